Source: an optimization exercise on an open RTL-to-GDS flow (aim: small area, a short achievable clock period and few clock cycles per item). Production flows keep margins and buffers that such runs may drop. At most, simulation tests tie the RTL to the original design; equivalence was not proved. The runs stand in the order in which they began. Some may have run side by side, so a run need not build on the results above it, and the first need not be the original design. Not every run is shown, and edits may drop behaviour that the tests do not exercise. The RTL of runs 4 to 6, 9 to 14, 17, 18, 23 to 25, 27 and 30 was laid out without a check of its function. Power figures rest on the tool's default switching activity, not on a simulated workload. The clock port is modelled as an ideal driver; clocking choices that lean on that would not hold on a real chip.

### flow/config.mk
export PLATFORM = sky130hd
export DESIGN_NAME = bus_uart_bridge_fifo_core
export DESIGN_NICKNAME = bus_uart_bridge_fifo_core
export VERILOG_FILES = /design/flow/design.v
export SDC_FILE = /design/flow/constraint.sdc
export NUM_CORES = 4
export LEC_CHECK = 0
export CAP_MARGIN = 20
export CORE_MARGIN = 2
export CORE_UTILIZATION = 45
export PLACE_DENSITY = 0.6
export SLEW_MARGIN = 20
### flow/constraint.sdc
create_clock -name core_clock -period 4.8 [get_ports {clk}]
set_input_delay 0.9600 -clock core_clock [delete_from_list [all_inputs] [get_ports {clk}]]
set_output_delay 0.9600 -clock core_clock [all_outputs]
set_load 0.01 [all_outputs]
### flow/design.v
`default_nettype none
package bubf_pkg;
    localparam int FUNC_W = 3;
    localparam int BYTE_W = 8;
    localparam int DIV_W  = 13;
    localparam int OUT_BITS = 2 * BYTE_W + DIV_W + 4;
    localparam int OUT_W    = ((OUT_BITS + 7) / 8) * 8;
    localparam logic [FUNC_W-1:0] FUNC_RD_DATA   = 3'd0;
    localparam logic [FUNC_W-1:0] FUNC_RD_STATUS = 3'd1;
    localparam logic [FUNC_W-1:0] FUNC_WR_DATA   = 3'd2;
    localparam logic [FUNC_W-1:0] FUNC_WR_CMD    = 3'd3;
    localparam logic [FUNC_W-1:0] FUNC_RX_BYTE   = 3'd4;
    localparam logic [FUNC_W-1:0] FUNC_TX_READY  = 3'd5;
    localparam logic [BYTE_W-1:0] ASCII_0 = 8'h30;
    localparam logic [BYTE_W-1:0] ASCII_9 = 8'h39;
    localparam logic [BYTE_W-1:0] STATUS_READY = 8'hFF;
    localparam int unsigned ClockHz = 20000000;
    localparam int unsigned Oversample = 16;
    localparam int unsigned DIV_300     = ClockHz / Oversample / 300 - 1;
    localparam int unsigned DIV_600     = ClockHz / Oversample / 600 - 1;
    localparam int unsigned DIV_1200    = ClockHz / Oversample / 1200 - 1;
    localparam int unsigned DIV_2400    = ClockHz / Oversample / 2400 - 1;
    localparam int unsigned DIV_4800    = ClockHz / Oversample / 4800 - 1;
    localparam int unsigned DIV_9600    = ClockHz / Oversample / 9600 - 1;
    localparam int unsigned DIV_19200   = ClockHz / Oversample / 19200 - 1;
    localparam int unsigned DIV_38400   = ClockHz / Oversample / 38400 - 1;
    localparam int unsigned DIV_125000  = ClockHz / Oversample / 125000 - 1;
    localparam int unsigned DIV_1250000 = ClockHz / Oversample / 1250000 - 1;
    localparam int unsigned DIV_250000  = ClockHz / Oversample / 250000 - 1;
    localparam logic [DIV_W-1:0] DIV_RESET = DIV_W'(DIV_250000);
    localparam logic [DIV_W-1:0] DIV_MAX   = DIV_W'(DIV_300);
    typedef struct packed {
        logic [FUNC_W-1:0] func;
        logic              hit;        
        logic              rx_avail;   
        logic              overflow;
        logic [DIV_W-1:0]  divisor;
    } s1_ctrl_t;
    function automatic logic [DIV_W-1:0] divisor_lookup(input logic [BYTE_W-1:0] b);
        logic [DIV_W-1:0] d;
        d = DIV_W'(DIV_38400);
        if (b >= ASCII_0 && b <= ASCII_9)
        begin
            case (4'(b - ASCII_0))
                4'd0:    d = DIV_W'(DIV_300);
                4'd1:    d = DIV_W'(DIV_600);
                4'd2:    d = DIV_W'(DIV_1200);
                4'd3:    d = DIV_W'(DIV_2400);
                4'd4:    d = DIV_W'(DIV_4800);
                4'd5:    d = DIV_W'(DIV_9600);
                4'd6:    d = DIV_W'(DIV_19200);
                4'd7:    d = DIV_W'(DIV_38400);
                4'd8:    d = DIV_W'(DIV_125000);
                4'd9:    d = DIV_W'(DIV_1250000);
                default: d = DIV_W'(DIV_38400);
            endcase
        end
        divisor_lookup = d;
    endfunction
endpackage
`default_nettype wire
`default_nettype none
module bubf_ring_ram (
    input  wire logic       clk,
    input  wire logic       rst_n,
    input  wire logic [3:0] ph,
    input  wire logic       push,
    input  wire logic       pop,
    input  wire logic [7:0] din,
    output logic      [7:0] dout,
    output logic            empty,
    output logic            full
);
    logic [7:0]   head, tail, cnt;
    logic         empty_r, full_r;
    logic [15:0]  pend, hv;
    logic [127:0] wbuf, hreg;
    logic [127:0] tap;
    logic [15:0]  fire, cap, wt, rdl, ld;
    assign empty = empty_r;
    assign full  = full_r;
    assign dout  = hreg[tail[3:0]*8 +: 8];
    logic eq_h0, eq_h1, eq_t0, eq_t1, cnt_lt16, cnt_gt16;
    assign eq_h0    = (ph == head[7:4]);
    assign eq_h1    = (ph == 4'(head[7:4] - 4'd1));
    assign eq_t0    = (ph == tail[7:4]);
    assign eq_t1    = (ph == 4'(tail[7:4] + 4'd1));
    assign cnt_lt16 = (cnt < 8'd16);
    assign cnt_gt16 = (cnt > 8'd16);
    genvar l;
    generate
        for (l = 0; l < 16; l = l + 1)
        begin : g_loop
            logic [127:0] sr;
            logic [3:0]   off;
            logic         nextgen, pushed;
            assign fire[l] = pend[l] && ((4'(l) >= head[3:0]) ? eq_h1 : eq_h0);
            assign tap[l*8 +: 8] = fire[l] ? wbuf[l*8 +: 8] : sr[127:120];
            always_ff @(posedge clk)
            begin
                sr <= {sr[119:0], tap[l*8 +: 8]};
            end
            assign rdl[l]   = pop && (tail[3:0] == 4'(l));
            assign off      = 4'(4'(l) - tail[3:0]);
            assign nextgen  = (4'(l) < tail[3:0]) || ((4'(l) == tail[3:0]) && hv[l]);
            assign pushed   = ((4'(l) == tail[3:0]) && hv[l]) ? cnt_gt16 : ({4'd0, off} < cnt);
            assign cap[l]   = (!hv[l] || rdl[l]) && pushed && (nextgen ? eq_t1 : eq_t0);
            assign ld[l]    = push && (head[3:0] == 4'(l));
            assign wt[l]    = ld[l] && cnt_lt16;
            always_ff @(posedge clk)
            begin
                if (ld[l])
                    wbuf[l*8 +: 8] <= din;
                if (wt[l] || cap[l])
                    hreg[l*8 +: 8] <= wt[l] ? din : tap[l*8 +: 8];
            end
            always_ff @(posedge clk or negedge rst_n)
            begin
                if (!rst_n)
                begin
                    pend[l] <= 1'b0;
                    hv[l]   <= 1'b0;
                end
                else
                begin
                    pend[l] <= ld[l] || (pend[l] && !fire[l]);
                    hv[l]   <= wt[l] || cap[l] || (hv[l] && !rdl[l]);
                end
            end
        end
    endgenerate
    always_ff @(posedge clk or negedge rst_n)
    begin
        if (!rst_n)
        begin
            head    <= '0;
            tail    <= '0;
            cnt     <= '0;
            empty_r <= 1'b1;
            full_r  <= 1'b0;
        end
        else
        begin
            if (push)
            begin
                head    <= head + 8'd1;
                cnt     <= cnt + 8'd1;
                empty_r <= 1'b0;
                full_r  <= (cnt == 8'd254);
            end
            else if (pop)
            begin
                tail    <= tail + 8'd1;
                cnt     <= cnt - 8'd1;
                empty_r <= (cnt == 8'd1);
                full_r  <= 1'b0;
            end
        end
    end
endmodule
`default_nettype wire
`default_nettype none
module bus_uart_bridge_fifo_core #(
    parameter int RING_DEPTH = 256
) (
    input  wire logic        clk,
    input  wire logic        rst_n,
    input  wire logic        s_tvalid,
    output logic             s_tready,
    input  wire logic [7:0]  s_tdata,    
    input  wire logic [2:0]  s_tuser,    
    output logic             m_tvalid,
    input  wire logic        m_tready,
    output logic [bubf_pkg::OUT_W-1:0] m_tdata
);
    logic       in_v, sk_v;
    logic [2:0] in_f, sk_f;
    logic [7:0] in_d, sk_d;
    logic       out_valid;
    logic [7:0] out_bus_data, out_tx_byte;
    logic       out_bus_drive, out_wait_release, out_tx_valid, out_overflow;
    logic [bubf_pkg::DIV_W-1:0] divisor_reg;
    logic [3:0] ph;
    logic       adv, take, acc;
    logic       rx_empty, rx_full, tx_empty, tx_full;
    logic       rx_push, rx_pop, tx_push, tx_pop;
    logic [7:0] rx_dout, tx_dout;
    assign s_tready = !sk_v;
    assign acc      = s_tvalid && !sk_v;
    assign adv      = !out_valid || m_tready;
    assign take     = in_v && adv;
    assign rx_pop  = take && (in_f == bubf_pkg::FUNC_RD_DATA)  && !rx_empty;
    assign tx_push = take && (in_f == bubf_pkg::FUNC_WR_DATA)  && !tx_full;
    assign rx_push = take && (in_f == bubf_pkg::FUNC_RX_BYTE)  && !rx_full;
    assign tx_pop  = take && (in_f == bubf_pkg::FUNC_TX_READY) && !tx_empty;
    bubf_ring_ram u_rx_ram (
        .clk   (clk),
        .rst_n (rst_n),
        .ph    (ph),
        .push  (rx_push),
        .pop   (rx_pop),
        .din   (in_d),
        .dout  (rx_dout),
        .empty (rx_empty),
        .full  (rx_full)
    );
    bubf_ring_ram u_tx_ram (
        .clk   (clk),
        .rst_n (rst_n),
        .ph    (ph),
        .push  (tx_push),
        .pop   (tx_pop),
        .din   (in_d),
        .dout  (tx_dout),
        .empty (tx_empty),
        .full  (tx_full)
    );
    logic [7:0] bus_data_n, tx_byte_n;
    logic       bus_drive_n, wait_release_n, tx_valid_n, overflow_n;
    always_comb
    begin
        bus_data_n     = '0;
        bus_drive_n    = 1'b0;
        wait_release_n = 1'b0;
        tx_byte_n      = '0;
        tx_valid_n     = 1'b0;
        overflow_n     = 1'b0;
        case (in_f)
            bubf_pkg::FUNC_RD_DATA:
            begin
                wait_release_n = 1'b1;
                if (!rx_empty)
                begin
                    bus_data_n  = rx_dout;
                    bus_drive_n = 1'b1;
                end
            end
            bubf_pkg::FUNC_RD_STATUS:
            begin
                wait_release_n = 1'b1;
                bus_drive_n    = 1'b1;
                bus_data_n     = rx_empty ? 8'h00 : bubf_pkg::STATUS_READY;
            end
            bubf_pkg::FUNC_WR_DATA:
            begin
                wait_release_n = 1'b1;
                overflow_n     = tx_full;
            end
            bubf_pkg::FUNC_WR_CMD:
            begin
                wait_release_n = 1'b1;
            end
            bubf_pkg::FUNC_RX_BYTE:
            begin
                overflow_n = rx_full;
            end
            bubf_pkg::FUNC_TX_READY:
            begin
                if (!tx_empty)
                begin
                    tx_byte_n  = tx_dout;
                    tx_valid_n = 1'b1;
                end
            end
            default:
            begin
            end
        endcase
    end
    always_ff @(posedge clk or negedge rst_n)
    begin
        if (!rst_n)
        begin
            ph          <= '0;
            in_v        <= 1'b0;
            sk_v        <= 1'b0;
            out_valid   <= 1'b0;
            divisor_reg <= bubf_pkg::DIV_RESET;
        end
        else
        begin
            ph <= ph + 4'd1;
            if (!in_v || adv)
            begin
                in_v <= sk_v || acc;
                sk_v <= 1'b0;
            end
            else if (acc)
            begin
                sk_v <= 1'b1;
            end
            if (adv)
            begin
                out_valid <= in_v;
            end
            if (take && (in_f == bubf_pkg::FUNC_WR_CMD))
            begin
                divisor_reg <= bubf_pkg::divisor_lookup(in_d);
            end
        end
    end
    always_ff @(posedge clk)
    begin
        if (!in_v || adv)
        begin
            in_f <= sk_v ? sk_f : s_tuser;
            in_d <= sk_v ? sk_d : s_tdata;
        end
        if (acc)
        begin
            sk_f <= s_tuser;
            sk_d <= s_tdata;
        end
        if (adv)
        begin
            out_bus_data     <= bus_data_n;
            out_bus_drive    <= bus_drive_n;
            out_wait_release <= wait_release_n;
            out_tx_byte      <= tx_byte_n;
            out_tx_valid     <= tx_valid_n;
            out_overflow     <= overflow_n;
        end
    end
    assign m_tvalid = out_valid;
    assign m_tdata  = {
        (bubf_pkg::OUT_W - bubf_pkg::OUT_BITS)'(0),
        out_overflow, divisor_reg, out_tx_valid, out_tx_byte,
        out_wait_release, out_bus_drive, out_bus_data
    };
endmodule
`default_nettype wire
### flow/run.sh
#!/bin/bash
# synth_recipe.tcl (not shown) runs the flow's synth.tcl, then flattens the netlist and writes it again
# the make line also repeats each setting of config.mk as NAME=value (left out here)
make -C /OpenROAD-flow-scripts/flow DESIGN_CONFIG=/design/flow/config.mk WORK_HOME=/design/flow/orfs CLKGATE_MAP_FILE= SYNTH_SCRIPT=/design/flow/synth_recipe.tcl finish
==> results of run 1 <==
power by group through the flow:
stage / combinational, µW / sequential (µW) / clock (µW)
2_1_floorplan: 4970 / 43600 / 0
3_3_place_gp: 7700 / 43900 / 0
3_5_place_dp: 7790 / 43900 / 0
4_1_cts: 7840 / 43000 / 33900
5_1_grt: 8470 / 43100 / 35500
6_report: 7870 / 43000 / 33000
metal layers:
metal	part of all wire (%)	track usage, %	wire length (µm)
met3	4.4	2.75	8930
met5	0	0	0
met2	47	24.9	95100
met1	45	20.1	92500
met4	3.3	5.65	6800
layout by cell type, fill, tap and decap left out, drive strengths merged, types with 9 or more instances in the layout:
cell	n
nand3	87
a22o	10
edfxtp	554
nor3b	10
ha	108
dfrtp	132
mux2	527
nor2	91
nor3	42
o21ai	88
mux2i	13
bufinv	17
a21oi	84
a21o	25
dfxtp	4108
nand4	21
xor2	26
mux4	80
clkinv	102
nand2	132
or3	12
clkbuf	614
buf	101
nor4	9
o21a	23
a21boi	12
a31o	13
nand2b	12
clkdlybuf4s50	48
and2	25
xnor2	59
and3	23
nor2b	17
inv	100
cell usage after synthesis, types with 6 or more instances:
library cell,count
mux2_2,510
dfxtp_1,4108
nand3_1,84
mux2_1,17
buf_4,14
xor2_1,24
a211o_1,7
and3_1,23
nor3b_1,10
nand2_1,125
ha_1,108
nor2_1,90
a22o_1,10
o21ai_0,82
o21a_1,23
nand2_2,7
clkbuf_1,84
a21boi_2,9
a21o_1,25
nand4_1,21
a21oi_1,84
nor2b_1,17
mux2i_1,13
nor3_1,39
xnor2_1,59
buf_2,22
edfxtp_1,554
dfrtp_1,132
nor4_1,6
inv_1,74
nand2b_1,12
o22a_1,6
or3_1,12
a31oi_1,6
o31ai_1,7
mux4_2,80
buf_1,14
o22ai_1,6
and2_1,23
a31o_2,13
worst paths after layout:
check | endpoint | slack [ns] | cells after the start
setup / recovery | u_rx_ram.hreg[27] | 0.79 | 6
hold / removal | u_tx_ram.pend[1] | 0.06 | 1
setup reg to reg | u_rx_ram.hreg[27] | 0.79 | 6
hold reg to reg | u_rx_ram.g_loop[0].sr[105] | 0.28 | 0
max in group asynchronous | divisor_reg[2] | 3.67 | 2
min in group core_clock | u_rx_ram.g_loop[0].sr[105] | 0.28 | 0
per-stage QoR:
| step | util (%) | std cells | hold slack (ns) | setup slack (ns) |
|---|---|---|---|---|
| after detailed placement | 47.1 | 10200 | 0.312 | 0.171 |
| final | 52.4 | 11000 | 0.0553 | 0.794 |
| after global placement | 47.1 | 10200 | 0.310 | 0.100 |
| after CTS | 52.4 | 11000 | 0.0229 | 0.652 |
| after floorplan | - | 6684 | 0.310 | 1.17 |
| after global routing | 52.4 | 11000 | 0.0639 | 0.562 |
logic make-up (layout without fill, tap and decap cells):
kind of cell / Yosys count / count (layout)
buf+inv: 214 / 990
simple gates: 512 / 512
compound gates: 338 / 338
fa+ha+maj: 108 / 108
flops: 4797 / 4797
xor+xnor: 88 / 88
other cells: 1 / 13
mux: 620 / 620
area by class of cell:
type                    instances  area (µm²)
clock buffers                 614       12400
inverters                      78         293
clock inverters               149        1570
well taps                    3515        4400
fillers                     20700      125000
repair buffers                149        1240
flip-flops and latches       4797      102000
diodes                          6        15.0
multi-input cells            1673       15100
==> reports/metrics.csv, run 1 <==
stage,metric,value,unit
power,post-route total power,83900,µW
clocking,Num CTS Buffers,417,
sta,Sum Neg Setup Slack,0,ns
setup_path,worst path buffer plus inverter count,1,
synthesis,top_reg_cell synth,dfxtp_1,
min_path,worst min path class,in2async,
synthesis,Simple-Gate Fraction of Synth Area,2.25,%
sta,"Setup violations, final",0,
clocking,clk slew on worst S/H paths,0.06,ns
grt,vias in the first global route,49500,
synthesis,#FFs+latches synth,4797,
place,DP HPWL,127,mm
clocking,H-tree depth,5,
synthesis,Syn Area/Cell,17.7,µm²
synthesis,multiplexer area fraction after synthesis,6.66,%
power,share of total power in sequential cells,51.3,%
power,worst vdd ir,0.455,mV
setup_path,Crit. Startpoint,in_f[2],
synthesis,post-synthesis cell area,0.118,mm²
synthesis,XOR/XNOR Fraction of Synth Area,0.700,%
place,Post-DP Area,0.123,mm²
synthesis,warnings from Yosys,2,
routing,number of detailed-route iterations in the first pass,5,
routing,DR vias/cell,4.46,
finish,Largest regs,"u_rx_ram.g_loop.sr x2048, u_tx_ram.g_loop.sr x2048",
synthesis,sequential area share after synthesis,86.5,%
routing,Iter 0 DRT Violations,3094,
setup_path,origin of the critical flop-to-flop path,in_f[2],
synthesis,ranking of synthesized cells by area,"dfxtp_1 70%, edfxtp_1 14%, mux2_2 4.9%",
place,IO Port Bufs,49,
grt,largest net degree at the start of global routing,59,
clocking,postcts setup bufs,0,
clocking,clk buf depth,4,
floorplan,Rows,188,
sta,Peak Freq,250,MHz
synthesis,compound-gate portion of the synthesized area,1.94,%
routing,DRT antenna net count,0,
power,Pint,64100,µW
power,leakage power,0.0543,µW
sta,Slew @ Worst Pin,1.07,ns
synthesis,"EDFF count, synth",554,
grt,Overflow after GRT,0,
setup_path,CP Capture Type,flip-flop,
routing,total routed wirelength,203,mm
floorplan,initial core utilization,45.1,%
floorplan,number of placed I/O pins,57,
sta,clock skew,0.0600,ns
grt,initial antenna violation count,14,
clocking,Sink Count,4797,
finish,Area Overhead vs Synth,16.2,%
finish,final instance area,0.137,mm²
floorplan,full die area,0.267,mm²
power,NetSw,19800,µW
floorplan,Core Region,0.262,mm²
setup_path,crit path cell chain,"nor3_2, nand4_1, buf_4, nor2_1, a21boi_0, o21ai_0",
floorplan,Die X,516,µm
finish,fin nets,7239,
setup_path,Setup Crit Path Kind,reg2reg,
power,clock power share,39.3,%
power,Sw Ratio,23.6,%
sta,Tcrit/Tclk final,83.5,%
power,Logic pwr share,9.4,%
clocking,later-pin clock latency in the skew report,0.92,ns
routing,vias,49000,
synthesis,synth unique cells,93,
routing,WL/cell,18.5,µm
power,Power Dens Cells,611,mW/mm²
synthesis,post-synth top area share,69.6,%
place,GPL Wtd Cong,0.910,
clocking,post-cts resize count,0,
setup_path,CP arrival,4.49,ns
synthesis,synthesized instance count,6678,
synthesis,leading area contributor after synthesis,dfxtp_1,
setup_path,"CP delay by family, top",simple AND/OR/NAND/NOR gates,
grt,first-pass GRT wire length,306,mm
clocking,CTS tree,built,
sta,Slew Limit Fails,0,
sta,RSZ-0062 raised after global routing,false,
setup_path,CP peak stage delay,0.88,ns
sta,Final Hold Fails,0,
clocking,CTS Hold Bufs,0,
run_status,outcome,finished clean,
synthesis,largest family of logic cells by synthesized area,multiplexers,
setup_path,crit start category,flip-flop,
grt,Total Routing Usage GR,15.2,%
clocking,root buf cell,clkbuf_16,
floorplan,die height,516,µm
routing,DRC errors left,0,
sta,min cycle time layout,4.01,ns
synthesis,adder-cell share of the synthesized area,1.14,%
setup_path,CP Data Required Time,5.29,ns
synthesis,asr flop ratio synth,2.81,%
sta,Slew HR,27.8,%
setup_path,Slowest cell on crit path,o21ai_0,
finish,share of cells above drive strength 1,19.1,%
setup_path,crit-path max FO,11,
run,max cap viols,0,
Testbench counts, summed over its fixed seeds: cycles 48,016, items 48,000.
==> run 2, diff against run 1 <==
--- a/flow/config.mk
+++ b/flow/config.mk
@@ -6,7 +6,10 @@
 export NUM_CORES = 4
 export LEC_CHECK = 0
+export ABC_CLOCK_PERIOD_IN_PS = 2500
 export CAP_MARGIN = 20
 export CORE_MARGIN = 2
-export CORE_UTILIZATION = 45
-export PLACE_DENSITY = 0.6
+export CORE_UTILIZATION = 60
+export CTS_BUF_LIST = sky130_fd_sc_hd__clkbuf_8
+export PLACE_DENSITY = 0.7
+export SETUP_SLACK_MARGIN = 2.2
 export SLEW_MARGIN = 20
==> run 2 against run 1 <==
Critical endpoint is now u_tx_ram.hreg[60]. Still clean on timing, DRC and antenna. Die area decreased by 25%. Register-to-register slack better by 1.1 ns. Fmax increased by 37%.
==> reports/metrics.csv, run 2 <==
stage,metric,value,unit,change
sta,Slew @ Worst Pin,1.11,ns,was 1.07 ns
grt,Total Routing Usage GR,22.7,%,was 15.2%
grt,vias in the first global route,55700,,was 49500
sta,RSZ-0062 raised after global routing,true,,was false
clocking,clk buf depth,4,,unchanged
clocking,root buf cell,clkbuf_8,,was clkbuf_16
place,Post-DP Area,0.123,mm²,about the same
floorplan,Die X,448,µm,was 516 µm
sta,Tcrit/Tclk final,60.9,%,was 83.5%
run_status,outcome,finished clean,,unchanged
synthesis,asr flop ratio synth,2.81,%,unchanged
clocking,Sink Count,4797,,unchanged
sta,Fin Hold WS,0.266,ns,was 0.0553 ns
sta,Peak Freq,342,MHz,was 250 MHz
floorplan,full die area,0.200,mm²,was 0.267 mm²
setup_path,reg2reg end,u_tx_ram.hreg[60],,was u_rx_ram.hreg[27]
routing,DR vias/cell,4.92,,was 4.46
floorplan,initial core utilization,60.5,%,was 45.1%
sta,min cycle time layout,2.92,ns,was 4.01 ns
routing,vias,53700,,was 49000
grt,first-pass GRT wire length,337,mm,was 306 mm
setup_path,origin of the critical flop-to-flop path,ph[2],,was in_f[2]
setup_path,worst reg-to-reg path cell count,8,,was 6
routing,WL/cell,21.2,µm,was 18.5 µm
synthesis,top_reg_cell synth,dfxtp_1,,unchanged
synthesis,synth unique cells,93,,unchanged
clocking,later-pin clock latency in the skew report,1.05,ns,was 0.92 ns
synthesis,post-synth top area share,69.6,%,unchanged
min_path,HP Start,u_rx_ram.g_loop[15].sr[87],,
synthesis,top-count cell post-synth,dfxtp_1,,unchanged
routing,total routed wirelength,231,mm,was 203 mm
setup_path,CP Capture Type,flip-flop,,unchanged
finish,fin nets,7906,,was 7239
power,Power Dens Cells,597,mW/mm²,was 611 mW/mm²
setup_path,CP Data Required Time,5.59,ns,was 5.29 ns
clocking,Num CTS Buffers,677,,was 417
floorplan,Core Region,0.195,mm²,was 0.262 mm²
routing,DRT antenna net count,0,,unchanged
power,worst vdd ir,0.476,mV,was 0.455 mV
sta,Sum Neg Setup Slack,0,ns,unchanged
synthesis,sequential area share after synthesis,86.5,%,unchanged
synthesis,synthesized instance count,6678,,unchanged
synthesis,#FFs+latches synth,4797,,unchanged
finish,fin util,73.9,%,was 52.4%
setup_path,crit path cell chain,"buf_12, xnor3_1, nand3_4, buf_12, or4b_4, o21ai_4, mux2_4, mux2_2",,"was nor3_2, nand4_1, buf_4, nor2_1, a21boi_0, o21ai_0"
setup_path,crit start category,flip-flop,,unchanged
floorplan,number of placed I/O pins,57,,unchanged
setup_path,CP arrival,3.71,ns,was 4.49 ns
clocking,H-tree depth,6,,was 5
power,post-route total power,86200,µW,was 83900 µW
setup_path,CP peak stage delay,0.49,ns,was 0.88 ns
finish,share of cells above drive strength 1,30.1,%,was 19.1%
sta,Slew HR,25.9,%,was 27.8%
setup_path,crit-path max FO,8,,was 11
routing,number of detailed-route iterations in the first pass,7,,was 5
grt,largest net degree at the start of global routing,72,,was 59
synthesis,leading area contributor after synthesis,dfxtp_1,,unchanged
min_path,worst min path class,reg2reg,,was in2async
finish,"commonest non-fill, non-tap cell in the layout",dfxtp_1,,unchanged
run,max cap viols,0,,unchanged
synthesis,ranking of synthesized cells by area,"dfxtp_1 70%, edfxtp_1 14%, mux2_2 4.9%",,unchanged
floorplan,die height,448,µm,was 516 µm
min_path,Hold Path Depth,0,,
routing,DRC errors left,0,,unchanged
sta,"Setup violations, final",0,,unchanged
finish,Area Overhead vs Synth,22.2,%,was 16.2%
setup_path,Critical Path Most Common Cell,buf_12,,
setup_path,"setup slack, reg-to-reg",1.88,ns,was 0.79 ns
clocking,CTS tree,built,,unchanged
synthesis,synth cell count leaders,"4108 x dfxtp_1, 554 x edfxtp_1, 510 x mux2_2, 132 x dfrtp_1, 125 x nand2_1",,unchanged
min_path,Worst Hold Endpoint,u_rx_ram.g_loop[15].sr[95],,
grt,initial antenna violation count,13,,was 14
place,DP HPWL,131,mm,was 127 mm
sta,Slew Limit Fails,0,,unchanged
place,GPL Wtd Cong,0.978,,was 0.910
sta,Final Hold Fails,0,,unchanged
finish,most frequent cells in the layout,"4108 x dfxtp_1, 834 x clkbuf_8, 554 x edfxtp_1, 420 x mux2_4, 296 x buf_4",,"was 4108 x dfxtp_1, 554 x edfxtp_1, 510 x mux2_2, 437 x clkbuf_16, 130 x dfrtp_1"
setup_path,Setup Crit Path Kind,reg2reg,,unchanged
clocking,clk slew on worst S/H paths,0.06,ns,about the same
synthesis,warnings from Yosys,2,,unchanged
place,IO Port Bufs,49,,unchanged
synthesis,post-synthesis cell area,0.118,mm²,unchanged
synthesis,Syn Area/Cell,17.7,µm²,unchanged
setup_path,Slowest cell on crit path,or4b_4,,was o21ai_0
grt,Overflow after GRT,0,,unchanged
sta,clock skew,0.0772,ns,was 0.0600 ns
finish,final instance area,0.144,mm²,was 0.137 mm²
synthesis,"EDFF count, synth",554,,unchanged
routing,Iter 0 DRT Violations,3263,,was 3094
power,leakage power,0.0593,µW,was 0.0543 µW
floorplan,Rows,162,,was 188
finish,Largest regs,"u_rx_ram.g_loop.sr x2048, u_tx_ram.g_loop.sr x2048",,unchanged
-- run 2: what timing repair did --
item | in CTS | in global routing
endpoints found under the hold margin | 68 | 0
hold buffers | 1 | 0
gates cloned | 9 | 7
pin swaps | 128 | 119
resized for setup | 777 | 434
setup endpoints to repair | 1102 | 818
setup buffers | 267 | 148
-- run 2: stage by stage --
step / setup slack (ns) / cells
floorplan: 2.07 / 6684
global placement: 0.835 / 9295
detailed placement: 0.772 / 9296
CTS: 1.87 / 10800
global route: 1.83 / 10900
finish: 1.88 / 10900
-- run 2: cells by family (layout without fill, tap and decap cells) --
group	after synthesis	after routing	share of synthesized area (%)
compound gates	338	338	1.94
simple gates	512	521	2.25
xor+xnor	88	88	0.700
buf+inv	214	1811	0.760
fa+ha+maj	108	108	1.14
flops	4797	4797	86.5
other cells	1	16	0.00317
mux	620	620	6.66
-- run 2: worst max-delay path, delay by kind of cell (launching register included) --
| kind | cells | cell delay, ns |
|---|---|---|
| simple gates | 2 | 0.61 |
| flops | 1 | 0.44 |
| buf+inv | 2 | 0.32 |
| compound gates | 1 | 0.23 |
| xor+xnor | 1 | 0.41 |
| mux | 2 | 0.67 |
-- run 2: worst max-delay path by stage --
stage                      from            endpoint  slack, ns  depth (start not counted)
3_5_place_dp           m_tready   u_tx_ram.hreg[13]       0.77                          7
5_1_grt        u_rx_ram.head[4]    u_rx_ram.hreg[4]       1.83                         11
4_1_cts        u_tx_ram.head[5]  u_tx_ram.hreg[109]       1.87                         11
3_3_place_gp           m_tready   u_tx_ram.hreg[14]       0.83                          7
2_1_floorplan  u_tx_ram.head[0]   u_tx_ram.hreg[48]       2.07                          9
6_report                  ph[2]   u_tx_ram.hreg[60]       1.88                          8
-- run 2: power breakdown --
part	internal [µW]	switching [µW]	leakage, µW	total (µW)
Combinational	5280	6890	0.0116	12200
Sequential	42300	969	0.0398	43200
Clock	16500	14200	0.00783	30800
-- run 2: final cells by class --
cell class / count / area, µm²
multi-input cells: 1682 / 19400
clock inverters: 352 / 1990
clock buffers: 834 / 11500
flip-flops and latches: 4797 / 102000
repair buffers: 547 / 5510
well taps: 2624 / 3280
fillers: 11000 / 51000
inverters: 78 / 385
diodes: 9 / 22.5
-- run 2: per-layer routing --
metal  vias to the layer above  track usage, %  share of wire [%]  wire length (µm)
met5                         -               0                  0                 0
met4                         0            12.6                5.5             12800
met3                       643            5.09                5.0             11500
met2                      1597            37.0                 48            111000
met1                     26600            28.2                 41             95800
li1                      24900               -                  -                 -
==> run 3, diff against run 2 <==
--- a/flow/config.mk
+++ b/flow/config.mk
@@ -9,7 +9,6 @@
 export CAP_MARGIN = 20
 export CORE_MARGIN = 2
-export CORE_UTILIZATION = 60
-export CTS_BUF_LIST = sky130_fd_sc_hd__clkbuf_8
-export PLACE_DENSITY = 0.7
+export CORE_UTILIZATION = 45
+export PLACE_DENSITY = 0.6
 export SETUP_SLACK_MARGIN = 2.2
 export SLEW_MARGIN = 20
==> run 3 against run 2 <==
Critical path type unchanged. Highest routed layer unchanged. Non-clock buffer count fell by 92. Wire length shrank 3.6%. Sequential power hardly changed. Worst hold slack lost 0.099 ns.
==> reports/metrics.csv, run 3 <==
stage,metric,value,unit,change
floorplan,full die area,0.267,mm²,was 0.200 mm²
synthesis,sequential area share after synthesis,86.5,%,unchanged
run_status,outcome,finished clean,,unchanged
floorplan,Rows,188,,was 162
finish,fin nets,7565,,was 7906
setup_path,worst reg-to-reg path cell count,11,,was 8
routing,Iter 0 DRT Violations,3274,,was 3263
sta,clock skew,0.0719,ns,was 0.0772 ns
routing,number of detailed-route iterations in the first pass,5,,was 7
synthesis,post-synthesis cell area,0.118,mm²,unchanged
routing,met3 WL,9.88,mm,was 11.5 mm
finish,most frequent cells in the layout,"4108 x dfxtp_1, 554 x edfxtp_1, 451 x clkbuf_16, 376 x mux2_4, 272 x buf_4",,"was 4108 x dfxtp_1, 834 x clkbuf_8, 554 x edfxtp_1, 420 x mux2_4, 296 x buf_4"
floorplan,Core Region,0.262,mm²,was 0.195 mm²
setup_path,CP Data Required Time,5.43,ns,was 5.59 ns
synthesis,"EDFF count, synth",554,,unchanged
setup_path,crit start category,flip-flop,,unchanged
routing,DRT antenna net count,0,,unchanged
floorplan,die height,516,µm,was 448 µm
synthesis,synthesized instance count,6678,,unchanged
synthesis,warnings from Yosys,2,,unchanged
synthesis,synth unique cells,93,,unchanged
power,Pint,66900,µW,was 64100 µW
synthesis,adder-cell share of the synthesized area,1.14,%,unchanged
finish,Largest regs,"u_rx_ram.g_loop.sr x2048, u_tx_ram.g_loop.sr x2048",,unchanged
power,post-route total power,88600,µW,was 86200 µW
floorplan,number of placed I/O pins,57,,unchanged
clocking,CTS Hold Bufs,0,,was 1
routing,DRC errors left,0,,unchanged
finish,area of the multi-input gates,0.0190,mm²,was 0.0194 mm²
finish,share of cells above drive strength 1,27.1,%,was 30.1%
routing,routed length on met1,99.4,mm,was 95.8 mm
setup_path,"setup slack, reg-to-reg",1.82,ns,was 1.88 ns
setup_path,reg2reg end,u_rx_ram.hreg[19],,was u_tx_ram.hreg[60]
power,Power Dens Cells,610,mW/mm²,was 597 mW/mm²
clocking,H-tree depth,5,,was 6
setup_path,critical path endpoint,u_rx_ram.hreg[19],,was u_tx_ram.hreg[60]
grt,first-pass GRT wire length,326,mm,was 337 mm
sta,Slew HR,29.2,%,was 25.9%
clocking,root buf cell,clkbuf_16,,was clkbuf_8
place,DP HPWL,134,mm,was 131 mm
setup_path,CP arrival,3.61,ns,was 3.71 ns
setup_path,origin of the critical flop-to-flop path,u_rx_ram.head[4],,was ph[2]
clocking,CTS tree,built,,unchanged
sta,Slew Limit Fails,0,,unchanged
synthesis,top_reg_cell synth,dfxtp_1,,unchanged
synthesis,compound-gate portion of the synthesized area,1.94,%,unchanged
grt,vias in the first global route,51300,,was 55700
clocking,later-pin clock latency in the skew report,0.93,ns,was 1.05 ns
grt,initial antenna violation count,18,,was 13
min_path,worst min path class,in2async,,was reg2reg
routing,WL/cell,19.7,µm,was 21.2 µm
sta,"Setup violations, final",0,,unchanged
clocking,Num CTS Buffers,427,,was 677
routing,vias,51400,,was 53700
power,worst vdd ir,0.517,mV,was 0.476 mV
synthesis,synth cell count leaders,"4108 x dfxtp_1, 554 x edfxtp_1, 510 x mux2_2, 132 x dfrtp_1, 125 x nand2_1",,unchanged
finish,fin util,55.5,%,was 73.9%
sta,RSZ-0062 raised after global routing,true,,unchanged
power,share of total power in sequential cells,48.8,%,was 50.2%
routing,DR vias/cell,4.54,,was 4.92
clocking,clk slew on worst S/H paths,0.06,ns,about the same
synthesis,top-count cell post-synth,dfxtp_1,,unchanged
sta,min cycle time layout,2.98,ns,was 2.92 ns
power,Logic pwr share,12.9,%,was 14.1%
sta,Tcrit/Tclk final,62.2,%,was 60.9%
setup_path,Crit. Startpoint,u_rx_ram.head[4],,was ph[2]
routing,top layer used by detailed routing,met4,,unchanged
synthesis,post-synth top area share,69.6,%,unchanged
synthesis,Syn Area/Cell,17.7,µm²,unchanged
routing,total routed wirelength,223,mm,was 231 mm
synthesis,largest family of logic cells by synthesized area,multiplexers,,unchanged
floorplan,Die X,516,µm,was 448 µm
synthesis,ranking of synthesized cells by area,"dfxtp_1 70%, edfxtp_1 14%, mux2_2 4.9%",,unchanged
power,NetSw,21700,µW,was 22100 µW
routing,Met2 Wirelength,105,mm,was 111 mm
finish,"commonest non-fill, non-tap cell in the layout",dfxtp_1,,unchanged
grt,Total Routing Usage GR,16.4,%,was 22.7%
finish,Area Overhead vs Synth,23.0,%,was 22.2%
setup_path,Setup Crit Path Kind,reg2reg,,unchanged
power,Sw Ratio,24.5,%,was 25.6%
synthesis,multiplexer area fraction after synthesis,6.66,%,unchanged
sta,Final Hold Fails,0,,unchanged
clocking,Sink Count,4797,,unchanged
grt,largest net degree at the start of global routing,77,,was 72
finish,post-route insts no fill,11300,,was 10900
place,Placed Cells,10200,,was 9296
setup_path,CP Capture Type,flip-flop,,unchanged
finish,Reg area,0.102,mm²,about the same
clocking,clk buf depth,4,,unchanged
grt,Overflow after GRT,0,,unchanged
synthesis,Simple-Gate Fraction of Synth Area,2.25,%,unchanged
run,max cap viols,0,,unchanged
place,IO Port Bufs,49,,unchanged
place,GPL Wtd Cong,0.865,,was 0.978
synthesis,XOR/XNOR Fraction of Synth Area,0.700,%,unchanged
setup_path,crit-path max FO,6,,was 8
power,leakage power,0.0578,µW,was 0.0593 µW
power,clock power share,38.3,%,was 35.7%
finish,filler instances,20000,,was 11000
sta,Sum Neg Setup Slack,0,ns,unchanged
sta,Slew @ Worst Pin,1.06,ns,was 1.11 ns
synthesis,leading area contributor after synthesis,dfxtp_1,,unchanged
synthesis,#FFs+latches synth,4797,,unchanged
synthesis,asr flop ratio synth,2.81,%,unchanged
floorplan,initial core utilization,45.1,%,was 60.5%
sta,Peak Freq,335,MHz,was 342 MHz
run 3: per-stage QoR:
step           hold slack [ns]  instance area [µm²]  worst slack, ns
2_1_floorplan            0.310               119000             2.07
3_3_place_gp             0.309               124000            0.791
3_5_place_dp             0.312               124000            0.741
4_1_cts                  0.114               143000             1.86
5_1_grt                  0.170               145000             1.75
6_report                 0.167               145000             1.82
run 3: critical path, stage by stage, from the launching register on:
cell and delay, ns:
dfrtp_2 0.43, inv_4 0.07, ha_4 0.15, xnor3_1 0.41
nand3_4 0.10, buf_12 0.17, buf_12 0.13, or3_4 0.34
a21boi_4 0.21, buf_6 0.16, mux2_4 0.32, mux2_4 0.26
run 3: repair_timing:
item,CTS,global route
hold endpoints to repair,0,0
gates cloned,8,7
setup buffers,221,101
setup endpoints to repair,1132,641
resized for setup,707,285
pin swaps,114,92
run 3: worst min path at each step:
stage                           startpoint                          end  slack (ns)  depth (start not counted)
2_1_floorplan    u_rx_ram.g_loop[0].sr[92]   u_rx_ram.g_loop[0].sr[100]        0.31                          0
3_3_place_gp   u_tx_ram.g_loop[14].sr[111]  u_tx_ram.g_loop[14].sr[119]        0.31                          0
3_5_place_dp    u_rx_ram.g_loop[10].sr[11]   u_rx_ram.g_loop[10].sr[19]        0.31                          0
4_1_cts                              rst_n             u_tx_ram.head[0]        0.11                          1
5_1_grt                              rst_n            u_tx_ram.pend[14]        0.17                          1
6_report                             rst_n             u_tx_ram.pend[6]        0.17                          1
run 3: area by class of cell:
| type | count | share of cell area (%) |
|---|---|---|
| sequential | 4797 | 70.4 |
| tap | 3515 | 3.03 |
| timing repair buffer | 455 | 3.16 |
| clock buffer | 654 | 8.97 |
| multi-input combinational | 1682 | 13.1 |
| timing repair inverter | 1 | 0.00603 |
| antenna | 13 | 0.0224 |
| inverter | 78 | 0.260 |
| clock inverter | 128 | 1.05 |
run 3: logic make-up (layout without fill, tap and decap cells):
| logic type | count (synthesis) | count (layout) |
|---|---|---|
| AOI/OAI and AO/OA | 338 | 338 |
| xor gates and xnor gates | 88 | 88 |
| adders and majority gates | 108 | 108 |
| buffers and inverters | 214 | 1316 |
| DFF | 4797 | 4797 |
| muxes | 620 | 620 |
| other | 1 | 20 |
| and+or+nand+nor | 512 | 521 |
run 3: per-layer routing:
layer / GRT usage, % / vias up
met5: 0 / -
met4: 6.95 / 0
met3: 2.79 / 479
met2: 26.7 / 1253
met1: 21.6 / 25600
li1: - / 24100
run 3: power groups by stage:
stage | sequential, µW | clock [µW] | combinational [µW]
floorplan | 43600 | 0 | 5300
CTS | 43200 | 34800 | 10100
detailed placement | 44200 | 0 | 8020
finish | 43200 | 34000 | 11400
global placement | 44100 | 0 | 7970
global route | 43300 | 36400 | 12000
==> run 4, diff against run 3 <==
--- a/flow/design.v
+++ b/flow/design.v
@@ -74,18 +74,21 @@
     logic [7:0]   head, tail, cnt;
     logic         empty_r, full_r;
-    logic [15:0]  pend, hv;
+    logic [15:0]  pend, hv, fire_r;
     logic [127:0] wbuf, hreg;
     logic [127:0] tap;
-    logic [15:0]  fire, cap, wt, rdl, ld;
+    logic [15:0]  cap, rdl, ld, fire_n;
     assign empty = empty_r;
     assign full  = full_r;
-    assign dout  = hreg[tail[3:0]*8 +: 8];
-    logic eq_h0, eq_h1, eq_t0, eq_t1, cnt_lt16, cnt_gt16;
-    assign eq_h0    = (ph == head[7:4]);
-    assign eq_h1    = (ph == 4'(head[7:4] - 4'd1));
+    assign dout  = hv[tail[3:0]] ? hreg[tail[3:0]*8 +: 8] : wbuf[tail[3:0]*8 +: 8];
+    logic [3:0] ph1, ph2;
+    logic eqn_h0, eqn_h1, eq_t0, eq_t1, cnt_gt16, cnt_ge16;
+    assign ph1      = 4'(ph + 4'd1);
+    assign ph2      = 4'(ph + 4'd2);
+    assign eqn_h0   = (ph1 == head[7:4]);
+    assign eqn_h1   = (ph2 == head[7:4]);
     assign eq_t0    = (ph == tail[7:4]);
     assign eq_t1    = (ph == 4'(tail[7:4] + 4'd1));
-    assign cnt_lt16 = (cnt < 8'd16);
     assign cnt_gt16 = (cnt > 8'd16);
+    assign cnt_ge16 = (cnt[7:4] != 4'd0);
     genvar l;
     generate
@@ -94,24 +97,26 @@
             logic [127:0] sr;
             logic [3:0]   off;
-            logic         nextgen, pushed;
-            assign fire[l] = pend[l] && ((4'(l) >= head[3:0]) ? eq_h1 : eq_h0);
-            assign tap[l*8 +: 8] = fire[l] ? wbuf[l*8 +: 8] : sr[127:120];
+            logic         cap_keep, cap_pop;
+            assign fire_n[l] = ld[l] ? eqn_h0
+                                     : (pend[l] && ((4'(l) >= head[3:0]) ? eqn_h1 : eqn_h0));
+            assign tap[l*8 +: 8] = fire_r[l] ? wbuf[l*8 +: 8] : sr[127:120];
             always_ff @(posedge clk)
             begin
                 sr <= {sr[119:0], tap[l*8 +: 8]};
             end
-            assign rdl[l]   = pop && (tail[3:0] == 4'(l));
-            assign off      = 4'(4'(l) - tail[3:0]);
-            assign nextgen  = (4'(l) < tail[3:0]) || ((4'(l) == tail[3:0]) && hv[l]);
-            assign pushed   = ((4'(l) == tail[3:0]) && hv[l]) ? cnt_gt16 : ({4'd0, off} < cnt);
-            assign cap[l]   = (!hv[l] || rdl[l]) && pushed && (nextgen ? eq_t1 : eq_t0);
-            assign ld[l]    = push && (head[3:0] == 4'(l));
-            assign wt[l]    = ld[l] && cnt_lt16;
+            assign off = 4'(4'(l) - tail[3:0]);
+            assign rdl[l] = pop && (tail[3:0] == 4'(l));
+            assign cap_keep = !hv[l] && ((tail[3:0] == 4'(l)) ? ((cnt != 8'd0) && eq_t0)
+                                        : ((cnt_ge16 || (off < cnt[3:0]))
+                                           && ((4'(l) < tail[3:0]) ? eq_t1 : eq_t0)));
+            assign cap_pop = (tail[3:0] == 4'(l)) ? (cnt_gt16 && eq_t1) : cap_keep;
+            assign cap[l]  = pop ? cap_pop : cap_keep;
+            assign ld[l]   = push && (head[3:0] == 4'(l));
             always_ff @(posedge clk)
             begin
                 if (ld[l])
                     wbuf[l*8 +: 8] <= din;
-                if (wt[l] || cap[l])
-                    hreg[l*8 +: 8] <= wt[l] ? din : tap[l*8 +: 8];
+                if (cap[l])
+                    hreg[l*8 +: 8] <= tap[l*8 +: 8];
             end
             always_ff @(posedge clk or negedge rst_n)
@@ -119,11 +124,13 @@
                 if (!rst_n)
                 begin
-                    pend[l] <= 1'b0;
-                    hv[l]   <= 1'b0;
+                    pend[l]   <= 1'b0;
+                    fire_r[l] <= 1'b0;
+                    hv[l]     <= 1'b0;
                 end
                 else
                 begin
-                    pend[l] <= ld[l] || (pend[l] && !fire[l]);
-                    hv[l]   <= wt[l] || cap[l] || (hv[l] && !rdl[l]);
+                    pend[l]   <= ld[l] || (pend[l] && !fire_r[l]);
+                    fire_r[l] <= fire_n[l];
+                    hv[l]     <= cap[l] || (hv[l] && !rdl[l]);
                 end
             end
@@ -174,6 +181,7 @@
     output logic [bubf_pkg::OUT_W-1:0] m_tdata
 );
-    logic       in_v, sk_v;
-    logic [2:0] in_f, sk_f;
+    logic       in_v, sk_v, rdy_r;
+    logic [2:0] sk_f;
+    logic       in_rd, in_st, in_wr, in_cmd, in_rx, in_tx, in_rel;
     logic [7:0] in_d, sk_d;
     logic       out_valid;
@@ -186,12 +194,12 @@
     logic       rx_push, rx_pop, tx_push, tx_pop;
     logic [7:0] rx_dout, tx_dout;
-    assign s_tready = !sk_v;
-    assign acc      = s_tvalid && !sk_v;
+    assign s_tready = rdy_r;
+    assign acc      = s_tvalid && rdy_r;
     assign adv      = !out_valid || m_tready;
     assign take     = in_v && adv;
-    assign rx_pop  = take && (in_f == bubf_pkg::FUNC_RD_DATA)  && !rx_empty;
-    assign tx_push = take && (in_f == bubf_pkg::FUNC_WR_DATA)  && !tx_full;
-    assign rx_push = take && (in_f == bubf_pkg::FUNC_RX_BYTE)  && !rx_full;
-    assign tx_pop  = take && (in_f == bubf_pkg::FUNC_TX_READY) && !tx_empty;
+    assign rx_pop  = take && in_rd && !rx_empty;
+    assign tx_push = take && in_wr && !tx_full;
+    assign rx_push = take && in_rx && !rx_full;
+    assign tx_pop  = take && in_tx && !tx_empty;
     bubf_ring_ram u_rx_ram (
         .clk   (clk),
@@ -221,51 +229,18 @@
     begin
         bus_data_n     = '0;
-        bus_drive_n    = 1'b0;
-        wait_release_n = 1'b0;
-        tx_byte_n      = '0;
-        tx_valid_n     = 1'b0;
-        overflow_n     = 1'b0;
-        case (in_f)
-            bubf_pkg::FUNC_RD_DATA:
-            begin
-                wait_release_n = 1'b1;
-                if (!rx_empty)
-                begin
-                    bus_data_n  = rx_dout;
-                    bus_drive_n = 1'b1;
-                end
-            end
-            bubf_pkg::FUNC_RD_STATUS:
-            begin
-                wait_release_n = 1'b1;
-                bus_drive_n    = 1'b1;
-                bus_data_n     = rx_empty ? 8'h00 : bubf_pkg::STATUS_READY;
-            end
-            bubf_pkg::FUNC_WR_DATA:
-            begin
-                wait_release_n = 1'b1;
-                overflow_n     = tx_full;
-            end
-            bubf_pkg::FUNC_WR_CMD:
-            begin
-                wait_release_n = 1'b1;
-            end
-            bubf_pkg::FUNC_RX_BYTE:
-            begin
-                overflow_n = rx_full;
-            end
-            bubf_pkg::FUNC_TX_READY:
-            begin
-                if (!tx_empty)
-                begin
-                    tx_byte_n  = tx_dout;
-                    tx_valid_n = 1'b1;
-                end
-            end
-            default:
-            begin
-            end
-        endcase
+        bus_drive_n    = in_st || (in_rd && !rx_empty);
+        wait_release_n = in_rel;
+        tx_valid_n     = in_tx && !tx_empty;
+        tx_byte_n      = tx_valid_n ? tx_dout : 8'h00;
+        overflow_n     = (in_wr && tx_full) || (in_rx && rx_full);
+        if (in_rd && !rx_empty)
+            bus_data_n = rx_dout;
+        else if (in_st && !rx_empty)
+            bus_data_n = bubf_pkg::STATUS_READY;
     end
+    logic [2:0] f_sel;
+    logic [7:0] d_sel;
+    assign f_sel = sk_v ? sk_f : s_tuser;
+    assign d_sel = sk_v ? sk_d : s_tdata;
     always_ff @(posedge clk or negedge rst_n)
     begin
@@ -275,4 +250,5 @@
             in_v        <= 1'b0;
             sk_v        <= 1'b0;
+            rdy_r       <= 1'b1;
             out_valid   <= 1'b0;
             divisor_reg <= bubf_pkg::DIV_RESET;
@@ -283,10 +259,12 @@
             if (!in_v || adv)
             begin
-                in_v <= sk_v || acc;
-                sk_v <= 1'b0;
+                in_v  <= sk_v || acc;
+                sk_v  <= 1'b0;
+                rdy_r <= 1'b1;
             end
             else if (acc)
             begin
-                sk_v <= 1'b1;
+                sk_v  <= 1'b1;
+                rdy_r <= 1'b0;
             end
             if (adv)
@@ -294,5 +272,5 @@
                 out_valid <= in_v;
             end
-            if (take && (in_f == bubf_pkg::FUNC_WR_CMD))
+            if (take && in_cmd)
             begin
                 divisor_reg <= bubf_pkg::divisor_lookup(in_d);
@@ -304,6 +282,12 @@
         if (!in_v || adv)
         begin
-            in_f <= sk_v ? sk_f : s_tuser;
-            in_d <= sk_v ? sk_d : s_tdata;
+            in_rd  <= (f_sel == bubf_pkg::FUNC_RD_DATA);
+            in_st  <= (f_sel == bubf_pkg::FUNC_RD_STATUS);
+            in_wr  <= (f_sel == bubf_pkg::FUNC_WR_DATA);
+            in_cmd <= (f_sel == bubf_pkg::FUNC_WR_CMD);
+            in_rx  <= (f_sel == bubf_pkg::FUNC_RX_BYTE);
+            in_tx  <= (f_sel == bubf_pkg::FUNC_TX_READY);
+            in_rel <= (f_sel[2] == 1'b0);
+            in_d   <= d_sel;
         end
         if (acc)
--- a/flow/config.mk
+++ b/flow/config.mk
@@ -6,9 +6,9 @@
 export NUM_CORES = 4
 export LEC_CHECK = 0
-export ABC_CLOCK_PERIOD_IN_PS = 2500
+export ABC_CLOCK_PERIOD_IN_PS = 2200
 export CAP_MARGIN = 20
 export CORE_MARGIN = 2
-export CORE_UTILIZATION = 45
-export PLACE_DENSITY = 0.6
-export SETUP_SLACK_MARGIN = 2.2
+export CORE_UTILIZATION = 60
+export PLACE_DENSITY = 0.7
+export SETUP_SLACK_MARGIN = 2.4
 export SLEW_MARGIN = 20
==> run 4 against run 3 <==
Total power increased by 6.0%. Register-to-register slack got worse by 0.20 ns. Worst setup slack got worse by 0.20 ns. Synthesized cell count increased by 3.7%. Clock power about the same. Largest power group unchanged.
==> reports/metrics.csv, run 4 <==
stage,metric,value,unit,change
run_status,outcome,finished clean,,unchanged
place,GPL Wtd Cong,0.915,,was 0.865
sta,Slew Limit Fails,0,,unchanged
synthesis,largest family of logic cells by synthesized area,multiplexers,,unchanged
clocking,H-tree depth,5,,unchanged
synthesis,post-synth top area share,69.2,%,was 69.6%
power,post-route total power,93900,µW,was 88600 µW
finish,share of cells above drive strength 1,23.0,%,was 27.1%
floorplan,Core Region,0.197,mm²,was 0.262 mm²
setup_path,CP Capture Type,flip-flop,,unchanged
synthesis,adder-cell share of the synthesized area,1.13,%,was 1.14%
synthesis,sequential area share after synthesis,86.9,%,was 86.5%
synthesis,Simple-Gate Fraction of Synth Area,2.58,%,was 2.25%
synthesis,post-synthesis cell area,0.119,mm²,was 0.118 mm²
finish,most frequent cells in the layout,"4108 x dfxtp_1, 558 x edfxtp_1, 448 x clkbuf_16, 291 x mux2_2, 220 x nand2_1",,"was 4108 x dfxtp_1, 554 x edfxtp_1, 451 x clkbuf_16, 376 x mux2_4, 272 x buf_4"
min_path,worst min path class,in2async,,unchanged
finish,"commonest non-fill, non-tap cell in the layout",dfxtp_1,,unchanged
place,pre-CTS setup slack,1.08,ns,was 0.741 ns
synthesis,warnings from Yosys,2,,unchanged
setup_path,crit start category,flip-flop,,unchanged
synthesis,asr flop ratio synth,3.48,%,was 2.81%
grt,first-pass GRT wire length,350,mm,was 326 mm
sta,RSZ-0062 raised after global routing,true,,unchanged
synthesis,compound-gate portion of the synthesized area,2.99,%,was 1.94%
power,worst vdd ir,0.517,mV,about the same
grt,largest net degree at the start of global routing,98,,was 77
routing,WL/cell,22.3,µm,was 19.7 µm
synthesis,synthesized instance count,6925,,was 6678
run,max cap viols,0,,unchanged
clocking,Num CTS Buffers,426,,was 427
floorplan,die height,449,µm,was 516 µm
routing,DR vias/cell,5.02,,was 4.54
power,Power Dens Cells,660,mW/mm²,was 610 mW/mm²
routing,DRC errors left,0,,unchanged
synthesis,XOR/XNOR Fraction of Synth Area,0.671,%,was 0.700%
setup_path,CP Data Required Time,5.48,ns,was 5.43 ns
floorplan,full die area,0.202,mm²,was 0.267 mm²
place,IO Port Bufs,49,,unchanged
routing,DRT antenna net count,0,,unchanged
synthesis,#FFs+latches synth,4834,,was 4797
setup_path,CP arrival,3.87,ns,was 3.61 ns
floorplan,number of placed I/O pins,57,,unchanged
synthesis,Syn Area/Cell,17.2,µm²,was 17.7 µm²
setup_path,crit-path max FO,8,,was 6
routing,Iter 0 DRT Violations,3562,,was 3274
power,leakage power,0.0562,µW,was 0.0578 µW
setup_path,Setup Crit Path Kind,reg2reg,,unchanged
floorplan,Rows,163,,was 188
clocking,CTS tree,built,,unchanged
clocking,later-pin clock latency in the skew report,0.98,ns,was 0.93 ns
sta,Final Hold Fails,0,,unchanged
routing,total routed wirelength,235,mm,was 223 mm
sta,min cycle time layout,3.18,ns,was 2.98 ns
sta,Tcrit/Tclk final,66.3,%,was 62.2%
grt,initial antenna violation count,27,,was 18
finish,Largest regs,"u_rx_ram.g_loop.sr x2048, u_tx_ram.g_loop.sr x2048",,unchanged
sta,Slew @ Worst Pin,1.30,ns,was 1.06 ns
sta,Peak Freq,314,MHz,was 335 MHz
synthesis,top-count cell post-synth,dfxtp_1,,unchanged
synthesis,"EDFF count, synth",558,,was 554
place,DP HPWL,137,mm,was 134 mm
floorplan,Die X,449,µm,was 516 µm
synthesis,top_reg_cell synth,dfxtp_1,,unchanged
grt,vias in the first global route,55200,,was 51300
finish,Area Overhead vs Synth,19.8,%,was 23.0%
finish,fin nets,7670,,was 7565
clocking,root buf cell,clkbuf_16,,unchanged
routing,number of detailed-route iterations in the first pass,5,,unchanged
synthesis,multiplexer area fraction after synthesis,4.80,%,was 6.66%
clocking,CTS Hold Bufs,0,,unchanged
clocking,clk slew on worst S/H paths,0.07,ns,was 0.06 ns
sta,Sum Neg Setup Slack,0,ns,unchanged
grt,Overflow after GRT,0,,unchanged
synthesis,synth unique cells,77,,was 93
clocking,Sink Count,4834,,was 4797
synthesis,ranking of synthesized cells by area,"dfxtp_1 69%, edfxtp_1 14%, dfrtp_1 3.5%",,"was dfxtp_1 70%, edfxtp_1 14%, mux2_2 4.9%"
floorplan,initial core utilization,60.3,%,was 45.1%
sta,clock skew,0.0662,ns,was 0.0719 ns
grt,Total Routing Usage GR,23.3,%,was 16.4%
synthesis,synth cell count leaders,"4108 x dfxtp_1, 558 x edfxtp_1, 292 x mux2_2, 235 x nand2_1, 164 x dfrtp_1",,"was 4108 x dfxtp_1, 554 x edfxtp_1, 510 x mux2_2, 132 x dfrtp_1, 125 x nand2_1"
synthesis,leading area contributor after synthesis,dfxtp_1,,unchanged
sta,Worst Slack Setup Final,1.62,ns,was 1.82 ns
sta,"Setup violations, final",0,,unchanged
sta,Slew HR,12.5,%,was 29.2%
clocking,clk buf depth,4,,unchanged
routing,vias,52900,,was 51400
## run 4: cell types whose count changed after synthesis, sizes merged, moves of 42 or more
cell   change
nand2    +103
o22ai     +52
a31oi     +49
nor2      +46
mux2i     +42
a22oi     +52
mux2     -234
## run 4: kinds of logic after synthesis
family / after synthesis
xor gates and xnor gates: 91
AOI/OAI and AO/OA: 529
other: 1
DFF: 4834
buffers and inverters: 273
adders and majority gates: 107
muxes: 430
and+or+nand+nor: 660
## run 4: worst paths after layout
kind | from | end | slack, ns | cells past startpoint
worst max-delay path | u_rx_ram.tail[0] | out_bus_data[7] | 1.62 | 9
worst min-delay path | rst_n | u_tx_ram.fire_r[5] | 0.10 | 1
worst max register to register | u_rx_ram.tail[0] | out_bus_data[7] | 1.62 | 9
worst min register to register | u_tx_ram.g_loop[15].sr[100] | u_tx_ram.g_loop[15].sr[108] | 0.27 | 0
max in group asynchronous | rst_n | u_rx_ram.pend[15] | 3.57 | 2
min in group core_clock | u_tx_ram.g_loop[15].sr[100] | u_tx_ram.g_loop[15].sr[108] | 0.27 | 0
## run 4: worst max-delay path: stages (launching register included)
cell	delay, ns
dfrtp_2	0.50
mux4_2	0.63
mux4_2	0.57
buf_12	0.17
buf_16	0.15
mux2i_1	0.16
a22oi_1	0.11
nand4_1	0.18
nand3_2	0.18
a21o_1	0.24
## run 4: metrics by stage
stage / util (%) / instance area, µm² / instances / hold slack [ns]
finish: 72.3 / 142000 / 10500 / 0.100
global route: 72.3 / 142000 / 10500 / 0.125
CTS: 71.6 / 141000 / 10500 / 0.0826
detailed placement: 62.5 / 123000 / 9522 / 0.312
global placement: 62.5 / 123000 / 9521 / 0.310
floorplan: - / 120000 / 6931 / 0.310
## run 4: what timing repair did
item,4_1_cts,5_1_grt
setup buffers,173,51
resized for setup,547,153
cloned,11,3
endpoints found under the setup margin,580,413
pin swaps,149,102
## run 4: layout make-up
type                       count  area (µm²)
antenna                        5        12.5
fill                       11700       54600
clock inverter               157        1690
clock buffer                 611       12700
multi-input combinational   1829       17200
sequential                  4834      103000
inverter                     109         490
timing repair buffer         348        3710
tap                         2640        3300
## run 4: report_power, final
| part | internal, µW | total (µW) | switching, µW |
|---|---|---|---|
| registers | 44100 | 45600 | 1530 |
| logic | 6120 | 14000 | 7900 |
| clock network | 20000 | 34300 | 14300 |
| total | 70100 | 93900 | 23800 |
## run 4: per-layer routing
layer | share of wire, % | track usage, % | vias to the layer above
li1 | - | - | 24700
met1 | 42 | 29.7 | 26200
met2 | 49 | 39.1 | 1447
met3 | 4.4 | 3.72 | 531
met4 | 4.9 | 11.0 | 4
met5 | 0.0090 | 0 | -
==> run 5, diff against run 4 <==
==> flow/flow/run.sh (new file) <==
#!/bin/bash
# Standard layout, with clock tree synthesis told to build larger sink
# clusters and to add no dummy loads.
set -euo pipefail
export CTS_ARGS="-sink_clustering_enable -repair_clock_nets -dont_use_dummy_load -sink_clustering_size 24 -sink_clustering_max_diameter 60"
bash standard.sh finish > standard_flow.log 2>&1
==> flow/standard.sh (new file) <==
#!/bin/bash
# synth_recipe.tcl (not shown) runs the flow's synth.tcl, then flattens the netlist and writes it again
# the make line also repeats each setting of config.mk as NAME=value (left out here)
make -C /OpenROAD-flow-scripts/flow DESIGN_CONFIG=/design/flow/config.mk WORK_HOME=/design/flow/orfs CLKGATE_MAP_FILE= SYNTH_SCRIPT=/design/flow/synth_recipe.tcl "${@:-finish}"
removed: flow/run.sh
==> run 5 against run 4 <==
Still clean. Sequential cell count did not move. Die area did not move. Design area fell by 6.1%. Sequential share of layout area rose by 4.7 points. First-iteration DRC count barely moved. Clock power fell by 42%. Final cell count fell by 5.1%. Total power fell by 16%. Sequential power barely moved. Largest cell class unchanged.
==> reports/metrics.csv, run 5 <==
stage,metric,value,unit,change
sta,Tcrit/Tclk final,64.7,%,was 66.3%
synthesis,"EDFF count, synth",558,,unchanged
power,leakage power,0.0519,µW,was 0.0562 µW
synthesis,warnings from Yosys,2,,unchanged
routing,DRT antenna net count,0,,unchanged
setup_path,crit start category,flip-flop,,unchanged
floorplan,Rows,163,,unchanged
synthesis,synth cell count leaders,"4108 x dfxtp_1, 558 x edfxtp_1, 292 x mux2_2, 235 x nand2_1, 164 x dfrtp_1",,unchanged
finish,share of cells above drive strength 1,18.1,%,was 23.0%
finish,fin nets,7473,,was 7670
run,max cap viols,0,,unchanged
sta,Sum Neg Setup Slack,0,ns,unchanged
synthesis,asr flop ratio synth,3.48,%,unchanged
clocking,later-pin clock latency in the skew report,0.87,ns,was 0.98 ns
sta,Peak Freq,322,MHz,was 314 MHz
synthesis,ranking of synthesized cells by area,"dfxtp_1 69%, edfxtp_1 14%, dfrtp_1 3.5%",,unchanged
sta,Slew HR,32.1,%,was 12.5%
synthesis,leading area contributor after synthesis,dfxtp_1,,unchanged
sta,clock skew,0.104,ns,was 0.0662 ns
finish,final instance area,0.134,mm²,was 0.142 mm²
synthesis,#FFs+latches synth,4834,,unchanged
finish,Area Overhead vs Synth,12.5,%,was 19.8%
grt,first-pass GRT wire length,321,mm,was 350 mm
finish,most frequent cells in the layout,"4108 x dfxtp_1, 558 x edfxtp_1, 291 x mux2_2, 239 x clkbuf_16, 223 x nand2_1",,"was 4108 x dfxtp_1, 558 x edfxtp_1, 448 x clkbuf_16, 291 x mux2_2, 220 x nand2_1"
clocking,clk slew on worst S/H paths,0.08,ns,was 0.07 ns
sta,RSZ-0062 raised after global routing,true,,unchanged
clocking,root buf cell,clkbuf_16,,unchanged
finish,Largest regs,"u_rx_ram.g_loop.sr x2048, u_tx_ram.g_loop.sr x2048",,unchanged
setup_path,CP Data Required Time,5.38,ns,was 5.48 ns
synthesis,synthesized instance count,6925,,unchanged
floorplan,die height,449,µm,unchanged
routing,DRC errors left,0,,unchanged
floorplan,full die area,0.202,mm²,unchanged
synthesis,sequential area share after synthesis,86.9,%,unchanged
grt,Total Routing Usage GR,21.4,%,was 23.3%
power,worst vdd ir,0.473,mV,was 0.517 mV
sta,Slew Limit Fails,0,,unchanged
synthesis,top_reg_cell synth,dfxtp_1,,unchanged
floorplan,initial core utilization,60.3,%,unchanged
place,GPL Wtd Cong,0.915,,unchanged
synthesis,top-count cell post-synth,dfxtp_1,,unchanged
clocking,Sink Count,4834,,unchanged
synthesis,post-synth top area share,69.2,%,unchanged
min_path,worst min path class,in2async,,unchanged
grt,initial antenna violation count,27,,unchanged
sta,"Setup violations, final",0,,unchanged
grt,Overflow after GRT,0,,unchanged
clocking,clk buf depth,3,,was 4
sta,Final Hold Fails,0,,unchanged
floorplan,Core Region,0.197,mm²,unchanged
routing,vias,50700,,was 52900
floorplan,number of placed I/O pins,57,,unchanged
synthesis,Syn Area/Cell,17.2,µm²,unchanged
grt,vias in the first global route,51100,,was 55200
setup_path,CP Capture Type,flip-flop,,unchanged
clocking,H-tree depth,4,,was 5
sta,Slew @ Worst Pin,1.02,ns,was 1.30 ns
place,IO Port Bufs,49,,unchanged
place,DP HPWL,137,mm,unchanged
place,Post-DP Area,0.123,mm²,unchanged
run_status,outcome,finished clean,,unchanged
routing,total routed wirelength,218,mm,was 235 mm
sta,min cycle time layout,3.10,ns,was 3.18 ns
grt,largest net degree at the start of global routing,98,,unchanged
floorplan,Die X,449,µm,unchanged
setup_path,CP arrival,3.69,ns,was 3.87 ns
routing,DR vias/cell,5.08,,was 5.02
finish,"commonest non-fill, non-tap cell in the layout",dfxtp_1,,unchanged
routing,Iter 0 DRT Violations,3561,,was 3562
clocking,Num CTS Buffers,237,,was 426
routing,WL/cell,21.8,µm,was 22.3 µm
clocking,CTS tree,built,,unchanged
setup_path,Setup Crit Path Kind,reg2reg,,unchanged
power,Power Dens Cells,591,mW/mm²,was 660 mW/mm²
routing,number of detailed-route iterations in the first pass,6,,was 5
synthesis,post-synthesis cell area,0.119,mm²,unchanged
setup_path,crit-path max FO,31,,was 8
synthesis,synth unique cells,77,,unchanged
==> run 5: cell counts after synthesis <==
Identical to the previous run, type by type.
==> run 5: area by class of cell <==
cell class | count | area [µm²]
inverters | 109 | 477
diodes | 5 | 12.5
fillers | 12900 | 63300
flip-flops and latches | 4834 | 103000
repair buffers | 341 | 3600
clock buffers | 237 | 5930
well taps | 2640 | 3300
multi-input cells | 1828 | 17100
==> run 5: power by group <==
group / internal, µW / total, µW / switching, µW
logic: 5840 / 13600 / 7770
clock network: 8730 / 19900 / 11200
registers: 44000 / 45500 / 1460
==> run 5: per-layer routing <==
layer | GRT usage [%] | share of wire, %
met5 | 0 | 0
met4 | 8.90 | 4.7
met3 | 2.92 | 3.8
met2 | 35.2 | 48
met1 | 28.8 | 44
==> run 5: cell families (layout without fill, tap and decap cells) <==
kind of cell / Yosys count / in the layout / synth area share (%)
AO/OA/AOI/OAI: 529 / 531 / 2.99
XOR/XNOR: 91 / 91 / 0.671
adder cells (fa/ha/maj): 107 / 107 / 1.13
buffers and inverters: 273 / 687 / 0.959
flip-flops: 4834 / 4834 / 86.9
multiplexers: 430 / 431 / 4.80
other: 1 / 12 / 0.00316
AND/OR/NAND/NOR: 660 / 661 / 2.58
==> run 5: final timing paths <==
path	startpoint	endpoint	slack, ns	cells after the start
max in group asynchronous	rst_n	u_rx_ram.hv[13]	3.40	2
min in group core_clock	u_tx_ram.g_loop[15].sr[107]	u_tx_ram.g_loop[15].sr[115]	0.24	0
setup / recovery	u_rx_ram.tail[0]	out_bus_data[4]	1.70	8
setup reg to reg	u_rx_ram.tail[0]	out_bus_data[4]	1.70	8
hold / removal	rst_n	u_tx_ram.pend[9]	0.20	1
hold reg to reg	u_tx_ram.g_loop[15].sr[107]	u_tx_ram.g_loop[15].sr[115]	0.24	0
==> run 5: timing repair <==
action,CTS,global route
setup buffers,174,44
resized for setup,549,111
pin swaps,131,65
endpoints found under the setup margin,584,431
gates cloned,8,4
hold buffers,0,0
==> run 5: metrics by stage <==
stage | total power [µW] | hold WS [ns] | setup slack (ns) | util, % | cells
final | 79000 | 0.200 | 1.70 | 67.9 | 9994
after global routing | 82000 | 0.214 | 1.68 | 67.9 | 9989
after CTS | 78700 | 0.177 | 1.75 | 67.3 | 9941
after detailed placement | 56300 | 0.312 | 1.08 | 62.5 | 9522
after global placement | 56200 | 0.310 | 1.13 | 62.5 | 9521
after floorplan | 52300 | 0.310 | 1.82 | - | 6931
==> run 5: critical path, stage by stage, from the launching register on <==
cell	delay [ns]
dfrtp_2	0.50
mux4_2	0.63
mux4_2	0.54
buf_12	0.23
mux2i_2	0.23
a22oi_1	0.16
nand4_1	0.20
nand3_4	0.16
a21o_1	0.21
==> run 6, diff against run 5 <==
--- a/flow/design.v
+++ b/flow/design.v
@@ -67,12 +67,15 @@
     input  wire logic       push,
     input  wire logic       pop,
+    input  wire logic       rd_sel,    
     input  wire logic [7:0] din,
-    output logic      [7:0] dout,
+    output logic      [7:0] dout,      
     output logic            empty,
     output logic            full
 );
     logic [7:0]   head, tail, cnt;
-    logic         empty_r, full_r;
+    logic         empty_r, full_r, cnt_lt16, cnt_le16, cnt_gt16;
     logic [15:0]  pend, hv, fire_r;
+    logic [15:0]  lt, win;
+    logic [15:0]  toh;
     logic [127:0] wbuf, hreg;
     logic [127:0] tap;
@@ -80,15 +83,31 @@
     assign empty = empty_r;
     assign full  = full_r;
-    assign dout  = hv[tail[3:0]] ? hreg[tail[3:0]*8 +: 8] : wbuf[tail[3:0]*8 +: 8];
+    assign toh[0] = !lt[0];
+    genvar k;
+    generate
+        for (k = 1; k < 16; k = k + 1)
+        begin : g_toh
+            assign toh[k] = lt[k-1] && !lt[k];
+        end
+    endgenerate
+    always_comb
+    begin
+        dout = 8'h00;
+        for (int i = 0; i < 16; i++)
+        begin
+            if (rd_sel && toh[i] && hv[i])
+                dout = dout | hreg[i*8 +: 8];
+            if (rd_sel && toh[i] && !hv[i])
+                dout = dout | wbuf[i*8 +: 8];
+        end
+    end
     logic [3:0] ph1, ph2;
-    logic eqn_h0, eqn_h1, eq_t0, eq_t1, cnt_gt16, cnt_ge16;
-    assign ph1      = 4'(ph + 4'd1);
-    assign ph2      = 4'(ph + 4'd2);
-    assign eqn_h0   = (ph1 == head[7:4]);
-    assign eqn_h1   = (ph2 == head[7:4]);
-    assign eq_t0    = (ph == tail[7:4]);
-    assign eq_t1    = (ph == 4'(tail[7:4] + 4'd1));
-    assign cnt_gt16 = (cnt > 8'd16);
-    assign cnt_ge16 = (cnt[7:4] != 4'd0);
+    logic eqn_h0, eqn_h1, eq_t0, eq_t1;
+    assign ph1    = 4'(ph + 4'd1);
+    assign ph2    = 4'(ph + 4'd2);
+    assign eqn_h0 = (ph1 == head[7:4]);
+    assign eqn_h1 = (ph2 == head[7:4]);
+    assign eq_t0  = (ph == tail[7:4]);
+    assign eq_t1  = (ph == 4'(tail[7:4] + 4'd1));
     genvar l;
     generate
@@ -96,5 +115,4 @@
         begin : g_loop
             logic [127:0] sr;
-            logic [3:0]   off;
             logic         cap_keep, cap_pop;
             assign fire_n[l] = ld[l] ? eqn_h0
@@ -105,12 +123,9 @@
                 sr <= {sr[119:0], tap[l*8 +: 8]};
             end
-            assign off = 4'(4'(l) - tail[3:0]);
-            assign rdl[l] = pop && (tail[3:0] == 4'(l));
-            assign cap_keep = !hv[l] && ((tail[3:0] == 4'(l)) ? ((cnt != 8'd0) && eq_t0)
-                                        : ((cnt_ge16 || (off < cnt[3:0]))
-                                           && ((4'(l) < tail[3:0]) ? eq_t1 : eq_t0)));
-            assign cap_pop = (tail[3:0] == 4'(l)) ? (cnt_gt16 && eq_t1) : cap_keep;
-            assign cap[l]  = pop ? cap_pop : cap_keep;
-            assign ld[l]   = push && (head[3:0] == 4'(l));
+            assign rdl[l]   = pop && toh[l];
+            assign cap_keep = !hv[l] && win[l] && (lt[l] ? eq_t1 : eq_t0);
+            assign cap_pop  = toh[l] ? (cnt_gt16 && eq_t1) : cap_keep;
+            assign cap[l]   = pop ? cap_pop : cap_keep;
+            assign ld[l]    = push && (head[3:0] == 4'(l));
             always_ff @(posedge clk)
             begin
@@ -127,4 +142,5 @@
                     fire_r[l] <= 1'b0;
                     hv[l]     <= 1'b0;
+                    win[l]    <= 1'b0;
                 end
                 else
@@ -133,4 +149,8 @@
                     fire_r[l] <= fire_n[l];
                     hv[l]     <= cap[l] || (hv[l] && !rdl[l]);
+                    if (ld[l] && cnt_lt16)
+                        win[l] <= 1'b1;
+                    else if (rdl[l] && cnt_le16)
+                        win[l] <= 1'b0;
                 end
             end
@@ -141,9 +161,13 @@
         if (!rst_n)
         begin
-            head    <= '0;
-            tail    <= '0;
-            cnt     <= '0;
-            empty_r <= 1'b1;
-            full_r  <= 1'b0;
+            head     <= '0;
+            tail     <= '0;
+            cnt      <= '0;
+            lt       <= '0;
+            empty_r  <= 1'b1;
+            full_r   <= 1'b0;
+            cnt_lt16 <= 1'b1;
+            cnt_le16 <= 1'b1;
+            cnt_gt16 <= 1'b0;
         end
         else
@@ -151,15 +175,22 @@
             if (push)
             begin
-                head    <= head + 8'd1;
-                cnt     <= cnt + 8'd1;
-                empty_r <= 1'b0;
-                full_r  <= (cnt == 8'd254);
+                head     <= head + 8'd1;
+                cnt      <= cnt + 8'd1;
+                empty_r  <= 1'b0;
+                full_r   <= (cnt == 8'd254);
+                cnt_lt16 <= (cnt < 8'd15);
+                cnt_le16 <= (cnt < 8'd16);
+                cnt_gt16 <= (cnt > 8'd15);
             end
             else if (pop)
             begin
-                tail    <= tail + 8'd1;
-                cnt     <= cnt - 8'd1;
-                empty_r <= (cnt == 8'd1);
-                full_r  <= 1'b0;
+                tail     <= tail + 8'd1;
+                lt       <= (tail[3:0] == 4'd15) ? 16'h0000 : {lt[14:0], 1'b1};
+                cnt      <= cnt - 8'd1;
+                empty_r  <= (cnt == 8'd1);
+                full_r   <= 1'b0;
+                cnt_lt16 <= (cnt < 8'd17);
+                cnt_le16 <= (cnt < 8'd18);
+                cnt_gt16 <= (cnt > 8'd17);
             end
         end
@@ -188,5 +219,5 @@
     logic [7:0] out_bus_data, out_tx_byte;
     logic       out_bus_drive, out_wait_release, out_tx_valid, out_overflow;
-    logic [bubf_pkg::DIV_W-1:0] divisor_reg;
+    logic [bubf_pkg::DIV_W-1:0] divisor_x;
     logic [3:0] ph;
     logic       adv, take, acc;
@@ -208,4 +239,5 @@
         .push  (rx_push),
         .pop   (rx_pop),
+        .rd_sel(in_rd && !rx_empty),
         .din   (in_d),
         .dout  (rx_dout),
@@ -219,4 +251,5 @@
         .push  (tx_push),
         .pop   (tx_pop),
+        .rd_sel(in_tx && !tx_empty),
         .din   (in_d),
         .dout  (tx_dout),
@@ -226,17 +259,10 @@
     logic [7:0] bus_data_n, tx_byte_n;
     logic       bus_drive_n, wait_release_n, tx_valid_n, overflow_n;
-    always_comb
-    begin
-        bus_data_n     = '0;
-        bus_drive_n    = in_st || (in_rd && !rx_empty);
-        wait_release_n = in_rel;
-        tx_valid_n     = in_tx && !tx_empty;
-        tx_byte_n      = tx_valid_n ? tx_dout : 8'h00;
-        overflow_n     = (in_wr && tx_full) || (in_rx && rx_full);
-        if (in_rd && !rx_empty)
-            bus_data_n = rx_dout;
-        else if (in_st && !rx_empty)
-            bus_data_n = bubf_pkg::STATUS_READY;
-    end
+    assign bus_data_n     = rx_dout | {8{in_st && !rx_empty}};
+    assign bus_drive_n    = in_st || (in_rd && !rx_empty);
+    assign wait_release_n = in_rel;
+    assign tx_valid_n     = in_tx && !tx_empty;
+    assign tx_byte_n      = tx_dout;
+    assign overflow_n     = (in_wr && tx_full) || (in_rx && rx_full);
     logic [2:0] f_sel;
     logic [7:0] d_sel;
@@ -252,5 +278,5 @@
             rdy_r       <= 1'b1;
             out_valid   <= 1'b0;
-            divisor_reg <= bubf_pkg::DIV_RESET;
+            divisor_x   <= '0;
         end
         else
@@ -274,5 +300,5 @@
             if (take && in_cmd)
             begin
-                divisor_reg <= bubf_pkg::divisor_lookup(in_d);
+                divisor_x   <= bubf_pkg::divisor_lookup(in_d) ^ 13'h0004;
             end
         end
@@ -296,5 +322,17 @@
             sk_d <= s_tdata;
         end
-        if (adv)
+    end
+    always_ff @(posedge clk or negedge rst_n)
+    begin
+        if (!rst_n)
+        begin
+            out_bus_data     <= '0;
+            out_bus_drive    <= 1'b0;
+            out_wait_release <= 1'b0;
+            out_tx_byte      <= '0;
+            out_tx_valid     <= 1'b0;
+            out_overflow     <= 1'b0;
+        end
+        else if (adv)
         begin
             out_bus_data     <= bus_data_n;
@@ -309,5 +347,5 @@
     assign m_tdata  = {
         (bubf_pkg::OUT_W - bubf_pkg::OUT_BITS)'(0),
-        out_overflow, divisor_reg, out_tx_valid, out_tx_byte,
+        out_overflow, divisor_x ^ 13'h0004, out_tx_valid, out_tx_byte,
         out_wait_release, out_bus_drive, out_bus_data
     };
==> run 6 against run 5 <==
Fmax grew 14%. Sequential share of layout area grew 0.44 points. Highest routed layer is now met5. Worst hold slack got worse by 0.13 ns. First-iteration DRC count up 34%. Critical endpoint is now out_tx_byte[4]. Critical path type unchanged. Still clean.
==> reports/metrics.csv, run 6 <==
stage,metric,value,unit,change
run_status,outcome,finished clean,,unchanged
grt,largest net degree at the start of global routing,93,,was 98
grt,first-pass GRT wire length,382,mm,was 321 mm
grt,initial antenna violation count,23,,was 27
power,clock power share,30.4,%,was 25.2%
sta,"Setup violations, final",0,,unchanged
synthesis,Syn Area/Cell,17.0,µm²,was 17.2 µm²
floorplan,Rows,163,,unchanged
floorplan,number of placed I/O pins,57,,unchanged
place,GPL Wtd Cong,1.04,,was 0.915
power,NetSw,16600,µW,was 20400 µW
setup_path,crit-path max FO,17,,was 31
synthesis,warnings from Yosys,2,,unchanged
synthesis,post-synthesis cell area,0.119,mm²,about the same
finish,most frequent cells in the layout,"4108 x dfxtp_1, 538 x edfxtp_1, 285 x mux2_2, 280 x clkbuf_16, 223 x dfrtp_1",,"was 4108 x dfxtp_1, 558 x edfxtp_1, 291 x mux2_2, 239 x clkbuf_16, 223 x nand2_1"
synthesis,sequential area share after synthesis,87.7,%,was 86.9%
power,Logic pwr share,6.5,%,was 17.2%
synthesis,#FFs+latches synth,4904,,was 4834
sta,Slew Limit Fails,0,,unchanged
floorplan,full die area,0.203,mm²,was 0.202 mm²
synthesis,synthesized instance count,7016,,was 6925
finish,Largest regs,"u_rx_ram.g_loop.sr x2048, u_tx_ram.g_loop.sr x2048",,unchanged
sta,Slew HR,30.9,%,was 32.1%
setup_path,reg2reg end,out_tx_byte[4],,was out_bus_data[4]
finish,fin nets,7505,,was 7473
power,Pint,56200,µW,was 58600 µW
power,share of total power in sequential cells,63.1,%,was 57.6%
sta,RSZ-0062 raised after global routing,true,,unchanged
finish,"commonest non-fill, non-tap cell in the layout",dfxtp_1,,unchanged
synthesis,synth unique cells,86,,was 77
clocking,clk slew on worst S/H paths,0.08,ns,about the same
clocking,H-tree depth,5,,was 4
floorplan,initial core utilization,60.5,%,was 60.3%
setup_path,"setup slack, reg-to-reg",2.08,ns,was 1.70 ns
synthesis,"EDFF count, synth",538,,was 558
routing,total routed wirelength,272,mm,was 218 mm
routing,vias,53700,,was 50700
sta,Sum Neg Setup Slack,0,ns,unchanged
power,Sw Ratio,22.8,%,was 25.9%
setup_path,"CP delay by family, top",compound AO/OA/AOI/OAI gates,,was multiplexers
clocking,CTS Hold Bufs,0,,unchanged
floorplan,die height,450,µm,was 449 µm
setup_path,CP Data Required Time,5.54,ns,was 5.38 ns
finish,fin util,68.3,%,was 67.9%
routing,DRC errors left,0,,unchanged
setup_path,CP Capture Type,flip-flop,,unchanged
clocking,later-pin clock latency in the skew report,0.93,ns,was 0.87 ns
setup_path,origin of the critical flop-to-flop path,u_tx_ram.empty_r,,was u_rx_ram.tail[0]
synthesis,synth cell count leaders,"4108 x dfxtp_1, 538 x edfxtp_1, 285 x mux2_2, 251 x dfrtp_1, 193 x nand2_1",,"was 4108 x dfxtp_1, 558 x edfxtp_1, 292 x mux2_2, 235 x nand2_1, 164 x dfrtp_1"
finish,Area Overhead vs Synth,13.0,%,was 12.5%
clocking,Num CTS Buffers,276,,was 237
min_path,worst min path class,in2async,,unchanged
synthesis,top_reg_cell synth,dfxtp_1,,unchanged
setup_path,Slowest cell on crit path,dfstp_2,,was mux4_2
grt,Overflow after GRT,0,,unchanged
sta,Tcrit/Tclk final,56.7,%,was 64.7%
setup_path,crit start category,flip-flop,,unchanged
setup_path,crit path cell chain,"buf_12, nor4bb_1, buf_4, and3_1, a2111oi_4, nand4_1, o32a_1",,"was mux4_2, mux4_2, buf_12, mux2i_2, a22oi_1, nand4_1, nand3_4, a21o_1"
sta,Peak Freq,368,MHz,was 322 MHz
routing,DRT antenna net count,0,,unchanged
setup_path,CP peak stage delay,0.65,ns,was 0.63 ns
routing,Iter 0 DRT Violations,4764,,was 3561
grt,vias in the first global route,53700,,was 51100
power,worst vdd ir,0.477,mV,was 0.473 mV
clocking,Sink Count,4904,,was 4834
routing,number of detailed-route iterations in the first pass,8,,was 6
synthesis,asr flop ratio synth,5.26,%,was 3.48%
place,IO Port Bufs,49,,unchanged
clocking,clk buf depth,4,,was 3
floorplan,Core Region,0.198,mm²,was 0.197 mm²
routing,DR vias/cell,5.31,,was 5.08
routing,WL/cell,26.9,µm,was 21.8 µm
power,leakage power,0.0533,µW,was 0.0519 µW
place,DP HPWL,178,mm,was 137 mm
finish,share of cells above drive strength 1,17.2,%,was 18.1%
floorplan,Die X,450,µm,was 449 µm
clocking,CTS tree,built,,unchanged
sta,Slew @ Worst Pin,1.04,ns,was 1.02 ns
sta,Final Hold Fails,0,,unchanged
synthesis,post-synth top area share,68.8,%,was 69.2%
run,max cap viols,0,,unchanged
synthesis,top-count cell post-synth,dfxtp_1,,unchanged
power,Power Dens Cells,538,mW/mm²,was 591 mW/mm²
setup_path,worst path buffer plus inverter count,2,,was 1
setup_path,CP arrival,3.46,ns,was 3.69 ns
setup_path,worst reg-to-reg path cell count,7,,was 8
sta,clock skew,0.0976,ns,was 0.104 ns
sta,min cycle time layout,2.72,ns,was 3.10 ns
grt,Total Routing Usage GR,26.5,%,was 21.4%
clocking,root buf cell,clkbuf_16,,unchanged
synthesis,ranking of synthesized cells by area,"dfxtp_1 69%, edfxtp_1 14%, dfrtp_1 5.3%",,"was dfxtp_1 69%, edfxtp_1 14%, dfrtp_1 3.5%"
synthesis,leading area contributor after synthesis,dfxtp_1,,unchanged
setup_path,Setup Crit Path Kind,reg2reg,,unchanged
==> run 6: cell count changes in the layout (fill, tap and decap cells not counted), sizes merged, moves of 35 or more <==
cell / before / now
ha: 107 / 25
a2111oi: 8 / 50
nand2: 235 / 193
a31oi: 55 / 7
mux4: 82 / 0
and3: 15 / 150
dfrtp: 164 / 251
clkbuf: 240 / 280
mux2i: 55 / 18
nor3: 39 / 74
==> run 6: kinds of logic after synthesis <==
family	Yosys count	share of synthesized area [%]
flops	4904	87.7
simple gates	863	4.02
compound gates	563	3.50
mux	303	2.84
buf+inv	287	1.04
xor+xnor	70	0.586
fa+ha+maj	25	0.262
other cells	1	0.00314
==> run 6: final cells by class <==
| cell class | count | area, µm² |
|---|---|---|
| sequential | 4904 | 105000 |
| timing repair buffer | 362 | 3650 |
| tap | 2640 | 3300 |
| fill | 12800 | 62600 |
| multi-input combinational | 1837 | 16000 |
| clock buffer | 276 | 6910 |
| inverter | 84 | 332 |
| antenna | 6 | 15.0 |
==> run 6: power groups by stage <==
stage / registers (µW) / logic [µW] / clock network [µW]
finish: 45900 / 4740 / 22100
global route: 46100 / 4930 / 24000
CTS: 45900 / 4390 / 22600
detailed placement: 46700 / 3810 / 0
global placement: 46600 / 3780 / 0
floorplan: 45600 / 2400 / 0
==> run 6: repair_timing <==
| action | 4_1_cts | 5_1_grt |
|---|---|---|
| resized for setup | 535 | 169 |
| setup buffers | 114 | 62 |
| pin swaps | 68 | 92 |
| setup endpoints to repair | 599 | 377 |
| cloned | 11 | 8 |
==> run 6: layer usage <==
metal | track usage, % | vias up | routed length (µm)
li1 | - | 24500 | -
met1 | 33.6 | 26500 | 110000
met2 | 42.8 | 1954 | 126000
met3 | 4.38 | 784 | 14900
met4 | 16.6 | 4 | 20700
met5 | 0 | - | 27
==> run 6: stage by stage <==
step           cells  setup WS, ns  hold slack [ns]  power (µW)  instance area (µm²)
2_1_floorplan   7022          2.28            0.310       48000               120000
3_3_place_gp    9632         0.694            0.309       50400               124000
3_5_place_dp    9632         0.986            0.312       50500               124000
4_1_cts        10000          2.10           0.0520       72800               134000
5_1_grt        10100          2.07           0.0684       75100               135000
6_report       10100          2.08           0.0652       72700               135000
==> run 6: how the worst max path moves through the flow <==
| stage | cells past startpoint | endpoint | from |
|---|---|---|---|
| floorplan | 5 | u_rx_ram.wbuf[64] | m_tready |
| global placement | 6 | out_tx_byte[6] | in_tx |
| detailed placement | 5 | u_tx_ram.wbuf[33] | m_tready |
| CTS | 6 | out_tx_byte[4] | u_tx_ram.empty_r |
| global route | 9 | out_tx_byte[5] | in_tx |
| finish | 7 | out_tx_byte[4] | u_tx_ram.empty_r |
==> run 7, diff against run 6 <==
--- a/flow/design.v
+++ b/flow/design.v
@@ -74,5 +74,5 @@
 );
     logic [7:0]   head, tail, cnt;
-    logic         empty_r, full_r, cnt_lt16, cnt_le16, cnt_gt16;
+    logic         nempty_r, full_r, cnt_ge16, cnt_gt16;
     logic [15:0]  pend, hv, fire_r;
     logic [15:0]  lt, win;
@@ -81,5 +81,5 @@
     logic [127:0] tap;
     logic [15:0]  cap, rdl, ld, fire_n;
-    assign empty = empty_r;
+    assign empty = !nempty_r;
     assign full  = full_r;
     assign toh[0] = !lt[0];
@@ -149,7 +149,7 @@
                     fire_r[l] <= fire_n[l];
                     hv[l]     <= cap[l] || (hv[l] && !rdl[l]);
-                    if (ld[l] && cnt_lt16)
+                    if (ld[l] && !cnt_ge16)
                         win[l] <= 1'b1;
-                    else if (rdl[l] && cnt_le16)
+                    else if (rdl[l] && !cnt_gt16)
                         win[l] <= 1'b0;
                 end
@@ -165,8 +165,7 @@
             cnt      <= '0;
             lt       <= '0;
-            empty_r  <= 1'b1;
+            nempty_r <= 1'b0;
             full_r   <= 1'b0;
-            cnt_lt16 <= 1'b1;
-            cnt_le16 <= 1'b1;
+            cnt_ge16 <= 1'b0;
             cnt_gt16 <= 1'b0;
         end
@@ -177,8 +176,7 @@
                 head     <= head + 8'd1;
                 cnt      <= cnt + 8'd1;
-                empty_r  <= 1'b0;
+                nempty_r <= 1'b1;
                 full_r   <= (cnt == 8'd254);
-                cnt_lt16 <= (cnt < 8'd15);
-                cnt_le16 <= (cnt < 8'd16);
+                cnt_ge16 <= (cnt > 8'd14);
                 cnt_gt16 <= (cnt > 8'd15);
             end
@@ -188,8 +186,7 @@
                 lt       <= (tail[3:0] == 4'd15) ? 16'h0000 : {lt[14:0], 1'b1};
                 cnt      <= cnt - 8'd1;
-                empty_r  <= (cnt == 8'd1);
+                nempty_r <= (cnt != 8'd1);
                 full_r   <= 1'b0;
-                cnt_lt16 <= (cnt < 8'd17);
-                cnt_le16 <= (cnt < 8'd18);
+                cnt_ge16 <= (cnt > 8'd16);
                 cnt_gt16 <= (cnt > 8'd17);
             end
@@ -212,5 +209,5 @@
     output logic [bubf_pkg::OUT_W-1:0] m_tdata
 );
-    logic       in_v, sk_v, rdy_r;
+    logic       in_v, sk_v;
     logic [2:0] sk_f;
     logic       in_rd, in_st, in_wr, in_cmd, in_rx, in_tx, in_rel;
@@ -225,6 +222,6 @@
     logic       rx_push, rx_pop, tx_push, tx_pop;
     logic [7:0] rx_dout, tx_dout;
-    assign s_tready = rdy_r;
-    assign acc      = s_tvalid && rdy_r;
+    assign s_tready = !sk_v;
+    assign acc      = s_tvalid && !sk_v;
     assign adv      = !out_valid || m_tready;
     assign take     = in_v && adv;
@@ -276,5 +273,4 @@
             in_v        <= 1'b0;
             sk_v        <= 1'b0;
-            rdy_r       <= 1'b1;
             out_valid   <= 1'b0;
             divisor_x   <= '0;
@@ -285,12 +281,10 @@
             if (!in_v || adv)
             begin
-                in_v  <= sk_v || acc;
-                sk_v  <= 1'b0;
-                rdy_r <= 1'b1;
+                in_v <= sk_v || acc;
+                sk_v <= 1'b0;
             end
             else if (acc)
             begin
-                sk_v  <= 1'b1;
-                rdy_r <= 1'b0;
+                sk_v <= 1'b1;
             end
             if (adv)
==> run 7 against run 6 <==
Still clean on timing, DRC and antenna. Register-to-register slack gained 0.18 ns. Core utilization fell by 0.58 points. Sequential power increased by 4%. Critical path type unchanged. Critical endpoint is now u_rx_ram.hreg[102]. Highest routed layer unchanged.
==> reports/metrics.csv, run 7 <==
stage,metric,value,unit,change
synthesis,synthesized instance count,7036,,was 7016
finish,share of cells above drive strength 1,15.7,%,was 17.2%
grt,largest net degree at the start of global routing,101,,was 93
sta,Sum Neg Setup Slack,0,ns,unchanged
clocking,root buf cell,clkbuf_16,,unchanged
sta,clock skew,0.0770,ns,was 0.0976 ns
synthesis,"EDFF count, synth",538,,unchanged
routing,DR vias/cell,5.30,,was 5.31
finish,most frequent cells in the layout,"4108 x dfxtp_1, 538 x edfxtp_1, 282 x mux2_2, 280 x clkbuf_16, 214 x dfrtp_1",,"was 4108 x dfxtp_1, 538 x edfxtp_1, 285 x mux2_2, 280 x clkbuf_16, 223 x dfrtp_1"
floorplan,Core Region,0.197,mm²,was 0.198 mm²
routing,DRC errors left,0,,unchanged
setup_path,CP Capture Type,flip-flop,,unchanged
sta,Final Hold Fails,0,,unchanged
clocking,clk slew on worst S/H paths,0.09,ns,was 0.08 ns
synthesis,multiplexer area fraction after synthesis,2.96,%,was 2.84%
synthesis,asr flop ratio synth,5.20,%,was 5.26%
clocking,later-pin clock latency in the skew report,0.93,ns,about the same
synthesis,top_reg_cell synth,dfxtp_1,,unchanged
grt,Overflow after GRT,0,,unchanged
sta,Tcrit/Tclk final,52.9,%,was 56.7%
clocking,clk buf depth,4,,unchanged
min_path,HP Start,u_rx_ram.g_loop[7].sr[100],,
place,IO Port Bufs,49,,unchanged
min_path,worst min path class,reg2reg,,was in2async
synthesis,Syn Area/Cell,17.0,µm²,about the same
setup_path,crit start category,flip-flop,,unchanged
synthesis,synth unique cells,82,,was 86
routing,top layer used by detailed routing,met5,,unchanged
sta,"Setup violations, final",0,,unchanged
synthesis,sequential area share after synthesis,87.8,%,was 87.7%
sta,Slew Limit Fails,0,,unchanged
synthesis,post-synth top area share,68.9,%,was 68.8%
setup_path,CP Data Required Time,5.43,ns,was 5.54 ns
routing,Iter 0 DRT Violations,4713,,was 4764
sta,Slew HR,24.5,%,was 30.9%
setup_path,crit-path max FO,8,,was 17
power,worst vdd ir,0.483,mV,was 0.477 mV
floorplan,die height,450,µm,about the same
power,leakage power,0.0525,µW,was 0.0533 µW
setup_path,"setup slack, reg-to-reg",2.26,ns,was 2.08 ns
finish,final instance area,0.134,mm²,was 0.135 mm²
sta,Peak Freq,394,MHz,was 368 MHz
synthesis,XOR/XNOR Fraction of Synth Area,0.566,%,was 0.586%
synthesis,leading area contributor after synthesis,dfxtp_1,,unchanged
grt,first-pass GRT wire length,370,mm,was 382 mm
clocking,Num CTS Buffers,277,,was 276
floorplan,Rows,163,,unchanged
floorplan,Die X,450,µm,about the same
setup_path,reg2reg end,u_rx_ram.hreg[102],,was out_tx_byte[4]
grt,Total Routing Usage GR,25.5,%,was 26.5%
floorplan,full die area,0.202,mm²,was 0.203 mm²
run_status,outcome,finished clean,,unchanged
grt,initial antenna violation count,29,,was 23
power,Power Dens Cells,557,mW/mm²,was 538 mW/mm²
synthesis,adder-cell share of the synthesized area,0.273,%,was 0.262%
finish,Area Overhead vs Synth,12.1,%,was 13.0%
place,Post-DP Area,0.123,mm²,was 0.124 mm²
routing,met3 WL,15.1,mm,was 14.9 mm
clocking,H-tree depth,5,,unchanged
routing,DRT antenna net count,0,,unchanged
sta,Slew @ Worst Pin,1.13,ns,was 1.04 ns
synthesis,Simple-Gate Fraction of Synth Area,3.83,%,was 4.02%
finish,fin nets,7433,,was 7505
place,GPL Wtd Cong,0.980,,was 1.04
place,DP HPWL,170,mm,was 178 mm
finish,filler instances,13000,,was 12800
synthesis,#FFs+latches synth,4901,,was 4904
sta,RSZ-0062 raised after global routing,true,,unchanged
place,Placed Cells,9588,,was 9632
setup_path,CP arrival,3.17,ns,was 3.46 ns
grt,vias in the first global route,52900,,was 53700
min_path,Hold Path Depth,0,,
finish,Largest regs,"u_rx_ram.g_loop.sr x2048, u_tx_ram.g_loop.sr x2048",,unchanged
routing,WL/cell,25.9,µm,was 26.9 µm
floorplan,number of placed I/O pins,57,,unchanged
synthesis,largest family of logic cells by synthesized area,simple AND/OR/NAND/NOR gates,,unchanged
floorplan,initial core utilization,60.4,%,was 60.5%
routing,number of detailed-route iterations in the first pass,6,,was 8
routing,vias,53200,,was 53700
min_path,Worst Hold Endpoint,u_rx_ram.g_loop[7].sr[108],,
routing,Met2 Wirelength,121,mm,was 126 mm
clocking,CTS tree,built,,unchanged
routing,total routed wirelength,260,mm,was 272 mm
clocking,Sink Count,4901,,was 4904
synthesis,compound-gate portion of the synthesized area,3.43,%,was 3.50%
finish,post-route insts no fill,10000,,was 10100
synthesis,ranking of synthesized cells by area,"dfxtp_1 69%, edfxtp_1 14%, dfrtp_1 5.3%",,unchanged
run,max cap viols,0,,unchanged
setup_path,origin of the critical flop-to-flop path,out_valid,,was u_tx_ram.empty_r
synthesis,warnings from Yosys,2,,unchanged
routing,routed length on met1,109,mm,was 110 mm
finish,"commonest non-fill, non-tap cell in the layout",dfxtp_1,,unchanged
synthesis,top-count cell post-synth,dfxtp_1,,unchanged
setup_path,Setup Crit Path Kind,reg2reg,,unchanged
synthesis,post-synthesis cell area,0.119,mm²,about the same
synthesis,synth cell count leaders,"4108 x dfxtp_1, 538 x edfxtp_1, 282 x mux2_2, 255 x dfrtp_1, 173 x nand2_1",,"was 4108 x dfxtp_1, 538 x edfxtp_1, 285 x mux2_2, 251 x dfrtp_1, 193 x nand2_1"
sta,min cycle time layout,2.54,ns,was 2.72 ns
setup_path,worst reg-to-reg path cell count,11,,was 7
setup_path,Crit. Startpoint,out_valid,,was u_tx_ram.empty_r
-- run 7: cell count changes after synthesis, moves of 20 or more --
cell,before,now
a21o_1,27,7
a22o_1,46,15
and3_1,150,104
and4b_1,1,31
clkbuf_1,128,162
inv_1,82,104
nand2_1,193,173
nor2b_1,24,44
nor3_1,70,43
nor3b_1,2,26
nor4bb_1,25,3
o21ai_0,89,143
-- run 7: how the worst max path moves through the flow --
stage	end	slack [ns]
2_1_floorplan	u_rx_ram.hreg[10]	2.32
3_3_place_gp	u_tx_ram.hreg[32]	1.03
3_5_place_dp	u_tx_ram.hreg[37]	1.0
4_1_cts	m_tdata[30]	2.23
5_1_grt	u_rx_ram.hreg[97]	2.20
6_report	u_rx_ram.hreg[102]	2.26
-- run 7: kinds of logic after synthesis --
kind of cell / count (synthesis)
xor gates and xnor gates: 69
and+or+nand+nor: 815
buffers and inverters: 323
other: 1
DFF: 4901
adders and majority gates: 26
AOI/OAI and AO/OA: 583
muxes: 318
-- run 7: layout make-up --
class | count | area [µm²] | area share, %
clock buffers | 277 | 6930 | 5.18
diodes | 7 | 17.5 | 0.0131
repair buffers | 283 | 3020 | 2.26
inverters | 107 | 418 | 0.312
multi-input cells | 1822 | 15300 | 11.4
flip-flops and latches | 4901 | 105000 | 78.4
well taps | 2640 | 3300 | 2.47
-- run 7: critical path, cell delays in order (launching register included) --
cell	delay, ns
dfrtp_2	0.46
buf_6	0.13
buf_6	0.11
nor2b_4	0.16
buf_12	0.16
buf_6	0.11
nor3_4	0.23
buf_4	0.16
buf_6	0.10
buf_8	0.13
nand3b_1	0.15
a31o_4	0.34
-- run 7: stage by stage --
stage | utilization (%) | total power (µW) | hold WS [ns] | setup slack (ns)
floorplan | - | 49700 | 0.310 | 2.32
global placement | 62.3 | 52200 | 0.310 | 1.03
detailed placement | 62.3 | 52400 | 0.312 | 0.996
CTS | 66.9 | 74600 | 0.278 | 2.23
global route | 67.8 | 77000 | 0.268 | 2.20
finish | 67.8 | 74500 | 0.280 | 2.26
-- run 7: power by group --
| part | internal, µW | switching [µW] | total (µW) |
|---|---|---|---|
| Combinational | 1810 | 2860 | 4670 |
| Sequential | 45300 | 2350 | 47700 |
| Clock | 10300 | 11800 | 22100 |
| Total | 57400 | 17000 | 74500 |
-- run 7: timing repair --
item	CTS	global route
gates cloned	7	5
resized for setup	491	194
pin swaps	63	62
hold endpoints to repair	5	0
hold buffers	1	0
setup endpoints to repair	665	465
setup buffers	91	61
-- run 7: per-layer routing --
| layer | GRT usage, % | up-vias |
|---|---|---|
| li1 | - | 24300 |
| met1 | 33.8 | 26400 |
| met2 | 40.7 | 1869 |
| met3 | 4.33 | 654 |
| met4 | 12.9 | 2 |
| met5 | 0 | - |
Testbench counts for the RTL of run 7, summed over its fixed seeds: cycles 48,016, items 48,000.
==> run 8, diff against run 7 <==
==> flow/flow/run.sh (replaced) <==
#!/bin/bash
# Standard layout, with clock tree synthesis told to build larger sink
# clusters and to add no dummy loads.
set -euo pipefail
export CTS_ARGS="-sink_clustering_enable -repair_clock_nets -dont_use_dummy_load -sink_clustering_size 28 -sink_clustering_max_diameter 60"
bash standard.sh finish > standard_flow.log 2>&1
--- a/flow/config.mk
+++ b/flow/config.mk
@@ -9,6 +9,6 @@
 export CAP_MARGIN = 20
 export CORE_MARGIN = 2
-export CORE_UTILIZATION = 60
-export PLACE_DENSITY = 0.7
+export CORE_UTILIZATION = 70
+export PLACE_DENSITY = 0.78
 export SETUP_SLACK_MARGIN = 2.4
 export SLEW_MARGIN = 20
==> run 8 against run 7 <==
Combinational power about the same. Clock skew is 0.0083 ns higher. Worst hold slack worse by 0.26 ns. Total power down 3.1%. Sequential cell count unchanged. Worst setup slack got worse by 0.11 ns. Critical path type unchanged. Final cell count shrank 4.4%. Register-to-register slack worse by 0.11 ns. Global-route usage rose by 7.7 points. Critical path depth is 4 lower. Fmax decreased by 4.1%.
==> reports/metrics.csv, run 8 <==
stage,metric,value,unit,change
run_status,outcome,finished clean,,unchanged
power,Pint,55000,µW,was 57400 µW
sta,min cycle time layout,2.65,ns,was 2.54 ns
grt,Total Routing Usage GR,33.1,%,was 25.5%
clocking,Sink Count,4901,,unchanged
grt,largest net degree at the start of global routing,104,,was 101
power,clock power share,27.1,%,was 29.7%
sta,Sum Neg Setup Slack,0,ns,unchanged
routing,vias,55200,,was 53200
clocking,Num CTS Buffers,211,,was 277
finish,share of cells above drive strength 1,15.5,%,was 15.7%
finish,post-route insts no fill,9599,,was 10000
setup_path,crit-path max FO,8,,unchanged
routing,DR vias/cell,5.75,,was 5.30
sta,Slew Limit Fails,0,,unchanged
power,share of total power in sequential cells,66.5,%,was 64.0%
grt,first-pass GRT wire length,405,mm,was 370 mm
power,Power Dens Cells,547,mW/mm²,was 557 mW/mm²
floorplan,Rows,151,,was 163
power,Logic pwr share,6.5,%,was 6.3%
sta,Final Hold Fails,0,,unchanged
clocking,clk buf depth,3,,was 4
place,DP HPWL,180,mm,was 170 mm
finish,filler instances,8508,,was 13000
sta,Slew HR,8.33,%,was 24.5%
synthesis,top-count cell post-synth,dfxtp_1,,unchanged
clocking,CTS Hold Bufs,0,,was 1
finish,Area Overhead vs Synth,10.5,%,was 12.1%
synthesis,warnings from Yosys,2,,unchanged
setup_path,Setup Crit Path Kind,reg2reg,,unchanged
clocking,H-tree depth,4,,was 5
power,NetSw,17100,µW,was 17000 µW
clocking,later-pin clock latency in the skew report,0.89,ns,was 0.93 ns
place,Placed Cells,9170,,was 9588
routing,DRT antenna net count,0,,unchanged
sta,Slew @ Worst Pin,1.38,ns,was 1.13 ns
synthesis,synth cell count leaders,"4108 x dfxtp_1, 538 x edfxtp_1, 282 x mux2_2, 255 x dfrtp_1, 173 x nand2_1",,unchanged
sta,"Setup violations, final",0,,unchanged
power,Sw Ratio,23.8,%,was 22.9%
power,worst vdd ir,0.456,mV,was 0.483 mV
grt,Overflow after GRT,0,,unchanged
synthesis,leading area contributor after synthesis,dfxtp_1,,unchanged
synthesis,#FFs+latches synth,4901,,unchanged
setup_path,CP Data Required Time,5.53,ns,was 5.43 ns
synthesis,synthesized instance count,7036,,unchanged
setup_path,CP Capture Type,flip-flop,,unchanged
routing,number of detailed-route iterations in the first pass,8,,was 6
grt,initial antenna violation count,35,,was 29
synthesis,post-synthesis cell area,0.119,mm²,unchanged
synthesis,post-synth top area share,68.9,%,unchanged
min_path,worst min path class,in2async,,was reg2reg
sta,RSZ-0062 raised after global routing,true,,unchanged
power,leakage power,0.0519,µW,was 0.0525 µW
run,max cap viols,0,,unchanged
setup_path,CP arrival,3.38,ns,was 3.17 ns
grt,vias in the first global route,56600,,was 52900
synthesis,Syn Area/Cell,17.0,µm²,unchanged
sta,clock skew,0.0854,ns,was 0.0770 ns
floorplan,full die area,0.174,mm²,was 0.202 mm²
synthesis,top_reg_cell synth,dfxtp_1,,unchanged
floorplan,Die X,417,µm,was 450 µm
routing,total routed wirelength,291,mm,was 260 mm
synthesis,asr flop ratio synth,5.20,%,unchanged
clocking,root buf cell,clkbuf_16,,unchanged
sta,Tcrit/Tclk final,55.2,%,was 52.9%
place,IO Port Bufs,49,,unchanged
finish,most frequent cells in the layout,"4108 x dfxtp_1, 538 x edfxtp_1, 282 x mux2_2, 216 x dfrtp_1, 214 x clkbuf_16",,"was 4108 x dfxtp_1, 538 x edfxtp_1, 282 x mux2_2, 280 x clkbuf_16, 214 x dfrtp_1"
finish,fin nets,7408,,was 7433
synthesis,synth unique cells,82,,unchanged
sta,Peak Freq,377,MHz,was 394 MHz
floorplan,Core Region,0.169,mm²,was 0.197 mm²
place,GPL Wtd Cong,1.03,,was 0.980
setup_path,crit start category,flip-flop,,unchanged
clocking,clk slew on worst S/H paths,0.11,ns,was 0.09 ns
floorplan,number of placed I/O pins,57,,unchanged
synthesis,sequential area share after synthesis,87.8,%,unchanged
routing,DRC errors left,0,,unchanged
floorplan,initial core utilization,70.5,%,was 60.4%
synthesis,ranking of synthesized cells by area,"dfxtp_1 69%, edfxtp_1 14%, dfrtp_1 5.3%",,unchanged
clocking,CTS tree,built,,unchanged
finish,"commonest non-fill, non-tap cell in the layout",dfxtp_1,,unchanged
finish,Largest regs,"u_rx_ram.g_loop.sr x2048, u_tx_ram.g_loop.sr x2048",,unchanged
synthesis,"EDFF count, synth",538,,unchanged
floorplan,die height,417,µm,was 450 µm
routing,Iter 0 DRT Violations,5605,,was 4713
routing,WL/cell,30.3,µm,was 25.9 µm
==> run 8: cell counts after synthesis <==
No cell type changed its count.
==> run 8: through the flow <==
step	hold slack (ns)	area [µm²]	utilization [%]	power, µW	setup slack (ns)
3_5_place_dp	0.312	123000	72.4	52400	0.916
3_3_place_gp	0.309	123000	72.4	52100	0.997
2_1_floorplan	0.310	120000	-	49700	2.32
4_1_cts	0.000258	130000	76.8	71700	2.26
6_report	0.0220	132000	77.9	72100	2.15
5_1_grt	0.0211	132000	77.9	74000	2.11
==> run 8: power by group through the flow <==
stage	Combinational, µW	Clock (µW)	Sequential (µW)
after floorplan	2630	0	47100
after global placement	3860	0	48200
after detailed placement	3890	0	48500
after CTS	4250	19700	47800
after global routing	4870	21000	48200
final	4670	19500	47900
==> run 8: path summary, 6_finish.rpt <==
path	startpoint	endpoint	slack [ns]	cells after the start
worst max-delay path	in_rd	out_bus_data[4]	2.15	7
worst min-delay path	rst_n	sk_v	0.02	1
worst max register to register	in_rd	out_bus_data[4]	2.15	7
worst min register to register	u_tx_ram.g_loop[6].sr[56]	u_tx_ram.g_loop[6].sr[64]	0.29	0
max in group asynchronous	rst_n	u_rx_ram.head[3]	3.67	2
min in group core_clock	u_tx_ram.g_loop[6].sr[56]	u_tx_ram.g_loop[6].sr[64]	0.29	0
==> run 8: what timing repair did <==
action	in CTS	in global routing
resized for setup	466	203
setup buffers	115	76
endpoints found under the setup margin	727	339
gates cloned	4	7
pin swaps	59	85
==> run 8: area by class of cell <==
cell class	count	area [µm²]	share of cell area [%]
Antenna cell	16	40.0	0.0304
Clock buffer	211	5280	4.01
Inverter	107	419	0.318
Multi-Input combinational cell	1823	15300	11.6
Sequential cell	4901	105000	79.5
Tap cell	2218	2780	2.11
Timing Repair Buffer	323	3150	2.39
==> run 8: per-layer routing <==
layer | track usage [%] | wire [µm]
met1 | 38.2 | 102000
met2 | 56.4 | 143000
met3 | 6.04 | 19000
met4 | 22.9 | 26600
met5 | 0 | 69
==> run 8: cells by family after synthesis <==
family | share of synthesized area, %
flops | 87.8
mux | 2.96
simple gates | 3.83
buf+inv | 1.13
fa+ha+maj | 0.273
compound gates | 3.43
other cells | 0.00314
xor+xnor | 0.566
==> run 8: worst max-delay path, cell delays in order, from the launching register on <==
cell       delay (ns)
edfxtp_1         0.43
buf_12           0.17
buf_8            0.12
and4b_2          0.31
and3_4           0.21
a2111oi_4        0.75
nand4_1          0.18
o32a_1           0.31
==> run 9, diff against run 8 <==
--- a/flow/design.v
+++ b/flow/design.v
@@ -226,8 +226,8 @@
     assign adv      = !out_valid || m_tready;
     assign take     = in_v && adv;
-    assign rx_pop  = take && in_rd && !rx_empty;
-    assign tx_push = take && in_wr && !tx_full;
-    assign rx_push = take && in_rx && !rx_full;
-    assign tx_pop  = take && in_tx && !tx_empty;
+    assign rx_pop  = adv && in_rd && !rx_empty;
+    assign tx_push = adv && in_wr && !tx_full;
+    assign rx_push = adv && in_rx && !rx_full;
+    assign tx_pop  = adv && in_tx && !tx_empty;
     bubf_ring_ram u_rx_ram (
         .clk   (clk),
@@ -292,5 +292,5 @@
                 out_valid <= in_v;
             end
-            if (take && in_cmd)
+            if (adv && in_cmd)
             begin
                 divisor_x   <= bubf_pkg::divisor_lookup(in_d) ^ 13'h0004;
@@ -302,11 +302,4 @@
         if (!in_v || adv)
         begin
-            in_rd  <= (f_sel == bubf_pkg::FUNC_RD_DATA);
-            in_st  <= (f_sel == bubf_pkg::FUNC_RD_STATUS);
-            in_wr  <= (f_sel == bubf_pkg::FUNC_WR_DATA);
-            in_cmd <= (f_sel == bubf_pkg::FUNC_WR_CMD);
-            in_rx  <= (f_sel == bubf_pkg::FUNC_RX_BYTE);
-            in_tx  <= (f_sel == bubf_pkg::FUNC_TX_READY);
-            in_rel <= (f_sel[2] == 1'b0);
             in_d   <= d_sel;
         end
@@ -317,4 +310,29 @@
         end
     end
+    logic new_v;
+    assign new_v = sk_v || acc;
+    always_ff @(posedge clk or negedge rst_n)
+    begin
+        if (!rst_n)
+        begin
+            in_rd  <= 1'b0;
+            in_st  <= 1'b0;
+            in_wr  <= 1'b0;
+            in_cmd <= 1'b0;
+            in_rx  <= 1'b0;
+            in_tx  <= 1'b0;
+            in_rel <= 1'b0;
+        end
+        else if (!in_v || adv)
+        begin
+            in_rd  <= new_v && (f_sel == bubf_pkg::FUNC_RD_DATA);
+            in_st  <= new_v && (f_sel == bubf_pkg::FUNC_RD_STATUS);
+            in_wr  <= new_v && (f_sel == bubf_pkg::FUNC_WR_DATA);
+            in_cmd <= new_v && (f_sel == bubf_pkg::FUNC_WR_CMD);
+            in_rx  <= new_v && (f_sel == bubf_pkg::FUNC_RX_BYTE);
+            in_tx  <= new_v && (f_sel == bubf_pkg::FUNC_TX_READY);
+            in_rel <= new_v && (f_sel[2] == 1'b0);
+        end
+    end
     always_ff @(posedge clk or negedge rst_n)
     begin
==> flow/flow/run.sh (replaced) <==
#!/bin/bash
# Standard layout, with clock tree synthesis told to build larger sink
# clusters and to add no dummy loads.
set -euo pipefail
export CTS_ARGS="-sink_clustering_enable -repair_clock_nets -dont_use_dummy_load -sink_clustering_size 30 -sink_clustering_max_diameter 60"
bash standard.sh finish > standard_flow.log 2>&1
--- a/flow/config.mk
+++ b/flow/config.mk
@@ -9,6 +9,6 @@
 export CAP_MARGIN = 20
 export CORE_MARGIN = 2
-export CORE_UTILIZATION = 70
-export PLACE_DENSITY = 0.78
+export CORE_UTILIZATION = 60
+export PLACE_DENSITY = 0.7
 export SETUP_SLACK_MARGIN = 2.4
 export SLEW_MARGIN = 20
==> run 9 against run 8 <==
First-iteration DRC count down 1.9%. Die area grew 16%. Fmax grew 5.9%. Clock power down 2%. Critical path type unchanged. Largest power group unchanged.
==> reports/metrics.csv, run 9 <==
stage,metric,value,unit,change
synthesis,warnings from Yosys,2,,unchanged
sta,RSZ-0062 raised after global routing,true,,unchanged
run_status,outcome,finished clean,,unchanged
finish,most frequent cells in the layout,"4108 x dfxtp_1, 531 x edfxtp_1, 274 x mux2_2, 215 x dfrtp_1, 210 x clkbuf_16",,"was 4108 x dfxtp_1, 538 x edfxtp_1, 282 x mux2_2, 216 x dfrtp_1, 214 x clkbuf_16"
synthesis,synthesized instance count,7016,,was 7036
routing,WL/cell,27.0,µm,was 30.3 µm
place,IO Port Bufs,49,,unchanged
finish,area of the multi-input gates,0.0149,mm²,was 0.0153 mm²
finish,Reg area,0.105,mm²,about the same
routing,DRC errors left,0,,unchanged
clocking,H-tree depth,4,,unchanged
floorplan,full die area,0.202,mm²,was 0.174 mm²
setup_path,CP peak stage delay,0.54,ns,was 0.75 ns
floorplan,Die X,449,µm,was 417 µm
finish,"commonest non-fill, non-tap cell in the layout",dfxtp_1,,unchanged
clocking,Num CTS Buffers,210,,was 211
routing,number of detailed-route iterations in the first pass,8,,unchanged
run,max cap viols,0,,unchanged
clocking,CTS Hold Bufs,0,,unchanged
grt,first-pass GRT wire length,377,mm,was 405 mm
sta,Tcrit/Tclk final,52.1,%,was 55.2%
sta,Slew @ Worst Pin,1.09,ns,was 1.38 ns
setup_path,"CP delay by family, top",compound AO/OA/AOI/OAI gates,,unchanged
setup_path,CP Data Required Time,5.46,ns,was 5.53 ns
synthesis,ranking of synthesized cells by area,"dfxtp_1 69%, edfxtp_1 13%, dfrtp_1 5.5%",,"was dfxtp_1 69%, edfxtp_1 14%, dfrtp_1 5.3%"
sta,"Setup violations, final",0,,unchanged
floorplan,number of placed I/O pins,57,,unchanged
finish,filler instances,13000,,was 8508
synthesis,post-synth top area share,69.1,%,was 68.9%
setup_path,crit start category,flip-flop,,unchanged
power,Power Dens Cells,497,mW/mm²,was 547 mW/mm²
setup_path,CP Capture Type,flip-flop,,unchanged
setup_path,"setup slack, reg-to-reg",2.30,ns,was 2.15 ns
sta,Sum Neg Setup Slack,0,ns,unchanged
clocking,Sink Count,4901,,unchanged
routing,DRT antenna net count,0,,unchanged
place,GPL Wtd Cong,0.979,,was 1.03
min_path,worst min path class,in2async,,unchanged
setup_path,crit-path max FO,12,,was 8
setup_path,Setup Crit Path Kind,reg2reg,,unchanged
synthesis,#FFs+latches synth,4901,,unchanged
sta,Final Hold Fails,0,,unchanged
clocking,clk slew on worst S/H paths,0.08,ns,was 0.11 ns
sta,Peak Freq,400,MHz,was 377 MHz
power,leakage power,0.0514,µW,was 0.0519 µW
clocking,CTS tree,built,,unchanged
routing,vias,53300,,was 55200
routing,total routed wirelength,269,mm,was 291 mm
floorplan,initial core utilization,60.3,%,was 70.5%
power,worst vdd ir,0.456,mV,about the same
setup_path,Slowest cell on crit path,dfrtp_4,,was a2111oi_4
synthesis,synth unique cells,80,,was 82
grt,vias in the first global route,51600,,was 56600
finish,Area Overhead vs Synth,10.4,%,was 10.5%
setup_path,worst path buffer plus inverter count,3,,was 2
synthesis,leading area contributor after synthesis,dfxtp_1,,unchanged
finish,fin nets,7322,,was 7408
synthesis,Syn Area/Cell,17.0,µm²,about the same
routing,DR vias/cell,5.37,,was 5.75
grt,initial antenna violation count,59,,was 35
sta,min cycle time layout,2.50,ns,was 2.65 ns
synthesis,sequential area share after synthesis,88.0,%,was 87.8%
setup_path,Critical Path Most Common Cell,buf_4,,
setup_path,CP arrival,3.17,ns,was 3.38 ns
routing,Iter 0 DRT Violations,5500,,was 5605
sta,Slew HR,27.0,%,was 8.33%
setup_path,crit path cell chain,"buf_4, buf_4, and4b_4, and3_1, a2111oi_4, buf_4, nand4_1, o32a_1",,"was buf_12, buf_8, and4b_2, and3_4, a2111oi_4, nand4_1, o32a_1"
synthesis,"EDFF count, synth",531,,was 538
synthesis,post-synthesis cell area,0.119,mm²,about the same
place,DP HPWL,182,mm,was 180 mm
power,post-route total power,65300,µW,was 72100 µW
clocking,root buf cell,clkbuf_16,,unchanged
synthesis,top_reg_cell synth,dfxtp_1,,unchanged
finish,Largest regs,"u_rx_ram.g_loop.sr x2048, u_tx_ram.g_loop.sr x2048",,unchanged
synthesis,top-count cell post-synth,dfxtp_1,,unchanged
floorplan,Rows,163,,was 151
grt,Total Routing Usage GR,26.4,%,was 33.1%
sta,clock skew,0.108,ns,was 0.0854 ns
clocking,later-pin clock latency in the skew report,0.89,ns,about the same
sta,Slew Limit Fails,0,,unchanged
synthesis,synth cell count leaders,"4108 x dfxtp_1, 531 x edfxtp_1, 274 x mux2_2, 262 x dfrtp_1, 201 x nand3_1",,"was 4108 x dfxtp_1, 538 x edfxtp_1, 282 x mux2_2, 255 x dfrtp_1, 173 x nand2_1"
synthesis,asr flop ratio synth,5.35,%,was 5.20%
floorplan,die height,449,µm,was 417 µm
place,Post-DP Area,0.123,mm²,about the same
floorplan,Core Region,0.197,mm²,was 0.169 mm²
finish,share of cells above drive strength 1,14.7,%,was 15.5%
clocking,clk buf depth,3,,unchanged
grt,Overflow after GRT,0,,unchanged
finish,final instance area,0.131,mm²,was 0.132 mm²
grt,largest net degree at the start of global routing,82,,was 104
[run 9: cell count changes after synthesis, sizes merged, moves of 25 or more]
| cell | delta |
|---|---|
| nor2b | -29 |
| nand3 | +101 |
| nand4 | +25 |
| a22oi | -26 |
| nand2 | -53 |
| a32oi | +42 |
[run 9: cell families after synthesis]
group	after synthesis	share of synthesized area [%]
buf+inv	338	1.18
simple gates	798	3.71
xor+xnor	71	0.595
compound gates	585	3.46
mux	296	2.78
flops	4901	88.0
fa+ha+maj	26	0.273
other cells	1	0.00315
[run 9: area by class of cell]
type                    instances  share of cell area [%]
diodes                         13                  0.0248
clock buffers                 210                    4.00
inverters                     116                   0.351
multi-input cells            1789                    11.3
flip-flops and latches       4901                    79.8
well taps                    2640                    2.51
repair buffers                263                    1.98
[run 9: worst paths after layout]
check / start / end / depth (start not counted)
setup reg to reg: u_rx_ram.nempty_r / out_bus_data[3] / 8
min in group core_clock: u_rx_ram.g_loop[9].sr[6] / u_rx_ram.g_loop[9].sr[14] / 0
max in group asynchronous: rst_n / out_bus_data[3] / 2
setup / recovery: u_rx_ram.nempty_r / out_bus_data[3] / 8
hold / removal: rst_n / u_tx_ram.hv[3] / 1
hold reg to reg: u_rx_ram.g_loop[9].sr[6] / u_rx_ram.g_loop[9].sr[14] / 0
[run 9: timing repair]
| action | in CTS | in global routing |
|---|---|---|
| resized for setup | 496 | 124 |
| setup buffers | 104 | 41 |
| endpoints found under the setup margin | 596 | 384 |
| pin swaps | 65 | 62 |
| hold endpoints to repair | 0 | 0 |
| gates cloned | 8 | 1 |
[run 9: layer usage]
metal / up-vias / track usage (%) / part of all wire, %
met2: 2018 / 36.8 / 41
met4: 6 / 7.39 / 3.2
li1: 24100 / - / -
met3: 420 / 4.97 / 7.4
met5: - / 0 / 0.012
met1: 26800 / 42.0 / 49
[run 9: power by group]
group | internal, µW | switching [µW] | total, µW
logic | 934 | 1770 | 2710
clock network | 7810 | 11300 | 19100
registers | 42400 | 1090 | 43500
total | 51100 | 14100 | 65300
[run 9: stage by stage]
step                      std cells  util [%]  hold WS [ns]  worst slack [ns]
final                          9932      66.6         0.121              2.30
after global routing           9921      66.6         0.138              2.24
after CTS                      9877      66.1         0.109              2.23
after detailed placement       9555      62.3         0.312             0.919
after global placement         9555      62.3         0.309             0.974
after floorplan                7022         -         0.310              2.35
==> run 10, diff against run 9 <==
--- a/flow/config.mk
+++ b/flow/config.mk
@@ -6,9 +6,9 @@
 export NUM_CORES = 4
 export LEC_CHECK = 0
-export ABC_CLOCK_PERIOD_IN_PS = 2200
+export ABC_CLOCK_PERIOD_IN_PS = 2600
 export CAP_MARGIN = 20
 export CORE_MARGIN = 2
 export CORE_UTILIZATION = 60
 export PLACE_DENSITY = 0.7
-export SETUP_SLACK_MARGIN = 2.4
+export SETUP_SLACK_MARGIN = 2.0
 export SLEW_MARGIN = 20
==> run 10 against run 9 <==
Wire length up 1.4%. Critical path depth down 2. First-iteration DRC count up 0.35%. Via count down 1.4%. Global-route usage up 0.49 points. Final cell count down 1.3%. Sequential share of layout area up 1.8 points. Clock power about the same. Critical endpoint is now out_tx_byte[1].
==> reports/metrics.csv, run 10 <==
stage,metric,value,unit,change
finish,most frequent cells in the layout,"4108 x dfxtp_1, 531 x edfxtp_1, 274 x mux2_2, 238 x dfrtp_1, 213 x clkbuf_16",,"was 4108 x dfxtp_1, 531 x edfxtp_1, 274 x mux2_2, 215 x dfrtp_1, 210 x clkbuf_16"
clocking,Sink Count,4901,,unchanged
floorplan,Die X,449,µm,unchanged
sta,Sum Neg Setup Slack,0,ns,unchanged
routing,vias,52600,,was 53300
grt,Overflow after GRT,0,,unchanged
run_status,outcome,finished clean,,unchanged
synthesis,top_reg_cell synth,dfxtp_1,,unchanged
sta,RSZ-0062 raised after global routing,true,,unchanged
place,Placed Cells,9567,,was 9555
setup_path,origin of the critical flop-to-flop path,u_tx_ram.nempty_r,,was u_rx_ram.nempty_r
finish,fin nets,7193,,was 7322
grt,first-pass GRT wire length,385,mm,was 377 mm
place,DP HPWL,182,mm,about the same
sta,min cycle time layout,2.84,ns,was 2.50 ns
sta,Slew HR,30.1,%,was 27.0%
routing,Iter 0 DRT Violations,5519,,was 5500
grt,initial antenna violation count,66,,was 59
setup_path,crit start category,flip-flop,,unchanged
setup_path,worst reg-to-reg path cell count,6,,was 8
setup_path,CP arrival,3.56,ns,was 3.17 ns
sta,clock skew,0.115,ns,was 0.108 ns
floorplan,Rows,163,,unchanged
floorplan,die height,449,µm,unchanged
grt,Total Routing Usage GR,26.9,%,was 26.4%
sta,Peak Freq,352,MHz,was 400 MHz
clocking,clk buf depth,3,,unchanged
setup_path,CP Capture Type,flip-flop,,unchanged
power,Power Dens Cells,508,mW/mm²,was 497 mW/mm²
finish,"commonest non-fill, non-tap cell in the layout",dfxtp_1,,unchanged
finish,post-route insts no fill,9802,,was 9932
synthesis,"EDFF count, synth",531,,unchanged
power,worst vdd ir,0.474,mV,was 0.456 mV
setup_path,Crit. Startpoint,u_tx_ram.nempty_r,,was u_rx_ram.nempty_r
finish,Largest regs,"u_rx_ram.g_loop.sr x2048, u_tx_ram.g_loop.sr x2048",,unchanged
synthesis,ranking of synthesized cells by area,"dfxtp_1 69%, edfxtp_1 13%, dfrtp_1 5.5%",,unchanged
floorplan,Core Region,0.197,mm²,unchanged
routing,WL/cell,27.8,µm,was 27.0 µm
synthesis,post-synth top area share,69.1,%,unchanged
place,Post-DP Area,0.123,mm²,about the same
grt,vias in the first global route,52000,,was 51600
synthesis,Syn Area/Cell,17.0,µm²,unchanged
clocking,H-tree depth,4,,unchanged
sta,Tcrit/Tclk final,59.2,%,was 52.1%
synthesis,synth cell count leaders,"4108 x dfxtp_1, 531 x edfxtp_1, 274 x mux2_2, 262 x dfrtp_1, 201 x nand3_1",,unchanged
place,IO Port Bufs,49,,unchanged
synthesis,#FFs+latches synth,4901,,unchanged
finish,final instance area,0.128,mm²,was 0.131 mm²
synthesis,asr flop ratio synth,5.35,%,unchanged
synthesis,leading area contributor after synthesis,dfxtp_1,,unchanged
sta,Slew Limit Fails,0,,unchanged
setup_path,reg2reg end,out_tx_byte[1],,was out_bus_data[3]
clocking,later-pin clock latency in the skew report,0.89,ns,about the same
finish,share of cells above drive strength 1,9.68,%,was 14.7%
routing,total routed wirelength,272,mm,was 269 mm
synthesis,top-count cell post-synth,dfxtp_1,,unchanged
clocking,CTS Hold Bufs,0,,unchanged
synthesis,synth unique cells,80,,unchanged
sta,Slew @ Worst Pin,1.05,ns,was 1.09 ns
routing,DR vias/cell,5.37,,about the same
finish,Area Overhead vs Synth,7.89,%,was 10.4%
sta,Final Hold Fails,0,,unchanged
routing,DRT antenna net count,0,,unchanged
clocking,Num CTS Buffers,213,,was 210
synthesis,warnings from Yosys,2,,unchanged
sta,"Setup violations, final",0,,unchanged
min_path,worst min path class,in2async,,unchanged
setup_path,"setup slack, reg-to-reg",1.96,ns,was 2.30 ns
routing,DRC errors left,0,,unchanged
grt,largest net degree at the start of global routing,100,,was 82
clocking,clk slew on worst S/H paths,0.10,ns,was 0.08 ns
floorplan,initial core utilization,60.3,%,unchanged
synthesis,post-synthesis cell area,0.119,mm²,unchanged
floorplan,number of placed I/O pins,57,,unchanged
routing,number of detailed-route iterations in the first pass,8,,unchanged
place,GPL Wtd Cong,0.991,,was 0.979
setup_path,Setup Crit Path Kind,reg2reg,,unchanged
synthesis,sequential area share after synthesis,88.0,%,unchanged
floorplan,full die area,0.202,mm²,unchanged
setup_path,CP Data Required Time,5.52,ns,was 5.46 ns
clocking,CTS tree,built,,unchanged
clocking,root buf cell,clkbuf_16,,unchanged
setup_path,crit-path max FO,12,,unchanged
power,leakage power,0.0504,µW,was 0.0514 µW
run,max cap viols,0,,unchanged
synthesis,synthesized instance count,7016,,unchanged
-- run 10: cell families (layout without fill, tap and decap cells) --
group / count (synthesis) / in the layout / share of synthesized area [%]
flops: 4901 / 4901 / 88.0
simple gates: 798 / 798 / 3.71
compound gates: 585 / 585 / 3.46
buf+inv: 338 / 466 / 1.18
mux: 296 / 296 / 2.78
xor+xnor: 71 / 71 / 0.595
fa+ha+maj: 26 / 26 / 0.273
other cells: 1 / 19 / 0.00315
-- run 10: critical path, stage by stage (launching register included) --
cell     delay (ns)
dfrtp_2        0.55
buf_4          0.23
and4b_1        0.56
nor2b_2        0.69
a22oi_1        0.28
and4_1         0.25
a31oi_1        0.14
-- run 10: metrics by stage --
step | setup WS [ns] | utilization [%] | total power [µW] | hold WS, ns
after floorplan | 2.00 | - | 45100 | 0.310
after global routing | 1.87 | 65.1 | 67100 | 0.167
after global placement | 0.809 | 62.2 | 46500 | 0.309
final | 1.96 | 65.1 | 65200 | 0.139
after detailed placement | 0.758 | 62.2 | 46500 | 0.312
after CTS | 1.91 | 65.0 | 65400 | 0.145
-- run 10: worst max-delay path by stage --
| stage | slack [ns] | to | depth (start not counted) |
|---|---|---|---|
| floorplan | 2.00 | u_tx_ram.hreg[10] | 7 |
| global placement | 0.81 | u_rx_ram.hreg[27] | 7 |
| detailed placement | 0.76 | u_rx_ram.hreg[99] | 7 |
| CTS | 1.91 | out_bus_data[6] | 6 |
| global route | 1.87 | out_bus_data[1] | 6 |
| finish | 1.96 | out_tx_byte[1] | 6 |
-- run 10: per-layer routing --
layer / vias up / part of all wire (%) / GRT usage (%)
li1: 23800 / - / -
met1: 26400 / 49 / 42.9
met2: 1958 / 41 / 37.7
met3: 388 / 7.6 / 5.30
met4: 10 / 2.6 / 6.49
met5: - / 0.019 / 0
-- run 10: what timing repair did --
item	CTS	global route
pin swaps	2	5
resized for setup	79	57
endpoints found under the setup margin	174	179
setup buffers	8	2
-- run 10: report_power, final --
part,internal (µW),switching [µW]
combinational,731,1510
clock,7910,11500
sequential,42400,1150
-- run 10: area by class of cell --
type,instances,area [µm²]
diodes,12,30.0
well taps,2640,3300
fillers,13000,68800
clock buffers,213,5330
flip-flops and latches,4901,105000
repair buffers,137,1170
inverters,116,447
multi-input cells,1783,13300
==> run 11, diff against run 10 <==
--- a/flow/config.mk
+++ b/flow/config.mk
@@ -6,9 +6,9 @@
 export NUM_CORES = 4
 export LEC_CHECK = 0
-export ABC_CLOCK_PERIOD_IN_PS = 2600
+export ABC_CLOCK_PERIOD_IN_PS = 2000
 export CAP_MARGIN = 20
 export CORE_MARGIN = 2
 export CORE_UTILIZATION = 60
 export PLACE_DENSITY = 0.7
-export SETUP_SLACK_MARGIN = 2.0
+export SETUP_SLACK_MARGIN = 2.8
 export SLEW_MARGIN = 20
==> run 11 against run 10 <==
Still clean on timing, DRC and antenna. Total power is 1.6% higher. Design area increased by 5.8%. Fmax rose by 12%. Clock power about the same. Wire length rose by 6.1%. Core utilization increased by 3.8 points. First-iteration DRC count increased by 15%. Critical path type unchanged. Critical endpoint is now out_bus_data[4]. Highest routed layer unchanged.
==> reports/metrics.csv, run 11 <==
stage,metric,value,unit,change
synthesis,synth unique cells,80,,unchanged
sta,Slew @ Worst Pin,1.19,ns,was 1.05 ns
sta,Final Hold Fails,0,,unchanged
finish,Area Overhead vs Synth,14.1,%,was 7.89%
setup_path,"setup slack, reg-to-reg",2.26,ns,was 1.96 ns
run_status,outcome,finished clean,,unchanged
setup_path,worst reg-to-reg path cell count,7,,was 6
clocking,CTS tree,built,,unchanged
setup_path,crit start category,flip-flop,,unchanged
power,leakage power,0.0531,µW,was 0.0504 µW
clocking,clk buf depth,3,,unchanged
synthesis,synth cell count leaders,"4108 x dfxtp_1, 531 x edfxtp_1, 274 x mux2_2, 262 x dfrtp_1, 201 x nand3_1",,unchanged
routing,total routed wirelength,289,mm,was 272 mm
synthesis,warnings from Yosys,2,,unchanged
sta,RSZ-0062 raised after global routing,true,,unchanged
routing,Iter 0 DRT Violations,6335,,was 5519
synthesis,post-synth top area share,69.1,%,unchanged
sta,Sum Neg Setup Slack,0,ns,unchanged
setup_path,CP arrival,3.23,ns,was 3.56 ns
clocking,H-tree depth,4,,unchanged
synthesis,"EDFF count, synth",531,,unchanged
setup_path,Crit. Startpoint,in_rd,,was u_tx_ram.nempty_r
finish,Largest regs,"u_rx_ram.g_loop.sr x2048, u_tx_ram.g_loop.sr x2048",,unchanged
clocking,root buf cell,clkbuf_16,,unchanged
sta,Slew Limit Fails,0,,unchanged
setup_path,CP Capture Type,flip-flop,,unchanged
setup_path,reg2reg end,out_bus_data[4],,was out_tx_byte[1]
floorplan,initial core utilization,60.3,%,unchanged
finish,share of cells above drive strength 1,20.1,%,was 9.68%
clocking,later-pin clock latency in the skew report,0.90,ns,was 0.89 ns
place,IO Port Bufs,49,,unchanged
setup_path,Setup Crit Path Kind,reg2reg,,unchanged
floorplan,Die X,449,µm,unchanged
synthesis,leading area contributor after synthesis,dfxtp_1,,unchanged
synthesis,ranking of synthesized cells by area,"dfxtp_1 69%, edfxtp_1 13%, dfrtp_1 5.5%",,unchanged
synthesis,post-synthesis cell area,0.119,mm²,unchanged
grt,initial antenna violation count,68,,was 66
setup_path,"CP delay by family, top",compound AO/OA/AOI/OAI gates,,was simple AND/OR/NAND/NOR gates
setup_path,CP peak stage delay,0.58,ns,was 0.69 ns
place,Post-DP Area,0.123,mm²,about the same
sta,clock skew,0.130,ns,was 0.115 ns
setup_path,crit-path max FO,12,,unchanged
setup_path,Slowest cell on crit path,dfrtp_4,,was nor2b_2
sta,Peak Freq,394,MHz,was 352 MHz
finish,"commonest non-fill, non-tap cell in the layout",dfxtp_1,,unchanged
finish,most frequent cells in the layout,"4108 x dfxtp_1, 531 x edfxtp_1, 271 x mux2_2, 215 x clkbuf_16, 206 x dfrtp_1",,"was 4108 x dfxtp_1, 531 x edfxtp_1, 274 x mux2_2, 238 x dfrtp_1, 213 x clkbuf_16"
sta,Tcrit/Tclk final,52.8,%,was 59.2%
place,GPL Wtd Cong,0.977,,was 0.991
finish,final instance area,0.136,mm²,was 0.128 mm²
setup_path,crit path cell chain,"buf_12, and4b_1, buf_4, and2_4, a2111oi_4, nand4_1, o32a_1",,"was buf_4, and4b_1, nor2b_2, a22oi_1, and4_1, a31oi_1"
synthesis,#FFs+latches synth,4901,,unchanged
grt,Overflow after GRT,0,,unchanged
synthesis,synthesized instance count,7016,,unchanged
routing,number of detailed-route iterations in the first pass,7,,was 8
sta,Slew HR,20.5,%,was 30.1%
routing,DRC errors left,0,,unchanged
setup_path,worst path buffer plus inverter count,2,,was 1
sta,min cycle time layout,2.54,ns,was 2.84 ns
setup_path,CP Data Required Time,5.50,ns,was 5.52 ns
routing,vias,55200,,was 52600
power,worst vdd ir,0.461,mV,was 0.474 mV
grt,first-pass GRT wire length,398,mm,was 385 mm
grt,vias in the first global route,53500,,was 52000
sta,"Setup violations, final",0,,unchanged
place,DP HPWL,184,mm,was 182 mm
floorplan,die height,449,µm,unchanged
clocking,clk slew on worst S/H paths,0.10,ns,about the same
synthesis,asr flop ratio synth,5.35,%,unchanged
setup_path,critical path endpoint,out_bus_data[4],,was out_tx_byte[1]
floorplan,number of placed I/O pins,57,,unchanged
routing,DRT antenna net count,0,,unchanged
clocking,Num CTS Buffers,212,,was 213
routing,WL/cell,28.6,µm,was 27.8 µm
synthesis,top-count cell post-synth,dfxtp_1,,unchanged
finish,fin nets,7505,,was 7193
min_path,worst min path class,in2async,,unchanged
floorplan,Rows,163,,unchanged
clocking,CTS Hold Bufs,0,,unchanged
setup_path,origin of the critical flop-to-flop path,in_rd,,was u_tx_ram.nempty_r
routing,DR vias/cell,5.45,,was 5.37
power,Power Dens Cells,488,mW/mm²,was 508 mW/mm²
grt,Total Routing Usage GR,28.0,%,was 26.9%
setup_path,CP Depth,7,,was 6
synthesis,Syn Area/Cell,17.0,µm²,unchanged
floorplan,full die area,0.202,mm²,unchanged
floorplan,Core Region,0.197,mm²,unchanged
synthesis,top_reg_cell synth,dfxtp_1,,unchanged
synthesis,sequential area share after synthesis,88.0,%,unchanged
grt,largest net degree at the start of global routing,84,,was 100
clocking,Sink Count,4901,,unchanged
run,max cap viols,0,,unchanged
## run 11: kinds of logic after synthesis
logic type      after synthesis  share of synthesized area [%]
simple gates                798                           3.71
fa+ha+maj                    26                          0.273
mux                         296                           2.78
other cells                   1                        0.00315
compound gates              585                           3.46
xor+xnor                     71                          0.595
flops                      4901                           88.0
buf+inv                     338                           1.18
## run 11: what timing repair did
item	4_1_cts	5_1_grt
setup buffers	230	92
setup endpoints to repair	820	657
resized for setup	809	279
gates cloned	19	4
pin swaps	177	151
## run 11: how the worst min path moves through the flow
stage                                   start                          to  slack (ns)  cells after the start
detailed placement   u_rx_ram.g_loop[3].sr[4]   u_rx_ram.g_loop[3].sr[12]        0.31                      0
finish                                  rst_n              out_tx_byte[6]        0.17                      1
global route                            rst_n              out_tx_byte[6]        0.18                      1
floorplan           u_rx_ram.g_loop[0].sr[92]  u_rx_ram.g_loop[0].sr[100]        0.31                      0
global placement    u_rx_ram.g_loop[8].sr[83]   u_rx_ram.g_loop[8].sr[91]        0.31                      0
CTS                                     rst_n               divisor_x[10]        0.15                      1
## run 11: per-layer routing
layer  share of wire, %  wire length (µm)  vias up  global-route usage, %
met3                8.5             24500      576                   6.34
li1                   -                 -    24500                      -
met4                3.4              9920        4                   7.77
met1                 47            135000    27700                   43.3
met2                 41            119000     2384                   39.8
met5             0.0076                22        -                      0
## run 11: metrics by stage
step / hold slack, ns / worst slack, ns / util [%] / power (µW) / cells
2_1_floorplan: 0.310 / 2.35 / - / 45300 / 7022
4_1_cts: 0.151 / 2.25 / 67.7 / 66100 / 10000
3_5_place_dp: 0.312 / 0.959 / 62.6 / 46700 / 9545
5_1_grt: 0.177 / 2.19 / 68.8 / 68100 / 10100
3_3_place_gp: 0.309 / 0.990 / 62.5 / 46700 / 9544
6_report: 0.173 / 2.26 / 68.9 / 66200 / 10100
## run 11: final cells by class
| cell class | instances | area [µm²] |
|---|---|---|
| Tap cell | 2640 | 3300 |
| Timing Repair inverter | 3 | 22.5 |
| Multi-Input combinational cell | 1788 | 16800 |
| Timing Repair Buffer | 442 | 5020 |
| Antenna cell | 17 | 42.5 |
| Fill cell | 12200 | 61400 |
| Sequential cell | 4901 | 105000 |
| Inverter | 116 | 547 |
| Clock buffer | 212 | 5310 |
## run 11: worst register-to-register path: stages (launching register included)
cell	delay (ns)
dfrtp_4	0.58
buf_12	0.19
and4b_1	0.21
buf_4	0.16
and2_4	0.21
a2111oi_4	0.35
nand4_1	0.32
o32a_1	0.39
## run 11: power breakdown
group / switching [µW] / total [µW] / internal (µW) / leakage, µW
Combinational: 1990 / 3230 / 1240 / 0.00899
Clock: 11500 / 19300 / 7880 / 0.00261
Sequential: 1290 / 43700 / 42400 / 0.0415
Total: 14700 / 66200 / 51500 / 0.0531
==> run 12, diff against run 11 <==
--- a/flow/config.mk
+++ b/flow/config.mk
@@ -6,9 +6,9 @@
 export NUM_CORES = 4
 export LEC_CHECK = 0
-export ABC_CLOCK_PERIOD_IN_PS = 2000
+export ABC_CLOCK_PERIOD_IN_PS = 2200
 export CAP_MARGIN = 20
 export CORE_MARGIN = 2
-export CORE_UTILIZATION = 60
-export PLACE_DENSITY = 0.7
-export SETUP_SLACK_MARGIN = 2.8
+export CORE_UTILIZATION = 66
+export PLACE_DENSITY = 0.74
+export SETUP_SLACK_MARGIN = 2.4
 export SLEW_MARGIN = 20
==> run 12 against run 11 <==
Final cell count decreased by 4.7%. Largest cell class unchanged. Sequential power about the same. Non-clock buffer count shrank 170. Wire length rose by 2.1%. Critical endpoint is now out_tx_byte[0]. Still clean on timing, DRC and antenna. Via count rose by 0.31%. Worst setup slack lost 0.11 ns. Count of clock-buffer cells in the layout decreased by 4.
==> reports/metrics.csv, run 12 <==
stage,metric,value,unit,change
min_path,Worst Hold Endpoint,u_rx_ram.g_loop[6].sr[12],,
clocking,clk buf depth,3,,unchanged
clocking,Num CTS Buffers,208,,was 212
min_path,worst min path class,reg2reg,,was in2async
sta,Final Hold Fails,0,,unchanged
grt,Total Routing Usage GR,31.8,%,was 28.0%
setup_path,crit start category,flip-flop,,unchanged
synthesis,warnings from Yosys,2,,unchanged
clocking,root buf cell,clkbuf_16,,unchanged
grt,vias in the first global route,55200,,was 53500
synthesis,sequential area share after synthesis,88.0,%,unchanged
synthesis,leading area contributor after synthesis,dfxtp_1,,unchanged
finish,area of the multi-input gates,0.0151,mm²,was 0.0168 mm²
sta,Slew HR,21.5,%,was 20.5%
floorplan,initial core utilization,66.6,%,was 60.3%
clocking,H-tree depth,4,,unchanged
grt,first-pass GRT wire length,411,mm,was 398 mm
sta,Peak Freq,378,MHz,was 394 MHz
setup_path,crit-path max FO,6,,was 12
synthesis,"EDFF count, synth",531,,unchanged
place,DP HPWL,188,mm,was 184 mm
floorplan,number of placed I/O pins,57,,unchanged
setup_path,worst reg-to-reg path cell count,6,,was 7
sta,Slew Limit Fails,0,,unchanged
power,leakage power,0.0515,µW,was 0.0531 µW
synthesis,synth cell count leaders,"4108 x dfxtp_1, 531 x edfxtp_1, 274 x mux2_2, 262 x dfrtp_1, 201 x nand3_1",,unchanged
sta,Tcrit/Tclk final,55.1,%,was 52.8%
synthesis,synth unique cells,80,,unchanged
finish,filler instances,9809,,was 12200
grt,largest net degree at the start of global routing,103,,was 84
clocking,CTS tree,built,,unchanged
run_status,outcome,finished clean,,unchanged
routing,Met2 Wirelength,128,mm,was 119 mm
finish,Largest regs,"u_rx_ram.g_loop.sr x2048, u_tx_ram.g_loop.sr x2048",,unchanged
setup_path,CP Data Required Time,5.48,ns,was 5.50 ns
finish,"commonest non-fill, non-tap cell in the layout",dfxtp_1,,unchanged
routing,met3 WL,28.7,mm,was 24.5 mm
floorplan,full die area,0.184,mm²,was 0.202 mm²
finish,Reg area,0.105,mm²,about the same
floorplan,Rows,155,,was 163
synthesis,#FFs+latches synth,4901,,unchanged
setup_path,CP arrival,3.33,ns,was 3.23 ns
setup_path,"setup slack, reg-to-reg",2.15,ns,was 2.26 ns
routing,Iter 0 DRT Violations,7071,,was 6335
power,post-route total power,65700,µW,was 66200 µW
power,Power Dens Cells,500,mW/mm²,was 488 mW/mm²
finish,most frequent cells in the layout,"4108 x dfxtp_1, 531 x edfxtp_1, 273 x mux2_2, 219 x dfrtp_1, 210 x clkbuf_16",,"was 4108 x dfxtp_1, 531 x edfxtp_1, 271 x mux2_2, 215 x clkbuf_16, 206 x dfrtp_1"
floorplan,Die X,429,µm,was 449 µm
sta,Slew @ Worst Pin,1.18,ns,was 1.19 ns
routing,routed length on met1,127,mm,was 135 mm
sta,RSZ-0062 raised after global routing,true,,unchanged
setup_path,origin of the critical flop-to-flop path,in_tx,,was in_rd
place,IO Port Bufs,49,,unchanged
setup_path,reg2reg end,out_tx_byte[0],,was out_bus_data[4]
synthesis,top-count cell post-synth,dfxtp_1,,unchanged
routing,WL/cell,30.6,µm,was 28.6 µm
place,GPL Wtd Cong,0.992,,was 0.977
sta,min cycle time layout,2.65,ns,was 2.54 ns
grt,Overflow after GRT,0,,unchanged
synthesis,post-synth top area share,69.1,%,unchanged
synthesis,asr flop ratio synth,5.35,%,unchanged
routing,DRT antenna net count,0,,unchanged
finish,fin nets,7325,,was 7505
clocking,clk slew on worst S/H paths,0.10,ns,about the same
setup_path,CP Capture Type,flip-flop,,unchanged
routing,top layer used by detailed routing,met5,,unchanged
finish,share of cells above drive strength 1,14.9,%,was 20.1%
sta,"Setup violations, final",0,,unchanged
finish,Area Overhead vs Synth,10.3,%,was 14.1%
routing,total routed wirelength,295,mm,was 289 mm
clocking,Sink Count,4901,,unchanged
clocking,later-pin clock latency in the skew report,0.87,ns,was 0.90 ns
routing,vias,55400,,was 55200
grt,initial antenna violation count,66,,was 68
routing,DR vias/cell,5.74,,was 5.45
synthesis,post-synthesis cell area,0.119,mm²,unchanged
floorplan,Core Region,0.179,mm²,was 0.197 mm²
run,max cap viols,0,,unchanged
floorplan,die height,429,µm,was 449 µm
sta,Sum Neg Setup Slack,0,ns,unchanged
synthesis,top_reg_cell synth,dfxtp_1,,unchanged
synthesis,ranking of synthesized cells by area,"dfxtp_1 69%, edfxtp_1 13%, dfrtp_1 5.5%",,unchanged
min_path,Hold Path Depth,0,,
sta,clock skew,0.105,ns,was 0.130 ns
routing,DRC errors left,0,,unchanged
routing,number of detailed-route iterations in the first pass,10,,was 7
setup_path,Setup Crit Path Kind,reg2reg,,unchanged
synthesis,Syn Area/Cell,17.0,µm²,unchanged
synthesis,synthesized instance count,7016,,unchanged
min_path,HP Start,u_rx_ram.g_loop[6].sr[4],,
power,worst vdd ir,0.501,mV,was 0.461 mV
[run 12: where the power goes]
| group | total (µW) | switching, µW | internal [µW] |
|---|---|---|---|
| combinational | 2710 | 1760 | 942 |
| sequential | 43600 | 1180 | 42400 |
| clock | 19400 | 11700 | 7750 |
| total | 65700 | 14600 | 51100 |
[run 12: cell type report]
class | count | area share (%)
sequential | 4901 | 79.8
timing repair buffer | 272 | 2.13
tap | 2355 | 2.24
antenna | 6 | 0.0114
clock buffer | 208 | 3.96
inverter | 116 | 0.360
multi-input combinational | 1785 | 11.5
[run 12: critical path: stages (launching register included)]
cell	delay, ns
dfrtp_4	0.53
buf_12	0.16
and4b_4	0.23
nand3_2	0.20
nand4_1	0.40
or4_4	0.66
o32a_1	0.30
[run 12: metrics by stage]
step	hold slack [ns]	setup WS [ns]	utilization, %	std cells	instance area (µm²)
floorplan	0.310	2.35	-	7022	120000
global placement	0.309	0.892	68.5	9259	122000
detailed placement	0.312	0.779	68.5	9259	122000
CTS	0.236	2.28	72.7	9573	130000
global route	0.237	2.20	73.4	9638	131000
finish	0.247	2.15	73.4	9643	131000
[run 12: kinds of logic after synthesis]
logic type	share of synthesized area (%)
DFF	88.0
AOI/OAI and AO/OA	3.46
and+or+nand+nor	3.71
muxes	2.78
other	0.00315
buffers and inverters	1.18
adders and majority gates	0.273
xor gates and xnor gates	0.595
[run 12: worst max-delay path by stage]
| stage | startpoint | to | slack (ns) | cells past startpoint |
|---|---|---|---|---|
| 6_report | in_tx | out_tx_byte[0] | 2.15 | 6 |
| 5_1_grt | in_tx | out_tx_byte[0] | 2.20 | 6 |
| 4_1_cts | out_bus_drive | m_tdata[8] | 2.28 | 1 |
| 3_5_place_dp | m_tready | u_rx_ram.hreg[28] | 0.78 | 7 |
| 3_3_place_gp | m_tready | u_rx_ram.hreg[28] | 0.89 | 7 |
| 2_1_floorplan | m_tready | u_rx_ram.hreg[48] | 2.35 | 7 |
[run 12: repair_timing]
item | in CTS | in global routing
setup buffers | 101 | 61
hold buffers | 1 | 0
gates resized for setup | 497 | 140
endpoints found under the setup margin | 555 | 396
hold endpoints to repair | 25 | 0
gates cloned | 4 | 3
pin swaps | 58 | 70
[run 12: layer usage]
layer,vias to the layer above,GRT usage [%]
li1,24000,-
met1,27800,46.8
met2,2883,47.0
met3,629,7.76
met4,16,9.89
met5,-,0
==> run 13, diff against run 12 <==
--- a/flow/design.v
+++ b/flow/design.v
@@ -70,18 +70,19 @@
     input  wire logic [7:0] din,
     output logic      [7:0] dout,      
-    output logic            empty,
-    output logic            full
+    output logic            nempty_n,  
+    output logic            full_n     
 );
     logic [7:0]   head, tail, cnt;
     logic         nempty_r, full_r, cnt_ge16, cnt_gt16;
     logic [15:0]  pend, hv, fire_r;
-    logic [15:0]  lt, win;
-    logic [15:0]  toh;
+    logic [15:0]  hlt, lt, win;
+    logic [15:0]  toh, hoh;
     logic [127:0] wbuf, hreg;
     logic [127:0] tap;
     logic [15:0]  cap, rdl, ld, fire_n;
-    assign empty = !nempty_r;
-    assign full  = full_r;
+    assign nempty_n = push || (pop ? (cnt != 8'd1) : nempty_r);
+    assign full_n   = push ? (cnt == 8'd254) : (!pop && full_r);
     assign toh[0] = !lt[0];
+    assign hoh[0] = !hlt[0];
     genvar k;
     generate
@@ -89,4 +90,5 @@
         begin : g_toh
             assign toh[k] = lt[k-1] && !lt[k];
+            assign hoh[k] = hlt[k-1] && !hlt[k];
         end
     endgenerate
@@ -117,5 +119,5 @@
             logic         cap_keep, cap_pop;
             assign fire_n[l] = ld[l] ? eqn_h0
-                                     : (pend[l] && ((4'(l) >= head[3:0]) ? eqn_h1 : eqn_h0));
+                                     : (pend[l] && (hlt[l] ? eqn_h0 : eqn_h1));
             assign tap[l*8 +: 8] = fire_r[l] ? wbuf[l*8 +: 8] : sr[127:120];
             always_ff @(posedge clk)
@@ -127,5 +129,5 @@
             assign cap_pop  = toh[l] ? (cnt_gt16 && eq_t1) : cap_keep;
             assign cap[l]   = pop ? cap_pop : cap_keep;
-            assign ld[l]    = push && (head[3:0] == 4'(l));
+            assign ld[l]    = push && hoh[l];
             always_ff @(posedge clk)
             begin
@@ -164,4 +166,5 @@
             tail     <= '0;
             cnt      <= '0;
+            hlt      <= '0;
             lt       <= '0;
             nempty_r <= 1'b0;
@@ -175,4 +178,5 @@
             begin
                 head     <= head + 8'd1;
+                hlt      <= (head[3:0] == 4'd15) ? 16'h0000 : {hlt[14:0], 1'b1};
                 cnt      <= cnt + 8'd1;
                 nempty_r <= 1'b1;
@@ -211,6 +215,6 @@
     logic       in_v, sk_v;
     logic [2:0] sk_f;
-    logic       in_rd, in_st, in_wr, in_cmd, in_rx, in_tx, in_rel;
     logic [7:0] in_d, sk_d;
+    logic       rx_rd, rx_st, tx_rd, rx_wr, tx_wr, ovf, in_cmd, in_rel;
     logic       out_valid;
     logic [7:0] out_bus_data, out_tx_byte;
@@ -218,52 +222,77 @@
     logic [bubf_pkg::DIV_W-1:0] divisor_x;
     logic [3:0] ph;
-    logic       adv, take, acc;
-    logic       rx_empty, rx_full, tx_empty, tx_full;
+    logic       adv, acc, ld_in;
     logic       rx_push, rx_pop, tx_push, tx_pop;
+    logic       rx_nempty_n, rx_full_n, tx_nempty_n, tx_full_n;
     logic [7:0] rx_dout, tx_dout;
     assign s_tready = !sk_v;
     assign acc      = s_tvalid && !sk_v;
     assign adv      = !out_valid || m_tready;
-    assign take     = in_v && adv;
-    assign rx_pop  = adv && in_rd && !rx_empty;
-    assign tx_push = adv && in_wr && !tx_full;
-    assign rx_push = adv && in_rx && !rx_full;
-    assign tx_pop  = adv && in_tx && !tx_empty;
+    assign ld_in    = !in_v || adv;
+    assign rx_pop  = adv && rx_rd;
+    assign rx_push = adv && rx_wr;
+    assign tx_pop  = adv && tx_rd;
+    assign tx_push = adv && tx_wr;
     bubf_ring_ram u_rx_ram (
-        .clk   (clk),
-        .rst_n (rst_n),
-        .ph    (ph),
-        .push  (rx_push),
-        .pop   (rx_pop),
-        .rd_sel(in_rd && !rx_empty),
-        .din   (in_d),
-        .dout  (rx_dout),
-        .empty (rx_empty),
-        .full  (rx_full)
+        .clk      (clk),
+        .rst_n    (rst_n),
+        .ph       (ph),
+        .push     (rx_push),
+        .pop      (rx_pop),
+        .rd_sel   (rx_rd),
+        .din      (in_d),
+        .dout     (rx_dout),
+        .nempty_n (rx_nempty_n),
+        .full_n   (rx_full_n)
     );
     bubf_ring_ram u_tx_ram (
-        .clk   (clk),
-        .rst_n (rst_n),
-        .ph    (ph),
-        .push  (tx_push),
-        .pop   (tx_pop),
-        .rd_sel(in_tx && !tx_empty),
-        .din   (in_d),
-        .dout  (tx_dout),
-        .empty (tx_empty),
-        .full  (tx_full)
+        .clk      (clk),
+        .rst_n    (rst_n),
+        .ph       (ph),
+        .push     (tx_push),
+        .pop      (tx_pop),
+        .rd_sel   (tx_rd),
+        .din      (in_d),
+        .dout     (tx_dout),
+        .nempty_n (tx_nempty_n),
+        .full_n   (tx_full_n)
     );
-    logic [7:0] bus_data_n, tx_byte_n;
-    logic       bus_drive_n, wait_release_n, tx_valid_n, overflow_n;
-    assign bus_data_n     = rx_dout | {8{in_st && !rx_empty}};
-    assign bus_drive_n    = in_st || (in_rd && !rx_empty);
-    assign wait_release_n = in_rel;
-    assign tx_valid_n     = in_tx && !tx_empty;
-    assign tx_byte_n      = tx_dout;
-    assign overflow_n     = (in_wr && tx_full) || (in_rx && rx_full);
+    logic [7:0] bus_data_n;
+    assign bus_data_n = rx_dout | {8{rx_st}};
     logic [2:0] f_sel;
     logic [7:0] d_sel;
+    logic       new_v;
     assign f_sel = sk_v ? sk_f : s_tuser;
     assign d_sel = sk_v ? sk_d : s_tdata;
+    assign new_v = sk_v || acc;
+    logic in_st;
+    always_ff @(posedge clk or negedge rst_n)
+    begin
+        if (!rst_n)
+        begin
+            rx_rd  <= 1'b0;
+            rx_st  <= 1'b0;
+            in_st  <= 1'b0;
+            tx_rd  <= 1'b0;
+            rx_wr  <= 1'b0;
+            tx_wr  <= 1'b0;
+            ovf    <= 1'b0;
+            in_cmd <= 1'b0;
+            in_rel <= 1'b0;
+        end
+        else if (ld_in)
+        begin
+            rx_rd  <= new_v && (f_sel == bubf_pkg::FUNC_RD_DATA)   && rx_nempty_n;
+            rx_st  <= new_v && (f_sel == bubf_pkg::FUNC_RD_STATUS) && rx_nempty_n;
+            in_st  <= new_v && (f_sel == bubf_pkg::FUNC_RD_STATUS);
+            tx_rd  <= new_v && (f_sel == bubf_pkg::FUNC_TX_READY)  && tx_nempty_n;
+            rx_wr  <= new_v && (f_sel == bubf_pkg::FUNC_RX_BYTE)   && !rx_full_n;
+            tx_wr  <= new_v && (f_sel == bubf_pkg::FUNC_WR_DATA)   && !tx_full_n;
+            ovf    <= new_v && (((f_sel == bubf_pkg::FUNC_RX_BYTE) && rx_full_n)
+                                || ((f_sel == bubf_pkg::FUNC_WR_DATA) && tx_full_n));
+            in_cmd <= new_v && (f_sel == bubf_pkg::FUNC_WR_CMD);
+            in_rel <= new_v && (f_sel[2] == 1'b0);
+        end
+    end
     always_ff @(posedge clk or negedge rst_n)
     begin
@@ -279,7 +308,7 @@
         begin
             ph <= ph + 4'd1;
-            if (!in_v || adv)
+            if (ld_in)
             begin
-                in_v <= sk_v || acc;
+                in_v <= new_v;
                 sk_v <= 1'b0;
             end
@@ -294,5 +323,5 @@
             if (adv && in_cmd)
             begin
-                divisor_x   <= bubf_pkg::divisor_lookup(in_d) ^ 13'h0004;
+                divisor_x <= bubf_pkg::divisor_lookup(in_d) ^ 13'h0004;
             end
         end
@@ -300,7 +329,7 @@
     always_ff @(posedge clk)
     begin
-        if (!in_v || adv)
+        if (ld_in)
         begin
-            in_d   <= d_sel;
+            in_d <= d_sel;
         end
         if (acc)
@@ -310,29 +339,4 @@
         end
     end
-    logic new_v;
-    assign new_v = sk_v || acc;
-    always_ff @(posedge clk or negedge rst_n)
-    begin
-        if (!rst_n)
-        begin
-            in_rd  <= 1'b0;
-            in_st  <= 1'b0;
-            in_wr  <= 1'b0;
-            in_cmd <= 1'b0;
-            in_rx  <= 1'b0;
-            in_tx  <= 1'b0;
-            in_rel <= 1'b0;
-        end
-        else if (!in_v || adv)
-        begin
-            in_rd  <= new_v && (f_sel == bubf_pkg::FUNC_RD_DATA);
-            in_st  <= new_v && (f_sel == bubf_pkg::FUNC_RD_STATUS);
-            in_wr  <= new_v && (f_sel == bubf_pkg::FUNC_WR_DATA);
-            in_cmd <= new_v && (f_sel == bubf_pkg::FUNC_WR_CMD);
-            in_rx  <= new_v && (f_sel == bubf_pkg::FUNC_RX_BYTE);
-            in_tx  <= new_v && (f_sel == bubf_pkg::FUNC_TX_READY);
-            in_rel <= new_v && (f_sel[2] == 1'b0);
-        end
-    end
     always_ff @(posedge clk or negedge rst_n)
     begin
@@ -349,9 +353,9 @@
         begin
             out_bus_data     <= bus_data_n;
-            out_bus_drive    <= bus_drive_n;
-            out_wait_release <= wait_release_n;
-            out_tx_byte      <= tx_byte_n;
-            out_tx_valid     <= tx_valid_n;
-            out_overflow     <= overflow_n;
+            out_bus_drive    <= in_st || rx_rd;
+            out_wait_release <= in_rel;
+            out_tx_byte      <= tx_dout;
+            out_tx_valid     <= tx_rd;
+            out_overflow     <= ovf;
         end
     end
--- a/flow/config.mk
+++ b/flow/config.mk
@@ -6,9 +6,9 @@
 export NUM_CORES = 4
 export LEC_CHECK = 0
-export ABC_CLOCK_PERIOD_IN_PS = 2200
+export ABC_CLOCK_PERIOD_IN_PS = 1800
 export CAP_MARGIN = 20
 export CORE_MARGIN = 2
-export CORE_UTILIZATION = 66
-export PLACE_DENSITY = 0.74
+export CORE_UTILIZATION = 60
+export PLACE_DENSITY = 0.7
 export SETUP_SLACK_MARGIN = 2.4
 export SLEW_MARGIN = 20
==> run 13 against run 12 <==
Clock power shrank 3%. Sequential share of layout area increased by 1.1 points. Final cell count grew 2.3%. Sequential power up 8.7%. Still clean on timing, DRC and antenna. Highest routed layer unchanged. Worst hold slack got worse by 0.086 ns. Critical path type is now reg2out. Design area down 0.53%. Largest cell class unchanged. First-iteration DRC count shrank 24%. Total power is 4.4% higher.
==> reports/metrics.csv, run 13 <==
stage,metric,value,unit,change
finish,final instance area,0.131,mm²,about the same
grt,vias in the first global route,48600,,was 55200
place,IO Port Bufs,49,,unchanged
run,max cap viols,0,,unchanged
routing,DR vias/cell,5.19,,was 5.74
routing,number of detailed-route iterations in the first pass,6,,was 10
finish,area of the multi-input gates,0.0140,mm²,was 0.0151 mm²
routing,DRT antenna net count,0,,unchanged
power,Power Dens Cells,525,mW/mm²,was 500 mW/mm²
synthesis,Syn Area/Cell,17.1,µm²,was 17.0 µm²
synthesis,leading area contributor after synthesis,dfxtp_1,,unchanged
grt,largest net degree at the start of global routing,107,,was 103
setup_path,crit start category,flip-flop,,unchanged
run_status,outcome,finished clean,,unchanged
floorplan,Core Region,0.199,mm²,was 0.179 mm²
synthesis,warnings from Yosys,2,,unchanged
grt,initial antenna violation count,42,,was 66
floorplan,Rows,164,,was 155
grt,Total Routing Usage GR,21.4,%,was 31.8%
setup_path,origin of the critical flop-to-flop path,u_rx_ram.tail[4],,was in_tx
setup_path,"setup slack, reg-to-reg",2.31,ns,was 2.15 ns
sta,min cycle time layout,2.51,ns,was 2.65 ns
power,worst vdd ir,0.440,mV,was 0.501 mV
sta,clock skew,0.0895,ns,was 0.105 ns
routing,WL/cell,22.4,µm,was 30.6 µm
synthesis,top-count cell post-synth,dfxtp_1,,unchanged
sta,Slew @ Worst Pin,1.15,ns,was 1.18 ns
finish,post-route insts no fill,9862,,was 9643
sta,Fin Hold WS,0.161,ns,was 0.247 ns
grt,Overflow after GRT,0,,unchanged
setup_path,worst path buffer plus inverter count,2,,was 1
grt,first-pass GRT wire length,318,mm,was 411 mm
finish,Reg area,0.106,mm²,was 0.105 mm²
floorplan,full die area,0.203,mm²,was 0.184 mm²
setup_path,Slowest cell on crit path,dfrtp_4,,was or4_4
setup_path,CP arrival,1.55,ns,was 3.33 ns
routing,DRC errors left,0,,unchanged
place,Post-DP Area,0.124,mm²,was 0.122 mm²
clocking,H-tree depth,4,,unchanged
synthesis,ranking of synthesized cells by area,"dfxtp_1 69%, edfxtp_1 13%, dfrtp_1 6.2%",,"was dfxtp_1 69%, edfxtp_1 13%, dfrtp_1 5.5%"
finish,Area Overhead vs Synth,8.94,%,was 10.3%
synthesis,top_reg_cell synth,dfxtp_1,,unchanged
synthesis,"EDFF count, synth",531,,unchanged
floorplan,Die X,451,µm,was 429 µm
min_path,worst min path class,in2async,,was reg2reg
synthesis,post-synth top area share,68.6,%,was 69.1%
routing,total routed wirelength,221,mm,was 295 mm
finish,share of cells above drive strength 1,11.8,%,was 14.9%
sta,Tcrit/Tclk final,52.3,%,was 55.1%
setup_path,crit path cell chain,"inv_2, buf_6",,"was buf_12, and4b_4, nand3_2, nand4_1, or4_4, o32a_1"
floorplan,die height,451,µm,was 429 µm
routing,Iter 0 DRT Violations,5383,,was 7071
clocking,later-pin clock latency in the skew report,0.88,ns,was 0.87 ns
synthesis,post-synthesis cell area,0.120,mm²,was 0.119 mm²
setup_path,"CP delay by family, top",flip-flops,,was simple AND/OR/NAND/NOR gates
place,DP HPWL,146,mm,was 188 mm
synthesis,asr flop ratio synth,6.00,%,was 5.35%
sta,RSZ-0062 raised after global routing,true,,unchanged
finish,filler instances,13400,,was 9809
clocking,clk slew on worst S/H paths,0.11,ns,was 0.10 ns
finish,fin nets,7225,,was 7325
sta,Slew Limit Fails,0,,unchanged
finish,"commonest non-fill, non-tap cell in the layout",dfxtp_1,,unchanged
setup_path,CP Data Required Time,3.84,ns,was 5.48 ns
floorplan,initial core utilization,60.2,%,was 66.6%
sta,Peak Freq,398,MHz,was 378 MHz
synthesis,sequential area share after synthesis,88.1,%,was 88.0%
setup_path,worst reg-to-reg path cell count,6,,unchanged
clocking,root buf cell,clkbuf_16,,unchanged
setup_path,reg2reg end,u_rx_ram.hreg[3],,was out_tx_byte[0]
synthesis,synthesized instance count,6995,,was 7016
sta,Final Hold Fails,0,,unchanged
power,leakage power,0.0509,µW,was 0.0515 µW
synthesis,#FFs+latches synth,4935,,was 4901
power,post-route total power,68500,µW,was 65700 µW
clocking,clk buf depth,3,,unchanged
synthesis,synth cell count leaders,"4108 x dfxtp_1, 531 x edfxtp_1, 296 x dfrtp_1, 268 x mux2_2, 159 x clkbuf_1",,"was 4108 x dfxtp_1, 531 x edfxtp_1, 274 x mux2_2, 262 x dfrtp_1, 201 x nand3_1"
sta,"Setup violations, final",0,,unchanged
finish,Largest regs,"u_rx_ram.g_loop.sr x2048, u_tx_ram.g_loop.sr x2048",,unchanged
sta,Sum Neg Setup Slack,0,ns,unchanged
place,Placed Cells,9534,,was 9259
clocking,Sink Count,4935,,was 4901
synthesis,synth unique cells,77,,was 80
setup_path,crit-path max FO,2,,was 6
sta,Slew HR,23.0,%,was 21.5%
floorplan,number of placed I/O pins,57,,unchanged
setup_path,Setup Crit Path Kind,reg2out,,was reg2reg
place,GPL Wtd Cong,0.957,,was 0.992
finish,most frequent cells in the layout,"4108 x dfxtp_1, 531 x edfxtp_1, 268 x mux2_2, 267 x dfrtp_1, 208 x clkbuf_16",,"was 4108 x dfxtp_1, 531 x edfxtp_1, 273 x mux2_2, 219 x dfrtp_1, 210 x clkbuf_16"
clocking,CTS tree,built,,unchanged
setup_path,CP Capture Type,primary output,,was flip-flop
routing,vias,51200,,was 55400
setup_path,CP peak stage delay,0.53,ns,was 0.66 ns
clocking,Num CTS Buffers,208,,unchanged
run 13: cell count changes after synthesis, sizes merged, moves of 34 or more:
cell and delta:
o22ai +43, and2 -34, dfrtp +34, nand3 -98, and3 -83, nor2 +49
mux2i +105, a22o +45, a32oi -40
run 13: per-layer routing:
| metal | up-vias | share of wire (%) | GRT usage (%) |
|---|---|---|---|
| li1 | 23800 | - | - |
| met1 | 25100 | 49 | 34.2 |
| met2 | 1837 | 40 | 29.5 |
| met3 | 407 | 7.7 | 4.20 |
| met4 | 6 | 2.9 | 6.49 |
| met5 | - | 0.017 | 0 |
run 13: metrics by stage:
| step | worst slack [ns] | utilization, % |
|---|---|---|
| after floorplan | 2.21 | - |
| after global placement | 1.04 | 62.1 |
| after detailed placement | 0.970 | 62.1 |
| after CTS | 2.19 | 65.2 |
| after global routing | 2.21 | 65.5 |
| final | 2.29 | 65.6 |
run 13: final cells by class:
cell class                 instances  share of cell area, %
inverter                          93                  0.270
antenna                           20                 0.0383
clock buffer                     208                   3.98
timing repair buffer             207                   1.55
sequential                      4935                   80.9
tap                             2656                   2.54
multi-input combinational       1743                   10.7
run 13: logic make-up after synthesis:
group           synth area share (%)
compound gates                  3.91
xor+xnor                       0.586
fa+ha+maj                      0.230
buf+inv                         1.12
flops                           88.1
mux                             3.58
other cells                  0.00313
simple gates                    2.51
run 13: power by group:
group,total [µW],leakage (µW),internal (µW),switching [µW]
clock,18900,0.00256,7740,11200
combinational,2260,0.00617,914,1340
sequential,47400,0.0421,45600,1750
total,68500,0.0509,54300,14300
run 13: how the worst max path moves through the flow:
stage | startpoint | to | depth (start not counted)
6_report | sk_v | s_tready | 2
3_5_place_dp | m_tready | u_tx_ram.hreg[18] | 6
2_1_floorplan | u_tx_ram.tail[4] | u_tx_ram.hreg[104] | 6
3_3_place_gp | m_tready | u_tx_ram.hreg[76] | 7
4_1_cts | sk_v | s_tready | 2
5_1_grt | sk_v | s_tready | 2
run 13: what timing repair did:
action                                  CTS  global route
endpoints found under the setup margin  575           489
setup buffers                            67            29
hold buffers                              0             0
gates cloned                              4             0
endpoints found under the hold margin     0             0
pin swaps                                18            25
gates resized for setup                 273            73
run 13: worst register-to-register path: stages, from the launching register on:
cell and delay [ns]:
dfrtp_2 0.43, ha_4 0.24, xor2_1 0.15, or3_4 0.38, or2_4 0.29, or4_4 0.51, o31ai_4 0.15
==> run 14, diff against run 13 <==
--- a/flow/config.mk
+++ b/flow/config.mk
@@ -6,5 +6,5 @@
 export NUM_CORES = 4
 export LEC_CHECK = 0
-export ABC_CLOCK_PERIOD_IN_PS = 1800
+export ABC_CLOCK_PERIOD_IN_PS = 2200
 export CAP_MARGIN = 20
 export CORE_MARGIN = 2
==> run 14 against run 13 <==
Still clean on timing, DRC and antenna. Critical path depth stayed put. Sequential power hardly changed. Global-route usage stayed put. Worst hold slack stayed put. Total power stayed put. Clock skew stayed put. Synthesized area stayed put. Sequential cell count stayed put. Sequential share of layout area stayed put. Clock power hardly changed.
==> reports/metrics.csv, run 14 <==
stage,metric,value,unit,change
run_status,outcome,finished clean,,unchanged
finish,Largest regs,"u_rx_ram.g_loop.sr x2048, u_tx_ram.g_loop.sr x2048",,unchanged
synthesis,ranking of synthesized cells by area,"dfxtp_1 69%, edfxtp_1 13%, dfrtp_1 6.2%",,unchanged
synthesis,post-synth top area share,68.6,%,unchanged
routing,DRC errors left,0,,unchanged
synthesis,synth unique cells,77,,unchanged
synthesis,"EDFF count, synth",531,,unchanged
sta,"Setup violations, final",0,,unchanged
min_path,worst min path class,in2async,,unchanged
sta,RSZ-0062 raised after global routing,true,,unchanged
power,share of total power in sequential cells,69.1,%,about the same
sta,Slew HR,23.0,%,unchanged
floorplan,Die X,451,µm,unchanged
sta,Worst Slack Setup Final,2.29,ns,unchanged
place,pre-CTS setup slack,0.970,ns,unchanged
floorplan,Core Region,0.199,mm²,unchanged
place,IO Port Bufs,49,,unchanged
finish,filler instances,13400,,unchanged
synthesis,#FFs+latches synth,4935,,unchanged
routing,Iter 0 DRT Violations,5383,,unchanged
grt,vias in the first global route,48600,,unchanged
finish,most frequent cells in the layout,"4108 x dfxtp_1, 531 x edfxtp_1, 268 x mux2_2, 267 x dfrtp_1, 208 x clkbuf_16",,unchanged
floorplan,initial core utilization,60.2,%,unchanged
clocking,clk slew on worst S/H paths,0.11,ns,about the same
synthesis,sequential area share after synthesis,88.1,%,unchanged
power,Logic pwr share,3.3,%,about the same
floorplan,die height,451,µm,unchanged
clocking,Sink Count,4935,,unchanged
clocking,CTS tree,built,,unchanged
finish,Area Overhead vs Synth,8.94,%,unchanged
finish,fin nets,7225,,unchanged
routing,WL/cell,22.4,µm,unchanged
sta,Tcrit/Tclk final,52.3,%,unchanged
synthesis,asr flop ratio synth,6.00,%,unchanged
grt,initial antenna violation count,42,,unchanged
power,Pint,54300,µW,unchanged
finish,Reg area,0.106,mm²,unchanged
sta,Slew Limit Fails,0,,unchanged
sta,Peak Freq,398,MHz,unchanged
synthesis,leading area contributor after synthesis,dfxtp_1,,unchanged
synthesis,warnings from Yosys,2,,unchanged
grt,Total Routing Usage GR,21.4,%,unchanged
synthesis,top-count cell post-synth,dfxtp_1,,unchanged
routing,DR vias/cell,5.19,,unchanged
setup_path,crit-path max FO,2,,unchanged
power,leakage power,0.0509,µW,unchanged
setup_path,CP Capture Type,primary output,,unchanged
routing,DRT antenna net count,0,,unchanged
floorplan,number of placed I/O pins,57,,unchanged
finish,share of cells above drive strength 1,11.8,%,unchanged
sta,clock skew,0.0895,ns,unchanged
clocking,later-pin clock latency in the skew report,0.88,ns,about the same
routing,number of detailed-route iterations in the first pass,6,,unchanged
sta,min cycle time layout,2.51,ns,unchanged
power,NetSw,14300,µW,unchanged
power,worst vdd ir,0.440,mV,unchanged
power,Power Dens Cells,525,mW/mm²,unchanged
place,GPL Wtd Cong,0.957,,unchanged
setup_path,CP arrival,1.55,ns,about the same
power,Sw Ratio,20.8,%,unchanged
synthesis,Syn Area/Cell,17.1,µm²,unchanged
clocking,Num CTS Buffers,208,,unchanged
finish,area of the multi-input gates,0.0140,mm²,unchanged
setup_path,Setup Crit Path Kind,reg2out,,unchanged
floorplan,full die area,0.203,mm²,unchanged
routing,vias,51200,,unchanged
clocking,root buf cell,clkbuf_16,,unchanged
setup_path,CP Data Required Time,3.84,ns,about the same
place,DP HPWL,146,mm,unchanged
finish,"commonest non-fill, non-tap cell in the layout",dfxtp_1,,unchanged
run,max cap viols,0,,unchanged
sta,Sum Neg Setup Slack,0,ns,unchanged
setup_path,crit start category,flip-flop,,unchanged
power,clock power share,27.6,%,about the same
grt,first-pass GRT wire length,318,mm,unchanged
synthesis,top_reg_cell synth,dfxtp_1,,unchanged
sta,Final Hold Fails,0,,unchanged
synthesis,synthesized instance count,6995,,unchanged
grt,largest net degree at the start of global routing,107,,unchanged
grt,Overflow after GRT,0,,unchanged
routing,total routed wirelength,221,mm,unchanged
synthesis,post-synthesis cell area,0.120,mm²,unchanged
floorplan,Rows,164,,unchanged
clocking,clk buf depth,3,,unchanged
sta,Slew @ Worst Pin,1.15,ns,unchanged
synthesis,synth cell count leaders,"4108 x dfxtp_1, 531 x edfxtp_1, 296 x dfrtp_1, 268 x mux2_2, 159 x clkbuf_1",,unchanged
clocking,H-tree depth,4,,unchanged
[run 14: cell counts in the layout (fill, tap and decap cells not counted)]
Identical to the previous run, type by type.
[run 14: path summary, 6_finish.rpt]
path | from | end | slack [ns] | cells past startpoint
worst max register to register | u_rx_ram.tail[4] | u_rx_ram.hreg[3] | 2.31 | 6
max in group asynchronous | rst_n | out_bus_data[4] | 3.55 | 2
worst min-delay path | rst_n | u_tx_ram.pend[5] | 0.16 | 1
worst max-delay path | sk_v | s_tready | 2.29 | 2
min in group core_clock | u_tx_ram.g_loop[11].sr[34] | u_tx_ram.g_loop[11].sr[42] | 0.25 | 0
worst min register to register | u_tx_ram.g_loop[11].sr[34] | u_tx_ram.g_loop[11].sr[42] | 0.25 | 0
[run 14: per-layer routing]
layer / vias to the layer above / wire (µm) / GRT usage (%)
li1: 23800 / - / -
met1: 25100 / 108000 / 34.2
met2: 1837 / 88500 / 29.5
met3: 407 / 17000 / 4.20
met4: 6 / 6480 / 6.49
met5: - / 38 / 0
[run 14: metrics by stage]
stage	instances	instance area [µm²]	util [%]	power (µW)	hold slack (ns)
global route	9844	131000	65.5	70900	0.183
detailed placement	9534	124000	62.1	50400	0.312
floorplan	7001	120000	-	48800	0.310
global placement	9534	124000	62.1	50200	0.309
CTS	9813	130000	65.2	69000	0.136
finish	9862	131000	65.6	68500	0.161
[run 14: what timing repair did]
action | CTS | global route
pin swaps | 18 | 25
hold buffers | 0 | 0
gates cloned | 4 | 0
gates resized for setup | 273 | 73
endpoints found under the setup margin | 575 | 489
setup buffers | 67 | 29
endpoints found under the hold margin | 0 | 0
[run 14: cells by family (layout without fill, tap and decap cells)]
| group | Yosys count | count (layout) | synth area share (%) |
|---|---|---|---|
| DFF | 4935 | 4935 | 88.1 |
| AOI/OAI and AO/OA | 667 | 667 | 3.91 |
| and+or+nand+nor | 579 | 580 | 2.51 |
| muxes | 395 | 395 | 3.58 |
| buffers and inverters | 324 | 508 | 1.12 |
| xor gates and xnor gates | 72 | 72 | 0.586 |
| adders and majority gates | 22 | 22 | 0.230 |
| other | 1 | 27 | 0.00313 |
[run 14: cell type report]
type                       instances  area share [%]
inverter                          93           0.270
tap                             2656            2.54
clock buffer                     208            3.98
sequential                      4935            80.9
antenna                           20          0.0383
timing repair buffer             207            1.55
multi-input combinational       1743            10.7
[run 14: power groups by stage]
stage                     Sequential [µW]  Clock (µW)  Combinational (µW)
final                               47400       18900                2260
after global routing                47700       20800                2390
after CTS                           47400       19400                2220
after detailed placement            48300           0                2160
after global placement              48100           0                2140
after floorplan                     47200           0                1580
[run 14: critical path, stage by stage (launching register included)]
cell     delay, ns
dfrtp_4       0.53
inv_2         0.06
buf_6         0.09
==> run 15, diff against run 14 <==
--- a/flow/design.v
+++ b/flow/design.v
@@ -104,12 +104,25 @@
         end
     end
-    logic [3:0] ph1, ph2;
-    logic eqn_h0, eqn_h1, eq_t0, eq_t1;
-    assign ph1    = 4'(ph + 4'd1);
-    assign ph2    = 4'(ph + 4'd2);
-    assign eqn_h0 = (ph1 == head[7:4]);
-    assign eqn_h1 = (ph2 == head[7:4]);
-    assign eq_t0  = (ph == tail[7:4]);
-    assign eq_t1  = (ph == 4'(tail[7:4] + 4'd1));
+    logic f0, f1, ne0, e0, e1, h_inc, t_inc;
+    assign e0 = !ne0;
+    assign h_inc = push && hoh[15];
+    assign t_inc = pop && toh[15];
+    always_ff @(posedge clk or negedge rst_n)
+    begin
+        if (!rst_n)
+        begin
+            f0 <= 1'b0;
+            f1 <= 1'b0;
+            ne0 <= 1'b0;
+            e1  <= 1'b0;
+        end
+        else
+        begin
+            f0 <= h_inc ? f0 : f1;
+            f1 <= h_inc ? f1 : (4'(ph + 4'd3) == head[7:4]);
+            ne0 <= t_inc ? ne0 : (4'(ph + 4'd1) != tail[7:4]);
+            e1  <= t_inc ? e1 : e0;
+        end
+    end
     genvar l;
     generate
@@ -118,6 +131,6 @@
             logic [127:0] sr;
             logic         cap_keep, cap_pop;
-            assign fire_n[l] = ld[l] ? eqn_h0
-                                     : (pend[l] && (hlt[l] ? eqn_h0 : eqn_h1));
+            assign fire_n[l] = ld[l] ? f0
+                                     : (pend[l] && (hlt[l] ? f0 : f1));
             assign tap[l*8 +: 8] = fire_r[l] ? wbuf[l*8 +: 8] : sr[127:120];
             always_ff @(posedge clk)
@@ -126,6 +139,6 @@
             end
             assign rdl[l]   = pop && toh[l];
-            assign cap_keep = !hv[l] && win[l] && (lt[l] ? eq_t1 : eq_t0);
-            assign cap_pop  = toh[l] ? (cnt_gt16 && eq_t1) : cap_keep;
+            assign cap_keep = !hv[l] && win[l] && (lt[l] ? e1 : e0);
+            assign cap_pop  = toh[l] ? (cnt_gt16 && e1) : cap_keep;
             assign cap[l]   = pop ? cap_pop : cap_keep;
             assign ld[l]    = push && hoh[l];
@@ -226,5 +239,6 @@
     logic       rx_nempty_n, rx_full_n, tx_nempty_n, tx_full_n;
     logic [7:0] rx_dout, tx_dout;
-    assign s_tready = !sk_v;
+    logic       sk_v_o;
+    assign s_tready = !sk_v_o;
     assign acc      = s_tvalid && !sk_v;
     assign adv      = !out_valid || m_tready;
@@ -302,4 +316,5 @@
             in_v        <= 1'b0;
             sk_v        <= 1'b0;
+            sk_v_o      <= 1'b0;
             out_valid   <= 1'b0;
             divisor_x   <= '0;
@@ -317,4 +332,8 @@
                 sk_v <= 1'b1;
             end
+            if (ld_in)
+                sk_v_o <= 1'b0;
+            else if (s_tvalid && !sk_v_o)
+                sk_v_o <= 1'b1;
             if (adv)
             begin
--- a/flow/config.mk
+++ b/flow/config.mk
@@ -6,9 +6,8 @@
 export NUM_CORES = 4
 export LEC_CHECK = 0
-export ABC_CLOCK_PERIOD_IN_PS = 2200
 export CAP_MARGIN = 20
 export CORE_MARGIN = 2
 export CORE_UTILIZATION = 60
 export PLACE_DENSITY = 0.7
-export SETUP_SLACK_MARGIN = 2.4
+export SETUP_SLACK_MARGIN = 2.3
 export SLEW_MARGIN = 20
==> run 15 against run 14 <==
First-iteration DRC count is 20% lower. Largest power group unchanged. Register-to-register slack worse by 0.05 ns. Combinational power is about 20% lower. Clock power hardly changed. Via count is 0.70% lower. Critical path depth is 3 higher. Critical endpoint is now out_bus_data[0]. Sequential cell count is 9 higher. Sequential power is 8.0% lower. Core utilization is 0.45 points lower. Worst hold slack better by 0.0090 ns. Synthesized cell count is 1.2% lower. Largest cell class unchanged. Synthesized area is 0.17% lower.
==> reports/metrics.csv, run 15 <==
stage,metric,value,unit,change
place,GPL Wtd Cong,0.984,,was 0.957
setup_path,Setup Crit Path Kind,reg2reg,,was reg2out
run,max cap viols,0,,unchanged
floorplan,number of placed I/O pins,57,,unchanged
floorplan,Rows,163,,was 164
synthesis,leading area contributor after synthesis,dfxtp_1,,unchanged
synthesis,Syn Area/Cell,17.3,µm²,was 17.1 µm²
synthesis,synthesized instance count,6909,,was 6995
power,clock power share,29.5,%,was 27.6%
synthesis,synth cell count leaders,"4108 x dfxtp_1, 531 x edfxtp_1, 305 x dfrtp_1, 284 x mux2_2, 143 x clkbuf_1",,"was 4108 x dfxtp_1, 531 x edfxtp_1, 296 x dfrtp_1, 268 x mux2_2, 159 x clkbuf_1"
sta,Slew HR,19.3,%,was 23.0%
sta,RSZ-0062 raised after global routing,true,,unchanged
setup_path,worst path buffer plus inverter count,0,,was 2
grt,Total Routing Usage GR,23.4,%,was 21.4%
finish,share of cells above drive strength 1,10.4,%,was 11.8%
clocking,CTS Hold Bufs,0,,unchanged
clocking,later-pin clock latency in the skew report,0.85,ns,was 0.88 ns
synthesis,warnings from Yosys,2,,unchanged
setup_path,worst reg-to-reg path cell count,5,,was 6
clocking,clk slew on worst S/H paths,0.11,ns,about the same
finish,filler instances,13400,,about the same
grt,largest net degree at the start of global routing,92,,was 107
sta,Peak Freq,393,MHz,was 398 MHz
routing,Iter 0 DRT Violations,4317,,was 5383
clocking,H-tree depth,4,,unchanged
clocking,clk buf depth,3,,unchanged
setup_path,CP peak stage delay,0.53,ns,about the same
power,share of total power in sequential cells,67.7,%,was 69.1%
clocking,CTS tree,built,,unchanged
setup_path,crit path cell chain,"mux2i_1, nor2_1, a31oi_1, nand4_1, o32a_1",,"was inv_2, buf_6"
power,Pint,51100,µW,was 54300 µW
power,worst vdd ir,0.435,mV,was 0.440 mV
floorplan,initial core utilization,60.5,%,was 60.2%
floorplan,Die X,451,µm,about the same
sta,Tcrit/Tclk final,53.0,%,was 52.3%
clocking,root buf cell,clkbuf_16,,unchanged
finish,most frequent cells in the layout,"4108 x dfxtp_1, 531 x edfxtp_1, 285 x dfrtp_1, 284 x mux2_2, 209 x clkbuf_16",,"was 4108 x dfxtp_1, 531 x edfxtp_1, 268 x mux2_2, 267 x dfrtp_1, 208 x clkbuf_16"
sta,"Setup violations, final",0,,unchanged
routing,DRT antenna net count,0,,unchanged
sta,Final Hold Fails,0,,unchanged
synthesis,top_reg_cell synth,dfxtp_1,,unchanged
finish,fin nets,7078,,was 7225
power,post-route total power,64400,µW,was 68500 µW
setup_path,reg2reg end,out_bus_data[0],,was u_rx_ram.hreg[3]
power,Logic pwr share,2.8,%,was 3.3%
setup_path,CP Capture Type,flip-flop,,was primary output
setup_path,crit-path max FO,7,,was 2
sta,Sum Neg Setup Slack,0,ns,unchanged
synthesis,"EDFF count, synth",531,,unchanged
routing,DR vias/cell,5.24,,was 5.19
synthesis,asr flop ratio synth,6.17,%,was 6.00%
sta,Slew @ Worst Pin,1.21,ns,was 1.15 ns
power,leakage power,0.0503,µW,was 0.0509 µW
setup_path,Slowest cell on crit path,dfrtp_1,,was dfrtp_4
power,NetSw,13300,µW,was 14300 µW
power,Sw Ratio,20.6,%,was 20.8%
grt,Overflow after GRT,0,,unchanged
finish,Area Overhead vs Synth,7.60,%,was 8.94%
clocking,Sink Count,4944,,was 4935
grt,vias in the first global route,50100,,was 48600
synthesis,post-synthesis cell area,0.120,mm²,about the same
setup_path,CP arrival,3.28,ns,was 1.55 ns
setup_path,origin of the critical flop-to-flop path,u_rx_ram.hv[13],,was u_rx_ram.tail[4]
grt,initial antenna violation count,18,,was 42
synthesis,top-count cell post-synth,dfxtp_1,,unchanged
finish,"commonest non-fill, non-tap cell in the layout",dfxtp_1,,unchanged
sta,min cycle time layout,2.54,ns,was 2.51 ns
routing,number of detailed-route iterations in the first pass,6,,unchanged
sta,Slew Limit Fails,0,,unchanged
synthesis,#FFs+latches synth,4944,,was 4935
min_path,worst min path class,in2async,,unchanged
place,IO Port Bufs,49,,unchanged
synthesis,post-synth top area share,68.7,%,was 68.6%
finish,Largest regs,"u_rx_ram.g_loop.sr x2048, u_tx_ram.g_loop.sr x2048",,unchanged
synthesis,sequential area share after synthesis,88.4,%,was 88.1%
setup_path,crit start category,flip-flop,,unchanged
setup_path,CP Data Required Time,5.54,ns,was 3.84 ns
finish,Reg area,0.106,mm²,about the same
clocking,Num CTS Buffers,209,,was 208
routing,WL/cell,24.6,µm,was 22.4 µm
sta,clock skew,0.0842,ns,was 0.0895 ns
run_status,outcome,finished clean,,unchanged
floorplan,die height,451,µm,about the same
setup_path,"CP delay by family, top",compound AO/OA/AOI/OAI gates,,was flip-flops
power,Power Dens Cells,500,mW/mm²,was 525 mW/mm²
grt,first-pass GRT wire length,343,mm,was 318 mm
place,DP HPWL,162,mm,was 146 mm
routing,vias,50800,,was 51200
routing,DRC errors left,0,,unchanged
synthesis,ranking of synthesized cells by area,"dfxtp_1 69%, edfxtp_1 13%, dfrtp_1 6.4%",,"was dfxtp_1 69%, edfxtp_1 13%, dfrtp_1 6.2%"
floorplan,full die area,0.203,mm²,about the same
synthesis,synth unique cells,71,,was 77
finish,area of the multi-input gates,0.0129,mm²,was 0.0140 mm²
routing,total routed wirelength,239,mm,was 221 mm
setup_path,"setup slack, reg-to-reg",2.26,ns,was 2.31 ns
floorplan,Core Region,0.198,mm²,was 0.199 mm²
-- run 15: cell count changes in the layout (fill, tap and decap cells not counted), sizes merged, moves of 40 or more --
cell / delta
a22o: +46
mux2i: -74
a221oi: +40
buf: -66
nor2: -55
o22ai: -54
-- run 15: what timing repair did --
action | 4_1_cts | 5_1_grt
hold endpoints to repair | 0 | 0
pin swaps | 3 | 3
setup buffers | 21 | 7
gates resized for setup | 171 | 37
cloned | 2 | 0
endpoints found under the setup margin | 373 | 144
-- run 15: power groups by stage --
stage / Sequential [µW] / Combinational [µW] / Clock [µW]
5_1_grt: 43700 / 1910 / 20900
4_1_cts: 43600 / 1760 / 19500
2_1_floorplan: 44000 / 1100 / 0
6_report: 43600 / 1800 / 19000
3_3_place_gp: 44500 / 1710 / 0
3_5_place_dp: 44500 / 1730 / 0
-- run 15: worst max-delay path by stage --
stage	endpoint	slack (ns)	startpoint	depth (start not counted)
finish	out_bus_data[0]	2.26	u_rx_ram.hv[13]	5
global placement	u_tx_ram.wbuf[86]	1.20	m_tready	6
global route	out_bus_data[3]	2.29	rx_rd	7
detailed placement	u_tx_ram.wbuf[82]	1.15	m_tready	6
floorplan	u_tx_ram.hreg[10]	2.31	m_tready	8
CTS	out_tx_byte[4]	2.30	tx_rd	8
-- run 15: cell families after synthesis --
group / after synthesis / share of synthesized area (%)
flip-flops: 4944 / 88.4
AO/OA/AOI/OAI: 629 / 3.84
AND/OR/NAND/NOR: 616 / 2.85
multiplexers: 337 / 3.12
buffers and inverters: 300 / 1.12
XOR/XNOR: 62 / 0.454
adder cells (fa/ha/maj): 20 / 0.209
other: 1 / 0.00313
-- run 15: layout make-up --
type,instances,share of cell area [%]
tap,2640,2.56
sequential,4944,82.2
clock buffer,209,4.06
antenna,11,0.0214
timing repair buffer,152,0.948
inverter,63,0.187
multi-input combinational,1673,10.0
-- run 15: worst reg2reg max path, delay by kind of cell (launching register included) --
kind	cells	cell delay (ns)
mux	1	0.44
flops	1	0.53
compound gates	2	0.90
simple gates	2	0.59
-- run 15: routing by layer --
layer	track usage, %	routed length, µm	share of wire (%)
met1	29.5	96700	41
met2	38.2	112000	47
met3	3.83	12700	5.3
met4	14.2	17200	7.2
met5	0	13	0.0054
-- run 15: metrics by stage --
step | util (%) | std cells | instance area (µm²) | setup WS, ns | hold WS [ns]
global placement | 62.2 | 9442 | 123000 | 1.20 | 0.310
finish | 65.1 | 9692 | 129000 | 2.26 | 0.170
detailed placement | 62.2 | 9442 | 123000 | 1.15 | 0.312
global route | 65.1 | 9684 | 129000 | 2.29 | 0.172
CTS | 65.0 | 9674 | 129000 | 2.30 | 0.131
floorplan | - | 6915 | 120000 | 2.31 | 0.310
Testbench counts for the RTL of run 15, summed over its fixed seeds: cycles 48,016, items 48,000.
==> run 16, diff against run 15 <==
--- a/flow/config.mk
+++ b/flow/config.mk
@@ -6,8 +6,9 @@
 export NUM_CORES = 4
 export LEC_CHECK = 0
+export ABC_CLOCK_PERIOD_IN_PS = 2200
 export CAP_MARGIN = 20
 export CORE_MARGIN = 2
 export CORE_UTILIZATION = 60
 export PLACE_DENSITY = 0.7
-export SETUP_SLACK_MARGIN = 2.3
+export SETUP_SLACK_MARGIN = 2.4
 export SLEW_MARGIN = 20
==> run 16 against run 15 <==
Still clean. Worst setup slack gained 0.066 ns. Clock skew is 0.0028 ns lower. Die area did not move. Count of clock-buffer cells in the layout grew 2. Synthesized cell count is the same. Highest routed layer unchanged.
==> reports/metrics.csv, run 16 <==
stage,metric,value,unit,change
setup_path,reg2reg end,out_bus_data[2],,was out_bus_data[0]
sta,Sum Neg Setup Slack,0,ns,unchanged
clocking,root buf cell,clkbuf_16,,unchanged
finish,most frequent cells in the layout,"4108 x dfxtp_1, 531 x edfxtp_1, 284 x mux2_2, 280 x dfrtp_1, 211 x clkbuf_16",,"was 4108 x dfxtp_1, 531 x edfxtp_1, 285 x dfrtp_1, 284 x mux2_2, 209 x clkbuf_16"
finish,fin nets,7108,,was 7078
routing,vias,50900,,was 50800
clocking,clk buf depth,3,,unchanged
clocking,clk slew on worst S/H paths,0.10,ns,was 0.11 ns
synthesis,Syn Area/Cell,17.3,µm²,unchanged
sta,Final Hold Fails,0,,unchanged
power,leakage power,0.0506,µW,was 0.0503 µW
routing,total routed wirelength,242,mm,was 239 mm
routing,Iter 0 DRT Violations,4367,,was 4317
grt,initial antenna violation count,9,,was 18
setup_path,CP peak stage delay,0.59,ns,was 0.53 ns
setup_path,CP Data Required Time,5.49,ns,was 5.54 ns
synthesis,synthesized instance count,6909,,unchanged
finish,share of cells above drive strength 1,12.1,%,was 10.4%
synthesis,top-count cell post-synth,dfxtp_1,,unchanged
synthesis,synth unique cells,71,,unchanged
clocking,H-tree depth,4,,unchanged
setup_path,origin of the critical flop-to-flop path,rx_rd,,was u_rx_ram.hv[13]
finish,Area Overhead vs Synth,8.38,%,was 7.60%
grt,Overflow after GRT,0,,unchanged
sta,Slew Limit Fails,0,,unchanged
floorplan,Core Region,0.198,mm²,unchanged
routing,number of detailed-route iterations in the first pass,6,,unchanged
run,max cap viols,0,,unchanged
setup_path,crit start category,flip-flop,,unchanged
routing,DR vias/cell,5.24,,about the same
setup_path,Slowest cell on crit path,dfrtp_4,,was dfrtp_1
synthesis,top_reg_cell synth,dfxtp_1,,unchanged
floorplan,initial core utilization,60.5,%,unchanged
clocking,Num CTS Buffers,211,,was 209
clocking,Sink Count,4944,,unchanged
grt,largest net degree at the start of global routing,113,,was 92
setup_path,crit-path max FO,8,,was 7
power,worst vdd ir,0.496,mV,was 0.435 mV
sta,Slew @ Worst Pin,1.24,ns,was 1.21 ns
clocking,later-pin clock latency in the skew report,0.85,ns,about the same
floorplan,Rows,163,,unchanged
min_path,worst min path class,in2async,,unchanged
floorplan,full die area,0.203,mm²,unchanged
routing,DRC errors left,0,,unchanged
sta,Worst Slack Setup Final,2.32,ns,was 2.26 ns
floorplan,number of placed I/O pins,57,,unchanged
sta,clock skew,0.0814,ns,was 0.0842 ns
sta,Peak Freq,403,MHz,was 393 MHz
synthesis,post-synthesis cell area,0.120,mm²,unchanged
setup_path,worst reg-to-reg path cell count,7,,was 5
sta,min cycle time layout,2.48,ns,was 2.54 ns
place,GPL Wtd Cong,0.992,,was 0.984
place,DP HPWL,162,mm,about the same
grt,grt met2 use,38.6,%,was 38.2%
routing,WL/cell,24.9,µm,was 24.6 µm
floorplan,die height,451,µm,unchanged
synthesis,warnings from Yosys,2,,unchanged
grt,vias in the first global route,50800,,was 50100
sta,Slew HR,17.4,%,was 19.3%
setup_path,Setup Crit Path Kind,reg2reg,,unchanged
grt,Total Routing Usage GR,23.8,%,was 23.4%
floorplan,Die X,451,µm,unchanged
synthesis,ranking of synthesized cells by area,"dfxtp_1 69%, edfxtp_1 13%, dfrtp_1 6.4%",,unchanged
routing,DRT antenna net count,0,,unchanged
setup_path,"setup slack, reg-to-reg",2.32,ns,was 2.26 ns
synthesis,post-synth top area share,68.7,%,unchanged
setup_path,CP Capture Type,flip-flop,,unchanged
power,Power Dens Cells,498,mW/mm²,was 500 mW/mm²
grt,first-pass GRT wire length,348,mm,was 343 mm
synthesis,leading area contributor after synthesis,dfxtp_1,,unchanged
place,IO Port Bufs,49,,unchanged
run_status,outcome,finished clean,,unchanged
grt,grt met3 use,3.57,%,was 3.83%
finish,Largest regs,"u_rx_ram.g_loop.sr x2048, u_tx_ram.g_loop.sr x2048",,unchanged
sta,"Setup violations, final",0,,unchanged
synthesis,asr flop ratio synth,6.17,%,unchanged
sta,Tcrit/Tclk final,51.6,%,was 53.0%
setup_path,CP arrival,3.16,ns,was 3.28 ns
synthesis,"EDFF count, synth",531,,unchanged
synthesis,#FFs+latches synth,4944,,unchanged
grt,met1 Track Usage GR,29.9,%,was 29.5%
finish,"commonest non-fill, non-tap cell in the layout",dfxtp_1,,unchanged
clocking,CTS tree,built,,unchanged
synthesis,synth cell count leaders,"4108 x dfxtp_1, 531 x edfxtp_1, 305 x dfrtp_1, 284 x mux2_2, 143 x clkbuf_1",,unchanged
synthesis,sequential area share after synthesis,88.4,%,unchanged
place,pre-CTS setup slack,1.21,ns,was 1.15 ns
sta,RSZ-0062 raised after global routing,true,,unchanged
grt,Most Crowded Layer GR,met2,,unchanged
clocking,CTS Hold Bufs,0,,unchanged
setup_path,crit path cell chain,"buf_8, nor4bb_1, buf_4, a22o_1, a221oi_4, nand4_1, o32a_1",,"was mux2i_1, nor2_1, a31oi_1, nand4_1, o32a_1"
[run 16: final cells by class]
class	instances	area, µm²
Timing Repair Buffer	181	1630
Tap cell	2640	3300
Inverter	63	244
Sequential cell	4944	106000
Multi-Input combinational cell	1672	13400
Clock buffer	211	5280
Antenna cell	1	2.50
Fill cell	13300	68100
[run 16: how the worst max path moves through the flow]
stage                  start                   to  slack, ns  depth (start not counted)
CTS                    rx_rd      out_bus_data[3]       2.28                          7
floorplan           m_tready    u_tx_ram.hreg[10]       2.40                          8
detailed placement  m_tready       u_tx_ram.hv[3]       1.21                          7
global route           tx_wr  u_tx_ram.fire_r[15]       2.30                          8
finish                 rx_rd      out_bus_data[2]       2.32                          7
global placement    m_tready            flip-flop       1.25                          8
[run 16: critical path: cells and delay by family (launching register included)]
family / cells / cell delay (ns)
AOI/OAI and AO/OA: 3 / 0.90
DFF: 1 / 0.59
and+or+nand+nor: 2 / 0.43
buffers and inverters: 2 / 0.36
[run 16: kinds of logic after synthesis]
group | after synthesis | synth area share, %
simple gates | 616 | 2.85
mux | 337 | 3.12
xor+xnor | 62 | 0.454
compound gates | 629 | 3.84
other cells | 1 | 0.00313
buf+inv | 300 | 1.12
flops | 4944 | 88.4
fa+ha+maj | 20 | 0.209
[run 16: per-stage QoR]
stage          total power, µW  util, %  hold WS, ns  std cells  area (µm²)
2_1_floorplan            45100        -        0.310       6915      120000
3_3_place_gp             46200     62.3        0.310       9441      123000
3_5_place_dp             46300     62.3        0.312       9441      123000
4_1_cts                  65000     65.4        0.165       9700      129000
5_1_grt                  66700     65.6        0.196       9711      130000
6_report                 64600     65.6        0.161       9712      130000
[run 16: what timing repair did]
item	in CTS	in global routing
pin swaps	18	24
endpoints found under the setup margin	520	182
setup buffers	46	10
gates cloned	2	1
gates resized for setup	283	77
[run 16: per-layer routing]
| metal | vias up | wire length [µm] |
|---|---|---|
| met5 | - | 14 |
| met4 | 2 | 18000 |
| met3 | 622 | 11100 |
| met2 | 1575 | 114000 |
| met1 | 25200 | 99100 |
| li1 | 23500 | - |
[run 16: where the power goes]
group / leakage (µW) / switching (µW) / internal, µW / total [µW]
sequential: 0.0422 / 952 / 42700 / 43700
clock: 0.00260 / 11300 / 7850 / 19100
combinational: 0.00577 / 1200 / 668 / 1870
==> run 17, diff against run 16 <==
--- a/flow/design.v
+++ b/flow/design.v
@@ -73,5 +73,6 @@
     output logic            full_n     
 );
-    logic [7:0]   head, tail, cnt;
+    logic [3:0]   head_s, tail_s;
+    logic [7:0]   cnt;
     logic         nempty_r, full_r, cnt_ge16, cnt_gt16;
     logic [15:0]  pend, hv, fire_r;
@@ -120,6 +121,6 @@
         begin
             f0 <= h_inc ? f0 : f1;
-            f1 <= h_inc ? f1 : (4'(ph + 4'd3) == head[7:4]);
-            ne0 <= t_inc ? ne0 : (4'(ph + 4'd1) != tail[7:4]);
+            f1 <= h_inc ? f1 : (4'(ph + 4'd3) == head_s);
+            ne0 <= t_inc ? ne0 : (4'(ph + 4'd1) != tail_s);
             e1  <= t_inc ? e1 : e0;
         end
@@ -149,4 +150,5 @@
                 if (cap[l])
                     hreg[l*8 +: 8] <= tap[l*8 +: 8];
+                fire_r[l] <= fire_n[l];
             end
             always_ff @(posedge clk or negedge rst_n)
@@ -155,5 +157,4 @@
                 begin
                     pend[l]   <= 1'b0;
-                    fire_r[l] <= 1'b0;
                     hv[l]     <= 1'b0;
                     win[l]    <= 1'b0;
@@ -162,5 +163,4 @@
                 begin
                     pend[l]   <= ld[l] || (pend[l] && !fire_r[l]);
-                    fire_r[l] <= fire_n[l];
                     hv[l]     <= cap[l] || (hv[l] && !rdl[l]);
                     if (ld[l] && !cnt_ge16)
@@ -176,6 +176,6 @@
         if (!rst_n)
         begin
-            head     <= '0;
-            tail     <= '0;
+            head_s   <= '0;
+            tail_s   <= '0;
             cnt      <= '0;
             hlt      <= '0;
@@ -190,6 +190,7 @@
             if (push)
             begin
-                head     <= head + 8'd1;
-                hlt      <= (head[3:0] == 4'd15) ? 16'h0000 : {hlt[14:0], 1'b1};
+                if (hoh[15])
+                    head_s <= 4'(head_s + 4'd1);
+                hlt      <= hoh[15] ? 16'h0000 : {hlt[14:0], 1'b1};
                 cnt      <= cnt + 8'd1;
                 nempty_r <= 1'b1;
@@ -200,6 +201,7 @@
             else if (pop)
             begin
-                tail     <= tail + 8'd1;
-                lt       <= (tail[3:0] == 4'd15) ? 16'h0000 : {lt[14:0], 1'b1};
+                if (toh[15])
+                    tail_s <= 4'(tail_s + 4'd1);
+                lt       <= toh[15] ? 16'h0000 : {lt[14:0], 1'b1};
                 cnt      <= cnt - 8'd1;
                 nempty_r <= (cnt != 8'd1);
--- a/flow/config.mk
+++ b/flow/config.mk
@@ -6,9 +6,8 @@
 export NUM_CORES = 4
 export LEC_CHECK = 0
-export ABC_CLOCK_PERIOD_IN_PS = 2200
 export CAP_MARGIN = 20
 export CORE_MARGIN = 2
 export CORE_UTILIZATION = 60
 export PLACE_DENSITY = 0.7
-export SETUP_SLACK_MARGIN = 2.4
+export SETUP_SLACK_MARGIN = 2.3
 export SLEW_MARGIN = 20
==> run 17 against run 16 <==
Sequential share of layout area up 0.56 points. Total power down 1.1%. Critical path type unchanged. Die area down 0.56%. Clock skew down 0.015 ns. Register-to-register slack worse by 0.07 ns. First-iteration DRC count up 18%. Critical endpoint is now out_tx_byte[4]. Synthesized cell count down 0.42%. Clock power about the same. Sequential power down 0.9%. Combinational power down 9%.
==> reports/metrics.csv, run 17 <==
stage,metric,value,unit,change
floorplan,Rows,163,,unchanged
floorplan,initial core utilization,60.3,%,was 60.5%
routing,DRT antenna net count,0,,unchanged
setup_path,worst path buffer plus inverter count,2,,unchanged
clocking,Num CTS Buffers,210,,was 211
finish,Area Overhead vs Synth,7.66,%,was 8.38%
floorplan,number of placed I/O pins,57,,unchanged
setup_path,CP Data Required Time,5.53,ns,was 5.49 ns
setup_path,CP arrival,3.28,ns,was 3.16 ns
synthesis,leading area contributor after synthesis,dfxtp_1,,unchanged
finish,"commonest non-fill, non-tap cell in the layout",dfxtp_1,,unchanged
setup_path,origin of the critical flop-to-flop path,tx_rd,,was rx_rd
synthesis,top-count cell post-synth,dfxtp_1,,unchanged
grt,Total Routing Usage GR,20.4,%,was 23.8%
sta,Slew Limit Fails,0,,unchanged
synthesis,synth unique cells,82,,was 71
setup_path,crit path cell chain,"buf_12, nor4bb_4, buf_4, a222oi_1, nand4_1, o22a_1",,"was buf_8, nor4bb_1, buf_4, a22o_1, a221oi_4, nand4_1, o32a_1"
clocking,clk buf depth,3,,unchanged
finish,share of cells above drive strength 1,9.95,%,was 12.1%
synthesis,post-synth top area share,69.6,%,was 68.7%
finish,post-route insts no fill,9653,,was 9712
synthesis,asr flop ratio synth,5.22,%,was 6.17%
synthesis,#FFs+latches synth,4928,,was 4944
sta,"Setup violations, final",0,,unchanged
clocking,H-tree depth,4,,unchanged
setup_path,CP Capture Type,flip-flop,,unchanged
min_path,worst min path class,in2async,,unchanged
run_status,outcome,finished clean,,unchanged
clocking,CTS Hold Bufs,0,,unchanged
floorplan,die height,449,µm,was 451 µm
setup_path,Slowest cell on crit path,a222oi_1,,was dfrtp_4
finish,Largest regs,"u_rx_ram.g_loop.sr x2048, u_tx_ram.g_loop.sr x2048",,unchanged
sta,Peak Freq,392,MHz,was 403 MHz
synthesis,synth cell count leaders,"4140 x dfxtp_1, 531 x edfxtp_1, 268 x mux2_2, 257 x dfrtp_1, 153 x clkbuf_1",,"was 4108 x dfxtp_1, 531 x edfxtp_1, 305 x dfrtp_1, 284 x mux2_2, 143 x clkbuf_1"
grt,initial antenna violation count,39,,was 9
routing,Iter 0 DRT Violations,5163,,was 4367
place,DP HPWL,136,mm,was 162 mm
synthesis,top_reg_cell synth,dfxtp_1,,unchanged
routing,number of detailed-route iterations in the first pass,5,,was 6
clocking,later-pin clock latency in the skew report,0.88,ns,was 0.85 ns
synthesis,warnings from Yosys,2,,unchanged
setup_path,"CP delay by family, top",compound AO/OA/AOI/OAI gates,,unchanged
routing,DRC errors left,0,,unchanged
routing,total routed wirelength,208,mm,was 242 mm
clocking,CTS tree,built,,unchanged
floorplan,Die X,449,µm,was 451 µm
sta,clock skew,0.0667,ns,was 0.0814 ns
routing,WL/cell,21.6,µm,was 24.9 µm
grt,first-pass GRT wire length,305,mm,was 348 mm
sta,Final Hold Fails,0,,unchanged
power,worst vdd ir,0.412,mV,was 0.496 mV
place,IO Port Bufs,49,,unchanged
sta,min cycle time layout,2.55,ns,was 2.48 ns
setup_path,worst reg-to-reg path cell count,6,,was 7
setup_path,Setup Crit Path Kind,reg2reg,,unchanged
setup_path,crit start category,flip-flop,,unchanged
routing,DR vias/cell,5.13,,was 5.24
synthesis,synthesized instance count,6880,,was 6909
setup_path,CP peak stage delay,0.97,ns,was 0.59 ns
floorplan,full die area,0.202,mm²,was 0.203 mm²
place,GPL Wtd Cong,0.928,,was 0.992
place,Placed Cells,9396,,was 9441
setup_path,"setup slack, reg-to-reg",2.25,ns,was 2.32 ns
synthesis,"EDFF count, synth",531,,unchanged
power,Power Dens Cells,499,mW/mm²,was 498 mW/mm²
grt,largest net degree at the start of global routing,100,,was 113
sta,Slew @ Worst Pin,1.19,ns,was 1.24 ns
sta,Slew HR,20.9,%,was 17.4%
synthesis,post-synthesis cell area,0.119,mm²,was 0.120 mm²
sta,Sum Neg Setup Slack,0,ns,unchanged
sta,Tcrit/Tclk final,53.1,%,was 51.6%
power,leakage power,0.0498,µW,was 0.0506 µW
setup_path,reg2reg end,out_tx_byte[4],,was out_bus_data[2]
grt,vias in the first global route,47900,,was 50800
clocking,clk slew on worst S/H paths,0.10,ns,about the same
synthesis,sequential area share after synthesis,88.4,%,about the same
synthesis,ranking of synthesized cells by area,"dfxtp_1 70%, edfxtp_1 13%, dfrtp_1 5.4%",,"was dfxtp_1 69%, edfxtp_1 13%, dfrtp_1 6.4%"
finish,most frequent cells in the layout,"4140 x dfxtp_1, 531 x edfxtp_1, 268 x mux2_2, 239 x dfrtp_1, 211 x clkbuf_16",,"was 4108 x dfxtp_1, 531 x edfxtp_1, 284 x mux2_2, 280 x dfrtp_1, 211 x clkbuf_16"
grt,Overflow after GRT,0,,unchanged
routing,vias,49500,,was 50900
clocking,root buf cell,clkbuf_16,,unchanged
finish,fin nets,7032,,was 7108
run,max cap viols,0,,unchanged
setup_path,crit-path max FO,8,,unchanged
floorplan,Core Region,0.197,mm²,was 0.198 mm²
clocking,Sink Count,4928,,was 4944
sta,RSZ-0062 raised after global routing,true,,unchanged
synthesis,Syn Area/Cell,17.3,µm²,about the same
==> run 17: cell count changes after synthesis, moves of 30 or more <==
cell,delta
dfrtp_1,-48
o22ai_1,+46
mux2i_1,+95
nor2_1,+30
a221oi_1,-34
dfxtp_1,+32
==> run 17: layout make-up <==
cell class	count	area, µm²
multi-input combinational	1667	13000
sequential	4928	105000
inverter	67	256
clock buffer	210	5260
fill	13400	69100
antenna	18	45.0
tap	2640	3300
timing repair buffer	123	1040
==> run 17: where the power goes <==
group / internal [µW] / total [µW] / leakage [µW] / switching (µW)
registers: 42500 / 43300 / 0.0418 / 864
logic: 624 / 1710 / 0.00538 / 1090
clock network: 7800 / 18900 / 0.00259 / 11100
==> run 17: through the flow <==
stage / cell area [µm²] / power [µW] / hold slack (ns) / utilization (%) / setup WS, ns
detailed placement: 122000 / 45900 / 0.312 / 62.0 / 0.955
global route: 128000 / 66100 / 0.155 / 65.0 / 2.29
floorplan: 119000 / 44900 / 0.310 / - / 2.30
CTS: 128000 / 64400 / 0.131 / 64.8 / 2.06
global placement: 122000 / 45800 / 0.309 / 62.0 / 1.02
finish: 128000 / 64000 / 0.113 / 65.0 / 2.25
==> run 17: layer usage <==
metal | part of all wire [%] | vias to the layer above | GRT usage (%)
met4 | 2.6 | 0 | 5.91
li1 | - | 23200 | -
met1 | 49 | 24200 | 32.2
met2 | 40 | 1702 | 28.0
met5 | 0 | - | 0
met3 | 8.7 | 368 | 4.76
==> run 17: cell families after synthesis <==
logic type      count (synthesis)  synth area share (%)
mux                           418                  3.80
buf+inv                       292                  1.07
xor+xnor                       46                 0.339
fa+ha+maj                      20                 0.210
flops                        4928                  88.4
compound gates                601                  3.52
other cells                     1               0.00315
simple gates                  574                  2.62
==> run 17: worst max-delay path by stage <==
stage          startpoint           endpoint  slack (ns)  depth (start not counted)
2_1_floorplan    m_tready  u_rx_ram.hreg[10]        2.30                          6
3_3_place_gp     m_tready  u_tx_ram.hreg[58]        1.02                          6
3_5_place_dp     m_tready  u_tx_ram.hreg[59]        0.95                          6
4_1_cts         out_valid           m_tvalid        2.06                          1
5_1_grt         out_valid           m_tvalid        2.29                          1
6_report            tx_rd     out_tx_byte[4]        2.25                          6
==> run 17: repair_timing <==
item                       in CTS  in global routing
setup endpoints to repair     429                467
setup buffers                  19                  8
gates resized for setup       198                 29
gates cloned                    0                  2
pin swaps                       9                  6
==> run 18, diff against run 17 <==
--- a/flow/config.mk
+++ b/flow/config.mk
@@ -6,8 +6,9 @@
 export NUM_CORES = 4
 export LEC_CHECK = 0
+export ABC_CLOCK_PERIOD_IN_PS = 2200
 export CAP_MARGIN = 20
 export CORE_MARGIN = 2
 export CORE_UTILIZATION = 60
 export PLACE_DENSITY = 0.7
-export SETUP_SLACK_MARGIN = 2.3
+export SETUP_SLACK_MARGIN = 2.4
 export SLEW_MARGIN = 20
==> run 18 against run 17 <==
Still clean. Total power about the same. Count of clock-buffer cells in the layout decreased by 4. Worst hold slack got worse by 0.0091 ns. Critical path depth decreased by 1. Worst setup slack got worse by 0.071 ns. Core utilization increased by 0.37 points. Final cell count increased by 0.46%. Via count increased by 0.52%. Sequential cell count unchanged. Fmax decreased by 2.7%. Die area unchanged. Global-route usage increased by 0.37 points. Largest power group unchanged.
==> reports/metrics.csv, run 18 <==
stage,metric,value,unit,change
finish,"commonest non-fill, non-tap cell in the layout",dfxtp_1,,unchanged
sta,Final Hold Fails,0,,unchanged
min_path,worst min path class,in2async,,unchanged
routing,DRC errors left,0,,unchanged
finish,area of the multi-input gates,0.0132,mm²,was 0.0130 mm²
sta,Slew @ Worst Pin,1.18,ns,was 1.19 ns
floorplan,full die area,0.202,mm²,unchanged
clocking,Num CTS Buffers,206,,was 210
place,DP HPWL,139,mm,was 136 mm
power,Sw Ratio,20.6,%,was 20.4%
finish,share of cells above drive strength 1,11.3,%,was 9.95%
sta,min cycle time layout,2.62,ns,was 2.55 ns
clocking,clk slew on worst S/H paths,0.09,ns,was 0.10 ns
sta,Tcrit/Tclk final,54.6,%,was 53.1%
power,post-route total power,64000,µW,about the same
finish,Area Overhead vs Synth,8.27,%,was 7.66%
clocking,CTS tree,built,,unchanged
run_status,outcome,finished clean,,unchanged
sta,clock skew,0.0706,ns,was 0.0667 ns
synthesis,largest family of logic cells by synthesized area,multiplexers,,unchanged
clocking,clk buf depth,3,,unchanged
setup_path,CP arrival,3.34,ns,was 3.28 ns
synthesis,ranking of synthesized cells by area,"dfxtp_1 70%, edfxtp_1 13%, dfrtp_1 5.4%",,unchanged
synthesis,warnings from Yosys,2,,unchanged
grt,initial antenna violation count,54,,was 39
routing,total routed wirelength,213,mm,was 208 mm
finish,Largest regs,"u_rx_ram.g_loop.sr x2048, u_tx_ram.g_loop.sr x2048",,unchanged
setup_path,reg2reg end,out_bus_data[7],,was out_tx_byte[4]
sta,RSZ-0062 raised after global routing,true,,unchanged
grt,vias in the first global route,47900,,about the same
setup_path,Crit. Startpoint,u_rx_ram.hv[14],,was tx_rd
synthesis,asr flop ratio synth,5.22,%,unchanged
setup_path,critical path endpoint,out_bus_data[7],,was out_tx_byte[4]
place,GPL Wtd Cong,0.934,,was 0.928
finish,fin nets,7084,,was 7032
floorplan,die height,449,µm,unchanged
synthesis,#FFs+latches synth,4928,,unchanged
synthesis,sequential area share after synthesis,88.4,%,unchanged
run,max cap viols,0,,unchanged
synthesis,Simple-Gate Fraction of Synth Area,2.62,%,unchanged
sta,Sum Neg Setup Slack,0,ns,unchanged
floorplan,Die X,449,µm,unchanged
routing,vias,49800,,was 49500
setup_path,worst reg-to-reg path cell count,5,,was 6
finish,Reg area,0.105,mm²,about the same
setup_path,crit start category,flip-flop,,unchanged
synthesis,synth cell count leaders,"4140 x dfxtp_1, 531 x edfxtp_1, 268 x mux2_2, 257 x dfrtp_1, 153 x clkbuf_1",,unchanged
power,worst vdd ir,0.400,mV,was 0.412 mV
synthesis,adder-cell share of the synthesized area,0.210,%,unchanged
floorplan,number of placed I/O pins,57,,unchanged
setup_path,crit-path max FO,7,,was 8
grt,Overflow after GRT,0,,unchanged
synthesis,top_reg_cell synth,dfxtp_1,,unchanged
sta,"Setup violations, final",0,,unchanged
power,leakage power,0.0501,µW,was 0.0498 µW
synthesis,leading area contributor after synthesis,dfxtp_1,,unchanged
sta,Slew HR,21.2,%,was 20.9%
routing,number of detailed-route iterations in the first pass,9,,was 5
grt,largest net degree at the start of global routing,91,,was 100
synthesis,top-count cell post-synth,dfxtp_1,,unchanged
power,Pint,50800,µW,was 50900 µW
finish,most frequent cells in the layout,"4140 x dfxtp_1, 531 x edfxtp_1, 268 x mux2_2, 231 x dfrtp_1, 207 x clkbuf_16",,"was 4140 x dfxtp_1, 531 x edfxtp_1, 268 x mux2_2, 239 x dfrtp_1, 211 x clkbuf_16"
floorplan,Rows,163,,unchanged
synthesis,compound-gate portion of the synthesized area,3.52,%,unchanged
synthesis,multiplexer area fraction after synthesis,3.80,%,unchanged
place,IO Port Bufs,49,,unchanged
synthesis,synthesized instance count,6880,,unchanged
finish,filler instances,13300,,was 13400
routing,Iter 0 DRT Violations,4869,,was 5163
clocking,later-pin clock latency in the skew report,0.88,ns,about the same
synthesis,"EDFF count, synth",531,,unchanged
routing,DR vias/cell,5.13,,about the same
floorplan,Core Region,0.197,mm²,unchanged
power,Logic pwr share,2.9,%,was 2.7%
clocking,Sink Count,4928,,unchanged
power,Power Dens Cells,497,mW/mm²,was 499 mW/mm²
routing,WL/cell,21.9,µm,was 21.6 µm
grt,Total Routing Usage GR,20.8,%,was 20.4%
grt,first-pass GRT wire length,309,mm,was 305 mm
clocking,H-tree depth,4,,unchanged
synthesis,synth unique cells,82,,unchanged
power,NetSw,13200,µW,was 13100 µW
synthesis,Syn Area/Cell,17.3,µm²,unchanged
power,clock power share,29.3,%,was 29.6%
setup_path,Setup Crit Path Kind,reg2reg,,unchanged
sta,Peak Freq,381,MHz,was 392 MHz
power,share of total power in sequential cells,67.7,%,about the same
sta,Slew Limit Fails,0,,unchanged
clocking,root buf cell,clkbuf_16,,unchanged
routing,DRT antenna net count,0,,unchanged
setup_path,CP Capture Type,flip-flop,,unchanged
synthesis,post-synth top area share,69.6,%,unchanged
setup_path,origin of the critical flop-to-flop path,u_rx_ram.hv[14],,was tx_rd
setup_path,"setup slack, reg-to-reg",2.18,ns,was 2.25 ns
floorplan,initial core utilization,60.3,%,unchanged
synthesis,post-synthesis cell area,0.119,mm²,unchanged
synthesis,XOR/XNOR Fraction of Synth Area,0.339,%,unchanged
setup_path,CP Data Required Time,5.52,ns,was 5.53 ns
==> run 18: cell types whose count changed in the layout (fill, tap and decap cells not counted), sizes merged <==
cell	delta
buf	+62
clkdlybuf4s15	-9
diode	-8
clkbuf	-5
mux2i	+3
a22o	+1
clkinv	-1
clkinvlp	+1
dlygate4sd2	+1
dlymetal6s2s	-1
nand2b	-1
nor2b	+1
==> run 18: cells by family (layout without fill, tap and decap cells) <==
| group | Yosys count | after routing |
|---|---|---|
| muxes | 418 | 421 |
| xor gates and xnor gates | 46 | 46 |
| buffers and inverters | 292 | 448 |
| and+or+nand+nor | 574 | 575 |
| DFF | 4928 | 4928 |
| adders and majority gates | 20 | 20 |
| other | 1 | 17 |
| AOI/OAI and AO/OA | 601 | 602 |
==> run 18: worst min path at each step <==
stage | from | endpoint | slack (ns) | cells past startpoint
after floorplan | u_rx_ram.g_loop[0].sr[92] | u_rx_ram.g_loop[0].sr[100] | 0.31 | 0
after global placement | u_tx_ram.g_loop[10].sr[47] | u_tx_ram.g_loop[10].sr[55] | 0.31 | 0
after detailed placement | u_rx_ram.g_loop[0].sr[117] | u_rx_ram.g_loop[0].sr[125] | 0.31 | 0
after CTS | rst_n | u_rx_ram.win[14] | 0.07 | 1
after global routing | rst_n | u_rx_ram.win[14] | 0.12 | 1
final | rst_n | u_rx_ram.win[14] | 0.10 | 1
==> run 18: routing by layer <==
metal,vias up,global-route usage [%],part of all wire [%]
met2,1704,28.6,40
met5,-,0,0.021
met1,24500,33.0,49
met4,6,5.73,2.4
li1,23300,-,-
met3,319,4.63,8.3
==> run 18: stage by stage <==
stage / util [%] / std cells / instance area, µm² / setup WS, ns / hold WS (ns)
4_1_cts: 65.0 / 9656 / 128000 / 2.23 / 0.0707
2_1_floorplan: - / 6886 / 119000 / 2.36 / 0.310
3_5_place_dp: 62.1 / 9402 / 122000 / 1.14 / 0.312
5_1_grt: 65.3 / 9688 / 129000 / 2.22 / 0.121
6_report: 65.3 / 9697 / 129000 / 2.18 / 0.104
3_3_place_gp: 62.1 / 9402 / 122000 / 1.10 / 0.309
==> run 18: timing repair <==
item,4_1_cts,5_1_grt
setup buffers,46,25
gates cloned,2,6
hold buffers,0,0
endpoints found under the setup margin,381,258
gates resized for setup,245,65
pin swaps,6,14
==> run 18: area by class of cell <==
| type | instances | area share, % |
|---|---|---|
| repair buffers | 175 | 1.25 |
| flip-flops and latches | 4928 | 81.7 |
| inverters | 67 | 0.205 |
| well taps | 2640 | 2.56 |
| multi-input cells | 1671 | 10.3 |
| diodes | 10 | 0.0194 |
| clock buffers | 206 | 4.00 |
==> run 18: power by group through the flow <==
stage | clock network (µW) | logic, µW | registers (µW)
after global placement | 0 | 1700 | 44200
after CTS | 19300 | 1790 | 43300
after detailed placement | 0 | 1720 | 44200
after floorplan | 0 | 1210 | 43700
after global routing | 20700 | 1990 | 43500
final | 18800 | 1880 | 43400
==> run 18: critical path, stage by stage, from the launching register on <==
cell     delay [ns]
dfrtp_1        0.56
mux2i_2        0.56
o22ai_1        0.24
nor4_1         0.65
nand2_1        0.26
o22a_1         0.24
==> run 19, diff against run 18 <==
--- a/flow/design.v
+++ b/flow/design.v
@@ -94,15 +94,19 @@
         end
     endgenerate
+    logic [7:0] h_at, w_at;
+    logic       hv_at;
     always_comb
     begin
-        dout = 8'h00;
+        h_at  = 8'h00;
+        w_at  = 8'h00;
+        hv_at = 1'b0;
         for (int i = 0; i < 16; i++)
         begin
-            if (rd_sel && toh[i] && hv[i])
-                dout = dout | hreg[i*8 +: 8];
-            if (rd_sel && toh[i] && !hv[i])
-                dout = dout | wbuf[i*8 +: 8];
+            h_at  = h_at  | (hreg[i*8 +: 8] & {8{toh[i]}});
+            w_at  = w_at  | (wbuf[i*8 +: 8] & {8{toh[i]}});
+            hv_at = hv_at | (hv[i] & toh[i]);
         end
     end
+    assign dout = (h_at & {8{rd_sel && hv_at}}) | (w_at & {8{rd_sel && !hv_at}});
     logic f0, f1, ne0, e0, e1, h_inc, t_inc;
     assign e0 = !ne0;
--- a/flow/config.mk
+++ b/flow/config.mk
@@ -6,9 +6,8 @@
 export NUM_CORES = 4
 export LEC_CHECK = 0
-export ABC_CLOCK_PERIOD_IN_PS = 2200
 export CAP_MARGIN = 20
 export CORE_MARGIN = 2
 export CORE_UTILIZATION = 60
 export PLACE_DENSITY = 0.7
-export SETUP_SLACK_MARGIN = 2.4
+export SETUP_SLACK_MARGIN = 2.3
 export SLEW_MARGIN = 20
==> run 19 against run 18 <==
Critical path type is now in2reg. Non-clock buffer count fell by 26. Sequential share of layout area rose by 0.48 points. Sequential cell count did not move. Critical endpoint is now u_rx_ram.wbuf[66]. Count of clock-buffer cells in the layout rose by 1. Core utilization fell by 0.32 points. Synthesized area fell by 0.12%. Global-route usage rose by 2.6 points. Die area fell by 0.12%. Via count rose by 1.0%.
==> reports/metrics.csv, run 19 <==
stage,metric,value,unit,change
run_status,outcome,finished clean,,unchanged
routing,WL/cell,24.5,µm,was 21.9 µm
setup_path,origin of the critical flop-to-flop path,u_tx_ram.lt[14],,was u_rx_ram.hv[14]
finish,final instance area,0.128,mm²,was 0.129 mm²
finish,Largest regs,"u_rx_ram.g_loop.sr x2048, u_tx_ram.g_loop.sr x2048",,unchanged
place,DP HPWL,160,mm,was 139 mm
sta,RSZ-0062 raised after global routing,true,,unchanged
run,max cap viols,0,,unchanged
finish,filler instances,13500,,was 13300
grt,Total Routing Usage GR,23.4,%,was 20.8%
setup_path,"CP delay by family, top",simple AND/OR/NAND/NOR gates,,unchanged
sta,Final Hold Fails,0,,unchanged
grt,grt met2 use,38.2,%,was 28.6%
clocking,H-tree depth,4,,unchanged
floorplan,number of placed I/O pins,57,,unchanged
synthesis,synth unique cells,74,,was 82
clocking,Num CTS Buffers,207,,was 206
finish,area of the multi-input gates,0.0128,mm²,was 0.0132 mm²
synthesis,synthesized instance count,6931,,was 6880
routing,DRC errors left,0,,unchanged
setup_path,Setup Crit Path Kind,in2reg,,was reg2reg
sta,"Setup violations, final",0,,unchanged
place,IO Port Bufs,49,,unchanged
finish,Reg area,0.105,mm²,about the same
sta,clock skew,0.0865,ns,was 0.0706 ns
synthesis,#FFs+latches synth,4928,,unchanged
grt,vias in the first global route,49600,,was 47900
sta,Slew @ Worst Pin,1.28,ns,was 1.18 ns
setup_path,worst reg-to-reg path cell count,5,,unchanged
floorplan,Die X,449,µm,about the same
routing,DRT antenna net count,0,,unchanged
sta,Slew Limit Fails,0,,unchanged
routing,Iter 0 DRT Violations,4211,,was 4869
power,leakage power,0.0496,µW,was 0.0501 µW
power,worst vdd ir,0.411,mV,was 0.400 mV
synthesis,top-count cell post-synth,dfxtp_1,,unchanged
setup_path,worst path buffer plus inverter count,2,,was 0
grt,Overflow after GRT,0,,unchanged
power,Power Dens Cells,505,mW/mm²,was 497 mW/mm²
synthesis,"EDFF count, synth",531,,unchanged
floorplan,Rows,163,,unchanged
synthesis,asr flop ratio synth,5.22,%,unchanged
setup_path,CP arrival,3.05,ns,was 3.34 ns
setup_path,Slowest cell on crit path,nor2_1,,was nor4_1
routing,total routed wirelength,237,mm,was 213 mm
grt,initial antenna violation count,13,,was 54
synthesis,synth cell count leaders,"4140 x dfxtp_1, 531 x edfxtp_1, 267 x mux2_2, 257 x dfrtp_1, 181 x nand2_1",,"was 4140 x dfxtp_1, 531 x edfxtp_1, 268 x mux2_2, 257 x dfrtp_1, 153 x clkbuf_1"
routing,number of detailed-route iterations in the first pass,5,,was 9
finish,share of cells above drive strength 1,10.7,%,was 11.3%
grt,grt met3 use,3.52,%,was 4.63%
place,Post-DP Area,0.122,mm²,about the same
routing,DR vias/cell,5.18,,was 5.13
floorplan,full die area,0.202,mm²,about the same
grt,Most Crowded Layer GR,met2,,was met1
synthesis,post-synthesis cell area,0.119,mm²,about the same
floorplan,die height,449,µm,about the same
setup_path,crit path cell chain,"clkdlybuf4s50_1, nand2b_4, buf_4, nand3_1, nor2_1",,"was mux2i_2, o22ai_1, nor4_1, nand2_1, o22a_1"
grt,met1 Track Usage GR,29.3,%,was 33.0%
grt,first-pass GRT wire length,340,mm,was 309 mm
finish,"commonest non-fill, non-tap cell in the layout",dfxtp_1,,unchanged
routing,vias,50300,,was 49800
setup_path,"setup slack, reg-to-reg",2.31,ns,was 2.18 ns
synthesis,leading area contributor after synthesis,dfxtp_1,,unchanged
finish,Area Overhead vs Synth,7.76,%,was 8.27%
clocking,later-pin clock latency in the skew report,0.87,ns,was 0.88 ns
floorplan,Core Region,0.197,mm²,about the same
clocking,clk slew on worst S/H paths,0.10,ns,was 0.09 ns
min_path,worst min path class,in2async,,unchanged
sta,Tcrit/Tclk final,53.9,%,was 54.6%
setup_path,CP Capture Type,flip-flop,,unchanged
setup_path,reg2reg end,out_tx_byte[5],,was out_bus_data[7]
synthesis,Syn Area/Cell,17.2,µm²,was 17.3 µm²
setup_path,crit start category,input pin,,was flip-flop
synthesis,top_reg_cell synth,dfxtp_1,,unchanged
setup_path,crit-path max FO,8,,was 7
clocking,clk buf depth,3,,unchanged
synthesis,warnings from Yosys,2,,unchanged
synthesis,ranking of synthesized cells by area,"dfxtp_1 70%, edfxtp_1 13%, dfrtp_1 5.4%",,unchanged
sta,Peak Freq,386,MHz,was 381 MHz
clocking,root buf cell,clkbuf_16,,unchanged
clocking,Sink Count,4928,,unchanged
place,GPL Wtd Cong,1.02,,was 0.934
finish,most frequent cells in the layout,"4140 x dfxtp_1, 531 x edfxtp_1, 267 x mux2_2, 240 x dfrtp_1, 207 x clkbuf_16",,"was 4140 x dfxtp_1, 531 x edfxtp_1, 268 x mux2_2, 231 x dfrtp_1, 207 x clkbuf_16"
sta,Slew HR,14.9,%,was 21.2%
floorplan,initial core utilization,60.3,%,about the same
finish,fin nets,7094,,was 7084
setup_path,CP peak stage delay,0.78,ns,was 0.65 ns
grt,largest net degree at the start of global routing,98,,was 91
clocking,CTS tree,built,,unchanged
setup_path,CP Data Required Time,5.26,ns,was 5.52 ns
synthesis,post-synth top area share,69.7,%,was 69.6%
sta,Sum Neg Setup Slack,0,ns,unchanged
sta,min cycle time layout,2.59,ns,was 2.62 ns
synthesis,sequential area share after synthesis,88.5,%,was 88.4%
-- run 19: cell count changes after synthesis, sizes merged, moves of 27 or more --
cell,change
nor2b,+42
and4,+27
mux2i,-132
nor2,-41
a22oi,+129
o22ai,-41
nand2,+62
-- run 19: through the flow --
stage               util (%)  setup WS, ns  hold WS [ns]  instances  total power, µW
CTS                     64.9          2.10         0.129       9678            65100
floorplan                  -          2.25         0.310       6937            45200
finish                  65.0          2.21         0.155       9702            64700
detailed placement      62.1          1.04         0.312       9451            46600
global route            65.0          2.16         0.151       9697            66800
global placement        62.1          1.05         0.310       9451            46600
-- run 19: power by group --
| group | switching (µW) | internal, µW | total, µW |
|---|---|---|---|
| clock network | 11100 | 7700 | 18800 |
| logic | 1790 | 864 | 2650 |
| registers | 776 | 42400 | 43200 |
-- run 19: cell families (layout without fill, tap and decap cells) --
| family | Yosys count | count (layout) | share of synthesized area (%) |
|---|---|---|---|
| XOR/XNOR | 46 | 46 | 0.339 |
| buffers and inverters | 317 | 435 | 1.16 |
| AO/OA/AOI/OAI | 724 | 724 | 4.30 |
| flip-flops | 4928 | 4928 | 88.5 |
| AND/OR/NAND/NOR | 611 | 613 | 2.77 |
| adder cells (fa/ha/maj) | 20 | 20 | 0.211 |
| multiplexers | 284 | 284 | 2.67 |
| other | 1 | 12 | 0.00315 |
-- run 19: cell type report --
class,count,area share (%)
Antenna cell,5,0.00977
Clock buffer,207,4.04
Inverter,78,0.241
Multi-Input combinational cell,1694,10.0
Sequential cell,4928,82.2
Tap cell,2640,2.58
Timing Repair Buffer,149,0.937
Timing Repair inverter,1,0.00391
-- run 19: worst max-delay path by stage --
stage,from,end,slack [ns],depth (start not counted)
floorplan,m_tready,u_tx_ram.hreg[40],2.25,8
global placement,m_tready,u_tx_ram.hreg[48],1.05,6
detailed placement,m_tready,u_tx_ram.hreg[53],1.04,6
CTS,out_tx_valid,m_tdata[18],2.10,1
global route,out_tx_valid,m_tdata[18],2.16,1
finish,m_tready,u_rx_ram.wbuf[66],2.21,5
-- run 19: layer usage --
layer | routed length (µm) | part of all wire (%) | vias up
li1 | - | - | 23400
met1 | 97200 | 41 | 24700
met2 | 112000 | 47 | 1511
met3 | 10700 | 4.5 | 643
met4 | 17900 | 7.5 | 4
met5 | 23 | 0.0097 | -
-- run 19: timing repair --
| item | 4_1_cts | 5_1_grt |
|---|---|---|
| resized for setup | 179 | 49 |
| setup buffers | 19 | 17 |
| hold buffers | 0 | 0 |
| pin swaps | 3 | 3 |
| setup endpoints to repair | 366 | 319 |
| gates cloned | 1 | 2 |
| endpoints found under the hold margin | 0 | 0 |
Testbench counts for the RTL of run 19, summed over its fixed seeds: cycles 48,016, items 48,000.
==> run 20, diff against run 19 <==
--- a/flow/config.mk
+++ b/flow/config.mk
@@ -6,8 +6,9 @@
 export NUM_CORES = 4
 export LEC_CHECK = 0
+export ABC_CLOCK_PERIOD_IN_PS = 2200
 export CAP_MARGIN = 20
 export CORE_MARGIN = 2
 export CORE_UTILIZATION = 60
 export PLACE_DENSITY = 0.7
-export SETUP_SLACK_MARGIN = 2.3
+export SETUP_SLACK_MARGIN = 2.4
 export SLEW_MARGIN = 20
==> run 20 against run 19 <==
Still clean. Non-clock buffer count up 18. Design area up 0.33%. Core utilization grew 0.22 points. Sequential share of layout area is 0.26 points lower. First-iteration DRC count up 1.5%. Global-route usage increased by 0.22 points. Via count increased by 0.22%. Sequential cell count stayed put. Synthesized area is the same. Worst hold slack better by 0.11 ns. Combinational power increased by 2%. Critical path type is now reg2out.
==> reports/metrics.csv, run 20 <==
stage,metric,value,unit,change
run_status,outcome,finished clean,,unchanged
floorplan,Rows,163,,unchanged
synthesis,post-synth top area share,69.7,%,unchanged
synthesis,sequential area share after synthesis,88.5,%,unchanged
finish,"commonest non-fill, non-tap cell in the layout",dfxtp_1,,unchanged
clocking,H-tree depth,4,,unchanged
sta,"Setup violations, final",0,,unchanged
synthesis,post-synthesis cell area,0.119,mm²,unchanged
finish,most frequent cells in the layout,"4140 x dfxtp_1, 531 x edfxtp_1, 267 x mux2_2, 237 x dfrtp_1, 209 x clkbuf_16",,"was 4140 x dfxtp_1, 531 x edfxtp_1, 267 x mux2_2, 240 x dfrtp_1, 207 x clkbuf_16"
routing,vias,50400,,was 50300
clocking,later-pin clock latency in the skew report,0.86,ns,was 0.87 ns
setup_path,Slowest cell on crit path,dfrtp_2,,was nor2_1
sta,Tcrit/Tclk final,51.8,%,was 53.9%
floorplan,Core Region,0.197,mm²,unchanged
sta,Slew @ Worst Pin,1.32,ns,was 1.28 ns
clocking,clk slew on worst S/H paths,0.10,ns,about the same
setup_path,"CP delay by family, top",flip-flops,,was simple AND/OR/NAND/NOR gates
place,pre-CTS setup slack,1.24,ns,was 1.04 ns
sta,clock skew,0.0736,ns,was 0.0865 ns
setup_path,worst reg-to-reg path cell count,5,,unchanged
power,post-route total power,64800,µW,was 64700 µW
setup_path,CP peak stage delay,0.55,ns,was 0.78 ns
synthesis,leading area contributor after synthesis,dfxtp_1,,unchanged
grt,initial antenna violation count,21,,was 13
routing,DRC errors left,0,,unchanged
setup_path,crit start category,flip-flop,,was input pin
synthesis,synth unique cells,74,,unchanged
grt,vias in the first global route,49700,,was 49600
clocking,clk buf depth,3,,unchanged
power,worst vdd ir,0.479,mV,was 0.411 mV
setup_path,Setup Crit Path Kind,reg2out,,was in2reg
synthesis,asr flop ratio synth,5.22,%,unchanged
setup_path,CP arrival,1.52,ns,was 3.05 ns
clocking,root buf cell,clkbuf_16,,unchanged
place,DP HPWL,161,mm,was 160 mm
clocking,Num CTS Buffers,208,,was 207
sta,Slew HR,12.2,%,was 14.9%
routing,DRT antenna net count,0,,unchanged
floorplan,number of placed I/O pins,57,,unchanged
power,leakage power,0.0498,µW,was 0.0496 µW
setup_path,CP Depth,1,,was 5
sta,Slew Limit Fails,0,,unchanged
place,GPL Wtd Cong,1.03,,was 1.02
synthesis,top_reg_cell synth,dfxtp_1,,unchanged
place,Placed Cells,9450,,was 9451
sta,Sum Neg Setup Slack,0,ns,unchanged
setup_path,CP Data Required Time,3.84,ns,was 5.26 ns
floorplan,full die area,0.202,mm²,unchanged
run,max cap viols,0,,unchanged
sta,Peak Freq,402,MHz,was 386 MHz
synthesis,warnings from Yosys,2,,unchanged
finish,filler instances,13500,,about the same
finish,share of cells above drive strength 1,11.0,%,was 10.7%
grt,first-pass GRT wire length,343,mm,was 340 mm
clocking,CTS tree,built,,unchanged
finish,post-route insts no fill,9726,,was 9702
synthesis,synth cell count leaders,"4140 x dfxtp_1, 531 x edfxtp_1, 267 x mux2_2, 257 x dfrtp_1, 181 x nand2_1",,unchanged
grt,Overflow after GRT,0,,unchanged
synthesis,#FFs+latches synth,4928,,unchanged
sta,Final Hold Fails,0,,unchanged
sta,Worst Slack Setup Final,2.32,ns,was 2.21 ns
synthesis,"EDFF count, synth",531,,unchanged
setup_path,worst path buffer plus inverter count,1,,was 2
synthesis,ranking of synthesized cells by area,"dfxtp_1 70%, edfxtp_1 13%, dfrtp_1 5.4%",,unchanged
sta,RSZ-0062 raised after global routing,true,,unchanged
routing,Iter 0 DRT Violations,4274,,was 4211
setup_path,crit path cell chain,buf_6,,"was clkdlybuf4s50_1, nand2b_4, buf_4, nand3_1, nor2_1"
routing,number of detailed-route iterations in the first pass,5,,unchanged
min_path,worst min path class,reg2reg,,was in2async
floorplan,die height,449,µm,unchanged
finish,Area Overhead vs Synth,8.12,%,was 7.76%
setup_path,crit-path max FO,2,,was 8
synthesis,synthesized instance count,6931,,unchanged
routing,total routed wirelength,239,mm,was 237 mm
synthesis,top-count cell post-synth,dfxtp_1,,unchanged
grt,Total Routing Usage GR,23.6,%,was 23.4%
synthesis,Syn Area/Cell,17.2,µm²,unchanged
floorplan,initial core utilization,60.3,%,unchanged
clocking,Sink Count,4928,,unchanged
routing,WL/cell,24.6,µm,was 24.5 µm
routing,DR vias/cell,5.18,,about the same
finish,Largest regs,"u_rx_ram.g_loop.sr x2048, u_tx_ram.g_loop.sr x2048",,unchanged
min_path,Hold Path Depth,0,,
place,IO Port Bufs,49,,unchanged
grt,largest net degree at the start of global routing,123,,was 98
finish,fin nets,7112,,was 7094
power,Power Dens Cells,504,mW/mm²,was 505 mW/mm²
floorplan,Die X,449,µm,unchanged
sta,min cycle time layout,2.48,ns,was 2.59 ns
setup_path,CP Capture Type,primary output,,was flip-flop
## run 20: per-layer routing
metal,vias to the layer above,part of all wire [%],track usage (%)
met2,1618,47,38.2
li1,23400,-,-
met4,2,7.6,15.7
met1,24700,41,29.5
met3,626,5.0,3.84
met5,-,0.0054,0
## run 20: cell type report
| type | instances | area (µm²) | area share [%] |
|---|---|---|---|
| inverters | 78 | 317 | 0.246 |
| clock buffers | 208 | 5200 | 4.05 |
| well taps | 2640 | 3300 | 2.57 |
| repair buffers | 167 | 1470 | 1.15 |
| flip-flops and latches | 4928 | 105000 | 81.9 |
| diodes | 11 | 27.5 | 0.0214 |
| multi-input cells | 1694 | 12900 | 10.0 |
## run 20: path summary, 6_finish.rpt
path	from	to	slack, ns
max	out_tx_valid	m_tdata[18]	2.32
min	u_rx_ram.g_loop[6].sr[2]	u_rx_ram.g_loop[6].sr[10]	0.26
max reg2reg	u_rx_ram.lt[11]	out_bus_data[1]	2.33
min reg2reg	u_rx_ram.g_loop[6].sr[2]	u_rx_ram.g_loop[6].sr[10]	0.26
max in group asynchronous	rst_n	u_tx_ram.lt[8]	3.16
min in group asynchronous	rst_n	in_v	0.53
## run 20: through the flow
stage	instance area [µm²]	util, %	hold WS (ns)
floorplan	119000	-	0.310
global placement	122000	62.1	0.310
detailed placement	122000	62.1	0.312
CTS	128000	65.0	0.266
global route	129000	65.2	0.259
finish	129000	65.2	0.264
## run 20: cells by family (layout without fill, tap and decap cells)
group / count (synthesis) / count (layout) / share of synthesized area (%)
muxes: 284 / 285 / 2.67
other: 1 / 18 / 0.00315
AOI/OAI and AO/OA: 724 / 724 / 4.30
and+or+nand+nor: 611 / 612 / 2.77
xor gates and xnor gates: 46 / 46 / 0.339
adders and majority gates: 20 / 20 / 0.211
buffers and inverters: 317 / 453 / 1.16
DFF: 4928 / 4928 / 88.5
## run 20: power breakdown
| part | internal (µW) | switching [µW] | total, µW | leakage (µW) |
|---|---|---|---|---|
| Clock | 7740 | 11200 | 18900 | 0.00256 |
| Sequential | 42400 | 796 | 43200 | 0.0418 |
| Combinational | 948 | 1760 | 2710 | 0.00540 |
## run 20: what timing repair did
item	in CTS	in global routing
hold buffers	1	0
setup buffers	42	11
endpoints found under the setup margin	391	371
cloned	2	1
resized for setup	216	62
hold endpoints to repair	16	0
pin swaps	8	5
==> run 21, diff against run 20 <==
==> flow/flow/run.sh (replaced) <==
#!/bin/bash
# Standard layout, with clock tree synthesis told to build larger sink
# clusters and to add no dummy loads, and the port buffers made buf_4.
set -euo pipefail
export CTS_ARGS="-sink_clustering_enable -repair_clock_nets -dont_use_dummy_load -sink_clustering_size 30 -sink_clustering_max_diameter 60"
export BUFFER_PORTS_ARGS="-buffer_cell sky130_fd_sc_hd__buf_4"
bash standard.sh finish > standard_flow.log 2>&1
==> run 21 against run 20 <==
Still clean on timing, DRC and antenna. Clock power barely moved. Non-clock buffer count decreased by 26. Fmax grew 0.68%. Worst setup slack gained 0.017 ns. Design area shrank 0.25%. Count of clock-buffer cells in the layout increased by 1. Die area unchanged. Global-route usage fell by 0.052 points. Critical path depth unchanged. Synthesized area unchanged. Final cell count fell by 0.29%. Worst hold slack lost 0.038 ns.
==> reports/metrics.csv, run 21 <==
stage,metric,value,unit,change
power,leakage power,0.0496,µW,was 0.0498 µW
grt,vias in the first global route,49400,,was 49700
floorplan,Core Region,0.197,mm²,unchanged
synthesis,asr flop ratio synth,5.22,%,unchanged
synthesis,#FFs+latches synth,4928,,unchanged
routing,DRC errors left,0,,unchanged
setup_path,worst reg-to-reg path cell count,6,,was 5
floorplan,die height,449,µm,unchanged
routing,number of detailed-route iterations in the first pass,6,,was 5
finish,filler instances,13500,,about the same
synthesis,warnings from Yosys,2,,unchanged
sta,Final Hold Fails,0,,unchanged
finish,fin nets,7088,,was 7112
sta,Slew @ Worst Pin,1.03,ns,was 1.32 ns
floorplan,number of placed I/O pins,57,,unchanged
sta,Peak Freq,405,MHz,was 402 MHz
setup_path,"setup slack, reg-to-reg",2.37,ns,was 2.33 ns
routing,total routed wirelength,239,mm,about the same
sta,clock skew,0.0719,ns,was 0.0736 ns
min_path,worst min path class,in2async,,was reg2reg
synthesis,leading area contributor after synthesis,dfxtp_1,,unchanged
setup_path,CP Data Required Time,3.84,ns,about the same
grt,initial antenna violation count,17,,was 21
place,DP HPWL,162,mm,was 161 mm
sta,Sum Neg Setup Slack,0,ns,unchanged
sta,Slew Limit Fails,0,,unchanged
grt,largest net degree at the start of global routing,108,,was 123
finish,fin util,65.1,%,was 65.2%
finish,"commonest non-fill, non-tap cell in the layout",dfxtp_1,,unchanged
routing,WL/cell,24.7,µm,was 24.6 µm
grt,Overflow after GRT,0,,unchanged
power,Logic pwr share,4.1,%,was 4.2%
finish,Largest regs,"u_rx_ram.g_loop.sr x2048, u_tx_ram.g_loop.sr x2048",,unchanged
synthesis,Syn Area/Cell,17.2,µm²,unchanged
setup_path,Slowest cell on crit path,dfrtp_2,,unchanged
routing,vias,50300,,was 50400
power,clock power share,29.3,%,was 29.2%
clocking,clk slew on worst S/H paths,0.10,ns,about the same
finish,Reg area,0.105,mm²,about the same
synthesis,synth cell count leaders,"4140 x dfxtp_1, 531 x edfxtp_1, 267 x mux2_2, 257 x dfrtp_1, 181 x nand2_1",,unchanged
place,IO Port Bufs,49,,unchanged
place,GPL Wtd Cong,1.01,,was 1.03
routing,Iter 0 DRT Violations,4306,,was 4274
run,max cap viols,0,,unchanged
synthesis,top-count cell post-synth,dfxtp_1,,unchanged
clocking,CTS Hold Bufs,0,,was 1
sta,Slew HR,31.1,%,was 12.2%
clocking,CTS tree,built,,unchanged
routing,DR vias/cell,5.18,,about the same
grt,first-pass GRT wire length,342,mm,was 343 mm
power,post-route total power,64800,µW,about the same
clocking,later-pin clock latency in the skew report,0.86,ns,about the same
power,Sw Ratio,21.2,%,about the same
setup_path,crit-path max FO,2,,unchanged
power,worst vdd ir,0.398,mV,was 0.479 mV
sta,"Setup violations, final",0,,unchanged
floorplan,full die area,0.202,mm²,unchanged
synthesis,top_reg_cell synth,dfxtp_1,,unchanged
setup_path,crit start category,flip-flop,,unchanged
clocking,root buf cell,clkbuf_16,,unchanged
floorplan,Die X,449,µm,unchanged
sta,RSZ-0062 raised after global routing,true,,unchanged
setup_path,Setup Crit Path Kind,reg2out,,unchanged
run_status,outcome,finished clean,,unchanged
sta,Fin Hold WS,0.226,ns,was 0.264 ns
finish,share of cells above drive strength 1,10.8,%,was 11.0%
finish,area of the multi-input gates,0.0128,mm²,was 0.0129 mm²
power,Pint,51100,µW,about the same
finish,Area Overhead vs Synth,7.85,%,was 8.12%
floorplan,Rows,163,,unchanged
synthesis,post-synth top area share,69.7,%,unchanged
clocking,Num CTS Buffers,209,,was 208
setup_path,worst path buffer plus inverter count,1,,unchanged
power,NetSw,13700,µW,about the same
sta,Worst Slack Setup Final,2.33,ns,was 2.32 ns
sta,min cycle time layout,2.47,ns,was 2.48 ns
setup_path,reg2reg end,out_bus_data[7],,was out_bus_data[1]
setup_path,CP peak stage delay,0.51,ns,was 0.55 ns
routing,DRT antenna net count,0,,unchanged
place,pre-CTS setup slack,1.42,ns,was 1.24 ns
floorplan,initial core utilization,60.3,%,unchanged
clocking,Sink Count,4928,,unchanged
setup_path,CP Capture Type,primary output,,unchanged
synthesis,"EDFF count, synth",531,,unchanged
power,share of total power in sequential cells,66.6,%,was 66.7%
synthesis,post-synthesis cell area,0.119,mm²,unchanged
setup_path,"CP delay by family, top",flip-flops,,unchanged
clocking,H-tree depth,4,,unchanged
setup_path,crit path cell chain,buf_6,,unchanged
finish,most frequent cells in the layout,"4140 x dfxtp_1, 531 x edfxtp_1, 267 x mux2_2, 229 x dfrtp_1, 209 x clkbuf_16",,"was 4140 x dfxtp_1, 531 x edfxtp_1, 267 x mux2_2, 237 x dfrtp_1, 209 x clkbuf_16"
setup_path,CP arrival,1.51,ns,was 1.52 ns
synthesis,ranking of synthesized cells by area,"dfxtp_1 70%, edfxtp_1 13%, dfrtp_1 5.4%",,unchanged
synthesis,sequential area share after synthesis,88.5,%,unchanged
synthesis,synthesized instance count,6931,,unchanged
clocking,clk buf depth,3,,unchanged
sta,Tcrit/Tclk final,51.4,%,was 51.8%
synthesis,synth unique cells,74,,unchanged
grt,Total Routing Usage GR,23.6,%,about the same
setup_path,origin of the critical flop-to-flop path,u_rx_ram.lt[2],,was u_rx_ram.lt[11]
power,Power Dens Cells,505,mW/mm²,was 504 mW/mm²
## run 21: cell counts after synthesis
No cell type changed its count.
## run 21: kinds of logic after synthesis
| logic type | Yosys count | share of synthesized area (%) |
|---|---|---|
| xor gates and xnor gates | 46 | 0.339 |
| and+or+nand+nor | 611 | 2.77 |
| other | 1 | 0.00315 |
| DFF | 4928 | 88.5 |
| buffers and inverters | 317 | 1.16 |
| adders and majority gates | 20 | 0.211 |
| muxes | 284 | 2.67 |
| AOI/OAI and AO/OA | 724 | 4.30 |
## run 21: metrics by stage
stage | instances | cell area, µm²
final | 9698 | 128000
after global routing | 9693 | 128000
after CTS | 9679 | 128000
after detailed placement | 9448 | 122000
after global placement | 9448 | 122000
after floorplan | 6937 | 119000
## run 21: timing repair
action | 4_1_cts | 5_1_grt
gates resized for setup | 90 | 32
setup buffers | 21 | 10
endpoints found under the setup margin | 416 | 149
gates cloned | 1 | 2
pin swaps | 4 | 1
## run 21: power groups by stage
stage               sequential (µW)  combinational [µW]  clock (µW)
floorplan                     43600                1550           0
global placement              44000                2520           0
detailed placement            44000                2520           0
CTS                           43100                2620       19400
global route                  43200                2780       20800
finish                        43200                2670       19000
## run 21: per-layer routing
layer  global-route usage, %  vias to the layer above  share of wire, %
li1                        -                    23400                 -
met1                    29.7                    24700                41
met2                    38.7                     1564                47
met3                    3.57                      602               4.7
met4                    14.2                        6               6.9
met5                       0                        -             0.015
## run 21: final cells by class
type                            instances  share of cell area (%)
Multi-Input combinational cell       1695                    9.97
Inverter                               78                   0.240
Sequential cell                      4928                    82.1
Tap cell                             2640                    2.58
Clock buffer                          209                    4.08
Antenna cell                            7                  0.0137
Timing Repair Buffer                  141                   0.994
## run 21: worst max-delay path by stage
stage               slack, ns                 to         start  depth (start not counted)
finish                   2.33        m_tdata[18]  out_tx_valid                          1
global route             2.27        m_tdata[18]  out_tx_valid                          1
CTS                      2.21        m_tdata[18]  out_tx_valid                          1
detailed placement       1.42  u_tx_ram.hreg[55]      m_tready                          6
global placement         1.47  u_tx_ram.hreg[40]      m_tready                          5
floorplan                2.25  u_tx_ram.hreg[40]      m_tready                          8
==> run 22, diff against run 21 <==
--- a/flow/config.mk
+++ b/flow/config.mk
@@ -6,8 +6,8 @@
 export NUM_CORES = 4
 export LEC_CHECK = 0
-export ABC_CLOCK_PERIOD_IN_PS = 2200
 export CAP_MARGIN = 20
 export CORE_MARGIN = 2
 export CORE_UTILIZATION = 60
+export GPL_ROUTABILITY_DRIVEN = 0
 export PLACE_DENSITY = 0.7
 export SETUP_SLACK_MARGIN = 2.4
==> run 22 against run 21 <==
Worst setup slack improved by 0.00085 ns. Count of clock-buffer cells in the layout fell by 7. Total power fell by 0.66%. Clock power barely moved. Non-clock buffer count rose by 2. Sequential share of layout area rose by 0.15 points. Fmax barely moved. Largest power group unchanged. Global-route usage fell by 1.2 points.
==> reports/metrics.csv, run 22 <==
stage,metric,value,unit,change
run_status,outcome,finished clean,,unchanged
synthesis,sequential area share after synthesis,88.5,%,unchanged
floorplan,initial core utilization,60.3,%,unchanged
grt,first-pass GRT wire length,329,mm,was 342 mm
power,Logic pwr share,3.8,%,was 4.1%
sta,"Setup violations, final",0,,unchanged
sta,Slew @ Worst Pin,1.22,ns,was 1.03 ns
floorplan,die height,449,µm,unchanged
clocking,later-pin clock latency in the skew report,0.84,ns,was 0.86 ns
clocking,Sink Count,4928,,unchanged
synthesis,"EDFF count, synth",531,,unchanged
sta,min cycle time layout,2.47,ns,about the same
sta,Fin Hold WS,0.262,ns,was 0.226 ns
synthesis,ranking of synthesized cells by area,"dfxtp_1 70%, edfxtp_1 13%, dfrtp_1 5.4%",,unchanged
sta,Tcrit/Tclk final,51.4,%,about the same
finish,fin nets,7081,,was 7088
sta,Slew Limit Fails,0,,unchanged
clocking,H-tree depth,4,,unchanged
routing,DRC errors left,0,,unchanged
power,share of total power in sequential cells,67.1,%,was 66.6%
setup_path,crit path cell chain,"nor2b_2, a22oi_1, and4_1, a41o_1, a31oi_1",,was buf_6
finish,Area Overhead vs Synth,7.67,%,was 7.85%
synthesis,Simple-Gate Fraction of Synth Area,2.77,%,unchanged
synthesis,synth unique cells,74,,unchanged
floorplan,Core Region,0.197,mm²,unchanged
grt,largest net degree at the start of global routing,139,,was 108
synthesis,post-synthesis cell area,0.119,mm²,unchanged
clocking,CTS tree,built,,unchanged
sta,Sum Neg Setup Slack,0,ns,unchanged
setup_path,CP arrival,3.22,ns,was 1.51 ns
power,clock power share,29.0,%,was 29.3%
min_path,worst min path class,reg2reg,,was in2async
finish,most frequent cells in the layout,"4140 x dfxtp_1, 531 x edfxtp_1, 267 x mux2_2, 224 x dfrtp_1, 202 x clkbuf_16",,"was 4140 x dfxtp_1, 531 x edfxtp_1, 267 x mux2_2, 229 x dfrtp_1, 209 x clkbuf_16"
synthesis,#FFs+latches synth,4928,,unchanged
grt,initial antenna violation count,29,,was 17
sta,Peak Freq,405,MHz,about the same
synthesis,leading area contributor after synthesis,dfxtp_1,,unchanged
floorplan,Rows,163,,unchanged
setup_path,CP Data Required Time,5.56,ns,was 3.84 ns
floorplan,full die area,0.202,mm²,unchanged
finish,"commonest non-fill, non-tap cell in the layout",dfxtp_1,,unchanged
setup_path,Setup Crit Path Kind,reg2reg,,was reg2out
floorplan,number of placed I/O pins,57,,unchanged
power,Pint,50800,µW,was 51100 µW
setup_path,Slowest cell on crit path,dfrtp_1,,was dfrtp_2
sta,RSZ-0062 raised after global routing,true,,unchanged
routing,Iter 0 DRT Violations,5829,,was 4306
place,DP HPWL,148,mm,was 162 mm
power,worst vdd ir,0.400,mV,was 0.398 mV
power,leakage power,0.0495,µW,was 0.0496 µW
routing,total routed wirelength,227,mm,was 239 mm
clocking,root buf cell,clkbuf_16,,unchanged
synthesis,post-synth top area share,69.7,%,unchanged
synthesis,warnings from Yosys,2,,unchanged
routing,WL/cell,23.4,µm,was 24.7 µm
synthesis,synth cell count leaders,"4140 x dfxtp_1, 531 x edfxtp_1, 267 x mux2_2, 257 x dfrtp_1, 181 x nand2_1",,unchanged
sta,Slew HR,18.7,%,was 31.1%
clocking,clk slew on worst S/H paths,0.10,ns,about the same
setup_path,crit-path max FO,15,,was 2
synthesis,XOR/XNOR Fraction of Synth Area,0.339,%,unchanged
power,NetSw,13500,µW,was 13700 µW
grt,vias in the first global route,49900,,was 49400
place,IO Port Bufs,49,,unchanged
synthesis,top_reg_cell synth,dfxtp_1,,unchanged
power,Sw Ratio,21.0,%,was 21.2%
routing,number of detailed-route iterations in the first pass,9,,was 6
synthesis,Syn Area/Cell,17.2,µm²,unchanged
run,max cap viols,0,,unchanged
finish,Largest regs,"u_rx_ram.g_loop.sr x2048, u_tx_ram.g_loop.sr x2048",,unchanged
finish,share of cells above drive strength 1,10.7,%,was 10.8%
finish,filler instances,13300,,was 13500
setup_path,crit start category,flip-flop,,unchanged
synthesis,multiplexer area fraction after synthesis,2.67,%,unchanged
synthesis,compound-gate portion of the synthesized area,4.30,%,unchanged
clocking,clk buf depth,3,,unchanged
routing,DRT antenna net count,0,,unchanged
routing,DR vias/cell,5.30,,was 5.18
synthesis,top-count cell post-synth,dfxtp_1,,unchanged
synthesis,largest family of logic cells by synthesized area,compound AO/OA/AOI/OAI gates,,unchanged
power,Power Dens Cells,503,mW/mm²,was 505 mW/mm²
setup_path,CP Capture Type,flip-flop,,was primary output
setup_path,CP peak stage delay,0.71,ns,was 0.51 ns
grt,Total Routing Usage GR,22.4,%,was 23.6%
sta,Final Hold Fails,0,,unchanged
routing,vias,51300,,was 50300
synthesis,synthesized instance count,6931,,unchanged
synthesis,adder-cell share of the synthesized area,0.211,%,unchanged
sta,clock skew,0.0840,ns,was 0.0719 ns
synthesis,asr flop ratio synth,5.22,%,unchanged
grt,Overflow after GRT,0,,unchanged
clocking,Num CTS Buffers,202,,was 209
floorplan,Die X,449,µm,unchanged
-- run 22: cell counts after synthesis --
Identical to the previous run, type by type.
-- run 22: power groups by stage --
stage	sequential (µW)	combinational (µW)	clock [µW]
2_1_floorplan	43600	1550	0
3_3_place_gp	44100	2190	0
3_5_place_dp	44100	2240	0
4_1_cts	43200	2320	19100
5_1_grt	43300	2560	20500
6_report	43200	2470	18700
-- run 22: worst paths after layout --
path                            slack, ns  depth (start not counted)                         end                  startpoint
worst min register to register       0.26                          0  u_rx_ram.g_loop[12].sr[53]  u_rx_ram.g_loop[12].sr[45]
max in group asynchronous            3.09                          3              u_tx_ram.lt[3]                       rst_n
worst max-delay path                 2.33                          5              out_tx_byte[6]              u_tx_ram.lt[0]
worst max register to register       2.33                          5              out_tx_byte[6]              u_tx_ram.lt[0]
min in group asynchronous            0.51                          2                        sk_v                       rst_n
worst min-delay path                 0.26                          0  u_rx_ram.g_loop[12].sr[53]  u_rx_ram.g_loop[12].sr[45]
-- run 22: layer usage --
metal  track usage, %  vias up  part of all wire (%)
met5            0.166        -                 0.056
met4             14.0       14                   7.5
met2             35.2     2311                    45
li1                 -    23400                     -
met1             27.9    24900                    39
met3             5.40      776                   7.9
-- run 22: cell families (layout without fill, tap and decap cells) --
kind of cell,after synthesis,after routing
adder cells (fa/ha/maj),20,20
buffers and inverters,317,423
XOR/XNOR,46,46
AND/OR/NAND/NOR,611,612
other,1,15
AO/OA/AOI/OAI,724,724
flip-flops,4928,4928
multiplexers,284,284
-- run 22: through the flow --
| step | utilization, % | std cells | instance area, µm² | power, µW | setup WS (ns) |
|---|---|---|---|---|---|
| floorplan | - | 6937 | 119000 | 45200 | 2.25 |
| global placement | 62.0 | 9436 | 122000 | 46200 | 1.42 |
| detailed placement | 62.0 | 9436 | 122000 | 46300 | 1.33 |
| CTS | 64.8 | 9670 | 128000 | 64600 | 2.23 |
| global route | 65.0 | 9687 | 128000 | 66400 | 2.27 |
| finish | 65.0 | 9692 | 128000 | 64400 | 2.33 |
-- run 22: worst max-delay path: cells and delay by family, from the launching register on --
family	cells	cell delay [ns]
compound gates	3	0.68
flops	1	0.71
simple gates	2	1.00
-- run 22: layout make-up --
type                            instances  area (µm²)  share of cell area [%]
Sequential cell                      4928      105000                    82.3
Multi-Input combinational cell       1693       12700                    9.93
Clock buffer                          202        5050                    3.95
Tap cell                             2640        3300                    2.58
Timing Repair Buffer                  143        1280                    1.00
Inverter                               78         318                   0.248
Antenna cell                            8        20.0                  0.0156
-- run 22: repair_timing --
item	CTS	global route
gates cloned	1	0
setup buffers	30	14
pin swaps	3	3
endpoints found under the setup margin	410	186
hold buffers	1	0
gates resized for setup	88	47
hold endpoints to repair	21	0
==> run 23, diff against run 22 <==
--- a/flow/design.v
+++ b/flow/design.v
@@ -84,5 +84,6 @@
     assign nempty_n = push || (pop ? (cnt != 8'd1) : nempty_r);
     assign full_n   = push ? (cnt == 8'd254) : (!pop && full_r);
-    assign toh[0] = !lt[0];
+    logic [15:0] toh_x;
+    assign toh = toh_x ^ 16'h0001;
     assign hoh[0] = !hlt[0];
     genvar k;
@@ -90,5 +91,4 @@
         for (k = 1; k < 16; k = k + 1)
         begin : g_toh
-            assign toh[k] = lt[k-1] && !lt[k];
             assign hoh[k] = hlt[k-1] && !hlt[k];
         end
@@ -185,4 +185,5 @@
             hlt      <= '0;
             lt       <= '0;
+            toh_x    <= '0;
             nempty_r <= 1'b0;
             full_r   <= 1'b0;
@@ -208,4 +209,5 @@
                     tail_s <= 4'(tail_s + 4'd1);
                 lt       <= toh[15] ? 16'h0000 : {lt[14:0], 1'b1};
+                toh_x    <= {toh[14:0], toh[15]} ^ 16'h0001;
                 cnt      <= cnt - 8'd1;
                 nempty_r <= (cnt != 8'd1);
--- a/flow/config.mk
+++ b/flow/config.mk
@@ -6,8 +6,8 @@
 export NUM_CORES = 4
 export LEC_CHECK = 0
+export ABC_CLOCK_PERIOD_IN_PS = 2200
 export CAP_MARGIN = 20
 export CORE_MARGIN = 2
 export CORE_UTILIZATION = 60
-export GPL_ROUTABILITY_DRIVEN = 0
 export PLACE_DENSITY = 0.7
 export SETUP_SLACK_MARGIN = 2.4
==> run 23 against run 22 <==
Still clean. Clock skew grew 0.014 ns. Combinational power shrank 22%. Via count shrank 0.29%. Critical path depth shrank 4. Die area grew 0.27%. Core utilization grew 0.22 points. Worst hold slack lost 0.12 ns. Sequential cell count grew 30. Synthesized area grew 0.27%. Count of clock-buffer cells in the layout grew 10. Critical endpoint is now m_tdata[18]. Largest power group unchanged. Highest routed layer unchanged.
==> reports/metrics.csv, run 23 <==
stage,metric,value,unit,change
finish,"commonest non-fill, non-tap cell in the layout",dfxtp_1,,unchanged
sta,Slew Limit Fails,0,,unchanged
sta,Tcrit/Tclk final,50.9,%,was 51.4%
sta,clock skew,0.0979,ns,was 0.0840 ns
sta,Slew @ Worst Pin,1.05,ns,was 1.22 ns
routing,WL/cell,25.6,µm,was 23.4 µm
setup_path,crit path cell chain,buf_6,,"was nor2b_2, a22oi_1, and4_1, a41o_1, a31oi_1"
power,worst vdd ir,0.448,mV,was 0.400 mV
setup_path,worst reg-to-reg path cell count,5,,unchanged
setup_path,Slowest cell on crit path,dfrtp_2,,was dfrtp_1
setup_path,"CP delay by family, top",flip-flops,,was simple AND/OR/NAND/NOR gates
synthesis,XOR/XNOR Fraction of Synth Area,0.338,%,was 0.339%
finish,Area Overhead vs Synth,7.97,%,was 7.67%
clocking,clk slew on worst S/H paths,0.08,ns,was 0.10 ns
clocking,clk buf depth,3,,unchanged
grt,Total Routing Usage GR,24.3,%,was 22.4%
grt,vias in the first global route,48000,,was 49900
routing,vias,51200,,was 51300
finish,filler instances,13400,,was 13300
routing,total routed wirelength,249,mm,was 227 mm
setup_path,worst path buffer plus inverter count,1,,was 0
synthesis,synthesized instance count,6907,,was 6931
synthesis,multiplexer area fraction after synthesis,2.80,%,was 2.67%
setup_path,crit-path max FO,2,,was 15
setup_path,CP arrival,1.48,ns,was 3.22 ns
power,post-route total power,64300,µW,was 64400 µW
floorplan,die height,450,µm,was 449 µm
synthesis,Simple-Gate Fraction of Synth Area,2.70,%,was 2.77%
run,max cap viols,0,,unchanged
grt,largest net degree at the start of global routing,91,,was 139
setup_path,crit start category,flip-flop,,unchanged
synthesis,compound-gate portion of the synthesized area,4.01,%,was 4.30%
floorplan,Die X,450,µm,was 449 µm
synthesis,ranking of synthesized cells by area,"dfxtp_1 70%, edfxtp_1 13%, dfrtp_1 6.0%",,"was dfxtp_1 70%, edfxtp_1 13%, dfrtp_1 5.4%"
clocking,H-tree depth,4,,unchanged
synthesis,warnings from Yosys,2,,unchanged
place,IO Port Bufs,49,,unchanged
floorplan,initial core utilization,60.4,%,was 60.3%
synthesis,post-synth top area share,69.5,%,was 69.7%
sta,Sum Neg Setup Slack,0,ns,unchanged
synthesis,Syn Area/Cell,17.3,µm²,was 17.2 µm²
place,pre-CTS setup slack,1.42,ns,was 1.33 ns
floorplan,full die area,0.202,mm²,about the same
grt,first-pass GRT wire length,349,mm,was 329 mm
grt,Overflow after GRT,0,,unchanged
clocking,later-pin clock latency in the skew report,0.88,ns,was 0.84 ns
sta,Worst Slack Setup Final,2.36,ns,was 2.33 ns
power,leakage power,0.0506,µW,was 0.0495 µW
synthesis,leading area contributor after synthesis,dfxtp_1,,unchanged
clocking,CTS Hold Bufs,0,,was 1
finish,Largest regs,"u_rx_ram.g_loop.sr x2048, u_tx_ram.g_loop.sr x2048",,unchanged
setup_path,CP peak stage delay,0.50,ns,was 0.71 ns
finish,fin nets,7081,,unchanged
synthesis,top-count cell post-synth,dfxtp_1,,unchanged
grt,initial antenna violation count,62,,was 29
clocking,root buf cell,clkbuf_16,,unchanged
routing,number of detailed-route iterations in the first pass,6,,was 9
synthesis,top_reg_cell synth,dfxtp_1,,unchanged
synthesis,asr flop ratio synth,5.79,%,was 5.22%
synthesis,"EDFF count, synth",531,,unchanged
synthesis,sequential area share after synthesis,88.9,%,was 88.5%
floorplan,Core Region,0.197,mm²,about the same
sta,Peak Freq,410,MHz,was 405 MHz
place,DP HPWL,169,mm,was 148 mm
setup_path,origin of the critical flop-to-flop path,u_tx_ram.toh_x[9],,was u_tx_ram.lt[0]
routing,DRT antenna net count,0,,unchanged
synthesis,post-synthesis cell area,0.119,mm²,about the same
min_path,worst min path class,in2async,,was reg2reg
sta,"Setup violations, final",0,,unchanged
place,GPL Wtd Cong,0.978,,
clocking,CTS tree,built,,unchanged
power,Power Dens Cells,500,mW/mm²,was 503 mW/mm²
floorplan,number of placed I/O pins,57,,unchanged
clocking,Sink Count,4958,,was 4928
synthesis,synth cell count leaders,"4140 x dfxtp_1, 531 x edfxtp_1, 304 x nand2_1, 287 x dfrtp_1, 268 x mux2_2",,"was 4140 x dfxtp_1, 531 x edfxtp_1, 267 x mux2_2, 257 x dfrtp_1, 181 x nand2_1"
run_status,outcome,finished clean,,unchanged
clocking,Num CTS Buffers,212,,was 202
routing,DR vias/cell,5.28,,was 5.30
synthesis,largest family of logic cells by synthesized area,compound AO/OA/AOI/OAI gates,,unchanged
setup_path,"setup slack, reg-to-reg",2.38,ns,was 2.33 ns
setup_path,Setup Crit Path Kind,reg2out,,was reg2reg
setup_path,CP Data Required Time,3.84,ns,was 5.56 ns
finish,share of cells above drive strength 1,10.3,%,was 10.7%
sta,RSZ-0062 raised after global routing,true,,unchanged
sta,Final Hold Fails,0,,unchanged
sta,min cycle time layout,2.44,ns,was 2.47 ns
finish,most frequent cells in the layout,"4140 x dfxtp_1, 531 x edfxtp_1, 294 x nand2_1, 272 x dfrtp_1, 268 x mux2_2",,"was 4140 x dfxtp_1, 531 x edfxtp_1, 267 x mux2_2, 224 x dfrtp_1, 202 x clkbuf_16"
synthesis,adder-cell share of the synthesized area,0.210,%,was 0.211%
synthesis,#FFs+latches synth,4958,,was 4928
routing,Iter 0 DRT Violations,5807,,was 5829
setup_path,CP Capture Type,primary output,,was flip-flop
floorplan,Rows,163,,unchanged
sta,Slew HR,29.8,%,was 18.7%
setup_path,reg2reg end,out_tx_byte[1],,was out_tx_byte[6]
synthesis,synth unique cells,63,,was 74
routing,DRC errors left,0,,unchanged
[run 23: changes by cell type in the layout (fill, tap and decap cells not counted), moves of 40 or more]
cell,delta
o21ai_0,-101
a22o_1,+75
a21o_1,+40
nand2_1,+117
dfrtp_1,+48
a221oi_1,+77
a22oi_1,-101
[run 23: power breakdown]
| part | switching (µW) | internal (µW) |
|---|---|---|
| sequential | 586 | 42600 |
| combinational | 1300 | 624 |
| clock | 11300 | 7880 |
| total | 13200 | 51100 |
[run 23: worst max-delay path by stage]
| stage | startpoint | endpoint | slack [ns] | cells past startpoint |
|---|---|---|---|---|
| 4_1_cts | out_tx_valid | m_tdata[18] | 2.29 | 1 |
| 3_3_place_gp | m_tready | flip-flop | 1.31 | 9 |
| 6_report | out_tx_valid | m_tdata[18] | 2.36 | 1 |
| 5_1_grt | out_tx_valid | m_tdata[18] | 2.31 | 1 |
| 3_5_place_dp | m_tready | flip-flop | 1.42 | 9 |
| 2_1_floorplan | m_tready | u_tx_ram.hreg[48] | 2.40 | 6 |
[run 23: cell families after synthesis]
kind of cell | Yosys count
xor gates and xnor gates | 46
muxes | 300
adders and majority gates | 20
buffers and inverters | 289
DFF | 4958
and+or+nand+nor | 663
AOI/OAI and AO/OA | 630
other | 1
[run 23: metal layers]
| layer | track usage, % | up-vias | wire length [µm] |
|---|---|---|---|
| li1 | - | 23300 | - |
| met1 | 40.6 | 25500 | 125000 |
| met2 | 32.1 | 2019 | 96200 |
| met3 | 5.03 | 373 | 21000 |
| met4 | 6.15 | 10 | 6360 |
| met5 | 0 | - | 62 |
[run 23: through the flow]
stage / std cells / hold WS (ns) / util [%] / instance area (µm²)
after detailed placement: 9450 / 0.312 / 62.3 / 123000
after CTS: 9681 / 0.0953 / 65.1 / 129000
after global placement: 9449 / 0.309 / 62.2 / 123000
after global routing: 9685 / 0.140 / 65.2 / 129000
final: 9698 / 0.139 / 65.2 / 129000
after floorplan: 6913 / 0.310 / - / 120000
[run 23: final cells by class]
cell class,count,area [µm²],area share [%]
Tap cell,2640,3300,2.57
Inverter,62,241,0.188
Antenna cell,14,35.0,0.0272
Clock buffer,212,5310,4.12
Multi-Input combinational cell,1666,12500,9.71
Sequential cell,4958,106000,82.4
Timing Repair Buffer,146,1280,0.996
[run 23: what timing repair did]
action | 4_1_cts | 5_1_grt
setup buffers | 19 | 3
setup endpoints to repair | 208 | 187
pin swaps | 4 | 0
resized for setup | 53 | 19
==> run 24, diff against run 23 <==
--- a/flow/config.mk
+++ b/flow/config.mk
@@ -6,9 +6,8 @@
 export NUM_CORES = 4
 export LEC_CHECK = 0
-export ABC_CLOCK_PERIOD_IN_PS = 2200
 export CAP_MARGIN = 20
 export CORE_MARGIN = 2
-export CORE_UTILIZATION = 60
-export PLACE_DENSITY = 0.7
+export CORE_UTILIZATION = 45
+export PLACE_DENSITY = 0.55
 export SETUP_SLACK_MARGIN = 2.4
 export SLEW_MARGIN = 20
==> run 24 against run 23 <==
Sequential share of layout area fell by 1.3 points. Critical path type unchanged. Combinational power fell by 6%. Via count fell by 0.72%. Critical path depth did not move. Largest power group unchanged. Sequential cell count did not move. First-iteration DRC count fell by 12%. Highest routed layer is now met4. Synthesized cell count did not move.
==> reports/metrics.csv, run 24 <==
stage,metric,value,unit,change
clocking,clk buf depth,4,,was 3
sta,Final Hold Fails,0,,unchanged
run,max cap viols,0,,unchanged
power,Pint,52200,µW,was 51100 µW
sta,Tcrit/Tclk final,52.7,%,was 50.9%
setup_path,origin of the critical flop-to-flop path,u_rx_ram.toh_x[15],,was u_tx_ram.toh_x[9]
power,leakage power,0.0510,µW,was 0.0506 µW
synthesis,compound-gate portion of the synthesized area,4.01,%,unchanged
floorplan,initial core utilization,45.3,%,was 60.4%
floorplan,die height,519,µm,was 450 µm
routing,DRT antenna net count,0,,unchanged
setup_path,worst reg-to-reg path cell count,6,,was 5
place,GPL Wtd Cong,0.954,,was 0.978
clocking,root buf cell,clkbuf_16,,unchanged
synthesis,synthesized instance count,6907,,unchanged
grt,initial antenna violation count,63,,was 62
synthesis,leading area contributor after synthesis,dfxtp_1,,unchanged
setup_path,crit path cell chain,buf_6,,unchanged
synthesis,post-synthesis cell area,0.119,mm²,unchanged
floorplan,number of placed I/O pins,57,,unchanged
routing,Iter 0 DRT Violations,5114,,was 5807
synthesis,Syn Area/Cell,17.3,µm²,unchanged
setup_path,crit-path max FO,2,,unchanged
routing,DRC errors left,0,,unchanged
finish,Largest regs,"u_rx_ram.g_loop.sr x2048, u_tx_ram.g_loop.sr x2048",,unchanged
sta,Fin Hold WS,0.242,ns,was 0.139 ns
sta,Slew HR,21.2,%,was 29.8%
clocking,Num CTS Buffers,243,,was 212
setup_path,reg2reg end,out_bus_data[7],,was out_tx_byte[1]
power,worst vdd ir,0.404,mV,was 0.448 mV
power,share of total power in sequential cells,65.8,%,was 67.2%
min_path,worst min path class,in2reg,,was in2async
sta,Slew Limit Fails,0,,unchanged
synthesis,sequential area share after synthesis,88.9,%,unchanged
setup_path,CP peak stage delay,0.51,ns,was 0.50 ns
grt,vias in the first global route,47200,,was 48000
routing,vias,50800,,was 51200
min_path,Hold Path Depth,1,,
sta,min cycle time layout,2.53,ns,was 2.44 ns
floorplan,Rows,188,,was 163
run_status,outcome,finished clean,,unchanged
sta,clock skew,0.0971,ns,was 0.0979 ns
setup_path,"CP delay by family, top",flip-flops,,unchanged
clocking,H-tree depth,4,,unchanged
setup_path,worst path buffer plus inverter count,1,,unchanged
grt,largest net degree at the start of global routing,105,,was 91
finish,share of cells above drive strength 1,11.1,%,was 10.3%
synthesis,adder-cell share of the synthesized area,0.210,%,unchanged
routing,WL/cell,24.1,µm,was 25.6 µm
routing,number of detailed-route iterations in the first pass,6,,unchanged
setup_path,Slowest cell on crit path,dfrtp_2,,unchanged
synthesis,top_reg_cell synth,dfxtp_1,,unchanged
finish,most frequent cells in the layout,"4140 x dfxtp_1, 531 x edfxtp_1, 293 x nand2_1, 268 x mux2_2, 263 x dfrtp_1",,"was 4140 x dfxtp_1, 531 x edfxtp_1, 294 x nand2_1, 272 x dfrtp_1, 268 x mux2_2"
setup_path,CP Data Required Time,3.84,ns,about the same
synthesis,multiplexer area fraction after synthesis,2.80,%,unchanged
power,clock power share,31.5,%,was 29.8%
grt,first-pass GRT wire length,356,mm,was 349 mm
sta,"Setup violations, final",0,,unchanged
finish,Area Overhead vs Synth,9.69,%,was 7.97%
sta,Sum Neg Setup Slack,0,ns,unchanged
place,IO Port Bufs,49,,unchanged
sta,Peak Freq,395,MHz,was 410 MHz
synthesis,warnings from Yosys,2,,unchanged
floorplan,Core Region,0.263,mm²,was 0.197 mm²
synthesis,XOR/XNOR Fraction of Synth Area,0.338,%,unchanged
setup_path,CP arrival,1.57,ns,was 1.48 ns
clocking,CTS tree,built,,unchanged
setup_path,crit start category,flip-flop,,unchanged
min_path,Worst Hold Endpoint,sk_d[0],,
sta,Slew @ Worst Pin,1.18,ns,was 1.05 ns
power,Sw Ratio,20.8,%,was 20.5%
grt,Total Routing Usage GR,18.6,%,was 24.3%
setup_path,Setup Crit Path Kind,reg2out,,unchanged
setup_path,"setup slack, reg-to-reg",2.37,ns,was 2.38 ns
setup_path,CP Capture Type,primary output,,unchanged
synthesis,post-synth top area share,69.5,%,unchanged
synthesis,#FFs+latches synth,4958,,unchanged
synthesis,synth unique cells,63,,unchanged
grt,Overflow after GRT,0,,unchanged
synthesis,synth cell count leaders,"4140 x dfxtp_1, 531 x edfxtp_1, 304 x nand2_1, 287 x dfrtp_1, 268 x mux2_2",,unchanged
routing,total routed wirelength,256,mm,was 249 mm
min_path,HP Start,s_tdata[0],,
synthesis,largest family of logic cells by synthesized area,compound AO/OA/AOI/OAI gates,,unchanged
routing,DR vias/cell,4.79,,was 5.28
place,DP HPWL,174,mm,was 169 mm
synthesis,ranking of synthesized cells by area,"dfxtp_1 70%, edfxtp_1 13%, dfrtp_1 6.0%",,unchanged
clocking,clk slew on worst S/H paths,0.09,ns,was 0.08 ns
power,Power Dens Cells,504,mW/mm²,was 500 mW/mm²
setup_path,CP Depth,1,,unchanged
synthesis,Simple-Gate Fraction of Synth Area,2.70,%,unchanged
floorplan,full die area,0.269,mm²,was 0.202 mm²
finish,fin nets,7118,,was 7081
synthesis,asr flop ratio synth,5.79,%,unchanged
floorplan,Die X,519,µm,was 450 µm
synthesis,top-count cell post-synth,dfxtp_1,,unchanged
sta,RSZ-0062 raised after global routing,true,,unchanged
power,Logic pwr share,2.7,%,was 3.0%
synthesis,"EDFF count, synth",531,,unchanged
clocking,later-pin clock latency in the skew report,0.93,ns,was 0.88 ns
clocking,Sink Count,4958,,unchanged
finish,"commonest non-fill, non-tap cell in the layout",dfxtp_1,,unchanged
power,NetSw,13700,µW,was 13200 µW
## run 24: cell types whose count changed in the layout (fill, tap and decap cells not counted), sizes merged
| cell | delta |
|---|---|
| dlygate4sd3 | +1 |
| clkbuf | +31 |
| nand2b | +1 |
| diode | +6 |
| and2 | +1 |
| buf | +3 |
## run 24: layer usage
metal  GRT usage, %  vias to the layer above  wire length, µm
li1               -                    23400                -
met3           4.36                      352            21900
met4           4.21                        0             5660
met2           24.5                     1745            98000
met5              0                        -                0
met1           30.3                    25300           130000
## run 24: power by group through the flow
stage	clock network (µW)	logic (µW)	registers, µW
floorplan	0	1080	43800
global placement	0	1700	44300
finish	20700	1810	43400
detailed placement	0	1710	44300
CTS	21500	1770	43300
global route	22900	1900	43400
## run 24: area by class of cell
class / instances / area [µm²]
Antenna cell: 20 / 50.0
Clock buffer: 243 / 6080
Fill cell: 21800 / 132000
Inverter: 62 / 249
Multi-Input combinational cell: 1668 / 12600
Sequential cell: 4958 / 106000
Tap cell: 3515 / 4400
Timing Repair Buffer: 150 / 1350
## run 24: how the worst max path moves through the flow
stage | from | end
finish | out_tx_valid | m_tdata[18]
global route | out_tx_valid | m_tdata[18]
CTS | out_tx_valid | m_tdata[18]
detailed placement | m_tready | u_rx_ram.wbuf[56]
global placement | m_tready | u_rx_ram.hreg[92]
floorplan | m_tready | u_tx_ram.hreg[48]
## run 24: cell families (layout without fill, tap and decap cells)
logic type,Yosys count,count (layout)
muxes,300,300
DFF,4958,4958
adders and majority gates,20,20
buffers and inverters,289,455
other,1,27
and+or+nand+nor,663,665
AOI/OAI and AO/OA,630,630
xor gates and xnor gates,46,46
## run 24: stage by stage
stage / total power (µW) / instance area [µm²] / worst slack, ns / cells / util, %
floorplan: 44900 / 120000 / 2.40 / 6913 / -
global placement: 46000 / 124000 / 1.50 / 10300 / 47.1
detailed placement: 46000 / 124000 / 1.49 / 10300 / 47.1
CTS: 66600 / 131000 / 2.17 / 10600 / 49.7
global route: 68200 / 131000 / 2.20 / 10600 / 49.7
finish: 65900 / 131000 / 2.27 / 10600 / 49.7
## run 24: what timing repair did
item                                    4_1_cts  5_1_grt
hold buffers                                  1        0
resized for setup                            91       16
endpoints found under the hold margin        14        0
endpoints found under the setup margin      472      105
setup buffers                                18        9
cloned                                        2        0
pin swaps                                     5        3
==> run 25, diff against run 24 <==
--- a/flow/config.mk
+++ b/flow/config.mk
@@ -8,6 +8,6 @@
 export CAP_MARGIN = 20
 export CORE_MARGIN = 2
-export CORE_UTILIZATION = 45
-export PLACE_DENSITY = 0.55
+export CORE_UTILIZATION = 52
+export PLACE_DENSITY = 0.62
 export SETUP_SLACK_MARGIN = 2.4
 export SLEW_MARGIN = 20
==> run 25 against run 24 <==
Still clean on timing, DRC and antenna. Non-clock buffer count shrank 2. Global-route usage grew 2.0 points. Sequential share of layout area grew 0.81 points. Design area shrank 1.0%. Combinational power shrank 3%. Wire length shrank 4.7%. Critical path depth is the same. Die area shrank 13%. Largest power group unchanged.
==> reports/metrics.csv, run 25 <==
stage,metric,value,unit,change
run_status,outcome,finished clean,,unchanged
synthesis,largest family of logic cells by synthesized area,compound AO/OA/AOI/OAI gates,,unchanged
synthesis,asr flop ratio synth,5.79,%,unchanged
place,Post-DP Area,0.123,mm²,was 0.124 mm²
synthesis,ranking of synthesized cells by area,"dfxtp_1 70%, edfxtp_1 13%, dfrtp_1 6.0%",,unchanged
floorplan,full die area,0.233,mm²,was 0.269 mm²
routing,Iter 0 DRT Violations,5375,,was 5114
synthesis,synth unique cells,63,,unchanged
power,share of total power in sequential cells,67.4,%,was 65.8%
power,leakage power,0.0507,µW,was 0.0510 µW
sta,Peak Freq,402,MHz,was 395 MHz
setup_path,crit path cell chain,buf_6,,unchanged
finish,fin util,56.8,%,was 49.7%
routing,WL/cell,24.2,µm,was 24.1 µm
finish,Area Overhead vs Synth,8.59,%,was 9.69%
clocking,root buf cell,clkbuf_16,,unchanged
synthesis,Syn Area/Cell,17.3,µm²,unchanged
synthesis,post-synth top area share,69.5,%,unchanged
synthesis,adder-cell share of the synthesized area,0.210,%,unchanged
setup_path,"CP delay by family, top",flip-flops,,unchanged
synthesis,warnings from Yosys,2,,unchanged
routing,total routed wirelength,244,mm,was 256 mm
clocking,CTS tree,built,,unchanged
power,NetSw,13200,µW,was 13700 µW
routing,number of detailed-route iterations in the first pass,5,,was 6
synthesis,compound-gate portion of the synthesized area,4.01,%,unchanged
synthesis,sequential area share after synthesis,88.9,%,unchanged
finish,most frequent cells in the layout,"4140 x dfxtp_1, 531 x edfxtp_1, 292 x nand2_1, 268 x mux2_2, 266 x dfrtp_1",,"was 4140 x dfxtp_1, 531 x edfxtp_1, 293 x nand2_1, 268 x mux2_2, 263 x dfrtp_1"
synthesis,top-count cell post-synth,dfxtp_1,,unchanged
finish,final instance area,0.129,mm²,was 0.131 mm²
setup_path,crit-path max FO,2,,unchanged
power,Pint,51200,µW,was 52200 µW
run,max cap viols,0,,unchanged
clocking,later-pin clock latency in the skew report,0.89,ns,was 0.93 ns
grt,Total Routing Usage GR,20.6,%,was 18.6%
finish,"commonest non-fill, non-tap cell in the layout",dfxtp_1,,unchanged
setup_path,CP Data Required Time,3.84,ns,about the same
sta,Tcrit/Tclk final,51.8,%,was 52.7%
floorplan,Rows,175,,was 188
finish,area of the multi-input gates,0.0126,mm²,about the same
finish,share of cells above drive strength 1,10.7,%,was 11.1%
setup_path,crit start category,flip-flop,,unchanged
min_path,worst min path class,in2async,,was in2reg
synthesis,synthesized instance count,6907,,unchanged
setup_path,CP Capture Type,primary output,,unchanged
clocking,Num CTS Buffers,214,,was 243
synthesis,XOR/XNOR Fraction of Synth Area,0.338,%,unchanged
clocking,clk slew on worst S/H paths,0.10,ns,was 0.09 ns
power,worst vdd ir,0.368,mV,was 0.404 mV
floorplan,Core Region,0.228,mm²,was 0.263 mm²
setup_path,Slowest cell on crit path,dfrtp_2,,unchanged
finish,Reg area,0.106,mm²,about the same
setup_path,Setup Crit Path Kind,reg2out,,unchanged
floorplan,number of placed I/O pins,57,,unchanged
sta,Sum Neg Setup Slack,0,ns,unchanged
grt,Overflow after GRT,0,,unchanged
synthesis,multiplexer area fraction after synthesis,2.80,%,unchanged
sta,Fin Hold WS,0.132,ns,was 0.242 ns
sta,min cycle time layout,2.49,ns,was 2.53 ns
sta,Slew Limit Fails,0,,unchanged
synthesis,"EDFF count, synth",531,,unchanged
grt,first-pass GRT wire length,340,mm,was 356 mm
sta,Final Hold Fails,0,,unchanged
finish,filler instances,17400,,was 21800
routing,vias,50700,,was 50800
grt,vias in the first global route,46700,,was 47200
grt,largest net degree at the start of global routing,86,,was 105
synthesis,synth cell count leaders,"4140 x dfxtp_1, 531 x edfxtp_1, 304 x nand2_1, 287 x dfrtp_1, 268 x mux2_2",,unchanged
clocking,H-tree depth,4,,unchanged
clocking,clk buf depth,3,,was 4
floorplan,initial core utilization,52.3,%,was 45.3%
sta,"Setup violations, final",0,,unchanged
clocking,Sink Count,4958,,unchanged
synthesis,Simple-Gate Fraction of Synth Area,2.70,%,unchanged
place,IO Port Bufs,49,,unchanged
place,DP HPWL,166,mm,was 174 mm
routing,DR vias/cell,5.03,,was 4.79
setup_path,worst path buffer plus inverter count,1,,unchanged
synthesis,#FFs+latches synth,4958,,unchanged
synthesis,post-synthesis cell area,0.119,mm²,unchanged
power,Power Dens Cells,497,mW/mm²,was 504 mW/mm²
synthesis,leading area contributor after synthesis,dfxtp_1,,unchanged
sta,RSZ-0062 raised after global routing,true,,unchanged
routing,DRT antenna net count,0,,unchanged
sta,Slew @ Worst Pin,1.11,ns,was 1.18 ns
setup_path,CP arrival,1.53,ns,was 1.57 ns
finish,Largest regs,"u_rx_ram.g_loop.sr x2048, u_tx_ram.g_loop.sr x2048",,unchanged
sta,Slew HR,26.3,%,was 21.2%
power,Sw Ratio,20.5,%,was 20.8%
place,GPL Wtd Cong,0.956,,was 0.954
synthesis,top_reg_cell synth,dfxtp_1,,unchanged
floorplan,Die X,483,µm,was 519 µm
setup_path,CP peak stage delay,0.51,ns,about the same
power,Logic pwr share,2.7,%,about the same
power,clock power share,29.9,%,was 31.5%
finish,fin nets,7087,,was 7118
grt,initial antenna violation count,62,,was 63
routing,DRC errors left,0,,unchanged
floorplan,die height,483,µm,was 519 µm
sta,clock skew,0.0836,ns,was 0.0971 ns
run 25: cell counts after synthesis:
Identical to the previous run, type by type.
run 25: per-stage QoR:
stage / setup WS (ns) / total power (µW) / instances
after global routing: 2.25 / 66500 / 10100
after global placement: 1.65 / 45900 / 9816
final: 2.31 / 64400 / 10100
after detailed placement: 1.58 / 45900 / 9816
after CTS: 2.23 / 64900 / 10000
after floorplan: 2.40 / 44900 / 6913
run 25: logic make-up (layout without fill, tap and decap cells):
group | after synthesis | in the layout
flops | 4958 | 4958
buf+inv | 289 | 424
mux | 300 | 300
simple gates | 663 | 665
xor+xnor | 46 | 46
compound gates | 630 | 630
fa+ha+maj | 20 | 20
other cells | 1 | 28
run 25: power by group through the flow:
stage | combinational, µW | clock [µW] | sequential [µW]
after CTS | 1720 | 19900 | 43300
after global placement | 1660 | 0 | 44300
after global routing | 1850 | 21300 | 43400
after floorplan | 1080 | 0 | 43800
after detailed placement | 1670 | 0 | 44300
final | 1760 | 19300 | 43400
run 25: area by class of cell:
cell class                 count  share of cell area, %
antenna                       21                 0.0406
clock buffer                 214                   4.14
inverter                      62                  0.195
multi-input combinational   1668                   9.73
sequential                  4958                   81.9
tap                         3009                   2.91
timing repair buffer         148                   1.07
run 25: path summary, 6_finish.rpt:
| kind | from | to | slack (ns) | depth (start not counted) |
|---|---|---|---|---|
| max | out_tx_valid | m_tdata[18] | 2.31 | 1 |
| min | rst_n | out_bus_data[1] | 0.13 | 1 |
| min in group core_clock | u_rx_ram.g_loop[10].sr[7] | u_rx_ram.g_loop[10].sr[15] | 0.26 | 0 |
| max in group asynchronous | rst_n | u_rx_ram.toh_x[0] | 3.57 | 2 |
| max reg2reg | u_rx_ram.toh_x[1] | out_bus_data[0] | 2.40 | 5 |
| min reg2reg | u_rx_ram.g_loop[10].sr[7] | u_rx_ram.g_loop[10].sr[15] | 0.26 | 0 |
run 25: layer usage:
layer	track usage [%]	part of all wire (%)	vias up	wire (µm)
met2	26.7	38	1901	92500
met3	5.08	8.9	318	21700
li1	-	-	23300	-
met5	0	0.040	-	97
met1	34.1	51	25200	124000
met4	4.63	2.0	8	4940
run 25: timing repair:
action,4_1_cts,5_1_grt
pin swaps,4,2
resized for setup,74,24
endpoints found under the setup margin,352,241
gates cloned,1,2
hold buffers,0,0
setup buffers,15,11
==> run 26, diff against run 25 <==
--- a/flow/design.v
+++ b/flow/design.v
@@ -84,6 +84,5 @@
     assign nempty_n = push || (pop ? (cnt != 8'd1) : nempty_r);
     assign full_n   = push ? (cnt == 8'd254) : (!pop && full_r);
-    logic [15:0] toh_x;
-    assign toh = toh_x ^ 16'h0001;
+    assign toh[0] = !lt[0];
     assign hoh[0] = !hlt[0];
     genvar k;
@@ -91,4 +90,5 @@
         for (k = 1; k < 16; k = k + 1)
         begin : g_toh
+            assign toh[k] = lt[k-1] && !lt[k];
             assign hoh[k] = hlt[k-1] && !hlt[k];
         end
@@ -185,5 +185,4 @@
             hlt      <= '0;
             lt       <= '0;
-            toh_x    <= '0;
             nempty_r <= 1'b0;
             full_r   <= 1'b0;
@@ -209,5 +208,4 @@
                     tail_s <= 4'(tail_s + 4'd1);
                 lt       <= toh[15] ? 16'h0000 : {lt[14:0], 1'b1};
-                toh_x    <= {toh[14:0], toh[15]} ^ 16'h0001;
                 cnt      <= cnt - 8'd1;
                 nempty_r <= (cnt != 8'd1);
==> run 26 against run 25 <==
Largest cell class unchanged. Critical path type unchanged. Sequential power about the same. Synthesized area down 0.27%. Combinational power is 48% higher.
==> reports/metrics.csv, run 26 <==
stage,metric,value,unit,change
sta,RSZ-0062 raised after global routing,true,,unchanged
power,leakage power,0.0497,µW,was 0.0507 µW
sta,Slew @ Worst Pin,1.21,ns,was 1.11 ns
routing,DR vias/cell,5.00,,was 5.03
clocking,CTS tree,built,,unchanged
sta,Final Hold Fails,0,,unchanged
finish,filler instances,17500,,was 17400
power,Pint,51200,µW,about the same
min_path,worst min path class,in2async,,unchanged
clocking,clk slew on worst S/H paths,0.10,ns,about the same
finish,post-route insts no fill,10100,,about the same
setup_path,CP Data Required Time,3.84,ns,about the same
finish,most frequent cells in the layout,"4140 x dfxtp_1, 531 x edfxtp_1, 267 x mux2_2, 222 x dfrtp_1, 212 x clkbuf_16",,"was 4140 x dfxtp_1, 531 x edfxtp_1, 292 x nand2_1, 268 x mux2_2, 266 x dfrtp_1"
clocking,later-pin clock latency in the skew report,0.87,ns,was 0.89 ns
floorplan,number of placed I/O pins,57,,unchanged
routing,DRT antenna net count,0,,unchanged
setup_path,crit-path max FO,5,,was 2
power,Power Dens Cells,504,mW/mm²,was 497 mW/mm²
sta,Slew Limit Fails,0,,unchanged
place,GPL Wtd Cong,1.00,,was 0.956
synthesis,leading area contributor after synthesis,dfxtp_1,,unchanged
clocking,Num CTS Buffers,212,,was 214
routing,DRC errors left,0,,unchanged
synthesis,"EDFF count, synth",531,,unchanged
setup_path,crit path cell chain,buf_6,,unchanged
synthesis,asr flop ratio synth,5.22,%,was 5.79%
floorplan,Core Region,0.227,mm²,was 0.228 mm²
power,worst vdd ir,0.399,mV,was 0.368 mV
setup_path,CP peak stage delay,0.47,ns,was 0.51 ns
synthesis,synth unique cells,74,,was 63
setup_path,"setup slack, reg-to-reg",2.35,ns,was 2.40 ns
setup_path,"CP delay by family, top",flip-flops,,unchanged
synthesis,top-count cell post-synth,dfxtp_1,,unchanged
floorplan,full die area,0.232,mm²,was 0.233 mm²
power,Sw Ratio,21.1,%,was 20.5%
sta,Fin Hold WS,0.117,ns,was 0.132 ns
synthesis,post-synth top area share,69.7,%,was 69.5%
finish,"commonest non-fill, non-tap cell in the layout",dfxtp_1,,unchanged
grt,vias in the first global route,48600,,was 46700
grt,Total Routing Usage GR,20.4,%,was 20.6%
clocking,H-tree depth,4,,unchanged
routing,total routed wirelength,239,mm,was 244 mm
run_status,outcome,finished clean,,unchanged
sta,Peak Freq,408,MHz,was 402 MHz
sta,Tcrit/Tclk final,51.1,%,was 51.8%
synthesis,#FFs+latches synth,4928,,was 4958
power,clock power share,29.4,%,was 29.9%
routing,number of detailed-route iterations in the first pass,7,,was 5
finish,fin util,56.7,%,was 56.8%
floorplan,die height,482,µm,was 483 µm
place,Placed Cells,9819,,was 9816
floorplan,initial core utilization,52.3,%,about the same
power,share of total power in sequential cells,66.6,%,was 67.4%
setup_path,CP Capture Type,primary output,,unchanged
synthesis,ranking of synthesized cells by area,"dfxtp_1 70%, edfxtp_1 13%, dfrtp_1 5.4%",,"was dfxtp_1 70%, edfxtp_1 13%, dfrtp_1 6.0%"
synthesis,post-synthesis cell area,0.119,mm²,about the same
routing,vias,50400,,was 50700
synthesis,warnings from Yosys,2,,unchanged
setup_path,Slowest cell on crit path,dfrtp_2,,unchanged
grt,first-pass GRT wire length,340,mm,about the same
floorplan,Die X,482,µm,was 483 µm
setup_path,CP Depth,1,,unchanged
clocking,root buf cell,clkbuf_16,,unchanged
finish,fin nets,7096,,was 7087
clocking,CTS Hold Bufs,0,,unchanged
power,Logic pwr share,4.0,%,was 2.7%
synthesis,synth cell count leaders,"4140 x dfxtp_1, 531 x edfxtp_1, 267 x mux2_2, 257 x dfrtp_1, 181 x nand2_1",,"was 4140 x dfxtp_1, 531 x edfxtp_1, 304 x nand2_1, 287 x dfrtp_1, 268 x mux2_2"
clocking,clk buf depth,3,,unchanged
finish,share of cells above drive strength 1,11.0,%,was 10.7%
sta,Slew HR,19.5,%,was 26.3%
setup_path,worst path buffer plus inverter count,1,,unchanged
power,NetSw,13700,µW,was 13200 µW
grt,initial antenna violation count,13,,was 62
synthesis,top_reg_cell synth,dfxtp_1,,unchanged
grt,largest net degree at the start of global routing,96,,was 86
sta,clock skew,0.0796,ns,was 0.0836 ns
routing,WL/cell,23.7,µm,was 24.2 µm
sta,Sum Neg Setup Slack,0,ns,unchanged
floorplan,Rows,175,,unchanged
sta,min cycle time layout,2.45,ns,was 2.49 ns
finish,Largest regs,"u_rx_ram.g_loop.sr x2048, u_tx_ram.g_loop.sr x2048",,unchanged
synthesis,sequential area share after synthesis,88.5,%,was 88.9%
routing,Iter 0 DRT Violations,3652,,was 5375
power,post-route total power,64900,µW,was 64400 µW
setup_path,crit start category,flip-flop,,unchanged
place,IO Port Bufs,49,,unchanged
synthesis,Syn Area/Cell,17.2,µm²,was 17.3 µm²
grt,Overflow after GRT,0,,unchanged
sta,"Setup violations, final",0,,unchanged
setup_path,worst reg-to-reg path cell count,6,,was 5
run,max cap viols,0,,unchanged
synthesis,synthesized instance count,6931,,was 6907
finish,Area Overhead vs Synth,8.38,%,was 8.59%
clocking,Sink Count,4928,,was 4958
setup_path,CP arrival,1.49,ns,was 1.53 ns
setup_path,Setup Crit Path Kind,reg2out,,unchanged
place,DP HPWL,163,mm,was 166 mm
[run 26: cells by family (layout without fill, tap and decap cells)]
group	Yosys count	count (layout)	share of synthesized area, %
adders and majority gates	20	20	0.211
AOI/OAI and AO/OA	724	724	4.30
DFF	4928	4928	88.5
and+or+nand+nor	611	612	2.77
buffers and inverters	317	438	1.16
other	1	9	0.00315
muxes	284	284	2.67
xor gates and xnor gates	46	46	0.339
[run 26: final timing paths]
| kind | from | endpoint |
|---|---|---|
| min in group core_clock | u_rx_ram.g_loop[14].sr[104] | u_rx_ram.g_loop[14].sr[112] |
| max in group asynchronous | rst_n | u_tx_ram.lt[8] |
| setup reg to reg | u_rx_ram.lt[0] | out_bus_data[0] |
| setup / recovery | out_valid | m_tvalid |
| hold / removal | rst_n | divisor_x[0] |
| hold reg to reg | u_rx_ram.g_loop[14].sr[104] | u_rx_ram.g_loop[14].sr[112] |
[run 26: cell type report]
| cell class | instances | area (µm²) | area share [%] |
|---|---|---|---|
| inverters | 78 | 305 | 0.237 |
| repair buffers | 148 | 1340 | 1.04 |
| multi-input cells | 1693 | 12800 | 9.95 |
| flip-flops and latches | 4928 | 105000 | 81.7 |
| well taps | 3009 | 3760 | 2.92 |
| diodes | 2 | 5.00 | 0.00388 |
| clock buffers | 212 | 5310 | 4.12 |
[run 26: power by group through the flow]
| stage | clock network, µW | registers (µW) | logic, µW |
|---|---|---|---|
| 5_1_grt | 21100 | 43300 | 2730 |
| 2_1_floorplan | 0 | 43600 | 1550 |
| 6_report | 19100 | 43200 | 2610 |
| 3_3_place_gp | 0 | 44100 | 2450 |
| 4_1_cts | 19700 | 43200 | 2560 |
| 3_5_place_dp | 0 | 44100 | 2450 |
[run 26: per-stage QoR]
step                      worst slack (ns)  cell area (µm²)
after CTS                             2.25           129000
after global routing                  2.26           129000
after global placement                1.48           123000
final                                 2.35           129000
after detailed placement              1.47           123000
after floorplan                       2.25           119000
[run 26: timing repair]
action,4_1_cts,5_1_grt
pin swaps,5,2
resized for setup,100,41
endpoints found under the setup margin,513,251
cloned,1,0
setup buffers,27,9
[run 26: routing by layer]
layer | track usage [%] | up-vias | wire length [µm]
met5 | 0 | - | 14
met2 | 33.9 | 1451 | 113000
met1 | 25.6 | 25000 | 99700
li1 | - | 23400 | -
met3 | 3.05 | 546 | 10300
met4 | 11.5 | 2 | 15700
Testbench counts for the RTL of run 26, summed over its fixed seeds: cycles 48,016, items 48,000.
==> run 27, diff against run 26 <==
--- a/flow/design.v
+++ b/flow/design.v
@@ -84,5 +84,6 @@
     assign nempty_n = push || (pop ? (cnt != 8'd1) : nempty_r);
     assign full_n   = push ? (cnt == 8'd254) : (!pop && full_r);
-    assign toh[0] = !lt[0];
+    logic [15:0] toh_x;
+    assign toh = toh_x ^ 16'h0001;
     assign hoh[0] = !hlt[0];
     genvar k;
@@ -90,5 +91,4 @@
         for (k = 1; k < 16; k = k + 1)
         begin : g_toh
-            assign toh[k] = lt[k-1] && !lt[k];
             assign hoh[k] = hlt[k-1] && !hlt[k];
         end
@@ -185,4 +185,5 @@
             hlt      <= '0;
             lt       <= '0;
+            toh_x    <= '0;
             nempty_r <= 1'b0;
             full_r   <= 1'b0;
@@ -208,4 +209,5 @@
                     tail_s <= 4'(tail_s + 4'd1);
                 lt       <= toh[15] ? 16'h0000 : {lt[14:0], 1'b1};
+                toh_x    <= {toh[14:0], toh[15]} ^ 16'h0001;
                 cnt      <= cnt - 8'd1;
                 nempty_r <= (cnt != 8'd1);
@@ -236,5 +238,5 @@
     logic [7:0] in_d, sk_d;
     logic       rx_rd, rx_st, tx_rd, rx_wr, tx_wr, ovf, in_cmd, in_rel;
-    logic       out_valid;
+    logic       out_valid, out_valid_o;
     logic [7:0] out_bus_data, out_tx_byte;
     logic       out_bus_drive, out_wait_release, out_tx_valid, out_overflow;
@@ -324,4 +326,5 @@
             sk_v_o      <= 1'b0;
             out_valid   <= 1'b0;
+            out_valid_o <= 1'b0;
             divisor_x   <= '0;
         end
@@ -346,4 +349,8 @@
                 out_valid <= in_v;
             end
+            if (!out_valid_o || m_tready)
+            begin
+                out_valid_o <= in_v;
+            end
             if (adv && in_cmd)
             begin
@@ -385,5 +392,5 @@
         end
     end
-    assign m_tvalid = out_valid;
+    assign m_tvalid = out_valid_o;
     assign m_tdata  = {
         (bubf_pkg::OUT_W - bubf_pkg::OUT_BITS)'(0),
==> run 27 against run 26 <==
Still clean on timing, DRC and antenna. First-iteration DRC count up 39%. Via count hardly changed. Wire length up 0.92%. Fmax down 0.34%. Count of clock-buffer cells in the layout is 6 higher. Global-route usage about the same. Total power fell by 0.83%. Synthesized area rose by 0.30%. Worst hold slack better by 0.019 ns. Non-clock buffer count decreased by 7. Synthesized cell count shrank 0.16%. Sequential power is essentially flat. Critical endpoint is now m_tdata[18]. Largest cell class unchanged.
==> reports/metrics.csv, run 27 <==
stage,metric,value,unit,change
synthesis,compound-gate portion of the synthesized area,4.00,%,was 4.30%
setup_path,crit-path max FO,2,,was 5
routing,Iter 0 DRT Violations,5082,,was 3652
synthesis,synthesized instance count,6920,,was 6931
setup_path,origin of the critical flop-to-flop path,u_tx_ram.toh_x[6],,was u_rx_ram.lt[0]
grt,first-pass GRT wire length,337,mm,was 340 mm
synthesis,multiplexer area fraction after synthesis,2.81,%,was 2.67%
clocking,Sink Count,4959,,was 4928
setup_path,CP Data Required Time,3.84,ns,about the same
run_status,outcome,finished clean,,unchanged
floorplan,full die area,0.233,mm²,was 0.232 mm²
power,Power Dens Cells,498,mW/mm²,was 504 mW/mm²
finish,"commonest non-fill, non-tap cell in the layout",dfxtp_1,,unchanged
finish,share of cells above drive strength 1,10.3,%,was 11.0%
setup_path,CP Depth,1,,unchanged
place,DP HPWL,165,mm,was 163 mm
floorplan,Core Region,0.228,mm²,was 0.227 mm²
clocking,CTS Hold Bufs,0,,unchanged
place,GPL Wtd Cong,0.930,,was 1.00
floorplan,die height,483,µm,was 482 µm
setup_path,"setup slack, reg-to-reg",2.36,ns,was 2.35 ns
grt,largest net degree at the start of global routing,83,,was 96
clocking,clk buf depth,3,,unchanged
sta,RSZ-0062 raised after global routing,true,,unchanged
setup_path,crit path cell chain,buf_6,,unchanged
synthesis,"EDFF count, synth",531,,unchanged
power,post-route total power,64300,µW,was 64900 µW
sta,min cycle time layout,2.46,ns,was 2.45 ns
setup_path,crit start category,flip-flop,,unchanged
setup_path,Setup Crit Path Kind,reg2out,,unchanged
sta,Fin Hold WS,0.136,ns,was 0.117 ns
synthesis,top-count cell post-synth,dfxtp_1,,unchanged
setup_path,"CP delay by family, top",flip-flops,,unchanged
routing,DRT antenna net count,0,,unchanged
grt,Overflow after GRT,0,,unchanged
synthesis,Syn Area/Cell,17.2,µm²,about the same
run,max cap viols,0,,unchanged
sta,Tcrit/Tclk final,51.2,%,was 51.1%
synthesis,post-synth top area share,69.5,%,was 69.7%
clocking,Num CTS Buffers,218,,was 212
power,leakage power,0.0508,µW,was 0.0497 µW
sta,clock skew,0.0821,ns,was 0.0796 ns
floorplan,initial core utilization,52.4,%,was 52.3%
synthesis,synth unique cells,62,,was 74
routing,total routed wirelength,241,mm,was 239 mm
finish,Largest regs,"u_rx_ram.g_loop.sr x2048, u_tx_ram.g_loop.sr x2048",,unchanged
finish,Area Overhead vs Synth,8.45,%,was 8.38%
synthesis,largest family of logic cells by synthesized area,compound AO/OA/AOI/OAI gates,,unchanged
sta,Worst Slack Setup Final,2.34,ns,was 2.35 ns
clocking,root buf cell,clkbuf_16,,unchanged
sta,Slew Limit Fails,0,,unchanged
synthesis,ranking of synthesized cells by area,"dfxtp_1 70%, edfxtp_1 13%, dfrtp_1 6.0%",,"was dfxtp_1 70%, edfxtp_1 13%, dfrtp_1 5.4%"
setup_path,worst path buffer plus inverter count,1,,unchanged
grt,Total Routing Usage GR,20.4,%,about the same
setup_path,worst reg-to-reg path cell count,6,,unchanged
synthesis,sequential area share after synthesis,88.9,%,was 88.5%
synthesis,leading area contributor after synthesis,dfxtp_1,,unchanged
routing,DR vias/cell,4.99,,was 5.00
clocking,later-pin clock latency in the skew report,0.87,ns,about the same
sta,Slew HR,30.0,%,was 19.5%
routing,number of detailed-route iterations in the first pass,6,,was 7
setup_path,CP Capture Type,primary output,,unchanged
floorplan,Rows,175,,unchanged
setup_path,CP peak stage delay,0.51,ns,was 0.47 ns
floorplan,number of placed I/O pins,57,,unchanged
grt,initial antenna violation count,57,,was 13
finish,most frequent cells in the layout,"4140 x dfxtp_1, 531 x edfxtp_1, 304 x nand2_1, 269 x dfrtp_1, 265 x mux2_2",,"was 4140 x dfxtp_1, 531 x edfxtp_1, 267 x mux2_2, 222 x dfrtp_1, 212 x clkbuf_16"
synthesis,XOR/XNOR Fraction of Synth Area,0.338,%,was 0.339%
sta,"Setup violations, final",0,,unchanged
clocking,clk slew on worst S/H paths,0.10,ns,about the same
synthesis,synth cell count leaders,"4140 x dfxtp_1, 531 x edfxtp_1, 306 x nand2_1, 288 x dfrtp_1, 265 x mux2_2",,"was 4140 x dfxtp_1, 531 x edfxtp_1, 267 x mux2_2, 257 x dfrtp_1, 181 x nand2_1"
synthesis,adder-cell share of the synthesized area,0.210,%,was 0.211%
routing,DRC errors left,0,,unchanged
setup_path,reg2reg end,out_tx_byte[4],,was out_bus_data[0]
sta,Slew @ Worst Pin,1.05,ns,was 1.21 ns
synthesis,asr flop ratio synth,5.81,%,was 5.22%
place,pre-CTS setup slack,1.43,ns,was 1.47 ns
synthesis,post-synthesis cell area,0.119,mm²,about the same
power,worst vdd ir,0.452,mV,was 0.399 mV
grt,vias in the first global route,46800,,was 48600
synthesis,#FFs+latches synth,4959,,was 4928
sta,Peak Freq,407,MHz,was 408 MHz
clocking,H-tree depth,4,,unchanged
finish,fin nets,7095,,was 7096
synthesis,warnings from Yosys,2,,unchanged
floorplan,Die X,483,µm,was 482 µm
sta,Sum Neg Setup Slack,0,ns,unchanged
setup_path,critical path endpoint,m_tdata[18],,was m_tvalid
finish,filler instances,17400,,was 17500
finish,fin util,56.8,%,was 56.7%
min_path,worst min path class,in2async,,unchanged
place,IO Port Bufs,49,,unchanged
sta,Final Hold Fails,0,,unchanged
synthesis,Simple-Gate Fraction of Synth Area,2.71,%,was 2.77%
clocking,CTS tree,built,,unchanged
setup_path,CP arrival,1.50,ns,was 1.49 ns
routing,WL/cell,23.9,µm,was 23.7 µm
setup_path,Crit. Startpoint,out_tx_valid,,was out_valid
routing,vias,50400,,about the same
setup_path,Slowest cell on crit path,dfrtp_2,,unchanged
synthesis,top_reg_cell synth,dfxtp_1,,unchanged
[run 27: cell types whose count changed after synthesis, moves of 44 or more]
cell and delta:
a22oi_1 -104, o21ai_0 -94, a221oi_1 +81, a22o_1 +76, nand2_1 +125, nor2b_1 -44
[run 27: power breakdown]
part | switching [µW] | internal, µW | total, µW
Clock | 11400 | 8080 | 19500
Sequential | 584 | 42600 | 43200
Combinational | 1150 | 562 | 1710
Total | 13100 | 51200 | 64300
[run 27: repair_timing]
| item | CTS | global route |
|---|---|---|
| pin swaps | 3 | 1 |
| setup buffers | 13 | 4 |
| setup endpoints to repair | 333 | 132 |
| gates resized for setup | 67 | 22 |
[run 27: worst min path at each step]
stage / end / depth (start not counted)
2_1_floorplan: u_rx_ram.g_loop[0].sr[100] / 0
3_3_place_gp: u_tx_ram.g_loop[0].sr[44] / 0
3_5_place_dp: u_rx_ram.g_loop[10].sr[106] / 0
4_1_cts: u_rx_ram.cnt[7] / 1
5_1_grt: u_rx_ram.cnt[5] / 1
6_report: u_rx_ram.cnt[5] / 1
[run 27: final cells by class]
class                      count  area [µm²]  area share [%]
clock buffer                 218        5460            4.22
antenna                       20        50.0          0.0387
tap                         3009        3760            2.91
sequential                  4959      106000            82.0
timing repair buffer         141        1250           0.971
multi-input combinational   1677       12500            9.66
inverter                      63         241           0.187
[run 27: logic make-up (layout without fill, tap and decap cells)]
| kind of cell | Yosys count | count (layout) |
|---|---|---|
| AOI/OAI and AO/OA | 636 | 636 |
| adders and majority gates | 20 | 20 |
| xor gates and xnor gates | 46 | 46 |
| DFF | 4959 | 4959 |
| buffers and inverters | 290 | 422 |
| muxes | 301 | 301 |
| and+or+nand+nor | 667 | 667 |
| other | 1 | 27 |
[run 27: per-layer routing]
metal	GRT usage, %	routed length, µm
met1	33.4	123000
met2	26.9	92700
met3	4.98	19900
met4	4.76	5510
met5	0	91
[run 27: metrics by stage]
stage               cell area [µm²]  cells
floorplan                    119000   6926
global placement             123000   9830
detailed placement           123000   9832
CTS                          129000  10100
global route                 129000  10100
finish                       129000  10100
[run 27: worst reg2reg max path, cell delays in order, from the launching register on]
cell and delay [ns]:
dfrtp_1 0.52, buf_4 0.31, a22o_1 0.28, a221oi_1 0.71
nand4_1 0.27, nand3_1 0.17, a31oi_1 0.09
==> run 28, diff against run 27 <==
--- a/flow/design.v
+++ b/flow/design.v
@@ -64,5 +64,5 @@
     input  wire logic       clk,
     input  wire logic       rst_n,
-    input  wire logic [3:0] ph,
+    input  wire logic [4:0] ph,
     input  wire logic       push,
     input  wire logic       pop,
@@ -73,22 +73,24 @@
     output logic            full_n     
 );
-    logic [3:0]   head_s, tail_s;
+    logic [4:0]   head_s, tail_s;
     logic [7:0]   cnt;
-    logic         nempty_r, full_r, cnt_ge16, cnt_gt16;
-    logic [15:0]  pend, hv, fire_r;
-    logic [15:0]  hlt, lt, win;
-    logic [15:0]  toh, hoh;
-    logic [127:0] wbuf, hreg;
-    logic [127:0] tap;
-    logic [15:0]  cap, rdl, ld, fire_n;
+    logic         nempty_r, full_r, cnt_ge8, cnt_gt8;
+    logic [7:0]   pend, hv;
+    logic [31:0]  fire_r;              
+    logic [7:0]   hlt, lt, win;
+    logic [7:0]   toh, hoh;
+    logic [63:0]  wbuf, hreg;
+    logic [7:0]   cap, rdl, ld;
+    logic [31:0]  fire_n;
+    logic [4:0]   dh, dt;
     assign nempty_n = push || (pop ? (cnt != 8'd1) : nempty_r);
     assign full_n   = push ? (cnt == 8'd254) : (!pop && full_r);
-    logic [15:0] toh_x;
-    assign toh = toh_x ^ 16'h0001;
+    logic [7:0] toh_x;
+    assign toh = toh_x ^ 8'h01;
     assign hoh[0] = !hlt[0];
     genvar k;
     generate
-        for (k = 1; k < 16; k = k + 1)
-        begin : g_toh
+        for (k = 1; k < 8; k = k + 1)
+        begin : g_hoh
             assign hoh[k] = hlt[k-1] && !hlt[k];
         end
@@ -101,5 +103,5 @@
         w_at  = 8'h00;
         hv_at = 1'b0;
-        for (int i = 0; i < 16; i++)
+        for (int i = 0; i < 8; i++)
         begin
             h_at  = h_at  | (hreg[i*8 +: 8] & {8{toh[i]}});
@@ -109,43 +111,53 @@
     end
     assign dout = (h_at & {8{rd_sel && hv_at}}) | (w_at & {8{rd_sel && !hv_at}});
-    logic f0, f1, ne0, e0, e1, h_inc, t_inc;
-    assign e0 = !ne0;
-    assign h_inc = push && hoh[15];
-    assign t_inc = pop && toh[15];
-    always_ff @(posedge clk or negedge rst_n)
-    begin
-        if (!rst_n)
-        begin
-            f0 <= 1'b0;
-            f1 <= 1'b0;
-            ne0 <= 1'b0;
-            e1  <= 1'b0;
-        end
-        else
-        begin
-            f0 <= h_inc ? f0 : f1;
-            f1 <= h_inc ? f1 : (4'(ph + 4'd3) == head_s);
-            ne0 <= t_inc ? ne0 : (4'(ph + 4'd1) != tail_s);
-            e1  <= t_inc ? e1 : e0;
+    logic [3:0] wa, wb;
+    genvar p;
+    generate
+        for (p = 0; p < 4; p = p + 1)
+        begin : g_wcmp
+            assign wa[p] = (dh == 5'(8*p - 1));
+            assign wb[p] = (dh == 5'(8*p - 2));
         end
-    end
+    endgenerate
+    logic e0, e1;
+    logic [1:0] cap_tap;
+    assign e0      = (dt[2:0] == 3'd0);
+    assign e1      = (dt[2:0] == 3'd1);
+    assign cap_tap = dt[4:3];
+    logic h_inc, t_inc;
+    assign h_inc = push && hoh[7];
+    assign t_inc = pop && toh[7];
     genvar l;
     generate
-        for (l = 0; l < 16; l = l + 1)
+        for (l = 0; l < 8; l = l + 1)
         begin : g_loop
-            logic [127:0] sr;
-            logic         cap_keep, cap_pop;
-            assign fire_n[l] = ld[l] ? f0
-                                     : (pend[l] && (hlt[l] ? f0 : f1));
-            assign tap[l*8 +: 8] = fire_r[l] ? wbuf[l*8 +: 8] : sr[127:120];
+            logic [255:0] sr;          
+            logic [31:0]  tap;         
+            logic [7:0]   tap_sel;
+            logic         cap_keep, cap_pop, fire_any;
+            for (p = 0; p < 4; p = p + 1)
+            begin : g_tap
+                assign tap[p*8 +: 8] = fire_r[l*4 + p] ? wbuf[l*8 +: 8]
+                                                       : sr[((8*p + 31) % 32)*8 +: 8];
+                assign fire_n[l*4 + p] = ld[l] ? wa[p]
+                                               : (pend[l] && (hlt[l] ? wa[p] : wb[p]));
+            end
+            assign fire_any = |fire_r[l*4 +: 4];
             always_ff @(posedge clk)
             begin
-                sr <= {sr[119:0], tap[l*8 +: 8]};
+                for (int j = 0; j < 32; j++)
+                begin
+                    if (j % 8 == 0)
+                        sr[j*8 +: 8] <= tap[(j/8)*8 +: 8];
+                    else
+                        sr[j*8 +: 8] <= sr[(j-1)*8 +: 8];
+                end
             end
             assign rdl[l]   = pop && toh[l];
             assign cap_keep = !hv[l] && win[l] && (lt[l] ? e1 : e0);
-            assign cap_pop  = toh[l] ? (cnt_gt16 && e1) : cap_keep;
+            assign cap_pop  = toh[l] ? (cnt_gt8 && e1) : cap_keep;
             assign cap[l]   = pop ? cap_pop : cap_keep;
             assign ld[l]    = push && hoh[l];
+            assign tap_sel  = tap[cap_tap*8 +: 8];
             always_ff @(posedge clk)
             begin
@@ -153,6 +165,6 @@
                     wbuf[l*8 +: 8] <= din;
                 if (cap[l])
-                    hreg[l*8 +: 8] <= tap[l*8 +: 8];
-                fire_r[l] <= fire_n[l];
+                    hreg[l*8 +: 8] <= tap_sel;
+                fire_r[l*4 +: 4] <= fire_n[l*4 +: 4];
             end
             always_ff @(posedge clk or negedge rst_n)
@@ -160,15 +172,15 @@
                 if (!rst_n)
                 begin
-                    pend[l]   <= 1'b0;
-                    hv[l]     <= 1'b0;
-                    win[l]    <= 1'b0;
+                    pend[l] <= 1'b0;
+                    hv[l]   <= 1'b0;
+                    win[l]  <= 1'b0;
                 end
                 else
                 begin
-                    pend[l]   <= ld[l] || (pend[l] && !fire_r[l]);
-                    hv[l]     <= cap[l] || (hv[l] && !rdl[l]);
-                    if (ld[l] && !cnt_ge16)
+                    pend[l] <= ld[l] || (pend[l] && !fire_any);
+                    hv[l]   <= cap[l] || (hv[l] && !rdl[l]);
+                    if (ld[l] && !cnt_ge8)
                         win[l] <= 1'b1;
-                    else if (rdl[l] && !cnt_gt16)
+                    else if (rdl[l] && !cnt_gt8)
                         win[l] <= 1'b0;
                 end
@@ -182,4 +194,6 @@
             head_s   <= '0;
             tail_s   <= '0;
+            dh       <= '0;
+            dt       <= '0;
             cnt      <= '0;
             hlt      <= '0;
@@ -188,31 +202,33 @@
             nempty_r <= 1'b0;
             full_r   <= 1'b0;
-            cnt_ge16 <= 1'b0;
-            cnt_gt16 <= 1'b0;
+            cnt_ge8  <= 1'b0;
+            cnt_gt8  <= 1'b0;
         end
         else
         begin
+            dh <= h_inc ? dh : 5'(dh + 5'd1);
+            dt <= t_inc ? dt : 5'(dt + 5'd1);
             if (push)
             begin
-                if (hoh[15])
-                    head_s <= 4'(head_s + 4'd1);
-                hlt      <= hoh[15] ? 16'h0000 : {hlt[14:0], 1'b1};
+                if (hoh[7])
+                    head_s <= 5'(head_s + 5'd1);
+                hlt      <= hoh[7] ? 8'h00 : {hlt[6:0], 1'b1};
                 cnt      <= cnt + 8'd1;
                 nempty_r <= 1'b1;
                 full_r   <= (cnt == 8'd254);
-                cnt_ge16 <= (cnt > 8'd14);
-                cnt_gt16 <= (cnt > 8'd15);
+                cnt_ge8  <= (cnt > 8'd6);
+                cnt_gt8  <= (cnt > 8'd7);
             end
             else if (pop)
             begin
-                if (toh[15])
-                    tail_s <= 4'(tail_s + 4'd1);
-                lt       <= toh[15] ? 16'h0000 : {lt[14:0], 1'b1};
-                toh_x    <= {toh[14:0], toh[15]} ^ 16'h0001;
+                if (toh[7])
+                    tail_s <= 5'(tail_s + 5'd1);
+                lt       <= toh[7] ? 8'h00 : {lt[6:0], 1'b1};
+                toh_x    <= {toh[6:0], toh[7]} ^ 8'h01;
                 cnt      <= cnt - 8'd1;
                 nempty_r <= (cnt != 8'd1);
                 full_r   <= 1'b0;
-                cnt_ge16 <= (cnt > 8'd16);
-                cnt_gt16 <= (cnt > 8'd17);
+                cnt_ge8  <= (cnt > 8'd8);
+                cnt_gt8  <= (cnt > 8'd9);
             end
         end
@@ -242,5 +258,5 @@
     logic       out_bus_drive, out_wait_release, out_tx_valid, out_overflow;
     logic [bubf_pkg::DIV_W-1:0] divisor_x;
-    logic [3:0] ph;
+    logic [4:0] ph;
     logic       adv, acc, ld_in;
     logic       rx_push, rx_pop, tx_push, tx_pop;
@@ -331,5 +347,5 @@
         else
         begin
-            ph <= ph + 4'd1;
+            ph <= ph + 5'd1;
             if (ld_in)
             begin
==> run 28 against run 27 <==
Non-clock buffer count decreased by 34. Still clean on timing, DRC and antenna. Sequential power down 2%. Core utilization shrank 0.24 points. Via count down 7.5%. Combinational power increased by 57%. Fmax rose by 0.86%. Final cell count fell by 6.0%. Synthesized area shrank 5.4%. Critical path type unchanged. Worst hold slack gained 0.028 ns.
==> reports/metrics.csv, run 28 <==
stage,metric,value,unit,change
run_status,outcome,finished clean,,unchanged
floorplan,Core Region,0.215,mm²,was 0.228 mm²
routing,Iter 0 DRT Violations,3632,,was 5082
setup_path,reg2reg end,out_tx_byte[1],,was out_tx_byte[4]
setup_path,"setup slack, reg-to-reg",2.42,ns,was 2.36 ns
setup_path,crit start category,flip-flop,,unchanged
clocking,clk buf depth,3,,unchanged
synthesis,sequential area share after synthesis,85.4,%,was 88.9%
sta,Peak Freq,410,MHz,was 407 MHz
power,leakage power,0.0485,µW,was 0.0508 µW
setup_path,Crit. Startpoint,out_bus_data[2],,was out_tx_valid
finish,Reg area,0.0964,mm²,was 0.106 mm²
finish,most frequent cells in the layout,"4172 x dfxtp_1, 535 x mux2_2, 275 x edfxtp_1, 200 x nand2_1, 199 x clkbuf_16",,"was 4140 x dfxtp_1, 531 x edfxtp_1, 304 x nand2_1, 269 x dfrtp_1, 265 x mux2_2"
run,max cap viols,0,,unchanged
floorplan,number of placed I/O pins,57,,unchanged
setup_path,crit path cell chain,buf_6,,unchanged
floorplan,full die area,0.221,mm²,was 0.233 mm²
grt,initial antenna violation count,6,,was 57
clocking,clk slew on worst S/H paths,0.08,ns,was 0.10 ns
sta,min cycle time layout,2.44,ns,was 2.46 ns
clocking,Sink Count,4631,,was 4959
sta,clock skew,0.0958,ns,was 0.0821 ns
synthesis,compound-gate portion of the synthesized area,3.12,%,was 4.00%
sta,RSZ-0062 raised after global routing,true,,unchanged
synthesis,top-count cell post-synth,dfxtp_1,,unchanged
synthesis,largest family of logic cells by synthesized area,multiplexers,,was compound AO/OA/AOI/OAI gates
synthesis,"EDFF count, synth",275,,was 531
synthesis,Syn Area/Cell,17.2,µm²,about the same
synthesis,leading area contributor after synthesis,dfxtp_1,,unchanged
synthesis,post-synthesis cell area,0.113,mm²,was 0.119 mm²
setup_path,Setup Crit Path Kind,reg2out,,unchanged
setup_path,critical path endpoint,m_tdata[2],,was m_tdata[18]
grt,Total Routing Usage GR,18.0,%,was 20.4%
place,DP HPWL,128,mm,was 165 mm
setup_path,CP Capture Type,primary output,,unchanged
clocking,Num CTS Buffers,199,,was 218
finish,Largest regs,"u_rx_ram.g_loop.sr x2048, u_tx_ram.g_loop.sr x2048",,unchanged
routing,DRC errors left,0,,unchanged
floorplan,Rows,170,,was 175
routing,total routed wirelength,200,mm,was 241 mm
sta,Sum Neg Setup Slack,0,ns,unchanged
power,worst vdd ir,0.471,mV,was 0.452 mV
finish,area of the multi-input gates,0.0156,mm²,was 0.0125 mm²
grt,Overflow after GRT,0,,unchanged
place,Post-DP Area,0.116,mm²,was 0.123 mm²
sta,Tcrit/Tclk final,50.8,%,was 51.2%
min_path,worst min path class,in2async,,unchanged
clocking,root buf cell,clkbuf_16,,unchanged
synthesis,synthesized instance count,6560,,was 6920
place,GPL Wtd Cong,0.895,,was 0.930
finish,"commonest non-fill, non-tap cell in the layout",dfxtp_1,,unchanged
floorplan,die height,470,µm,was 483 µm
setup_path,origin of the critical flop-to-flop path,u_tx_ram.toh_x[3],,was u_tx_ram.toh_x[6]
synthesis,synth cell count leaders,"4172 x dfxtp_1, 535 x mux2_2, 275 x edfxtp_1, 203 x nand2_1, 184 x dfrtp_1",,"was 4140 x dfxtp_1, 531 x edfxtp_1, 306 x nand2_1, 288 x dfrtp_1, 265 x mux2_2"
setup_path,crit-path max FO,2,,unchanged
setup_path,CP Depth,1,,unchanged
setup_path,worst reg-to-reg path cell count,4,,was 6
synthesis,post-synth top area share,74.0,%,was 69.5%
place,IO Port Bufs,49,,unchanged
setup_path,CP peak stage delay,0.49,ns,was 0.51 ns
grt,first-pass GRT wire length,295,mm,was 337 mm
routing,DR vias/cell,4.91,,was 4.99
floorplan,initial core utilization,52.4,%,about the same
sta,Slew @ Worst Pin,1.11,ns,was 1.05 ns
sta,Final Hold Fails,0,,unchanged
grt,largest net degree at the start of global routing,99,,was 83
setup_path,"CP delay by family, top",flip-flops,,unchanged
finish,Area Overhead vs Synth,7.87,%,was 8.45%
synthesis,synth unique cells,59,,was 62
finish,share of cells above drive strength 1,15.7,%,was 10.3%
setup_path,CP Data Required Time,3.84,ns,about the same
synthesis,Simple-Gate Fraction of Synth Area,1.89,%,was 2.71%
synthesis,multiplexer area fraction after synthesis,8.04,%,was 2.81%
synthesis,warnings from Yosys,2,,unchanged
synthesis,ranking of synthesized cells by area,"dfxtp_1 74%, edfxtp_1 7.3%, mux2_2 5.3%",,"was dfxtp_1 70%, edfxtp_1 13%, dfrtp_1 6.0%"
synthesis,XOR/XNOR Fraction of Synth Area,0.217,%,was 0.338%
finish,final instance area,0.122,mm²,was 0.129 mm²
sta,Slew Limit Fails,0,,unchanged
routing,number of detailed-route iterations in the first pass,5,,was 6
synthesis,top_reg_cell synth,dfxtp_1,,unchanged
power,Power Dens Cells,519,mW/mm²,was 498 mW/mm²
sta,Slew HR,25.9,%,was 30.0%
setup_path,CP arrival,1.48,ns,was 1.50 ns
floorplan,Die X,470,µm,was 483 µm
setup_path,worst path buffer plus inverter count,1,,unchanged
setup_path,Slowest cell on crit path,dfrtp_2,,unchanged
clocking,H-tree depth,4,,unchanged
grt,vias in the first global route,45900,,was 46800
synthesis,adder-cell share of the synthesized area,0.310,%,was 0.210%
synthesis,#FFs+latches synth,4631,,was 4959
routing,vias,46600,,was 50400
finish,filler instances,16600,,was 17400
routing,WL/cell,21.1,µm,was 23.9 µm
synthesis,asr flop ratio synth,3.97,%,was 5.81%
routing,DRT antenna net count,0,,unchanged
clocking,later-pin clock latency in the skew report,0.86,ns,was 0.87 ns
sta,"Setup violations, final",0,,unchanged
clocking,CTS tree,built,,unchanged
finish,fin nets,6687,,was 7095
## run 28: changes by cell type after synthesis, sizes merged, moves of 32 or more
| cell | delta |
|---|---|
| a221oi | -68 |
| a22o | -68 |
| and3 | -34 |
| buf | +38 |
| clkbuf | -35 |
| dfrtp | -104 |
| dfxtp | +32 |
| edfxtp | -256 |
| mux2 | +267 |
| mux4 | +128 |
| nand2 | -103 |
| nand3b | -39 |
| nor3 | -37 |
| o21ai | -53 |
## run 28: kinds of logic (layout without fill, tap and decap cells)
kind of cell,Yosys count,in the layout
AO/OA/AOI/OAI,466,466
XOR/XNOR,28,28
adder cells (fa/ha/maj),28,28
buffers and inverters,265,341
flip-flops,4631,4631
multiplexers,679,679
other,1,9
AND/OR/NAND/NOR,462,462
## run 28: worst min-delay path by stage
stage	start	end	slack [ns]	depth (start not counted)
floorplan	u_rx_ram.g_loop[0].sr[92]	u_rx_ram.g_loop[0].sr[100]	0.31	0
global placement	u_tx_ram.g_loop[0].sr[74]	u_tx_ram.g_loop[0].sr[82]	0.31	0
detailed placement	u_rx_ram.g_loop[0].sr[133]	u_rx_ram.g_loop[0].sr[141]	0.31	0
CTS	rst_n	u_tx_ram.pend[4]	0.13	1
global route	rst_n	u_tx_ram.pend[4]	0.17	1
finish	rst_n	u_tx_ram.pend[4]	0.16	1
## run 28: final cells by class
class / count / area share (%)
Multi-Input combinational cell: 1670 / 12.8
Tap cell: 2838 / 2.92
Inverter: 35 / 0.118
Clock buffer: 199 / 4.09
Timing Repair Buffer: 107 / 0.843
Sequential cell: 4631 / 79.2
Antenna cell: 2 / 0.00411
## run 28: layer usage
layer	routed length [µm]	GRT usage, %
met1	88200	23.7
met2	94500	29.6
met3	8700	2.79
met4	8950	7.74
met5	0	0
## run 28: per-stage QoR
step / utilization (%) / total power (µW) / instances / hold WS, ns / setup slack, ns
detailed placement: 54.0 / 45900 / 9257 / 0.312 / 1.34
global route: 56.5 / 65500 / 9481 / 0.170 / 2.28
CTS: 56.4 / 63700 / 9466 / 0.134 / 2.24
floorplan: - / 44400 / 6566 / 0.310 / 2.29
global placement: 54.0 / 45800 / 9257 / 0.310 / 1.41
finish: 56.5 / 63200 / 9482 / 0.164 / 2.36
## run 28: what timing repair did
| item | CTS | global route |
|---|---|---|
| endpoints found under the setup margin | 215 | 201 |
| resized for setup | 64 | 26 |
| pin swaps | 0 | 3 |
| cloned | 0 | 0 |
| setup buffers | 10 | 14 |
| hold buffers | 0 | 0 |
## run 28: where the power goes
group          switching (µW)  internal [µW]  total [µW]
clock network           10600           7400       18000
registers                1420          41100       42500
logic                    1530           1160        2690
Testbench counts for the RTL of run 28, summed over its fixed seeds: cycles 48,016, items 48,000.
==> run 29, diff against run 28 <==
--- a/flow/config.mk
+++ b/flow/config.mk
@@ -6,8 +6,9 @@
 export NUM_CORES = 4
 export LEC_CHECK = 0
+export ABC_CLOCK_PERIOD_IN_PS = 2200
 export CAP_MARGIN = 20
 export CORE_MARGIN = 2
-export CORE_UTILIZATION = 52
-export PLACE_DENSITY = 0.62
+export CORE_UTILIZATION = 60
+export PLACE_DENSITY = 0.7
 export SETUP_SLACK_MARGIN = 2.4
 export SLEW_MARGIN = 20
==> run 29 against run 28 <==
Wire length fell by 0.21%. Sequential share of layout area rose by 0.44 points. Final cell count fell by 3.8%. Critical path depth did not move. Combinational power barely moved. Worst hold slack got worse by 0.033 ns. Global-route usage rose by 2.8 points. Synthesized cell count did not move. Total power fell by 0.56%. Worst setup slack got worse by 0.0055 ns. First-iteration DRC count rose by 0.28%. Fmax fell by 0.23%. Critical path type unchanged.
==> reports/metrics.csv, run 29 <==
stage,metric,value,unit,change
place,DP HPWL,128,mm,about the same
clocking,later-pin clock latency in the skew report,0.85,ns,was 0.86 ns
min_path,worst min path class,in2async,,unchanged
sta,RSZ-0062 raised after global routing,true,,unchanged
synthesis,warnings from Yosys,2,,unchanged
finish,Reg area,0.0964,mm²,about the same
sta,Tcrit/Tclk final,50.9,%,was 50.8%
power,leakage power,0.0483,µW,was 0.0485 µW
setup_path,CP Data Required Time,3.84,ns,about the same
finish,"commonest non-fill, non-tap cell in the layout",dfxtp_1,,unchanged
setup_path,worst path buffer plus inverter count,1,,unchanged
grt,initial antenna violation count,10,,was 6
setup_path,crit path cell chain,buf_6,,unchanged
finish,fin util,64.6,%,was 56.5%
sta,Final Hold Fails,0,,unchanged
synthesis,top_reg_cell synth,dfxtp_1,,unchanged
routing,WL/cell,21.9,µm,was 21.1 µm
finish,Largest regs,"u_rx_ram.g_loop.sr x2048, u_tx_ram.g_loop.sr x2048",,unchanged
synthesis,Simple-Gate Fraction of Synth Area,1.89,%,unchanged
clocking,root buf cell,clkbuf_16,,unchanged
floorplan,Die X,438,µm,was 470 µm
routing,vias,46900,,was 46600
finish,share of cells above drive strength 1,15.5,%,was 15.7%
sta,Slew @ Worst Pin,1.07,ns,was 1.11 ns
routing,DRT antenna net count,0,,unchanged
sta,clock skew,0.0905,ns,was 0.0958 ns
setup_path,Setup Crit Path Kind,reg2out,,unchanged
finish,filler instances,12900,,was 16600
setup_path,CP Capture Type,primary output,,unchanged
setup_path,CP peak stage delay,0.50,ns,was 0.49 ns
power,Power Dens Cells,519,mW/mm²,about the same
run,max cap viols,0,,unchanged
synthesis,leading area contributor after synthesis,dfxtp_1,,unchanged
setup_path,critical path endpoint,m_tdata[9],,was m_tdata[2]
sta,"Setup violations, final",0,,unchanged
synthesis,synth cell count leaders,"4172 x dfxtp_1, 535 x mux2_2, 275 x edfxtp_1, 203 x nand2_1, 184 x dfrtp_1",,unchanged
setup_path,origin of the critical flop-to-flop path,u_tx_ram.toh_x[3],,unchanged
sta,Fin Hold WS,0.131,ns,was 0.164 ns
clocking,H-tree depth,4,,unchanged
synthesis,"EDFF count, synth",275,,unchanged
setup_path,worst reg-to-reg path cell count,4,,unchanged
sta,Peak Freq,409,MHz,was 410 MHz
synthesis,compound-gate portion of the synthesized area,3.12,%,unchanged
finish,fin nets,6671,,was 6687
synthesis,XOR/XNOR Fraction of Synth Area,0.217,%,unchanged
floorplan,Core Region,0.187,mm²,was 0.215 mm²
power,worst vdd ir,0.551,mV,was 0.471 mV
sta,min cycle time layout,2.44,ns,about the same
synthesis,post-synthesis cell area,0.113,mm²,unchanged
place,IO Port Bufs,49,,unchanged
floorplan,full die area,0.192,mm²,was 0.221 mm²
finish,final instance area,0.121,mm²,was 0.122 mm²
floorplan,number of placed I/O pins,57,,unchanged
grt,Total Routing Usage GR,20.8,%,was 18.0%
power,post-route total power,62800,µW,was 63200 µW
synthesis,sequential area share after synthesis,85.4,%,unchanged
synthesis,#FFs+latches synth,4631,,unchanged
synthesis,asr flop ratio synth,3.97,%,unchanged
synthesis,adder-cell share of the synthesized area,0.310,%,unchanged
grt,first-pass GRT wire length,296,mm,was 295 mm
sta,Sum Neg Setup Slack,0,ns,unchanged
finish,most frequent cells in the layout,"4172 x dfxtp_1, 535 x mux2_2, 275 x edfxtp_1, 201 x nand2_1, 190 x clkbuf_16",,"was 4172 x dfxtp_1, 535 x mux2_2, 275 x edfxtp_1, 200 x nand2_1, 199 x clkbuf_16"
routing,DR vias/cell,5.14,,was 4.91
routing,DRC errors left,0,,unchanged
routing,Iter 0 DRT Violations,3642,,was 3632
place,Post-DP Area,0.116,mm²,about the same
clocking,clk buf depth,3,,unchanged
finish,area of the multi-input gates,0.0156,mm²,about the same
synthesis,synthesized instance count,6560,,unchanged
synthesis,multiplexer area fraction after synthesis,8.04,%,unchanged
synthesis,top-count cell post-synth,dfxtp_1,,unchanged
grt,vias in the first global route,46700,,was 45900
grt,largest net degree at the start of global routing,108,,was 99
synthesis,ranking of synthesized cells by area,"dfxtp_1 74%, edfxtp_1 7.3%, mux2_2 5.3%",,unchanged
synthesis,synth unique cells,59,,unchanged
synthesis,Syn Area/Cell,17.2,µm²,unchanged
synthesis,post-synth top area share,74.0,%,unchanged
floorplan,die height,438,µm,was 470 µm
clocking,CTS Hold Bufs,0,,unchanged
clocking,CTS tree,built,,unchanged
clocking,clk slew on worst S/H paths,0.10,ns,was 0.08 ns
setup_path,CP Depth,1,,unchanged
routing,number of detailed-route iterations in the first pass,6,,was 5
floorplan,Rows,159,,was 170
setup_path,"setup slack, reg-to-reg",2.39,ns,was 2.42 ns
run_status,outcome,finished clean,,unchanged
clocking,Num CTS Buffers,190,,was 199
synthesis,largest family of logic cells by synthesized area,multiplexers,,unchanged
setup_path,crit-path max FO,2,,unchanged
place,GPL Wtd Cong,0.919,,was 0.895
setup_path,crit start category,flip-flop,,unchanged
setup_path,Crit. Startpoint,out_wait_release,,was out_bus_data[2]
finish,Area Overhead vs Synth,7.28,%,was 7.87%
routing,total routed wirelength,200,mm,about the same
setup_path,CP arrival,1.48,ns,about the same
floorplan,initial core utilization,60.2,%,was 52.4%
clocking,Sink Count,4631,,unchanged
sta,Slew Limit Fails,0,,unchanged
setup_path,Slowest cell on crit path,dfrtp_2,,unchanged
setup_path,reg2reg end,out_tx_byte[4],,was out_tx_byte[1]
grt,Overflow after GRT,0,,unchanged
sta,Slew HR,28.6,%,was 25.9%
setup_path,"CP delay by family, top",flip-flops,,unchanged
run 29: changes by cell type in the layout (fill, tap and decap cells not counted), moves of 2 or more:
cell and delta:
buf_4 -5, nor2_4 +3, mux2i_4 +3, clkbuf_16 -9
buf_6 -3, nor2_1 -2, mux2i_2 -2, dfrtp_1 -2
dfrtp_2 +2
run 29: area by class of cell:
class,instances,area share (%)
well taps,2495,2.58
clock buffers,190,3.93
inverters,35,0.113
flip-flops and latches,4631,79.7
repair buffers,99,0.789
diodes,3,0.00620
multi-input cells,1671,12.9
run 29: worst min path at each step:
stage | depth (start not counted) | to
3_3_place_gp | 0 | u_rx_ram.g_loop[3].sr[10]
3_5_place_dp | 0 | u_rx_ram.g_loop[1].sr[252]
4_1_cts | 1 | u_tx_ram.pend[2]
5_1_grt | 1 | u_tx_ram.pend[4]
6_report | 1 | u_tx_ram.pend[4]
2_1_floorplan | 0 | u_rx_ram.g_loop[0].sr[100]
run 29: power breakdown:
group	internal, µW	total (µW)	switching [µW]
clock	7090	17600	10500
combinational	1160	2710	1550
sequential	41100	42500	1430
total	49300	62800	13500
run 29: logic make-up after synthesis:
logic type / Yosys count
simple gates: 462
flops: 4631
xor+xnor: 28
compound gates: 466
other cells: 1
mux: 679
fa+ha+maj: 28
buf+inv: 265
run 29: what timing repair did:
action	4_1_cts	5_1_grt
pin swaps	0	2
resized for setup	70	22
endpoints found under the setup margin	233	263
cloned	1	0
setup buffers	10	10
run 29: per-stage QoR:
step / std cells / worst slack [ns]
3_5_place_dp: 8910 / 1.40
6_report: 9124 / 2.36
3_3_place_gp: 8910 / 1.41
4_1_cts: 9111 / 2.25
2_1_floorplan: 6566 / 2.29
5_1_grt: 9122 / 2.28
run 29: metal layers:
| metal | routed length (µm) | up-vias | part of all wire [%] | track usage (%) |
|---|---|---|---|---|
| met5 | 0 | - | 0 | 0 |
| met3 | 9570 | 465 | 4.8 | 3.13 |
| met1 | 86800 | 23100 | 43 | 27.7 |
| met4 | 9680 | 0 | 4.8 | 9.46 |
| li1 | - | 22100 | - | - |
| met2 | 93800 | 1237 | 47 | 33.9 |
==> run 30, diff against run 29 <==
--- a/flow/design.v
+++ b/flow/design.v
@@ -77,10 +77,9 @@
     logic         nempty_r, full_r, cnt_ge8, cnt_gt8;
     logic [7:0]   pend, hv;
-    logic [31:0]  fire_r;              
+    logic [31:0]  fire;                
     logic [7:0]   hlt, lt, win;
     logic [7:0]   toh, hoh;
     logic [63:0]  wbuf, hreg;
     logic [7:0]   cap, rdl, ld;
-    logic [31:0]  fire_n;
     logic [4:0]   dh, dt;
     assign nempty_n = push || (pop ? (cnt != 8'd1) : nempty_r);
@@ -116,6 +115,6 @@
         for (p = 0; p < 4; p = p + 1)
         begin : g_wcmp
-            assign wa[p] = (dh == 5'(8*p - 1));
-            assign wb[p] = (dh == 5'(8*p - 2));
+            assign wa[p] = (dh == 5'(8*p));
+            assign wb[p] = (dh == 5'(8*p - 1));
         end
     endgenerate
@@ -138,10 +137,9 @@
             for (p = 0; p < 4; p = p + 1)
             begin : g_tap
-                assign tap[p*8 +: 8] = fire_r[l*4 + p] ? wbuf[l*8 +: 8]
-                                                       : sr[((8*p + 31) % 32)*8 +: 8];
-                assign fire_n[l*4 + p] = ld[l] ? wa[p]
-                                               : (pend[l] && (hlt[l] ? wa[p] : wb[p]));
+                assign fire[l*4 + p] = pend[l] && (hlt[l] ? wa[p] : wb[p]);
+                assign tap[p*8 +: 8] = fire[l*4 + p] ? wbuf[l*8 +: 8]
+                                                     : sr[((8*p + 31) % 32)*8 +: 8];
             end
-            assign fire_any = |fire_r[l*4 +: 4];
+            assign fire_any = |fire[l*4 +: 4];
             always_ff @(posedge clk)
             begin
@@ -166,5 +164,4 @@
                 if (cap[l])
                     hreg[l*8 +: 8] <= tap_sel;
-                fire_r[l*4 +: 4] <= fire_n[l*4 +: 4];
             end
             always_ff @(posedge clk or negedge rst_n)
==> run 30 against run 29 <==
Final cell count increased by 3.2%. Synthesized area decreased by 1.7%. Critical path type is now reg2reg. Count of clock-buffer cells in the layout unchanged.
==> reports/metrics.csv, run 30 <==
stage,metric,value,unit,change
synthesis,"EDFF count, synth",275,,unchanged
place,Post-DP Area,0.114,mm²,was 0.116 mm²
grt,largest net degree at the start of global routing,142,,was 108
routing,Iter 0 DRT Violations,4552,,was 3642
finish,fin nets,6996,,was 6671
clocking,clk buf depth,3,,unchanged
power,leakage power,0.0485,µW,was 0.0483 µW
sta,min cycle time layout,2.72,ns,was 2.44 ns
routing,DRT antenna net count,0,,unchanged
finish,filler instances,12100,,was 12900
synthesis,warnings from Yosys,2,,unchanged
setup_path,Setup Crit Path Kind,reg2reg,,was reg2out
floorplan,number of placed I/O pins,57,,unchanged
place,GPL Wtd Cong,0.946,,was 0.919
sta,Tcrit/Tclk final,56.7,%,was 50.9%
synthesis,synth cell count leaders,"4108 x dfxtp_1, 522 x mux2_2, 275 x edfxtp_1, 206 x nand2_1, 184 x dfrtp_1",,"was 4172 x dfxtp_1, 535 x mux2_2, 275 x edfxtp_1, 203 x nand2_1, 184 x dfrtp_1"
grt,initial antenna violation count,4,,was 10
clocking,CTS tree,built,,unchanged
synthesis,ranking of synthesized cells by area,"dfxtp_1 74%, edfxtp_1 7.4%, mux2_2 5.3%",,"was dfxtp_1 74%, edfxtp_1 7.3%, mux2_2 5.3%"
sta,Slew HR,24.7,%,was 28.6%
grt,Total Routing Usage GR,22.5,%,was 20.8%
routing,DR vias/cell,5.23,,was 5.14
place,DP HPWL,130,mm,was 128 mm
clocking,later-pin clock latency in the skew report,0.85,ns,about the same
routing,WL/cell,22.8,µm,was 21.9 µm
clocking,Sink Count,4567,,was 4631
finish,fin util,67.3,%,was 64.6%
clocking,root buf cell,clkbuf_16,,unchanged
power,Power Dens Cells,491,mW/mm²,was 519 mW/mm²
synthesis,sequential area share after synthesis,85.7,%,was 85.4%
grt,vias in the first global route,48500,,was 46700
sta,Sum Neg Setup Slack,0,ns,unchanged
clocking,H-tree depth,4,,unchanged
routing,total routed wirelength,214,mm,was 200 mm
finish,area of the multi-input gates,0.0169,mm²,was 0.0156 mm²
finish,final instance area,0.124,mm²,was 0.121 mm²
sta,Slew Limit Fails,0,,unchanged
routing,number of detailed-route iterations in the first pass,6,,unchanged
finish,Largest regs,"u_rx_ram.g_loop.sr x2048, u_tx_ram.g_loop.sr x2048",,unchanged
run,max cap viols,0,,unchanged
routing,DRC errors left,0,,unchanged
finish,share of cells above drive strength 1,18.6,%,was 15.5%
clocking,clk slew on worst S/H paths,0.10,ns,about the same
sta,Final Hold Fails,0,,unchanged
synthesis,post-synth top area share,74.1,%,was 74.0%
sta,Peak Freq,367,MHz,was 409 MHz
setup_path,crit-path max FO,8,,was 2
floorplan,full die area,0.188,mm²,was 0.192 mm²
power,post-route total power,60700,µW,was 62800 µW
routing,vias,49300,,was 46900
setup_path,worst reg-to-reg path cell count,11,,was 4
finish,most frequent cells in the layout,"4108 x dfxtp_1, 392 x mux2_2, 275 x edfxtp_1, 199 x nand2_1, 190 x clkbuf_16",,"was 4172 x dfxtp_1, 535 x mux2_2, 275 x edfxtp_1, 201 x nand2_1, 190 x clkbuf_16"
sta,clock skew,0.0871,ns,was 0.0905 ns
synthesis,top_reg_cell synth,dfxtp_1,,unchanged
setup_path,CP Data Required Time,5.38,ns,was 3.84 ns
setup_path,CP arrival,3.30,ns,was 1.48 ns
grt,Overflow after GRT,0,,unchanged
floorplan,Core Region,0.183,mm²,was 0.187 mm²
synthesis,synth unique cells,68,,was 59
synthesis,#FFs+latches synth,4567,,was 4631
synthesis,post-synthesis cell area,0.111,mm²,was 0.113 mm²
synthesis,synthesized instance count,6632,,was 6560
min_path,worst min path class,reg2reg,,was in2async
power,worst vdd ir,0.515,mV,was 0.551 mV
min_path,Hold Path Depth,0,,
sta,RSZ-0062 raised after global routing,true,,unchanged
synthesis,top-count cell post-synth,dfxtp_1,,unchanged
setup_path,crit start category,flip-flop,,unchanged
synthesis,leading area contributor after synthesis,dfxtp_1,,unchanged
clocking,Num CTS Buffers,190,,unchanged
finish,"commonest non-fill, non-tap cell in the layout",dfxtp_1,,unchanged
floorplan,initial core utilization,60.5,%,was 60.2%
setup_path,CP Capture Type,flip-flop,,was primary output
grt,first-pass GRT wire length,312,mm,was 296 mm
place,IO Port Bufs,49,,unchanged
floorplan,die height,434,µm,was 438 µm
sta,"Setup violations, final",0,,unchanged
sta,Slew @ Worst Pin,1.13,ns,was 1.07 ns
synthesis,Syn Area/Cell,16.7,µm²,was 17.2 µm²
finish,Reg area,0.0951,mm²,was 0.0964 mm²
floorplan,Rows,157,,was 159
finish,Area Overhead vs Synth,11.3,%,was 7.28%
floorplan,Die X,434,µm,was 438 µm
run_status,outcome,finished clean,,unchanged
synthesis,asr flop ratio synth,4.03,%,was 3.97%
==> run 30: cell count changes after synthesis, sizes merged, moves of 35 or more <==
cell   before   now
dfxtp    4172  4108
a21oi      17    52
a221o       2    59
mux4      128     0
nor2       77   148
o22ai      30   129
==> run 30: timing repair <==
item / 4_1_cts / 5_1_grt
setup buffers: 179 / 33
hold endpoints to repair: 1 / 0
hold buffers: 1 / 0
gates cloned: 1 / 0
pin swaps: 86 / 26
gates resized for setup: 382 / 95
endpoints found under the setup margin: 919 / 303
==> run 30: worst max-delay path, stage by stage (launching register included) <==
cell and delay, ns:
dfrtp_1 0.38, buf_4 0.14, ha_4 0.16, and3_4 0.23
ha_4 0.18, buf_12 0.14, o21ai_1 0.10, a21oi_4 0.17
buf_12 0.16, mux2_2 0.35, a22o_1 0.17, a221o_1 0.27
==> run 30: metal layers <==
layer  up-vias  wire length [µm]  GRT usage, %
met1     24400            102000          33.7
li1      22800                 -             -
met3       483             14900          4.57
met5         -                12             0
met4         2             10200          10.5
met2      1582             87500          31.5
==> run 30: worst paths after layout <==
check / start / endpoint / slack (ns)
hold / removal: u_tx_ram.g_loop[2].sr[246] / u_tx_ram.g_loop[2].sr[254] / 0.27
setup reg to reg: u_tx_ram.dh[0] / u_tx_ram.hreg[6] / 2.08
setup / recovery: u_tx_ram.dh[0] / u_tx_ram.hreg[6] / 2.08
hold reg to reg: u_tx_ram.g_loop[2].sr[246] / u_tx_ram.g_loop[2].sr[254] / 0.27
min in group asynchronous: rst_n / ovf / 0.61
max in group asynchronous: rst_n / out_tx_valid / 2.86
==> run 30: final cells by class <==
class | instances | share of cell area, %
flip-flops and latches | 4567 | 77.0
clock buffers | 190 | 3.85
diodes | 2 | 0.00405
well taps | 2464 | 2.50
repair buffers | 296 | 2.77
inverters | 62 | 0.214
multi-input cells | 1836 | 13.7
==> run 30: cells by family (layout without fill, tap and decap cells) <==
logic type      Yosys count  count (layout)  synth area share [%]
xor+xnor                 28              28                 0.221
compound gates          675             675                  4.89
buf+inv                 236             548                 0.906
fa+ha+maj                28              28                 0.316
other cells               1               9               0.00338
flops                  4567            4567                  85.7
mux                     552             552                  5.57
simple gates            545             546                  2.37
==> run 30: stage by stage <==
step	setup slack [ns]	hold slack (ns)	cells
final	2.08	0.266	9417
after CTS	2.14	0.242	9382
after global routing	2.03	0.258	9415
after floorplan	2.24	0.310	6638
after detailed placement	1.37	0.312	9011
after global placement	1.45	0.309	9011
==> run 30: power by group <==
| group | switching (µW) | leakage [µW] | internal (µW) |
|---|---|---|---|
| clock | 10500 | 0.00234 | 7090 |
| combinational | 1420 | 0.00820 | 882 |
| sequential | 985 | 0.0380 | 39800 |
| total | 12900 | 0.0485 | 47800 |
==> run 31, diff against run 30 <==
--- a/flow/design.v
+++ b/flow/design.v
@@ -77,9 +77,10 @@
     logic         nempty_r, full_r, cnt_ge8, cnt_gt8;
     logic [7:0]   pend, hv;
-    logic [31:0]  fire;                
+    logic [31:0]  fire_r;              
     logic [7:0]   hlt, lt, win;
     logic [7:0]   toh, hoh;
     logic [63:0]  wbuf, hreg;
     logic [7:0]   cap, rdl, ld;
+    logic [31:0]  fire_n;
     logic [4:0]   dh, dt;
     assign nempty_n = push || (pop ? (cnt != 8'd1) : nempty_r);
@@ -115,6 +116,6 @@
         for (p = 0; p < 4; p = p + 1)
         begin : g_wcmp
-            assign wa[p] = (dh == 5'(8*p));
-            assign wb[p] = (dh == 5'(8*p - 1));
+            assign wa[p] = (dh == 5'(8*p - 1));
+            assign wb[p] = (dh == 5'(8*p - 2));
         end
     endgenerate
@@ -137,9 +138,10 @@
             for (p = 0; p < 4; p = p + 1)
             begin : g_tap
-                assign fire[l*4 + p] = pend[l] && (hlt[l] ? wa[p] : wb[p]);
-                assign tap[p*8 +: 8] = fire[l*4 + p] ? wbuf[l*8 +: 8]
-                                                     : sr[((8*p + 31) % 32)*8 +: 8];
+                assign tap[p*8 +: 8] = fire_r[l*4 + p] ? wbuf[l*8 +: 8]
+                                                       : sr[((8*p + 31) % 32)*8 +: 8];
+                assign fire_n[l*4 + p] = ld[l] ? wa[p]
+                                               : (pend[l] && (hlt[l] ? wa[p] : wb[p]));
             end
-            assign fire_any = |fire[l*4 +: 4];
+            assign fire_any = |fire_r[l*4 +: 4];
             always_ff @(posedge clk)
             begin
@@ -164,4 +166,5 @@
                 if (cap[l])
                     hreg[l*8 +: 8] <= tap_sel;
+                fire_r[l*4 +: 4] <= fire_n[l*4 +: 4];
             end
             always_ff @(posedge clk or negedge rst_n)
--- a/flow/config.mk
+++ b/flow/config.mk
@@ -6,9 +6,8 @@
 export NUM_CORES = 4
 export LEC_CHECK = 0
-export ABC_CLOCK_PERIOD_IN_PS = 2200
 export CAP_MARGIN = 20
 export CORE_MARGIN = 2
 export CORE_UTILIZATION = 60
 export PLACE_DENSITY = 0.7
-export SETUP_SLACK_MARGIN = 2.4
+export SETUP_SLACK_MARGIN = 2.25
 export SLEW_MARGIN = 20
==> run 31 against run 30 <==
Still clean. Synthesized cell count is 1.1% lower. Sequential cell count is 64 higher. Combinational power is 13% higher. Core utilization is 3.0 points lower. Global-route usage is 2.3 points lower. Synthesized area is 1.7% higher. Critical path type unchanged.
==> reports/metrics.csv, run 31 <==
stage,metric,value,unit,change
setup_path,crit start category,flip-flop,,unchanged
routing,DRC errors left,0,,unchanged
sta,min cycle time layout,2.65,ns,was 2.72 ns
synthesis,sequential area share after synthesis,85.4,%,was 85.7%
setup_path,Crit. Startpoint,rx_rd,,was u_tx_ram.dh[0]
place,DP HPWL,124,mm,was 130 mm
floorplan,Die X,438,µm,was 434 µm
synthesis,ranking of synthesized cells by area,"dfxtp_1 74%, edfxtp_1 7.3%, mux2_2 5.3%",,"was dfxtp_1 74%, edfxtp_1 7.4%, mux2_2 5.3%"
synthesis,post-synthesis cell area,0.113,mm²,was 0.111 mm²
sta,RSZ-0062 raised after global routing,true,,unchanged
routing,Iter 0 DRT Violations,3669,,was 4552
grt,initial antenna violation count,4,,unchanged
floorplan,Core Region,0.187,mm²,was 0.183 mm²
clocking,root buf cell,clkbuf_16,,unchanged
sta,Slew HR,28.6,%,was 24.7%
routing,DR vias/cell,5.14,,was 5.23
clocking,clk slew on worst S/H paths,0.10,ns,about the same
finish,fin util,64.4,%,was 67.3%
grt,vias in the first global route,46000,,was 48500
setup_path,origin of the critical flop-to-flop path,rx_rd,,was u_tx_ram.dh[0]
clocking,Num CTS Buffers,191,,was 190
sta,Final Hold Fails,0,,unchanged
finish,"commonest non-fill, non-tap cell in the layout",dfxtp_1,,unchanged
place,Placed Cells,8910,,was 9011
grt,first-pass GRT wire length,289,mm,was 312 mm
run_status,outcome,finished clean,,unchanged
run,max cap viols,0,,unchanged
finish,Area Overhead vs Synth,6.90,%,was 11.3%
place,Post-DP Area,0.116,mm²,was 0.114 mm²
synthesis,post-synth top area share,74.0,%,was 74.1%
routing,WL/cell,21.4,µm,was 22.8 µm
synthesis,"EDFF count, synth",275,,unchanged
routing,vias,46800,,was 49300
power,Power Dens Cells,520,mW/mm²,was 491 mW/mm²
synthesis,top-count cell post-synth,dfxtp_1,,unchanged
sta,Slew @ Worst Pin,1.07,ns,was 1.13 ns
finish,share of cells above drive strength 1,14.9,%,was 18.6%
setup_path,worst reg-to-reg path cell count,4,,was 11
setup_path,"setup slack, reg-to-reg",2.15,ns,was 2.08 ns
setup_path,CP arrival,3.11,ns,was 3.30 ns
finish,most frequent cells in the layout,"4172 x dfxtp_1, 535 x mux2_2, 275 x edfxtp_1, 201 x nand2_1, 191 x clkbuf_16",,"was 4108 x dfxtp_1, 392 x mux2_2, 275 x edfxtp_1, 199 x nand2_1, 190 x clkbuf_16"
sta,clock skew,0.0799,ns,was 0.0871 ns
floorplan,full die area,0.192,mm²,was 0.188 mm²
finish,Largest regs,"u_rx_ram.g_loop.sr x2048, u_tx_ram.g_loop.sr x2048",,unchanged
synthesis,top_reg_cell synth,dfxtp_1,,unchanged
finish,final instance area,0.121,mm²,was 0.124 mm²
clocking,clk buf depth,3,,unchanged
synthesis,synth unique cells,59,,was 68
sta,Sum Neg Setup Slack,0,ns,unchanged
grt,Total Routing Usage GR,20.2,%,was 22.5%
routing,total routed wirelength,195,mm,was 214 mm
power,worst vdd ir,0.460,mV,was 0.515 mV
setup_path,crit-path max FO,9,,was 8
setup_path,Setup Crit Path Kind,reg2reg,,unchanged
floorplan,Rows,159,,was 157
setup_path,CP Capture Type,flip-flop,,unchanged
finish,post-route insts no fill,9108,,was 9417
grt,Overflow after GRT,0,,unchanged
clocking,later-pin clock latency in the skew report,0.85,ns,about the same
synthesis,leading area contributor after synthesis,dfxtp_1,,unchanged
clocking,CTS Hold Bufs,0,,was 1
synthesis,Syn Area/Cell,17.2,µm²,was 16.7 µm²
floorplan,initial core utilization,60.2,%,was 60.5%
clocking,CTS tree,built,,unchanged
grt,largest net degree at the start of global routing,127,,was 142
routing,number of detailed-route iterations in the first pass,6,,unchanged
power,leakage power,0.0482,µW,was 0.0485 µW
synthesis,warnings from Yosys,2,,unchanged
sta,Tcrit/Tclk final,55.1,%,was 56.7%
floorplan,die height,438,µm,was 434 µm
clocking,Sink Count,4631,,was 4567
sta,"Setup violations, final",0,,unchanged
setup_path,reg2reg end,u_rx_ram.hreg[24],,was u_tx_ram.hreg[6]
synthesis,synthesized instance count,6560,,was 6632
floorplan,number of placed I/O pins,57,,unchanged
sta,Slew Limit Fails,0,,unchanged
setup_path,CP Data Required Time,5.26,ns,was 5.38 ns
clocking,H-tree depth,4,,unchanged
finish,fin nets,6656,,was 6996
synthesis,#FFs+latches synth,4631,,was 4567
synthesis,synth cell count leaders,"4172 x dfxtp_1, 535 x mux2_2, 275 x edfxtp_1, 203 x nand2_1, 184 x dfrtp_1",,"was 4108 x dfxtp_1, 522 x mux2_2, 275 x edfxtp_1, 206 x nand2_1, 184 x dfrtp_1"
routing,DRT antenna net count,0,,unchanged
sta,Peak Freq,378,MHz,was 367 MHz
synthesis,asr flop ratio synth,3.97,%,was 4.03%
place,GPL Wtd Cong,0.912,,was 0.946
place,IO Port Bufs,49,,unchanged
min_path,worst min path class,in2async,,was reg2reg
## run 31: worst max-delay path by stage
stage	end	slack, ns	cells after the start
final	u_rx_ram.hreg[24]	2.15	4
after global placement	flip-flop	1.22	9
after CTS	u_rx_ram.hreg[62]	2.20	4
after floorplan	u_tx_ram.hreg[0]	2.25	5
after global routing	u_rx_ram.hreg[29]	2.03	4
after detailed placement	flip-flop	1.11	9
## run 31: layout make-up
| cell class | instances | area [µm²] |
|---|---|---|
| timing repair buffer | 83 | 672 |
| multi-input combinational | 1671 | 15500 |
| clock buffer | 191 | 4780 |
| fill | 13000 | 66800 |
| sequential | 4631 | 96400 |
| antenna | 2 | 5.00 |
| tap | 2495 | 3120 |
| inverter | 35 | 140 |
## run 31: kinds of logic (layout without fill, tap and decap cells)
family / count (synthesis) / in the layout / synth area share, %
buf+inv: 265 / 309 / 1.00
simple gates: 462 / 463 / 1.89
xor+xnor: 28 / 28 / 0.217
compound gates: 466 / 466 / 3.12
other cells: 1 / 9 / 0.00332
flops: 4631 / 4631 / 85.4
fa+ha+maj: 28 / 28 / 0.310
mux: 679 / 679 / 8.04
## run 31: layer usage
layer  track usage [%]  share of wire (%)  vias to the layer above
met5                 0                  0                        -
met4              8.53                4.4                        0
met3              3.37                5.2                      419
met2              32.6                 46                     1321
met1              27.2                 44                    23100
li1                  -                  -                    22000
## run 31: repair_timing
action	4_1_cts	5_1_grt
setup buffers	0	4
gates cloned	1	0
setup endpoints to repair	139	217
resized for setup	16	20
pin swaps	0	1
## run 31: critical path, cell delays in order (launching register included)
cell and delay (ns):
dfrtp_1 0.55, inv_1 0.18, nor2_2 0.58, nand2_1 0.18, mux2i_1 0.75
## run 31: where the power goes
part           internal (µW)  switching (µW)  total (µW)
sequential             41100            1360       42400
combinational           1090            1500        2590
clock                   7130           10500       17600
total                  49300           13400       62700
## run 31: stage by stage
step / hold WS [ns] / power [µW] / setup WS [ns]
final: 0.0813 / 62700 / 2.15
after global routing: 0.0549 / 64800 / 2.03
after CTS: 0.0309 / 63000 / 2.20
after global placement: 0.310 / 45600 / 1.22
after detailed placement: 0.312 / 45800 / 1.11
after floorplan: 0.310 / 44400 / 2.25
Testbench counts for the RTL of run 31, summed over its fixed seeds: cycles 48,016, items 48,000.
==> run 32, diff against run 31 <==
--- a/flow/design.v
+++ b/flow/design.v
@@ -88,4 +88,6 @@
     logic [7:0] toh_x;
     assign toh = toh_x ^ 8'h01;
+    logic [7:0] tsel_x, tsel;
+    assign tsel = tsel_x ^ 8'h01;
     assign hoh[0] = !hlt[0];
     genvar k;
@@ -105,7 +107,7 @@
         for (int i = 0; i < 8; i++)
         begin
-            h_at  = h_at  | (hreg[i*8 +: 8] & {8{toh[i]}});
-            w_at  = w_at  | (wbuf[i*8 +: 8] & {8{toh[i]}});
-            hv_at = hv_at | (hv[i] & toh[i]);
+            h_at  = h_at  | (hreg[i*8 +: 8] & {8{tsel[i]}});
+            w_at  = w_at  | (wbuf[i*8 +: 8] & {8{tsel[i]}});
+            hv_at = hv_at | (hv[i] & tsel[i]);
         end
     end
@@ -200,4 +202,5 @@
             lt       <= '0;
             toh_x    <= '0;
+            tsel_x   <= '0;
             nempty_r <= 1'b0;
             full_r   <= 1'b0;
@@ -226,4 +229,5 @@
                 lt       <= toh[7] ? 8'h00 : {lt[6:0], 1'b1};
                 toh_x    <= {toh[6:0], toh[7]} ^ 8'h01;
+                tsel_x   <= {tsel[6:0], tsel[7]} ^ 8'h01;
                 cnt      <= cnt - 8'd1;
                 nempty_r <= (cnt != 8'd1);
--- a/flow/config.mk
+++ b/flow/config.mk
@@ -6,8 +6,9 @@
 export NUM_CORES = 4
 export LEC_CHECK = 0
+export ABC_CLOCK_PERIOD_IN_PS = 2200
 export CAP_MARGIN = 20
 export CORE_MARGIN = 2
 export CORE_UTILIZATION = 60
 export PLACE_DENSITY = 0.7
-export SETUP_SLACK_MARGIN = 2.25
+export SETUP_SLACK_MARGIN = 2.4
 export SLEW_MARGIN = 20
==> run 32 against run 31 <==
Still clean. First-iteration DRC count grew 14%. Wire length grew 3.2%. Die area grew 0.66%. Worst hold slack gained 0.061 ns. Worst setup slack gained 0.23 ns. Fmax grew 9.4%. Non-clock buffer count grew 13. Core utilization grew 0.39 points. Sequential share of layout area shrank 0.39 points. Largest cell class unchanged. Largest power group unchanged.
==> reports/metrics.csv, run 32 <==
stage,metric,value,unit,change
floorplan,Rows,159,,unchanged
finish,"commonest non-fill, non-tap cell in the layout",dfxtp_1,,unchanged
clocking,clk slew on worst S/H paths,0.10,ns,about the same
place,IO Port Bufs,49,,unchanged
grt,Overflow after GRT,0,,unchanged
routing,DR vias/cell,5.18,,was 5.14
routing,number of detailed-route iterations in the first pass,7,,was 6
finish,fin nets,6750,,was 6656
place,DP HPWL,129,mm,was 124 mm
grt,initial antenna violation count,2,,was 4
place,GPL Wtd Cong,0.939,,was 0.912
clocking,Num CTS Buffers,192,,was 191
place,Post-DP Area,0.116,mm²,about the same
min_path,worst min path class,in2async,,unchanged
sta,Slew Limit Fails,0,,unchanged
clocking,CTS Hold Bufs,0,,unchanged
sta,Tcrit/Tclk final,50.4,%,was 55.1%
floorplan,number of placed I/O pins,57,,unchanged
finish,final instance area,0.122,mm²,was 0.121 mm²
sta,Sum Neg Setup Slack,0,ns,unchanged
setup_path,CP arrival,1.46,ns,was 3.11 ns
synthesis,#FFs+latches synth,4647,,was 4631
synthesis,asr flop ratio synth,4.30,%,was 3.97%
floorplan,full die area,0.193,mm²,was 0.192 mm²
setup_path,crit path cell chain,buf_6,,"was inv_1, nor2_2, nand2_1, mux2i_1"
power,Power Dens Cells,519,mW/mm²,was 520 mW/mm²
sta,RSZ-0062 raised after global routing,true,,unchanged
floorplan,Die X,439,µm,was 438 µm
routing,Iter 0 DRT Violations,4177,,was 3669
setup_path,CP peak stage delay,0.49,ns,was 0.75 ns
finish,most frequent cells in the layout,"4172 x dfxtp_1, 536 x mux2_2, 275 x edfxtp_1, 245 x nand2_1, 192 x clkbuf_16",,"was 4172 x dfxtp_1, 535 x mux2_2, 275 x edfxtp_1, 201 x nand2_1, 191 x clkbuf_16"
grt,vias in the first global route,47300,,was 46000
finish,share of cells above drive strength 1,15.5,%,was 14.9%
sta,"Setup violations, final",0,,unchanged
clocking,H-tree depth,4,,unchanged
synthesis,post-synthesis cell area,0.114,mm²,was 0.113 mm²
run_status,outcome,finished clean,,unchanged
setup_path,CP Data Required Time,3.84,ns,was 5.26 ns
power,leakage power,0.0486,µW,was 0.0482 µW
setup_path,Setup Crit Path Kind,reg2out,,was reg2reg
setup_path,worst path buffer plus inverter count,1,,unchanged
grt,Total Routing Usage GR,20.9,%,was 20.2%
run,max cap viols,0,,unchanged
floorplan,Core Region,0.188,mm²,was 0.187 mm²
setup_path,crit-path max FO,2,,was 9
setup_path,crit start category,flip-flop,,unchanged
place,pre-CTS setup slack,1.15,ns,was 1.11 ns
synthesis,sequential area share after synthesis,85.2,%,was 85.4%
clocking,root buf cell,clkbuf_16,,unchanged
synthesis,top_reg_cell synth,dfxtp_1,,unchanged
synthesis,post-synth top area share,73.5,%,was 74.0%
sta,Worst Slack Setup Final,2.38,ns,was 2.15 ns
finish,Largest regs,"u_rx_ram.g_loop.sr x2048, u_tx_ram.g_loop.sr x2048",,unchanged
synthesis,ranking of synthesized cells by area,"dfxtp_1 74%, edfxtp_1 7.3%, mux2_2 5.3%",,unchanged
sta,Final Hold Fails,0,,unchanged
clocking,later-pin clock latency in the skew report,0.86,ns,was 0.85 ns
clocking,Sink Count,4647,,was 4631
synthesis,synthesized instance count,6635,,was 6560
routing,total routed wirelength,201,mm,was 195 mm
clocking,CTS tree,built,,unchanged
floorplan,initial core utilization,60.4,%,was 60.2%
synthesis,warnings from Yosys,2,,unchanged
synthesis,leading area contributor after synthesis,dfxtp_1,,unchanged
sta,Slew HR,19.4,%,was 28.6%
finish,Area Overhead vs Synth,7.16,%,was 6.90%
synthesis,"EDFF count, synth",275,,unchanged
routing,DRC errors left,0,,unchanged
routing,vias,47700,,was 46800
clocking,clk buf depth,3,,unchanged
setup_path,Slowest cell on crit path,dfrtp_2,,was mux2i_1
power,worst vdd ir,0.381,mV,was 0.460 mV
sta,Peak Freq,413,MHz,was 378 MHz
synthesis,synth cell count leaders,"4172 x dfxtp_1, 536 x mux2_2, 275 x edfxtp_1, 246 x nand2_1, 200 x dfrtp_1",,"was 4172 x dfxtp_1, 535 x mux2_2, 275 x edfxtp_1, 203 x nand2_1, 184 x dfrtp_1"
routing,DRT antenna net count,0,,unchanged
setup_path,"CP delay by family, top",flip-flops,,was simple AND/OR/NAND/NOR gates
setup_path,CP Capture Type,primary output,,was flip-flop
routing,WL/cell,21.8,µm,was 21.4 µm
finish,filler instances,12800,,was 13000
sta,min cycle time layout,2.42,ns,was 2.65 ns
sta,clock skew,0.106,ns,was 0.0799 ns
sta,Slew @ Worst Pin,1.21,ns,was 1.07 ns
synthesis,top-count cell post-synth,dfxtp_1,,unchanged
finish,fin util,64.7,%,was 64.4%
grt,largest net degree at the start of global routing,115,,was 127
synthesis,synth unique cells,75,,was 59
grt,first-pass GRT wire length,298,mm,was 289 mm
floorplan,die height,439,µm,was 438 µm
synthesis,Syn Area/Cell,17.1,µm²,was 17.2 µm²
sta,Fin Hold WS,0.143,ns,was 0.0813 ns
==> run 32: cell types whose count changed after synthesis, sizes merged, moves of 5 or more <==
| cell | change |
|---|---|
| nand2b | +15 |
| nor2 | +5 |
| and3 | -6 |
| inv | -6 |
| nand3b | -11 |
| nand2 | +46 |
| clkbuf | -8 |
| dfrtp | +16 |
| o21ai | +22 |
| buf | +5 |
==> run 32: logic make-up after synthesis <==
family | share of synthesized area (%)
compound gates | 3.17
xor+xnor | 0.216
fa+ha+maj | 0.308
buf+inv | 1.03
flops | 85.2
mux | 8.03
other cells | 0.00330
simple gates | 2.04
==> run 32: timing repair <==
item | CTS | global route
setup buffers | 15 | 2
endpoints found under the setup margin | 295 | 152
cloned | 3 | 0
pin swaps | 3 | 1
gates resized for setup | 59 | 19
==> run 32: worst paths after layout <==
check,startpoint,end,slack (ns),depth (start not counted)
worst max register to register,rx_wr,u_rx_ram.wbuf[19],2.48,4
worst min register to register,u_rx_ram.g_loop[5].sr[183],u_rx_ram.g_loop[5].sr[191],0.25,0
min in group core_clock,u_rx_ram.g_loop[5].sr[183],u_rx_ram.g_loop[5].sr[191],0.25,0
worst min-delay path,rst_n,u_rx_ram.pend[6],0.14,1
worst max-delay path,out_tx_valid,m_tdata[18],2.38,1
max in group asynchronous,rst_n,u_tx_ram.dt[4],3.35,2
==> run 32: where the power goes <==
part / total, µW / internal (µW) / switching (µW)
combinational: 2710 / 1160 / 1550
clock: 17700 / 7160 / 10500
sequential: 42800 / 41200 / 1530
total: 63200 / 49600 / 13600
==> run 32: worst reg2reg max path: stages, from the launching register on <==
cell and delay, ns:
dfrtp_1 0.53, inv_2 0.18, nor2_4 0.54, nand2_1 0.21, nor2_2 0.50
==> run 32: layout make-up <==
type	count	area, µm²	share of cell area, %
timing repair buffer	96	888	0.730
inverter	31	125	0.103
tap	2495	3120	2.56
sequential	4647	96800	79.5
antenna	1	2.50	0.00206
multi-input combinational	1739	16000	13.1
clock buffer	192	4800	3.95
==> run 32: stage by stage <==
stage | std cells | power, µW
after global routing | 9200 | 65400
after floorplan | 6641 | 44700
after CTS | 9198 | 63600
after detailed placement | 8988 | 46200
after global placement | 8988 | 46000
final | 9201 | 63200
==> run 32: per-layer routing <==
layer	global-route usage, %	share of wire (%)	wire length [µm]
met5	0	0	0
met4	10.5	5.5	11100
met3	3.36	5.4	10900
met2	33.4	46	92300
met1	27.8	43	86600
Testbench counts for the RTL of run 32, summed over its fixed seeds: cycles 48,016, items 48,000.
==> run 33, diff against run 32 <==
--- a/flow/config.mk
+++ b/flow/config.mk
@@ -6,9 +6,8 @@
 export NUM_CORES = 4
 export LEC_CHECK = 0
-export ABC_CLOCK_PERIOD_IN_PS = 2200
 export CAP_MARGIN = 20
 export CORE_MARGIN = 2
-export CORE_UTILIZATION = 60
-export PLACE_DENSITY = 0.7
+export CORE_UTILIZATION = 52
+export PLACE_DENSITY = 0.62
 export SETUP_SLACK_MARGIN = 2.4
 export SLEW_MARGIN = 20
==> run 33 against run 32 <==
Still clean on timing, DRC and antenna. Via count down 0.42%. Worst hold slack lost 0.046 ns. Sequential power hardly changed. Wire length is essentially flat. Combinational power hardly changed. Register-to-register slack got worse by 0.03 ns. Sequential share of layout area fell by 0.49 points. Count of clock-buffer cells in the layout up 7. Total power increased by 0.47%. Design area grew 0.64%. Critical path type unchanged.
==> reports/metrics.csv, run 33 <==
stage,metric,value,unit,change
run_status,outcome,finished clean,,unchanged
finish,"commonest non-fill, non-tap cell in the layout",dfxtp_1,,unchanged
clocking,clk buf depth,3,,unchanged
power,worst vdd ir,0.455,mV,was 0.381 mV
setup_path,crit start category,flip-flop,,unchanged
synthesis,synthesized instance count,6635,,unchanged
setup_path,reg2reg end,out_tx_byte[2],,was u_rx_ram.wbuf[19]
setup_path,origin of the critical flop-to-flop path,u_tx_ram.tsel_x[2],,was rx_wr
setup_path,"CP delay by family, top",flip-flops,,unchanged
floorplan,die height,471,µm,was 439 µm
setup_path,CP arrival,1.49,ns,was 1.46 ns
sta,Slew Limit Fails,0,,unchanged
finish,most frequent cells in the layout,"4172 x dfxtp_1, 536 x mux2_2, 275 x edfxtp_1, 245 x nand2_1, 199 x clkbuf_16",,"was 4172 x dfxtp_1, 536 x mux2_2, 275 x edfxtp_1, 245 x nand2_1, 192 x clkbuf_16"
routing,DRT antenna net count,0,,unchanged
setup_path,crit path cell chain,buf_6,,unchanged
synthesis,asr flop ratio synth,4.30,%,unchanged
sta,"Setup violations, final",0,,unchanged
clocking,H-tree depth,4,,unchanged
finish,fin nets,6763,,was 6750
sta,Tcrit/Tclk final,51.0,%,was 50.4%
clocking,later-pin clock latency in the skew report,0.86,ns,about the same
synthesis,sequential area share after synthesis,85.2,%,unchanged
finish,Area Overhead vs Synth,7.84,%,was 7.16%
routing,number of detailed-route iterations in the first pass,7,,unchanged
power,leakage power,0.0487,µW,was 0.0486 µW
setup_path,worst path buffer plus inverter count,1,,unchanged
sta,RSZ-0062 raised after global routing,true,,unchanged
synthesis,top-count cell post-synth,dfxtp_1,,unchanged
sta,Slew HR,38.5,%,was 19.4%
floorplan,Core Region,0.217,mm²,was 0.188 mm²
setup_path,CP peak stage delay,0.50,ns,was 0.49 ns
setup_path,CP Depth,1,,unchanged
routing,total routed wirelength,201,mm,about the same
synthesis,#FFs+latches synth,4647,,unchanged
grt,first-pass GRT wire length,299,mm,was 298 mm
grt,Total Routing Usage GR,18.0,%,was 20.9%
place,DP HPWL,130,mm,was 129 mm
clocking,Num CTS Buffers,199,,was 192
sta,Slew @ Worst Pin,0.919,ns,was 1.21 ns
clocking,CTS tree,built,,unchanged
finish,final instance area,0.122,mm²,about the same
sta,clock skew,0.0876,ns,was 0.106 ns
sta,Final Hold Fails,0,,unchanged
setup_path,worst reg-to-reg path cell count,4,,unchanged
routing,DRC errors left,0,,unchanged
synthesis,synth cell count leaders,"4172 x dfxtp_1, 536 x mux2_2, 275 x edfxtp_1, 246 x nand2_1, 200 x dfrtp_1",,unchanged
sta,min cycle time layout,2.45,ns,was 2.42 ns
synthesis,leading area contributor after synthesis,dfxtp_1,,unchanged
synthesis,post-synth top area share,73.5,%,unchanged
floorplan,full die area,0.222,mm²,was 0.193 mm²
power,Power Dens Cells,518,mW/mm²,was 519 mW/mm²
finish,filler instances,16600,,was 12800
finish,share of cells above drive strength 1,15.9,%,was 15.5%
floorplan,Rows,171,,was 159
place,IO Port Bufs,49,,unchanged
grt,vias in the first global route,46100,,was 47300
setup_path,Slowest cell on crit path,dfrtp_2,,unchanged
routing,Iter 0 DRT Violations,3959,,was 4177
clocking,root buf cell,clkbuf_16,,unchanged
sta,Peak Freq,409,MHz,was 413 MHz
setup_path,CP Capture Type,primary output,,unchanged
setup_path,Setup Crit Path Kind,reg2out,,unchanged
sta,Sum Neg Setup Slack,0,ns,unchanged
routing,DR vias/cell,4.96,,was 5.18
place,Post-DP Area,0.117,mm²,was 0.116 mm²
sta,Fin Hold WS,0.0967,ns,was 0.143 ns
min_path,worst min path class,in2async,,unchanged
synthesis,ranking of synthesized cells by area,"dfxtp_1 74%, edfxtp_1 7.3%, mux2_2 5.3%",,unchanged
synthesis,synth unique cells,75,,unchanged
grt,largest net degree at the start of global routing,101,,was 115
clocking,CTS Hold Bufs,0,,unchanged
floorplan,Die X,471,µm,was 439 µm
setup_path,crit-path max FO,2,,unchanged
grt,Overflow after GRT,0,,unchanged
synthesis,warnings from Yosys,2,,unchanged
routing,vias,47500,,was 47700
clocking,clk slew on worst S/H paths,0.11,ns,was 0.10 ns
floorplan,number of placed I/O pins,57,,unchanged
synthesis,post-synthesis cell area,0.114,mm²,unchanged
synthesis,"EDFF count, synth",275,,unchanged
place,Placed Cells,9346,,was 8988
routing,WL/cell,21.0,µm,was 21.8 µm
finish,post-route insts no fill,9575,,was 9201
place,GPL Wtd Cong,0.916,,was 0.939
synthesis,Syn Area/Cell,17.1,µm²,unchanged
synthesis,top_reg_cell synth,dfxtp_1,,unchanged
finish,Largest regs,"u_rx_ram.g_loop.sr x2048, u_tx_ram.g_loop.sr x2048",,unchanged
clocking,Sink Count,4647,,unchanged
setup_path,"setup slack, reg-to-reg",2.45,ns,was 2.48 ns
setup_path,CP Data Required Time,3.84,ns,about the same
grt,initial antenna violation count,3,,was 2
run,max cap viols,0,,unchanged
floorplan,initial core utilization,52.3,%,was 60.4%
run 33: cell counts after synthesis:
Identical to the previous run, type by type.
run 33: layout make-up:
cell class	instances	area [µm²]	area share, %
sequential	4647	96800	79.1
clock buffer	199	4980	4.07
inverter	31	135	0.110
tap	2854	3570	2.92
multi-input combinational	1739	16000	13.0
timing repair buffer	102	980	0.800
antenna	3	7.51	0.00613
run 33: through the flow:
step / setup slack, ns / power, µW / utilization (%)
after floorplan: 2.40 / 44700 / -
after global placement: 1.29 / 46000 / 53.8
after detailed placement: 1.22 / 46100 / 53.8
after CTS: 2.26 / 64000 / 56.4
after global routing: 2.26 / 65800 / 56.4
final: 2.35 / 63400 / 56.4
run 33: power breakdown:
group | total, µW | switching, µW | leakage, µW | internal, µW
Clock | 18000 | 10600 | 0.00245 | 7410
Sequential | 42700 | 1480 | 0.0394 | 41200
Combinational | 2720 | 1540 | 0.00685 | 1170
Total | 63400 | 13600 | 0.0487 | 49800
run 33: cells by family (layout without fill, tap and decap cells):
logic type / Yosys count / count (layout) / share of synthesized area [%]
AOI/OAI and AO/OA: 484 / 484 / 3.17
xor gates and xnor gates: 28 / 28 / 0.216
adders and majority gates: 28 / 28 / 0.308
buffers and inverters: 258 / 332 / 1.03
DFF: 4647 / 4647 / 85.2
muxes: 682 / 682 / 8.03
other: 1 / 10 / 0.00330
and+or+nand+nor: 507 / 510 / 2.04
run 33: how the worst max path moves through the flow:
| stage | startpoint | endpoint | slack (ns) |
|---|---|---|---|
| 3_5_place_dp | m_tready | flip-flop | 1.22 |
| 6_report | divisor_x[6] | m_tdata[25] | 2.35 |
| 3_3_place_gp | m_tready | flip-flop | 1.29 |
| 4_1_cts | divisor_x[6] | m_tdata[25] | 2.26 |
| 2_1_floorplan | m_tready | u_tx_ram.hreg[0] | 2.40 |
| 5_1_grt | divisor_x[6] | m_tdata[25] | 2.26 |
run 33: what timing repair did:
action / in CTS / in global routing
cloned: 3 / 0
pin swaps: 5 / 2
gates resized for setup: 98 / 12
setup buffers: 18 / 6
setup endpoints to repair: 329 / 127
run 33: worst reg2reg max path: cells and delay by family, from the launching register on:
kind               cells  cell delay, ns
AOI/OAI and AO/OA      4            1.56
DFF                    1            0.68
run 33: per-layer routing:
metal	up-vias	track usage [%]	wire length [µm]
li1	22300	-	-
met1	23600	24.7	90600
met2	1218	29.1	92900
met3	417	2.90	9790
met4	0	6.48	7610
met5	-	0	0
==> run 34, diff against run 33 <==
--- a/flow/config.mk
+++ b/flow/config.mk
@@ -6,8 +6,9 @@
 export NUM_CORES = 4
 export LEC_CHECK = 0
+export ABC_CLOCK_PERIOD_IN_PS = 2200
 export CAP_MARGIN = 20
 export CORE_MARGIN = 2
-export CORE_UTILIZATION = 52
-export PLACE_DENSITY = 0.62
-export SETUP_SLACK_MARGIN = 2.4
+export CORE_UTILIZATION = 60
+export PLACE_DENSITY = 0.7
+export SETUP_SLACK_MARGIN = 2.5
 export SLEW_MARGIN = 20
==> run 34 against run 33 <==
Wire length about the same. Synthesized cell count unchanged. Synthesized area unchanged. Non-clock buffer count up 1. Design area down 0.43%. Sequential power about the same. Fmax about the same. Largest cell class unchanged. Largest power group unchanged. Highest routed layer unchanged.
==> reports/metrics.csv, run 34 <==
stage,metric,value,unit,change
run_status,outcome,finished clean,,unchanged
floorplan,Rows,159,,was 171
sta,Tcrit/Tclk final,50.9,%,was 51.0%
routing,WL/cell,21.8,µm,was 21.0 µm
setup_path,Setup Crit Path Kind,reg2out,,unchanged
place,IO Port Bufs,49,,unchanged
synthesis,synth cell count leaders,"4172 x dfxtp_1, 536 x mux2_2, 275 x edfxtp_1, 246 x nand2_1, 200 x dfrtp_1",,unchanged
setup_path,crit path cell chain,buf_6,,unchanged
sta,min cycle time layout,2.44,ns,was 2.45 ns
synthesis,ranking of synthesized cells by area,"dfxtp_1 74%, edfxtp_1 7.3%, mux2_2 5.3%",,unchanged
clocking,later-pin clock latency in the skew report,0.85,ns,was 0.86 ns
finish,final instance area,0.122,mm²,about the same
place,Post-DP Area,0.117,mm²,about the same
grt,first-pass GRT wire length,298,mm,was 299 mm
place,GPL Wtd Cong,0.951,,was 0.916
floorplan,initial core utilization,60.4,%,was 52.3%
synthesis,leading area contributor after synthesis,dfxtp_1,,unchanged
setup_path,CP Data Required Time,3.84,ns,about the same
grt,Total Routing Usage GR,20.8,%,was 18.0%
synthesis,top_reg_cell synth,dfxtp_1,,unchanged
routing,DR vias/cell,5.15,,was 4.96
finish,fin nets,6756,,was 6763
setup_path,crit-path max FO,2,,unchanged
sta,Worst Slack Setup Final,2.36,ns,was 2.35 ns
sta,clock skew,0.0765,ns,was 0.0876 ns
power,leakage power,0.0487,µW,about the same
place,DP HPWL,129,mm,was 130 mm
sta,Slew @ Worst Pin,1.17,ns,was 0.919 ns
setup_path,origin of the critical flop-to-flop path,u_rx_ram.dt[4],,was u_tx_ram.tsel_x[2]
finish,Reg area,0.0968,mm²,about the same
synthesis,warnings from Yosys,2,,unchanged
synthesis,Syn Area/Cell,17.1,µm²,unchanged
synthesis,synthesized instance count,6635,,unchanged
setup_path,worst reg-to-reg path cell count,2,,was 4
clocking,CTS tree,built,,unchanged
setup_path,Slowest cell on crit path,dfrtp_2,,unchanged
setup_path,CP arrival,1.48,ns,was 1.49 ns
floorplan,full die area,0.193,mm²,was 0.222 mm²
finish,share of cells above drive strength 1,15.9,%,about the same
synthesis,asr flop ratio synth,4.30,%,unchanged
floorplan,Die X,439,µm,was 471 µm
sta,Sum Neg Setup Slack,0,ns,unchanged
grt,largest net degree at the start of global routing,89,,was 101
sta,Slew Limit Fails,0,,unchanged
power,worst vdd ir,0.414,mV,was 0.455 mV
finish,"commonest non-fill, non-tap cell in the layout",dfxtp_1,,unchanged
synthesis,"EDFF count, synth",275,,unchanged
run,max cap viols,0,,unchanged
finish,Area Overhead vs Synth,7.38,%,was 7.84%
sta,Slew HR,22.3,%,was 38.5%
routing,Iter 0 DRT Violations,3864,,was 3959
floorplan,Core Region,0.188,mm²,was 0.217 mm²
routing,DRT antenna net count,0,,unchanged
grt,Overflow after GRT,0,,unchanged
grt,Most Crowded Layer GR,met2,,unchanged
setup_path,crit start category,flip-flop,,unchanged
setup_path,CP peak stage delay,0.51,ns,was 0.50 ns
grt,initial antenna violation count,1,,was 3
clocking,Num CTS Buffers,191,,was 199
setup_path,CP Capture Type,primary output,,unchanged
finish,area of the multi-input gates,0.0161,mm²,was 0.0160 mm²
clocking,clk slew on worst S/H paths,0.10,ns,was 0.11 ns
floorplan,number of placed I/O pins,57,,unchanged
place,pre-CTS setup slack,1.33,ns,was 1.22 ns
clocking,H-tree depth,4,,unchanged
synthesis,top-count cell post-synth,dfxtp_1,,unchanged
synthesis,synth unique cells,75,,unchanged
synthesis,post-synth top area share,73.5,%,unchanged
routing,DRC errors left,0,,unchanged
clocking,clk buf depth,3,,unchanged
setup_path,reg2reg end,u_rx_ram.hreg[48],,was out_tx_byte[2]
clocking,root buf cell,clkbuf_16,,unchanged
synthesis,post-synthesis cell area,0.114,mm²,unchanged
synthesis,#FFs+latches synth,4647,,unchanged
sta,RSZ-0062 raised after global routing,true,,unchanged
finish,Largest regs,"u_rx_ram.g_loop.sr x2048, u_tx_ram.g_loop.sr x2048",,unchanged
finish,filler instances,12900,,was 16600
power,Power Dens Cells,518,mW/mm²,about the same
grt,met1 Track Usage GR,28.0,%,was 24.7%
synthesis,sequential area share after synthesis,85.2,%,unchanged
clocking,Sink Count,4647,,unchanged
setup_path,"setup slack, reg-to-reg",2.55,ns,was 2.45 ns
min_path,worst min path class,in2async,,unchanged
setup_path,"CP delay by family, top",flip-flops,,unchanged
sta,"Setup violations, final",0,,unchanged
floorplan,die height,439,µm,was 471 µm
grt,vias in the first global route,47000,,was 46100
routing,total routed wirelength,201,mm,about the same
grt,grt met3 use,3.50,%,was 2.90%
sta,Peak Freq,409,MHz,about the same
finish,most frequent cells in the layout,"4172 x dfxtp_1, 536 x mux2_2, 275 x edfxtp_1, 238 x nand2_1, 191 x clkbuf_16",,"was 4172 x dfxtp_1, 536 x mux2_2, 275 x edfxtp_1, 245 x nand2_1, 199 x clkbuf_16"
grt,grt met2 use,33.7,%,was 29.1%
routing,vias,47500,,about the same
setup_path,worst path buffer plus inverter count,1,,unchanged
routing,number of detailed-route iterations in the first pass,5,,was 7
sta,Final Hold Fails,0,,unchanged
## run 34: cell count changes in the layout (fill, tap and decap cells not counted), sizes merged
cell,before,now
clkinv,3,2
buf,102,103
inv,28,29
nor2b,10,9
clkbuf,199,191
diode,3,2
nor2,84,85
## run 34: cell type report
type / count / area share [%]
multi-input combinational: 1739 / 13.2
antenna: 2 / 0.00410
sequential: 4647 / 79.4
tap: 2495 / 2.56
clock buffer: 191 / 3.92
timing repair buffer: 103 / 0.867
inverter: 31 / 0.103
## run 34: how the worst max path moves through the flow
stage | start | end | cells after the start
floorplan | m_tready | u_tx_ram.hreg[56] | 6
global placement | m_tready | u_tx_ram.wbuf[46] | 7
detailed placement | m_tready | u_tx_ram.wbuf[40] | 7
CTS | out_tx_valid | m_tdata[18] | 1
global route | out_tx_valid | m_tdata[18] | 1
finish | out_tx_valid | m_tdata[18] | 1
## run 34: cell families after synthesis
family	share of synthesized area [%]
buffers and inverters	1.03
AO/OA/AOI/OAI	3.17
XOR/XNOR	0.216
multiplexers	8.03
other	0.00330
adder cells (fa/ha/maj)	0.308
flip-flops	85.2
AND/OR/NAND/NOR	2.04
## run 34: routing by layer
layer  up-vias  wire [µm]  part of all wire [%]
met5         -          0                     0
met4         0       8620                   4.3
met3       431      10200                   5.1
met2      1343      94000                    47
met1     23400      88200                    44
li1      22300          -                     -
## run 34: repair_timing
action | 4_1_cts | 5_1_grt
setup endpoints to repair | 429 | 138
resized for setup | 67 | 15
gates cloned | 3 | 0
hold buffers | 0 | 0
setup buffers | 13 | 13
pin swaps | 4 | 1
## run 34: where the power goes
| group | internal, µW | total (µW) | switching (µW) |
|---|---|---|---|
| sequential | 41200 | 42800 | 1600 |
| clock | 7130 | 17700 | 10500 |
| combinational | 1180 | 2690 | 1500 |
## run 34: per-stage QoR
| stage | util [%] | cells | hold WS (ns) | total power [µW] |
|---|---|---|---|---|
| 2_1_floorplan | - | 6641 | 0.310 | 44800 |
| 3_3_place_gp | 62.0 | 8986 | 0.309 | 46100 |
| 3_5_place_dp | 62.0 | 8986 | 0.312 | 46200 |
| 4_1_cts | 64.8 | 9193 | 0.0883 | 63600 |
| 5_1_grt | 64.9 | 9207 | 0.105 | 65400 |
| 6_report | 64.9 | 9208 | 0.129 | 63200 |
==> run 35, diff against run 34 <==
==> flow/flow/run.sh (replaced) <==
#!/bin/bash
# Standard layout, with clock tree synthesis told to build larger sink
# clusters and to add no dummy loads, and the port buffers made buf_4.
set -euo pipefail
export CTS_ARGS="-sink_clustering_enable -repair_clock_nets -dont_use_dummy_load -sink_clustering_size 34 -sink_clustering_max_diameter 60"
export BUFFER_PORTS_ARGS="-buffer_cell sky130_fd_sc_hd__buf_4"
bash standard.sh finish > standard_flow.log 2>&1
--- a/flow/config.mk
+++ b/flow/config.mk
@@ -11,4 +11,4 @@
 export CORE_UTILIZATION = 60
 export PLACE_DENSITY = 0.7
-export SETUP_SLACK_MARGIN = 2.5
+export SETUP_SLACK_MARGIN = 2.4
 export SLEW_MARGIN = 20
==> run 35 against run 34 <==
Critical endpoint is now m_tdata[5]. Final cell count hardly changed. Sequential cell count did not move. Sequential power barely moved. Worst setup slack worse by 0.0046 ns. Non-clock buffer count grew 1. Die area unchanged. Still clean on timing, DRC and antenna. Synthesized area unchanged. Combinational power is essentially flat.
==> reports/metrics.csv, run 35 <==
stage,metric,value,unit,change
min_path,HP Start,u_tx_ram.g_loop[5].sr[90],,
sta,Slew Limit Fails,0,,unchanged
synthesis,post-synthesis cell area,0.114,mm²,unchanged
setup_path,CP peak stage delay,0.48,ns,was 0.51 ns
finish,"commonest non-fill, non-tap cell in the layout",dfxtp_1,,unchanged
sta,Slew @ Worst Pin,1.07,ns,was 1.17 ns
clocking,root buf cell,clkbuf_16,,unchanged
setup_path,CP arrival,1.49,ns,was 1.48 ns
setup_path,CP Data Required Time,3.84,ns,about the same
routing,total routed wirelength,201,mm,about the same
grt,Overflow after GRT,0,,unchanged
sta,Worst Slack Setup Final,2.35,ns,was 2.36 ns
finish,fin util,64.7,%,was 64.9%
run_status,outcome,finished clean,,unchanged
sta,min cycle time layout,2.45,ns,was 2.44 ns
power,Pint,49200,µW,was 49500 µW
routing,number of detailed-route iterations in the first pass,6,,was 5
power,clock power share,27.5,%,was 28.0%
sta,"Setup violations, final",0,,unchanged
finish,Area Overhead vs Synth,7.02,%,was 7.38%
power,Logic pwr share,4.3,%,about the same
setup_path,worst path buffer plus inverter count,1,,unchanged
finish,fin nets,6748,,was 6756
routing,DR vias/cell,5.18,,was 5.15
sta,clock skew,0.0856,ns,was 0.0765 ns
synthesis,synth cell count leaders,"4172 x dfxtp_1, 536 x mux2_2, 275 x edfxtp_1, 246 x nand2_1, 200 x dfrtp_1",,unchanged
min_path,worst min path class,reg2reg,,was in2async
sta,Peak Freq,408,MHz,was 409 MHz
setup_path,crit start category,flip-flop,,unchanged
setup_path,reg2reg end,out_bus_data[1],,was u_rx_ram.hreg[48]
grt,largest net degree at the start of global routing,115,,was 89
setup_path,"setup slack, reg-to-reg",2.51,ns,was 2.55 ns
routing,DRC errors left,0,,unchanged
grt,Total Routing Usage GR,20.8,%,about the same
place,DP HPWL,129,mm,about the same
clocking,clk buf depth,3,,unchanged
synthesis,"EDFF count, synth",275,,unchanged
routing,vias,47700,,was 47500
synthesis,warnings from Yosys,2,,unchanged
clocking,later-pin clock latency in the skew report,0.86,ns,was 0.85 ns
setup_path,origin of the critical flop-to-flop path,u_rx_ram.tsel_x[5],,was u_rx_ram.dt[4]
place,IO Port Bufs,49,,unchanged
synthesis,#FFs+latches synth,4647,,unchanged
clocking,Sink Count,4647,,unchanged
floorplan,number of placed I/O pins,57,,unchanged
power,worst vdd ir,0.409,mV,was 0.414 mV
sta,Slew HR,28.4,%,was 22.3%
routing,DRT antenna net count,0,,unchanged
routing,Iter 0 DRT Violations,4233,,was 3864
floorplan,die height,439,µm,unchanged
setup_path,worst reg-to-reg path cell count,5,,was 2
sta,RSZ-0062 raised after global routing,true,,unchanged
synthesis,synthesized instance count,6635,,unchanged
floorplan,full die area,0.193,mm²,unchanged
routing,WL/cell,21.9,µm,was 21.8 µm
synthesis,ranking of synthesized cells by area,"dfxtp_1 74%, edfxtp_1 7.3%, mux2_2 5.3%",,unchanged
synthesis,post-synth top area share,73.5,%,unchanged
grt,initial antenna violation count,2,,was 1
power,share of total power in sequential cells,68.2,%,was 67.8%
run,max cap viols,0,,unchanged
floorplan,initial core utilization,60.4,%,unchanged
setup_path,CP Capture Type,primary output,,unchanged
finish,most frequent cells in the layout,"4172 x dfxtp_1, 536 x mux2_2, 275 x edfxtp_1, 245 x nand2_1",,"was 4172 x dfxtp_1, 536 x mux2_2, 275 x edfxtp_1, 238 x nand2_1, 191 x clkbuf_16"
place,pre-CTS setup slack,1.15,ns,was 1.33 ns
power,leakage power,0.0485,µW,was 0.0487 µW
grt,first-pass GRT wire length,298,mm,about the same
setup_path,crit path cell chain,buf_6,,unchanged
power,Sw Ratio,21.6,%,about the same
clocking,clk slew on worst S/H paths,0.11,ns,was 0.10 ns
setup_path,Setup Crit Path Kind,reg2out,,unchanged
synthesis,top-count cell post-synth,dfxtp_1,,unchanged
synthesis,top_reg_cell synth,dfxtp_1,,unchanged
grt,vias in the first global route,46800,,was 47000
floorplan,Core Region,0.188,mm²,unchanged
synthesis,synth unique cells,75,,unchanged
synthesis,Syn Area/Cell,17.1,µm²,unchanged
synthesis,sequential area share after synthesis,85.2,%,unchanged
finish,share of cells above drive strength 1,15.5,%,was 15.9%
sta,Sum Neg Setup Slack,0,ns,unchanged
sta,Tcrit/Tclk final,51.0,%,was 50.9%
sta,Final Hold Fails,0,,unchanged
floorplan,Rows,159,,unchanged
clocking,CTS tree,built,,unchanged
setup_path,Slowest cell on crit path,dfrtp_2,,unchanged
setup_path,Crit. Startpoint,out_bus_data[5],,was out_tx_valid
power,NetSw,13500,µW,was 13600 µW
floorplan,Die X,439,µm,unchanged
setup_path,"CP delay by family, top",flip-flops,,unchanged
min_path,Worst Hold Endpoint,u_tx_ram.g_loop[5].sr[98],,
synthesis,leading area contributor after synthesis,dfxtp_1,,unchanged
setup_path,crit-path max FO,2,,unchanged
finish,Largest regs,"u_rx_ram.g_loop.sr x2048, u_tx_ram.g_loop.sr x2048",,unchanged
power,Power Dens Cells,516,mW/mm²,was 518 mW/mm²
clocking,Num CTS Buffers,181,,was 191
min_path,Hold Path Depth,0,,
synthesis,asr flop ratio synth,4.30,%,unchanged
place,GPL Wtd Cong,0.939,,was 0.951
clocking,H-tree depth,4,,unchanged
run 35: how the worst max path moves through the flow:
| stage | endpoint | slack, ns | cells past startpoint |
|---|---|---|---|
| 4_1_cts | m_tdata[18] | 2.27 | 1 |
| 3_5_place_dp | flip-flop | 1.15 | 9 |
| 6_report | m_tdata[5] | 2.35 | 1 |
| 3_3_place_gp | u_rx_ram.hreg[57] | 1.23 | 5 |
| 2_1_floorplan | u_tx_ram.hreg[0] | 2.40 | 7 |
| 5_1_grt | m_tdata[6] | 2.30 | 1 |
run 35: logic make-up after synthesis:
logic type / share of synthesized area (%)
adder cells (fa/ha/maj): 0.308
AO/OA/AOI/OAI: 3.17
XOR/XNOR: 0.216
multiplexers: 8.03
AND/OR/NAND/NOR: 2.04
buffers and inverters: 1.03
flip-flops: 85.2
other: 0.00330
run 35: power groups by stage:
stage	clock (µW)	combinational (µW)	sequential [µW]
3_5_place_dp	0	2570	43600
6_report	17200	2720	42800
4_1_cts	17600	2690	42700
3_3_place_gp	0	2520	43500
5_1_grt	19000	2900	43000
2_1_floorplan	0	2060	42600
run 35: metal layers:
layer | share of wire, % | track usage (%) | vias to the layer above | routed length (µm)
met4 | 5.2 | 10.3 | 0 | 10500
met3 | 5.3 | 3.56 | 474 | 10800
met1 | 43 | 27.8 | 23500 | 87500
met5 | 0 | 0 | - | 0
met2 | 46 | 33.3 | 1441 | 92500
li1 | - | - | 22200 | -
run 35: cell type report:
class	instances	area (µm²)
clock buffers	181	4530
fillers	12900	66400
multi-input cells	1740	16000
inverters	31	125
repair buffers	104	997
diodes	1	2.50
flip-flops and latches	4647	96800
well taps	2495	3120
run 35: timing repair:
item                       CTS  global route
pin swaps                    3             1
hold buffers                 0             1
hold endpoints to repair     0            29
setup endpoints to repair  316           172
cloned                       3             1
setup buffers               19             3
resized for setup           69            15
run 35: stage by stage:
step | cells | instance area (µm²) | hold slack [ns] | power (µW)
finish | 9199 | 122000 | 0.272 | 62700
global route | 9198 | 122000 | 0.240 | 64900
CTS | 9191 | 121000 | 0.145 | 63100
detailed placement | 8988 | 116000 | 0.312 | 46200
global placement | 8988 | 116000 | 0.309 | 46000
floorplan | 6641 | 114000 | 0.310 | 44700

## port drivers added, routing unchanged
The results above use ideal ports. As a check the final layouts listed here were re-extracted and re-timed, cells and wires unchanged. Step 1 assumes that a clkbuf_16 drives the clock port and a buf_2 every other input. Step 2 also shifts input and output timing later by t, the mid clock arrival at the registers, as if the neighbouring blocks saw the same clock. a / b / c = ideal ports / drivers / drivers and shift; a / b = the first two.
run | shift t [ns] | slack for setup (ns) | worst hold slack (ns) | latest minus earliest clock arrival (ns)
run 1 | 0.978 | 0.794 / 0.794 / 0.374 | 0.055 / 0.014 / 0.279 | 0.071 / 0.071
run 2 | 1.091 | 1.879 / 1.879 / 1.169 | 0.266 / 0.266 / 0.266 | 0.097 / 0.097
run 3 | 0.976 | 1.816 / 1.816 / 1.167 | 0.167 / 0.157 / 0.254 | 0.080 / 0.081
run 4 | 1.036 | 1.616 / 1.616 / 1.194 | 0.100 / 0.060 / 0.269 | 0.071 / 0.071
run 5 | 0.906 | 1.695 / 1.695 / 1.189 | 0.200 / 0.163 / 0.235 | 0.114 / 0.114
run 6 | 0.979 | 2.079 / 2.079 / 1.520 | 0.065 / 0.025 / 0.276 | 0.109 / 0.108
run 7 | 0.982 | 2.260 / 2.201 / 1.665 | 0.280 / 0.280 / 0.280 | 0.087 / 0.087
run 8 | 0.943 | 2.151 / 2.151 / 1.528 | 0.022 / -0.001 / 0.287 | 0.100 / 0.099
run 9 | 0.924 | 2.298 / 2.224 / 1.621 | 0.121 / 0.101 / 0.278 | 0.109 / 0.108
run 10 | 0.923 | 1.956 / 1.956 / 1.133 | 0.139 / 0.101 / 0.252 | 0.127 / 0.128
run 11 | 0.927 | 2.264 / 2.237 / 1.564 | 0.173 / 0.134 / 0.279 | 0.150 / 0.150
run 12 | 0.918 | 2.155 / 2.155 / 1.456 | 0.247 / 0.247 / 0.247 | 0.145 / 0.144
run 13 | 0.925 | 2.287 / 2.200 / 1.725 | 0.161 / 0.123 / 0.253 | 0.106 / 0.106
run 14 | 0.925 | 2.287 / 2.200 / 1.725 | 0.161 / 0.123 / 0.253 | 0.106 / 0.106
run 15 | 0.901 | 2.256 / 2.256 / 1.448 | 0.170 / 0.166 / 0.251 | 0.100 / 0.100
run 16 | 0.908 | 2.322 / 2.304 / 1.720 | 0.161 / 0.174 / 0.275 | 0.093 / 0.093
run 17 | 0.920 | 2.250 / 2.250 / 1.518 | 0.113 / 0.079 / 0.256 | 0.085 / 0.085
run 18 | 0.930 | 2.179 / 2.179 / 1.525 | 0.104 / 0.074 / 0.267 | 0.072 / 0.073
run 19 | 0.916 | 2.212 / 2.152 / 1.303 | 0.155 / 0.166 / 0.253 | 0.089 / 0.090
run 20 | 0.912 | 2.315 / 2.225 / 1.432 | 0.264 / 0.264 / 0.264 | 0.083 / 0.083
run 21 | 0.914 | 2.332 / 2.244 / 1.678 | 0.226 / 0.185 / 0.260 | 0.086 / 0.086
run 22 | 0.904 | 2.333 / 2.267 / 1.773 | 0.262 / 0.232 / 0.262 | 0.125 / 0.125
run 23 | 0.912 | 2.359 / 2.275 / 1.689 | 0.139 / 0.111 / 0.278 | 0.111 / 0.110
run 24 | 0.981 | 2.270 / 2.181 / 1.747 | 0.242 / 0.182 / 0.249 | 0.115 / 0.115
run 25 | 0.924 | 2.311 / 2.228 / 1.696 | 0.132 / 0.101 / 0.257 | 0.101 / 0.101
run 26 | 0.920 | 2.348 / 2.257 / 1.786 | 0.117 / 0.074 / 0.240 | 0.089 / 0.089
run 27 | 0.917 | 2.340 / 2.252 / 1.680 | 0.136 / 0.099 / 0.258 | 0.114 / 0.114
run 28 | 0.885 | 2.361 / 2.276 / 1.721 | 0.164 / 0.176 / 0.247 | 0.132 / 0.131
run 29 | 0.902 | 2.355 / 2.267 / 1.728 | 0.131 / 0.117 / 0.265 | 0.106 / 0.106
run 30 | 0.903 | 2.077 / 2.077 / 1.779 | 0.266 / 0.247 / 0.266 | 0.118 / 0.118
run 31 | 0.907 | 2.153 / 2.153 / 1.506 | 0.081 / 0.085 / 0.263 | 0.092 / 0.092
run 32 | 0.899 | 2.380 / 2.293 / 1.788 | 0.143 / 0.143 / 0.248 | 0.111 / 0.111
run 33 | 0.895 | 2.354 / 2.268 / 1.745 | 0.097 / 0.108 / 0.251 | 0.102 / 0.102
run 34 | 0.881 | 2.355 / 2.271 / 1.889 | 0.129 / 0.148 / 0.243 | 0.116 / 0.116
run 35 | 0.912 | 2.350 / 2.264 / 1.802 | 0.272 / 0.238 / 0.272 | 0.102 / 0.102
After both steps setup and hold are still met in every run listed. For run 19, which loses most, drivers alone change the setup slack by -0.060 ns; drivers and shift together by -0.909 ns.
